Background: an optimization exercise with open tools, aiming at small area and a short achievable clock period. Do not read the settings as production practice.
At most, simulation tests tie the RTL to the original design; equivalence was not proved.
Order is by start time. A run may have started before the one above it ended, and the first run may already hold edits.
The series may have gaps, and a smaller design here may also do less where the tests do not look.
Only the layout flow was run in runs 10, 11, 21, 22 and 26 to 32; the RTL was not checked for function there.

`design.v`:
```
package pipe_trace_pkg;
    localparam logic [1:0] ST_IDLE_ENC      = 2'd0;
    localparam logic [1:0] ST_ARMED_ENC     = 2'd1;
    localparam logic [1:0] ST_TRIGGERED_ENC = 2'd2;
    localparam logic [1:0] ST_DONE_ENC      = 2'd3;
    typedef enum logic [1:0] {
        ST_IDLE      = ST_IDLE_ENC,
        ST_ARMED     = ST_ARMED_ENC,
        ST_TRIGGERED = ST_TRIGGERED_ENC,
        ST_DONE      = ST_DONE_ENC
    } pipe_trace_state_e;
    function automatic int unsigned oldest_ptr(input int unsigned wr_ptr,
                                               input int unsigned count,
                                               input int unsigned depth);
        oldest_ptr = (wr_ptr - count) & (depth - 1);
    endfunction
endpackage
module trace_ram #(
    parameter int DEPTH = 16,
    parameter int W     = 160
) (
    input  logic                     clk,
    input  logic                     we_i,
    input  logic [$clog2(DEPTH)-1:0] waddr_i,
    input  logic [W-1:0]             wdata_i,
    input  logic [$clog2(DEPTH)-1:0] raddr_i,
    output logic [W-1:0]             rdata_o
);
    logic [W-1:0] mem_q [DEPTH];
    always_ff @(posedge clk) begin
        if (we_i) begin
            mem_q[waddr_i] <= wdata_i;
        end
    end
    assign rdata_o = mem_q[raddr_i];
endmodule
module pipe_trace_buffer #(
    parameter int NUM_CH    = 4,
    parameter int CH_W      = 32,
    parameter int PC_W      = 32,
    parameter int DEPTH     = 16,
    parameter int POST_TRIG = 4,
    parameter int TS_W      = 16
) (
    input  logic                       clk,
    input  logic                       rst_n,
    input  logic                       sample_en,
    input  logic [PC_W-1:0]            pc_in,
    input  logic [NUM_CH*CH_W-1:0]     ch_in,
    input  logic                       arm,
    input  logic                       trig_en,
    input  logic [PC_W-1:0]            trig_pc,
    output logic [1:0]                 state,
    output logic                       wrapped,
    output logic [$clog2(DEPTH+1)-1:0] count,
    output logic                       rd_valid,
    input  logic                       rd_ready,
    output logic [PC_W-1:0]            rd_pc,
    output logic [NUM_CH*CH_W-1:0]     rd_data
);
    localparam int PTR_W  = $clog2(DEPTH);
    localparam int CNT_W  = $clog2(DEPTH+1);
    localparam int DATA_W = NUM_CH*CH_W;
    localparam int ENTRY_W = PC_W + DATA_W;
    if ((DEPTH < 2) || ((DEPTH & (DEPTH - 1)) != 0) || (TS_W < 1)
        || (POST_TRIG < 0) || (POST_TRIG > DEPTH - 1)) begin : g_bad_params
        $error("pipe_trace_buffer: invalid DEPTH/POST_TRIG/TS_W");
    end
    pipe_trace_pkg::pipe_trace_state_e  state_q, state_d;
    logic [PTR_W-1:0]   wr_ptr_q, wr_ptr_d;
    logic [PTR_W-1:0]   rd_ptr_q, rd_ptr_d;
    logic [CNT_W-1:0]   count_q, count_d;
    logic               wrapped_q, wrapped_d;
    logic [PTR_W-1:0]   post_q, post_d;
    logic               we;
    logic               trig_hit;
    logic               rd_valid_w;
    logic [ENTRY_W-1:0] wdata, rdata;
    assign trig_hit   = trig_en && sample_en && (pc_in == trig_pc);
    assign rd_valid_w = (state_q == pipe_trace_pkg::ST_DONE) && (count_q != '0);
    always_comb begin
        state_d   = state_q;
        wr_ptr_d  = wr_ptr_q;
        rd_ptr_d  = rd_ptr_q;
        count_d   = count_q;
        wrapped_d = wrapped_q;
        post_d    = post_q;
        we        = 1'b0;
        if (arm) begin
            state_d   = pipe_trace_pkg::ST_ARMED;
            wr_ptr_d  = '0;
            rd_ptr_d  = '0;
            count_d   = '0;
            wrapped_d = 1'b0;
            post_d    = '0;
        end else begin
            if (((state_q == pipe_trace_pkg::ST_ARMED) || (state_q == pipe_trace_pkg::ST_TRIGGERED)) && sample_en) begin
                we       = 1'b1;
                wr_ptr_d = wr_ptr_q + PTR_W'(1);
                if (count_q == CNT_W'(DEPTH)) begin
                    wrapped_d = 1'b1;
                end else begin
                    count_d = count_q + CNT_W'(1);
                end
            end
            unique case (state_q)
                pipe_trace_pkg::ST_IDLE: ;
                pipe_trace_pkg::ST_ARMED: begin
                    if (trig_hit) begin
                        if (POST_TRIG == 0) begin
                            state_d  = pipe_trace_pkg::ST_DONE;
                            rd_ptr_d = PTR_W'(pipe_trace_pkg::oldest_ptr(32'(wr_ptr_d), 32'(count_d), DEPTH));
                        end else begin
                            state_d = pipe_trace_pkg::ST_TRIGGERED;
                            post_d  = PTR_W'(POST_TRIG);
                        end
                    end
                end
                pipe_trace_pkg::ST_TRIGGERED: begin
                    if (sample_en) begin
                        post_d = post_q - PTR_W'(1);
                        if (post_q == PTR_W'(1)) begin
                            state_d  = pipe_trace_pkg::ST_DONE;
                            rd_ptr_d = PTR_W'(pipe_trace_pkg::oldest_ptr(32'(wr_ptr_d), 32'(count_d), DEPTH));
                        end
                    end
                end
                pipe_trace_pkg::ST_DONE: begin
                    if (rd_valid_w && rd_ready) begin
                        rd_ptr_d = rd_ptr_q + PTR_W'(1);
                        count_d  = count_q - CNT_W'(1);
                    end
                end
                default: ;
            endcase
        end
    end
    always_ff @(posedge clk or negedge rst_n) begin
        if (!rst_n) begin
            state_q   <= pipe_trace_pkg::ST_IDLE;
            wr_ptr_q  <= '0;
            rd_ptr_q  <= '0;
            count_q   <= '0;
            wrapped_q <= 1'b0;
            post_q    <= '0;
        end else begin
            state_q   <= state_d;
            wr_ptr_q  <= wr_ptr_d;
            rd_ptr_q  <= rd_ptr_d;
            count_q   <= count_d;
            wrapped_q <= wrapped_d;
            post_q    <= post_d;
        end
    end
    assign wdata = {pc_in, ch_in};
    trace_ram #(
        .DEPTH (DEPTH),
        .W     (ENTRY_W)
    ) u_ram (
        .clk     (clk),
        .we_i    (we),
        .waddr_i (wr_ptr_q),
        .wdata_i (wdata),
        .raddr_i (rd_ptr_q),
        .rdata_o (rdata)
    );
    assign state    = state_q;
    assign wrapped  = wrapped_q;
    assign count    = count_q;
    assign rd_valid = rd_valid_w;
    assign rd_pc    = rdata[DATA_W +: PC_W];
    assign rd_data  = rdata[DATA_W-1:0];
endmodule
```
`run.sh`:
```
#!/bin/bash
# synth_recipe.tcl (not shown) runs the flow's synth.tcl, then flattens the netlist and writes it again
# the make line also repeats each setting of config.mk as NAME=value (left out here)
make -C /OpenROAD-flow-scripts/flow DESIGN_CONFIG=/design/flow/config.mk WORK_HOME=/design/flow/orfs CLKGATE_MAP_FILE= SYNTH_SCRIPT=/design/flow/synth_recipe.tcl finish
```
`config.mk`:
```
export PLATFORM = sky130hd
export DESIGN_NAME = pipe_trace_buffer
export DESIGN_NICKNAME = pipe_trace_buffer
export VERILOG_FILES = /design/flow/design.v
export SDC_FILE = /design/flow/constraint.sdc
export NUM_CORES = 4
export LEC_CHECK = 0
export CAP_MARGIN = 20
export CORE_MARGIN = 2
export CORE_UTILIZATION = 40
export SLEW_MARGIN = 20
```
`constraint.sdc`:
```
create_clock -name core_clock -period 4.6 [get_ports {clk}]
set_input_delay 0.9200 -clock core_clock [delete_from_list [all_inputs] [get_ports {clk}]]
set_output_delay 0.9200 -clock core_clock [all_outputs]
set_load 0.01 [all_outputs]
```
==> qor.txt, run 1 <==
Top post-synthesis cells by area: edfxtp_1 (77%), mux4_2 (7.2%), mux2i_1 (4.9%)
Hpwl dp: 134,000 um
WS Path Type: reg2out
Initial Utilization: 40.1%
Post-Route WL: 259,000 um
Inst Count DP: 8,595
Hold Buf Count CTS: 0
GRT Overall Usage: 20.1%
GRT met3 Usage: 4.20%
Final non-filler cell total: 9,124
Root buf cell: clkbuf_16
CP Launch Type: register
Hold/Removal Path Class: in2async
Area fraction of the dominant cell type after synthesis: 77.3%
Worst slew pin tran: 1.03 ns
Worst Skew: 0.0533 ns
Total grt overflow: 0
Yosys cell types: 54
Post-synth EDFFs: 2,560
Vias: 51,200
Clock-pin transition on the worst setup and hold timing paths: 0.06 ns
Vias in the first global route: 51,700
Clock sink total: 2,580
Max-slew violations: 0
Synth Flop Type: edfxtp_1
Post-Syn Area: 99,400 sq um
Yosys top cell by area: edfxtp_1
Via/cell ratio: 5.62
Status: timing/DRC/antenna clean
Die W: 503 um
Input/output buffers: 366
Drt initial violations: 4,935
Final ANT Viol Nets: 0
Die Ht: 503 um
Final GP Congestion: 0.744
Worst hold margin: 0.468 ns
Max Cap Viol: 0
Share of cells above drive strength 1: 17.7%
Async set or reset register ratio after synthesis: 0.775%
Core ar.: 248,000 sq um
Busiest layer in global routing: met2
Nets: 5,807
Syn nets: 5,198
Worst Path Required: 3.68 ns
Initial antenna violation count: 45
Syn Area/Cell: 20.0 sq um
Fin. Hold Viols: 0
Crit-path max FO: 78
DRT Pass-1 Iters: 6
Post-Syn Instances: 4,982
Worst EP arrival: 3.60 ns
F_max: 0.221 GHz
Rows: 183
Clock Latency Late Sink: 0.96 ns
Register bit total from synthesis: 2,580
CTS tree: built
Residual DRC: 0
RSZ-0062 raised after global routing: true
Synthesis Warnings: 2
Area Growth Syn to Fin: 19.6%
Seq/Total Area, Yosys: 77.8%
Number of top-level pins: 367
R2R cell count: 6
Setup violators final: 0
Final min period: 4.52 ns
Slew HR: 31.7%
DR WL/cell: 28.3 um
Global-route wire length before repair: 368,000 um
Met1 GRT Util: 27.3%
CTS Buf Count: 289
Die area: 253,000 sq um
Critical Path End Type: output port
Largest net degree at the start of global routing: 128
Period utilization: 98.3%
Number of H-tree levels: 5
CTS max path bufs: 4
Met2 usage: 33.3%
[final timing paths]
| kind | from | end | slack [ns] |
|---|---|---|---|
| worst min register to register | wrapped_q | wrapped_q | 0.54 |
| worst max-delay path | rd_ptr_q[1] | rd_pc[20] | 0.08 |
| worst max register to register | state_q[0] | u_ram.mem_q[2][27] | 1.59 |
| worst min-delay path | rst_n | count_q[4] | 0.47 |
| max in group asynchronous | rst_n | rd_ptr_q[1] | 3.44 |
| min in group core_clock | wrapped_q | wrapped_q | 0.54 |
[cell usage after synthesis (all sizes together), types with 23 or more instances]
cell type	n
a21oi	167
a221oi	160
a22oi	160
buf	119
clkbuf	156
edfxtp	2560
mux2	161
mux2i	484
mux4	320
nand2	177
nor2	37
o21ai	323
xor2	23
[critical path: stages (launching register included)]
cell             delay (ns)
dfrtp_4                0.55
and2_4                 0.23
buf_12                 0.25
a221oi_1               0.72
o21ai_0                0.16
nand2_1                0.14
clkdlybuf4s50_1        0.55
[metrics by stage]
step	util (%)	instance area [sq um]	TNS (ns)	setup slack, ns
2_1_floorplan	-	99500	-3907.86	-1.58
3_3_place_gp	43.9	109000	0	0.696
3_5_place_dp	43.9	109000	0	0.672
4_1_cts	47.8	118000	-0.980	-0.0760
5_1_grt	48.0	119000	-0.139	-0.0259
6_report	48.0	119000	0	0.0784
[sequential cells by signal (all words and copies together), names as in the netlist]
register,count
rd_ptr_q,4
state_q,2
wr_ptr_q,4
u_ram.mem_q,2560
wrapped_q,1
count_q,5
post_q,4
[per-layer routing]
metal,vias up,routed length [um]
met1,27300,109000
met4,46,4420
met2,1654,127000
met3,346,17300
met5,-,247
li1,21800,-
[logic make-up after synthesis]
kind of cell	Yosys count	synth area share, %
adder cells (fa/ha/maj)	18	0.234
AO/OA/AOI/OAI	832	5.30
XOR/XNOR	43	0.393
buffers and inverters	288	1.24
AND/OR/NAND/NOR	256	1.09
multiplexers	965	13.9
flip-flops	2580	77.8
[layout by cell type (no fill, tap or decap), types with 5 or more instances in the layout]
cell type        instances
a221oi_1               127
buf_4                   84
mux2_1                 130
nand2_2                  8
nor3_1                   5
inv_6                    6
nor2_1                  21
diode_2                  8
buf_6                   15
buf_8                    5
dfrtp_1                 16
clkbuf_16              303
nand3_1                  5
a221oi_2                33
xor2_1                  23
a21oi_1                165
dlymetal6s2s_1          14
o21ai_1                109
bufbuf_16               10
nor4_1                   8
xnor2_1                 19
clkinv_2                42
a22oi_1                160
dlygate4sd2_1            7
mux4_2                 320
ha_1                    17
clkinv_1                57
bufinv_16               18
edfxtp_1              2560
nand4_1                  5
nand2_1                168
nor2_4                  16
mux2i_1                484
o21ai_0                214
clkdlybuf4s50_1        345
inv_1                   13
buf_16                  29
mux2_2                  31
buf_12                  77
clkbuf_1                59
[cell type report]
type | instances | area [sq um]
fillers | 20300 | 129000
flip-flops and latches | 2580 | 77400
multi-input cells | 2114 | 21200
clock buffers | 355 | 7630
repair buffers | 593 | 7400
well taps | 3330 | 4170
clock inverters | 131 | 1090
inverters | 13 | 48.8
diodes | 8 | 20.0
[repair_timing]
item / CTS / global route
pin swaps: 2 / 7
hold endpoints to repair: 0 / 0
gates cloned: 16 / 7
setup buffers: 8 / 4
resized for setup: 56 / 70
endpoints found under the setup margin: 125 / 126
Power of run 1 is not shown: the default activity estimate is doubtful for this run.
==> inputs of run 2 (changes only) <==
==> design.v (replaced) <==
package pipe_trace_pkg;
    localparam logic [1:0] ST_IDLE_ENC      = 2'd0;
    localparam logic [1:0] ST_ARMED_ENC     = 2'd1;
    localparam logic [1:0] ST_TRIGGERED_ENC = 2'd2;
    localparam logic [1:0] ST_DONE_ENC      = 2'd3;
    typedef enum logic [1:0] {
        ST_IDLE      = ST_IDLE_ENC,
        ST_ARMED     = ST_ARMED_ENC,
        ST_TRIGGERED = ST_TRIGGERED_ENC,
        ST_DONE      = ST_DONE_ENC
    } pipe_trace_state_e;
endpackage
module trace_ram #(
    parameter int DEPTH = 16,
    parameter int W     = 160,
    parameter int NSEL  = 12
) (
    input  logic              clk,
    input  logic              shift_i,
    input  logic [W-1:0]      wdata_i,
    input  logic [NSEL-1:0]   sel_i,
    output logic [W-1:0]      rdata_o
);
    logic [DEPTH-1:0][W-1:0] rows_q;
    always_ff @(posedge clk) begin
        if (shift_i) begin
            rows_q <= {rows_q[DEPTH-2:0], wdata_i};
        end
    end
    always_comb begin
        rdata_o = '0;
        for (int k = 0; k < NSEL; k++) begin
            rdata_o = rdata_o | ({W{sel_i[k]}} & rows_q[DEPTH-NSEL+k]);
        end
    end
endmodule
module pipe_trace_buffer #(
    parameter int NUM_CH    = 4,
    parameter int CH_W      = 32,
    parameter int PC_W      = 32,
    parameter int DEPTH     = 16,
    parameter int POST_TRIG = 4,
    parameter int TS_W      = 16
) (
    input  logic                       clk,
    input  logic                       rst_n,
    input  logic                       sample_en,
    input  logic [PC_W-1:0]            pc_in,
    input  logic [NUM_CH*CH_W-1:0]     ch_in,
    input  logic                       arm,
    input  logic                       trig_en,
    input  logic [PC_W-1:0]            trig_pc,
    output logic [1:0]                 state,
    output logic                       wrapped,
    output logic [$clog2(DEPTH+1)-1:0] count,
    output logic                       rd_valid,
    input  logic                       rd_ready,
    output logic [PC_W-1:0]            rd_pc,
    output logic [NUM_CH*CH_W-1:0]     rd_data
);
    localparam int CNT_W   = $clog2(DEPTH+1);
    localparam int DATA_W  = NUM_CH*CH_W;
    localparam int ENTRY_W = PC_W + DATA_W;
    localparam int NSEL    = DEPTH - POST_TRIG;
    localparam int POST_W  = (POST_TRIG > 1) ? $clog2(POST_TRIG) : 1;
    if ((DEPTH < 2) || ((DEPTH & (DEPTH - 1)) != 0) || (TS_W < 1)
        || (POST_TRIG < 1) || (POST_TRIG > DEPTH - 1)) begin : g_bad_params
        $error("pipe_trace_buffer: invalid DEPTH/POST_TRIG/TS_W");
    end
    pipe_trace_pkg::pipe_trace_state_e  state_q, state_d;
    logic [CNT_W-1:0]   count_q, count_d;
    logic               wrapped_q, wrapped_d;
    logic [POST_W-1:0]  post_q, post_d;
    logic               rd_valid_q, rd_valid_d;
    logic [NSEL-1:0]    sel_q, sel_d;
    logic               done_q;
    logic               writing;
    logic               shift;
    logic               trig_hit;
    logic [ENTRY_W-1:0] rdata;
    assign done_q   = (state_q == pipe_trace_pkg::ST_DONE);
    assign writing  = sample_en && ((state_q == pipe_trace_pkg::ST_ARMED)
                                 || (state_q == pipe_trace_pkg::ST_TRIGGERED));
    assign trig_hit = trig_en && (pc_in == trig_pc);
    assign shift    = done_q ? (rd_valid_q && rd_ready) : sample_en;
    always_comb begin
        state_d    = state_q;
        count_d    = count_q;
        wrapped_d  = wrapped_q;
        post_d     = post_q;
        rd_valid_d = rd_valid_q;
        if (arm) begin
            state_d    = pipe_trace_pkg::ST_ARMED;
            count_d    = '0;
            wrapped_d  = 1'b0;
            rd_valid_d = 1'b0;
        end else begin
            if (writing) begin
                if (count_q == CNT_W'(DEPTH)) begin
                    wrapped_d = 1'b1;
                end else begin
                    count_d = count_q + CNT_W'(1);
                end
            end
            unique case (state_q)
                pipe_trace_pkg::ST_IDLE: ;
                pipe_trace_pkg::ST_ARMED: begin
                    if (sample_en && trig_hit) begin
                        state_d = pipe_trace_pkg::ST_TRIGGERED;
                        post_d  = POST_W'(POST_TRIG - 1);
                    end
                end
                pipe_trace_pkg::ST_TRIGGERED: begin
                    if (sample_en) begin
                        post_d = post_q - POST_W'(1);
                        if (post_q == '0) begin
                            state_d    = pipe_trace_pkg::ST_DONE;
                            rd_valid_d = 1'b1;
                        end
                    end
                end
                pipe_trace_pkg::ST_DONE: begin
                    if (rd_valid_q && rd_ready) begin
                        count_d    = count_q - CNT_W'(1);
                        rd_valid_d = (count_q != CNT_W'(1));
                    end
                end
                default: ;
            endcase
        end
    end
    always_comb begin
        for (int k = 0; k < NSEL; k++) begin
            if (k == NSEL - 1) begin
                sel_d[k] = (count_q >= CNT_W'(DEPTH - 1));
            end else begin
                sel_d[k] = (count_q == CNT_W'(POST_TRIG + k));
            end
        end
    end
    always_ff @(posedge clk or negedge rst_n) begin
        if (!rst_n) begin
            state_q    <= pipe_trace_pkg::ST_IDLE;
            count_q    <= '0;
            wrapped_q  <= 1'b0;
            post_q     <= '0;
            rd_valid_q <= 1'b0;
        end else begin
            state_q    <= state_d;
            count_q    <= count_d;
            wrapped_q  <= wrapped_d;
            post_q     <= post_d;
            rd_valid_q <= rd_valid_d;
        end
    end
    always_ff @(posedge clk) begin
        if (!done_q) begin
            sel_q <= sel_d;
        end
    end
    trace_ram #(
        .DEPTH (DEPTH),
        .W     (ENTRY_W),
        .NSEL  (NSEL)
    ) u_ram (
        .clk     (clk),
        .shift_i (shift),
        .wdata_i ({pc_in, ch_in}),
        .sel_i   (sel_q),
        .rdata_o (rdata)
    );
    assign state    = state_q;
    assign wrapped  = wrapped_q;
    assign count    = count_q;
    assign rd_valid = rd_valid_q;
    assign rd_pc    = rdata[DATA_W +: PC_W];
    assign rd_data  = rdata[DATA_W-1:0];
endmodule
==> run 2 against run 1 <==
Via count down 15%. Worst hold slack worse by 0.11 ns. First-iteration DRC count up 7.3%. Die area down 11%. Sequential share of layout area up 8.9 points. Maximum frequency up 6.2%. Sequential cell count up 3. Synthesized cell count down 19%. Worst setup slack better by 0.26 ns.
==> qor.txt, run 2 <==
Number of top-level pins: 367 (unchanged)
Drt initial violations: 5,294 (was 4,935)
R2R cell count: 6 (unchanged)
Area fraction of the dominant cell type after synthesis: 87.3% (was 77.3%)
CP Launch Type: register (unchanged)
Synthesis Warnings: 2 (unchanged)
Most numerous cell in the Yosys netlist: edfxtp_1 (unchanged)
Global-route wire length before repair: 282,000 um (was 368,000 um)
Top post-synthesis cells by count: edfxtp_1 (2,572), a221oi_1 (481), a22o_1 (481) (was edfxtp_1 (2,560), mux2i_1 (484), mux4_2 (320))
Max reg flops: 2,560 (unchanged)
R2r endpoint: u_ram.rows_q[1200] (was u_ram.mem_q[2][27])
Final WS setup: 0.343 ns (was 0.0784 ns)
Root buf cell: clkbuf_16 (unchanged)
Most common cell after layout, fill and taps aside: edfxtp_1 (unchanged)
Residual DRC: 0 (unchanged)
Area occupied by multi-input gates: 10,100 sq um (was 21,200 sq um)
Worst EP arrival: 3.34 ns (was 3.60 ns)
F_max: 0.235 GHz (was 0.221 GHz)
Fin. Hold Viols: 0 (unchanged)
Filler cells: 17,900 (was 20,300)
Post-route cell area: 105,000 sq um (was 119,000 sq um)
Worst path max stage delay: 0.56 ns (was 0.72 ns)
Input/output buffers: 366 (unchanged)
Post_cts resized: 0 (was 56)
Initial Utilization: 40.3% (was 40.1%)
Worst Path Required: 3.68 ns (about the same)
Critical Path Sink: rd_data[55] (was rd_pc[20])
Die W: 474 um (was 503 um)
Critical path origin: sel_q[10] (was rd_ptr_q[1])
CTS tree: built (unchanged)
Crit-path max FO: 57 (was 78)
Worst R2R Setup Slack: 1.96 ns (was 1.59 ns)
Core ar.: 220,000 sq um (was 248,000 sq um)
GRT met3 Usage: 3.90% (was 4.20%)
Vias: 43,700 (was 51,200)
Seq/Total Area, Yosys: 87.6% (was 77.8%)
GRT Overall Usage: 16.6% (was 20.1%)
Sequential Area: 77,500 sq um (was 77,400 sq um)
Cells along the critical path: buf_12 > buf_4 > a22o_1 > a221oi_1 > nand3_1 > clkdlybuf4s50_1 (was and2_4 > buf_12 > a221oi_1 > o21ai_0 > nand2_1 > clkdlybuf4s50_1)
Post-synth EDFFs: 2,572 (was 2,560)
Final ANT Viol Nets: 0 (unchanged)
Busiest layer in global routing: met2 (unchanged)
Setup violators final: 0 (unchanged)
Area Growth Syn to Fin: 18.5% (was 19.6%)
Post-Syn Area: 88,500 sq um (was 99,400 sq um)
DR WL/cell: 24.9 um (was 28.3 um)
Clock-pin transition on the worst setup and hold timing paths: 0.06 ns (about the same)
Syn nets: 4,264 (was 5,198)
Critical Path End Type: output port (unchanged)
Die Ht: 474 um (was 503 um)
Total grt overflow: 0 (unchanged)
Max-slew violations: 0 (unchanged)
Worst Skew: 0.0749 ns (was 0.0533 ns)
Placed Area: 96,400 sq um (was 109,000 sq um)
Clock sink total: 2,583 (was 2,580)
Vias in the first global route: 43,600 (was 51,700)
Syn Area/Cell: 21.8 sq um (was 20.0 sq um)
Clock Latency Late Sink: 0.92 ns (was 0.96 ns)
Post-Syn Instances: 4,055 (was 4,982)
CP delay by family, top: buffers and inverters (was compound AO/OA/AOI/OAI gates)
Register bit total from synthesis: 2,583 (was 2,580)
Initial antenna violation count: 5 (was 45)
Final min period: 4.26 ns (was 4.52 ns)
Post-CTS Setup Bufs: 0 (was 8)
Met2 usage: 25.1% (was 33.3%)
Via/cell ratio: 5.65 (was 5.62)
Dpl ws: 1.17 ns (was 0.672 ns)
Async set or reset register ratio after synthesis: 0.426% (was 0.775%)
Commonest cells after routing, fill and taps aside: edfxtp_1 (2,572), a22o_1 (481), a221oi_1 (481), clkdlybuf4s50_1 (366), clkbuf_16 (288) (was edfxtp_1 (2,560), mux2i_1 (484), clkdlybuf4s50_1 (345), mux4_2 (320), clkbuf_16 (303))
Hold Buf Count CTS: 0 (unchanged)
Synth Flop Type: edfxtp_1 (unchanged)
RSZ-0062 raised after global routing: false (was true)
RR Startpoint: state_q[0] (unchanged)
CTS Buf Count: 282 (was 289)
CP Depth: 6 (unchanged)
Largest net degree at the start of global routing: 165 (was 128)
Number of H-tree levels: 5 (unchanged)
Yosys top cell by area: edfxtp_1 (unchanged)
Top post-synthesis cells by area: edfxtp_1 (87%), a221oi_1 (4.8%), a22o_1 (4.8%) (was edfxtp_1 (77%), mux4_2 (7.2%), mux2i_1 (4.9%))
Die area: 225,000 sq um (was 253,000 sq um)
Slew HR: 37.3% (was 31.7%)
Hold/Removal Path Class: in2async (unchanged)
Biggest register: u_ram.rows_q (was u_ram.mem_q)
DRT Pass-1 Iters: 5 (was 6)
WS Path Type: reg2out (unchanged)
Worst path slowest cell: clkdlybuf4s50_1 (was a221oi_1)
Worst slew pin tran: 0.940 ns (was 1.03 ns)
Period utilization: 92.5% (was 98.3%)
Core Util, Final: 47.7% (was 48.0%)
Yosys cell types: 37 (was 54)
Final TNS setup: 0 ns (unchanged)
Nets: 4,788 (was 5,807)
Status: timing/DRC/antenna clean (unchanged)
CTS max path bufs: 4 (unchanged)
Rows: 172 (was 183)
Post-Route WL: 192,000 um (was 259,000 um)
Met1 GRT Util: 23.6% (was 27.3%)
Hpwl dp: 100,000 um (was 134,000 um)
Largest registers: u_ram.rows_q x2560, sel_q x12, count_q x5 (was u_ram.mem_q x2560, count_q x5)
Share of cells above drive strength 1: 9.60% (was 17.7%)
Worst Path Buf+Inv: 3 (was 2)
Max Cap Viol: 0 (unchanged)
Final GP Congestion: 0.751 (was 0.744)
## run 2: changes by cell type after synthesis, moves of 36 or more
cell      previous run  this run
a21oi_1            167         1
a221oi_1           160       481
a22o_1               1       481
a22oi_1            160         0
buf_2               99         0
clkbuf_1           156       192
mux2_1             130         0
mux2i_1            484         2
mux4_2             320         0
nand2_1            177         9
nand3_1              5       164
o21ai_0            219         2
o21ai_1            104         1
## run 2: per-layer routing
metal	part of all wire [%]	vias to the layer above	routed length [um]
met5	0.014	-	27
met4	2.6	4	4910
li1	-	18500	-
met3	8.2	355	15700
met2	46	1967	89000
met1	43	22800	82800
## run 2: kinds of logic (layout without fill, tap and decap cells)
| logic type | after synthesis | after routing | synth area share (%) |
|---|---|---|---|
| AO/OA/AOI/OAI | 981 | 981 | 9.69 |
| buffers and inverters | 227 | 945 | 0.969 |
| AND/OR/NAND/NOR | 217 | 217 | 1.22 |
| XOR/XNOR | 34 | 34 | 0.337 |
| multiplexers | 2 | 2 | 0.0226 |
| adder cells (fa/ha/maj) | 11 | 11 | 0.156 |
| flip-flops | 2583 | 2583 | 87.6 |
| other | 0 | 3 | 0 |
## run 2: worst reg2reg max path: cells and delay by family, from the launching register on
family | cells | cell delay [ns]
adder cells (fa/ha/maj) | 1 | 0.33
AND/OR/NAND/NOR | 1 | 0.22
flip-flops | 1 | 0.42
AO/OA/AOI/OAI | 1 | 0.15
buffers and inverters | 3 | 0.96
## run 2: area by class of cell
| class | instances | share of cell area (%) |
|---|---|---|
| inverters | 9 | 0.0441 |
| well taps | 2958 | 3.53 |
| multi-input cells | 1245 | 9.65 |
| diodes | 3 | 0.00716 |
| repair buffers | 458 | 4.81 |
| flip-flops and latches | 2583 | 73.9 |
| clock buffers | 345 | 7.08 |
| clock inverters | 133 | 0.967 |
## run 2: how the worst min path moves through the flow
stage,start,to,cells past startpoint
after floorplan,u_ram.rows_q[0],u_ram.rows_q[160],0
after global placement,u_ram.rows_q[0],u_ram.rows_q[160],0
after detailed placement,u_ram.rows_q[26],u_ram.rows_q[186],0
after CTS,rst_n,wrapped_q,1
after global routing,rst_n,wrapped_q,1
final,rst_n,wrapped_q,1
## run 2: per-stage QoR
step                hold WS (ns)  instances
finish                     0.354       7734
floorplan                  0.400       4055
CTS                        0.285       7731
global placement           0.400       7253
global route               0.318       7734
detailed placement         0.405       7253
Power of run 2 is not shown: the default activity estimate is doubtful for this run.
==> inputs of run 3 (changes only) <==
--- a/design.v
+++ b/design.v
@@ -13,5 +13,6 @@
 module trace_ram #(
-    parameter int DEPTH = 16,
-    parameter int W     = 160,
-    parameter int NSEL  = 12
+    parameter int DEPTH  = 16,
+    parameter int W      = 160,
+    parameter int NSEL   = 12,
+    parameter int SEL_LO = 3
 ) (
@@ -24,2 +25,9 @@
     logic [DEPTH-1:0][W-1:0] rows_q;
+    logic [W-1:0]            out_q, out_d;
+    always_comb begin
+        out_d = '0;
+        for (int k = 0; k < NSEL; k++) begin
+            out_d = out_d | ({W{sel_i[k]}} & rows_q[SEL_LO+k]);
+        end
+    end
     always_ff @(posedge clk) begin
@@ -27,10 +35,6 @@
             rows_q <= {rows_q[DEPTH-2:0], wdata_i};
+            out_q  <= out_d;
         end
     end
-    always_comb begin
-        rdata_o = '0;
-        for (int k = 0; k < NSEL; k++) begin
-            rdata_o = rdata_o | ({W{sel_i[k]}} & rows_q[DEPTH-NSEL+k]);
-        end
-    end
+    assign rdata_o = out_q;
 endmodule
@@ -64,2 +68,3 @@
     localparam int NSEL    = DEPTH - POST_TRIG;
+    localparam int SEL_LO  = POST_TRIG - 1;
     localparam int POST_W  = (POST_TRIG > 1) ? $clog2(POST_TRIG) : 1;
@@ -134,5 +139,5 @@
             if (k == NSEL - 1) begin
-                sel_d[k] = (count_q >= CNT_W'(DEPTH - 1));
+                sel_d[k] = (count_d >= CNT_W'(DEPTH - 1));
             end else begin
-                sel_d[k] = (count_q == CNT_W'(POST_TRIG + k));
+                sel_d[k] = (count_d == CNT_W'(SEL_LO + 1 + k));
             end
@@ -156,3 +161,3 @@
     always_ff @(posedge clk) begin
-        if (!done_q) begin
+        if (state_d != pipe_trace_pkg::ST_DONE) begin
             sel_q <= sel_d;
@@ -163,3 +168,4 @@
         .W     (ENTRY_W),
-        .NSEL  (NSEL)
+        .NSEL  (NSEL),
+        .SEL_LO(SEL_LO)
     ) u_ram (
==> run 3 against run 2 <==
Still clean. Synthesized cell count grew 0.27%. Register-to-register slack lost 0.12 ns. Die area is essentially flat. Clock skew is essentially flat. First-iteration DRC count shrank 8.7%. Final cell count is essentially flat. Via count grew 0.30%. Maximum frequency grew 26%. Area after synthesis is essentially flat. Sequential cell count is the same.
==> qor.txt, run 3 <==
Clock Latency Late Sink: 0.95 ns (was 0.92 ns)
Via/cell ratio: 5.66 (was 5.65)
Register bit total from synthesis: 2,583 (unchanged)
Post-Syn Area: 88,500 sq um (about the same)
CTS Buf Count: 283 (was 282)
CP Launch Type: input port (was register)
Rows: 172 (unchanged)
Share of cells above drive strength 1: 9.86% (was 9.60%)
Critical Path End Type: register (was output port)
CTS max path bufs: 4 (unchanged)
Most frequent CP cell: buf_4
Period utilization: 73.7% (was 92.5%)
Post-Syn Instances: 4,066 (was 4,055)
Final GP Congestion: 0.780 (was 0.751)
Final WS setup: 1.21 ns (was 0.343 ns)
Syn nets: 4,274 (was 4,264)
Dpl ws: 0.288 ns (was 1.17 ns)
Max Cap Viol: 0 (unchanged)
Final min period: 3.39 ns (was 4.26 ns)
Crit-path max FO: 12 (was 57)
Residual DRC: 0 (unchanged)
Placed Area: 96,400 sq um (about the same)
Post-Route WL: 197,000 um (was 192,000 um)
Worst Skew: 0.0750 ns (was 0.0749 ns)
DRT Pass-1 Iters: 6 (was 5)
F_max: 0.295 GHz (was 0.235 GHz)
Most common cell after layout, fill and taps aside: edfxtp_1 (unchanged)
Seq/Total Area, Yosys: 87.5% (was 87.6%)
Die W: 475 um (was 474 um)
WS Path Type: in2reg (was reg2out)
Worst path slowest cell: o41ai_1 (was clkdlybuf4s50_1)
Root buf cell: clkbuf_16 (unchanged)
Setup violators final: 0 (unchanged)
Number of H-tree levels: 5 (unchanged)
Synthesis Warnings: 2 (unchanged)
Worst path max stage delay: 0.80 ns (was 0.56 ns)
Max-slew violations: 0 (unchanged)
Area Growth Syn to Fin: 18.7% (was 18.5%)
GRT Overall Usage: 17.0% (was 16.6%)
Fin. Hold Viols: 0 (unchanged)
Syn Area/Cell: 21.8 sq um (about the same)
DR WL/cell: 25.5 um (was 24.9 um)
Vias in the first global route: 43,500 (was 43,600)
Worst Path Required: 5.23 ns (was 3.68 ns)
Core ar.: 220,000 sq um (about the same)
Worst EP arrival: 4.02 ns (was 3.34 ns)
Nets: 4,796 (was 4,788)
Commonest cells after routing, fill and taps aside: edfxtp_1 (2,572), a22o_1 (480), a221oi_1 (480), clkdlybuf4s50_1 (366), clkbuf_16 (291) (was edfxtp_1 (2,572), a22o_1 (481), a221oi_1 (481), clkdlybuf4s50_1 (366), clkbuf_16 (288))
Clock sink total: 2,583 (unchanged)
Die Ht: 475 um (was 474 um)
Global-route wire length before repair: 287,000 um (was 282,000 um)
Die area: 225,000 sq um (about the same)
Initial Utilization: 40.3% (about the same)
Number of top-level pins: 367 (unchanged)
RSZ-0062 raised after global routing: false (unchanged)
Final ANT Viol Nets: 0 (unchanged)
Slew HR: 32.9% (was 37.3%)
Top post-synthesis cells by count: edfxtp_1 (2,572), a221oi_1 (480), a22o_1 (480) (was edfxtp_1 (2,572), a221oi_1 (481), a22o_1 (481))
Post-CTS Setup Bufs: 0 (unchanged)
Initial antenna violation count: 6 (was 5)
Clock-pin transition on the worst setup and hold timing paths: 0.06 ns (about the same)
Largest registers: u_ram.rows_q x2400, u_ram.out_q x160, sel_q x12 (was u_ram.rows_q x2560, sel_q x12, count_q x5)
Post_cts resized: 0 (unchanged)
Max reg flops: 2,400 (was 2,560)
Filler cells: 18,000 (was 17,900)
Worst slew pin tran: 1.01 ns (was 0.940 ns)
Yosys top cell by area: edfxtp_1 (unchanged)
Yosys cell types: 43 (was 37)
Async set or reset register ratio after synthesis: 0.426% (unchanged)
Input/output buffers: 366 (unchanged)
Total grt overflow: 0 (unchanged)
Post-route cell area: 105,000 sq um (about the same)
Largest net degree at the start of global routing: 169 (was 165)
Hold/Removal Path Class: in2async (unchanged)
Cells along the critical path: clkdlybuf4s50_1 > xor2_1 > nor4_2 > buf_4 > nand4_1 > o41ai_1 > nor3_1 > o21ai_0 > buf_4 (was buf_12 > buf_4 > a22o_1 > a221oi_1 > nand3_1 > clkdlybuf4s50_1)
Hpwl dp: 100,000 um (about the same)
Post-synth EDFFs: 2,572 (unchanged)
Status: timing/DRC/antenna clean (unchanged)
Drt initial violations: 4,831 (was 5,294)
Synth Flop Type: edfxtp_1 (unchanged)
Top post-synthesis cells by area: edfxtp_1 (87%), a221oi_1 (4.7%), a22o_1 (4.7%) (was edfxtp_1 (87%), a221oi_1 (4.8%), a22o_1 (4.8%))
Most numerous cell in the Yosys netlist: edfxtp_1 (unchanged)
Hold Buf Count CTS: 0 (unchanged)
Biggest register: u_ram.rows_q (unchanged)
CTS tree: built (unchanged)
Vias: 43,800 (was 43,700)
Area fraction of the dominant cell type after synthesis: 87.2% (was 87.3%)
==> run 3: cell count changes in the layout (fill, tap and decap cells not counted), sizes merged, moves of 6 or more <==
cell and delta:
clkinv -13, bufinv +10, xor2 +9, xnor2 -8, a21oi +6, inv -6
==> run 3: final cells by class <==
class / instances / area, sq um / area share, %
antenna: 1 / 2.50 / 0.00238
clock buffer: 346 / 7500 / 7.13
clock inverter: 130 / 1240 / 1.18
inverter: 7 / 38.8 / 0.0369
multi-input combinational: 1257 / 10200 / 9.71
sequential: 2583 / 77500 / 73.8
tap: 2958 / 3700 / 3.52
timing repair buffer: 456 / 4900 / 4.66
==> run 3: routing by layer <==
metal | share of wire (%) | GRT usage (%) | up-vias
li1 | - | - | 18600
met1 | 43 | 23.8 | 23000
met2 | 48 | 26.9 | 1881
met3 | 6.9 | 3.30 | 339
met4 | 2.4 | 5.19 | 0
met5 | 0 | 0 | -
==> run 3: worst max-delay path, delay by kind of cell <==
kind                      cells  cell delay, ns
AOI/OAI and AO/OA             2            0.99
xor gates and xnor gates      1            0.17
buffers and inverters         3            0.92
and+or+nand+nor               3            1.00
==> run 3: cells by family after synthesis <==
group	share of synthesized area, %
DFF	87.5
and+or+nand+nor	1.30
xor gates and xnor gates	0.346
adders and majority gates	0.141
AOI/OAI and AO/OA	9.71
muxes	0.0127
buffers and inverters	0.961
==> run 3: per-stage QoR <==
step	setup TNS (ns)	hold slack, ns	cells	util, %
finish	0	0.352	7738	47.8
global route	0	0.367	7737	47.8
CTS	0	0.299	7737	47.8
detailed placement	0	0.405	7261	43.8
global placement	-2.60	0.401	7261	43.8
floorplan	-	0.400	4066	-
==> run 3: worst paths after layout <==
check | slack (ns) | from | to | depth (start not counted)
max in group asynchronous | 3.88 | rst_n | wrapped_q | 1
setup / recovery | 1.21 | pc_in[1] | sel_q[10] | 9
hold reg to reg | 0.38 | u_ram.rows_q[347] | u_ram.rows_q[507] | 0
setup reg to reg | 1.84 | state_q[0] | u_ram.rows_q[1378] | 6
hold / removal | 0.35 | rst_n | state_q[1] | 1
min in group core_clock | 0.38 | u_ram.rows_q[347] | u_ram.rows_q[507] | 0
Power of run 3 is not shown: the default activity estimate is doubtful for this run.
==> inputs of run 4 (changes only) <==
--- a/config.mk
+++ b/config.mk
@@ -10,2 +10,3 @@
 export CORE_UTILIZATION = 40
+export SETUP_SLACK_MARGIN = 2.0
 export SLEW_MARGIN = 20
==> run 4 against run 3 <==
Still clean on timing, DRC and antenna. Clock-buffer cell count did not move. Routed wire length rose by 0.52%. Core utilization barely moved. Non-clock buffer count rose by 18. First-iteration DRC count fell by 5.1%. Final cell count rose by 0.22%. Area after synthesis did not move.
==> qor.txt, run 4 <==
Status: timing/DRC/antenna clean (unchanged)
CP Launch Type: input port (unchanged)
Commonest cells after routing, fill and taps aside: edfxtp_1 (2,572), a22o_1 (480), a221oi_1 (480), clkbuf_16 (293), clkdlybuf4s50_1 (189) (was edfxtp_1 (2,572), a22o_1 (480), a221oi_1 (480), clkdlybuf4s50_1 (366), clkbuf_16 (291))
Clock sink total: 2,583 (unchanged)
Share of cells above drive strength 1: 12.1% (was 9.86%)
Slew HR: 35.6% (was 32.9%)
Worst path slowest cell: nor4_4 (was o41ai_1)
Via/cell ratio: 5.67 (was 5.66)
RSZ-0062 raised after global routing: true (was false)
Final ANT Viol Nets: 0 (unchanged)
Clock-pin transition on the worst setup and hold timing paths: 0.06 ns (about the same)
Crit-path max FO: 6 (was 12)
Clock Latency Late Sink: 0.94 ns (was 0.95 ns)
Area Growth Syn to Fin: 18.8% (was 18.7%)
Syn Area/Cell: 21.8 sq um (unchanged)
Diodes inserted: 0 (was 1)
GRT Overall Usage: 17.0% (about the same)
Synth Flop Type: edfxtp_1 (unchanged)
Cells along the critical path: dlygate4sd2_1 > xor2_2 > nor4_4 > buf_4 > nand4_1 > o41ai_4 > nor3_1 > o21ai_1 > buf_4 (was clkdlybuf4s50_1 > xor2_1 > nor4_2 > buf_4 > nand4_1 > o41ai_1 > nor3_1 > o21ai_0 > buf_4)
Filler cells: 18,000 (about the same)
Worst R2R Setup Slack: 2.08 ns (was 1.84 ns)
Placed Area: 96,400 sq um (unchanged)
F_max: 0.382 GHz (was 0.295 GHz)
Area occupied by multi-input gates: 10,300 sq um (was 10,200 sq um)
Vias: 43,900 (was 43,800)
Number of top-level pins: 367 (unchanged)
Hpwl dp: 100,000 um (unchanged)
Async set or reset register ratio after synthesis: 0.426% (unchanged)
Fin. Hold Viols: 0 (unchanged)
Yosys top cell by area: edfxtp_1 (unchanged)
Syn nets: 4,274 (unchanged)
DR WL/cell: 25.5 um (about the same)
RR Startpoint: state_q[0] (unchanged)
CTS Buf Count: 283 (unchanged)
Worst path max stage delay: 0.48 ns (was 0.80 ns)
Input/output buffers: 366 (unchanged)
CTS tree: built (unchanged)
Vias in the first global route: 43,700 (was 43,500)
Max Cap Viol: 0 (unchanged)
R2r endpoint: u_ram.rows_q[891] (was u_ram.rows_q[1378])
Hold/Removal Path Class: in2reg (was in2async)
Global-route wire length before repair: 288,000 um (was 287,000 um)
Final min period: 2.62 ns (was 3.39 ns)
Post-synth EDFFs: 2,572 (unchanged)
Most common cell after layout, fill and taps aside: edfxtp_1 (unchanged)
Hold Path Origin: pc_in[1]
Post-Syn Instances: 4,066 (unchanged)
Sequential Area: 77,500 sq um (about the same)
Most frequent CP cell: buf_4 (unchanged)
CP delay by family, top: simple AND/OR/NAND/NOR gates (unchanged)
Synthesis Warnings: 2 (unchanged)
Top post-synthesis cells by area: edfxtp_1 (87%), a221oi_1 (4.7%), a22o_1 (4.7%) (unchanged)
Nets: 4,814 (was 4,796)
Post-Route WL: 198,000 um (was 197,000 um)
Drt initial violations: 4,585 (was 4,831)
Yosys cell types: 43 (unchanged)
Core ar.: 220,000 sq um (unchanged)
Initial Utilization: 40.3% (unchanged)
Max-slew violations: 0 (unchanged)
Worst slew pin tran: 0.966 ns (was 1.01 ns)
Top post-synthesis cells by count: edfxtp_1 (2,572), a221oi_1 (480), a22o_1 (480) (unchanged)
Number of H-tree levels: 5 (unchanged)
Post-Syn Area: 88,500 sq um (unchanged)
Critical Path End Type: register (unchanged)
Setup violators final: 0 (unchanged)
Area fraction of the dominant cell type after synthesis: 87.2% (unchanged)
Initial antenna violation count: 9 (was 6)
Endpoint, Worst Hold: u_ram.rows_q[129]
Worst Path Buf+Inv: 3 (unchanged)
R2R cell count: 6 (unchanged)
Residual DRC: 0 (unchanged)
Worst Skew: 0.0721 ns (was 0.0750 ns)
Final GP Congestion: 0.780 (unchanged)
Total grt overflow: 0 (unchanged)
Worst EP arrival: 3.26 ns (was 4.02 ns)
Seq/Total Area, Yosys: 87.5% (unchanged)
Most numerous cell in the Yosys netlist: edfxtp_1 (unchanged)
Period utilization: 56.9% (was 73.7%)
Die Ht: 475 um (unchanged)
Max reg flops: 2,400 (unchanged)
Post-route cell area: 105,000 sq um (about the same)
Largest registers: u_ram.rows_q x2400, u_ram.out_q x160, sel_q x12 (unchanged)
Biggest register: u_ram.rows_q (unchanged)
Worst Path Required: 5.24 ns (was 5.23 ns)
CTS max path bufs: 4 (unchanged)
Root buf cell: clkbuf_16 (unchanged)
Die area: 225,000 sq um (unchanged)
WS Path Type: in2reg (unchanged)
Register bit total from synthesis: 2,583 (unchanged)
Die W: 475 um (unchanged)
Worst Hold Path Cells: 1
Rows: 172 (unchanged)
DRT Pass-1 Iters: 5 (was 6)
Largest net degree at the start of global routing: 169 (unchanged)
-- run 4: cell counts after synthesis --
Identical to the previous run, type by type.
-- run 4: what timing repair did --
action / in CTS / in global routing
setup endpoints to repair: 945 / 413
pin swaps: 4 / 7
hold buffers: 0 / 0
setup buffers: 10 / 2
gates resized for setup: 444 / 16
cloned: 4 / 2
-- run 4: per-layer routing --
metal  vias to the layer above  global-route usage (%)  part of all wire, %
met5                         -                       0                    0
li1                      18600                       -                    -
met3                       327                    3.31                  7.1
met1                     23100                    23.9                   43
met2                      1905                    27.0                   48
met4                         0                    5.34                  2.4
-- run 4: area by class of cell --
type	count	share of cell area, %
clock buffer	346	7.13
clock inverter	130	1.18
inverter	7	0.0369
multi-input combinational	1257	9.79
sequential	2583	73.7
tap	2958	3.52
timing repair buffer	474	4.64
-- run 4: metrics by stage --
stage,utilization [%],hold WS (ns),setup TNS [ns],cells,setup slack (ns)
3_5_place_dp,43.8,0.405,0,7261,0.288
6_report,47.8,0.304,0,7755,1.98
3_3_place_gp,43.8,0.401,-2.60,7261,-0.217
4_1_cts,47.8,0.298,0,7751,1.95
5_1_grt,47.8,0.255,0,7755,1.95
2_1_floorplan,-,0.400,-,4066,-38.04
-- run 4: cell families after synthesis --
group | count (synthesis) | synth area share, %
DFF | 2583 | 87.5
AOI/OAI and AO/OA | 988 | 9.71
buffers and inverters | 226 | 0.961
and+or+nand+nor | 223 | 1.30
xor gates and xnor gates | 35 | 0.346
adders and majority gates | 10 | 0.141
muxes | 1 | 0.0127
-- run 4: worst max-delay path by stage --
stage | cells past startpoint | slack, ns | start | endpoint
2_1_floorplan | 2 | -38.04 | sample_en | u_ram.out_q[0]
3_3_place_gp | 9 | -0.22 | pc_in[1] | sel_q[10]
3_5_place_dp | 9 | 0.29 | trig_pc[1] | sel_q[9]
4_1_cts | 1 | 1.95 | u_ram.out_q[50] | rd_data[50]
5_1_grt | 6 | 1.95 | state_q[0] | u_ram.rows_q[1208]
6_report | 9 | 1.98 | trig_pc[27] | sel_q[10]
Power of run 4 is not shown: the default activity estimate is doubtful for this run.
==> inputs of run 5 (changes only) <==
--- a/design.v
+++ b/design.v
@@ -81,2 +81,3 @@
     logic               done_q;
+    logic               last_w;
     logic               writing;
@@ -160,4 +161,5 @@
     end
+    assign last_w = (state_q == pipe_trace_pkg::ST_TRIGGERED) && (post_q == '0) && sample_en;
     always_ff @(posedge clk) begin
-        if (state_d != pipe_trace_pkg::ST_DONE) begin
+        if (!done_q && !last_w) begin
             sel_q <= sel_d;
--- a/config.mk
+++ b/config.mk
@@ -10,3 +10,3 @@
 export CORE_UTILIZATION = 40
-export SETUP_SLACK_MARGIN = 2.0
+export SETUP_SLACK_MARGIN = 2.5
 export SLEW_MARGIN = 20
==> run 5 against run 4 <==
Sequential cell count stayed put. Clock skew is 0.020 ns lower. Via count is 9.3% higher. Global-route usage is 0.55 points higher. Area after synthesis hardly changed. Sequential share of layout area is 7.2 points lower. Final cell count is 7.5% higher. Register-to-register slack hardly changed. Maximum frequency is 4.2% higher. Final area is 11% higher. Critical path type is now reg2out. Critical endpoint is now rd_data[5]. Highest routed layer unchanged.
==> qor.txt, run 5 <==
Most common cell after layout, fill and taps aside: edfxtp_1 (unchanged)
Residual DRC: 0 (unchanged)
Die Ht: 475 um (about the same)
Initial antenna violation count: 7 (was 9)
Yosys top cell by area: edfxtp_1 (unchanged)
Rows: 172 (unchanged)
Worst Skew: 0.0523 ns (was 0.0721 ns)
Fin. Hold Viols: 0 (unchanged)
Worst path slowest cell: edfxtp_1 (was nor4_4)
Number of H-tree levels: 5 (unchanged)
Global-route wire length before repair: 297,000 um (was 288,000 um)
Area fraction of the dominant cell type after synthesis: 87.2% (about the same)
Syn Area/Cell: 21.8 sq um (about the same)
Worst path max stage delay: 0.49 ns (was 0.48 ns)
Worst hold margin: 0.397 ns (was 0.304 ns)
Share of cells above drive strength 1: 23.8% (was 12.1%)
Hpwl dp: 100,000 um (about the same)
Vias: 48,000 (was 43,900)
Yosys cell types: 47 (was 43)
Final non-filler cell total: 8,338 (was 7,755)
Most numerous cell in the Yosys netlist: edfxtp_1 (unchanged)
Clock-pin transition on the worst setup and hold timing paths: 0.06 ns (about the same)
Max-slew violations: 0 (unchanged)
WS Path Type: reg2out (was in2reg)
Biggest register: u_ram.rows_q (unchanged)
Worst EP arrival: 1.59 ns (was 3.26 ns)
Max reg flops: 2,400 (unchanged)
CTS max path bufs: 4 (unchanged)
Worst Path Required: 3.68 ns (was 5.24 ns)
Slew HR: 27.3% (was 35.6%)
Crit-path max FO: 1 (was 6)
Top post-synthesis cells by count: edfxtp_1 (2,572), a221oi_1 (480), a22o_1 (480) (unchanged)
Largest registers: u_ram.rows_q x2400, u_ram.out_q x160, sel_q x12 (unchanged)
Initial Utilization: 40.3% (about the same)
Max Cap Viol: 0 (unchanged)
DRT Pass-1 Iters: 8 (was 5)
Synthesis Warnings: 2 (unchanged)
GRT Overall Usage: 17.6% (was 17.0%)
Input/output buffers: 366 (unchanged)
Clock sink total: 2,583 (unchanged)
Area Growth Syn to Fin: 31.6% (was 18.8%)
Largest net degree at the start of global routing: 120 (was 169)
Number of top-level pins: 367 (unchanged)
Status: timing/DRC/antenna clean (unchanged)
DR WL/cell: 28.1 um (was 25.5 um)
CTS Buf Count: 284 (was 283)
Inst Count DP: 7,250 (was 7,261)
Hold/Removal Path Class: in2async (was in2reg)
CP delay by family, top: flip-flops (was simple AND/OR/NAND/NOR gates)
Die area: 225,000 sq um (about the same)
Post-Syn Instances: 4,065 (was 4,066)
Via/cell ratio: 5.76 (was 5.67)
F_max: 0.398 GHz (was 0.382 GHz)
Hold Buf Count CTS: 0 (unchanged)
Final min period: 2.51 ns (was 2.62 ns)
Drt initial violations: 5,826 (was 4,585)
Synth Flop Type: edfxtp_1 (unchanged)
Post-Syn Area: 88,600 sq um (was 88,500 sq um)
Worst Path Buf+Inv: 1 (was 3)
Total grt overflow: 0 (unchanged)
Clock Latency Late Sink: 0.92 ns (was 0.94 ns)
Seq/Total Area, Yosys: 87.5% (about the same)
Worst slew pin tran: 1.09 ns (was 0.966 ns)
Syn nets: 4,272 (was 4,274)
Nets: 5,380 (was 4,814)
RR Startpoint: state_q[0] (unchanged)
Async set or reset register ratio after synthesis: 0.426% (unchanged)
Setup violators final: 0 (unchanged)
RSZ-0062 raised after global routing: true (unchanged)
Cells along the critical path: buf_2 (was dlygate4sd2_1 > xor2_2 > nor4_4 > buf_4 > nand4_1 > o41ai_4 > nor3_1 > o21ai_1 > buf_4)
Post-synth EDFFs: 2,572 (unchanged)
Core Util, Final: 53.0% (was 47.8%)
Top post-synthesis cells by area: edfxtp_1 (87%), a221oi_1 (4.7%), a22o_1 (4.7%) (unchanged)
CTS tree: built (unchanged)
Root buf cell: clkbuf_16 (unchanged)
Final ANT Viol Nets: 0 (unchanged)
Final TNS setup: 0 ns (unchanged)
Commonest cells after routing, fill and taps aside: edfxtp_1 (2,572), clkbuf_16 (506), a22o_1 (480), a221oi_1 (479), clkdlybuf4s50_1 (196) (was edfxtp_1 (2,572), a22o_1 (480), a221oi_1 (480), clkbuf_16 (293), clkdlybuf4s50_1 (189))
Core ar.: 220,000 sq um (unchanged)
Post-Route WL: 234,000 um (was 198,000 um)
Vias in the first global route: 44,800 (was 43,700)
Critical Path End Type: output port (was register)
Period utilization: 54.6% (was 56.9%)
Register bit total from synthesis: 2,583 (unchanged)
Critical path origin: u_ram.out_q[5] (was trig_pc[27])
Final GP Congestion: 0.790 (was 0.780)
Die W: 475 um (about the same)
CP Launch Type: register (was input port)
-- run 5: cell count changes in the layout (fill, tap and decap cells not counted), sizes merged, moves of 3 or more --
cell	before	now
diode	0	3
nor3	2	7
buf	161	631
dlygate4sd2	60	1
nand3	163	167
clkinv	91	106
clkdlybuf4s15	57	0
clkdlybuf4s50	189	196
xnor2	6	30
nor2	22	12
clkbuf	348	558
xor2	29	2
nand4	4	7
-- run 5: stage by stage --
stage                     area [sq um]  setup WS, ns
after floorplan                  88600        -38.18
after detailed placement         96200          1.19
after global routing            117000          1.99
after global placement           96200          1.22
final                           117000          2.09
after CTS                       107000          2.02
-- run 5: worst paths after layout --
| check | endpoint | slack [ns] | depth (start not counted) |
|---|---|---|---|
| setup / recovery | rd_data[5] | 2.09 | 1 |
| hold / removal | rd_valid_q | 0.40 | 1 |
| setup reg to reg | u_ram.rows_q[222] | 2.09 | 12 |
| hold reg to reg | u_ram.rows_q[507] | 0.40 | 0 |
| max in group asynchronous | count_q[3] | 3.76 | 1 |
| min in group core_clock | u_ram.rows_q[507] | 0.40 | 0 |
-- run 5: logic make-up (layout without fill, tap and decap cells) --
family	after synthesis	after routing	share of synthesized area [%]
muxes	1	1	0.0113
other	0	3	0
xor gates and xnor gates	32	32	0.316
adders and majority gates	9	9	0.127
buffers and inverters	228	1540	0.992
DFF	2583	2583	87.5
AOI/OAI and AO/OA	987	987	9.71
and+or+nand+nor	225	225	1.34
-- run 5: timing repair --
item                        CTS  global route
setup buffers                67           148
setup endpoints to repair  2829          2685
pin swaps                    22            27
gates resized for setup     896           395
cloned                       33           347
-- run 5: layout make-up --
class / instances / area [sq um]
Fill cell: 16800 / 103000
Sequential cell: 2583 / 77500
Timing Repair Buffer: 1043 / 15900
Multi-Input combinational cell: 1254 / 10500
Clock buffer: 345 / 7530
Tap cell: 2958 / 3700
Clock inverter: 145 / 1320
Inverter: 7 / 31.3
Antenna cell: 3 / 7.51
-- run 5: per-layer routing --
layer | up-vias | GRT usage [%] | part of all wire, %
met3 | 463 | 3.90 | 8.1
met2 | 2528 | 27.4 | 48
li1 | 19900 | - | -
met4 | 0 | 6.56 | 3.1
met5 | - | 0 | 0
met1 | 25100 | 24.3 | 41
Power of run 5 is not shown: the default activity estimate is doubtful for this run.
==> inputs of run 6 (changes only) <==
--- a/config.mk
+++ b/config.mk
@@ -10,2 +10,4 @@
 export CORE_UTILIZATION = 40
+export CTS_CLUSTER_DIAMETER = 100
+export CTS_CLUSTER_SIZE = 30
 export SETUP_SLACK_MARGIN = 2.5
==> run 6 against run 5 <==
Synthesized cell count did not move. Core utilization fell by 3.2 points. Critical path depth rose by 9. Routed wire length fell by 2.9%. Critical path type is now reg2reg. Largest cell class unchanged. Highest routed layer is now met5.
==> qor.txt, run 6 <==
Status: timing/DRC/antenna clean (unchanged)
Commonest cells after routing, fill and taps aside: edfxtp_1 (2,572), a22o_1 (480), a221oi_1 (480), clkbuf_16 (279), clkdlybuf4s50_1 (196) (was edfxtp_1 (2,572), clkbuf_16 (506), a22o_1 (480), a221oi_1 (479), clkdlybuf4s50_1 (196))
Biggest register: u_ram.rows_q (unchanged)
Final GP Congestion: 0.790 (unchanged)
Final TNS setup: 0 ns (unchanged)
Initial antenna violation count: 10 (was 7)
Seq/Total Area, Yosys: 87.5% (unchanged)
Clock sink total: 2,583 (unchanged)
Met1 GRT Util: 24.0% (was 24.3%)
Fin. Hold Viols: 0 (unchanged)
CP Launch Type: register (unchanged)
Critical Path End Type: register (was output port)
Die Ht: 475 um (unchanged)
Most numerous cell in the Yosys netlist: edfxtp_1 (unchanged)
Largest registers: u_ram.rows_q x2400, u_ram.out_q x160, sel_q x12 (unchanged)
Rows: 172 (unchanged)
Via/cell ratio: 5.83 (was 5.76)
DR WL/cell: 28.8 um (was 28.1 um)
Input/output buffers: 366 (unchanged)
CTS tree: built (unchanged)
Drt initial violations: 5,948 (was 5,826)
RSZ-0062 raised after global routing: true (unchanged)
Filler cells: 17,600 (was 16,800)
Syn nets: 4,272 (unchanged)
Setup violators final: 0 (unchanged)
Number of top-level pins: 367 (unchanged)
Initial Utilization: 40.3% (unchanged)
Post-Syn Area: 88,600 sq um (unchanged)
Syn Area/Cell: 21.8 sq um (unchanged)
Inst Count DP: 7,250 (unchanged)
Post-Route WL: 228,000 um (was 234,000 um)
Hold/Removal Path Class: reg2reg (was in2async)
Max Cap Viol: 0 (unchanged)
GRT met3 Usage: 3.06% (was 3.90%)
Nets: 5,127 (was 5,380)
Area Growth Syn to Fin: 23.7% (was 31.6%)
Share of cells above drive strength 1: 19.4% (was 23.8%)
Top post-synthesis cells by count: edfxtp_1 (2,572), a221oi_1 (480), a22o_1 (480) (unchanged)
Register bit total from synthesis: 2,583 (unchanged)
Die W: 475 um (unchanged)
Final ANT Viol Nets: 0 (unchanged)
Global-route wire length before repair: 289,000 um (was 297,000 um)
GRT Overall Usage: 17.1% (was 17.6%)
Max-slew violations: 0 (unchanged)
Post-synth EDFFs: 2,572 (unchanged)
Post-Syn Instances: 4,065 (unchanged)
Number of H-tree levels: 3 (was 5)
Residual DRC: 0 (unchanged)
Area fraction of the dominant cell type after synthesis: 87.2% (unchanged)
Slew HR: 29.6% (was 27.3%)
Worst Skew: 0.0336 ns (was 0.0523 ns)
Clock Latency Late Sink: 0.80 ns (was 0.92 ns)
Vias in the first global route: 42,900 (was 44,800)
CTS Buf Count: 102 (was 284)
WS Path Type: reg2reg (was reg2out)
Core ar.: 220,000 sq um (unchanged)
Total grt overflow: 0 (unchanged)
Hpwl dp: 100,000 um (unchanged)
Period utilization: 54.1% (was 54.6%)
Clock-pin transition on the worst setup and hold timing paths: 0.12 ns (was 0.06 ns)
Worst EP arrival: 3.15 ns (was 1.59 ns)
Max reg flops: 2,400 (unchanged)
DRT Pass-1 Iters: 6 (was 8)
Final min period: 2.49 ns (was 2.51 ns)
Synthesis Warnings: 2 (unchanged)
Top post-synthesis cells by area: edfxtp_1 (87%), a221oi_1 (4.7%), a22o_1 (4.7%) (unchanged)
Root buf cell: clkbuf_16 (unchanged)
Worst Path Required: 5.26 ns (was 3.68 ns)
Most common cell after layout, fill and taps aside: edfxtp_1 (unchanged)
Largest net degree at the start of global routing: 120 (unchanged)
Final non-filler cell total: 7,913 (was 8,338)
Crit-path max FO: 6 (was 1)
Die area: 225,000 sq um (unchanged)
F_max: 0.402 GHz (was 0.398 GHz)
Yosys cell types: 47 (unchanged)
Vias: 46,100 (was 48,000)
Worst slew pin tran: 1.06 ns (was 1.09 ns)
Synth Flop Type: edfxtp_1 (unchanged)
Met2 usage: 27.3% (was 27.4%)
Async set or reset register ratio after synthesis: 0.426% (unchanged)
CTS max path bufs: 3 (was 4)
Busiest layer in global routing: met2 (unchanged)
Yosys top cell by area: edfxtp_1 (unchanged)
==> run 6: worst paths after layout <==
| kind | start | end | slack (ns) | depth (start not counted) |
|---|---|---|---|---|
| setup / recovery | state_q[1] | sel_q[3] | 2.11 | 10 |
| hold / removal | u_ram.rows_q[213] | u_ram.rows_q[373] | 0.41 | 0 |
| setup reg to reg | state_q[1] | sel_q[3] | 2.11 | 10 |
| hold reg to reg | u_ram.rows_q[213] | u_ram.rows_q[373] | 0.41 | 0 |
| max in group asynchronous | rst_n | count_q[1] | 3.70 | 1 |
| min in group asynchronous | rst_n | wrapped_q | 0.48 | 1 |
==> run 6: layout make-up <==
cell class	instances	area, sq um	share of cell area (%)
Timing Repair Buffer	972	14800	13.5
Tap cell	2958	3700	3.38
Antenna cell	3	7.51	0.00685
Clock buffer	115	2690	2.45
Clock inverter	21	322	0.294
Inverter	7	36.3	0.0331
Multi-Input combinational cell	1254	10500	9.58
Sequential cell	2583	77500	70.8
==> run 6: per-stage QoR <==
| stage | instance area [sq um] | setup WS [ns] | utilization [%] | hold WS (ns) |
|---|---|---|---|---|
| floorplan | 88600 | -38.18 | - | 0.400 |
| global placement | 96200 | 1.22 | 43.7 | 0.400 |
| detailed placement | 96200 | 1.19 | 43.7 | 0.405 |
| CTS | 101000 | 2.08 | 46.1 | 0.408 |
| global route | 110000 | 2.04 | 49.8 | 0.412 |
| finish | 110000 | 2.11 | 49.8 | 0.405 |
==> run 6: layer usage <==
| metal | up-vias | part of all wire (%) |
|---|---|---|
| met2 | 2289 | 48 |
| met1 | 24300 | 41 |
| li1 | 19200 | - |
| met3 | 318 | 7.8 |
| met4 | 2 | 3.0 |
| met5 | - | 0.0057 |
==> run 6: worst max-delay path: stages (launching register included) <==
cell and delay, ns:
dfrtp_1 0.44, buf_6 0.14, buf_6 0.11, ha_4 0.19
and3_4 0.21, buf_6 0.13, buf_4 0.13, o31ai_1 0.14
a31oi_1 0.24, or3_4 0.47, nor3_4 0.17
==> run 6: kinds of logic after synthesis <==
| kind of cell | synth area share [%] |
|---|---|
| AO/OA/AOI/OAI | 9.71 |
| XOR/XNOR | 0.316 |
| adder cells (fa/ha/maj) | 0.127 |
| buffers and inverters | 0.992 |
| flip-flops | 87.5 |
| multiplexers | 0.0113 |
| AND/OR/NAND/NOR | 1.34 |
==> run 6: timing repair <==
item | in CTS | in global routing
endpoints found under the setup margin | 2842 | 2307
pin swaps | 23 | 26
cloned | 49 | 286
hold buffers | 0 | 0
resized for setup | 932 | 325
setup buffers | 79 | 110
hold endpoints to repair | 0 | 0
Power of run 6 is not shown: the default activity estimate is doubtful for this run.
==> inputs of run 7 (changes only) <==
--- a/design.v
+++ b/design.v
@@ -79,3 +79,3 @@
     logic               rd_valid_q, rd_valid_d;
-    logic [NSEL-1:0]    sel_q, sel_d;
+    logic [NSEL-1:0]    sel_q, sel_d, sel_same, sel_inc;
     logic               done_q;
@@ -140,6 +140,15 @@
             if (k == NSEL - 1) begin
-                sel_d[k] = (count_d >= CNT_W'(DEPTH - 1));
+                sel_same[k] = (count_q >= CNT_W'(DEPTH - 1));
+                sel_inc[k]  = (count_q >= CNT_W'(DEPTH - 2));
             end else begin
-                sel_d[k] = (count_d == CNT_W'(SEL_LO + 1 + k));
+                sel_same[k] = (count_q == CNT_W'(SEL_LO + 1 + k));
+                sel_inc[k]  = (count_q == CNT_W'(SEL_LO + k));
             end
+        end
+        if (arm) begin
+            sel_d = '0;
+        end else if (writing) begin
+            sel_d = sel_inc;
+        end else begin
+            sel_d = sel_same;
         end
--- a/config.mk
+++ b/config.mk
@@ -9,6 +9,6 @@
 export CORE_MARGIN = 2
-export CORE_UTILIZATION = 40
+export CORE_UTILIZATION = 60
 export CTS_CLUSTER_DIAMETER = 100
 export CTS_CLUSTER_SIZE = 30
-export SETUP_SLACK_MARGIN = 2.5
+export SETUP_SLACK_MARGIN = 2.1
 export SLEW_MARGIN = 20
==> run 7 against run 6 <==
Still clean. Maximum frequency fell by 1.7%. Core utilization rose by 17 points. Sequential cell count did not move. Area after synthesis barely moved. Die area fell by 33%. First-iteration DRC count fell by 16%. Critical path type unchanged.
==> qor.txt, run 7 <==
Post-Route WL: 183,000 um (was 228,000 um)
Top post-synthesis cells by count: edfxtp_1 (2,572), a221oi_1 (482), a22o_1 (480) (was edfxtp_1 (2,572), a221oi_1 (480), a22o_1 (480))
Area Growth Syn to Fin: 11.1% (was 23.7%)
Yosys cell types: 36 (was 47)
Worst EP arrival: 2.93 ns (was 3.15 ns)
Clock-pin transition on the worst setup and hold timing paths: 0.11 ns (was 0.12 ns)
Die Ht: 388 um (was 475 um)
Residual DRC: 0 (unchanged)
Endpoint, Worst Hold: u_ram.rows_q[158] (was u_ram.rows_q[373])
Post-synth EDFFs: 2,572 (unchanged)
Commonest cells after routing, fill and taps aside: edfxtp_1 (2,572), a221oi_1 (482), a22o_1 (480), clkdlybuf4s50_1 (188), nand3_1 (167) (was edfxtp_1 (2,572), a22o_1 (480), a221oi_1 (480), clkbuf_16 (279), clkdlybuf4s50_1 (196))
RR Startpoint: state_q[0] (was state_q[1])
Max-slew violations: 0 (unchanged)
Root buf cell: clkbuf_16 (unchanged)
Post-Syn Area: 88,600 sq um (about the same)
R2r endpoint: u_ram.rows_q[2131] (was sel_q[3])
R2R cell count: 6 (was 10)
Yosys top cell by area: edfxtp_1 (unchanged)
Final min period: 2.53 ns (was 2.49 ns)
Clock Latency Late Sink: 0.73 ns (was 0.80 ns)
CTS tree: built (unchanged)
Post-Syn Instances: 4,085 (was 4,065)
Most common cell after layout, fill and taps aside: edfxtp_1 (unchanged)
Number of H-tree levels: 3 (unchanged)
Worst Hold Path Cells: 1 (was 0)
F_max: 0.395 GHz (was 0.402 GHz)
Number of top-level pins: 367 (unchanged)
DR WL/cell: 28.5 um (was 28.8 um)
Area occupied by multi-input gates: 10,300 sq um (was 10,500 sq um)
Fin. Hold Viols: 0 (unchanged)
CTS Buf Count: 96 (was 102)
Slew HR: 33.2% (was 29.6%)
Worst slew pin tran: 1.00 ns (was 1.06 ns)
Initial antenna violation count: 5 (was 10)
Worst Path Required: 5.00 ns (was 5.26 ns)
DRT Pass-1 Iters: 6 (unchanged)
Status: timing/DRC/antenna clean (unchanged)
Most numerous cell in the Yosys netlist: edfxtp_1 (unchanged)
Final TNS setup: 0 ns (unchanged)
Area fraction of the dominant cell type after synthesis: 87.1% (was 87.2%)
Filler cells: 9,608 (was 17,600)
Final GP Congestion: 0.788 (was 0.790)
Critical Path End Type: register (unchanged)
Rows: 141 (was 172)
Die area: 151,000 sq um (was 225,000 sq um)
Max reg flops: 2,400 (unchanged)
Global-route wire length before repair: 267,000 um (was 289,000 um)
Die W: 388 um (was 475 um)
Core ar.: 147,000 sq um (was 220,000 sq um)
Input/output buffers: 366 (unchanged)
Hpwl dp: 99,500 um (was 100,000 um)
Synthesis Warnings: 2 (unchanged)
Synth Flop Type: edfxtp_1 (unchanged)
Register bit total from synthesis: 2,583 (unchanged)
Largest net degree at the start of global routing: 136 (was 120)
GRT Overall Usage: 23.6% (was 17.1%)
Worst R2R Setup Slack: 2.07 ns (was 2.11 ns)
Share of cells above drive strength 1: 6.34% (was 19.4%)
Total grt overflow: 0 (unchanged)
Final ANT Viol Nets: 0 (unchanged)
CTS max path bufs: 3 (unchanged)
Async set or reset register ratio after synthesis: 0.426% (unchanged)
RSZ-0062 raised after global routing: true (unchanged)
Period utilization: 55.1% (was 54.1%)
Nets: 4,691 (was 5,127)
Largest registers: u_ram.rows_q x2400, u_ram.out_q x160, sel_q x12 (unchanged)
CP Launch Type: register (unchanged)
Setup violators final: 0 (unchanged)
WS Path Type: reg2reg (unchanged)
Worst Skew: 0.0287 ns (was 0.0336 ns)
Seq/Total Area, Yosys: 87.5% (about the same)
Top post-synthesis cells by area: edfxtp_1 (87%), a221oi_1 (4.8%), a22o_1 (4.7%) (was edfxtp_1 (87%), a221oi_1 (4.7%), a22o_1 (4.7%))
Clock sink total: 2,583 (unchanged)
Via/cell ratio: 6.66 (was 5.83)
Drt initial violations: 4,993 (was 5,948)
Sequential Area: 77,500 sq um (about the same)
Syn nets: 4,294 (was 4,272)
Initial Utilization: 60.2% (was 40.3%)
Max Cap Viol: 0 (unchanged)
Vias in the first global route: 40,800 (was 42,900)
Hold Buf Count CTS: 0 (unchanged)
Hold/Removal Path Class: in2reg (was reg2reg)
Hold Path Origin: pc_in[30] (was u_ram.rows_q[213])
Biggest register: u_ram.rows_q (unchanged)
Syn Area/Cell: 21.7 sq um (was 21.8 sq um)
Crit-path max FO: 80 (was 6)
Vias: 42,800 (was 46,100)
-- run 7: cell count changes after synthesis, sizes merged, moves of 3 or more --
cell / delta
nand2b: -4
and3: +3
xor2: +14
inv: +3
nor2: +7
xnor2: -12
a211oi: -3
nand2: +15
nor3: -3
-- run 7: what timing repair did --
item,CTS,global route
pin swaps,8,7
setup buffers,18,13
setup endpoints to repair,1666,1016
cloned,1,8
resized for setup,231,25
endpoints found under the hold margin,0,0
-- run 7: critical path, stage by stage, from the launching register on --
cell and delay [ns]:
dfrtp_1 0.42, ha_2 0.30, nand3_1 0.26, o21ai_4 0.21, buf_12 0.23, buf_16 0.30
buf_16 0.35
-- run 7: how the worst max path moves through the flow --
| stage | startpoint | end | depth (start not counted) |
|---|---|---|---|
| final | state_q[0] | u_ram.rows_q[2131] | 6 |
| after CTS | count_q[2] | count[2] | 1 |
| after detailed placement | pc_in[30] | post_q[0] | 9 |
| after global routing | state_q[0] | u_ram.rows_q[529] | 6 |
| after global placement | pc_in[30] | post_q[0] | 9 |
| after floorplan | sample_en | u_ram.out_q[0] | 3 |
-- run 7: cell type report --
type | instances | share of cell area [%]
sequential | 2583 | 78.7
multi-input combinational | 1269 | 10.4
timing repair buffer | 522 | 5.71
clock buffer | 108 | 2.55
tap | 1930 | 2.45
clock inverter | 5 | 0.0610
inverter | 10 | 0.0407
antenna | 2 | 0.00508
-- run 7: cell families (layout without fill, tap and decap cells) --
group | Yosys count | after routing | share of synthesized area, %
AO/OA/AOI/OAI | 984 | 984 | 9.69
XOR/XNOR | 34 | 34 | 0.336
adder cells (fa/ha/maj) | 11 | 11 | 0.155
buffers and inverters | 233 | 645 | 1.00
flip-flops | 2583 | 2583 | 87.5
multiplexers | 2 | 2 | 0.0226
other | 0 | 2 | 0
AND/OR/NAND/NOR | 238 | 238 | 1.34
-- run 7: through the flow --
step	hold WS [ns]	instances	utilization [%]	area, sq um	setup WS, ns
after CTS	0.423	6406	66.7	98100	1.94
final	0.412	6429	66.9	98400	2.07
after global routing	0.366	6428	66.9	98400	2.00
after floorplan	0.400	4085	-	88600	-38.19
after global placement	0.401	6273	64.8	95400	0.929
after detailed placement	0.405	6274	64.9	95400	0.930
-- run 7: per-layer routing --
metal  part of all wire, %  global-route usage [%]  up-vias
met1                    44                    36.9    22500
met2                    46                    35.7     1903
met3                   7.8                    3.83      200
met4                   2.0                    5.21        4
met5                 0.011                       0        -
li1                      -                       -    18200
Power of run 7 is not shown: the default activity estimate is doubtful for this run.
==> inputs of run 8 (changes only) <==
--- a/config.mk
+++ b/config.mk
@@ -9,3 +9,3 @@
 export CORE_MARGIN = 2
-export CORE_UTILIZATION = 60
+export CORE_UTILIZATION = 40
 export CTS_CLUSTER_DIAMETER = 100
==> run 8 against run 7 <==
Still clean on timing, DRC and antenna. Final area grew 1.2%. Die area up 49%. Non-clock buffer count decreased by 38. Critical path type unchanged. Via count down 0.54%. Core utilization is 22 points lower. Critical endpoint is now post_q[0]. Maximum frequency up 2.3%. Final cell count is 16% higher. Critical path depth up 4. Clock-buffer cell count fell by 1. Register-to-register slack better by 0.06 ns. Sequential share of layout area fell by 0.96 points.
==> qor.txt, run 8 <==
Max-slew violations: 0 (unchanged)
Clock sink total: 2,583 (unchanged)
Core ar.: 220,000 sq um (was 147,000 sq um)
Post-Syn Instances: 4,085 (unchanged)
Inst Count DP: 7,276 (was 6,274)
R2R cell count: 10 (was 6)
F_max: 0.404 GHz (was 0.395 GHz)
CTS max path bufs: 3 (unchanged)
Post-synthesis compound-gate area fraction: 9.69% (unchanged)
Fin. Hold Viols: 0 (unchanged)
Largest net degree at the start of global routing: 175 (was 136)
Period utilization: 53.8% (was 55.1%)
Rows: 172 (was 141)
Status: timing/DRC/antenna clean (unchanged)
Total grt overflow: 0 (unchanged)
Final non-filler cell total: 7,435 (was 6,429)
CTS Buf Count: 102 (was 96)
DR WL/cell: 25.8 um (was 28.5 um)
Clock-pin transition on the worst setup and hold timing paths: 0.12 ns (was 0.11 ns)
Seq/Total Area, Yosys: 87.5% (unchanged)
Endpoint, Worst Hold: u_ram.rows_q[397] (was u_ram.rows_q[158])
Yosys cell types: 36 (unchanged)
Worst R2R Setup Slack: 2.12 ns (was 2.07 ns)
Filler cells: 18,600 (was 9,608)
Clock Latency Late Sink: 0.82 ns (was 0.73 ns)
CP Launch Type: register (unchanged)
Global-route wire length before repair: 279,000 um (was 267,000 um)
Worst path max stage delay: 0.45 ns (was 0.42 ns)
Number of H-tree levels: 3 (unchanged)
Yosys top cell by area: edfxtp_1 (unchanged)
Worst Hold Path Cells: 0 (was 1)
Drt initial violations: 5,334 (was 4,993)
Input/output buffers: 366 (unchanged)
Biggest register: u_ram.rows_q (unchanged)
Worst Skew: 0.0505 ns (was 0.0287 ns)
Simple-gate portion of the synthesized area: 1.34% (unchanged)
Worst path slowest cell: or4_4 (was dfrtp_1)
Hold/Removal Path Class: reg2reg (was in2reg)
R2r endpoint: post_q[0] (was u_ram.rows_q[2131])
Worst Path Required: 5.27 ns (was 5.00 ns)
Synthesis Warnings: 2 (unchanged)
Max Cap Viol: 0 (unchanged)
Main combinational cell family by area after synthesis: compound AO/OA/AOI/OAI gates (unchanged)
Post-synthesis adder-cell area fraction: 0.155% (unchanged)
Synth Flop Type: edfxtp_1 (unchanged)
CTS tree: built (unchanged)
Area share of xor/xnor cells in the synthesized design: 0.336% (unchanged)
Critical Path End Type: register (unchanged)
WS Path Type: reg2reg (unchanged)
Top post-synthesis cells by area: edfxtp_1 (87%), a221oi_1 (4.8%), a22o_1 (4.7%) (unchanged)
Most frequent CP cell: buf_4 (was buf_16)
Hold Buf Count CTS: 0 (unchanged)
Mux contribution to synthesized area: 0.0226% (unchanged)
Via/cell ratio: 5.73 (was 6.66)
Setup violators final: 0 (unchanged)
Final ANT Viol Nets: 0 (unchanged)
Die Ht: 475 um (was 388 um)
DRT Pass-1 Iters: 8 (was 6)
Max reg flops: 2,400 (unchanged)
Number of top-level pins: 367 (unchanged)
Die W: 475 um (was 388 um)
RR Startpoint: state_q[0] (unchanged)
Slew HR: 30.7% (was 33.2%)
Final min period: 2.48 ns (was 2.53 ns)
Syn Area/Cell: 21.7 sq um (unchanged)
GRT Overall Usage: 16.4% (was 23.6%)
Area Growth Syn to Fin: 12.5% (was 11.1%)
Area fraction of the dominant cell type after synthesis: 87.1% (unchanged)
Root buf cell: clkbuf_16 (unchanged)
Initial antenna violation count: 7 (was 5)
Vias in the first global route: 41,700 (was 40,800)
Worst EP arrival: 3.15 ns (was 2.93 ns)
Most common cell after layout, fill and taps aside: edfxtp_1 (unchanged)
Die area: 225,000 sq um (was 151,000 sq um)
Nets: 4,659 (was 4,691)
Post-synth EDFFs: 2,572 (unchanged)
Crit-path max FO: 3 (was 80)
RSZ-0062 raised after global routing: true (unchanged)
Hpwl dp: 99,600 um (was 99,500 um)
Initial Utilization: 40.3% (was 60.2%)
Async set or reset register ratio after synthesis: 0.426% (unchanged)
Residual DRC: 0 (unchanged)
Register bit total from synthesis: 2,583 (unchanged)
Syn nets: 4,294 (unchanged)
Worst slew pin tran: 1.04 ns (was 1.00 ns)
Top post-synthesis cells by count: edfxtp_1 (2,572), a221oi_1 (482), a22o_1 (480) (unchanged)
Largest registers: u_ram.rows_q x2400, u_ram.out_q x160, sel_q x12 (unchanged)
Post-Route WL: 192,000 um (was 183,000 um)
Cells along the critical path: buf_4 > buf_4 > inv_2 > ha_4 > and2_4 > nand3_2 > or4_4 > o41ai_4 > mux2i_1 > a31oi_1 (was ha_2 > nand3_1 > o21ai_4 > buf_12 > buf_16 > buf_16)
Most numerous cell in the Yosys netlist: edfxtp_1 (unchanged)
Final TNS setup: 0 ns (unchanged)
Share of cells above drive strength 1: 7.62% (was 6.34%)
Commonest cells after routing, fill and taps aside: edfxtp_1 (2,572), a221oi_1 (482), a22o_1 (480), clkdlybuf4s50_1 (196), nand3_1 (166) (was edfxtp_1 (2,572), a221oi_1 (482), a22o_1 (480), clkdlybuf4s50_1 (188), nand3_1 (167))
Post-Syn Area: 88,600 sq um (unchanged)
Hold Path Origin: u_ram.rows_q[237] (was pc_in[30])
Vias: 42,600 (was 42,800)
Final GP Congestion: 0.785 (was 0.788)
-- run 8: cell types whose count changed in the layout (fill, tap and decap cells not counted), sizes merged --
cell,before,now
dlymetal6s2s,4,0
inv,13,14
clkdlybuf4s50,188,196
clkbuf,120,116
dlygate4sd2,145,42
clkinv,2,16
diode,2,1
clkdlybuf4s15,21,66
buf,152,169
bufbuf,0,2
clkinvlp,0,3
-- run 8: cell type report --
type	count	area, sq um	area share (%)
tap	2958	3700	3.71
inverter	10	40.0	0.0402
clock buffer	107	2610	2.62
timing repair buffer	484	5150	5.17
antenna	1	2.50	0.00251
multi-input combinational	1269	10300	10.3
clock inverter	23	365	0.367
sequential	2583	77500	77.8
-- run 8: routing by layer --
| layer | routed length [um] | vias up | track usage, % |
|---|---|---|---|
| met5 | 21 | - | 0 |
| met4 | 3300 | 4 | 3.30 |
| met3 | 13200 | 190 | 2.95 |
| met2 | 92300 | 1691 | 26.4 |
| met1 | 83300 | 22600 | 23.6 |
| li1 | - | 18100 | - |
-- run 8: critical path, delay by kind of cell (launching register included) --
family                   cells  cell delay [ns]
adder cells (fa/ha/maj)      1             0.26
AO/OA/AOI/OAI                2             0.51
flip-flops                   1             0.37
buffers and inverters        3             0.30
multiplexers                 1             0.24
AND/OR/NAND/NOR              3             0.66
-- run 8: worst max-delay path by stage --
stage | from | endpoint | cells past startpoint
2_1_floorplan | sample_en | u_ram.out_q[0] | 3
3_3_place_gp | pc_in[3] | post_q[0] | 7
3_5_place_dp | pc_in[3] | post_q[0] | 7
4_1_cts | u_ram.out_q[34] | rd_data[34] | 1
5_1_grt | state_q[0] | post_q[0] | 10
6_report | state_q[0] | post_q[0] | 10
-- run 8: timing repair --
action | in CTS | in global routing
resized for setup | 446 | 35
setup endpoints to repair | 1877 | 1168
setup buffers | 9 | 8
cloned | 6 | 5
pin swaps | 0 | 2
hold endpoints to repair | 0 | 0
-- run 8: kinds of logic after synthesis --
group | count (synthesis)
fa+ha+maj | 11
buf+inv | 233
flops | 2583
simple gates | 238
compound gates | 984
mux | 2
xor+xnor | 34
-- run 8: metrics by stage --
stage / hold WS (ns) / setup WS (ns) / util [%] / cell area, sq um
final: 0.386 / 2.12 / 45.3 / 99700
after global routing: 0.403 / 2.05 / 45.3 / 99700
after detailed placement: 0.405 / 1.18 / 43.8 / 96400
after CTS: 0.378 / 2.03 / 45.2 / 99400
after floorplan: 0.400 / -38.19 / - / 88600
after global placement: 0.400 / 1.17 / 43.8 / 96400
Power of run 8 is not shown: the default activity estimate is doubtful for this run.
==> inputs of run 9 (changes only) <==
--- a/config.mk
+++ b/config.mk
@@ -12,3 +12,3 @@
 export CTS_CLUSTER_SIZE = 30
-export SETUP_SLACK_MARGIN = 2.1
+export SETUP_SLACK_MARGIN = 2.2
 export SLEW_MARGIN = 20
==> run 9 against run 8 <==
Critical path type is now reg2out. Still clean. Register-to-register slack better by 0.08 ns. Clock-buffer cell count did not move. Clock skew is essentially flat. Largest cell class unchanged. Area after synthesis is the same. Final area decreased by 0.17%. Synthesized cell count did not move. Critical endpoint is now rd_data[34]. Highest routed layer unchanged. Worst setup slack better by 0.033 ns. Worst hold slack worse by 0.0024 ns.
==> qor.txt, run 9 <==
Synth Flop Type: edfxtp_1 (unchanged)
Initial antenna violation count: 6 (was 7)
Via/cell ratio: 5.74 (was 5.73)
Worst Path Buf+Inv: 1 (was 3)
DR WL/cell: 25.9 um (was 25.8 um)
Syn nets: 4,294 (unchanged)
Top post-synthesis cells by area: edfxtp_1 (87%), a221oi_1 (4.8%), a22o_1 (4.7%) (unchanged)
CP Launch Type: register (unchanged)
Worst path max stage delay: 0.51 ns (was 0.45 ns)
Input/output buffers: 366 (unchanged)
Global-route wire length before repair: 279,000 um (about the same)
Total grt overflow: 0 (unchanged)
Period utilization: 53.1% (was 53.8%)
Commonest cells after routing, fill and taps aside: edfxtp_1 (2,572), a221oi_1 (482), a22o_1 (480), clkdlybuf4s50_1 (196), nand3_1 (166) (unchanged)
CTS tree: built (unchanged)
Final TNS setup: 0 ns (unchanged)
Critical Path End Type: output port (was register)
Vias: 42,800 (was 42,600)
Root buf cell: clkbuf_16 (unchanged)
Number of H-tree levels: 3 (unchanged)
WS Path Type: reg2out (was reg2reg)
Max-slew violations: 0 (unchanged)
Die area: 225,000 sq um (unchanged)
Hold/Removal Path Class: reg2reg (unchanged)
Fin. Hold Viols: 0 (unchanged)
CP Depth: 1 (was 10)
Final GP Congestion: 0.785 (unchanged)
Core ar.: 220,000 sq um (unchanged)
Most numerous cell in the Yosys netlist: edfxtp_1 (unchanged)
Worst Skew: 0.0505 ns (about the same)
Final ANT Viol Nets: 0 (unchanged)
Post-Route WL: 192,000 um (about the same)
Number of top-level pins: 367 (unchanged)
Largest registers: u_ram.rows_q x2400, u_ram.out_q x160, sel_q x12 (unchanged)
Status: timing/DRC/antenna clean (unchanged)
Biggest register: u_ram.rows_q (unchanged)
Nets: 4,667 (was 4,659)
Max Cap Viol: 0 (unchanged)
Worst Path Required: 3.68 ns (was 5.27 ns)
F_max: 0.409 GHz (was 0.404 GHz)
GRT Overall Usage: 16.4% (about the same)
R2R cell count: 9 (was 10)
Syn Area/Cell: 21.7 sq um (unchanged)
Cells along the critical path: buf_2 (was buf_4 > buf_4 > inv_2 > ha_4 > and2_4 > nand3_2 > or4_4 > o41ai_4 > mux2i_1 > a31oi_1)
Hpwl dp: 99,600 um (unchanged)
CTS Buf Count: 102 (unchanged)
Worst EP arrival: 1.52 ns (was 3.15 ns)
Post-synth EDFFs: 2,572 (unchanged)
Seq/Total Area, Yosys: 87.5% (unchanged)
Worst Hold Path Cells: 0 (unchanged)
Async set or reset register ratio after synthesis: 0.426% (unchanged)
Crit-path max FO: 1 (was 3)
CP delay by family, top: flip-flops (was simple AND/OR/NAND/NOR gates)
Clock-pin transition on the worst setup and hold timing paths: 0.11 ns (was 0.12 ns)
Initial Utilization: 40.3% (unchanged)
Vias in the first global route: 41,700 (about the same)
Worst path slowest cell: edfxtp_1 (was or4_4)
RSZ-0062 raised after global routing: true (unchanged)
Register bit total from synthesis: 2,583 (unchanged)
Synthesis Warnings: 2 (unchanged)
Setup violators final: 0 (unchanged)
Post-Syn Area: 88,600 sq um (unchanged)
Rows: 172 (unchanged)
Top post-synthesis cells by count: edfxtp_1 (2,572), a221oi_1 (482), a22o_1 (480) (unchanged)
Die Ht: 475 um (unchanged)
Area Growth Syn to Fin: 12.3% (was 12.5%)
Share of cells above drive strength 1: 9.81% (was 7.62%)
Worst hold margin: 0.383 ns (was 0.386 ns)
Max reg flops: 2,400 (unchanged)
Clock sink total: 2,583 (unchanged)
Drt initial violations: 5,371 (was 5,334)
Worst slew pin tran: 0.799 ns (was 1.04 ns)
Final min period: 2.44 ns (was 2.48 ns)
DRT Pass-1 Iters: 5 (was 8)
CTS max path bufs: 3 (unchanged)
Area fraction of the dominant cell type after synthesis: 87.1% (unchanged)
Die W: 475 um (unchanged)
Most common cell after layout, fill and taps aside: edfxtp_1 (unchanged)
Post-Syn Instances: 4,085 (unchanged)
Yosys top cell by area: edfxtp_1 (unchanged)
Clock Latency Late Sink: 0.81 ns (was 0.82 ns)
Yosys cell types: 36 (unchanged)
Largest net degree at the start of global routing: 175 (unchanged)
Slew HR: 46.7% (was 30.7%)
Residual DRC: 0 (unchanged)
## run 9: changes by cell type in the layout (fill, tap and decap cells not counted), moves of 2 or more
cell,previous run,this run
clkdlybuf4s15_2,17,1
buf_16,16,21
clkbuf_2,4,1
buf_2,54,137
buf_4,52,50
clkdlybuf4s15_1,49,0
buf_6,12,44
buf_12,34,32
dlygate4sd2_1,42,1
## run 9: layer usage
metal	routed length (um)	vias up	GRT usage, %
li1	-	18100	-
met1	83300	22600	23.6
met2	92000	1801	26.4
met3	13800	185	2.91
met4	3280	4	3.30
met5	21	-	0
## run 9: cells by family (layout without fill, tap and decap cells)
family | after synthesis | after routing | synth area share [%]
AND/OR/NAND/NOR | 238 | 238 | 1.34
multiplexers | 2 | 2 | 0.0226
XOR/XNOR | 34 | 34 | 0.336
flip-flops | 2583 | 2583 | 87.5
other | 0 | 1 | 0
buffers and inverters | 233 | 632 | 1.00
AO/OA/AOI/OAI | 984 | 984 | 9.69
adder cells (fa/ha/maj) | 11 | 11 | 0.155
## run 9: area by class of cell
type | count | area [sq um]
well taps | 2958 | 3700
clock buffers | 107 | 2610
repair buffers | 492 | 4980
fillers | 18600 | 120000
inverters | 10 | 42.5
flip-flops and latches | 2583 | 77500
diodes | 1 | 2.50
clock inverters | 23 | 365
multi-input cells | 1269 | 10300
## run 9: path summary, 6_finish.rpt
check | startpoint | to | slack, ns
setup reg to reg | state_q[1] | post_q[0] | 2.20
max in group asynchronous | rst_n | count_q[1] | 3.74
min in group asynchronous | rst_n | state_q[1] | 0.47
setup / recovery | u_ram.out_q[34] | rd_data[34] | 2.16
hold reg to reg | u_ram.rows_q[385] | u_ram.rows_q[545] | 0.38
hold / removal | u_ram.rows_q[385] | u_ram.rows_q[545] | 0.38
## run 9: timing repair
action | 4_1_cts | 5_1_grt
gates cloned | 8 | 5
setup buffers | 18 | 5
endpoints found under the setup margin | 2132 | 986
hold buffers | 0 | 0
resized for setup | 729 | 49
hold endpoints to repair | 0 | 0
pin swaps | 0 | 2
## run 9: stage by stage
step                cells  cell area [sq um]  setup WS, ns  util (%)
floorplan            4085              88600        -38.19         -
global placement     7276              96400          1.17      43.8
detailed placement   7276              96400          1.18      43.8
CTS                  7432              99200          2.03      45.1
global route         7442              99500          2.05      45.2
finish               7443              99500          2.16      45.2
Power of run 9 is not shown: the default activity estimate is doubtful for this run.
==> inputs of run 10 (changes only) <==
--- a/design.v
+++ b/design.v
@@ -27,5 +27,5 @@
     always_comb begin
-        out_d = '0;
+        out_d = {W{~shift_i}} & out_q;
         for (int k = 0; k < NSEL; k++) begin
-            out_d = out_d | ({W{sel_i[k]}} & rows_q[SEL_LO+k]);
+            out_d = out_d | ({W{shift_i & sel_i[k]}} & rows_q[SEL_LO+k]);
         end
@@ -35,4 +35,6 @@
             rows_q <= {rows_q[DEPTH-2:0], wdata_i};
-            out_q  <= out_d;
         end
+    end
+    always_ff @(posedge clk) begin
+        out_q <= out_d;
     end
--- a/config.mk
+++ b/config.mk
@@ -12,3 +12,3 @@
 export CTS_CLUSTER_SIZE = 30
-export SETUP_SLACK_MARGIN = 2.2
+export SETUP_SLACK_MARGIN = 2.3
 export SLEW_MARGIN = 20
==> run 10 against run 9 <==
Worst hold slack worse by 0.035 ns. Still clean on timing, DRC and antenna. Largest cell class unchanged. Routed wire length up 23%. Clock skew down 0.013 ns. Via count up 10%. Final cell count up 6.7%. Critical endpoint is now u_ram.out_q[106]. Highest routed layer unchanged. Global-route usage up 2.8 points. Critical path depth up 10.
==> qor.txt, run 10 <==
Status: timing/DRC/antenna clean (unchanged)
Biggest register: u_ram.rows_q (unchanged)
DR WL/cell: 29.9 um (was 25.9 um)
Commonest cells after routing, fill and taps aside: edfxtp_1 (2,412), a22oi_1 (328), a222oi_1 (223), nand3_1 (167), buf_4 (164) (was edfxtp_1 (2,572), a221oi_1 (482), a22o_1 (480), clkdlybuf4s50_1 (196), nand3_1 (166))
Drt initial violations: 8,130 (was 5,371)
Top post-synthesis cells by count: edfxtp_1 (2,412), a22oi_1 (354), a222oi_1 (223) (was edfxtp_1 (2,572), a221oi_1 (482), a22o_1 (480))
Inst Count DP: 7,506 (was 7,276)
Seq/Total Area, Yosys: 86.1% (was 87.5%)
WS Path Type: reg2reg (was reg2out)
Global-route wire length before repair: 314,000 um (was 279,000 um)
Die area: 224,000 sq um (was 225,000 sq um)
Worst Path Required: 5.28 ns (was 3.68 ns)
Final non-filler cell total: 7,939 (was 7,443)
Final GP Congestion: 0.781 (was 0.785)
Final min period: 2.42 ns (was 2.44 ns)
Endpoint, Worst Hold: u_ram.rows_q[128] (was u_ram.rows_q[545])
Hold Buf Count CTS: 0 (unchanged)
Number of top-level pins: 367 (unchanged)
Max-slew violations: 0 (unchanged)
Synth Flop Type: edfxtp_1 (unchanged)
RR Startpoint: state_q[0] (was state_q[1])
Critical Path End Type: register (was output port)
Vias in the first global route: 44,100 (was 41,700)
Dpl ws: 0.832 ns (was 1.18 ns)
Post-Route WL: 238,000 um (was 192,000 um)
Max Cap Viol: 0 (unchanged)
Max reg flops: 2,400 (unchanged)
Hold Path Origin: pc_in[0] (was u_ram.rows_q[385])
CP Launch Type: register (unchanged)
Syn Area/Cell: 20.1 sq um (was 21.7 sq um)
Slew HR: 31.5% (was 46.7%)
Clock-pin transition on the worst setup and hold timing paths: 0.11 ns (about the same)
Rows: 172 (unchanged)
DRT Pass-1 Iters: 9 (was 5)
F_max: 0.414 GHz (was 0.409 GHz)
Yosys cell types: 41 (was 36)
Total grt overflow: 0 (unchanged)
CTS tree: built (unchanged)
Share of cells above drive strength 1: 19.9% (was 9.81%)
Crit-path max FO: 8 (was 1)
Hpwl dp: 120,000 um (was 99,600 um)
Clock Latency Late Sink: 0.80 ns (was 0.81 ns)
CTS Buf Count: 101 (was 102)
Worst slew pin tran: 1.03 ns (was 0.799 ns)
R2r endpoint: u_ram.out_q[106] (was post_q[0])
Final ANT Viol Nets: 0 (unchanged)
Worst Skew: 0.0378 ns (was 0.0505 ns)
Final WS setup: 2.18 ns (was 2.16 ns)
Area fraction of the dominant cell type after synthesis: 82.2% (was 87.1%)
Period utilization: 52.5% (was 53.1%)
Worst EP arrival: 3.09 ns (was 1.52 ns)
Area Growth Syn to Fin: 18.9% (was 12.3%)
Hold/Removal Path Class: in2reg (was reg2reg)
Largest registers: u_ram.rows_q x2400, u_ram.out_q x160, sel_q x12 (unchanged)
Initial Utilization: 40.2% (was 40.3%)
Post-Syn Instances: 4,383 (was 4,085)
Die Ht: 473 um (was 475 um)
GRT Overall Usage: 19.2% (was 16.4%)
Setup violators final: 0 (unchanged)
Register bit total from synthesis: 2,583 (unchanged)
Top post-synthesis cells by area: edfxtp_1 (82%), dfxtp_1 (3.6%), a22oi_1 (3.0%) (was edfxtp_1 (87%), a221oi_1 (4.8%), a22o_1 (4.7%))
Root buf cell: clkbuf_16 (unchanged)
Post-Syn Area: 88,100 sq um (was 88,600 sq um)
Most common cell after layout, fill and taps aside: edfxtp_1 (unchanged)
Post-synth EDFFs: 2,412 (was 2,572)
Syn nets: 4,592 (was 4,294)
Die W: 473 um (was 475 um)
Worst hold margin: 0.348 ns (was 0.383 ns)
Worst R2R Setup Slack: 2.18 ns (was 2.20 ns)
Nets: 5,195 (was 4,667)
Final TNS setup: 0 ns (unchanged)
CTS max path bufs: 3 (unchanged)
Most numerous cell in the Yosys netlist: edfxtp_1 (unchanged)
Synthesis Warnings: 2 (unchanged)
Input/output buffers: 366 (unchanged)
Largest net degree at the start of global routing: 108 (was 175)
R2R cell count: 11 (was 9)
Clock sink total: 2,583 (unchanged)
Async set or reset register ratio after synthesis: 0.426% (unchanged)
Number of H-tree levels: 3 (unchanged)
Yosys top cell by area: edfxtp_1 (unchanged)
Fin. Hold Viols: 0 (unchanged)
Core ar.: 219,000 sq um (was 220,000 sq um)
RSZ-0062 raised after global routing: true (unchanged)
Via/cell ratio: 5.94 (was 5.74)
Worst Hold Path Cells: 1 (was 0)
Initial antenna violation count: 13 (was 6)
Residual DRC: 0 (unchanged)
Vias: 47,100 (was 42,800)
[run 10: worst max-delay path by stage]
stage               start                to
6_report       state_q[0]  u_ram.out_q[106]
5_1_grt        state_q[0]   u_ram.out_q[42]
3_5_place_dp    sample_en   u_ram.out_q[20]
2_1_floorplan   sample_en   u_ram.rows_q[0]
4_1_cts        state_q[0]          state[0]
3_3_place_gp    sample_en   u_ram.out_q[37]
[run 10: logic make-up (layout without fill, tap and decap cells)]
| group | count (synthesis) | count (layout) | share of synthesized area (%) |
|---|---|---|---|
| flops | 2583 | 2583 | 86.1 |
| compound gates | 990 | 990 | 9.15 |
| simple gates | 499 | 505 | 2.85 |
| buf+inv | 266 | 942 | 1.39 |
| xor+xnor | 34 | 34 | 0.338 |
| fa+ha+maj | 11 | 11 | 0.156 |
| other cells | 0 | 3 | 0 |
[run 10: final cells by class]
type,count,area (sq um)
fill,18000,115000
sequential,2583,76300
multi-input combinational,1540,11900
timing repair buffer,748,9820
tap,2871,3590
clock buffer,162,2820
clock inverter,20,280
inverter,12,50.0
antenna,3,7.51
[run 10: layer usage]
metal / vias up / wire [um] / global-route usage [%]
li1: 19700 / - / -
met2: 2792 / 109000 / 29.8
met4: 6 / 6650 / 5.44
met1: 24400 / 96800 / 27.8
met3: 261 / 24800 / 3.78
met5: - / 37 / 0
[run 10: through the flow]
stage / utilization, % / area (sq um)
after floorplan: - / 88200
after global placement: 43.8 / 96000
after detailed placement: 43.8 / 96000
after CTS: 46.4 / 102000
after global routing: 47.8 / 105000
final: 47.8 / 105000
[run 10: critical path: stages (launching register included)]
cell and delay (ns):
dfrtp_2 0.46, ha_4 0.20, nand3_4 0.11, o21ai_4 0.07
buf_12 0.15, buf_12 0.15, buf_6 0.11, and2_4 0.24
buf_4 0.19, clkbuf_16 0.20, a221oi_2 0.24, nand4_1 0.14
[run 10: timing repair]
action	in CTS	in global routing
pin swaps	22	150
cloned	33	54
setup endpoints to repair	2299	499
resized for setup	1191	217
setup buffers	78	83
Power of run 10 is not shown: the default activity estimate is doubtful for this run.
==> inputs of run 11 (changes only) <==
--- a/design.v
+++ b/design.v
@@ -13,30 +13,12 @@
 module trace_ram #(
-    parameter int DEPTH  = 16,
-    parameter int W      = 160,
-    parameter int NSEL   = 12,
-    parameter int SEL_LO = 3
+    parameter int W = 160
 ) (
-    input  logic              clk,
-    input  logic              shift_i,
-    input  logic [W-1:0]      wdata_i,
-    input  logic [NSEL-1:0]   sel_i,
-    output logic [W-1:0]      rdata_o
+    input  logic [2:0]   sel_i,
+    input  logic [W-1:0] d0_i,
+    input  logic [W-1:0] d1_i,
+    input  logic [W-1:0] d2_i,
+    output logic [W-1:0] y_n_o
 );
-    logic [DEPTH-1:0][W-1:0] rows_q;
-    logic [W-1:0]            out_q, out_d;
-    always_comb begin
-        out_d = {W{~shift_i}} & out_q;
-        for (int k = 0; k < NSEL; k++) begin
-            out_d = out_d | ({W{shift_i & sel_i[k]}} & rows_q[SEL_LO+k]);
-        end
-    end
-    always_ff @(posedge clk) begin
-        if (shift_i) begin
-            rows_q <= {rows_q[DEPTH-2:0], wdata_i};
-        end
-    end
-    always_ff @(posedge clk) begin
-        out_q <= out_d;
-    end
-    assign rdata_o = out_q;
+    assign y_n_o = ~(({W{sel_i[0]}} & d0_i) | ({W{sel_i[1]}} & d1_i)
+                   | ({W{sel_i[2]}} & d2_i));
 endmodule
@@ -92,3 +74,12 @@
     assign trig_hit = trig_en && (pc_in == trig_pc);
-    assign shift    = done_q ? (rd_valid_q && rd_ready) : sample_en;
+    assign shift    = (rd_valid_q && rd_ready) || (!done_q && sample_en);
+    always_comb begin
+        if (state_q != pipe_trace_pkg::ST_TRIGGERED) begin
+            post_d = POST_W'(POST_TRIG - 1);
+        end else if (sample_en) begin
+            post_d = post_q - POST_W'(1);
+        end else begin
+            post_d = post_q;
+        end
+    end
     always_comb begin
@@ -97,3 +88,2 @@
         wrapped_d  = wrapped_q;
-        post_d     = post_q;
         rd_valid_d = rd_valid_q;
@@ -117,3 +107,2 @@
                         state_d = pipe_trace_pkg::ST_TRIGGERED;
-                        post_d  = POST_W'(POST_TRIG - 1);
                     end
@@ -121,8 +110,5 @@
                 pipe_trace_pkg::ST_TRIGGERED: begin
-                    if (sample_en) begin
-                        post_d = post_q - POST_W'(1);
-                        if (post_q == '0) begin
-                            state_d    = pipe_trace_pkg::ST_DONE;
-                            rd_valid_d = 1'b1;
-                        end
+                    if (sample_en && (post_q == '0)) begin
+                        state_d    = pipe_trace_pkg::ST_DONE;
+                        rd_valid_d = 1'b1;
                     end
@@ -178,14 +164,36 @@
     end
-    trace_ram #(
-        .DEPTH (DEPTH),
-        .W     (ENTRY_W),
-        .NSEL  (NSEL),
-        .SEL_LO(SEL_LO)
-    ) u_ram (
-        .clk     (clk),
-        .shift_i (shift),
-        .wdata_i ({pc_in, ch_in}),
-        .sel_i   (sel_q),
-        .rdata_o (rdata)
-    );
+    localparam int NGRP = (NSEL + 2) / 3;
+    logic [DEPTH-1:0][ENTRY_W-1:0] rows_q;
+    logic [ENTRY_W-1:0]            out_q, out_d;
+    logic [3*NGRP-1:0]             gsel;
+    logic [NGRP-1:0][ENTRY_W-1:0]  grp_n;
+    logic [ENTRY_W-1:0]            grp_or;
+    assign gsel = (3*NGRP)'({NSEL{shift}} & sel_q);
+    for (genvar g = 0; g < NGRP; g++) begin : g_grp
+        trace_ram #(
+            .W (ENTRY_W)
+        ) u_grp (
+            .sel_i (gsel[3*g +: 3]),
+            .d0_i  (rows_q[SEL_LO + 3*g]),
+            .d1_i  ((3*g + 1 < NSEL) ? rows_q[SEL_LO + 3*g + 1] : '0),
+            .d2_i  ((3*g + 2 < NSEL) ? rows_q[SEL_LO + 3*g + 2] : '0),
+            .y_n_o (grp_n[g])
+        );
+    end
+    always_comb begin
+        grp_or = '0;
+        for (int g = 0; g < NGRP; g++) begin
+            grp_or = grp_or | ~grp_n[g];
+        end
+        out_d = grp_or | ({ENTRY_W{~shift}} & out_q);
+    end
+    always_ff @(posedge clk) begin
+        if (shift) begin
+            rows_q <= {rows_q[DEPTH-2:0], pc_in, ch_in};
+        end
+    end
+    always_ff @(posedge clk) begin
+        out_q <= out_d;
+    end
+    assign rdata = out_q;
     assign state    = state_q;
--- a/config.mk
+++ b/config.mk
@@ -12,3 +12,4 @@
 export CTS_CLUSTER_SIZE = 30
-export SETUP_SLACK_MARGIN = 2.3
+export SETUP_SLACK_MARGIN = 2.2
 export SLEW_MARGIN = 20
+export SYNTH_HIERARCHICAL = 1
==> run 11 against run 10 <==
Largest cell class unchanged. Die area decreased by 0.88%. First-iteration DRC count increased by 21%. Area after synthesis decreased by 0.89%. Still clean. Worst setup slack got worse by 0.25 ns.
==> qor.txt, run 11 <==
Status: timing/DRC/antenna clean (unchanged)
Initial antenna violation count: 11 (was 13)
Register bit total from synthesis: 2,583 (unchanged)
Worst slew pin tran: 0.851 ns (was 1.03 ns)
Biggest register: rows_q (was u_ram.rows_q)
Post-synth EDFFs: 2,412 (unchanged)
Post-route cell area: 103,000 sq um (was 105,000 sq um)
Syn nets: 4,160 (was 4,592)
Die area: 222,000 sq um (was 224,000 sq um)
Async set or reset register ratio after synthesis: 0.426% (unchanged)
GRT Overall Usage: 19.1% (was 19.2%)
Placed Area: 94,100 sq um (was 96,000 sq um)
RSZ-0062 raised after global routing: true (unchanged)
Slew HR: 43.3% (was 31.5%)
Area fraction of the dominant cell type after synthesis: 82.9% (was 82.2%)
Filler cells: 17,600 (was 18,000)
Most frequent CP cell: buf_16 (was buf_12)
Most numerous cell in the Yosys netlist: edfxtp_1 (unchanged)
Synthesis Warnings: 7 (was 2)
Core ar.: 217,000 sq um (was 219,000 sq um)
Top post-synthesis cells by area: edfxtp_1 (83%), a222oi_1 (7.3%), dfxtp_1 (3.7%) (was edfxtp_1 (82%), dfxtp_1 (3.6%), a22oi_1 (3.0%))
Share of cells above drive strength 1: 17.2% (was 19.9%)
Dpl ws: 0.317 ns (was 0.832 ns)
Nets: 4,770 (was 5,195)
Commonest cells after routing, fill and taps aside: edfxtp_1 (2,412), a222oi_1 (640), clkdlybuf4s50_1 (195), nand4_1 (162), a21o_1 (160) (was edfxtp_1 (2,412), a22oi_1 (328), a222oi_1 (223), nand3_1 (167), buf_4 (164))
DRT Pass-1 Iters: 8 (was 9)
Initial Utilization: 40.2% (about the same)
Seq/Total Area, Yosys: 86.9% (was 86.1%)
Final non-filler cell total: 7,506 (was 7,939)
Worst path slowest cell: dfrtp_1 (was dfrtp_2)
Final WS setup: 1.93 ns (was 2.18 ns)
Yosys top cell by area: edfxtp_1 (unchanged)
Number of H-tree levels: 3 (unchanged)
Clock sink total: 2,583 (unchanged)
Top post-synthesis cells by count: edfxtp_1 (2,412), a222oi_1 (640), nand4_1 (162) (was edfxtp_1 (2,412), a22oi_1 (354), a222oi_1 (223))
Post-Syn Instances: 3,951 (was 4,383)
Syn Area/Cell: 22.1 sq um (was 20.1 sq um)
Max reg flops: 2,400 (unchanged)
Worst Path Required: 5.31 ns (was 5.28 ns)
Fin. Hold Viols: 0 (unchanged)
Residual DRC: 0 (unchanged)
Clock Latency Late Sink: 0.82 ns (was 0.80 ns)
Max-slew violations: 0 (unchanged)
Max Cap Viol: 0 (unchanged)
Post-Route WL: 227,000 um (was 238,000 um)
Die W: 471 um (was 473 um)
Final min period: 2.67 ns (was 2.42 ns)
Inst Count DP: 7,013 (was 7,506)
Die Ht: 471 um (was 473 um)
Crit-path max FO: 7 (was 8)
Critical Path End Type: register (unchanged)
Drt initial violations: 9,820 (was 8,130)
Root buf cell: clkbuf_16 (unchanged)
Worst path max stage delay: 0.41 ns (was 0.46 ns)
Final ANT Viol Nets: 0 (unchanged)
Worst EP arrival: 3.38 ns (was 3.09 ns)
Most common cell after layout, fill and taps aside: edfxtp_1 (unchanged)
Area Growth Syn to Fin: 18.4% (was 18.9%)
Final GP Congestion: 0.758 (was 0.781)
Global-route wire length before repair: 312,000 um (was 314,000 um)
Setup violators final: 0 (unchanged)
DR WL/cell: 30.2 um (was 29.9 um)
Cells along the critical path: ha_4 > o21a_4 > inv_16 > buf_16 > and2_4 > buf_12 > buf_16 > buf_12 > buf_16 > a222oi_1 > nand4_1 > a21o_1 (was ha_4 > nand3_4 > o21ai_4 > buf_12 > buf_12 > buf_6 > and2_4 > buf_4 > clkbuf_16 > a221oi_2 > nand4_1)
CTS tree: built (unchanged)
Vias in the first global route: 42,800 (was 44,100)
Via/cell ratio: 6.05 (was 5.94)
Hold Buf Count CTS: 0 (unchanged)
F_max: 0.374 GHz (was 0.414 GHz)
Synth Flop Type: edfxtp_1 (unchanged)
Post-Syn Area: 87,400 sq um (was 88,100 sq um)
Worst Skew: 0.0567 ns (was 0.0378 ns)
Largest net degree at the start of global routing: 116 (was 108)
Largest registers: rows_q x2400, out_q x160, sel_q x12 (was u_ram.rows_q x2400, u_ram.out_q x160, sel_q x12)
CTS max path bufs: 3 (unchanged)
Vias: 45,400 (was 47,100)
Hold/Removal Path Class: reg2reg (was in2reg)
Rows: 171 (was 172)
CP Launch Type: register (unchanged)
Period utilization: 58.0% (was 52.5%)
Yosys cell types: 42 (was 41)
Total grt overflow: 0 (unchanged)
Number of top-level pins: 367 (unchanged)
WS Path Type: reg2reg (unchanged)
Clock-pin transition on the worst setup and hold timing paths: 0.11 ns (about the same)
Input/output buffers: 366 (unchanged)
CTS Buf Count: 105 (was 101)
Hpwl dp: 98,300 um (was 120,000 um)
run 11: metal layers:
| metal | vias to the layer above | global-route usage [%] | routed length, um |
|---|---|---|---|
| met3 | 253 | 3.27 | 23300 |
| met1 | 23600 | 28.0 | 92300 |
| met5 | - | 0 | 0 |
| li1 | 18700 | - | - |
| met2 | 2807 | 29.9 | 105000 |
| met4 | 0 | 4.50 | 5910 |
run 11: worst paths after layout:
path                             start          end  slack [ns]  depth (start not counted)
max                         state_q[1]    out_q[47]        1.93                         12
min                        rows_q[240]  rows_q[400]        0.42                          0
max reg2reg                 state_q[1]    out_q[47]        1.93                         12
min reg2reg                rows_q[240]  rows_q[400]        0.42                          0
max in group asynchronous        rst_n   count_q[1]        3.77                          1
min in group asynchronous        rst_n   state_q[1]        0.44                          1
run 11: per-stage QoR:
| step | util, % | TNS (ns) | hold slack (ns) |
|---|---|---|---|
| after floorplan | - | -7908.01 | 0.400 |
| after global placement | 43.3 | 0 | 0.401 |
| after detailed placement | 43.3 | 0 | 0.405 |
| after CTS | 47.1 | 0 | 0.372 |
| after global routing | 47.6 | 0 | 0.421 |
| final | 47.6 | 0 | 0.420 |
run 11: what timing repair did:
| item | in CTS | in global routing |
|---|---|---|
| cloned | 116 | 35 |
| endpoints found under the setup margin | 1880 | 1261 |
| setup buffers | 111 | 33 |
| pin swaps | 257 | 107 |
| resized for setup | 978 | 59 |
run 11: final cells by class:
class | instances | area [sq um] | share of cell area [%]
Sequential cell | 2583 | 76100 | 73.6
Tap cell | 2854 | 3570 | 3.45
Clock buffer | 173 | 2980 | 2.88
Timing Repair inverter | 2 | 17.5 | 0.0169
Timing Repair Buffer | 730 | 10500 | 10.1
Antenna cell | 5 | 12.5 | 0.0121
Clock inverter | 20 | 370 | 0.358
Inverter | 10 | 53.8 | 0.0520
Multi-Input combinational cell | 1129 | 9860 | 9.53
run 11: logic make-up after synthesis:
kind of cell | share of synthesized area (%)
compound gates | 8.92
xor+xnor | 0.351
fa+ha+maj | 0.158
buf+inv | 2.01
flops | 86.9
mux | 0.0115
simple gates | 1.65
run 11: worst max-delay path: cells and delay by family, from the launching register on:
| family | cells | cell delay (ns) |
|---|---|---|
| compound gates | 3 | 0.78 |
| buf+inv | 6 | 0.75 |
| simple gates | 2 | 0.43 |
| flops | 1 | 0.41 |
| fa+ha+maj | 1 | 0.15 |
Power of run 11 is not shown: the default activity estimate is doubtful for this run.
==> inputs of run 12 (changes only) <==
--- a/design.v
+++ b/design.v
@@ -13,12 +13,30 @@
 module trace_ram #(
-    parameter int W = 160
+    parameter int DEPTH  = 16,
+    parameter int W      = 160,
+    parameter int NSEL   = 12,
+    parameter int SEL_LO = 3
 ) (
-    input  logic [2:0]   sel_i,
-    input  logic [W-1:0] d0_i,
-    input  logic [W-1:0] d1_i,
-    input  logic [W-1:0] d2_i,
-    output logic [W-1:0] y_n_o
+    input  logic              clk,
+    input  logic              shift_i,
+    input  logic [W-1:0]      wdata_i,
+    input  logic [NSEL-1:0]   sel_i,
+    output logic [W-1:0]      rdata_o
 );
-    assign y_n_o = ~(({W{sel_i[0]}} & d0_i) | ({W{sel_i[1]}} & d1_i)
-                   | ({W{sel_i[2]}} & d2_i));
+    logic [DEPTH-1:0][W-1:0] rows_q;
+    logic [W-1:0]            out_q, out_d;
+    always_comb begin
+        out_d = {W{~shift_i}} & out_q;
+        for (int k = 0; k < NSEL; k++) begin
+            out_d = out_d | ({W{shift_i & sel_i[k]}} & rows_q[SEL_LO+k]);
+        end
+    end
+    always_ff @(posedge clk) begin
+        if (shift_i) begin
+            rows_q <= {rows_q[DEPTH-2:0], wdata_i};
+        end
+    end
+    always_ff @(posedge clk) begin
+        out_q <= out_d;
+    end
+    assign rdata_o = out_q;
 endmodule
@@ -164,36 +182,14 @@
     end
-    localparam int NGRP = (NSEL + 2) / 3;
-    logic [DEPTH-1:0][ENTRY_W-1:0] rows_q;
-    logic [ENTRY_W-1:0]            out_q, out_d;
-    logic [3*NGRP-1:0]             gsel;
-    logic [NGRP-1:0][ENTRY_W-1:0]  grp_n;
-    logic [ENTRY_W-1:0]            grp_or;
-    assign gsel = (3*NGRP)'({NSEL{shift}} & sel_q);
-    for (genvar g = 0; g < NGRP; g++) begin : g_grp
-        trace_ram #(
-            .W (ENTRY_W)
-        ) u_grp (
-            .sel_i (gsel[3*g +: 3]),
-            .d0_i  (rows_q[SEL_LO + 3*g]),
-            .d1_i  ((3*g + 1 < NSEL) ? rows_q[SEL_LO + 3*g + 1] : '0),
-            .d2_i  ((3*g + 2 < NSEL) ? rows_q[SEL_LO + 3*g + 2] : '0),
-            .y_n_o (grp_n[g])
-        );
-    end
-    always_comb begin
-        grp_or = '0;
-        for (int g = 0; g < NGRP; g++) begin
-            grp_or = grp_or | ~grp_n[g];
-        end
-        out_d = grp_or | ({ENTRY_W{~shift}} & out_q);
-    end
-    always_ff @(posedge clk) begin
-        if (shift) begin
-            rows_q <= {rows_q[DEPTH-2:0], pc_in, ch_in};
-        end
-    end
-    always_ff @(posedge clk) begin
-        out_q <= out_d;
-    end
-    assign rdata = out_q;
+    trace_ram #(
+        .DEPTH (DEPTH),
+        .W     (ENTRY_W),
+        .NSEL  (NSEL),
+        .SEL_LO(SEL_LO)
+    ) u_ram (
+        .clk     (clk),
+        .shift_i (shift),
+        .wdata_i ({pc_in, ch_in}),
+        .sel_i   (sel_q),
+        .rdata_o (rdata)
+    );
     assign state    = state_q;
==> flow/run.sh (new file) <==
#!/bin/bash
# Layout flow: the standard ORFS flow (standard.sh, unchanged synthesis,
# floorplan, power grid, placement, CTS and routing), except that the
# buffers buffer_ports puts on every input and output port are plain
# sky130_fd_sc_hd__buf_2 cells instead of the cell it picks by default (a
# clock delay buffer). Timing repair resizes them afterwards as usual.
# make's full output goes to standard_sh.log; each ORFS step keeps its own
# log under orfs/logs/.
set -euo pipefail
cd "$(dirname "$0")/.."
export BUFFER_PORTS_ARGS="-buffer_cell sky130_fd_sc_hd__buf_2"
bash standard.sh finish > standard_sh.log 2>&1
==> standard.sh (new file) <==
#!/bin/bash
# synth_recipe.tcl (not shown) runs the flow's synth.tcl, then flattens the netlist and writes it again
# the make line also repeats each setting of config.mk as NAME=value (left out here)
make -C /OpenROAD-flow-scripts/flow DESIGN_CONFIG=/design/flow/config.mk WORK_HOME=/design/flow/orfs CLKGATE_MAP_FILE= SYNTH_SCRIPT=/design/flow/synth_recipe.tcl "${@:-finish}"
--- a/config.mk
+++ b/config.mk
@@ -12,4 +12,3 @@
 export CTS_CLUSTER_SIZE = 30
-export SETUP_SLACK_MARGIN = 2.2
+export SETUP_SLACK_MARGIN = 2.4
 export SLEW_MARGIN = 20
-export SYNTH_HIERARCHICAL = 1
removed: run.sh
==> run 12 against run 11 <==
Register-to-register slack improved by 0.20 ns. Critical path depth fell by 4. Area after synthesis is 1.5% higher. Worst hold slack worse by 0.14 ns. Global-route usage rose by 0.44 points. Die area increased by 1.5%. Clock-buffer cell count down 5. Clock skew shrank 0.021 ns. Non-clock buffer count grew 140. First-iteration DRC count is 18% lower.
==> qor.txt, run 12 <==
Post-synthesis compound-gate area fraction: 9.99% (was 8.92%)
Die W: 475 um (was 471 um)
Simple-gate portion of the synthesized area: 2.49% (was 1.65%)
Clock-pin transition on the worst setup and hold timing paths: 0.12 ns (was 0.11 ns)
Status: timing/DRC/antenna clean (unchanged)
Post-route cell area: 107,000 sq um (was 103,000 sq um)
Worst R2R Setup Slack: 2.13 ns (was 1.93 ns)
Area Growth Syn to Fin: 21.1% (was 18.4%)
Clock Latency Late Sink: 0.79 ns (was 0.82 ns)
Yosys cell types: 45 (was 42)
Die area: 225,000 sq um (was 222,000 sq um)
Syn Area/Cell: 20.0 sq um (was 22.1 sq um)
CTS max path bufs: 3 (unchanged)
Residual DRC: 0 (unchanged)
Core Util, Final: 48.8% (was 47.6%)
Via/cell ratio: 5.98 (was 6.05)
Endpoint, Worst Hold: u_ram.rows_q[97] (was rows_q[400])
Root buf cell: clkbuf_16 (unchanged)
Commonest cells after routing, fill and taps aside: edfxtp_1 (2,412), a22oi_1 (593), buf_6 (208), clkbuf_16 (201), buf_2 (201) (was edfxtp_1 (2,412), a222oi_1 (640), clkdlybuf4s50_1 (195), nand4_1 (162), a21o_1 (160))
Worst path max stage delay: 0.43 ns (was 0.41 ns)
Most frequent CP cell: buf_12 (was buf_16)
Total grt overflow: 0 (unchanged)
Worst EP arrival: 3.15 ns (was 3.38 ns)
Crit-path max FO: 63 (was 7)
Final WS setup: 2.13 ns (was 1.93 ns)
R2r endpoint: u_ram.out_q[60] (was out_q[47])
RSZ-0062 raised after global routing: true (unchanged)
Initial antenna violation count: 10 (was 11)
Main combinational cell family by area after synthesis: compound AO/OA/AOI/OAI gates (unchanged)
Period utilization: 53.7% (was 58.0%)
Vias: 49,000 (was 45,400)
Max Cap Viol: 0 (unchanged)
GRT Overall Usage: 19.6% (was 19.1%)
Hold Path Origin: ch_in[97] (was rows_q[240])
Post-Route WL: 263,000 um (was 227,000 um)
WS Path Type: reg2reg (unchanged)
Post-Syn Instances: 4,438 (was 3,951)
Number of H-tree levels: 3 (unchanged)
Top post-synthesis cells by count: edfxtp_1 (2,412), a22oi_1 (608), a22o_1 (176) (was edfxtp_1 (2,412), a222oi_1 (640), nand4_1 (162))
Biggest register: u_ram.rows_q (was rows_q)
Rows: 172 (was 171)
Cells along the critical path: buf_12 > a21boi_4 > buf_8 > buf_12 > clkbuf_16 > a22o_1 > nor4_2 > nand2_1 (was ha_4 > o21a_4 > inv_16 > buf_16 > and2_4 > buf_12 > buf_16 > buf_12 > buf_16 > a222oi_1 > nand4_1 > a21o_1)
CTS tree: built (unchanged)
R2R cell count: 8 (was 12)
Worst Path Required: 5.28 ns (was 5.31 ns)
Post-synthesis adder-cell area fraction: 0.155% (was 0.158%)
Fin. Hold Viols: 0 (unchanged)
Core ar.: 220,000 sq um (was 217,000 sq um)
Max-slew violations: 0 (unchanged)
Global-route wire length before repair: 321,000 um (was 312,000 um)
Syn nets: 4,647 (was 4,160)
Nets: 5,371 (was 4,770)
Dpl ws: 1.10 ns (was 0.317 ns)
Synthesis Warnings: 2 (was 7)
Number of top-level pins: 367 (unchanged)
Area share of xor/xnor cells in the synthesized design: 0.346% (was 0.351%)
Share of cells above drive strength 1: 25.3% (was 17.2%)
Vias in the first global route: 44,400 (was 42,800)
CTS Buf Count: 100 (was 105)
RR Startpoint: sel_q[10] (was state_q[1])
F_max: 0.405 GHz (was 0.374 GHz)
Placed Area: 94,900 sq um (was 94,100 sq um)
Top post-synthesis cells by area: edfxtp_1 (82%), a22oi_1 (5.1%), dfxtp_1 (3.6%) (was edfxtp_1 (83%), a222oi_1 (7.3%), dfxtp_1 (3.7%))
Worst Skew: 0.0353 ns (was 0.0567 ns)
Seq/Total Area, Yosys: 85.6% (was 86.9%)
Setup violators final: 0 (unchanged)
Input/output buffers: 366 (unchanged)
Largest registers: u_ram.rows_q x2400, u_ram.out_q x160, sel_q x12 (was rows_q x2400, out_q x160, sel_q x12)
DR WL/cell: 32.1 um (was 30.2 um)
Initial Utilization: 40.3% (was 40.2%)
Post-Syn Area: 88,700 sq um (was 87,400 sq um)
DRT Pass-1 Iters: 6 (was 8)
Final GP Congestion: 0.778 (was 0.758)
Synth Flop Type: edfxtp_1 (unchanged)
Die Ht: 475 um (was 471 um)
Register bit total from synthesis: 2,583 (unchanged)
CP Launch Type: register (unchanged)
Most common cell after layout, fill and taps aside: edfxtp_1 (unchanged)
Area fraction of the dominant cell type after synthesis: 81.7% (was 82.9%)
Yosys top cell by area: edfxtp_1 (unchanged)
Post-synth EDFFs: 2,412 (unchanged)
Hold/Removal Path Class: in2reg (was reg2reg)
Most numerous cell in the Yosys netlist: edfxtp_1 (unchanged)
Worst slew pin tran: 1.00 ns (was 0.851 ns)
Final min period: 2.47 ns (was 2.67 ns)
Critical Path End Type: register (unchanged)
Final ANT Viol Nets: 0 (unchanged)
Async set or reset register ratio after synthesis: 0.426% (unchanged)
Worst hold margin: 0.277 ns (was 0.420 ns)
Clock sink total: 2,583 (unchanged)
Mux contribution to synthesized area: 0% (was 0.0115%)
Slew HR: 33.1% (was 43.3%)
Largest net degree at the start of global routing: 64 (was 116)
Drt initial violations: 8,032 (was 9,820)
Hpwl dp: 117,000 um (was 98,300 um)
Max reg flops: 2,400 (unchanged)
Worst Hold Path Cells: 1 (was 0)
Worst path slowest cell: edfxtp_1 (was dfrtp_1)
## run 12: cell count changes in the layout (fill, tap and decap cells not counted), moves of 159 or more
cell	delta
a22oi_1	+593
clkdlybuf4s50_1	-195
a22o_1	+175
a222oi_1	-624
a21o_1	-160
buf_6	+159
## run 12: per-layer routing
metal / track usage, % / part of all wire [%]
met1: 28.4 / 41
met2: 30.8 / 46
met3: 3.27 / 11
met4: 4.73 / 2.9
met5: 0 / 0.0076
## run 12: critical path: cells and delay by family (launching register included)
kind / cells / cell delay, ns
buf+inv: 4 / 0.67
compound gates: 2 / 0.62
flops: 1 / 0.43
simple gates: 2 / 0.35
## run 12: worst max path at each step
stage                          start         endpoint  slack [ns]  cells after the start
after floorplan            sample_en  u_ram.rows_q[0]       -3.14                      6
after global placement      rd_ready  u_ram.out_q[84]        1.17                      7
after detailed placement    rd_ready   u_ram.out_q[0]        1.10                      8
after CTS                 rd_valid_q         rd_valid        2.21                      1
after global routing      state_q[0]  u_ram.out_q[32]        2.17                     11
final                      sel_q[10]  u_ram.out_q[60]        2.13                      8
## run 12: through the flow
stage | std cells | setup TNS, ns
after floorplan | 4438 | -7557.30
after CTS | 7929 | 0
after detailed placement | 7652 | 0
final | 8201 | 0
after global placement | 7652 | 0
after global routing | 8200 | 0
## run 12: area by class of cell
type                            instances  area [sq um]
Antenna cell                            1          2.50
Clock buffer                          168          2850
Clock inverter                         14           251
Fill cell                           17900        113000
Inverter                               10          37.5
Multi-Input combinational cell       1597         12500
Sequential cell                      2583         76300
Tap cell                             2958          3700
Timing Repair Buffer                  870         11800
## run 12: cell families (layout without fill, tap and decap cells)
| family | count (synthesis) | in the layout |
|---|---|---|
| other | 0 | 1 |
| AOI/OAI and AO/OA | 1147 | 1147 |
| buffers and inverters | 259 | 1062 |
| DFF | 2583 | 2583 |
| and+or+nand+nor | 403 | 404 |
| adders and majority gates | 11 | 11 |
| xor gates and xnor gates | 35 | 35 |
## run 12: what timing repair did
item | CTS | global route
gates cloned | 45 | 121
setup buffers | 49 | 150
hold buffers | 1 | 0
gates resized for setup | 556 | 354
endpoints found under the setup margin | 2728 | 753
endpoints found under the hold margin | 11 | 0
pin swaps | 8 | 149
Power of run 12 is not shown: the default activity estimate is doubtful for this run.
==> inputs of run 13 (changes only) <==
==> run.sh (new file) <==
#!/bin/bash
# synth_recipe.tcl (not shown) runs the flow's synth.tcl, then flattens the netlist and writes it again
# the make line also repeats each setting of config.mk as NAME=value (left out here)
make -C /OpenROAD-flow-scripts/flow DESIGN_CONFIG=/design/flow/config.mk WORK_HOME=/design/flow/orfs CLKGATE_MAP_FILE= SYNTH_SCRIPT=/design/flow/synth_recipe.tcl finish
--- a/config.mk
+++ b/config.mk
@@ -12,3 +12,3 @@
 export CTS_CLUSTER_SIZE = 30
-export SETUP_SLACK_MARGIN = 2.4
+export SETUP_SLACK_MARGIN = 2.2
 export SLEW_MARGIN = 20
removed: flow/run.sh
removed: standard.sh
==> run 13 against run 12 <==
Core utilization decreased by 3.0 points. Worst setup slack gained 0.14 ns. Die area unchanged. First-iteration DRC count is 26% lower. Global-route usage is 1.2 points lower. Final area fell by 6.2%. Final cell count down 3.5%. Maximum frequency grew 5.9%. Area after synthesis unchanged. Routed wire length shrank 18%. Sequential cell count stayed put. Critical path type is now reg2out.
==> qor.txt, run 13 <==
R2R cell count: 6 (was 8)
Post-Syn Area: 88,700 sq um (unchanged)
Input/output buffers: 366 (unchanged)
F_max: 0.429 GHz (was 0.405 GHz)
CP Launch Type: register (unchanged)
Max reg flops: 2,400 (unchanged)
Max Cap Viol: 0 (unchanged)
Area share of xor/xnor cells in the synthesized design: 0.346% (unchanged)
Initial Utilization: 40.3% (unchanged)
Most common cell after layout, fill and taps aside: edfxtp_1 (unchanged)
Drt initial violations: 5,973 (was 8,032)
Via/cell ratio: 5.77 (was 5.98)
Area fraction of the dominant cell type after synthesis: 81.7% (unchanged)
Commonest cells after routing, fill and taps aside: edfxtp_1 (2,412), a22oi_1 (608), clkdlybuf4s50_1 (195), a22o_1 (176), nand4_1 (162) (was edfxtp_1 (2,412), a22oi_1 (593), buf_6 (208), clkbuf_16 (201), buf_2 (201))
DR WL/cell: 27.1 um (was 32.1 um)
Die Ht: 475 um (unchanged)
Synth Flop Type: edfxtp_1 (unchanged)
Cells along the critical path: clkdlybuf4s15_2 (was buf_12 > a21boi_4 > buf_8 > buf_12 > clkbuf_16 > a22o_1 > nor4_2 > nand2_1)
Top post-synthesis cells by count: edfxtp_1 (2,412), a22oi_1 (608), a22o_1 (176) (unchanged)
GRT Overall Usage: 18.4% (was 19.6%)
DRT Pass-1 Iters: 9 (was 6)
Worst EP arrival: 1.41 ns (was 3.15 ns)
Final GP Congestion: 0.790 (was 0.778)
Status: timing/DRC/antenna clean (unchanged)
WS Path Type: reg2out (was reg2reg)
Rows: 172 (unchanged)
Most numerous cell in the Yosys netlist: edfxtp_1 (unchanged)
Vias in the first global route: 44,100 (was 44,400)
Syn nets: 4,647 (unchanged)
Period utilization: 50.7% (was 53.7%)
Hpwl dp: 120,000 um (was 117,000 um)
CP delay by family, top: flip-flops (was buffers and inverters)
Max-slew violations: 0 (unchanged)
Share of cells above drive strength 1: 13.4% (was 25.3%)
Simple-gate portion of the synthesized area: 2.49% (unchanged)
Synthesis Warnings: 2 (unchanged)
Crit-path max FO: 2 (was 63)
Yosys top cell by area: edfxtp_1 (unchanged)
Slew HR: 33.2% (was 33.1%)
Largest registers: u_ram.rows_q x2400, u_ram.out_q x160, sel_q x12 (unchanged)
Critical Path End Type: output port (was register)
Hold/Removal Path Class: reg2reg (was in2reg)
Worst Path Required: 3.68 ns (was 5.28 ns)
Post-Route WL: 215,000 um (was 263,000 um)
Number of top-level pins: 367 (unchanged)
Worst Skew: 0.0402 ns (was 0.0353 ns)
Vias: 45,700 (was 49,000)
Post-synthesis adder-cell area fraction: 0.155% (unchanged)
Largest net degree at the start of global routing: 102 (was 64)
Mux contribution to synthesized area: 0% (unchanged)
Core ar.: 220,000 sq um (unchanged)
Residual DRC: 0 (unchanged)
Worst path slowest cell: dfxtp_2 (was edfxtp_1)
Post-Syn Instances: 4,438 (unchanged)
Initial antenna violation count: 6 (was 10)
Final ANT Viol Nets: 0 (unchanged)
Clock-pin transition on the worst setup and hold timing paths: 0.11 ns (was 0.12 ns)
Global-route wire length before repair: 306,000 um (was 321,000 um)
Worst Hold Path Cells: 0 (was 1)
Worst Path Buf+Inv: 1 (was 4)
Sequential Area: 76,300 sq um (about the same)
Die area: 225,000 sq um (unchanged)
CTS max path bufs: 3 (unchanged)
Nets: 5,084 (was 5,371)
Die W: 475 um (unchanged)
Area Growth Syn to Fin: 13.6% (was 21.1%)
Yosys cell types: 45 (unchanged)
Post-synthesis compound-gate area fraction: 9.99% (unchanged)
Clock sink total: 2,583 (unchanged)
Post-synth EDFFs: 2,412 (unchanged)
Total grt overflow: 0 (unchanged)
Worst path max stage delay: 0.39 ns (was 0.43 ns)
Area occupied by multi-input gates: 11,600 sq um (was 12,500 sq um)
Syn Area/Cell: 20.0 sq um (unchanged)
Fin. Hold Viols: 0 (unchanged)
Filler cells: 18,600 (was 17,900)
RSZ-0062 raised after global routing: false (was true)
Top post-synthesis cells by area: edfxtp_1 (82%), a22oi_1 (5.1%), dfxtp_1 (3.6%) (unchanged)
Register bit total from synthesis: 2,583 (unchanged)
Biggest register: u_ram.rows_q (unchanged)
Main combinational cell family by area after synthesis: compound AO/OA/AOI/OAI gates (unchanged)
Worst slew pin tran: 1.00 ns (about the same)
CP Depth: 1 (was 8)
Async set or reset register ratio after synthesis: 0.426% (unchanged)
Number of H-tree levels: 3 (unchanged)
CTS tree: built (unchanged)
Final min period: 2.33 ns (was 2.47 ns)
Root buf cell: clkbuf_16 (unchanged)
Seq/Total Area, Yosys: 85.6% (unchanged)
Core Util, Final: 45.8% (was 48.8%)
Setup violators final: 0 (unchanged)
Clock Latency Late Sink: 0.81 ns (was 0.79 ns)
CTS Buf Count: 100 (unchanged)
-- run 13: cell counts after synthesis --
No cell type changed its count.
-- run 13: worst paths after layout --
kind | from | endpoint | slack, ns
setup / recovery | u_ram.out_q[19] | rd_data[19] | 2.27
hold / removal | u_ram.rows_q[161] | u_ram.rows_q[321] | 0.40
max in group asynchronous | rst_n | count_q[2] | 3.74
hold reg to reg | u_ram.rows_q[161] | u_ram.rows_q[321] | 0.40
setup reg to reg | sel_q[2] | u_ram.out_q[38] | 2.30
min in group asynchronous | rst_n | wrapped_q | 0.48
-- run 13: kinds of logic after synthesis --
| kind of cell | Yosys count |
|---|---|
| AO/OA/AOI/OAI | 1147 |
| XOR/XNOR | 35 |
| adder cells (fa/ha/maj) | 11 |
| buffers and inverters | 259 |
| flip-flops | 2583 |
| AND/OR/NAND/NOR | 403 |
-- run 13: layout make-up --
class,instances,share of cell area [%]
clock buffers,160,2.74
clock inverters,20,0.270
multi-input cells,1598,11.5
repair buffers,582,6.01
well taps,2958,3.67
flip-flops and latches,2583,75.7
diodes,1,0.00248
inverters,10,0.0373
-- run 13: per-layer routing --
metal	wire [um]	up-vias	global-route usage (%)
met4	5450	0	4.68
met3	15400	241	2.57
met2	101000	1964	29.2
li1	-	19400	-
met5	0	-	0
met1	92900	24000	26.8
-- run 13: what timing repair did --
item,in CTS,in global routing
gates cloned,5,6
hold endpoints to repair,0,0
pin swaps,2,2
hold buffers,0,0
setup endpoints to repair,2203,161
setup buffers,23,4
gates resized for setup,837,21
-- run 13: through the flow --
stage	instances	setup WS (ns)	hold slack, ns	TNS, ns	area (sq um)
floorplan	4438	-3.14	0.400	-7557.30	88700
global placement	7693	0.912	0.400	0	97200
detailed placement	7693	0.894	0.405	0	97200
CTS	7901	2.12	0.403	0	101000
global route	7911	2.20	0.409	0	101000
finish	7912	2.27	0.400	0	101000
Power of run 13 is not shown: the default activity estimate is doubtful for this run.
==> inputs of run 14 (changes only) <==
==> flow/run.sh (new file) <==
#!/bin/bash
# Layout flow: the standard ORFS flow (standard.sh, unchanged synthesis,
# floorplan, power grid, placement, CTS and routing), except that the
# buffers buffer_ports puts on every input and output port are plain
# sky130_fd_sc_hd__buf_2 cells instead of the cell it picks by default (a
# clock delay buffer). Timing repair resizes them afterwards as usual.
# make's full output goes to standard_sh.log; each ORFS step keeps its own
# log under orfs/logs/.
set -euo pipefail
cd "$(dirname "$0")/.."
export BUFFER_PORTS_ARGS="-buffer_cell sky130_fd_sc_hd__buf_2"
bash standard.sh finish > standard_sh.log 2>&1
==> standard.sh (new file) <==
#!/bin/bash
# synth_recipe.tcl (not shown) runs the flow's synth.tcl, then flattens the netlist and writes it again
# the make line also repeats each setting of config.mk as NAME=value (left out here)
make -C /OpenROAD-flow-scripts/flow DESIGN_CONFIG=/design/flow/config.mk WORK_HOME=/design/flow/orfs CLKGATE_MAP_FILE= SYNTH_SCRIPT=/design/flow/synth_recipe.tcl "${@:-finish}"
--- a/config.mk
+++ b/config.mk
@@ -12,3 +12,3 @@
 export CTS_CLUSTER_SIZE = 30
-export SETUP_SLACK_MARGIN = 2.2
+export SETUP_SLACK_MARGIN = 2.3
 export SLEW_MARGIN = 20
removed: run.sh
==> run 14 against run 13 <==
Clock skew shrank 0.0072 ns. Register-to-register slack worse by 0.03 ns. Maximum frequency hardly changed. Highest routed layer unchanged. Final area is 0.95% higher. Clock-buffer cell count up 8. Die area unchanged. Sequential cell count unchanged. First-iteration DRC count is 13% higher. Critical path depth increased by 7. Still clean.
==> qor.txt, run 14 <==
Largest registers: u_ram.rows_q x2400, u_ram.out_q x160, sel_q x12 (unchanged)
Cells along the critical path: ha_4 > nand2b_4 > buf_6 > a21boi_4 > buf_16 > a22o_1 > a221oi_1 > nand4_1 (was clkdlybuf4s15_2)
Max reg flops: 2,400 (unchanged)
Async set or reset register ratio after synthesis: 0.426% (unchanged)
Die area: 225,000 sq um (unchanged)
Core ar.: 220,000 sq um (unchanged)
Residual DRC: 0 (unchanged)
Final WS setup: 2.27 ns (about the same)
CP Launch Type: register (unchanged)
Clock Latency Late Sink: 0.78 ns (was 0.81 ns)
Drt initial violations: 6,743 (was 5,973)
Yosys cell types: 45 (unchanged)
Area Growth Syn to Fin: 14.6% (was 13.6%)
Most numerous cell in the Yosys netlist: edfxtp_1 (unchanged)
Vias in the first global route: 44,100 (about the same)
Root buf cell: clkbuf_16 (unchanged)
Clock-pin transition on the worst setup and hold timing paths: 0.12 ns (was 0.11 ns)
Input/output buffers: 366 (unchanged)
Most common cell after layout, fill and taps aside: edfxtp_1 (unchanged)
Slew HR: 32.4% (was 33.2%)
Post-Syn Instances: 4,438 (unchanged)
Final GP Congestion: 0.778 (was 0.790)
Critical Path End Type: register (was output port)
Via/cell ratio: 5.84 (was 5.77)
CTS Buf Count: 100 (unchanged)
Worst path slowest cell: dfrtp_1 (was dfxtp_2)
Crit-path max FO: 54 (was 2)
Highest routed layer: met4 (unchanged)
Share of cells above drive strength 1: 18.4% (was 13.4%)
Biggest register: u_ram.rows_q (unchanged)
Hold/Removal Path Class: in2reg (was reg2reg)
Worst EP arrival: 2.98 ns (was 1.41 ns)
Worst path max stage delay: 0.43 ns (was 0.39 ns)
Max-slew violations: 0 (unchanged)
DRT Pass-1 Iters: 7 (was 9)
Setup violators final: 0 (unchanged)
Area fraction of the dominant cell type after synthesis: 81.7% (unchanged)
Met3 WL: 19,700 um (was 15,400 um)
Worst Skew: 0.0331 ns (was 0.0402 ns)
Syn Area/Cell: 20.0 sq um (unchanged)
Rows: 172 (unchanged)
Worst Path Required: 5.25 ns (was 3.68 ns)
Final min period: 2.33 ns (about the same)
Die W: 475 um (unchanged)
Largest net degree at the start of global routing: 71 (was 102)
Status: timing/DRC/antenna clean (unchanged)
Syn nets: 4,647 (unchanged)
Commonest cells after routing, fill and taps aside: edfxtp_1 (2,412), a22oi_1 (608), buf_2 (267), a22o_1 (176), nand4_1 (162) (was edfxtp_1 (2,412), a22oi_1 (608), clkdlybuf4s50_1 (195), a22o_1 (176), nand4_1 (162))
Final TNS setup: 0 ns (unchanged)
GRT Overall Usage: 19.0% (was 18.4%)
Synth Flop Type: edfxtp_1 (unchanged)
Fin. Hold Viols: 0 (unchanged)
Total grt overflow: 0 (unchanged)
Register bit total from synthesis: 2,583 (unchanged)
Global-route wire length before repair: 314,000 um (was 306,000 um)
M1 WL: 95,700 um (was 92,900 um)
Final ANT Viol Nets: 0 (unchanged)
Hpwl dp: 117,000 um (was 120,000 um)
Seq/Total Area, Yosys: 85.6% (unchanged)
Dpl ws: 1.10 ns (was 0.894 ns)
RSZ-0062 raised after global routing: true (was false)
CTS max path bufs: 3 (unchanged)
Initial antenna violation count: 6 (unchanged)
Number of top-level pins: 367 (unchanged)
Yosys top cell by area: edfxtp_1 (unchanged)
Worst slew pin tran: 1.01 ns (was 1.00 ns)
DR WL/cell: 28.4 um (was 27.1 um)
Post-Route WL: 226,000 um (was 215,000 um)
F_max: 0.429 GHz (about the same)
Top post-synthesis cells by count: edfxtp_1 (2,412), a22oi_1 (608), a22o_1 (176) (unchanged)
Vias: 46,400 (was 45,700)
Initial Utilization: 40.3% (unchanged)
Period utilization: 50.7% (about the same)
Routed wl met2: 105,000 um (was 101,000 um)
Top post-synthesis cells by area: edfxtp_1 (82%), a22oi_1 (5.1%), dfxtp_1 (3.6%) (unchanged)
Max Cap Viol: 0 (unchanged)
Clock sink total: 2,583 (unchanged)
Die Ht: 475 um (unchanged)
WS Path Type: reg2reg (was reg2out)
CTS tree: built (unchanged)
Post-synth EDFFs: 2,412 (unchanged)
Nets: 5,119 (was 5,084)
Post-Syn Area: 88,700 sq um (unchanged)
Number of H-tree levels: 3 (unchanged)
Synthesis Warnings: 2 (unchanged)
run 14: cell counts after synthesis:
Identical to the previous run, type by type.
run 14: cells by family after synthesis:
| family | after synthesis | synth area share [%] |
|---|---|---|
| compound gates | 1147 | 9.99 |
| xor+xnor | 35 | 0.346 |
| fa+ha+maj | 11 | 0.155 |
| buf+inv | 259 | 1.43 |
| flops | 2583 | 85.6 |
| simple gates | 403 | 2.49 |
run 14: timing repair:
action	in CTS	in global routing
hold buffers	1	0
setup endpoints to repair	2696	603
resized for setup	364	108
gates cloned	33	31
pin swaps	5	2
setup buffers	28	21
hold endpoints to repair	11	0
run 14: layer usage:
layer / GRT usage, % / up-vias
li1: - / 19500
met5: 0 / -
met4: 4.42 / 0
met1: 27.7 / 24300
met2: 30.0 / 2311
met3: 3.12 / 267
run 14: layout make-up:
class / count / area (sq um)
antenna: 1 / 2.50
timing repair buffer: 618 / 6930
clock buffer: 168 / 2850
inverter: 10 / 37.5
clock inverter: 14 / 251
tap: 2958 / 3700
sequential: 2583 / 76200
multi-input combinational: 1597 / 11700
fill: 18500 / 118000
run 14: stage by stage:
step	util, %	std cells	hold slack (ns)	instance area (sq um)
2_1_floorplan	-	4438	0.400	88700
3_3_place_gp	43.1	7652	0.400	94900
3_5_place_dp	43.1	7652	0.405	94900
4_1_cts	45.7	7896	0.213	100000
5_1_grt	46.2	7949	0.236	102000
6_report	46.2	7949	0.286	102000
run 14: final timing paths:
path | slack, ns | end | cells after the start | start
setup / recovery | 2.27 | u_ram.out_q[101] | 8 | state_q[1]
hold / removal | 0.29 | u_ram.rows_q[97] | 1 | ch_in[97]
setup reg to reg | 2.27 | u_ram.out_q[101] | 8 | state_q[1]
hold reg to reg | 0.39 | u_ram.rows_q[533] | 0 | u_ram.rows_q[373]
max in group asynchronous | 3.85 | count_q[2] | 2 | rst_n
min in group asynchronous | 0.52 | rd_valid_q | 2 | rst_n
run 14: worst max-delay path: cells and delay by family (launching register included):
family,cells,cell delay [ns]
simple gates,2,0.39
buf+inv,2,0.43
flops,1,0.43
compound gates,3,0.64
fa+ha+maj,1,0.18
Power of run 14 is not shown: the default activity estimate is doubtful for this run.
==> inputs of run 15 (changes only) <==
--- a/config.mk
+++ b/config.mk
@@ -9,3 +9,3 @@
 export CORE_MARGIN = 2
-export CORE_UTILIZATION = 40
+export CORE_UTILIZATION = 55
 export CTS_CLUSTER_DIAMETER = 100
==> run 15 against run 14 <==
Worst hold slack improved by 0.028 ns. First-iteration DRC count fell by 8.8%. Global-route usage is 6.1 points higher. Highest routed layer is now met5.
==> qor.txt, run 15 <==
Status: timing/DRC/antenna clean (unchanged)
Area share of xor/xnor cells in the synthesized design: 0.346% (unchanged)
Commonest cells after routing, fill and taps aside: edfxtp_1 (2,412), a22oi_1 (608), buf_2 (356), a22o_1 (176), nand4_1 (162) (was edfxtp_1 (2,412), a22oi_1 (608), buf_2 (267), a22o_1 (176), nand4_1 (162))
CP delay by family, top: compound AO/OA/AOI/OAI gates (unchanged)
Synthesis Warnings: 2 (unchanged)
Die W: 406 um (was 475 um)
Worst slew pin tran: 1.08 ns (was 1.01 ns)
Hpwl dp: 109,000 um (was 117,000 um)
Main combinational cell family by area after synthesis: compound AO/OA/AOI/OAI gates (unchanged)
Final min period: 2.32 ns (was 2.33 ns)
Worst path slowest cell: dfrtp_1 (unchanged)
Number of top-level pins: 367 (unchanged)
Most common cell after layout, fill and taps aside: edfxtp_1 (unchanged)
Post-synthesis compound-gate area fraction: 9.99% (unchanged)
Mux contribution to synthesized area: 0% (unchanged)
Slew HR: 27.4% (was 32.4%)
Global-route wire length before repair: 301,000 um (was 314,000 um)
Area fraction of the dominant cell type after synthesis: 81.7% (unchanged)
Fin. Hold Viols: 0 (unchanged)
DR WL/cell: 30.0 um (was 28.4 um)
Register bit total from synthesis: 2,583 (unchanged)
RSZ-0062 raised after global routing: true (unchanged)
Vias: 45,900 (was 46,400)
Worst R2R Setup Slack: 2.28 ns (was 2.27 ns)
Final WS setup: 2.28 ns (was 2.27 ns)
Top post-synthesis cells by count: edfxtp_1 (2,412), a22oi_1 (608), a22o_1 (176) (unchanged)
Number of H-tree levels: 3 (unchanged)
CP Launch Type: register (unchanged)
Max Cap Viol: 0 (unchanged)
Area Growth Syn to Fin: 10.7% (was 14.6%)
Post-Route WL: 213,000 um (was 226,000 um)
Post-synthesis adder-cell area fraction: 0.155% (unchanged)
Setup violators final: 0 (unchanged)
Initial antenna violation count: 6 (unchanged)
Die area: 164,000 sq um (was 225,000 sq um)
Most numerous cell in the Yosys netlist: edfxtp_1 (unchanged)
F_max: 0.431 GHz (was 0.429 GHz)
Final GP Congestion: 0.776 (was 0.778)
R2r endpoint: u_ram.out_q[108] (was u_ram.out_q[101])
Dpl ws: 1.26 ns (was 1.10 ns)
Worst Skew: 0.0467 ns (was 0.0331 ns)
Max-slew violations: 0 (unchanged)
Core ar.: 160,000 sq um (was 220,000 sq um)
Biggest register: u_ram.rows_q (unchanged)
Max reg flops: 2,400 (unchanged)
Die Ht: 406 um (was 475 um)
Worst path max stage delay: 0.43 ns (about the same)
Critical Path End Type: register (unchanged)
Hold Path Origin: ch_in[8] (was ch_in[97])
Vias in the first global route: 43,200 (was 44,100)
Input/output buffers: 366 (unchanged)
WS Path Type: reg2reg (unchanged)
Clock sink total: 2,583 (unchanged)
Worst Path Required: 5.23 ns (was 5.25 ns)
GRT Overall Usage: 25.2% (was 19.0%)
Diodes inserted: 0 (was 1)
Post-synth EDFFs: 2,412 (unchanged)
Simple-gate portion of the synthesized area: 2.49% (unchanged)
Residual DRC: 0 (unchanged)
Worst EP arrival: 2.95 ns (was 2.98 ns)
Most frequent CP cell: buf_12
Filler cells: 11,500 (was 18,500)
Synth Flop Type: edfxtp_1 (unchanged)
Async set or reset register ratio after synthesis: 0.426% (unchanged)
Yosys top cell by area: edfxtp_1 (unchanged)
CTS max path bufs: 3 (unchanged)
Largest registers: u_ram.rows_q x2400, u_ram.out_q x160, sel_q x12 (unchanged)
Share of cells above drive strength 1: 16.8% (was 18.4%)
Endpoint, Worst Hold: u_ram.rows_q[8] (was u_ram.rows_q[97])
Post-Syn Instances: 4,438 (unchanged)
Total grt overflow: 0 (unchanged)
Cells along the critical path: ha_4 > nand2b_4 > buf_12 > buf_12 > a21boi_4 > buf_12 > a22o_1 > a221oi_1 > nand4_1 (was ha_4 > nand2b_4 > buf_6 > a21boi_4 > buf_16 > a22o_1 > a221oi_1 > nand4_1)
RR Startpoint: state_q[0] (was state_q[1])
Rows: 147 (was 172)
Final ANT Viol Nets: 0 (unchanged)
Worst Hold Path Cells: 1 (unchanged)
Yosys cell types: 45 (unchanged)
Seq/Total Area, Yosys: 85.6% (unchanged)
DRT Pass-1 Iters: 5 (was 7)
CTS Buf Count: 96 (was 100)
Nets: 5,072 (was 5,119)
Hold/Removal Path Class: in2reg (unchanged)
CTS tree: built (unchanged)
Worst hold margin: 0.314 ns (was 0.286 ns)
Root buf cell: clkbuf_16 (unchanged)
Syn Area/Cell: 20.0 sq um (unchanged)
Syn nets: 4,647 (unchanged)
R2R cell count: 9 (was 8)
Initial Utilization: 55.3% (was 40.3%)
Crit-path max FO: 50 (was 54)
Clock-pin transition on the worst setup and hold timing paths: 0.12 ns (about the same)
Largest net degree at the start of global routing: 117 (was 71)
Drt initial violations: 6,151 (was 6,743)
Period utilization: 50.4% (was 50.7%)
Worst Path Buf+Inv: 3 (was 2)
Top post-synthesis cells by area: edfxtp_1 (82%), a22oi_1 (5.1%), dfxtp_1 (3.6%) (unchanged)
Post-Syn Area: 88,700 sq um (unchanged)
Via/cell ratio: 6.46 (was 5.84)
Clock Latency Late Sink: 0.77 ns (was 0.78 ns)
==> run 15: kinds of logic (layout without fill, tap and decap cells) <==
| group | Yosys count | after routing |
|---|---|---|
| adders and majority gates | 11 | 11 |
| and+or+nand+nor | 403 | 405 |
| AOI/OAI and AO/OA | 1147 | 1147 |
| buffers and inverters | 259 | 763 |
| DFF | 2583 | 2583 |
| xor gates and xnor gates | 35 | 35 |
==> run 15: area by class of cell <==
class	instances	area (sq um)	area share [%]
multi-input combinational	1598	11700	11.9
inverter	10	37.5	0.0382
clock inverter	9	115	0.117
tap	2160	2700	2.75
timing repair buffer	574	4800	4.89
sequential	2583	76100	77.5
clock buffer	170	2720	2.77
==> run 15: through the flow <==
step / TNS [ns] / instance area [sq um] / utilization (%) / cells
after floorplan: -7557.30 / 88700 / - / 4438
after global placement: 0 / 93900 / 58.5 / 6866
after detailed placement: 0 / 93900 / 58.5 / 6866
after CTS: 0 / 97900 / 61.0 / 7098
after global routing: 0 / 98200 / 61.2 / 7104
final: 0 / 98200 / 61.2 / 7104
==> run 15: how the worst max path moves through the flow <==
stage,start,to,cells past startpoint
after floorplan,sample_en,u_ram.rows_q[0],6
after global placement,rd_ready,u_ram.out_q[13],8
after detailed placement,rd_ready,u_ram.out_q[13],8
after CTS,state_q[0],state[0],1
after global routing,state_q[0],u_ram.out_q[29],10
final,state_q[0],u_ram.out_q[108],9
==> run 15: metal layers <==
| metal | track usage, % | part of all wire, % | vias to the layer above |
|---|---|---|---|
| li1 | - | - | 19400 |
| met1 | 38.3 | 43 | 24200 |
| met2 | 40.0 | 48 | 2126 |
| met3 | 3.01 | 7.6 | 228 |
| met4 | 4.77 | 2.1 | 2 |
| met5 | 0 | 0.0084 | - |
==> run 15: timing repair <==
item,CTS,global route
setup endpoints to repair,2630,132
gates cloned,12,5
resized for setup,136,64
pin swaps,7,1
hold buffers,1,0
hold endpoints to repair,11,0
setup buffers,40,1
Power of run 15 is not shown: the default activity estimate is doubtful for this run.
==> inputs of run 16 (changes only) <==
--- a/design.v
+++ b/design.v
@@ -26,6 +26,16 @@
     logic [W-1:0]            out_q, out_d;
-    always_comb begin
+    localparam int NGRP = (NSEL + 2) / 3;
+    logic [NGRP-1:0][W-1:0] grp;
+    always_comb begin
+        for (int g = 0; g < NGRP; g++) begin
+            grp[g] = '0;
+            for (int j = 0; j < 3; j++) begin
+                if (3*g + j < NSEL) begin
+                    grp[g] = grp[g] | ({W{sel_i[3*g+j]}} & rows_q[SEL_LO+3*g+j]);
+                end
+            end
+        end
         out_d = {W{~shift_i}} & out_q;
-        for (int k = 0; k < NSEL; k++) begin
-            out_d = out_d | ({W{shift_i & sel_i[k]}} & rows_q[SEL_LO+k]);
+        for (int g = 0; g < NGRP; g++) begin
+            out_d = out_d | ({W{shift_i}} & grp[g]);
         end
==> run 16 against run 15 <==
First-iteration DRC count decreased by 22%. Critical path depth decreased by 8. Synthesized cell count decreased by 3.7%. Sequential cell count unchanged. Final area decreased by 0.80%. Highest routed layer unchanged. Critical path type is now reg2out. Non-clock buffer count decreased by 50. Critical endpoint is now count[1].
==> qor.txt, run 16 <==
Post-synth EDFFs: 2,412 (unchanged)
Synthesis Warnings: 2 (unchanged)
RSZ-0062 raised after global routing: true (unchanged)
Yosys top cell by area: edfxtp_1 (unchanged)
GRT met3 Usage: 4.63% (was 3.01%)
Vias: 43,800 (was 45,900)
Critical Path End Type: output port (was register)
Input/output buffers: 366 (unchanged)
CTS max path bufs: 3 (unchanged)
Setup violators final: 0 (unchanged)
Worst path max stage delay: 0.46 ns (was 0.43 ns)
Async set or reset register ratio after synthesis: 0.426% (unchanged)
CTS Buf Count: 96 (unchanged)
Sequential Area: 76,000 sq um (was 76,100 sq um)
Top post-synthesis cells by area: edfxtp_1 (82%), a221oi_1 (4.8%), a22o_1 (4.8%) (was edfxtp_1 (82%), a22oi_1 (5.1%), dfxtp_1 (3.6%))
Most numerous cell in the Yosys netlist: edfxtp_1 (unchanged)
Met1 GRT Util: 34.8% (was 38.3%)
Max reg flops: 2,400 (unchanged)
Initial antenna violation count: 11 (was 6)
Final non-filler cell total: 6,878 (was 7,104)
Via/cell ratio: 6.37 (was 6.46)
F_max: 0.441 GHz (was 0.431 GHz)
Synth Flop Type: edfxtp_1 (unchanged)
Post-Syn Instances: 4,274 (was 4,438)
Fin. Hold Viols: 0 (unchanged)
Slew HR: 31.7% (was 27.4%)
Drt initial violations: 4,825 (was 6,151)
Crit-path max FO: 2 (was 50)
Syn Area/Cell: 20.7 sq um (was 20.0 sq um)
Number of top-level pins: 367 (unchanged)
RR Startpoint: state_q[0] (unchanged)
Yosys cell types: 44 (was 45)
Nets: 4,848 (was 5,072)
Busiest layer in global routing: met1 (was met2)
Hold Path Origin: ch_in[101] (was ch_in[8])
Seq/Total Area, Yosys: 85.8% (was 85.6%)
Clock-pin transition on the worst setup and hold timing paths: 0.11 ns (was 0.12 ns)
CP delay by family, top: flip-flops (was compound AO/OA/AOI/OAI gates)
Biggest register: u_ram.rows_q (unchanged)
Post-Syn Area: 88,400 sq um (was 88,700 sq um)
Final ANT Viol Nets: 0 (unchanged)
Global-route wire length before repair: 274,000 um (was 301,000 um)
Die area: 164,000 sq um (about the same)
Number of H-tree levels: 3 (unchanged)
Residual DRC: 0 (unchanged)
Worst path slowest cell: dfrtp_2 (was dfrtp_1)
Worst slew pin tran: 1.02 ns (was 1.08 ns)
Met2 usage: 33.0% (was 40.0%)
R2r endpoint: u_ram.out_q[21] (was u_ram.out_q[108])
Filler cells: 11,500 (about the same)
Worst hold margin: 0.338 ns (was 0.314 ns)
Worst Path Buf+Inv: 1 (was 3)
Endpoint, Worst Hold: u_ram.rows_q[101] (was u_ram.rows_q[8])
Hpwl dp: 96,600 um (was 109,000 um)
Worst Path Required: 3.68 ns (was 5.23 ns)
Final TNS setup: 0 ns (unchanged)
Clock Latency Late Sink: 0.75 ns (was 0.77 ns)
Area Growth Syn to Fin: 10.1% (was 10.7%)
Worst Skew: 0.0375 ns (was 0.0467 ns)
WS Path Type: reg2out (was reg2reg)
Initial Utilization: 55.2% (was 55.3%)
Top post-synthesis cells by count: edfxtp_1 (2,412), a221oi_1 (480), a22o_1 (480) (was edfxtp_1 (2,412), a22oi_1 (608), a22o_1 (176))
Register bit total from synthesis: 2,583 (unchanged)
Cells along the critical path: buf_6 (was ha_4 > nand2b_4 > buf_12 > buf_12 > a21boi_4 > buf_12 > a22o_1 > a221oi_1 > nand4_1)
Status: timing/DRC/antenna clean (unchanged)
Post-Route WL: 190,000 um (was 213,000 um)
Max-slew violations: 0 (unchanged)
Root buf cell: clkbuf_16 (unchanged)
R2R cell count: 9 (unchanged)
Worst R2R Setup Slack: 2.36 ns (was 2.28 ns)
DRT Pass-1 Iters: 6 (was 5)
Die W: 405 um (was 406 um)
Vias in the first global route: 41,700 (was 43,200)
CTS tree: built (unchanged)
Area fraction of the dominant cell type after synthesis: 81.9% (was 81.7%)
Hold/Removal Path Class: in2reg (unchanged)
Clock sink total: 2,583 (unchanged)
Syn nets: 4,483 (was 4,647)
Max Cap Viol: 0 (unchanged)
CP Launch Type: register (unchanged)
Commonest cells after routing, fill and taps aside: edfxtp_1 (2,412), a22o_1 (480), a221oi_1 (480), buf_2 (353), nor2_1 (177) (was edfxtp_1 (2,412), a22oi_1 (608), buf_2 (356), a22o_1 (176), nand4_1 (162))
Area occupied by multi-input gates: 11,400 sq um (was 11,700 sq um)
Die Ht: 405 um (was 406 um)
Inst Count DP: 6,665 (was 6,866)
Largest net degree at the start of global routing: 127 (was 117)
Most common cell after layout, fill and taps aside: edfxtp_1 (unchanged)
Worst Hold Path Cells: 1 (unchanged)
DR WL/cell: 27.6 um (was 30.0 um)
Period utilization: 49.3% (was 50.4%)
Largest registers: u_ram.rows_q x2400, u_ram.out_q x160, sel_q x12 (unchanged)
Worst EP arrival: 1.35 ns (was 2.95 ns)
Share of cells above drive strength 1: 14.5% (was 16.8%)
Final min period: 2.27 ns (was 2.32 ns)
Rows: 147 (unchanged)
Final GP Congestion: 0.763 (was 0.776)
Total grt overflow: 0 (unchanged)
GRT Overall Usage: 22.3% (was 25.2%)
Core ar.: 160,000 sq um (about the same)
-- run 16: cell types whose count changed in the layout (fill, tap and decap cells not counted), moves of 29 or more --
cell      previous run  this run
a22oi_1            608         0
buf_4              108        60
a22o_1             176       480
xor2_1               3        32
a221oi_2            34         0
a41oi_1              0       161
nor2_1              16       177
o21ai_0            159         7
dfxtp_1             68       119
a221oi_1           118       480
nand4_1            162         2
xnor2_1             32         3
nand3_1            157         4
dfxtp_2             67        31
-- run 16: how the worst max path moves through the flow --
stage | slack (ns) | depth (start not counted) | startpoint | endpoint
2_1_floorplan | -3.29 | 6 | sample_en | u_ram.out_q[150]
3_3_place_gp | 1.23 | 8 | trig_pc[3] | state_q[0]
3_5_place_dp | 1.22 | 8 | pc_in[3] | state_q[0]
4_1_cts | 2.26 | 1 | count_q[1] | count[1]
5_1_grt | 2.25 | 8 | state_q[0] | u_ram.out_q[50]
6_report | 2.33 | 1 | count_q[1] | count[1]
-- run 16: timing repair --
item | 4_1_cts | 5_1_grt
setup buffers | 14 | 4
cloned | 1 | 15
hold endpoints to repair | 9 | 0
hold buffers | 1 | 0
setup endpoints to repair | 2375 | 871
pin swaps | 1 | 0
resized for setup | 68 | 57
-- run 16: stage by stage --
stage / setup WS (ns) / util, % / area [sq um]
6_report: 2.33 / 60.8 / 97400
5_1_grt: 2.25 / 60.8 / 97400
4_1_cts: 2.26 / 60.4 / 96700
3_5_place_dp: 1.22 / 58.5 / 93600
3_3_place_gp: 1.23 / 58.4 / 93600
2_1_floorplan: -3.29 / - / 88500
-- run 16: area by class of cell --
class                      count  area share [%]
sequential                  2583            78.0
multi-input combinational   1425            11.7
timing repair buffer         524            4.57
clock buffer                 170            2.79
tap                         2160            2.77
clock inverter                 6          0.0706
inverter                       9          0.0372
antenna                        1         0.00257
-- run 16: kinds of logic (layout without fill, tap and decap cells) --
| group | Yosys count | in the layout | synth area share, % |
|---|---|---|---|
| adder cells (fa/ha/maj) | 11 | 11 | 0.156 |
| XOR/XNOR | 35 | 35 | 0.347 |
| multiplexers | 1 | 1 | 0.0113 |
| AND/OR/NAND/NOR | 233 | 233 | 1.11 |
| AO/OA/AOI/OAI | 1145 | 1145 | 11.3 |
| other | 0 | 1 | 0 |
| flip-flops | 2583 | 2583 | 85.8 |
| buffers and inverters | 266 | 709 | 1.27 |
-- run 16: worst reg2reg max path: stages (launching register included) --
cell and delay [ns]:
dfrtp_1 0.41, buf_4 0.15, ha_2 0.24, o21ai_4 0.22
buf_4 0.18, buf_12 0.20, buf_12 0.23, buf_16 0.24
nor2_1 0.09, a41oi_1 0.19
-- run 16: per-layer routing --
metal | up-vias | share of wire, %
met4 | 10 | 1.8
li1 | 18900 | -
met3 | 179 | 7.9
met1 | 23100 | 45
met2 | 1677 | 45
met5 | - | 0.036
Power of run 16 is not shown: the default activity estimate is doubtful for this run.
==> inputs of run 17 (changes only) <==
==> run.sh (new file) <==
#!/bin/bash
# synth_recipe.tcl (not shown) runs the flow's synth.tcl, then flattens the netlist and writes it again
# the make line also repeats each setting of config.mk as NAME=value (left out here)
make -C /OpenROAD-flow-scripts/flow DESIGN_CONFIG=/design/flow/config.mk WORK_HOME=/design/flow/orfs CLKGATE_MAP_FILE= SYNTH_SCRIPT=/design/flow/synth_recipe.tcl finish
removed: flow/run.sh
removed: standard.sh
==> run 17 against run 16 <==
First-iteration DRC count increased by 9.8%. Register-to-register slack got worse by 0.23 ns. Critical endpoint is now u_ram.out_q[47]. Via count decreased by 0.39%. Synthesized cell count unchanged. Non-clock buffer count decreased by 40. Critical path type is now reg2reg. Area after synthesis unchanged. Final cell count decreased by 0.70%.
==> qor.txt, run 17 <==
Status: timing/DRC/antenna clean (unchanged)
Area fraction of the dominant cell type after synthesis: 81.9% (unchanged)
Top post-synthesis cells by area: edfxtp_1 (82%), a221oi_1 (4.8%), a22o_1 (4.8%) (unchanged)
Drt initial violations: 5,300 (was 4,825)
RSZ-0062 raised after global routing: true (unchanged)
F_max: 0.405 GHz (was 0.441 GHz)
Post-Syn Instances: 4,274 (unchanged)
Critical Path End Type: register (was output port)
Clock Latency Late Sink: 0.77 ns (was 0.75 ns)
Rows: 147 (unchanged)
Core ar.: 160,000 sq um (unchanged)
Post-Route WL: 190,000 um (about the same)
Most common cell after layout, fill and taps aside: edfxtp_1 (unchanged)
Async set or reset register ratio after synthesis: 0.426% (unchanged)
CTS max path bufs: 3 (unchanged)
Most numerous cell in the Yosys netlist: edfxtp_1 (unchanged)
Area Growth Syn to Fin: 11.1% (was 10.1%)
Worst EP arrival: 3.05 ns (was 1.35 ns)
Vias in the first global route: 41,700 (about the same)
Fin. Hold Viols: 0 (unchanged)
Vias: 43,600 (was 43,800)
Max-slew violations: 0 (unchanged)
Worst Path Buf+Inv: 2 (was 1)
Number of top-level pins: 367 (unchanged)
Share of cells above drive strength 1: 11.7% (was 14.5%)
CTS Buf Count: 96 (unchanged)
Syn nets: 4,483 (unchanged)
Syn Area/Cell: 20.7 sq um (unchanged)
Synth Flop Type: edfxtp_1 (unchanged)
Via/cell ratio: 6.39 (was 6.37)
Yosys cell types: 44 (unchanged)
Worst Path Required: 5.18 ns (was 3.68 ns)
Worst Skew: 0.0354 ns (was 0.0375 ns)
Nets: 4,808 (was 4,848)
Max reg flops: 2,400 (unchanged)
CP delay by family, top: buffers and inverters (was flip-flops)
Yosys top cell by area: edfxtp_1 (unchanged)
Input/output buffers: 366 (unchanged)
Post-synth EDFFs: 2,412 (unchanged)
Worst path slowest cell: buf_16 (was dfrtp_2)
GRT Overall Usage: 22.4% (was 22.3%)
Initial Utilization: 55.2% (unchanged)
Largest net degree at the start of global routing: 175 (was 127)
Initial antenna violation count: 6 (was 11)
Synthesis Warnings: 2 (unchanged)
Clock sink total: 2,583 (unchanged)
Max Cap Viol: 0 (unchanged)
Hpwl dp: 92,800 um (was 96,600 um)
Final ANT Viol Nets: 0 (unchanged)
Die area: 164,000 sq um (unchanged)
CP Launch Type: register (unchanged)
Final GP Congestion: 0.760 (was 0.763)
Root buf cell: clkbuf_16 (unchanged)
Core Util, Final: 61.3% (was 60.8%)
Worst hold margin: 0.346 ns (was 0.338 ns)
DRT Pass-1 Iters: 6 (unchanged)
Largest registers: u_ram.rows_q x2400, u_ram.out_q x160, sel_q x12 (unchanged)
Number of H-tree levels: 3 (unchanged)
Period utilization: 53.6% (was 49.3%)
Worst path max stage delay: 0.55 ns (was 0.46 ns)
Setup violators final: 0 (unchanged)
Die Ht: 405 um (unchanged)
Register bit total from synthesis: 2,583 (unchanged)
Post-Syn Area: 88,400 sq um (unchanged)
Slew HR: 35.8% (was 31.7%)
Hold/Removal Path Class: in2reg (unchanged)
Crit-path max FO: 168 (was 2)
Global-route wire length before repair: 274,000 um (about the same)
WS Path Type: reg2reg (was reg2out)
Final min period: 2.47 ns (was 2.27 ns)
Worst slew pin tran: 0.963 ns (was 1.02 ns)
Die W: 405 um (unchanged)
CTS tree: built (unchanged)
Residual DRC: 0 (unchanged)
Commonest cells after routing, fill and taps aside: edfxtp_1 (2,412), a22o_1 (480), a221oi_1 (480), clkdlybuf4s50_1 (183), nor2_1 (177) (was edfxtp_1 (2,412), a22o_1 (480), a221oi_1 (480), buf_2 (353), nor2_1 (177))
Total grt overflow: 0 (unchanged)
DR WL/cell: 27.8 um (was 27.6 um)
Top post-synthesis cells by count: edfxtp_1 (2,412), a221oi_1 (480), a22o_1 (480) (unchanged)
Cells along the critical path: ha_1 > o21ai_4 > buf_12 > buf_16 > a41oi_1 (was buf_6)
Clock-pin transition on the worst setup and hold timing paths: 0.12 ns (was 0.11 ns)
Seq/Total Area, Yosys: 85.8% (unchanged)
Biggest register: u_ram.rows_q (unchanged)
[run 17: cell counts after synthesis]
Identical to the previous run, type by type.
[run 17: path summary, 6_finish.rpt]
path	startpoint	end	slack, ns	cells past startpoint
hold reg to reg	u_ram.rows_q[438]	u_ram.rows_q[598]	0.42	0
setup reg to reg	state_q[0]	u_ram.out_q[47]	2.13	5
setup / recovery	state_q[0]	u_ram.out_q[47]	2.13	5
max in group asynchronous	rst_n	count_q[2]	3.66	1
hold / removal	pc_in[26]	u_ram.rows_q[154]	0.35	1
min in group asynchronous	rst_n	count_q[0]	0.52	1
[run 17: layout make-up]
class | instances | area (sq um)
clock inverters | 8 | 116
flip-flops and latches | 2583 | 76200
repair buffers | 484 | 5090
inverters | 9 | 36.3
clock buffers | 160 | 2670
diodes | 1 | 2.50
multi-input cells | 1425 | 11500
well taps | 2160 | 2700
fillers | 11300 | 61900
[run 17: repair_timing]
action / CTS / global route
pin swaps: 10 / 7
resized for setup: 922 / 49
cloned: 8 / 11
hold buffers: 0 / 0
hold endpoints to repair: 0 / 0
setup buffers: 21 / 3
endpoints found under the setup margin: 1827 / 1457
[run 17: cells by family (layout without fill, tap and decap cells)]
| group | Yosys count | after routing | share of synthesized area [%] |
|---|---|---|---|
| other | 0 | 1 | 0 |
| flip-flops | 2583 | 2583 | 85.8 |
| AND/OR/NAND/NOR | 233 | 233 | 1.11 |
| XOR/XNOR | 35 | 35 | 0.347 |
| multiplexers | 1 | 1 | 0.0113 |
| adder cells (fa/ha/maj) | 11 | 11 | 0.156 |
| buffers and inverters | 266 | 661 | 1.27 |
| AO/OA/AOI/OAI | 1145 | 1145 | 11.3 |
[run 17: stage by stage]
step                      std cells  instance area (sq um)  worst slack [ns]  setup TNS (ns)
final                          6830                  98300              2.13               0
after global routing           6829                  98300              2.01               0
after CTS                      6815                  97900              2.16               0
after detailed placement       6618                  95000             0.602               0
after global placement         6618                  95000             0.616               0
after floorplan                4274                  88500             -3.29        -7389.66
[run 17: layer usage]
layer,wire [um],GRT usage (%),up-vias
li1,-,-,18800
met1,86200,35.2,23100
met2,87100,33.7,1626
met3,13300,3.42,171
met4,3140,4.18,4
met5,34,0,-
Power of run 17 is not shown: the default activity estimate is doubtful for this run.
==> inputs of run 18 (changes only) <==
==> flow/run.sh (new file) <==
#!/bin/bash
# Layout flow: the standard ORFS flow (standard.sh, unchanged synthesis,
# floorplan, power grid, placement, CTS and routing), except that the
# buffers buffer_ports puts on every input and output port are plain
# sky130_fd_sc_hd__buf_2 cells instead of the cell it picks by default (a
# clock delay buffer). Timing repair resizes them afterwards as usual.
# make's full output goes to standard_sh.log; each ORFS step keeps its own
# log under orfs/logs/.
set -euo pipefail
cd "$(dirname "$0")/.."
export BUFFER_PORTS_ARGS="-buffer_cell sky130_fd_sc_hd__buf_2"
bash standard.sh finish > standard_sh.log 2>&1
==> standard.sh (new file) <==
#!/bin/bash
# synth_recipe.tcl (not shown) runs the flow's synth.tcl, then flattens the netlist and writes it again
# the make line also repeats each setting of config.mk as NAME=value (left out here)
make -C /OpenROAD-flow-scripts/flow DESIGN_CONFIG=/design/flow/config.mk WORK_HOME=/design/flow/orfs CLKGATE_MAP_FILE= SYNTH_SCRIPT=/design/flow/synth_recipe.tcl "${@:-finish}"
--- a/config.mk
+++ b/config.mk
@@ -12,3 +12,3 @@
 export CTS_CLUSTER_SIZE = 30
-export SETUP_SLACK_MARGIN = 2.3
+export SETUP_SLACK_MARGIN = 2.4
 export SLEW_MARGIN = 20
removed: run.sh
==> run 18 against run 17 <==
Clock-buffer cell count is 10 higher. Critical endpoint is now state[1]. Via count is 0.98% higher. Clock skew is 0.0036 ns higher. Critical path depth is 4 lower. Sequential share of layout area is 0.66 points lower. Synthesized cell count stayed put. Register-to-register slack better by 0.25 ns. First-iteration DRC count is 6.3% lower. Non-clock buffer count is 88 higher. Die area stayed put.
==> qor.txt, run 18 <==
Initial antenna violation count: 9 (was 6)
Die area: 164,000 sq um (unchanged)
Commonest cells after routing, fill and taps aside: edfxtp_1 (2,412), a22o_1 (480), a221oi_1 (480), buf_2 (220), nor2_1 (177) (was edfxtp_1 (2,412), a22o_1 (480), a221oi_1 (480), clkdlybuf4s50_1 (183), nor2_1 (177))
RSZ-0062 raised after global routing: true (unchanged)
RR Startpoint: state_q[1] (was state_q[0])
Worst EP arrival: 1.36 ns (was 3.05 ns)
GRT Overall Usage: 22.6% (was 22.4%)
Number of top-level pins: 367 (unchanged)
Most common cell after layout, fill and taps aside: edfxtp_1 (unchanged)
Area fraction of the dominant cell type after synthesis: 81.9% (unchanged)
M1 WL: 85,400 um (was 86,200 um)
Global-route wire length before repair: 277,000 um (was 274,000 um)
Post-route cell area: 99,200 sq um (was 98,300 sq um)
Hpwl dp: 96,600 um (was 92,800 um)
Critical Path Sink: state[1] (was u_ram.out_q[47])
Largest registers: u_ram.rows_q x2400, u_ram.out_q x160, sel_q x12 (unchanged)
Syn nets: 4,483 (unchanged)
Rows: 147 (unchanged)
CP Depth: 1 (was 5)
Worst Path Buf+Inv: 1 (was 2)
CP delay by family, top: flip-flops (was buffers and inverters)
Final min period: 2.28 ns (was 2.47 ns)
Period utilization: 49.5% (was 53.6%)
Setup violators final: 0 (unchanged)
Via/cell ratio: 6.36 (was 6.39)
Share of cells above drive strength 1: 17.9% (was 11.7%)
Register bit total from synthesis: 2,583 (unchanged)
Max-slew violations: 0 (unchanged)
Residual DRC: 0 (unchanged)
Clock Latency Late Sink: 0.75 ns (was 0.77 ns)
Die Ht: 405 um (unchanged)
Number of H-tree levels: 3 (unchanged)
Worst R2R Setup Slack: 2.38 ns (was 2.13 ns)
F_max: 0.439 GHz (was 0.405 GHz)
Area Growth Syn to Fin: 12.1% (was 11.1%)
Hold/Removal Path Class: in2reg (unchanged)
Drt initial violations: 4,967 (was 5,300)
Placed Area: 93,600 sq um (was 95,000 sq um)
Worst path slowest cell: dfrtp_1 (was buf_16)
Final GP Congestion: 0.763 (was 0.760)
Clock sink total: 2,583 (unchanged)
Clock-pin transition on the worst setup and hold timing paths: 0.11 ns (was 0.12 ns)
Core ar.: 160,000 sq um (unchanged)
Root buf cell: clkbuf_16 (unchanged)
CTS Buf Count: 96 (unchanged)
Status: timing/DRC/antenna clean (unchanged)
Yosys cell types: 44 (unchanged)
Post-synth EDFFs: 2,412 (unchanged)
Synthesis Warnings: 2 (unchanged)
Initial Utilization: 55.2% (unchanged)
Vias in the first global route: 42,100 (was 41,700)
Yosys top cell by area: edfxtp_1 (unchanged)
Crit-path max FO: 4 (was 168)
R2R cell count: 6 (was 5)
Highest routed layer: met5 (unchanged)
Syn Area/Cell: 20.7 sq um (unchanged)
Max reg flops: 2,400 (unchanged)
Post-Route WL: 191,000 um (was 190,000 um)
CTS tree: built (unchanged)
Vias: 44,100 (was 43,600)
Most numerous cell in the Yosys netlist: edfxtp_1 (unchanged)
Synth Flop Type: edfxtp_1 (unchanged)
Hold Path Origin: ch_in[101] (was pc_in[26])
Worst Skew: 0.0389 ns (was 0.0354 ns)
Die W: 405 um (unchanged)
Routed wl met2: 86,400 um (was 87,100 um)
Critical path origin: state_q[1] (was state_q[0])
CTS max path bufs: 3 (unchanged)
Worst slew pin tran: 1.02 ns (was 0.963 ns)
R2r endpoint: u_ram.rows_q[2268] (was u_ram.out_q[47])
Input/output buffers: 366 (unchanged)
Max Cap Viol: 0 (unchanged)
CP Launch Type: register (unchanged)
DR WL/cell: 27.6 um (was 27.8 um)
Met3 WL: 15,900 um (was 13,300 um)
Biggest register: u_ram.rows_q (unchanged)
Fin. Hold Viols: 0 (unchanged)
Top post-synthesis cells by count: edfxtp_1 (2,412), a221oi_1 (480), a22o_1 (480) (unchanged)
Total grt overflow: 0 (unchanged)
Post-Syn Instances: 4,274 (unchanged)
Slew HR: 31.7% (was 35.8%)
Worst Path Required: 3.68 ns (was 5.18 ns)
Async set or reset register ratio after synthesis: 0.426% (unchanged)
Worst path max stage delay: 0.45 ns (was 0.55 ns)
Cells along the critical path: buf_6 (was ha_1 > o21ai_4 > buf_12 > buf_16 > a41oi_1)
WS Path Type: reg2out (was reg2reg)
Post-Syn Area: 88,400 sq um (unchanged)
Seq/Total Area, Yosys: 85.8% (unchanged)
Final ANT Viol Nets: 0 (unchanged)
DRT Pass-1 Iters: 6 (unchanged)
Largest net degree at the start of global routing: 127 (was 175)
Top post-synthesis cells by area: edfxtp_1 (82%), a221oi_1 (4.8%), a22o_1 (4.8%) (unchanged)
Critical Path End Type: output port (was register)
Nets: 4,896 (was 4,808)
## run 18: cell type report
cell class / instances / area [sq um]
antenna: 1 / 2.50
clock buffer: 170 / 2720
clock inverter: 6 / 68.8
fill: 11300 / 61000
inverter: 9 / 36.3
multi-input combinational: 1425 / 11500
sequential: 2583 / 76200
tap: 2160 / 2700
timing repair buffer: 572 / 5990
## run 18: how the worst min path moves through the flow
stage | to | slack, ns | cells past startpoint
2_1_floorplan | u_ram.rows_q[160] | 0.40 | 0
3_3_place_gp | u_ram.rows_q[578] | 0.40 | 0
3_5_place_dp | u_ram.rows_q[163] | 0.40 | 0
4_1_cts | u_ram.rows_q[78] | 0.27 | 1
5_1_grt | u_ram.rows_q[50] | 0.28 | 1
6_report | u_ram.rows_q[101] | 0.33 | 1
## run 18: stage by stage
stage / utilization [%] / setup WS, ns / instances / setup TNS (ns) / hold WS (ns)
after floorplan: - / -3.29 / 4274 / -7389.66 / 0.400
after global placement: 58.4 / 1.23 / 6664 / 0 / 0.400
after detailed placement: 58.5 / 1.22 / 6665 / 0 / 0.405
after CTS: 61.5 / 2.25 / 6899 / 0 / 0.273
after global routing: 61.9 / 2.25 / 6926 / 0 / 0.281
final: 61.9 / 2.32 / 6926 / 0 / 0.334
## run 18: cells by family (layout without fill, tap and decap cells)
group	Yosys count	after routing	synth area share [%]
xor+xnor	35	35	0.347
compound gates	1145	1145	11.3
mux	1	1	0.0113
buf+inv	266	757	1.27
simple gates	233	233	1.11
flops	2583	2583	85.8
other cells	0	1	0
fa+ha+maj	11	11	0.156
## run 18: what timing repair did
action,CTS,global route
setup endpoints to repair,2671,1399
gates cloned,14,12
pin swaps,1,0
hold buffers,1,0
setup buffers,43,13
resized for setup,429,42
endpoints found under the hold margin,9,0
## run 18: routing by layer
layer  vias to the layer above  global-route usage [%]
li1                      19000                       -
met1                     23200                    35.1
met2                      1711                    33.5
met3                       182                    4.68
met4                         8                    4.53
met5                         -                       0
Power of run 18 is not shown: the default activity estimate is doubtful for this run.
==> inputs of run 19 (changes only) <==
--- a/config.mk
+++ b/config.mk
@@ -12,3 +12,3 @@
 export CTS_CLUSTER_SIZE = 30
-export SETUP_SLACK_MARGIN = 2.4
+export SETUP_SLACK_MARGIN = 2.35
 export SLEW_MARGIN = 20
==> run 19 against run 18 <==
Global-route usage is 0.18 points lower. Clock-buffer cell count is the same. Sequential share of layout area grew 1.0 points. Sequential cell count unchanged. Die area did not move. Synthesized cell count stayed put. Area after synthesis is the same. Non-clock buffer count decreased by 51. Clock skew down 0.0071 ns. Via count decreased by 0.50%. Critical endpoint is now count[1].
==> qor.txt, run 19 <==
Largest registers: u_ram.rows_q x2400, u_ram.out_q x160, sel_q x12 (unchanged)
Final TNS setup: 0 ns (unchanged)
Yosys top cell by area: edfxtp_1 (unchanged)
Number of top-level pins: 367 (unchanged)
Synthesis Warnings: 2 (unchanged)
R2r endpoint: u_ram.rows_q[1152] (was u_ram.rows_q[2268])
Clock sink total: 2,583 (unchanged)
Root buf cell: clkbuf_16 (unchanged)
Post-synth EDFFs: 2,412 (unchanged)
Critical Path Sink: count[1] (was state[1])
Most numerous cell in the Yosys netlist: edfxtp_1 (unchanged)
Residual DRC: 0 (unchanged)
Worst path max stage delay: 0.47 ns (was 0.45 ns)
Status: timing/DRC/antenna clean (unchanged)
Register bit total from synthesis: 2,583 (unchanged)
Crit-path max FO: 2 (was 4)
Dpl ws: 1.22 ns (unchanged)
CP Depth: 1 (unchanged)
Fin. Hold Viols: 0 (unchanged)
Yosys cell types: 44 (unchanged)
Post-Route WL: 189,000 um (was 191,000 um)
Area Growth Syn to Fin: 10.5% (was 12.1%)
Area fraction of the dominant cell type after synthesis: 81.9% (unchanged)
Post-route cell area: 97,700 sq um (was 99,200 sq um)
Syn Area/Cell: 20.7 sq um (unchanged)
CTS max path bufs: 3 (unchanged)
DRT Pass-1 Iters: 5 (was 6)
Die Ht: 405 um (unchanged)
Clock Latency Late Sink: 0.75 ns (about the same)
Worst Skew: 0.0318 ns (was 0.0389 ns)
Core Util, Final: 61.0% (was 61.9%)
Worst slew pin tran: 1.02 ns (about the same)
Worst path slowest cell: dfrtp_2 (was dfrtp_1)
GRT Overall Usage: 22.4% (was 22.6%)
Critical Path End Type: output port (unchanged)
Worst Path Buf+Inv: 1 (unchanged)
Final min period: 2.28 ns (about the same)
Die area: 164,000 sq um (unchanged)
RR Startpoint: state_q[1] (unchanged)
CP Launch Type: register (unchanged)
Vias: 43,900 (was 44,100)
DR WL/cell: 27.5 um (was 27.6 um)
Clock-pin transition on the worst setup and hold timing paths: 0.11 ns (about the same)
Total grt overflow: 0 (unchanged)
Period utilization: 49.6% (was 49.5%)
Input/output buffers: 366 (unchanged)
Nets: 4,845 (was 4,896)
Final GP Congestion: 0.763 (unchanged)
Syn nets: 4,483 (unchanged)
Global-route wire length before repair: 275,000 um (was 277,000 um)
Async set or reset register ratio after synthesis: 0.426% (unchanged)
Top post-synthesis cells by area: edfxtp_1 (82%), a221oi_1 (4.8%), a22o_1 (4.8%) (unchanged)
Worst R2R Setup Slack: 2.40 ns (was 2.38 ns)
Max-slew violations: 0 (unchanged)
Biggest register: u_ram.rows_q (unchanged)
Final ANT Viol Nets: 0 (unchanged)
Worst EP arrival: 1.36 ns (about the same)
Core ar.: 160,000 sq um (unchanged)
Placed Area: 93,600 sq um (unchanged)
Seq/Total Area, Yosys: 85.8% (unchanged)
Initial antenna violation count: 9 (unchanged)
Critical path origin: count_q[1] (was state_q[1])
Slew HR: 32.0% (was 31.7%)
Post-Syn Area: 88,400 sq um (unchanged)
Worst Hold Path Cells: 1 (unchanged)
CTS tree: built (unchanged)
Number of H-tree levels: 3 (unchanged)
Initial Utilization: 55.2% (unchanged)
CP delay by family, top: flip-flops (unchanged)
Max Cap Viol: 0 (unchanged)
Via/cell ratio: 6.38 (was 6.36)
Top post-synthesis cells by count: edfxtp_1 (2,412), a221oi_1 (480), a22o_1 (480) (unchanged)
Share of cells above drive strength 1: 15.7% (was 17.9%)
Post-Syn Instances: 4,274 (unchanged)
Worst Path Required: 3.68 ns (about the same)
Commonest cells after routing, fill and taps aside: edfxtp_1 (2,412), a22o_1 (480), a221oi_1 (480), buf_2 (299), nor2_1 (177) (was edfxtp_1 (2,412), a22o_1 (480), a221oi_1 (480), buf_2 (220), nor2_1 (177))
Final WS setup: 2.32 ns (about the same)
WS Path Type: reg2out (unchanged)
Die W: 405 um (unchanged)
Filler cells: 11,400 (was 11,300)
R2R cell count: 6 (unchanged)
Most common cell after layout, fill and taps aside: edfxtp_1 (unchanged)
Rows: 147 (unchanged)
Largest net degree at the start of global routing: 127 (unchanged)
Max reg flops: 2,400 (unchanged)
Setup violators final: 0 (unchanged)
Drt initial violations: 5,010 (was 4,967)
Hold/Removal Path Class: in2reg (unchanged)
Hpwl dp: 96,600 um (unchanged)
Vias in the first global route: 41,900 (was 42,100)
F_max: 0.438 GHz (was 0.439 GHz)
RSZ-0062 raised after global routing: true (unchanged)
Synth Flop Type: edfxtp_1 (unchanged)
Cells along the critical path: buf_6 (unchanged)
CTS Buf Count: 96 (unchanged)
## run 19: cell families (layout without fill, tap and decap cells)
| logic type | count (synthesis) | after routing | synth area share (%) |
|---|---|---|---|
| flops | 2583 | 2583 | 85.8 |
| compound gates | 1145 | 1145 | 11.3 |
| buf+inv | 266 | 706 | 1.27 |
| simple gates | 233 | 233 | 1.11 |
| xor+xnor | 35 | 35 | 0.347 |
| fa+ha+maj | 11 | 11 | 0.156 |
| mux | 1 | 1 | 0.0113 |
| other cells | 0 | 1 | 0 |
## run 19: how the worst min path moves through the flow
stage,start,end,slack (ns)
after global placement,u_ram.rows_q[418],u_ram.rows_q[578],0.40
after detailed placement,u_ram.rows_q[3],u_ram.rows_q[163],0.40
final,ch_in[66],u_ram.rows_q[66],0.34
after global routing,ch_in[50],u_ram.rows_q[50],0.28
after CTS,ch_in[78],u_ram.rows_q[78],0.27
after floorplan,u_ram.rows_q[0],u_ram.rows_q[160],0.40
## run 19: cell type report
class	instances	area, sq um	area share, %
repair buffers	521	4650	4.76
flip-flops and latches	2583	76100	77.9
clock buffers	170	2720	2.79
multi-input cells	1425	11500	11.7
clock inverters	6	68.8	0.0704
inverters	9	36.3	0.0371
diodes	1	2.50	0.00256
well taps	2160	2700	2.77
## run 19: layer usage
metal	wire length [um]	GRT usage, %	vias up
li1	-	-	18900
met1	85600	34.8	23100
met2	84900	33.1	1647
met3	15000	4.68	184
met4	3700	4.61	8
met5	48	0	-
## run 19: repair_timing
| action | 4_1_cts | 5_1_grt |
|---|---|---|
| setup buffers | 12 | 6 |
| cloned | 5 | 8 |
| endpoints found under the setup margin | 2545 | 1210 |
| hold endpoints to repair | 9 | 0 |
| pin swaps | 1 | 0 |
| hold buffers | 1 | 0 |
| gates resized for setup | 198 | 60 |
## run 19: stage by stage
step	std cells	hold slack, ns
after floorplan	4274	0.400
after global placement	6664	0.400
after detailed placement	6665	0.405
after CTS	6859	0.273
after global routing	6875	0.281
final	6875	0.339
Power of run 19 is not shown: the default activity estimate is doubtful for this run.
==> inputs of run 20 (changes only) <==
--- a/config.mk
+++ b/config.mk
@@ -9,3 +9,3 @@
 export CORE_MARGIN = 2
-export CORE_UTILIZATION = 55
+export CORE_UTILIZATION = 65
 export CTS_CLUSTER_DIAMETER = 100
==> run 20 against run 19 <==
Register-to-register slack improved by 0.03 ns. Maximum frequency decreased by 0.23%. Worst hold slack got worse by 0.019 ns. Clock skew increased by 0.0021 ns. Global-route usage increased by 3.5 points. Non-clock buffer count decreased by 21. Highest routed layer unchanged. Routed wire length decreased by 2.3%. Final area decreased by 0.64%. Final cell count decreased by 5.8%. Worst setup slack got worse by 0.0054 ns. Still clean on timing, DRC and antenna. Die area decreased by 15%.
==> qor.txt, run 20 <==
Status: timing/DRC/antenna clean (unchanged)
Worst Skew: 0.0339 ns (was 0.0318 ns)
Top post-synthesis cells by area: edfxtp_1 (82%), a221oi_1 (4.8%), a22o_1 (4.8%) (unchanged)
Hold/Removal Path Class: in2reg (unchanged)
Vias in the first global route: 42,000 (was 41,900)
Yosys top cell by area: edfxtp_1 (unchanged)
Hold Path Origin: ch_in[19] (was ch_in[66])
Rows: 135 (was 147)
Share of cells above drive strength 1: 15.0% (was 15.7%)
Crit-path max FO: 2 (unchanged)
CP delay by family, top: flip-flops (unchanged)
Core ar.: 135,000 sq um (was 160,000 sq um)
Hpwl dp: 92,500 um (was 96,600 um)
R2R cell count: 8 (was 6)
Final min period: 2.29 ns (was 2.28 ns)
Clock sink total: 2,583 (unchanged)
Seq/Total Area, Yosys: 85.8% (unchanged)
R2r endpoint: u_ram.out_q[139] (was u_ram.rows_q[1152])
Die area: 139,000 sq um (was 164,000 sq um)
Number of H-tree levels: 3 (unchanged)
Worst slew pin tran: 1.07 ns (was 1.02 ns)
Input/output buffers: 366 (unchanged)
RSZ-0062 raised after global routing: true (unchanged)
Endpoint, Worst Hold: u_ram.rows_q[19] (was u_ram.rows_q[66])
CP Launch Type: register (unchanged)
Worst EP arrival: 1.37 ns (was 1.36 ns)
CTS Buf Count: 96 (unchanged)
Synth Flop Type: edfxtp_1 (unchanged)
Number of top-level pins: 367 (unchanged)
Area share of xor/xnor cells in the synthesized design: 0.347% (unchanged)
Mux contribution to synthesized area: 0.0113% (unchanged)
Worst Path Buf+Inv: 1 (unchanged)
Vias: 44,100 (was 43,900)
Die Ht: 373 um (was 405 um)
Period utilization: 49.7% (was 49.6%)
Total grt overflow: 0 (unchanged)
Top post-synthesis cells by count: edfxtp_1 (2,412), a221oi_1 (480), a22o_1 (480) (unchanged)
Final GP Congestion: 0.784 (was 0.763)
Clock-pin transition on the worst setup and hold timing paths: 0.11 ns (about the same)
Synthesis Warnings: 2 (unchanged)
Worst Hold Path Cells: 1 (unchanged)
DR WL/cell: 28.5 um (was 27.5 um)
Setup violators final: 0 (unchanged)
GRT Overall Usage: 25.9% (was 22.4%)
Post-Syn Area: 88,400 sq um (unchanged)
Post-synthesis compound-gate area fraction: 11.3% (unchanged)
Syn nets: 4,483 (unchanged)
Max reg flops: 2,400 (unchanged)
Initial antenna violation count: 18 (was 9)
Global-route wire length before repair: 270,000 um (was 275,000 um)
Via/cell ratio: 6.81 (was 6.38)
DRT Pass-1 Iters: 6 (was 5)
Area Growth Syn to Fin: 9.80% (was 10.5%)
Inst Count DP: 6,258 (was 6,665)
Post-Syn Instances: 4,274 (unchanged)
Largest registers: u_ram.rows_q x2400, u_ram.out_q x160, sel_q x12 (unchanged)
Commonest cells after routing, fill and taps aside: edfxtp_1 (2,412), a22o_1 (480), a221oi_1 (480), buf_2 (303), nor2_1 (177) (was edfxtp_1 (2,412), a22o_1 (480), a221oi_1 (480), buf_2 (299), nor2_1 (177))
Post-synthesis adder-cell area fraction: 0.156% (unchanged)
Worst path slowest cell: dfrtp_2 (unchanged)
Area fraction of the dominant cell type after synthesis: 81.9% (unchanged)
Clock Latency Late Sink: 0.76 ns (was 0.75 ns)
Syn Area/Cell: 20.7 sq um (unchanged)
Cells along the critical path: buf_6 (unchanged)
RR Startpoint: state_q[0] (was state_q[1])
Simple-gate portion of the synthesized area: 1.11% (unchanged)
Initial Utilization: 65.4% (was 55.2%)
Biggest register: u_ram.rows_q (unchanged)
Worst R2R Setup Slack: 2.43 ns (was 2.40 ns)
Slew HR: 28.9% (was 32.0%)
CTS tree: built (unchanged)
Post-Route WL: 185,000 um (was 189,000 um)
CTS max path bufs: 3 (unchanged)
Most numerous cell in the Yosys netlist: edfxtp_1 (unchanged)
Worst Path Required: 3.68 ns (about the same)
F_max: 0.437 GHz (was 0.438 GHz)
Drt initial violations: 5,669 (was 5,010)
WS Path Type: reg2out (unchanged)
Die W: 373 um (was 405 um)
Fin. Hold Viols: 0 (unchanged)
Final ANT Viol Nets: 0 (unchanged)
Final non-filler cell total: 6,478 (was 6,875)
Max Cap Viol: 0 (unchanged)
Root buf cell: clkbuf_16 (unchanged)
Residual DRC: 0 (unchanged)
Yosys cell types: 44 (unchanged)
Most common cell after layout, fill and taps aside: edfxtp_1 (unchanged)
Worst path max stage delay: 0.48 ns (was 0.47 ns)
Async set or reset register ratio after synthesis: 0.426% (unchanged)
Post-synth EDFFs: 2,412 (unchanged)
Max-slew violations: 0 (unchanged)
Largest net degree at the start of global routing: 143 (was 127)
Register bit total from synthesis: 2,583 (unchanged)
Nets: 4,824 (was 4,845)
Critical Path End Type: output port (unchanged)
Main combinational cell family by area after synthesis: compound AO/OA/AOI/OAI gates (unchanged)
-- run 20: cell types whose count changed in the layout (fill, tap and decap cells not counted), sizes merged --
cell	previous run	this run
clkinvlp	1	0
clkinv	2	3
diode	1	5
bufbuf	4	9
inv	12	13
clkbuf	178	179
buf	508	479
-- run 20: final cells by class --
| cell class | count | area (sq um) |
|---|---|---|
| multi-input combinational | 1425 | 11400 |
| clock inverter | 7 | 109 |
| clock buffer | 168 | 2690 |
| tap | 1781 | 2230 |
| antenna | 5 | 12.5 |
| sequential | 2583 | 76100 |
| fill | 8192 | 38200 |
| inverter | 9 | 36.3 |
| timing repair buffer | 500 | 4540 |
-- run 20: how the worst max path moves through the flow --
stage	startpoint	endpoint	cells after the start
floorplan	sample_en	u_ram.out_q[150]	6
global placement	sample_en	u_ram.rows_q[21]	6
detailed placement	sample_en	u_ram.rows_q[21]	6
CTS	state_q[0]	state[0]	1
global route	wrapped_q	wrapped	1
finish	wrapped_q	wrapped	1
-- run 20: layer usage --
layer	track usage, %	up-vias	wire (um)	share of wire, %
li1	-	18800	-	-
met1	40.3	22900	79900	43
met2	38.4	2058	83700	45
met3	5.09	232	16600	9.0
met4	6.76	20	4560	2.5
met5	0	-	115	0.062
-- run 20: stage by stage --
step | hold slack [ns] | instance area, sq um | util [%] | setup WS [ns] | TNS (ns)
after floorplan | 0.400 | 88500 | - | -3.29 | -7389.66
after global placement | 0.400 | 92700 | 68.5 | 1.50 | 0
final | 0.321 | 97100 | 71.8 | 2.31 | 0
after global routing | 0.271 | 97100 | 71.8 | 2.26 | 0
after detailed placement | 0.405 | 92700 | 68.5 | 1.50 | 0
after CTS | 0.262 | 96700 | 71.5 | 2.27 | 0
-- run 20: logic make-up (layout without fill, tap and decap cells) --
kind of cell | Yosys count | after routing
compound gates | 1145 | 1145
other cells | 0 | 5
buf+inv | 266 | 684
fa+ha+maj | 11 | 11
simple gates | 233 | 233
xor+xnor | 35 | 35
mux | 1 | 1
flops | 2583 | 2583
-- run 20: repair_timing --
action,4_1_cts,5_1_grt
hold buffers,1,0
setup buffers,8,4
hold endpoints to repair,11,0
setup endpoints to repair,2519,1467
cloned,17,10
pin swaps,1,0
resized for setup,175,69
Power of run 20 is not shown: the default activity estimate is doubtful for this run.
==> inputs of run 21 (changes only) <==
--- a/design.v
+++ b/design.v
@@ -13,40 +13,12 @@
 module trace_ram #(
-    parameter int DEPTH  = 16,
-    parameter int W      = 160,
-    parameter int NSEL   = 12,
-    parameter int SEL_LO = 3
+    parameter int W = 160
 ) (
-    input  logic              clk,
-    input  logic              shift_i,
-    input  logic [W-1:0]      wdata_i,
-    input  logic [NSEL-1:0]   sel_i,
-    output logic [W-1:0]      rdata_o
+    input  logic [2:0]   sel_i,
+    input  logic [W-1:0] d0_i,
+    input  logic [W-1:0] d1_i,
+    input  logic [W-1:0] d2_i,
+    output logic [W-1:0] y_n_o
 );
-    logic [DEPTH-1:0][W-1:0] rows_q;
-    logic [W-1:0]            out_q, out_d;
-    localparam int NGRP = (NSEL + 2) / 3;
-    logic [NGRP-1:0][W-1:0] grp;
-    always_comb begin
-        for (int g = 0; g < NGRP; g++) begin
-            grp[g] = '0;
-            for (int j = 0; j < 3; j++) begin
-                if (3*g + j < NSEL) begin
-                    grp[g] = grp[g] | ({W{sel_i[3*g+j]}} & rows_q[SEL_LO+3*g+j]);
-                end
-            end
-        end
-        out_d = {W{~shift_i}} & out_q;
-        for (int g = 0; g < NGRP; g++) begin
-            out_d = out_d | ({W{shift_i}} & grp[g]);
-        end
-    end
-    always_ff @(posedge clk) begin
-        if (shift_i) begin
-            rows_q <= {rows_q[DEPTH-2:0], wdata_i};
-        end
-    end
-    always_ff @(posedge clk) begin
-        out_q <= out_d;
-    end
-    assign rdata_o = out_q;
+    assign y_n_o = ~(({W{sel_i[0]}} & d0_i) | ({W{sel_i[1]}} & d1_i)
+                   | ({W{sel_i[2]}} & d2_i));
 endmodule
@@ -192,14 +164,34 @@
     end
-    trace_ram #(
-        .DEPTH (DEPTH),
-        .W     (ENTRY_W),
-        .NSEL  (NSEL),
-        .SEL_LO(SEL_LO)
-    ) u_ram (
-        .clk     (clk),
-        .shift_i (shift),
-        .wdata_i ({pc_in, ch_in}),
-        .sel_i   (sel_q),
-        .rdata_o (rdata)
-    );
+    localparam int NGRP = (NSEL + 2) / 3;
+    logic [DEPTH-1:0][ENTRY_W-1:0] rows_q;
+    logic [ENTRY_W-1:0]            out_q, out_d;
+    logic [3*NGRP-1:0]             gsel;
+    logic [NGRP-1:0][ENTRY_W-1:0]  grp_n;
+    assign gsel = (3*NGRP)'(sel_q);
+    for (genvar g = 0; g < NGRP; g++) begin : g_grp
+        trace_ram #(
+            .W (ENTRY_W)
+        ) u_grp (
+            .sel_i (gsel[3*g +: 3]),
+            .d0_i  (rows_q[SEL_LO + 3*g]),
+            .d1_i  ((3*g + 1 < NSEL) ? rows_q[SEL_LO + 3*g + 1] : '0),
+            .d2_i  ((3*g + 2 < NSEL) ? rows_q[SEL_LO + 3*g + 2] : '0),
+            .y_n_o (grp_n[g])
+        );
+    end
+    always_comb begin
+        out_d = {ENTRY_W{~shift}} & out_q;
+        for (int g = 0; g < NGRP; g++) begin
+            out_d = out_d | ({ENTRY_W{shift}} & ~grp_n[g]);
+        end
+    end
+    always_ff @(posedge clk) begin
+        if (shift) begin
+            rows_q <= {rows_q[DEPTH-2:0], pc_in, ch_in};
+        end
+    end
+    always_ff @(posedge clk) begin
+        out_q <= out_d;
+    end
+    assign rdata = out_q;
     assign state    = state_q;
--- a/config.mk
+++ b/config.mk
@@ -9,3 +9,3 @@
 export CORE_MARGIN = 2
-export CORE_UTILIZATION = 65
+export CORE_UTILIZATION = 55
 export CTS_CLUSTER_DIAMETER = 100
@@ -14 +14,2 @@
 export SLEW_MARGIN = 20
+export SYNTH_HIERARCHICAL = 1
==> run 21 against run 20 <==
Final area down 1.7%. Worst setup slack better by 0.0040 ns. Maximum frequency is 0.18% higher. Non-clock buffer count shrank 17. Area after synthesis shrank 0.62%. Routed wire length shrank 3.0%. Via count fell by 3.0%. Largest cell class unchanged. Sequential cell count unchanged. First-iteration DRC count is 41% higher. Critical endpoint is now rows_q[1212]. Worst hold slack better by 0.017 ns.
==> qor.txt, run 21 <==
Worst path slowest cell: dfrtp_1 (was dfrtp_2)
Most frequent CP cell: buf_12
Worst Path Buf+Inv: 5 (was 1)
Die area: 163,000 sq um (was 139,000 sq um)
Setup violators final: 0 (unchanged)
Post-Syn Area: 87,900 sq um (was 88,400 sq um)
Yosys top cell by area: edfxtp_1 (unchanged)
Top post-synthesis cells by count: edfxtp_1 (2,412), a222oi_1 (640), nor2_1 (176) (was edfxtp_1 (2,412), a221oi_1 (480), a22o_1 (480))
Core Util, Final: 60.2% (was 71.8%)
Via/cell ratio: 6.49 (was 6.81)
Main combinational cell family by area after synthesis: compound AO/OA/AOI/OAI gates (unchanged)
Synth Flop Type: edfxtp_1 (unchanged)
Post-synth EDFFs: 2,412 (unchanged)
DR WL/cell: 27.2 um (was 28.5 um)
Cells along the critical path: buf_4 > ha_2 > o21ai_4 > buf_12 > buf_12 > buf_12 > bufbuf_16 (was buf_6)
Root buf cell: clkbuf_16 (unchanged)
Max reg flops: 2,400 (unchanged)
Async set or reset register ratio after synthesis: 0.426% (unchanged)
RSZ-0062 raised after global routing: true (unchanged)
Biggest register: rows_q (was u_ram.rows_q)
Post-Syn Instances: 4,119 (was 4,274)
Worst Skew: 0.0365 ns (was 0.0339 ns)
R2r endpoint: rows_q[1212] (was u_ram.out_q[139])
F_max: 0.438 GHz (was 0.437 GHz)
Post-synthesis adder-cell area fraction: 0.157% (was 0.156%)
Max Cap Viol: 0 (unchanged)
Residual DRC: 0 (unchanged)
Initial Utilization: 55.4% (was 65.4%)
Initial antenna violation count: 4 (was 18)
Yosys cell types: 41 (was 44)
Worst path max stage delay: 0.43 ns (was 0.48 ns)
Slew HR: 33.4% (was 28.9%)
Area share of xor/xnor cells in the synthesized design: 0.279% (was 0.347%)
Global-route wire length before repair: 264,000 um (was 270,000 um)
Fin. Hold Viols: 0 (unchanged)
CTS tree: built (unchanged)
Drt initial violations: 7,997 (was 5,669)
R2R cell count: 7 (was 8)
Top post-synthesis cells by area: edfxtp_1 (82%), a222oi_1 (7.3%), dfxtp_1 (3.6%) (was edfxtp_1 (82%), a221oi_1 (4.8%), a22o_1 (4.8%))
Nets: 4,653 (was 4,824)
Critical Path End Type: register (was output port)
Register bit total from synthesis: 2,583 (unchanged)
Clock-pin transition on the worst setup and hold timing paths: 0.11 ns (about the same)
Worst EP arrival: 2.73 ns (was 1.37 ns)
Final ANT Viol Nets: 0 (unchanged)
Period utilization: 49.6% (was 49.7%)
Hold Path Origin: ch_in[41] (was ch_in[19])
RR Startpoint: state_q[1] (was state_q[0])
Clock Latency Late Sink: 0.75 ns (was 0.76 ns)
CP delay by family, top: buffers and inverters (was flip-flops)
Simple-gate portion of the synthesized area: 2.68% (was 1.11%)
WS Path Type: reg2reg (was reg2out)
Total grt overflow: 0 (unchanged)
Syn nets: 4,328 (was 4,483)
Vias in the first global route: 40,800 (was 42,000)
Core ar.: 159,000 sq um (was 135,000 sq um)
Area Growth Syn to Fin: 8.64% (was 9.80%)
Mux contribution to synthesized area: 0% (was 0.0113%)
Rows: 146 (was 135)
Vias: 42,800 (was 44,100)
Worst Hold Path Cells: 1 (unchanged)
CTS Buf Count: 96 (unchanged)
DRT Pass-1 Iters: 10 (was 6)
Seq/Total Area, Yosys: 86.4% (was 85.8%)
Area fraction of the dominant cell type after synthesis: 82.4% (was 81.9%)
Max-slew violations: 0 (unchanged)
Number of H-tree levels: 3 (unchanged)
Clock sink total: 2,583 (unchanged)
CP Launch Type: register (unchanged)
CTS max path bufs: 3 (unchanged)
Most common cell after layout, fill and taps aside: edfxtp_1 (unchanged)
Syn Area/Cell: 21.3 sq um (was 20.7 sq um)
Most numerous cell in the Yosys netlist: edfxtp_1 (unchanged)
Hold/Removal Path Class: in2reg (unchanged)
Synthesis Warnings: 7 (was 2)
Post-Route WL: 179,000 um (was 185,000 um)
GRT Overall Usage: 21.3% (was 25.9%)
Endpoint, Worst Hold: rows_q[41] (was u_ram.rows_q[19])
Input/output buffers: 366 (unchanged)
Hpwl dp: 89,700 um (was 92,500 um)
Share of cells above drive strength 1: 14.5% (was 15.0%)
Worst slew pin tran: 0.999 ns (was 1.07 ns)
Diodes inserted: 0 (was 5)
Worst R2R Setup Slack: 2.32 ns (was 2.43 ns)
Final GP Congestion: 0.760 (was 0.784)
Commonest cells after routing, fill and taps aside: edfxtp_1 (2,412), a222oi_1 (640), buf_2 (331), nor2_1 (175), a21oi_1 (167) (was edfxtp_1 (2,412), a22o_1 (480), a221oi_1 (480), buf_2 (303), nor2_1 (177))
Final min period: 2.28 ns (was 2.29 ns)
Number of top-level pins: 367 (unchanged)
Die W: 404 um (was 373 um)
Worst Path Required: 5.05 ns (was 3.68 ns)
Worst hold margin: 0.338 ns (was 0.321 ns)
Largest registers: rows_q x2400, out_q x160, sel_q x12 (was u_ram.rows_q x2400, u_ram.out_q x160, sel_q x12)
Status: timing/DRC/antenna clean (unchanged)
Post-synthesis compound-gate area fraction: 8.46% (was 11.3%)
Largest net degree at the start of global routing: 157 (was 143)
Crit-path max FO: 28 (was 2)
Die Ht: 404 um (was 373 um)
-- run 21: cell types whose count changed after synthesis, moves of 46 or more --
cell and change:
a222oi_1 +640, a22o_1 -480, a221oi_1 -478, a21oi_1 +161, a41oi_1 -160, and4_1 +160
buf_6 +96, clkbuf_1 -46
-- run 21: timing repair --
action	in CTS	in global routing
hold endpoints to repair	11	0
gates resized for setup	112	33
setup buffers	17	1
pin swaps	2	0
setup endpoints to repair	2617	472
gates cloned	7	3
hold buffers	1	0
-- run 21: layout make-up --
class | instances | area, sq um
sequential | 2583 | 76000
multi-input combinational | 1265 | 10200
tap | 2072 | 2590
clock inverter | 5 | 83.8
inverter | 15 | 58.8
timing repair buffer | 483 | 3800
fill | 11400 | 63100
clock buffer | 171 | 2750
-- run 21: metal layers --
layer / vias to the layer above / routed length (um) / global-route usage [%]
met5: - / 0 / 0
met4: 0 / 3580 / 4.54
met3: 180 / 15400 / 3.36
met2: 2037 / 83800 / 32.9
met1: 22100 / 76500 / 32.4
li1: 18500 / - / -
-- run 21: how the worst max path moves through the flow --
stage,slack (ns),cells after the start,startpoint,endpoint
after floorplan,-3.09,5,sample_en,rows_q[0]
after global placement,1.31,5,sample_en,rows_q[267]
after detailed placement,1.25,4,sample_en,rows_q[2152]
after CTS,2.26,1,state_q[1],state[1]
after global routing,2.24,8,state_q[1],out_q[93]
final,2.32,7,state_q[1],rows_q[1212]
-- run 21: kinds of logic after synthesis --
logic type / Yosys count
flops: 2583
compound gates: 834
simple gates: 392
buf+inv: 271
xor+xnor: 28
fa+ha+maj: 11
-- run 21: stage by stage --
step / std cells / setup slack, ns / TNS [ns] / instance area [sq um]
final: 6594 / 2.32 / 0 / 95500
after global routing: 6594 / 2.24 / 0 / 95500
after CTS: 6590 / 2.26 / 0 / 95300
after detailed placement: 6389 / 1.25 / 0 / 91800
after global placement: 6389 / 1.31 / 0 / 91800
after floorplan: 4119 / -3.09 / -7443.87 / 88000
-- run 21: worst reg2reg max path: stages, from the launching register on --
cell,delay (ns)
dfrtp_1,0.43
buf_4,0.15
ha_2,0.21
o21ai_4,0.20
buf_12,0.18
buf_12,0.24
buf_12,0.23
bufbuf_16,0.35
Power of run 21 is not shown: the default activity estimate is doubtful for this run.
==> inputs of run 22 (changes only) <==
--- a/design.v
+++ b/design.v
@@ -65,2 +65,4 @@
     logic               done_q;
+    logic               nd_q, nd_d;      
+    logic               at_q, at_d;      
     logic               last_w;
@@ -70,5 +72,7 @@
     logic [ENTRY_W-1:0] rdata;
-    assign done_q   = (state_q == pipe_trace_pkg::ST_DONE);
-    assign writing  = sample_en && ((state_q == pipe_trace_pkg::ST_ARMED)
-                                 || (state_q == pipe_trace_pkg::ST_TRIGGERED));
+    assign done_q   = !nd_q;
+    assign writing  = sample_en && at_q;
+    assign nd_d     = (state_d != pipe_trace_pkg::ST_DONE);
+    assign at_d     = (state_d == pipe_trace_pkg::ST_ARMED)
+                   || (state_d == pipe_trace_pkg::ST_TRIGGERED);
     assign trig_hit = trig_en && (pc_in == trig_pc);
@@ -150,2 +154,4 @@
             rd_valid_q <= 1'b0;
+            nd_q       <= 1'b1;
+            at_q       <= 1'b0;
         end else begin
@@ -156,2 +162,4 @@
             rd_valid_q <= rd_valid_d;
+            nd_q       <= nd_d;
+            at_q       <= at_d;
         end
==> run 22 against run 21 <==
Area after synthesis increased by 0.43%. Sequential cell count up 2. Final area rose by 0.67%. Clock skew fell by 0.0075 ns. Critical path type is now reg2out.
==> qor.txt, run 22 <==
F_max: 0.430 GHz (was 0.438 GHz)
Area fraction of the dominant cell type after synthesis: 82.0% (was 82.4%)
Vias: 42,500 (was 42,800)
Period utilization: 50.5% (was 49.6%)
Input/output buffers: 366 (unchanged)
Core Util, Final: 60.1% (was 60.2%)
Residual DRC: 0 (unchanged)
Drt initial violations: 8,187 (was 7,997)
Yosys cell types: 46 (was 41)
Final ANT Viol Nets: 0 (unchanged)
Syn nets: 4,147 (was 4,328)
Initial antenna violation count: 5 (was 4)
Clock Latency Late Sink: 0.76 ns (was 0.75 ns)
RR Startpoint: sel_q[9] (was state_q[1])
Hold Buf Count CTS: 0 (was 1)
CTS max path bufs: 3 (unchanged)
Max-slew violations: 0 (unchanged)
Final GP Congestion: 0.758 (was 0.760)
Worst slew pin tran: 1.05 ns (was 0.999 ns)
Core ar.: 160,000 sq um (was 159,000 sq um)
Worst Path Buf+Inv: 1 (was 5)
R2R cell count: 4 (was 7)
Global-route wire length before repair: 269,000 um (was 264,000 um)
Top post-synthesis cells by count: edfxtp_1 (2,412), a222oi_1 (640), nand4_1 (167) (was edfxtp_1 (2,412), a222oi_1 (640), nor2_1 (176))
Rows: 147 (was 146)
Worst EP arrival: 1.40 ns (was 2.73 ns)
Diodes inserted: 0 (unchanged)
CP Launch Type: register (unchanged)
Crit-path max FO: 2 (was 28)
Largest net degree at the start of global routing: 106 (was 157)
Max Cap Viol: 0 (unchanged)
Hpwl dp: 93,100 um (was 89,700 um)
Status: timing/DRC/antenna clean (unchanged)
Post-Syn Area: 88,300 sq um (was 87,900 sq um)
Clock sink total: 2,585 (was 2,583)
Syn Area/Cell: 22.4 sq um (was 21.3 sq um)
CTS Buf Count: 96 (unchanged)
Number of top-level pins: 367 (unchanged)
Worst R2R Setup Slack: 2.41 ns (was 2.32 ns)
GRT Overall Usage: 21.8% (was 21.3%)
DR WL/cell: 28.3 um (was 27.2 um)
DRT Pass-1 Iters: 9 (was 10)
Via/cell ratio: 6.55 (was 6.49)
Setup violators final: 0 (unchanged)
Post-Route WL: 183,000 um (was 179,000 um)
Slew HR: 30.0% (was 33.4%)
Highest routed layer: met5 (was met4)
CP delay by family, top: flip-flops (was buffers and inverters)
Clock-pin transition on the worst setup and hold timing paths: 0.11 ns (about the same)
CTS tree: built (unchanged)
Worst path slowest cell: dfrtp_2 (was dfrtp_1)
Share of cells above drive strength 1: 20.0% (was 14.5%)
Post-synth EDFFs: 2,412 (unchanged)
Root buf cell: clkbuf_16 (unchanged)
Dpl ws: 1.42 ns (was 1.25 ns)
Critical Path End Type: output port (was register)
RSZ-0062 raised after global routing: true (unchanged)
Top post-synthesis cells by area: edfxtp_1 (82%), a222oi_1 (7.3%), dfxtp_1 (3.6%) (unchanged)
Fin. Hold Viols: 0 (unchanged)
Met3 WL: 17,500 um (was 15,400 um)
Biggest register: rows_q (unchanged)
Die Ht: 405 um (was 404 um)
Final WS setup: 2.28 ns (was 2.32 ns)
Synth Flop Type: edfxtp_1 (unchanged)
Seq/Total Area, Yosys: 86.0% (was 86.4%)
Die area: 164,000 sq um (was 163,000 sq um)
Max reg flops: 2,400 (unchanged)
Yosys top cell by area: edfxtp_1 (unchanged)
Routed wl met2: 84,800 um (was 83,800 um)
Die W: 405 um (was 404 um)
Worst Skew: 0.0289 ns (was 0.0365 ns)
Worst Path Required: 3.68 ns (was 5.05 ns)
Vias in the first global route: 40,900 (was 40,800)
Most common cell after layout, fill and taps aside: edfxtp_1 (unchanged)
Async set or reset register ratio after synthesis: 0.503% (was 0.426%)
Final min period: 2.32 ns (was 2.28 ns)
WS Path Type: reg2out (was reg2reg)
Total grt overflow: 0 (unchanged)
Post-Syn Instances: 3,941 (was 4,119)
Worst path max stage delay: 0.49 ns (was 0.43 ns)
Hold/Removal Path Class: in2async (was in2reg)
Register bit total from synthesis: 2,585 (was 2,583)
M1 WL: 76,900 um (was 76,500 um)
Most numerous cell in the Yosys netlist: edfxtp_1 (unchanged)
Largest registers: rows_q x2400, out_q x160, sel_q x12 (unchanged)
Number of H-tree levels: 3 (unchanged)
Synthesis Warnings: 7 (unchanged)
Area Growth Syn to Fin: 8.90% (was 8.64%)
Cells along the critical path: buf_6 (was buf_4 > ha_2 > o21ai_4 > buf_12 > buf_12 > buf_12 > bufbuf_16)
R2r endpoint: out_q[47] (was rows_q[1212])
Worst hold margin: 0.0534 ns (was 0.338 ns)
Nets: 4,522 (was 4,653)
Commonest cells after routing, fill and taps aside: edfxtp_1 (2,412), a222oi_1 (640), buf_2 (312), nand4_1 (167) (was edfxtp_1 (2,412), a222oi_1 (640), buf_2 (331), nor2_1 (175), a21oi_1 (167))
Initial Utilization: 55.2% (was 55.4%)
[run 22: cell count changes in the layout (fill, tap and decap cells not counted), moves of 17 or more]
cell     previous run  this run
buf_2             331       312
buf_12             34        55
xnor2_1             7        25
xor2_1             21         4
mux2_2              0        71
a21oi_1           167         3
and4_1            160         0
mux2_4              0        89
nand4_1             3       167
dfxtp_1           105        85
buf_4              61        99
nor2_1            175        17
[run 22: cell families after synthesis]
kind of cell / count (synthesis) / synth area share [%]
mux: 160 / 2.42
simple gates: 233 / 1.56
fa+ha+maj: 8 / 0.113
compound gates: 671 / 7.49
xor+xnor: 29 / 0.288
flops: 2585 / 86.0
buf+inv: 255 / 2.09
[run 22: layout make-up]
| class | count | area [sq um] |
|---|---|---|
| Clock buffer | 171 | 2730 |
| Clock inverter | 5 | 66.3 |
| Fill cell | 11300 | 63900 |
| Inverter | 14 | 52.6 |
| Multi-Input combinational cell | 1102 | 10500 |
| Sequential cell | 2585 | 76100 |
| Tap cell | 2086 | 2610 |
| Timing Repair Buffer | 517 | 4040 |
[run 22: worst max-delay path by stage]
stage / startpoint / endpoint / cells after the start
after floorplan: sample_en / out_q[150] / 6
after global placement: arm / at_q / 7
after detailed placement: arm / at_q / 8
after CTS: wrapped_q / wrapped / 1
after global routing: wrapped_q / wrapped / 1
final: wrapped_q / wrapped / 1
[run 22: what timing repair did]
item | 4_1_cts | 5_1_grt
cloned | 2 | 1
gates resized for setup | 151 | 53
setup buffers | 19 | 7
endpoints found under the setup margin | 1753 | 65
pin swaps | 1 | 4
[run 22: layer usage]
metal	vias up	global-route usage (%)
met1	22000	33.3
met3	174	3.82
met4	6	5.26
met2	2234	32.9
li1	18100	-
met5	-	0
[run 22: metrics by stage]
step	cells	instance area, sq um	setup TNS (ns)
2_1_floorplan	3941	88300	-7406.48
3_3_place_gp	6273	92500	0
3_5_place_dp	6275	92500	0
4_1_cts	6472	96000	0
5_1_grt	6480	96100	0
6_report	6480	96100	0
Power of run 22 is not shown: the default activity estimate is doubtful for this run.
==> inputs of run 23 (changes only) <==
--- a/design.v
+++ b/design.v
@@ -13,12 +13,40 @@
 module trace_ram #(
-    parameter int W = 160
+    parameter int DEPTH  = 16,
+    parameter int W      = 160,
+    parameter int NSEL   = 12,
+    parameter int SEL_LO = 3
 ) (
-    input  logic [2:0]   sel_i,
-    input  logic [W-1:0] d0_i,
-    input  logic [W-1:0] d1_i,
-    input  logic [W-1:0] d2_i,
-    output logic [W-1:0] y_n_o
+    input  logic              clk,
+    input  logic              shift_i,
+    input  logic [W-1:0]      wdata_i,
+    input  logic [NSEL-1:0]   sel_i,
+    output logic [W-1:0]      rdata_o
 );
-    assign y_n_o = ~(({W{sel_i[0]}} & d0_i) | ({W{sel_i[1]}} & d1_i)
-                   | ({W{sel_i[2]}} & d2_i));
+    logic [DEPTH-1:0][W-1:0] rows_q;
+    logic [W-1:0]            out_q, out_d;
+    localparam int NGRP = (NSEL + 2) / 3;
+    logic [NGRP-1:0][W-1:0] grp;
+    always_comb begin
+        for (int g = 0; g < NGRP; g++) begin
+            grp[g] = '0;
+            for (int j = 0; j < 3; j++) begin
+                if (3*g + j < NSEL) begin
+                    grp[g] = grp[g] | ({W{sel_i[3*g+j]}} & rows_q[SEL_LO+3*g+j]);
+                end
+            end
+        end
+        out_d = {W{~shift_i}} & out_q;
+        for (int g = 0; g < NGRP; g++) begin
+            out_d = out_d | ({W{shift_i}} & grp[g]);
+        end
+    end
+    always_ff @(posedge clk) begin
+        if (shift_i) begin
+            rows_q <= {rows_q[DEPTH-2:0], wdata_i};
+        end
+    end
+    always_ff @(posedge clk) begin
+        out_q <= out_d;
+    end
+    assign rdata_o = out_q;
 endmodule
@@ -172,34 +200,14 @@
     end
-    localparam int NGRP = (NSEL + 2) / 3;
-    logic [DEPTH-1:0][ENTRY_W-1:0] rows_q;
-    logic [ENTRY_W-1:0]            out_q, out_d;
-    logic [3*NGRP-1:0]             gsel;
-    logic [NGRP-1:0][ENTRY_W-1:0]  grp_n;
-    assign gsel = (3*NGRP)'(sel_q);
-    for (genvar g = 0; g < NGRP; g++) begin : g_grp
-        trace_ram #(
-            .W (ENTRY_W)
-        ) u_grp (
-            .sel_i (gsel[3*g +: 3]),
-            .d0_i  (rows_q[SEL_LO + 3*g]),
-            .d1_i  ((3*g + 1 < NSEL) ? rows_q[SEL_LO + 3*g + 1] : '0),
-            .d2_i  ((3*g + 2 < NSEL) ? rows_q[SEL_LO + 3*g + 2] : '0),
-            .y_n_o (grp_n[g])
-        );
-    end
-    always_comb begin
-        out_d = {ENTRY_W{~shift}} & out_q;
-        for (int g = 0; g < NGRP; g++) begin
-            out_d = out_d | ({ENTRY_W{shift}} & ~grp_n[g]);
-        end
-    end
-    always_ff @(posedge clk) begin
-        if (shift) begin
-            rows_q <= {rows_q[DEPTH-2:0], pc_in, ch_in};
-        end
-    end
-    always_ff @(posedge clk) begin
-        out_q <= out_d;
-    end
-    assign rdata = out_q;
+    trace_ram #(
+        .DEPTH (DEPTH),
+        .W     (ENTRY_W),
+        .NSEL  (NSEL),
+        .SEL_LO(SEL_LO)
+    ) u_ram (
+        .clk     (clk),
+        .shift_i (shift),
+        .wdata_i ({pc_in, ch_in}),
+        .sel_i   (sel_q),
+        .rdata_o (rdata)
+    );
     assign state    = state_q;
--- a/config.mk
+++ b/config.mk
@@ -14,2 +14 @@
 export SLEW_MARGIN = 20
-export SYNTH_HIERARCHICAL = 1
==> run 23 against run 22 <==
Still clean on timing, DRC and antenna. Routed wire length grew 3.6%. Sequential share of layout area shrank 1.9 points. Maximum frequency grew 4.3%. Via count grew 2.9%. Core utilization grew 0.65 points. Synthesized cell count grew 8.3%. Critical path type unchanged.
==> qor.txt, run 23 <==
Status: timing/DRC/antenna clean (unchanged)
CP Launch Type: register (unchanged)
Final min period: 2.23 ns (was 2.32 ns)
F_max: 0.449 GHz (was 0.430 GHz)
Initial Utilization: 55.3% (was 55.2%)
Rows: 148 (was 147)
Share of cells above drive strength 1: 19.4% (was 20.0%)
Top post-synthesis cells by area: edfxtp_1 (81%), a22o_1 (4.7%), a221oi_1 (3.7%) (was edfxtp_1 (82%), a222oi_1 (7.3%), dfxtp_1 (3.6%))
Input/output buffers: 366 (unchanged)
Post-synth EDFFs: 2,412 (unchanged)
Post-synthesis adder-cell area fraction: 0.112% (was 0.113%)
Die W: 408 um (was 405 um)
Clock-pin transition on the worst setup and hold timing paths: 0.11 ns (about the same)
Area Growth Syn to Fin: 9.88% (was 8.90%)
Max Cap Viol: 0 (unchanged)
Syn Area/Cell: 21.0 sq um (was 22.4 sq um)
Filler cells: 11,600 (was 11,300)
Area share of xor/xnor cells in the synthesized design: 0.342% (was 0.288%)
Worst slew pin tran: 1.01 ns (was 1.05 ns)
Final ANT Viol Nets: 0 (unchanged)
Worst Skew: 0.0300 ns (was 0.0289 ns)
Final GP Congestion: 0.773 (was 0.758)
Clock Latency Late Sink: 0.76 ns (about the same)
Max-slew violations: 0 (unchanged)
Crit-path max FO: 2 (unchanged)
Critical Path End Type: output port (unchanged)
Slew HR: 32.4% (was 30.0%)
Via/cell ratio: 6.33 (was 6.55)
Final TNS setup: 0 ns (unchanged)
Vias in the first global route: 42,900 (was 40,900)
Hpwl dp: 98,800 um (was 93,100 um)
Synthesis Warnings: 2 (was 7)
Most common cell after layout, fill and taps aside: edfxtp_1 (unchanged)
Worst path slowest cell: dfrtp_2 (unchanged)
Global-route wire length before repair: 281,000 um (was 269,000 um)
CTS Buf Count: 96 (unchanged)
Yosys top cell by area: edfxtp_1 (unchanged)
Die Ht: 408 um (was 405 um)
Commonest cells after routing, fill and taps aside: edfxtp_1 (2,412), a22o_1 (480), a221oi_1 (380), buf_2 (293), nor2_1 (176) (was edfxtp_1 (2,412), a222oi_1 (640), buf_2 (312), nand4_1 (167))
Post-Route WL: 190,000 um (was 183,000 um)
Register bit total from synthesis: 2,585 (unchanged)
Sequential Area: 76,200 sq um (was 76,100 sq um)
Number of H-tree levels: 3 (unchanged)
Root buf cell: clkbuf_16 (unchanged)
Initial antenna violation count: 2 (was 5)
Residual DRC: 0 (unchanged)
Post-Syn Instances: 4,268 (was 3,941)
Simple-gate portion of the synthesized area: 1.10% (was 1.56%)
Post-Syn Area: 89,800 sq um (was 88,300 sq um)
Syn nets: 4,474 (was 4,147)
Top post-synthesis cells by count: edfxtp_1 (2,412), a22o_1 (481), a221oi_1 (380) (was edfxtp_1 (2,412), a222oi_1 (640), nand4_1 (167))
Fin. Hold Viols: 0 (unchanged)
CTS max path bufs: 3 (unchanged)
Worst path max stage delay: 0.44 ns (was 0.49 ns)
Die area: 166,000 sq um (was 164,000 sq um)
Total grt overflow: 0 (unchanged)
DRT Pass-1 Iters: 8 (was 9)
Max reg flops: 2,400 (unchanged)
GRT Overall Usage: 22.3% (was 21.8%)
Drt initial violations: 4,721 (was 8,187)
Period utilization: 48.5% (was 50.5%)
WS Path Type: reg2out (unchanged)
Area occupied by multi-input gates: 12,500 sq um (was 10,500 sq um)
Hold/Removal Path Class: in2reg (was in2async)
Inst Count DP: 6,690 (was 6,275)
Largest registers: u_ram.rows_q x2400, u_ram.out_q x160, sel_q x12 (was rows_q x2400, out_q x160, sel_q x12)
Biggest register: u_ram.rows_q (was rows_q)
Area fraction of the dominant cell type after synthesis: 80.7% (was 82.0%)
RSZ-0062 raised after global routing: true (unchanged)
Clock sink total: 2,585 (unchanged)
CTS tree: built (unchanged)
Main combinational cell family by area after synthesis: compound AO/OA/AOI/OAI gates (unchanged)
Nets: 4,848 (was 4,522)
DR WL/cell: 27.5 um (was 28.3 um)
Vias: 43,700 (was 42,500)
Worst Path Required: 3.68 ns (about the same)
Most numerous cell in the Yosys netlist: edfxtp_1 (unchanged)
Mux contribution to synthesized area: 0% (was 2.42%)
Setup violators final: 0 (unchanged)
Worst EP arrival: 1.31 ns (was 1.40 ns)
Async set or reset register ratio after synthesis: 0.503% (unchanged)
Worst Path Buf+Inv: 1 (unchanged)
Cells along the critical path: buf_6 (unchanged)
Synth Flop Type: edfxtp_1 (unchanged)
CP delay by family, top: flip-flops (unchanged)
Largest net degree at the start of global routing: 114 (was 106)
Final non-filler cell total: 6,896 (was 6,480)
Seq/Total Area, Yosys: 84.6% (was 86.0%)
Core ar.: 162,000 sq um (was 160,000 sq um)
Post-synthesis compound-gate area fraction: 12.4% (was 7.49%)
Number of top-level pins: 367 (unchanged)
Yosys cell types: 45 (was 46)
[run 23: changes by cell type in the layout (fill, tap and decap cells not counted), moves of 70 or more]
cell / before / now
a22o_1: 0 / 480
nor2_1: 17 / 176
mux2_2: 71 / 0
nand4_1: 167 / 7
a221oi_2: 1 / 100
mux2_4: 89 / 0
a41oi_1: 0 / 91
a41oi_2: 0 / 70
a222oi_1: 640 / 0
a221oi_1: 0 / 380
[run 23: layout make-up]
type	count	share of cell area, %
flip-flops and latches	2585	77.2
well taps	2175	2.76
multi-input cells	1418	12.7
clock inverters	4	0.0571
repair buffers	533	4.42
clock buffers	172	2.80
diodes	1	0.00254
inverters	8	0.0304
[run 23: worst register-to-register path: cells and delay by family, from the launching register on]
kind                   cells  cell delay [ns]
buffers and inverters      4             0.83
AO/OA/AOI/OAI              1             0.60
flip-flops                 1             0.40
[run 23: repair_timing]
action,CTS,global route
setup endpoints to repair,1196,41
endpoints found under the hold margin,12,0
setup buffers,18,8
pin swaps,0,3
hold buffers,1,0
gates cloned,2,0
resized for setup,201,18
[run 23: metrics by stage]
step | util [%] | setup WS, ns | hold WS [ns] | area (sq um)
3_5_place_dp | 58.5 | 1.54 | 0.405 | 94900
6_report | 60.7 | 2.37 | 0.332 | 98600
4_1_cts | 60.7 | 2.29 | 0.259 | 98500
3_3_place_gp | 58.5 | 1.58 | 0.400 | 94900
5_1_grt | 60.7 | 2.30 | 0.280 | 98600
2_1_floorplan | - | -3.26 | 0.400 | 89800
[run 23: final timing paths]
check | from | end | slack (ns) | cells after the start
setup / recovery | state_q[0] | state[0] | 2.37 | 1
hold / removal | ch_in[83] | u_ram.rows_q[83] | 0.33 | 1
setup reg to reg | rd_valid_q | u_ram.rows_q[2245] | 2.46 | 5
hold reg to reg | u_ram.rows_q[199] | u_ram.rows_q[359] | 0.41 | 0
max in group asynchronous | rst_n | nd_q | 3.73 | 2
min in group asynchronous | rst_n | count_q[4] | 0.58 | 2
[run 23: kinds of logic (layout without fill, tap and decap cells)]
family,count (synthesis),count (layout)
other cells,0,1
compound gates,1143,1144
fa+ha+maj,8,8
flops,2585,2585
buf+inv,266,717
xor+xnor,35,35
simple gates,231,231
[run 23: per-layer routing]
layer / GRT usage, % / share of wire (%) / up-vias
met4: 5.22 / 2.1 / 2
met2: 34.7 / 47 / 1423
met5: 0 / 0.0068 / -
li1: - / - / 18900
met1: 33.8 / 45 / 23200
met3: 3.09 / 5.9 / 176
Power of run 23 is not shown: the default activity estimate is doubtful for this run.
==> inputs of run 24 (changes only) <==
--- a/config.mk
+++ b/config.mk
@@ -9,6 +9,6 @@
 export CORE_MARGIN = 2
-export CORE_UTILIZATION = 55
+export CORE_UTILIZATION = 65
 export CTS_CLUSTER_DIAMETER = 100
 export CTS_CLUSTER_SIZE = 30
-export SETUP_SLACK_MARGIN = 2.35
+export SETUP_SLACK_MARGIN = 2.38
 export SLEW_MARGIN = 20
==> run 24 against run 23 <==
Still clean. Routed wire length fell by 3.6%. Clock skew rose by 0.0047 ns. Clock-buffer cell count fell by 1. Sequential cell count did not move. Register-to-register slack improved by 0.04 ns. Worst setup slack got worse by 0.0027 ns. Core utilization increased by 11 points. Maximum frequency shrank 0.12%. Critical endpoint is now count[3].
==> qor.txt, run 24 <==
Clock sink total: 2,585 (unchanged)
RSZ-0062 raised after global routing: true (unchanged)
Input/output buffers: 366 (unchanged)
Nets: 4,844 (was 4,848)
Rows: 136 (was 148)
Crit-path max FO: 2 (unchanged)
Die area: 141,000 sq um (was 166,000 sq um)
Yosys cell types: 45 (unchanged)
Biggest register: u_ram.rows_q (unchanged)
Filler cells: 8,285 (was 11,600)
Max-slew violations: 0 (unchanged)
GRT Overall Usage: 25.5% (was 22.3%)
Max Cap Viol: 0 (unchanged)
Seq/Total Area, Yosys: 84.6% (unchanged)
Post-synth EDFFs: 2,412 (unchanged)
Async set or reset register ratio after synthesis: 0.503% (unchanged)
Final min period: 2.23 ns (about the same)
Worst path max stage delay: 0.44 ns (about the same)
Fin. Hold Viols: 0 (unchanged)
Post-Syn Instances: 4,268 (unchanged)
Vias in the first global route: 42,200 (was 42,900)
Cells along the critical path: buf_6 (unchanged)
Critical Path End Type: output port (unchanged)
Worst slew pin tran: 1.00 ns (was 1.01 ns)
CP Launch Type: register (unchanged)
CTS Buf Count: 96 (unchanged)
Register bit total from synthesis: 2,585 (unchanged)
Inst Count DP: 6,295 (was 6,690)
Top post-synthesis cells by count: edfxtp_1 (2,412), a22o_1 (481), a221oi_1 (380) (unchanged)
Vias: 43,800 (was 43,700)
Commonest cells after routing, fill and taps aside: edfxtp_1 (2,412), a22o_1 (480), a221oi_1 (380), buf_2 (265), nor2_1 (176) (was edfxtp_1 (2,412), a22o_1 (480), a221oi_1 (380), buf_2 (293), nor2_1 (176))
Setup violators final: 0 (unchanged)
Worst Path Required: 3.68 ns (about the same)
Initial Utilization: 65.4% (was 55.3%)
CTS max path bufs: 3 (unchanged)
Worst Skew: 0.0347 ns (was 0.0300 ns)
Post-route cell area: 98,300 sq um (was 98,600 sq um)
Worst EP arrival: 1.31 ns (about the same)
Hpwl dp: 98,400 um (was 98,800 um)
Final GP Congestion: 0.786 (was 0.773)
Slew HR: 33.3% (was 32.4%)
Initial antenna violation count: 3 (was 2)
Placed Area: 94,300 sq um (was 94,900 sq um)
Post-Route WL: 183,000 um (was 190,000 um)
Die Ht: 376 um (was 408 um)
Clock-pin transition on the worst setup and hold timing paths: 0.11 ns (about the same)
Most common cell after layout, fill and taps aside: edfxtp_1 (unchanged)
Synth Flop Type: edfxtp_1 (unchanged)
CTS tree: built (unchanged)
Die W: 376 um (was 408 um)
Syn Area/Cell: 21.0 sq um (unchanged)
DRT Pass-1 Iters: 6 (was 8)
Residual DRC: 0 (unchanged)
F_max: 0.448 GHz (was 0.449 GHz)
Top post-synthesis cells by area: edfxtp_1 (81%), a22o_1 (4.7%), a221oi_1 (3.7%) (unchanged)
WS Path Type: reg2out (unchanged)
Status: timing/DRC/antenna clean (unchanged)
Core Util, Final: 71.6% (was 60.7%)
Core ar.: 137,000 sq um (was 162,000 sq um)
Worst Path Buf+Inv: 1 (unchanged)
Hold/Removal Path Class: in2reg (unchanged)
Worst path slowest cell: dfrtp_2 (unchanged)
Number of H-tree levels: 3 (unchanged)
Area Growth Syn to Fin: 9.52% (was 9.88%)
Synthesis Warnings: 2 (unchanged)
Total grt overflow: 0 (unchanged)
Root buf cell: clkbuf_16 (unchanged)
Area fraction of the dominant cell type after synthesis: 80.7% (unchanged)
Syn nets: 4,474 (unchanged)
Via/cell ratio: 6.73 (was 6.33)
Most numerous cell in the Yosys netlist: edfxtp_1 (unchanged)
CP delay by family, top: flip-flops (unchanged)
Diodes inserted: 0 (was 1)
Drt initial violations: 5,209 (was 4,721)
Period utilization: 48.5% (about the same)
Clock Latency Late Sink: 0.75 ns (was 0.76 ns)
Number of top-level pins: 367 (unchanged)
Yosys top cell by area: edfxtp_1 (unchanged)
Global-route wire length before repair: 270,000 um (was 281,000 um)
DR WL/cell: 28.1 um (was 27.5 um)
Max reg flops: 2,400 (unchanged)
Share of cells above drive strength 1: 20.1% (was 19.4%)
Final ANT Viol Nets: 0 (unchanged)
Largest net degree at the start of global routing: 110 (was 114)
Post-Syn Area: 89,800 sq um (unchanged)
Largest registers: u_ram.rows_q x2400, u_ram.out_q x160, sel_q x12 (unchanged)
Final non-filler cell total: 6,508 (was 6,896)
==> run 24: logic make-up after synthesis <==
kind of cell             after synthesis  share of synthesized area [%]
buffers and inverters                266                           1.45
XOR/XNOR                              35                          0.342
AO/OA/AOI/OAI                       1143                           12.4
flip-flops                          2585                           84.6
adder cells (fa/ha/maj)                8                          0.112
AND/OR/NAND/NOR                      231                           1.10
==> run 24: stage by stage <==
| step | TNS [ns] | hold slack, ns | setup slack (ns) |
|---|---|---|---|
| after floorplan | -7299.21 | 0.400 | -3.26 |
| after CTS | 0 | 0.280 | 2.32 |
| after global placement | 0 | 0.400 | 1.65 |
| after global routing | 0 | 0.288 | 2.32 |
| after detailed placement | 0 | 0.405 | 1.63 |
| final | 0 | 0.334 | 2.37 |
==> run 24: per-layer routing <==
metal	routed length (um)	global-route usage [%]
met2	88000	40.7
met1	79000	38.4
met4	3780	5.50
met5	27	0
met3	12200	3.53
==> run 24: final timing paths <==
| path | cells past startpoint | to | start | slack [ns] |
|---|---|---|---|---|
| setup / recovery | 1 | count[3] | count_q[3] | 2.37 |
| hold / removal | 1 | u_ram.rows_q[109] | ch_in[109] | 0.33 |
| setup reg to reg | 4 | u_ram.out_q[102] | sel_q[4] | 2.50 |
| hold reg to reg | 0 | u_ram.rows_q[504] | u_ram.rows_q[344] | 0.40 |
| max in group asynchronous | 2 | nd_q | rst_n | 3.72 |
| min in group asynchronous | 2 | count_q[2] | rst_n | 0.59 |
==> run 24: timing repair <==
item,CTS,global route
gates resized for setup,268,34
gates cloned,1,0
hold endpoints to repair,10,0
setup buffers,24,13
hold buffers,1,0
setup endpoints to repair,1423,81
==> run 24: cell type report <==
cell class | count | area [sq um] | share of cell area, %
clock buffers | 171 | 2790 | 2.84
clock inverters | 3 | 47.5 | 0.0484
multi-input cells | 1418 | 12500 | 12.7
flip-flops and latches | 2585 | 76200 | 77.5
well taps | 1794 | 2240 | 2.28
inverters | 8 | 30.0 | 0.0305
repair buffers | 529 | 4450 | 4.53
Power of run 24 is not shown: the default activity estimate is doubtful for this run.
==> inputs of run 25 (changes only) <==
--- a/config.mk
+++ b/config.mk
@@ -9,6 +9,6 @@
 export CORE_MARGIN = 2
-export CORE_UTILIZATION = 65
+export CORE_UTILIZATION = 55
 export CTS_CLUSTER_DIAMETER = 100
 export CTS_CLUSTER_SIZE = 30
-export SETUP_SLACK_MARGIN = 2.38
+export SETUP_SLACK_MARGIN = 2.45
 export SLEW_MARGIN = 20
==> run 25 against run 24 <==
Final area grew 1.5%. Sequential cell count is the same. Maximum frequency increased by 0.13%. Still clean on timing, DRC and antenna. Clock skew about the same.
==> qor.txt, run 25 <==
Final min period: 2.23 ns (about the same)
Clock sink total: 2,585 (unchanged)
Largest net degree at the start of global routing: 114 (was 110)
Critical path origin: state_q[1] (was count_q[3])
Setup violators final: 0 (unchanged)
Worst path slowest cell: dfrtp_2 (unchanged)
Worst Path Buf+Inv: 1 (unchanged)
Slew HR: 32.9% (was 33.3%)
Die area: 166,000 sq um (was 141,000 sq um)
Nets: 4,881 (was 4,844)
Area fraction of the dominant cell type after synthesis: 80.7% (unchanged)
Max-slew violations: 0 (unchanged)
Hpwl dp: 98,800 um (was 98,400 um)
Largest registers: u_ram.rows_q x2400, u_ram.out_q x160, sel_q x12 (unchanged)
Initial antenna violation count: 2 (was 3)
Die W: 408 um (was 376 um)
Core ar.: 162,000 sq um (was 137,000 sq um)
Post-synth EDFFs: 2,412 (unchanged)
Worst EP arrival: 1.31 ns (about the same)
Hold/Removal Path Class: in2reg (unchanged)
Post-route cell area: 99,700 sq um (was 98,300 sq um)
R2R cell count: 4 (unchanged)
RSZ-0062 raised after global routing: true (unchanged)
Worst Path Required: 3.68 ns (about the same)
WS Path Type: reg2out (unchanged)
F_max: 0.449 GHz (was 0.448 GHz)
Top post-synthesis cells by area: edfxtp_1 (81%), a22o_1 (4.7%), a221oi_1 (3.7%) (unchanged)
Post-Route WL: 190,000 um (was 183,000 um)
Final non-filler cell total: 6,929 (was 6,508)
Syn Area/Cell: 21.0 sq um (unchanged)
Yosys top cell by area: edfxtp_1 (unchanged)
Post-Syn Area: 89,800 sq um (unchanged)
Commonest cells after routing, fill and taps aside: edfxtp_1 (2,412), a22o_1 (480), a221oi_1 (378), buf_2 (198), nor2_1 (176) (was edfxtp_1 (2,412), a22o_1 (480), a221oi_1 (380), buf_2 (265), nor2_1 (176))
Input/output buffers: 366 (unchanged)
Residual DRC: 0 (unchanged)
Endpoint, Worst Hold: u_ram.rows_q[53] (was u_ram.rows_q[109])
Crit-path max FO: 2 (unchanged)
Biggest register: u_ram.rows_q (unchanged)
GRT Overall Usage: 22.3% (was 25.5%)
Worst Hold Path Cells: 1 (unchanged)
CTS Buf Count: 96 (unchanged)
Max reg flops: 2,400 (unchanged)
Period utilization: 48.5% (about the same)
Die Ht: 408 um (was 376 um)
Seq/Total Area, Yosys: 84.6% (unchanged)
Synthesis Warnings: 2 (unchanged)
Total grt overflow: 0 (unchanged)
Number of H-tree levels: 3 (unchanged)
Worst R2R Setup Slack: 2.48 ns (was 2.50 ns)
Sequential Area: 76,300 sq um (was 76,200 sq um)
DR WL/cell: 27.4 um (was 28.1 um)
Share of cells above drive strength 1: 21.5% (was 20.1%)
Clock Latency Late Sink: 0.76 ns (was 0.75 ns)
Hold Path Origin: ch_in[53] (was ch_in[109])
Status: timing/DRC/antenna clean (unchanged)
Rows: 148 (was 136)
RR Startpoint: sel_q[6] (was sel_q[4])
Async set or reset register ratio after synthesis: 0.503% (unchanged)
Drt initial violations: 4,790 (was 5,209)
Vias in the first global route: 43,200 (was 42,200)
DRT Pass-1 Iters: 5 (was 6)
Number of top-level pins: 367 (unchanged)
Worst Skew: 0.0344 ns (was 0.0347 ns)
Area occupied by multi-input gates: 12,600 sq um (was 12,500 sq um)
Most common cell after layout, fill and taps aside: edfxtp_1 (unchanged)
Fin. Hold Viols: 0 (unchanged)
Most numerous cell in the Yosys netlist: edfxtp_1 (unchanged)
Critical Path End Type: output port (unchanged)
Inst Count DP: 6,690 (was 6,295)
Final ANT Viol Nets: 0 (unchanged)
Filler cells: 11,500 (was 8,285)
Placed Area: 94,900 sq um (was 94,300 sq um)
Clock-pin transition on the worst setup and hold timing paths: 0.11 ns (about the same)
Yosys cell types: 45 (unchanged)
Synth Flop Type: edfxtp_1 (unchanged)
Area Growth Syn to Fin: 11.1% (was 9.52%)
CTS tree: built (unchanged)
Worst slew pin tran: 1.01 ns (was 1.00 ns)
CP Launch Type: register (unchanged)
CP delay by family, top: flip-flops (unchanged)
Register bit total from synthesis: 2,585 (unchanged)
R2r endpoint: u_ram.out_q[81] (was u_ram.out_q[102])
Max Cap Viol: 0 (unchanged)
Top post-synthesis cells by count: edfxtp_1 (2,412), a22o_1 (481), a221oi_1 (380) (unchanged)
Worst path max stage delay: 0.44 ns (about the same)
Post-Syn Instances: 4,268 (unchanged)
Vias: 43,700 (was 43,800)
Final GP Congestion: 0.773 (was 0.786)
Global-route wire length before repair: 282,000 um (was 270,000 um)
Initial Utilization: 55.3% (was 65.4%)
Via/cell ratio: 6.31 (was 6.73)
CTS max path bufs: 3 (unchanged)
Root buf cell: clkbuf_16 (unchanged)
Cells along the critical path: buf_6 (unchanged)
Syn nets: 4,474 (unchanged)
==> run 25: cell counts after synthesis <==
Identical to the previous run, type by type.
==> run 25: worst max-delay path by stage <==
stage	endpoint	slack, ns	depth (start not counted)
floorplan	u_ram.out_q[150]	-3.26	6
global placement	at_q	1.58	7
detailed placement	u_ram.out_q[47]	1.54	5
CTS	state[1]	2.29	1
global route	state[1]	2.31	1
finish	state[1]	2.37	1
==> run 25: per-layer routing <==
layer,track usage [%],vias up,wire (um)
met1,33.9,23100,85300
met4,5.27,2,3850
met5,0,-,13
met2,34.8,1501,88900
met3,3.04,167,11700
li1,-,19000,-
==> run 25: cell families after synthesis <==
family / count (synthesis) / synth area share (%)
DFF: 2585 / 84.6
buffers and inverters: 266 / 1.45
xor gates and xnor gates: 35 / 0.342
AOI/OAI and AO/OA: 1143 / 12.4
adders and majority gates: 8 / 0.112
and+or+nand+nor: 231 / 1.10
==> run 25: layout make-up <==
| type | instances | share of cell area (%) |
|---|---|---|
| tap | 2175 | 2.73 |
| inverter | 8 | 0.0301 |
| clock buffer | 172 | 2.77 |
| antenna | 1 | 0.00251 |
| multi-input combinational | 1418 | 12.6 |
| clock inverter | 4 | 0.0564 |
| timing repair buffer | 566 | 5.33 |
| sequential | 2585 | 76.5 |
==> run 25: per-stage QoR <==
stage | TNS (ns) | hold slack [ns] | utilization (%) | worst slack (ns)
2_1_floorplan | -7299.21 | 0.400 | - | -3.26
3_3_place_gp | 0 | 0.400 | 58.5 | 1.58
3_5_place_dp | 0 | 0.405 | 58.5 | 1.54
4_1_cts | 0 | 0.259 | 61.3 | 2.29
5_1_grt | 0 | 0.280 | 61.4 | 2.31
6_report | 0 | 0.329 | 61.4 | 2.37
==> run 25: repair_timing <==
action,4_1_cts,5_1_grt
cloned,2,0
pin swaps,1,5
endpoints found under the hold margin,12,0
setup buffers,51,8
hold buffers,1,0
setup endpoints to repair,2086,225
resized for setup,423,17
Power of run 25 is not shown: the default activity estimate is doubtful for this run.
==> inputs of run 26 (changes only) <==
--- a/design.v
+++ b/design.v
@@ -33,3 +33,3 @@
                 if (3*g + j < NSEL) begin
-                    grp[g] = grp[g] | ({W{sel_i[3*g+j]}} & rows_q[SEL_LO+3*g+j]);
+                    grp[g] = grp[g] | ~({W{~sel_i[3*g+j]}} | rows_q[SEL_LO+3*g+j]);
                 end
@@ -44,3 +44,3 @@
         if (shift_i) begin
-            rows_q <= {rows_q[DEPTH-2:0], wdata_i};
+            rows_q <= {rows_q[DEPTH-2:0], ~wdata_i};
         end
--- a/config.mk
+++ b/config.mk
@@ -12,3 +12,3 @@
 export CTS_CLUSTER_SIZE = 30
-export SETUP_SLACK_MARGIN = 2.45
+export SETUP_SLACK_MARGIN = 2.35
 export SLEW_MARGIN = 20
==> run 26 against run 25 <==
Still clean on timing, DRC and antenna. Worst setup slack worse by 0.050 ns. Non-clock buffer count is 84 lower. Register-to-register slack got worse by 0.06 ns. Final area down 2.9%. Sequential cell count unchanged. Worst hold slack gained 0.052 ns. Core utilization decreased by 0.95 points. Clock skew rose by 0.0070 ns. First-iteration DRC count rose by 13%.
==> qor.txt, run 26 <==
Top post-synthesis cells by count: edfxtp_1 (2,412), o22ai_1 (961), nor2_1 (657) (was edfxtp_1 (2,412), a22o_1 (481), a221oi_1 (380))
Largest net degree at the start of global routing: 173 (was 114)
RSZ-0062 raised after global routing: true (unchanged)
Mux contribution to synthesized area: 0% (unchanged)
CP Launch Type: register (unchanged)
Post-Syn Area: 88,500 sq um (was 89,800 sq um)
Core Util, Final: 60.5% (was 61.4%)
F_max: 0.439 GHz (was 0.449 GHz)
Die W: 405 um (was 408 um)
Critical Path End Type: output port (unchanged)
Clock sink total: 2,585 (unchanged)
Worst hold margin: 0.382 ns (was 0.329 ns)
Clock Latency Late Sink: 0.76 ns (about the same)
Rows: 147 (was 148)
Register bit total from synthesis: 2,585 (unchanged)
CTS max path bufs: 3 (unchanged)
Fin. Hold Viols: 0 (unchanged)
Initial antenna violation count: 3 (was 2)
Area fraction of the dominant cell type after synthesis: 81.8% (was 80.7%)
Syn Area/Cell: 18.0 sq um (was 21.0 sq um)
DRT Pass-1 Iters: 7 (was 5)
Residual DRC: 0 (unchanged)
Setup violators final: 0 (unchanged)
CTS tree: built (unchanged)
Largest registers: u_ram.rows_q x2400, u_ram.out_q x160, sel_q x12 (unchanged)
CTS Buf Count: 96 (unchanged)
Final min period: 2.28 ns (was 2.23 ns)
Nets: 5,447 (was 4,881)
Final TNS setup: 0 ns (unchanged)
Cells along the critical path: buf_2 (was buf_6)
Number of top-level pins: 367 (unchanged)
Number of H-tree levels: 3 (unchanged)
Status: timing/DRC/antenna clean (unchanged)
Synth Flop Type: edfxtp_1 (unchanged)
Syn nets: 5,113 (was 4,474)
Die area: 164,000 sq um (was 166,000 sq um)
Max reg flops: 2,400 (unchanged)
Max-slew violations: 0 (unchanged)
Input/output buffers: 366 (unchanged)
Post-Route WL: 190,000 um (about the same)
Post-synth EDFFs: 2,412 (unchanged)
Core ar.: 160,000 sq um (was 162,000 sq um)
GRT Overall Usage: 22.3% (about the same)
Worst EP arrival: 1.36 ns (was 1.31 ns)
DR WL/cell: 25.4 um (was 27.4 um)
Worst Skew: 0.0415 ns (was 0.0344 ns)
Final ANT Viol Nets: 0 (unchanged)
Main combinational cell family by area after synthesis: compound AO/OA/AOI/OAI gates (unchanged)
Seq/Total Area, Yosys: 85.8% (was 84.6%)
Post-synthesis adder-cell area fraction: 0.113% (was 0.112%)
Max Cap Viol: 0 (unchanged)
CP delay by family, top: flip-flops (unchanged)
Top post-synthesis cells by area: edfxtp_1 (82%), o22ai_1 (6.8%), dfxtp_1 (3.6%) (was edfxtp_1 (81%), a22o_1 (4.7%), a221oi_1 (3.7%))
Most numerous cell in the Yosys netlist: edfxtp_1 (unchanged)
Worst Path Buf+Inv: 1 (unchanged)
Inst Count DP: 7,280 (was 6,690)
Async set or reset register ratio after synthesis: 0.503% (unchanged)
Area share of xor/xnor cells in the synthesized design: 0.326% (was 0.342%)
Final GP Congestion: 0.806 (was 0.773)
Crit-path max FO: 5 (was 2)
Vias in the first global route: 43,500 (was 43,200)
Yosys top cell by area: edfxtp_1 (unchanged)
Commonest cells after routing, fill and taps aside: edfxtp_1 (2,412), o22ai_1 (961), nor2_1 (657), buf_2 (315), inv_1 (169) (was edfxtp_1 (2,412), a22o_1 (480), a221oi_1 (378), buf_2 (198), nor2_1 (176))
Post-synthesis compound-gate area fraction: 8.57% (was 12.4%)
Post-Syn Instances: 4,907 (was 4,268)
Hpwl dp: 102,000 um (was 98,800 um)
Hold/Removal Path Class: in2reg (unchanged)
Initial Utilization: 55.3% (about the same)
Root buf cell: clkbuf_16 (unchanged)
Vias: 45,400 (was 43,700)
WS Path Type: reg2out (unchanged)
Synthesis Warnings: 2 (unchanged)
Period utilization: 49.5% (was 48.5%)
Worst path slowest cell: dfrtp_1 (was dfrtp_2)
Final non-filler cell total: 7,480 (was 6,929)
Diodes inserted: 0 (was 1)
Global-route wire length before repair: 276,000 um (was 282,000 um)
Via/cell ratio: 6.07 (was 6.31)
Worst path max stage delay: 0.45 ns (was 0.44 ns)
Slew HR: 36.3% (was 32.9%)
Biggest register: u_ram.rows_q (unchanged)
Drt initial violations: 5,407 (was 4,790)
Area Growth Syn to Fin: 9.44% (was 11.1%)
Yosys cell types: 42 (was 45)
Worst slew pin tran: 0.955 ns (was 1.01 ns)
Die Ht: 405 um (was 408 um)
Share of cells above drive strength 1: 13.2% (was 21.5%)
Total grt overflow: 0 (unchanged)
Simple-gate portion of the synthesized area: 3.12% (was 1.10%)
Most common cell after layout, fill and taps aside: edfxtp_1 (unchanged)
Clock-pin transition on the worst setup and hold timing paths: 0.12 ns (was 0.11 ns)
Worst Path Required: 3.68 ns (about the same)
run 26: changes by cell type in the layout (fill, tap and decap cells not counted), sizes merged, moves of 3 or more:
cell | previous run | this run
o22ai | 0 | 961
nor2 | 177 | 658
a221oi | 480 | 0
a22o | 482 | 2
inv | 11 | 173
buf | 564 | 475
clkinv | 1 | 9
clkbuf | 172 | 179
nand3 | 8 | 3
a21oi | 5 | 2
bufinv | 0 | 3
run 26: area by class of cell:
cell class | count | area [sq um]
clock buffers | 173 | 2780
clock inverters | 4 | 60.1
fillers | 11700 | 63300
inverters | 181 | 818
multi-input cells | 1895 | 10800
flip-flops and latches | 2585 | 76200
well taps | 2160 | 2700
repair buffers | 482 | 3600
run 26: stage by stage:
| step | setup WS (ns) | area [sq um] |
|---|---|---|
| floorplan | -3.26 | 88600 |
| global placement | 1.45 | 93100 |
| detailed placement | 1.43 | 93100 |
| CTS | 2.22 | 96500 |
| global route | 2.26 | 96900 |
| finish | 2.32 | 96900 |
run 26: cells by family (layout without fill, tap and decap cells):
kind of cell / after synthesis / count (layout)
xor+xnor: 33 / 33
simple gates: 709 / 709
compound gates: 1144 / 1145
buf+inv: 428 / 840
flops: 2585 / 2585
fa+ha+maj: 8 / 8
run 26: path summary, 6_finish.rpt:
check,endpoint,cells after the start,slack (ns),startpoint
min reg2reg,u_ram.rows_q[340],0,0.41,u_ram.rows_q[180]
max in group asynchronous,nd_q,2,3.74,rst_n
min,u_ram.rows_q[10],2,0.38,ch_in[10]
max,state[1],1,2.32,state_q[1]
max reg2reg,u_ram.out_q[85],4,2.42,nd_q
min in group asynchronous,wrapped_q,2,0.57,rst_n
run 26: worst reg2reg max path, stage by stage, from the launching register on:
cell,delay [ns]
dfstp_2,0.63
a22o_4,0.15
buf_12,0.17
buf_12,0.57
a41oi_1,0.49
run 26: metal layers:
layer | part of all wire, % | global-route usage, % | up-vias
met5 | 0.0068 | 0 | -
met4 | 1.7 | 4.48 | 2
met3 | 7.4 | 3.26 | 175
met2 | 48 | 35.2 | 1723
met1 | 43 | 33.7 | 23400
li1 | - | - | 20100
run 26: timing repair:
| item | 4_1_cts | 5_1_grt |
|---|---|---|
| hold endpoints to repair | 12 | 0 |
| setup buffers | 6 | 9 |
| gates resized for setup | 200 | 38 |
| gates cloned | 0 | 7 |
| hold buffers | 1 | 0 |
| endpoints found under the setup margin | 1479 | 1880 |
| pin swaps | 0 | 0 |
Power of run 26 is not shown: the default activity estimate is doubtful for this run.
==> inputs of run 27 (changes only) <==
--- a/config.mk
+++ b/config.mk
@@ -12,3 +12,3 @@
 export CTS_CLUSTER_SIZE = 30
-export SETUP_SLACK_MARGIN = 2.35
+export SETUP_SLACK_MARGIN = 2.4
 export SLEW_MARGIN = 20
==> run 27 against run 26 <==
Area after synthesis stayed put. Largest cell class unchanged. Routed wire length is 0.27% higher. Final cell count is 0.43% higher. First-iteration DRC count is 3.4% higher. Worst hold slack better by 0.0058 ns. Still clean. Core utilization is 0.65 points higher. Synthesized cell count stayed put. Maximum frequency is 0.41% higher. Worst setup slack better by 0.0093 ns. Die area stayed put. Register-to-register slack worse by 0.05 ns. Sequential share of layout area is 0.71 points lower.
==> qor.txt, run 27 <==
Placed Area: 93,100 sq um (unchanged)
Worst path max stage delay: 0.44 ns (was 0.45 ns)
CP delay by family, top: flip-flops (unchanged)
Root buf cell: clkbuf_16 (unchanged)
Final ANT Viol Nets: 0 (unchanged)
Post-Syn Area: 88,500 sq um (unchanged)
Clock Latency Late Sink: 0.76 ns (about the same)
Cells along the critical path: buf_2 (unchanged)
Simple-gate portion of the synthesized area: 3.12% (unchanged)
Main combinational cell family by area after synthesis: compound AO/OA/AOI/OAI gates (unchanged)
Area Growth Syn to Fin: 10.6% (was 9.44%)
Post-Syn Instances: 4,907 (unchanged)
Global-route wire length before repair: 278,000 um (was 276,000 um)
DR WL/cell: 25.3 um (was 25.4 um)
Syn nets: 5,113 (unchanged)
Hold/Removal Path Class: in2reg (unchanged)
Synth Flop Type: edfxtp_1 (unchanged)
Dpl ws: 1.43 ns (unchanged)
Commonest cells after routing, fill and taps aside: edfxtp_1 (2,412), o22ai_1 (961), nor2_1 (657), buf_2 (227), inv_1 (169) (was edfxtp_1 (2,412), o22ai_1 (961), nor2_1 (657), buf_2 (315), inv_1 (169))
Vias in the first global route: 43,800 (was 43,500)
Initial Utilization: 55.3% (unchanged)
Die area: 164,000 sq um (unchanged)
Syn Area/Cell: 18.0 sq um (unchanged)
Worst path slowest cell: dfrtp_1 (unchanged)
Max-slew violations: 0 (unchanged)
Yosys top cell by area: edfxtp_1 (unchanged)
Worst Path Required: 3.68 ns (about the same)
Max Cap Viol: 0 (unchanged)
Residual DRC: 0 (unchanged)
CP Launch Type: register (unchanged)
Initial antenna violation count: 5 (was 3)
CTS max path bufs: 3 (unchanged)
Post-synthesis adder-cell area fraction: 0.113% (unchanged)
Setup violators final: 0 (unchanged)
Critical Path End Type: output port (unchanged)
Top post-synthesis cells by count: edfxtp_1 (2,412), o22ai_1 (961), nor2_1 (657) (unchanged)
Area fraction of the dominant cell type after synthesis: 81.8% (unchanged)
Mux contribution to synthesized area: 0% (unchanged)
Yosys cell types: 42 (unchanged)
Core ar.: 160,000 sq um (unchanged)
Biggest register: u_ram.rows_q (unchanged)
Area share of xor/xnor cells in the synthesized design: 0.326% (unchanged)
Total grt overflow: 0 (unchanged)
Most numerous cell in the Yosys netlist: edfxtp_1 (unchanged)
Rows: 147 (unchanged)
Post-synthesis compound-gate area fraction: 8.57% (unchanged)
CTS Buf Count: 96 (unchanged)
Worst Skew: 0.0437 ns (was 0.0415 ns)
Clock sink total: 2,585 (unchanged)
Filler cells: 11,600 (was 11,700)
Max reg flops: 2,400 (unchanged)
Clock-pin transition on the worst setup and hold timing paths: 0.12 ns (about the same)
GRT Overall Usage: 22.5% (was 22.3%)
Worst Path Buf+Inv: 1 (unchanged)
Most common cell after layout, fill and taps aside: edfxtp_1 (unchanged)
Fin. Hold Viols: 0 (unchanged)
Die W: 405 um (unchanged)
Final min period: 2.27 ns (was 2.28 ns)
Async set or reset register ratio after synthesis: 0.503% (unchanged)
Register bit total from synthesis: 2,585 (unchanged)
Worst slew pin tran: 0.971 ns (was 0.955 ns)
Via/cell ratio: 6.08 (was 6.07)
Synthesis Warnings: 2 (unchanged)
Post-Route WL: 190,000 um (about the same)
WS Path Type: reg2out (unchanged)
Drt initial violations: 5,589 (was 5,407)
Nets: 5,478 (was 5,447)
Final GP Congestion: 0.806 (unchanged)
CTS tree: built (unchanged)
Share of cells above drive strength 1: 14.9% (was 13.2%)
Crit-path max FO: 5 (unchanged)
Hpwl dp: 102,000 um (unchanged)
Top post-synthesis cells by area: edfxtp_1 (82%), o22ai_1 (6.8%), dfxtp_1 (3.6%) (unchanged)
Largest registers: u_ram.rows_q x2400, u_ram.out_q x160, sel_q x12 (unchanged)
Slew HR: 35.3% (was 36.3%)
DRT Pass-1 Iters: 5 (was 7)
Number of H-tree levels: 3 (unchanged)
Seq/Total Area, Yosys: 85.8% (unchanged)
Vias: 45,700 (was 45,400)
Die Ht: 405 um (unchanged)
Period utilization: 49.3% (was 49.5%)
Post-route cell area: 97,900 sq um (was 96,900 sq um)
F_max: 0.441 GHz (was 0.439 GHz)
Final WS setup: 2.33 ns (was 2.32 ns)
Post-synth EDFFs: 2,412 (unchanged)
Worst EP arrival: 1.35 ns (was 1.36 ns)
Input/output buffers: 366 (unchanged)
Largest net degree at the start of global routing: 173 (unchanged)
RSZ-0062 raised after global routing: true (unchanged)
Number of top-level pins: 367 (unchanged)
Status: timing/DRC/antenna clean (unchanged)
run 27: cell types whose count changed in the layout (fill, tap and decap cells not counted), sizes merged:
| cell | previous run | this run |
|---|---|---|
| buf | 475 | 506 |
| bufbuf | 0 | 1 |
| clkbuf | 179 | 178 |
| diode | 0 | 1 |
run 27: final timing paths:
path	from	slack, ns	to	cells past startpoint
worst min-delay path	ch_in[10]	0.39	u_ram.rows_q[10]	2
max in group asynchronous	rst_n	3.74	nd_q	2
worst max-delay path	state_q[1]	2.33	state[1]	1
worst max register to register	rd_valid_q	2.37	u_ram.out_q[42]	8
min in group asynchronous	rst_n	0.56	wrapped_q	2
worst min register to register	u_ram.rows_q[180]	0.42	u_ram.rows_q[340]	0
run 27: layer usage:
layer	track usage, %	part of all wire [%]
met1	33.8	44
met2	35.5	47
met3	3.33	7.2
met4	4.92	1.9
met5	0	0.0068
run 27: logic make-up (layout without fill, tap and decap cells):
logic type,after synthesis,in the layout
AND/OR/NAND/NOR,709,709
buffers and inverters,428,871
XOR/XNOR,33,33
adder cells (fa/ha/maj),8,8
AO/OA/AOI/OAI,1144,1145
flip-flops,2585,2585
other,0,1
run 27: layout make-up:
cell class                      instances  area [sq um]  share of cell area, %
Tap cell                             2160          2700                   2.76
Antenna cell                            1          2.50                0.00256
Multi-Input combinational cell       1895         10800                   11.0
Sequential cell                      2585         76300                   77.9
Clock buffer                          173          2780                   2.84
Clock inverter                          4          60.1                 0.0613
Timing Repair Buffer                  513          4500                   4.59
Inverter                              181           836                  0.854
run 27: through the flow:
stage / util (%) / hold slack, ns / instances / TNS [ns]
after floorplan: - / 0.400 / 4907 / -7296.78
after global placement: 58.1 / 0.400 / 7280 / 0
after detailed placement: 58.1 / 0.405 / 7280 / 0
after CTS: 60.9 / 0.320 / 7501 / 0
after global routing: 61.1 / 0.357 / 7511 / 0
final: 61.1 / 0.388 / 7512 / 0
run 27: what timing repair did:
item                                     CTS  global route
gates resized for setup                  410            43
endpoints found under the setup margin  2045           789
gates cloned                               2             5
hold buffers                               1             0
setup buffers                             41             5
hold endpoints to repair                  12             0
Power of run 27 is not shown: the default activity estimate is doubtful for this run.
==> inputs of run 28 (changes only) <==
--- a/config.mk
+++ b/config.mk
@@ -12,3 +12,3 @@
 export CTS_CLUSTER_SIZE = 30
-export SETUP_SLACK_MARGIN = 2.4
+export SETUP_SLACK_MARGIN = 2.38
 export SLEW_MARGIN = 20
==> run 28 against run 27 <==
Register-to-register slack improved by 0.02 ns. Clock skew shrank 0.0020 ns. Synthesized cell count is the same. Worst hold slack got worse by 0.0047 ns. Die area unchanged. Non-clock buffer count decreased by 20. Final area down 0.48%. Clock-buffer cell count unchanged. Core utilization is 0.30 points lower. Maximum frequency about the same. Area after synthesis did not move. Worst setup slack better by 0.0013 ns.
==> qor.txt, run 28 <==
Worst hold margin: 0.383 ns (was 0.388 ns)
CP delay by family, top: flip-flops (unchanged)
RSZ-0062 raised after global routing: true (unchanged)
Worst Path Required: 3.68 ns (about the same)
Post-Syn Area: 88,500 sq um (unchanged)
Core Util, Final: 60.8% (was 61.1%)
Syn Area/Cell: 18.0 sq um (unchanged)
Max Cap Viol: 0 (unchanged)
Drt initial violations: 5,525 (was 5,589)
Number of top-level pins: 367 (unchanged)
CP Launch Type: register (unchanged)
Final min period: 2.27 ns (about the same)
Input/output buffers: 366 (unchanged)
Yosys cell types: 42 (unchanged)
Largest net degree at the start of global routing: 173 (unchanged)
Initial Utilization: 55.3% (unchanged)
Top post-synthesis cells by area: edfxtp_1 (82%), o22ai_1 (6.8%), dfxtp_1 (3.6%) (unchanged)
DR WL/cell: 25.3 um (about the same)
Worst EP arrival: 1.35 ns (about the same)
Final TNS setup: 0 ns (unchanged)
Final GP Congestion: 0.806 (unchanged)
CTS Buf Count: 96 (unchanged)
Area Growth Syn to Fin: 10.1% (was 10.6%)
Rows: 147 (unchanged)
Residual DRC: 0 (unchanged)
Post-Route WL: 190,000 um (about the same)
R2R cell count: 8 (unchanged)
Hpwl dp: 102,000 um (unchanged)
Die Ht: 405 um (unchanged)
F_max: 0.441 GHz (about the same)
Largest registers: u_ram.rows_q x2400, u_ram.out_q x160, sel_q x12 (unchanged)
Cells along the critical path: buf_2 (unchanged)
Worst Skew: 0.0416 ns (was 0.0437 ns)
Placed Area: 93,100 sq um (unchanged)
Number of H-tree levels: 3 (unchanged)
Biggest register: u_ram.rows_q (unchanged)
CTS max path bufs: 3 (unchanged)
Nets: 5,458 (was 5,478)
Yosys top cell by area: edfxtp_1 (unchanged)
Top post-synthesis cells by count: edfxtp_1 (2,412), o22ai_1 (961), nor2_1 (657) (unchanged)
Total grt overflow: 0 (unchanged)
Crit-path max FO: 5 (unchanged)
Clock sink total: 2,585 (unchanged)
CP Depth: 1 (unchanged)
Post-Syn Instances: 4,907 (unchanged)
Hold/Removal Path Class: in2reg (unchanged)
Critical Path End Type: output port (unchanged)
Seq/Total Area, Yosys: 85.8% (unchanged)
Register bit total from synthesis: 2,585 (unchanged)
Async set or reset register ratio after synthesis: 0.503% (unchanged)
Worst slew pin tran: 0.848 ns (was 0.971 ns)
Synth Flop Type: edfxtp_1 (unchanged)
Commonest cells after routing, fill and taps aside: edfxtp_1 (2,412), o22ai_1 (961), nor2_1 (657), buf_2 (256), inv_1 (169) (was edfxtp_1 (2,412), o22ai_1 (961), nor2_1 (657), buf_2 (227), inv_1 (169))
Via/cell ratio: 6.06 (was 6.08)
Worst Hold Path Cells: 2 (unchanged)
Max reg flops: 2,400 (unchanged)
Syn nets: 5,113 (unchanged)
Worst R2R Setup Slack: 2.39 ns (was 2.37 ns)
GRT Overall Usage: 22.5% (about the same)
CTS tree: built (unchanged)
Status: timing/DRC/antenna clean (unchanged)
DRT Pass-1 Iters: 5 (unchanged)
Global-route wire length before repair: 278,000 um (about the same)
Root buf cell: clkbuf_16 (unchanged)
Worst path slowest cell: dfrtp_1 (unchanged)
Worst path max stage delay: 0.44 ns (about the same)
Period utilization: 49.3% (about the same)
Setup violators final: 0 (unchanged)
Worst Path Buf+Inv: 1 (unchanged)
Slew HR: 43.5% (was 35.3%)
Most common cell after layout, fill and taps aside: edfxtp_1 (unchanged)
Clock Latency Late Sink: 0.76 ns (about the same)
Clock-pin transition on the worst setup and hold timing paths: 0.12 ns (about the same)
Vias in the first global route: 43,700 (was 43,800)
Core ar.: 160,000 sq um (unchanged)
Synthesis Warnings: 2 (unchanged)
Post-synth EDFFs: 2,412 (unchanged)
Die W: 405 um (unchanged)
Final ANT Viol Nets: 0 (unchanged)
Post-route cell area: 97,400 sq um (was 97,900 sq um)
Most numerous cell in the Yosys netlist: edfxtp_1 (unchanged)
Area fraction of the dominant cell type after synthesis: 81.8% (unchanged)
Max-slew violations: 0 (unchanged)
Filler cells: 11,600 (about the same)
Diodes inserted: 0 (was 1)
Share of cells above drive strength 1: 14.2% (was 14.9%)
Vias: 45,400 (was 45,700)
Initial antenna violation count: 3 (was 5)
Die area: 164,000 sq um (unchanged)
WS Path Type: reg2out (unchanged)
Fin. Hold Viols: 0 (unchanged)
run 28: cell count changes in the layout (fill, tap and decap cells not counted), moves of 4 or more:
cell     previous run  this run
buf_4              93        89
dfxtp_1             5        27
dfxtp_2           105        90
buf_6             151       108
buf_2             227       256
dfxtp_4            50        43
run 28: path summary, 6_finish.rpt:
check                                    endpoint               from
worst max-delay path                     state[1]         state_q[1]
worst min-delay path             u_ram.rows_q[10]          ch_in[10]
worst max register to register    u_ram.out_q[42]         rd_valid_q
worst min register to register  u_ram.rows_q[340]  u_ram.rows_q[180]
max in group asynchronous                    nd_q              rst_n
min in group asynchronous               wrapped_q              rst_n
run 28: layout make-up:
class / count / area, sq um / share of cell area, %
tap: 2160 / 2700 / 2.77
clock inverter: 4 / 60.1 / 0.0616
inverter: 181 / 823 / 0.845
multi-input combinational: 1895 / 10800 / 11.0
clock buffer: 173 / 2780 / 2.85
timing repair buffer: 493 / 4080 / 4.19
sequential: 2585 / 76200 / 78.2
run 28: per-layer routing:
metal | routed length, um | track usage, %
met5 | 26 | 0
met4 | 2660 | 4.16
met3 | 13100 | 3.14
met2 | 90800 | 35.7
met1 | 83000 | 33.9
run 28: through the flow:
step           setup WS, ns  cells
6_report               2.33   7491
5_1_grt                2.26   7491
4_1_cts                2.27   7485
3_5_place_dp           1.43   7280
3_3_place_gp           1.45   7280
2_1_floorplan         -3.26   4907
run 28: cells by family (layout without fill, tap and decap cells):
| kind of cell | count (synthesis) | after routing | synth area share (%) |
|---|---|---|---|
| simple gates | 709 | 709 | 3.12 |
| xor+xnor | 33 | 33 | 0.327 |
| flops | 2585 | 2585 | 85.8 |
| buf+inv | 428 | 851 | 2.07 |
| fa+ha+maj | 8 | 8 | 0.113 |
| compound gates | 1144 | 1145 | 8.57 |
run 28: repair_timing:
action	CTS	global route
gates resized for setup	338	34
endpoints found under the setup margin	1972	549
setup buffers	25	2
cloned	2	4
endpoints found under the hold margin	12	0
hold buffers	1	0
Power of run 28 is not shown: the default activity estimate is doubtful for this run.
==> inputs of run 29 (changes only) <==
--- a/design.v
+++ b/design.v
@@ -33,3 +33,3 @@
                 if (3*g + j < NSEL) begin
-                    grp[g] = grp[g] | ~({W{~sel_i[3*g+j]}} | rows_q[SEL_LO+3*g+j]);
+                    grp[g] = grp[g] | ({W{sel_i[3*g+j]}} & rows_q[SEL_LO+3*g+j]);
                 end
@@ -44,3 +44,3 @@
         if (shift_i) begin
-            rows_q <= {rows_q[DEPTH-2:0], ~wdata_i};
+            rows_q <= {rows_q[DEPTH-2:0], wdata_i};
         end
@@ -92,7 +92,10 @@
     logic [NSEL-1:0]    sel_q, sel_d, sel_same, sel_inc;
-    logic               done_q;
-    logic               nd_q, nd_d;      
-    logic               at_q, at_d;      
+    logic               ia_q, ia_d, it_q, it_d, at_q, at_d, nd_q, nd_d;
+    logic [CNT_W-1:0]   cm_q, cm_d;
+    logic               cnt_full;        
+    logic               cnt_one;         
+    logic               post_last;       
     logic               last_w;
     logic               writing;
+    logic               fire;
     logic               shift;
@@ -100,11 +103,11 @@
     logic [ENTRY_W-1:0] rdata;
-    assign done_q   = !nd_q;
-    assign writing  = sample_en && at_q;
-    assign nd_d     = (state_d != pipe_trace_pkg::ST_DONE);
-    assign at_d     = (state_d == pipe_trace_pkg::ST_ARMED)
-                   || (state_d == pipe_trace_pkg::ST_TRIGGERED);
-    assign trig_hit = trig_en && (pc_in == trig_pc);
-    assign shift    = (rd_valid_q && rd_ready) || (!done_q && sample_en);
-    always_comb begin
-        if (state_q != pipe_trace_pkg::ST_TRIGGERED) begin
+    assign cnt_full  = (cm_q == CNT_W'(DEPTH - 1));
+    assign cnt_one   = (cm_q == '0);
+    assign writing   = sample_en && at_q;
+    assign fire      = rd_valid_q && rd_ready;
+    assign trig_hit  = trig_en && (pc_in == trig_pc);
+    assign last_w    = it_q && (post_q == '0) && sample_en;
+    assign shift     = fire || (nd_q && sample_en);
+    always_comb begin
+        if (!it_q) begin
             post_d = POST_W'(POST_TRIG - 1);
@@ -117,40 +120,45 @@
     always_comb begin
-        state_d    = state_q;
-        count_d    = count_q;
-        wrapped_d  = wrapped_q;
-        rd_valid_d = rd_valid_q;
-        if (arm) begin
-            state_d    = pipe_trace_pkg::ST_ARMED;
-            count_d    = '0;
-            wrapped_d  = 1'b0;
+        if (arm) begin
+            state_d = pipe_trace_pkg::ST_ARMED;
+        end else if (ia_q) begin
+            state_d = (sample_en && trig_hit) ? pipe_trace_pkg::ST_TRIGGERED
+                                              : pipe_trace_pkg::ST_ARMED;
+        end else if (it_q) begin
+            state_d = last_w ? pipe_trace_pkg::ST_DONE
+                             : pipe_trace_pkg::ST_TRIGGERED;
+        end else if (!nd_q) begin
+            state_d = pipe_trace_pkg::ST_DONE;
+        end else begin
+            state_d = pipe_trace_pkg::ST_IDLE;
+        end
+        ia_d = (state_d == pipe_trace_pkg::ST_ARMED);
+        it_d = (state_d == pipe_trace_pkg::ST_TRIGGERED);
+        at_d = ia_d || it_d;
+        nd_d = (state_d != pipe_trace_pkg::ST_DONE);
+        if (arm) begin
+            count_d = '0;
+            cm_d    = '1;
+        end else if (writing) begin
+            count_d = cnt_full ? CNT_W'(DEPTH) : cm_q + CNT_W'(2);
+            cm_d    = cnt_full ? cm_q : cm_q + CNT_W'(1);
+        end else if (fire) begin
+            count_d = cm_q;
+            cm_d    = cm_q - CNT_W'(1);
+        end else begin
+            count_d = cm_q + CNT_W'(1);
+            cm_d    = cm_q;
+        end
+        if (arm) begin
+            wrapped_d = 1'b0;
+        end else begin
+            wrapped_d = wrapped_q || (writing && cnt_full);
+        end
+        if (arm) begin
             rd_valid_d = 1'b0;
-        end else begin
-            if (writing) begin
-                if (count_q == CNT_W'(DEPTH)) begin
-                    wrapped_d = 1'b1;
-                end else begin
-                    count_d = count_q + CNT_W'(1);
-                end
-            end
-            unique case (state_q)
-                pipe_trace_pkg::ST_IDLE: ;
-                pipe_trace_pkg::ST_ARMED: begin
-                    if (sample_en && trig_hit) begin
-                        state_d = pipe_trace_pkg::ST_TRIGGERED;
-                    end
-                end
-                pipe_trace_pkg::ST_TRIGGERED: begin
-                    if (sample_en && (post_q == '0)) begin
-                        state_d    = pipe_trace_pkg::ST_DONE;
-                        rd_valid_d = 1'b1;
-                    end
-                end
-                pipe_trace_pkg::ST_DONE: begin
-                    if (rd_valid_q && rd_ready) begin
-                        count_d    = count_q - CNT_W'(1);
-                        rd_valid_d = (count_q != CNT_W'(1));
-                    end
-                end
-                default: ;
-            endcase
+        end else if (last_w) begin
+            rd_valid_d = 1'b1;
+        end else if (fire) begin
+            rd_valid_d = !cnt_one;
+        end else begin
+            rd_valid_d = rd_valid_q;
         end
@@ -160,7 +168,7 @@
             if (k == NSEL - 1) begin
-                sel_same[k] = (count_q >= CNT_W'(DEPTH - 1));
-                sel_inc[k]  = (count_q >= CNT_W'(DEPTH - 2));
+                sel_same[k] = (cm_q >= CNT_W'(DEPTH - 2)) && (cm_q <= CNT_W'(DEPTH - 1));
+                sel_inc[k]  = (cm_q >= CNT_W'(DEPTH - 3)) && (cm_q <= CNT_W'(DEPTH - 1));
             end else begin
-                sel_same[k] = (count_q == CNT_W'(SEL_LO + 1 + k));
-                sel_inc[k]  = (count_q == CNT_W'(SEL_LO + k));
+                sel_same[k] = (cm_q == CNT_W'(SEL_LO + k));
+                sel_inc[k]  = (cm_q == CNT_W'(SEL_LO + k - 1));
             end
@@ -182,4 +190,7 @@
             rd_valid_q <= 1'b0;
+            ia_q       <= 1'b0;
+            it_q       <= 1'b0;
+            at_q       <= 1'b0;
             nd_q       <= 1'b1;
-            at_q       <= 1'b0;
+            cm_q       <= '1;
         end else begin
@@ -190,9 +201,11 @@
             rd_valid_q <= rd_valid_d;
+            ia_q       <= ia_d;
+            it_q       <= it_d;
+            at_q       <= at_d;
             nd_q       <= nd_d;
-            at_q       <= at_d;
-        end
-    end
-    assign last_w = (state_q == pipe_trace_pkg::ST_TRIGGERED) && (post_q == '0) && sample_en;
+            cm_q       <= cm_d;
+        end
+    end
     always_ff @(posedge clk) begin
-        if (!done_q && !last_w) begin
+        if (nd_q && !last_w) begin
             sel_q <= sel_d;
--- a/config.mk
+++ b/config.mk
@@ -12,3 +12,3 @@
 export CTS_CLUSTER_SIZE = 30
-export SETUP_SLACK_MARGIN = 2.38
+export SETUP_SLACK_MARGIN = 2.4
 export SLEW_MARGIN = 20
==> run 29 against run 28 <==
First-iteration DRC count is 8.3% lower. Highest routed layer unchanged. Via count is 2.8% lower. Clock skew is 0.015 ns lower. Clock-buffer cell count is 4 lower.
==> qor.txt, run 29 <==
Global-route wire length before repair: 282,000 um (was 278,000 um)
Total grt overflow: 0 (unchanged)
Final non-filler cell total: 6,972 (was 7,491)
Residual DRC: 0 (unchanged)
Sequential Area: 76,500 sq um (was 76,200 sq um)
Top post-synthesis cells by count: edfxtp_1 (2,412), a22o_1 (480), a221oi_1 (386) (was edfxtp_1 (2,412), o22ai_1 (961), nor2_1 (657))
Die area: 167,000 sq um (was 164,000 sq um)
Vias in the first global route: 43,100 (was 43,700)
Initial Utilization: 55.3% (about the same)
Setup violators final: 0 (unchanged)
Biggest register: u_ram.rows_q (unchanged)
Nets: 4,926 (was 5,458)
Commonest cells after routing, fill and taps aside: edfxtp_1 (2,412), a22o_1 (480), a221oi_1 (386), buf_2 (204), nor2_1 (175) (was edfxtp_1 (2,412), o22ai_1 (961), nor2_1 (657), buf_2 (256), inv_1 (169))
Synthesis Warnings: 2 (unchanged)
Syn nets: 4,521 (was 5,113)
Final WS setup: 2.25 ns (was 2.33 ns)
Area Growth Syn to Fin: 11.3% (was 10.1%)
RR Startpoint: cm_q[0] (was rd_valid_q)
Highest routed layer: met5 (unchanged)
Yosys top cell by area: edfxtp_1 (unchanged)
CTS max path bufs: 3 (unchanged)
Area occupied by multi-input gates: 12,400 sq um (was 10,800 sq um)
Hpwl dp: 101,000 um (was 102,000 um)
Max reg flops: 2,400 (unchanged)
Number of H-tree levels: 3 (unchanged)
R2R cell count: 8 (unchanged)
Largest net degree at the start of global routing: 136 (was 173)
Core ar.: 162,000 sq um (was 160,000 sq um)
Top post-synthesis cells by area: edfxtp_1 (81%), a22o_1 (4.7%), a221oi_1 (3.8%) (was edfxtp_1 (82%), o22ai_1 (6.8%), dfxtp_1 (3.6%))
Crit-path max FO: 4 (was 5)
DRT Pass-1 Iters: 6 (was 5)
Inst Count DP: 6,710 (was 7,280)
Post-Syn Instances: 4,309 (was 4,907)
Slew HR: 29.2% (was 43.5%)
Critical Path Sink: ia_q (was state[1])
R2r endpoint: cm_q[2] (was u_ram.out_q[42])
Share of cells above drive strength 1: 20.0% (was 14.2%)
Worst Path Required: 5.26 ns (was 3.68 ns)
CP Launch Type: input port (was register)
Most numerous cell in the Yosys netlist: edfxtp_1 (unchanged)
Largest registers: u_ram.rows_q x2400, u_ram.out_q x160, sel_q x12 (unchanged)
Rows: 148 (was 147)
Via/cell ratio: 6.33 (was 6.06)
Most common cell after layout, fill and taps aside: edfxtp_1 (unchanged)
Worst Skew: 0.0265 ns (was 0.0416 ns)
Core Util, Final: 61.5% (was 60.8%)
F_max: 0.425 GHz (was 0.441 GHz)
Worst slew pin tran: 1.06 ns (was 0.848 ns)
Met3 WL: 12,700 um (was 13,100 um)
RSZ-0062 raised after global routing: true (unchanged)
Area fraction of the dominant cell type after synthesis: 80.7% (was 81.8%)
Hold/Removal Path Class: in2async (was in2reg)
Yosys cell types: 42 (unchanged)
DR WL/cell: 27.9 um (was 25.3 um)
Post-Syn Area: 89,800 sq um (was 88,500 sq um)
Clock-pin transition on the worst setup and hold timing paths: 0.12 ns (about the same)
Final min period: 2.35 ns (was 2.27 ns)
CTS Buf Count: 96 (unchanged)
Max-slew violations: 0 (unchanged)
Die W: 408 um (was 405 um)
Input/output buffers: 366 (unchanged)
Initial antenna violation count: 5 (was 3)
Seq/Total Area, Yosys: 84.8% (was 85.8%)
Final ANT Viol Nets: 0 (unchanged)
Dpl ws: 0.772 ns (was 1.43 ns)
Syn Area/Cell: 20.8 sq um (was 18.0 sq um)
Async set or reset register ratio after synthesis: 0.772% (was 0.503%)
Die Ht: 408 um (was 405 um)
Fin. Hold Viols: 0 (unchanged)
M1 WL: 86,300 um (was 83,000 um)
Number of top-level pins: 367 (unchanged)
Synth Flop Type: edfxtp_1 (unchanged)
Final TNS setup: 0 ns (unchanged)
WS Path Type: in2reg (was reg2out)
Period utilization: 51.1% (was 49.3%)
Clock sink total: 2,592 (was 2,585)
Critical Path End Type: register (was output port)
CTS tree: built (unchanged)
Max Cap Viol: 0 (unchanged)
Clock Latency Late Sink: 0.78 ns (was 0.76 ns)
Root buf cell: clkbuf_16 (unchanged)
GRT Overall Usage: 22.4% (was 22.5%)
Final GP Congestion: 0.774 (was 0.806)
Critical path origin: trig_pc[5] (was state_q[1])
Post-Route WL: 194,000 um (was 190,000 um)
Filler cells: 11,600 (about the same)
Post-synth EDFFs: 2,412 (unchanged)
Worst R2R Setup Slack: 2.52 ns (was 2.39 ns)
Worst EP arrival: 3.01 ns (was 1.35 ns)
Drt initial violations: 5,065 (was 5,525)
Vias: 44,100 (was 45,400)
Status: timing/DRC/antenna clean (unchanged)
Routed wl met2: 90,700 um (was 90,800 um)
Register bit total from synthesis: 2,592 (was 2,585)
## run 29: worst max-delay path, stage by stage
cell	delay (ns)
buf_2	0.12
xnor2_2	0.47
nand4_1	0.26
nor4_4	0.58
nand4_1	0.18
buf_6	0.16
and2_4	0.15
ha_4	0.15
## run 29: area by class of cell
| cell class | count | share of cell area (%) |
|---|---|---|
| repair buffers | 564 | 5.53 |
| diodes | 3 | 0.00751 |
| inverters | 10 | 0.0376 |
| clock inverters | 9 | 0.106 |
| well taps | 2175 | 2.72 |
| multi-input cells | 1450 | 12.4 |
| clock buffers | 169 | 2.70 |
| flip-flops and latches | 2592 | 76.5 |
## run 29: timing repair
action / 4_1_cts / 5_1_grt
cloned: 3 / 14
pin swaps: 11 / 9
setup buffers: 45 / 19
endpoints found under the setup margin: 2417 / 1408
gates resized for setup: 432 / 52
hold buffers: 0 / 0
hold endpoints to repair: 0 / 0
## run 29: kinds of logic (layout without fill, tap and decap cells)
logic type                 after synthesis  count (layout)  synth area share, %
AOI/OAI and AO/OA                     1149            1149                 11.8
xor gates and xnor gates                40              40                0.390
adders and majority gates               14              14                0.195
buffers and inverters                  270             752                 1.69
DFF                                   2592            2592                 84.8
muxes                                    1               1               0.0111
other                                    0               3                    0
and+or+nand+nor                        243             246                 1.13
## run 29: routing by layer
metal,global-route usage [%],vias up
li1,-,19100
met1,33.9,23300
met2,35.0,1520
met3,3.53,194
met4,4.99,2
met5,0,-
## run 29: through the flow
stage	hold slack, ns	instance area (sq um)
detailed placement	0.405	94500
global route	0.0845	100000
finish	0.0918	100000
floorplan	0.400	89800
CTS	0.0552	99200
global placement	0.401	94500
## run 29: how the worst min path moves through the flow
stage / startpoint / to / cells after the start
after CTS: rst_n / count_q[0] / 1
after global routing: rst_n / count_q[0] / 1
after detailed placement: u_ram.rows_q[2] / u_ram.rows_q[162] / 0
after global placement: u_ram.rows_q[23] / u_ram.rows_q[183] / 0
final: rst_n / count_q[0] / 1
after floorplan: u_ram.rows_q[0] / u_ram.rows_q[160] / 0
Power of run 29 is not shown: the default activity estimate is doubtful for this run.
==> inputs of run 30 (changes only) <==
--- a/config.mk
+++ b/config.mk
@@ -12,3 +12,3 @@
 export CTS_CLUSTER_SIZE = 30
-export SETUP_SLACK_MARGIN = 2.4
+export SETUP_SLACK_MARGIN = 2.35
 export SLEW_MARGIN = 20
==> run 30 against run 29 <==
Largest cell class unchanged. Non-clock buffer count is 56 lower. Worst setup slack worse by 0.016 ns. Synthesized cell count stayed put. Via count is 0.65% lower.
==> qor.txt, run 30 <==
Final min period: 2.37 ns (was 2.35 ns)
Final GP Congestion: 0.774 (unchanged)
Area Growth Syn to Fin: 9.81% (was 11.3%)
R2R cell count: 8 (unchanged)
RR Startpoint: cm_q[0] (unchanged)
Die area: 167,000 sq um (unchanged)
RSZ-0062 raised after global routing: true (unchanged)
Worst Skew: 0.0277 ns (was 0.0265 ns)
Initial antenna violation count: 5 (unchanged)
Final TNS setup: 0 ns (unchanged)
Synthesis Warnings: 2 (unchanged)
Hold/Removal Path Class: in2async (unchanged)
Max reg flops: 2,400 (unchanged)
Synth Flop Type: edfxtp_1 (unchanged)
WS Path Type: in2reg (unchanged)
Residual DRC: 0 (unchanged)
Async set or reset register ratio after synthesis: 0.772% (unchanged)
Inst Count DP: 6,710 (unchanged)
Worst Path Required: 5.26 ns (about the same)
Seq/Total Area, Yosys: 84.8% (unchanged)
Yosys cell types: 42 (unchanged)
Vias in the first global route: 42,900 (was 43,100)
Worst EP arrival: 3.03 ns (was 3.01 ns)
Final ANT Viol Nets: 0 (unchanged)
Die W: 408 um (unchanged)
CTS Buf Count: 96 (unchanged)
Post-Syn Instances: 4,309 (unchanged)
Period utilization: 51.5% (was 51.1%)
Core Util, Final: 60.7% (was 61.5%)
Vias: 43,800 (was 44,100)
Core ar.: 162,000 sq um (unchanged)
Syn nets: 4,521 (unchanged)
Max Cap Viol: 0 (unchanged)
Final non-filler cell total: 6,915 (was 6,972)
Commonest cells after routing, fill and taps aside: edfxtp_1 (2,412), a22o_1 (480), a221oi_1 (386), buf_2 (283), nor2_1 (175) (was edfxtp_1 (2,412), a22o_1 (480), a221oi_1 (386), buf_2 (204), nor2_1 (175))
R2r endpoint: cm_q[2] (unchanged)
Filler cells: 11,700 (was 11,600)
CP Launch Type: input port (unchanged)
Clock sink total: 2,592 (unchanged)
Post-synth EDFFs: 2,412 (unchanged)
Syn Area/Cell: 20.8 sq um (unchanged)
F_max: 0.422 GHz (was 0.425 GHz)
Hpwl dp: 101,000 um (unchanged)
DR WL/cell: 27.7 um (was 27.9 um)
Fin. Hold Viols: 0 (unchanged)
Initial Utilization: 55.3% (unchanged)
Register bit total from synthesis: 2,592 (unchanged)
Share of cells above drive strength 1: 18.1% (was 20.0%)
Slew HR: 30.7% (was 29.2%)
Crit-path max FO: 4 (unchanged)
Most numerous cell in the Yosys netlist: edfxtp_1 (unchanged)
Post-Syn Area: 89,800 sq um (unchanged)
Biggest register: u_ram.rows_q (unchanged)
Nets: 4,870 (was 4,926)
Critical Path End Type: register (unchanged)
Total grt overflow: 0 (unchanged)
Input/output buffers: 366 (unchanged)
Rows: 148 (unchanged)
Status: timing/DRC/antenna clean (unchanged)
Post-Route WL: 191,000 um (was 194,000 um)
Largest registers: u_ram.rows_q x2400, u_ram.out_q x160, sel_q x12 (unchanged)
CTS max path bufs: 3 (unchanged)
Via/cell ratio: 6.34 (was 6.33)
Hold Buf Count CTS: 0 (unchanged)
Number of H-tree levels: 3 (unchanged)
Drt initial violations: 4,895 (was 5,065)
Top post-synthesis cells by area: edfxtp_1 (81%), a22o_1 (4.7%), a221oi_1 (3.8%) (unchanged)
DRT Pass-1 Iters: 6 (unchanged)
Yosys top cell by area: edfxtp_1 (unchanged)
Setup violators final: 0 (unchanged)
GRT Overall Usage: 22.4% (about the same)
CTS tree: built (unchanged)
Largest net degree at the start of global routing: 136 (unchanged)
Die Ht: 408 um (unchanged)
Dpl ws: 0.772 ns (unchanged)
Root buf cell: clkbuf_16 (unchanged)
Final WS setup: 2.23 ns (was 2.25 ns)
Max-slew violations: 0 (unchanged)
Number of top-level pins: 367 (unchanged)
Top post-synthesis cells by count: edfxtp_1 (2,412), a22o_1 (480), a221oi_1 (386) (unchanged)
Global-route wire length before repair: 281,000 um (was 282,000 um)
Worst R2R Setup Slack: 2.45 ns (was 2.52 ns)
Clock-pin transition on the worst setup and hold timing paths: 0.12 ns (about the same)
Clock Latency Late Sink: 0.77 ns (was 0.78 ns)
Area fraction of the dominant cell type after synthesis: 80.7% (unchanged)
Worst slew pin tran: 1.04 ns (was 1.06 ns)
Most common cell after layout, fill and taps aside: edfxtp_1 (unchanged)
[run 30: cell types whose count changed in the layout (fill, tap and decap cells not counted), moves of 2 or more]
cell,change
buf_12,+7
buf_4,-22
buf_8,-2
dfxtp_1,+45
dfxtp_2,-30
clkbuf_16,-10
buf_2,+79
buf_16,-7
dfxtp_4,-15
buf_6,-101
[run 30: routing by layer]
layer	share of wire [%]	vias up	track usage, %	wire length [um]
li1	-	19000	-	-
met1	45	23300	33.8	85900
met2	47	1418	34.7	89300
met5	0.0042	-	0	8
met3	6.1	189	3.57	11700
met4	2.4	2	5.18	4570
[run 30: logic make-up after synthesis]
logic type      after synthesis  synth area share (%)
mux                           1                0.0111
fa+ha+maj                    14                 0.195
compound gates             1149                  11.8
simple gates                243                  1.13
flops                      2592                  84.8
buf+inv                     270                  1.69
xor+xnor                     40                 0.390
[run 30: cell type report]
class	instances	area [sq um]	share of cell area, %
clock buffer	169	2700	2.74
sequential	2592	76400	77.4
tap	2175	2720	2.76
antenna	2	5.00	0.00508
inverter	10	37.5	0.0381
clock inverter	9	106	0.108
multi-input combinational	1450	12400	12.6
timing repair buffer	508	4290	4.35
[run 30: worst max-delay path: stages]
cell and delay [ns]:
buf_2 0.12, xnor2_2 0.48, nand4_1 0.26, nor4_4 0.58
nand4_1 0.18, buf_6 0.16, and2_1 0.16, ha_4 0.15
[run 30: worst max path at each step]
stage | startpoint | endpoint | cells past startpoint
2_1_floorplan | sample_en | u_ram.out_q[150] | 6
3_3_place_gp | trig_pc[29] | nd_q | 8
3_5_place_dp | trig_pc[29] | ia_q | 7
4_1_cts | pc_in[30] | ia_q | 8
5_1_grt | trig_pc[30] | nd_q | 9
6_report | trig_pc[5] | ia_q | 8
[run 30: stage by stage]
stage | hold WS, ns | area (sq um)
after global routing | 0.0845 | 98600
after CTS | 0.0552 | 98300
after detailed placement | 0.405 | 94500
after floorplan | 0.400 | 89800
final | 0.0948 | 98600
after global placement | 0.401 | 94500
[run 30: repair_timing]
| action | CTS | global route |
|---|---|---|
| pin swaps | 11 | 9 |
| endpoints found under the setup margin | 2166 | 668 |
| resized for setup | 250 | 53 |
| setup buffers | 17 | 1 |
| cloned | 3 | 4 |
Power of run 30 is not shown: the default activity estimate is doubtful for this run.
==> inputs of run 31 (changes only) <==
--- a/design.v
+++ b/design.v
@@ -33,3 +33,3 @@
                 if (3*g + j < NSEL) begin
-                    grp[g] = grp[g] | ({W{sel_i[3*g+j]}} & rows_q[SEL_LO+3*g+j]);
+                    grp[g] = grp[g] | ~({W{~sel_i[3*g+j]}} | rows_q[SEL_LO+3*g+j]);
                 end
@@ -44,3 +44,3 @@
         if (shift_i) begin
-            rows_q <= {rows_q[DEPTH-2:0], wdata_i};
+            rows_q <= {rows_q[DEPTH-2:0], ~wdata_i};
         end
==> run 31 against run 30 <==
Worst setup slack improved by 0.16 ns. Routed wire length is 0.54% lower. Core utilization about the same. Final cell count up 8.9%. Synthesized cell count grew 15%. Register-to-register slack worse by 0.06 ns. Critical path depth stayed put. Die area shrank 0.86%. Largest cell class unchanged. Highest routed layer unchanged.
==> qor.txt, run 31 <==
Post-Route WL: 190,000 um (was 191,000 um)
Vias: 45,700 (was 43,800)
Final ANT Viol Nets: 0 (unchanged)
Rows: 147 (was 148)
GRT Overall Usage: 22.5% (was 22.4%)
Max-slew violations: 0 (unchanged)
Hold/Removal Path Class: in2async (unchanged)
Worst hold margin: 0.104 ns (was 0.0948 ns)
RSZ-0062 raised after global routing: true (unchanged)
Met1 GRT Util: 33.8% (about the same)
CTS Buf Count: 96 (unchanged)
Worst slew pin tran: 0.895 ns (was 1.04 ns)
Placed Area: 93,900 sq um (was 94,500 sq um)
Biggest register: u_ram.rows_q (unchanged)
DRT Pass-1 Iters: 5 (was 6)
Period utilization: 48.1% (was 51.5%)
Syn Area/Cell: 18.0 sq um (was 20.8 sq um)
Largest registers: u_ram.rows_q x2400, u_ram.out_q x160, sel_q x12 (unchanged)
Input/output buffers: 366 (unchanged)
Vias in the first global route: 44,000 (was 42,900)
Post-Syn Area: 89,000 sq um (was 89,800 sq um)
Max reg flops: 2,400 (unchanged)
Worst EP arrival: 2.89 ns (was 3.03 ns)
Initial antenna violation count: 5 (unchanged)
Residual DRC: 0 (unchanged)
Total grt overflow: 0 (unchanged)
Fin. Hold Viols: 0 (unchanged)
Initial Utilization: 55.4% (was 55.3%)
Register bit total from synthesis: 2,592 (unchanged)
Synthesis Warnings: 2 (unchanged)
Post-route cell area: 97,600 sq um (was 98,600 sq um)
Largest net degree at the start of global routing: 126 (was 136)
DR WL/cell: 25.3 um (was 27.7 um)
Number of top-level pins: 367 (unchanged)
Number of H-tree levels: 3 (unchanged)
Worst Path Required: 5.28 ns (was 5.26 ns)
Area Growth Syn to Fin: 9.60% (was 9.81%)
GRT met3 Usage: 3.60% (was 3.57%)
Crit-path max FO: 4 (unchanged)
Status: timing/DRC/antenna clean (unchanged)
Most numerous cell in the Yosys netlist: edfxtp_1 (unchanged)
Setup violators final: 0 (unchanged)
Share of cells above drive strength 1: 13.5% (was 18.1%)
CP Launch Type: input port (unchanged)
Yosys cell types: 43 (was 42)
F_max: 0.452 GHz (was 0.422 GHz)
Commonest cells after routing, fill and taps aside: edfxtp_1 (2,412), o22ai_1 (960), nor2_1 (656), buf_2 (312), inv_1 (169) (was edfxtp_1 (2,412), a22o_1 (480), a221oi_1 (386), buf_2 (283), nor2_1 (175))
Yosys top cell by area: edfxtp_1 (unchanged)
Met2 usage: 35.1% (was 34.7%)
Max Cap Viol: 0 (unchanged)
Drt initial violations: 5,764 (was 4,895)
CTS tree: built (unchanged)
Final TNS setup: 0 ns (unchanged)
Seq/Total Area, Yosys: 85.5% (was 84.8%)
Clock sink total: 2,592 (unchanged)
Post-synth EDFFs: 2,412 (unchanged)
Nets: 5,504 (was 4,870)
Area fraction of the dominant cell type after synthesis: 81.4% (was 80.7%)
Top post-synthesis cells by area: edfxtp_1 (81%), o22ai_1 (6.7%), dfxtp_1 (3.6%) (was edfxtp_1 (81%), a22o_1 (4.7%), a221oi_1 (3.8%))
Critical Path End Type: register (unchanged)
Filler cells: 11,800 (was 11,700)
Worst Skew: 0.0250 ns (was 0.0277 ns)
Syn nets: 5,161 (was 4,521)
Synth Flop Type: edfxtp_1 (unchanged)
Die W: 406 um (was 408 um)
Slew HR: 40.4% (was 30.7%)
Most common cell after layout, fill and taps aside: edfxtp_1 (unchanged)
Busiest layer in global routing: met2 (unchanged)
Top post-synthesis cells by count: edfxtp_1 (2,412), o22ai_1 (960), nor2_1 (656) (was edfxtp_1 (2,412), a22o_1 (480), a221oi_1 (386))
Die Ht: 406 um (was 408 um)
WS Path Type: in2reg (unchanged)
Final WS setup: 2.39 ns (was 2.23 ns)
Post-Syn Instances: 4,949 (was 4,309)
CTS max path bufs: 3 (unchanged)
Global-route wire length before repair: 279,000 um (was 281,000 um)
Root buf cell: clkbuf_16 (unchanged)
Hpwl dp: 100,000 um (was 101,000 um)
Via/cell ratio: 6.06 (was 6.34)
Clock Latency Late Sink: 0.75 ns (was 0.77 ns)
Die area: 165,000 sq um (was 167,000 sq um)
Dpl ws: 1.23 ns (was 0.772 ns)
Worst R2R Setup Slack: 2.39 ns (was 2.45 ns)
Async set or reset register ratio after synthesis: 0.772% (unchanged)
Final min period: 2.21 ns (was 2.37 ns)
Clock-pin transition on the worst setup and hold timing paths: 0.11 ns (was 0.12 ns)
Final GP Congestion: 0.783 (was 0.774)
Core ar.: 161,000 sq um (was 162,000 sq um)
-- run 31: cell type report --
cell class,count,area (sq um),share of cell area [%]
Clock buffer,171,2770,2.84
Clock inverter,5,93.8,0.0962
Inverter,181,815,0.835
Multi-Input combinational cell,1931,11100,11.3
Antenna cell,2,5.00,0.00513
Tap cell,2160,2700,2.77
Timing Repair Buffer,490,3790,3.89
Sequential cell,2592,76300,78.2
-- run 31: path summary, 6_finish.rpt --
kind	start	endpoint	depth (start not counted)
setup reg to reg	nd_q	u_ram.rows_q[851]	4
hold / removal	rst_n	count_q[1]	1
setup / recovery	pc_in[25]	at_q	8
max in group asynchronous	rst_n	cm_q[2]	1
hold reg to reg	u_ram.rows_q[63]	u_ram.rows_q[223]	0
min in group core_clock	ch_in[44]	u_ram.rows_q[44]	2
-- run 31: critical path, cell delays in order --
cell     delay [ns]
buf_2          0.11
xnor2_1        0.16
nand4_1        0.55
nor4_4         0.50
nand3_2        0.17
nand2_1        0.15
ha_1           0.24
inv_1          0.06
-- run 31: timing repair --
item	CTS	global route
hold buffers	0	0
gates cloned	2	2
setup buffers	8	3
pin swaps	3	4
endpoints found under the setup margin	1920	434
resized for setup	163	59
-- run 31: cell families (layout without fill, tap and decap cells) --
logic type / after synthesis / in the layout / share of synthesized area (%)
compound gates: 1146 / 1146 / 8.51
mux: 1 / 1 / 0.0112
other cells: 0 / 2 / 0
buf+inv: 428 / 847 / 2.17
fa+ha+maj: 14 / 14 / 0.197
flops: 2592 / 2592 / 85.5
xor+xnor: 41 / 41 / 0.403
simple gates: 727 / 729 / 3.19
-- run 31: per-layer routing --
layer / wire length [um] / share of wire, %
met5: 28 / 0.015
met4: 4310 / 2.3
met3: 12900 / 6.8
met2: 89000 / 47
met1: 84200 / 44
-- run 31: metrics by stage --
stage,cells,utilization [%]
after floorplan,4949,-
after global placement,7339,58.5
after detailed placement,7339,58.5
after CTS,7525,60.6
after global routing,7530,60.8
final,7532,60.8
Power of run 31 is not shown: the default activity estimate is doubtful for this run.
==> inputs of run 32 (changes only) <==
--- a/config.mk
+++ b/config.mk
@@ -12,3 +12,3 @@
 export CTS_CLUSTER_SIZE = 30
-export SETUP_SLACK_MARGIN = 2.35
+export SETUP_SLACK_MARGIN = 2.38
 export SLEW_MARGIN = 20
==> run 32 against run 31 <==
Clock skew decreased by 0.0042 ns. Still clean. Worst setup slack got worse by 0.0050 ns. Area after synthesis unchanged. Global-route usage about the same. Critical path type unchanged. Via count increased by 0.41%. Sequential share of layout area decreased by 0.49 points. Routed wire length increased by 0.46%.
==> qor.txt, run 32 <==
Syn nets: 5,161 (unchanged)
Yosys top cell by area: edfxtp_1 (unchanged)
Most common cell after layout, fill and taps aside: edfxtp_1 (unchanged)
Final GP Congestion: 0.783 (unchanged)
Area fraction of the dominant cell type after synthesis: 81.4% (unchanged)
Core Util, Final: 61.2% (was 60.8%)
Final min period: 2.22 ns (was 2.21 ns)
Top post-synthesis cells by area: edfxtp_1 (81%), o22ai_1 (6.7%), dfxtp_1 (3.6%) (unchanged)
Register bit total from synthesis: 2,592 (unchanged)
Worst path slowest cell: nand4_1 (unchanged)
Clock-pin transition on the worst setup and hold timing paths: 0.11 ns (about the same)
Fin. Hold Viols: 0 (unchanged)
Most numerous cell in the Yosys netlist: edfxtp_1 (unchanged)
Worst EP arrival: 2.85 ns (was 2.89 ns)
Status: timing/DRC/antenna clean (unchanged)
Worst Path Buf+Inv: 1 (was 2)
Hpwl dp: 100,000 um (unchanged)
Vias: 45,900 (was 45,700)
Synthesis Warnings: 2 (unchanged)
Max Cap Viol: 0 (unchanged)
Post-Route WL: 191,000 um (was 190,000 um)
Post-route cell area: 98,300 sq um (was 97,600 sq um)
Share of cells above drive strength 1: 14.9% (was 13.5%)
Rows: 147 (unchanged)
Number of H-tree levels: 3 (unchanged)
Total grt overflow: 0 (unchanged)
Final ANT Viol Nets: 0 (unchanged)
Yosys cell types: 43 (unchanged)
Top post-synthesis cells by count: edfxtp_1 (2,412), o22ai_1 (960), nor2_1 (656) (unchanged)
Setup violators final: 0 (unchanged)
Biggest register: u_ram.rows_q (unchanged)
Die Ht: 406 um (unchanged)
Core ar.: 161,000 sq um (unchanged)
Worst path max stage delay: 0.56 ns (was 0.55 ns)
Final WS setup: 2.38 ns (was 2.39 ns)
Clock Latency Late Sink: 0.75 ns (about the same)
DR WL/cell: 25.3 um (about the same)
Largest registers: u_ram.rows_q x2400, u_ram.out_q x160, sel_q x12 (unchanged)
Initial antenna violation count: 5 (unchanged)
Worst slew pin tran: 0.846 ns (was 0.895 ns)
Commonest cells after routing, fill and taps aside: edfxtp_1 (2,412), o22ai_1 (960), nor2_1 (656), buf_2 (249), inv_1 (169) (was edfxtp_1 (2,412), o22ai_1 (960), nor2_1 (656), buf_2 (312), inv_1 (169))
Root buf cell: clkbuf_16 (unchanged)
Worst Path Required: 5.24 ns (was 5.28 ns)
DRT Pass-1 Iters: 7 (was 5)
Clock sink total: 2,592 (unchanged)
Largest net degree at the start of global routing: 126 (unchanged)
Global-route wire length before repair: 279,000 um (about the same)
Initial Utilization: 55.4% (unchanged)
Synth Flop Type: edfxtp_1 (unchanged)
Post-Syn Area: 89,000 sq um (unchanged)
Post-synth EDFFs: 2,412 (unchanged)
Post-Syn Instances: 4,949 (unchanged)
F_max: 0.451 GHz (was 0.452 GHz)
Vias in the first global route: 44,100 (was 44,000)
Cells along the critical path: buf_2 > xnor2_1 > nand4_1 > nor4_4 > nand3_2 > and2_4 > ha_4 (was buf_2 > xnor2_1 > nand4_1 > nor4_4 > nand3_2 > nand2_1 > ha_1 > inv_1)
GRT Overall Usage: 22.5% (about the same)
Die area: 165,000 sq um (unchanged)
Worst Skew: 0.0208 ns (was 0.0250 ns)
Dpl ws: 1.23 ns (unchanged)
Residual DRC: 0 (unchanged)
Nets: 5,522 (was 5,504)
Number of top-level pins: 367 (unchanged)
Drt initial violations: 5,596 (was 5,764)
Die W: 406 um (unchanged)
CP Launch Type: input port (unchanged)
CTS tree: built (unchanged)
CP delay by family, top: simple AND/OR/NAND/NOR gates (unchanged)
Crit-path max FO: 4 (unchanged)
Max reg flops: 2,400 (unchanged)
Period utilization: 48.2% (was 48.1%)
WS Path Type: in2reg (unchanged)
Critical Path End Type: register (unchanged)
Seq/Total Area, Yosys: 85.5% (unchanged)
Input/output buffers: 366 (unchanged)
Hold/Removal Path Class: in2async (unchanged)
Via/cell ratio: 6.07 (was 6.06)
CTS max path bufs: 3 (unchanged)
RSZ-0062 raised after global routing: true (unchanged)
CTS Buf Count: 96 (unchanged)
Max-slew violations: 0 (unchanged)
Async set or reset register ratio after synthesis: 0.772% (unchanged)
Area Growth Syn to Fin: 10.4% (was 9.60%)
Placed Area: 93,900 sq um (unchanged)
Syn Area/Cell: 18.0 sq um (unchanged)
Slew HR: 43.6% (was 40.4%)
[run 32: cell types whose count changed in the layout (fill, tap and decap cells not counted), sizes merged]
| cell | before | now |
|---|---|---|
| buf | 488 | 503 |
| diode | 2 | 1 |
| inv | 175 | 180 |
| clkbuf | 173 | 176 |
| bufinv | 10 | 5 |
[run 32: kinds of logic after synthesis]
family / share of synthesized area, %
flops: 85.5
mux: 0.0112
fa+ha+maj: 0.197
buf+inv: 2.17
xor+xnor: 0.403
compound gates: 8.51
simple gates: 3.19
[run 32: layout make-up]
cell class	count	area, sq um
flip-flops and latches	2592	76400
fillers	11700	62200
multi-input cells	1931	11100
repair buffers	508	4420
clock buffers	171	2770
well taps	2160	2700
inverters	181	783
clock inverters	5	93.8
diodes	1	2.50
[run 32: through the flow]
stage               cells  hold slack, ns  setup TNS, ns
floorplan            4949           0.400       -7123.33
global placement     7339           0.400              0
detailed placement   7339           0.405              0
CTS                  7535          0.0600              0
global route         7548          0.0852              0
finish               7549           0.104              0
[run 32: path summary, 6_finish.rpt]
check,from,cells past startpoint,to,slack (ns)
worst min register to register,u_ram.rows_q[134],0,u_ram.rows_q[294],0.42
min in group core_clock,ch_in[69],2,u_ram.rows_q[69],0.40
worst max-delay path,pc_in[25],7,ia_q,2.38
max in group asynchronous,rst_n,1,cm_q[2],4.14
worst max register to register,nd_q,6,u_ram.out_q[77],2.41
worst min-delay path,rst_n,1,count_q[1],0.10
[run 32: what timing repair did]
| item | 4_1_cts | 5_1_grt |
|---|---|---|
| hold buffers | 0 | 0 |
| resized for setup | 303 | 85 |
| endpoints found under the setup margin | 2125 | 736 |
| cloned | 2 | 5 |
| setup buffers | 18 | 8 |
| pin swaps | 4 | 6 |
[run 32: per-layer routing]
metal	routed length (um)	global-route usage (%)	vias to the layer above
met4	4220	5.26	4
met3	13100	3.64	217
met2	89800	35.1	1612
met1	84100	33.8	23700
met5	28	0	-
li1	-	-	20300
Power of run 32 is not shown: the default activity estimate is doubtful for this run.

==> port drivers added, routing unchanged <==
In the flow no input, the clock included, has a driving cell. The finished layouts below were timed again as built, in two steps.
Step 1: set_driving_cell puts a clkbuf_16 on clk and a buf_2 on each other input, an assumption about the parent block.
Step 2, shift: input delay + t, output delay - t, t = (earliest + latest rising clock arrival at the registers) / 2. This alone moves slack from input paths to output paths.
a / b / c = no drivers / after step 1 / after step 2; a / b = the first two.
| run | t (ns) | slack for setup (ns) | worst hold slack (ns) | worst register clock-pin slew, ns |
|---|---|---|---|---|
| run 1 | 1.001 | 0.078 / -0.010 / 0.575 | 0.468 / 0.410 / 0.545 | 0.06 / 0.06 |
| run 2 | 0.966 | 0.343 / 0.259 / 1.117 | 0.354 / 0.294 / 0.391 | 0.07 / 0.07 |
| run 3 | 0.988 | 1.211 / 1.271 / 0.282 | 0.352 / 0.310 / 0.378 | 0.07 / 0.07 |
| run 4 | 0.986 | 1.984 / 1.974 / 1.054 | 0.304 / 0.251 / 0.380 | 0.07 / 0.07 |
| run 5 | 0.976 | 2.089 / 2.007 / 1.388 | 0.397 / 0.342 / 0.397 | 0.07 / 0.07 |
| run 6 | 0.872 | 2.110 / 2.078 / 1.468 | 0.405 / 0.405 / 0.405 | 0.12 / 0.12 |
| run 7 | 0.802 | 2.067 / 2.067 / 1.327 | 0.412 / 0.364 / 0.422 | 0.12 / 0.12 |
| run 8 | 0.875 | 2.124 / 2.071 / 1.350 | 0.386 / 0.386 / 0.386 | 0.12 / 0.12 |
| run 9 | 0.871 | 2.157 / 2.077 / 1.345 | 0.383 / 0.383 / 0.383 | 0.11 / 0.11 |
| run 10 | 0.870 | 2.184 / 2.184 / 1.416 | 0.348 / 0.288 / 0.384 | 0.12 / 0.12 |
| run 11 | 0.879 | 1.930 / 1.930 / 1.185 | 0.420 / 0.376 / 0.420 | 0.12 / 0.12 |
| run 12 | 0.883 | 2.131 / 2.131 / 1.771 | 0.277 / 0.208 / 0.393 | 0.12 / 0.12 |
| run 13 | 0.875 | 2.268 / 2.176 / 1.541 | 0.400 / 0.400 / 0.400 | 0.12 / 0.12 |
| run 14 | 0.860 | 2.268 / 2.215 / 1.825 | 0.286 / 0.231 / 0.394 | 0.12 / 0.12 |
| run 15 | 0.834 | 2.280 / 2.234 / 1.687 | 0.314 / 0.258 / 0.415 | 0.12 / 0.12 |
| run 16 | 0.808 | 2.334 / 2.255 / 1.617 | 0.338 / 0.284 / 0.408 | 0.12 / 0.12 |
| run 17 | 0.823 | 2.133 / 2.133 / 1.353 | 0.346 / 0.313 / 0.420 | 0.12 / 0.12 |
| run 18 | 0.815 | 2.324 / 2.244 / 1.685 | 0.334 / 0.282 / 0.409 | 0.12 / 0.12 |
| run 19 | 0.810 | 2.319 / 2.239 / 1.696 | 0.339 / 0.283 / 0.406 | 0.12 / 0.12 |
| run 20 | 0.824 | 2.313 / 2.235 / 1.764 | 0.321 / 0.266 / 0.419 | 0.12 / 0.12 |
| run 21 | 0.813 | 2.317 / 2.268 / 1.727 | 0.338 / 0.277 / 0.401 | 0.12 / 0.12 |
| run 22 | 0.818 | 2.276 / 2.199 / 1.551 | 0.053 / -0.002 / 0.417 | 0.12 / 0.12 |
| run 23 | 0.821 | 2.371 / 2.290 / 1.617 | 0.332 / 0.271 / 0.410 | 0.12 / 0.12 |
| run 24 | 0.817 | 2.368 / 2.287 / 2.025 | 0.334 / 0.275 / 0.400 | 0.12 / 0.12 |
| run 25 | 0.822 | 2.371 / 2.291 / 1.748 | 0.329 / 0.269 / 0.406 | 0.12 / 0.12 |
| run 26 | 0.818 | 2.322 / 2.240 / 1.801 | 0.382 / 0.323 / 0.415 | 0.12 / 0.12 |
| run 27 | 0.820 | 2.331 / 2.250 / 1.800 | 0.388 / 0.329 / 0.417 | 0.12 / 0.12 |
| run 28 | 0.819 | 2.332 / 2.252 / 1.789 | 0.383 / 0.325 / 0.418 | 0.12 / 0.12 |
| run 29 | 0.841 | 2.248 / 2.280 / 1.467 | 0.092 / 0.032 / 0.419 | 0.12 / 0.12 |
| run 30 | 0.835 | 2.232 / 2.284 / 1.459 | 0.095 / 0.035 / 0.419 | 0.12 / 0.12 |
| run 31 | 0.816 | 2.389 / 2.292 / 1.476 | 0.104 / 0.046 / 0.425 | 0.12 / 0.12 |
| run 32 | 0.816 | 2.384 / 2.316 / 1.505 | 0.104 / 0.045 / 0.421 | 0.12 / 0.12 |
After both steps setup and hold are still met in every run listed. The setup slack of run 4, which loses most, moves by -0.010 ns with the drivers and by -0.930 ns with both steps.
